This is an optimization exercise on Yosys and OpenROAD, whose aim is small area, not a production implementation.
Where RTL was checked, it was by simulation tests only, not by an equivalence proof against the original.
Order is by start time. A run may have started before the one above it ended, and the first run may already hold edits.
The series may have gaps, and a smaller design here may also do less where the tests do not look.
Function not checked in runs 1, 2 and 9 to 12: the RTL went through the layout flow alone.
No activity file was given, so power comes from the tool's default toggle rates.

==> design/flow/design.v <==
module agc_stream #(
  parameter int          WIN_LOG2 = 10,
  parameter logic [15:0] GAIN_MIN = 16'h0010,
  parameter logic [15:0] GAIN_MAX = 16'h4000
) (
  input  logic        clk,
  input  logic        reset_n,
  input  logic        ce,
  input  logic [31:0] tdata_s,
  input  logic        tvalid_s,
  output logic        tready_s,
  output logic [31:0] tdata_m,
  output logic        tvalid_m,
  input  logic        tready_m,
  input  logic [31:0] haddr_s,
  input  logic [2:0]  hburst_s,
  input  logic [2:0]  hsize_s,
  input  logic [1:0]  htrans_s,
  input  logic [31:0] hwdata_s,
  input  logic        hwrite_s,
  input  logic        hsel_s,
  output logic [31:0] hrdata_s,
  output logic        hreadyout_s,
  output logic        hresp_s,
  output logic        irq
);
  localparam logic [2:0] A_CTRL = 3'd0;
  localparam logic [2:0] A_TGT  = 3'd1;
  localparam logic [2:0] A_HYST = 3'd2;
  localparam logic [2:0] A_STEP = 3'd3;
  localparam logic [2:0] A_MAN  = 3'd4;
  localparam logic [2:0] A_CUR  = 3'd5;
  localparam logic [2:0] A_PEAK = 3'd6;
  localparam logic [2:0] A_SAT  = 3'd7;
  logic [2:0]  r_addr;
  logic        r_wr;
  logic        r_rd;
  logic [1:0]  r_ctrl;
  logic [15:0] r_target;
  logic [15:0] r_hyst;
  logic [15:0] r_step;
  logic [15:0] r_man;
  logic [15:0] r_gain;
  logic [15:0] r_last_peak;
  logic [15:0] r_peak;
  logic [31:0] r_sat;
  logic [WIN_LOG2-1:0] r_cnt;
  logic        r_win_end;
  logic        r_irq;
  logic        r_tvalid;
  logic [31:0] r_tdata;
  logic        w_xfer;
  logic        w_wr_ctrl;
  logic        w_wr_tgt;
  logic        w_wr_hyst;
  logic        w_wr_step;
  logic        w_wr_man;
  logic        w_wr_sat;
  logic [15:0] w_man_next;
  logic        w_acc;
  logic        w_wrap;
  logic signed [32:0] w_xi;
  logic signed [32:0] w_xq;
  logic signed [32:0] w_g;
  logic signed [32:0] w_pi;
  logic signed [32:0] w_pq;
  logic        w_si;
  logic        w_sq;
  logic [15:0] w_oi;
  logic [15:0] w_oq;
  logic [15:0] w_ai;
  logic [15:0] w_aq;
  logic [15:0] w_mag;
  logic [15:0] w_pk;
  logic [16:0] w_thr_hi;
  logic [16:0] w_lp_lo;
  logic        w_dn;
  logic        w_up;
  logic [16:0] w_sub;
  logic [16:0] w_add;
  logic [15:0] w_gdn;
  logic [15:0] w_gup;
  logic        w_upd;
  logic        w_clamp;
  logic [31:0] w_rd;
  logic        w_unused;
  assign w_unused = ^{hburst_s, hsize_s, haddr_s[31:5],
                      haddr_s[1:0], htrans_s[0],
                      hwdata_s[31:16]};
  assign hreadyout_s = 1'b1;
  assign hresp_s     = 1'b0;
  assign tready_s    = !r_tvalid | tready_m;
  assign tvalid_m    = r_tvalid;
  assign tdata_m     = r_tdata;
  assign irq         = r_irq;
  assign w_xfer    = hsel_s & htrans_s[1];
  assign w_wr_ctrl = r_wr & (r_addr == A_CTRL);
  assign w_wr_tgt  = r_wr & (r_addr == A_TGT);
  assign w_wr_hyst = r_wr & (r_addr == A_HYST);
  assign w_wr_step = r_wr & (r_addr == A_STEP);
  assign w_wr_man  = r_wr & (r_addr == A_MAN);
  assign w_wr_sat  = r_wr & (r_addr == A_SAT);
  assign w_man_next = w_wr_man ? hwdata_s[15:0] : r_man;
  assign w_acc  = ce & tvalid_s & tready_s;
  assign w_wrap = w_acc & (&r_cnt);
  assign w_xi = {{17{tdata_s[15]}}, tdata_s[15:0]};
  assign w_xq = {{17{tdata_s[31]}}, tdata_s[31:16]};
  assign w_g  = {17'd0, r_gain};
  assign w_pi = w_xi * w_g;
  assign w_pq = w_xq * w_g;
  assign w_si = !((&w_pi[32:23]) | (~|w_pi[32:23]));
  assign w_sq = !((&w_pq[32:23]) | (~|w_pq[32:23]));
  assign w_oi = w_si ? {w_pi[32], {15{~w_pi[32]}}}
                     : w_pi[23:8];
  assign w_oq = w_sq ? {w_pq[32], {15{~w_pq[32]}}}
                     : w_pq[23:8];
  assign w_ai  = tdata_s[15] ? (16'd0 - tdata_s[15:0])
                             : tdata_s[15:0];
  assign w_aq  = tdata_s[31] ? (16'd0 - tdata_s[31:16])
                             : tdata_s[31:16];
  assign w_mag = (w_ai > w_aq) ? w_ai : w_aq;
  assign w_pk  = (w_mag > r_peak) ? w_mag : r_peak;
  assign w_thr_hi = {1'b0, r_target} + {1'b0, r_hyst};
  assign w_lp_lo  = {1'b0, r_last_peak} + {1'b0, r_hyst};
  assign w_dn     = {1'b0, r_last_peak} > w_thr_hi;
  assign w_up     = !w_dn & (w_lp_lo < {1'b0, r_target});
  assign w_sub = {1'b0, r_gain} - {1'b0, r_step};
  assign w_add = {1'b0, r_gain} + {1'b0, r_step};
  assign w_gdn = (w_sub[16] || (w_sub[15:0] < GAIN_MIN))
               ? GAIN_MIN : w_sub[15:0];
  assign w_gup = (w_add > {1'b0, GAIN_MAX})
               ? GAIN_MAX : w_add[15:0];
  assign w_upd   = ce & r_win_end & r_ctrl[0] & !r_ctrl[1];
  assign w_clamp = (w_dn & (w_gdn == GAIN_MIN))
                 | (w_up & (w_gup == GAIN_MAX));
  always_ff @(posedge clk) begin
    if (!reset_n) begin
      r_addr <= 3'd0;
      r_wr   <= 1'b0;
      r_rd   <= 1'b0;
    end else begin
      r_addr <= haddr_s[4:2];
      r_wr   <= w_xfer & hwrite_s;
      r_rd   <= w_xfer & !hwrite_s;
    end
  end
  always_ff @(posedge clk) begin
    if (!reset_n) begin
      r_ctrl   <= 2'd0;
      r_target <= 16'h4000;
      r_hyst   <= 16'h0800;
      r_step   <= 16'h0010;
      r_man    <= 16'h0100;
    end else begin
      if (w_wr_ctrl) r_ctrl   <= hwdata_s[1:0];
      if (w_wr_tgt)  r_target <= hwdata_s[15:0];
      if (w_wr_hyst) r_hyst   <= hwdata_s[15:0];
      if (w_wr_step) r_step   <= hwdata_s[15:0];
      r_man <= w_man_next;
    end
  end
  always_ff @(posedge clk) begin
    if (!reset_n) begin
      r_cnt       <= '0;
      r_peak      <= 16'd0;
      r_last_peak <= 16'd0;
    end else if (w_wr_ctrl) begin
      r_cnt  <= '0;
      r_peak <= 16'd0;
    end else if (w_acc) begin
      r_cnt <= r_cnt + WIN_LOG2'(1);
      if (&r_cnt) begin
        r_peak      <= 16'd0;
        r_last_peak <= w_pk;
      end else begin
        r_peak <= w_pk;
      end
    end
  end
  always_ff @(posedge clk) begin
    if (!reset_n) begin
      r_win_end <= 1'b0;
    end else if (ce) begin
      r_win_end <= w_wrap & !w_wr_ctrl;
    end
  end
  always_ff @(posedge clk) begin
    if (!reset_n) begin
      r_sat <= 32'd0;
    end else if (w_wr_sat) begin
      r_sat <= 32'd0;
    end else if (w_acc & (w_si | w_sq) & ~&r_sat) begin
      r_sat <= r_sat + 32'd1;
    end
  end
  always_ff @(posedge clk) begin
    if (!reset_n) begin
      r_gain <= 16'h0100;
    end else if (ce) begin
      if (!r_ctrl[0]) begin
        r_gain <= w_man_next;
      end else if (w_upd & w_dn) begin
        r_gain <= w_gdn;
      end else if (w_upd & w_up) begin
        r_gain <= w_gup;
      end
    end
  end
  always_ff @(posedge clk) begin
    if (!reset_n) begin
      r_irq <= 1'b0;
    end else begin
      r_irq <= w_upd & w_clamp;
    end
  end
  always_ff @(posedge clk) begin
    if (!reset_n) begin
      r_tvalid <= 1'b0;
      r_tdata  <= 32'd0;
    end else if (ce & tready_s) begin
      r_tvalid <= tvalid_s;
      if (w_acc) r_tdata <= {w_oq, w_oi};
    end
  end
  always_comb begin
    w_rd = 32'd0;
    unique case (r_addr)
      A_CTRL: w_rd = {30'd0, r_ctrl};
      A_TGT:  w_rd = {16'd0, r_target};
      A_HYST: w_rd = {16'd0, r_hyst};
      A_STEP: w_rd = {16'd0, r_step};
      A_MAN:  w_rd = {16'd0, r_man};
      A_CUR:  w_rd = {16'd0, r_gain};
      A_PEAK: w_rd = {16'd0, r_last_peak};
      A_SAT:  w_rd = r_sat;
      default: w_rd = 32'd0;
    endcase
  end
  assign hrdata_s = r_rd ? w_rd : 32'd0;
endmodule
==> design/flow/run.sh <==
#!/bin/bash
# synth_recipe.tcl (not shown) runs the flow's synth.tcl, then flattens the netlist and writes it again
# the make line also repeats each setting of config.mk as NAME=value (left out here)
make -C /OpenROAD-flow-scripts/flow DESIGN_CONFIG=/design/flow/config.mk WORK_HOME=/design/flow/orfs CLKGATE_MAP_FILE= SYNTH_SCRIPT=/design/flow/synth_recipe.tcl finish
==> design/flow/config.mk <==
export PLATFORM = sky130hd
export DESIGN_NAME = agc_stream
export DESIGN_NICKNAME = agc_stream
export VERILOG_FILES = /design/flow/design.v
export SDC_FILE = /design/flow/constraint.sdc
export NUM_CORES = 4
export LEC_CHECK = 0
export CAP_MARGIN = 20
export CORE_MARGIN = 2
export CORE_UTILIZATION = 40
export SLEW_MARGIN = 20
==> design/flow/constraint.sdc <==
create_clock -name core_clock -period 9.0 [get_ports {clk}]
set_input_delay 1.8000 -clock core_clock [delete_from_list [all_inputs] [get_ports {clk}]]
set_output_delay 1.8000 -clock core_clock [all_outputs]
set_load 0.01 [all_outputs]
==> impl_metrics.ini, run 1 <==
[run_status]
outcome = finished clean

[critical_path]
end_kind = register
required_ps = 9410
reg2reg_to = r_sat[4]$_SDFFE_PP0P_
crit_buf_inv = 7
cp_top_family = adder cells
slowest_stage = or4_4
worst_path_largest_cell_delay_ps = 600
path_class = in -> reg
crit_start = tdata_s[1]
critPathLaunchType = input pin
r2r_cells = 25
cp-endpoint = r_sat[4]$_SDFFE_PP0P_
critPathMostFrequentCell = fa_1
path_max_fanout = 11
r2r_setup_slack_ps = 830
crit_arrival_ps = 9220
r2r-start = r_gain[9]$_SDFFE_PN0P_
path_depth = 26

[routing]
routedWlPerCell_um = 18.1
antenna_left = 0
viasPerCell = 5.37
wirelength_mm = 94.9
dr.pass1.iters = 7
vias = 28182
wl_met2_mm = 46.5
drt_first_iter_violations = 1733
drc_errors = 0
wl_met1_mm = 40.8
topRoutingLayerUsed = met4
wl_met3_mm = 4.89

[logic_synthesis]
synth_cell_types = 92
yosys_warnings = 1
synthAdderAreaFrac_pct = 38.4
syn_area_per_cell_um2 = 8.19
async_flop_share_pct = 0
yosys.area_share.simple_pct = 19.5
synth_mux_area_share_pct = 2.40
yosysSeqAreaShare_pct = 12.1
synth_ff_type = dfxtp_1
syn_inst = 3955
synth_edf_count = 0
synth_top_area_cell = fa_1
netlist_area_um2 = 32400
synth_xor_area_share_pct = 3.16
yosys_register_bits = 196
synth_top_area_share_pct = 24.1
netlist_top_cells_area = fa_1 (24%), ha_1 (14%), dfxtp_1 (12%)
synth_compound_area_share_pct = 14.6
synth_comb_area_leader = adder cells

[placement]
port_buffers = 125
hpwl_mm = 76.6
place_congestion = 0.947
pre_cts_ws_ps = -609
dp_cells = 5208
postPlaceCellArea_um2 = 36500

[finish]
finalNetCount = 5043
multi_input_area_um2 = 25500
fill_cells = 7945
layout_common_cells = inv_1 (611), nand2_1 (467), fa_1 (386)
finalInstanceArea_um2 = 37500
layout-drive-gt1-share_pct = 10.8
layout_commonest_cell = inv_1
area_delta_synth_final_pct = 15.7
fin_cells = 5247
final-seq-area_um2 = 3930

[floorplanning]
die-area_um2 = 83300
start_util_pct = 40.3
fp.dieH_um = 289
io_pins = 180
coreArea_um2 = 80300
die_x_um = 289
rows = 104

[grt]
grt_max_degree = 72
grt_pass1_vias = 27943
antenna_found_initial = 4
grt.total_usage_pct = 23.1
grt_overflow_total = 0
grt_pass1_wl_mm = 152

[clock_network]
htreeDepth = 4
clk_pin_slew_ps = 80
cts_buffer_depth = 2
cts_inserted_buffers = 17
hold_buffers = 0
cts_tree = done
clock-root-buffer = clkbuf_16
clock_insertion_delay_worst_skew_ps = 500
clock_sinks = 196

[pwr]
share_comb_of_total_power_pct = 70.3
power_leakage_nw = 17.6
p_per_area_nw_per_um2 = 156
swShare_pct = 45.3
p_int_mw = 3.20
peakVddDrop_uv = 221
power_mw = 5.85
p_seq_share_pct = 15.9
p_sw_mw = 2.65
clkPwrFrac_pct = 13.8

[sta]
hold_viol = 0
skew_ps = 13.3
worstMarginPinSlew_ps = 1160
fmax_ghz = 0.113
fin_ws_ps = 185
hold_slack_ps = 495
slew_headroom_pct = 22.4
setup_viol = 0
min_period_over_period_pct = 97.9
drv_slew = 0
final.min_clock_period_ps = 8810

[run]
maxCapViolCount = 0

[worst_hold_path]
hold_path.class = reg -> reg
[layer usage]
metal	GRT usage (%)	vias to the layer above
li1	-	13510
met1	29.7	13799
met2	40.2	741
met3	2.79	132
met4	7.12	0
met5	0	-
[area by class of cell]
type	count	area share [%]
Clock buffer	18	1.15
Clock inverter	14	0.434
Tap cell	1060	3.54
Timing Repair Buffer	423	10.2
Multi-Input combinational cell	2921	68.1
Inverter	614	6.15
Antenna cell	1	0.00668
Sequential cell	196	10.5
[synth_stat cells, drive strengths merged (57+ instances only)]
| master | instances |
|---|---|
| clkbuf | 186 |
| inv | 614 |
| fa | 390 |
| ha | 369 |
| xnor2 | 57 |
| nor2 | 180 |
| a21oi | 242 |
| nand2 | 470 |
| dfxtp | 196 |
| o21ai | 132 |
| xor2 | 60 |
| nand4 | 57 |
| and2 | 246 |
[worst min-delay path: stages (launching register included)]
cell and delay, ps:
dfxtp_1 340, nand2_1 60, a21oi_1 50
[worst min path at each step]
stage	startpoint	cells past startpoint	endpoint	slack [ps]
floorplan	r_peak[0]$_SDFFE_PP0P_	2	r_peak[0]$_SDFFE_PP0P_	450
global placement	r_step[5]$_SDFFE_PN0P_	2	r_step[5]$_SDFFE_PN0P_	470
detailed placement	r_step[5]$_SDFFE_PN0P_	2	r_step[5]$_SDFFE_PN0P_	470
CTS	r_step[5]$_SDFFE_PN0P_	2	r_step[5]$_SDFFE_PN0P_	480
global route	r_peak[4]$_SDFFE_PP0P_	1	r_peak[4]$_SDFFE_PP0P_	520
finish	r_hyst[2]$_SDFFE_PN0P_	2	r_hyst[2]$_SDFFE_PN0P_	500
[metrics by stage]
step | utilization [%] | TNS, ps
after floorplan | - | 0
after CTS | 46.2 | 0
after global placement | 45.5 | -19860
after detailed placement | 45.5 | -24230
final | 46.7 | 0
after global routing | 46.7 | -32.4
[registers in the layout (all words and copies together) (netlist names)]
name         count
r_sat           32
r_gain          16
r_target        16
r_tvalid         1
r_ctrl           2
r_peak          16
r_tdata         32
r_addr           3
r_hyst          16
r_man           16
r_last_peak     16
r_step          16
r_cnt           10
r_wr             1
r_rd             1
r_irq            1
r_win_end        1
[power groups by stage]
stage               registers, mW  logic (mW)  clock network, mW
finish                      0.929        4.11              0.806
global route                0.932        4.65              0.852
CTS                         0.928        3.98              0.823
detailed placement          0.948        3.94                  0
global placement            0.948        3.93                  0
floorplan                   0.930        2.50                  0
[kinds of logic after synthesis]
| kind of cell | after synthesis |
|---|---|
| and+or+nand+nor | 1269 |
| AOI/OAI and AO/OA | 706 |
| other | 2 |
| muxes | 68 |
| adders and majority gates | 759 |
| buffers and inverters | 838 |
| xor gates and xnor gates | 117 |
| DFF | 196 |
[what timing repair did]
| action | 4_1_cts | 5_1_grt |
|---|---|---|
| setup buffers | 0 | 3 |
| setup endpoints to repair | 32 | 46 |
| endpoints found under the hold margin | 0 | 0 |
| pin swaps | 1 | 38 |
| gates cloned | 0 | 3 |
| gates resized for setup | 2 | 53 |
==> run 2, diff against run 1 <==
==> design/flow/design.v (replaced) <==
module agc_stream #(
  parameter int          WIN_LOG2 = 10,
  parameter logic [15:0] GAIN_MIN = 16'h0010,
  parameter logic [15:0] GAIN_MAX = 16'h4000
) (
  input  logic        clk,
  input  logic        reset_n,
  input  logic        ce,
  input  logic [31:0] tdata_s,
  input  logic        tvalid_s,
  output logic        tready_s,
  output logic [31:0] tdata_m,
  output logic        tvalid_m,
  input  logic        tready_m,
  input  logic [31:0] haddr_s,
  input  logic [2:0]  hburst_s,
  input  logic [2:0]  hsize_s,
  input  logic [1:0]  htrans_s,
  input  logic [31:0] hwdata_s,
  input  logic        hwrite_s,
  input  logic        hsel_s,
  output logic [31:0] hrdata_s,
  output logic        hreadyout_s,
  output logic        hresp_s,
  output logic        irq
);
  localparam logic [2:0] A_CTRL = 3'd0;
  localparam logic [2:0] A_TGT  = 3'd1;
  localparam logic [2:0] A_HYST = 3'd2;
  localparam logic [2:0] A_STEP = 3'd3;
  localparam logic [2:0] A_MAN  = 3'd4;
  localparam logic [2:0] A_CUR  = 3'd5;
  localparam logic [2:0] A_PEAK = 3'd6;
  localparam logic [2:0] A_SAT  = 3'd7;
  function automatic logic carry16(input logic [15:0] a, input logic [15:0] b,
                                   input logic cin);
    logic c;
    integer i;
    c = cin;
    for (i = 0; i < 16; i = i + 1) c = (a[i] & b[i]) | ((a[i] | b[i]) & c);
    carry16 = c;
  endfunction
  function automatic logic [16:0] add16(input logic [15:0] a, input logic [15:0] b,
                                        input logic cin);
    logic c;
    logic [16:0] s;
    integer i;
    c = cin;
    for (i = 0; i < 16; i = i + 1) begin
      s[i] = a[i] ^ b[i] ^ c;
      c = (a[i] & b[i]) | (a[i] & c) | (b[i] & c);
    end
    s[16] = c;
    add16 = s;
  endfunction
  genvar gi;
  logic [2:0]  r_addr;
  logic        r_wr;
  logic [1:0]  r_ctrl;
  logic [15:0] r_target;
  logic [15:0] r_hyst;
  logic [15:0] r_step;
  logic [15:0] r_man;
  logic [15:0] r_gain;
  logic [15:0] r_last_peak;
  logic [15:0] r_peak;         
  logic [31:0] r_sat;
  logic [WIN_LOG2-1:0] r_cnt;
  logic        r_win_end;
  logic        r_irq;
  logic        r_tvalid;
  logic [31:0] r_tdata;
  logic        w_wr_ctrl;
  logic        w_wr_tgt;
  logic        w_wr_hyst;
  logic        w_wr_step;
  logic        w_wr_man;
  logic        w_wr_sat;
  logic [15:0] w_man_next;
  logic        w_acc;
  logic        w_wrap;
  logic [15:0] w_oi, w_oq;
  logic        w_si, w_sq;
  assign hreadyout_s = 1'b1;
  assign hresp_s     = 1'b0;
  assign tready_s    = !r_tvalid | tready_m;
  assign tvalid_m    = r_tvalid;
  assign tdata_m     = r_tdata;
  assign irq         = r_irq;
  assign w_wr_ctrl = r_wr & (r_addr == A_CTRL);
  assign w_wr_tgt  = r_wr & (r_addr == A_TGT);
  assign w_wr_hyst = r_wr & (r_addr == A_HYST);
  assign w_wr_step = r_wr & (r_addr == A_STEP);
  assign w_wr_man  = r_wr & (r_addr == A_MAN);
  assign w_wr_sat  = r_wr & (r_addr == A_SAT);
  assign w_man_next = w_wr_man ? hwdata_s[15:0] : r_man;
  assign w_acc  = ce & tvalid_s & tready_s;
  assign w_wrap = w_acc & (&r_cnt);
  agc_lane u_li (.x(tdata_s[15:0]),  .g(r_gain), .y(w_oi), .sat(w_si));
  agc_lane u_lq (.x(tdata_s[31:16]), .g(r_gain), .y(w_oq), .sat(w_sq));
  logic [15:0] w_ki, w_kq, w_km, w_pk;
  logic [15:0] w_pk_mag;
  assign w_ki = {tdata_s[14:0]  ^ {15{tdata_s[15]}}, tdata_s[15]};
  assign w_kq = {tdata_s[30:16] ^ {15{tdata_s[31]}}, tdata_s[31]};
  assign w_km = carry16(w_ki, ~w_kq, 1'b0) ? w_ki : w_kq;      
  assign w_pk = carry16(w_km, ~r_peak, 1'b0) ? w_km : r_peak;   
  for (gi = 0; gi < 15; gi = gi + 1) begin : g_mag
    assign w_pk_mag[gi] = w_pk[gi+1] ^ (&w_pk[gi:0]);
  end
  assign w_pk_mag[15] = &w_pk;
  logic [15:0] w_dn_s, w_dn_c, w_up_s, w_up_c;
  logic        w_dn, w_up;
  assign w_dn_s = r_last_peak ^ ~r_target ^ ~r_hyst;
  assign w_dn_c = (r_last_peak & ~r_target) | (r_last_peak & ~r_hyst) | (~r_target & ~r_hyst);
  assign w_up_s = r_target ^ ~r_last_peak ^ ~r_hyst;
  assign w_up_c = (r_target & ~r_last_peak) | (r_target & ~r_hyst) | (~r_last_peak & ~r_hyst);
  function automatic logic csa_b17(input logic [15:0] s, input logic [15:0] c);
    logic k;
    integer i;
    k = s[0];
    for (i = 1; i < 16; i = i + 1) k = (s[i] & c[i-1]) | ((s[i] | c[i-1]) & k);
    csa_b17 = c[15] & k;
  endfunction
  assign w_dn = csa_b17(w_dn_s, w_dn_c);
  assign w_up = csa_b17(w_up_s, w_up_c);
  logic [16:0] w_sub, w_add;
  logic [15:0] w_gdn, w_gup;
  logic        w_upd, w_clamp;
  assign w_sub = add16(r_gain, ~r_step, 1'b1);    
  assign w_add = add16(r_gain, r_step, 1'b0);
  assign w_gdn = (!w_sub[16] || (w_sub[15:4] == 12'd0)) ? GAIN_MIN : w_sub[15:0];
  assign w_gup = (w_add[16] || w_add[15] || (w_add[14] && (w_add[13:0] != 14'd0)))
               ? GAIN_MAX : w_add[15:0];
  assign w_upd   = ce & r_win_end & r_ctrl[0] & !r_ctrl[1];
  assign w_clamp = (w_dn & (w_gdn == GAIN_MIN))
                 | (w_up & (w_gup == GAIN_MAX));
  always_ff @(posedge clk) begin
    r_addr <= haddr_s[4:2];
    if (!reset_n) r_wr <= 1'b0;
    else          r_wr <= hsel_s & htrans_s[1] & hwrite_s;
  end
  always_ff @(posedge clk) begin
    if (!reset_n) begin
      r_ctrl   <= 2'd0;
      r_target <= 16'h4000;
      r_hyst   <= 16'h0800;
      r_step   <= 16'h0010;
      r_man    <= 16'h0100;
    end else begin
      if (w_wr_ctrl) r_ctrl   <= hwdata_s[1:0];
      if (w_wr_tgt)  r_target <= hwdata_s[15:0];
      if (w_wr_hyst) r_hyst   <= hwdata_s[15:0];
      if (w_wr_step) r_step   <= hwdata_s[15:0];
      r_man <= w_man_next;
    end
  end
  logic [WIN_LOG2-1:0] w_cnt_pre;    
  assign w_cnt_pre[0] = 1'b1;
  for (gi = 1; gi < WIN_LOG2; gi = gi + 1) begin : g_cnt
    assign w_cnt_pre[gi] = w_cnt_pre[gi-1] & r_cnt[gi-1];
  end
  always_ff @(posedge clk) begin
    if (!reset_n) begin
      r_cnt       <= '0;
      r_peak      <= 16'd0;
      r_last_peak <= 16'd0;
    end else if (w_wr_ctrl) begin
      r_cnt  <= '0;
      r_peak <= 16'd0;
    end else if (w_acc) begin
      r_cnt <= r_cnt ^ w_cnt_pre;
      if (&r_cnt) begin
        r_peak      <= 16'd0;
        r_last_peak <= w_pk_mag;
      end else begin
        r_peak <= w_pk;
      end
    end
  end
  always_ff @(posedge clk) begin
    if (!reset_n) begin
      r_win_end <= 1'b0;
    end else if (ce) begin
      r_win_end <= w_wrap & !w_wr_ctrl;
    end
  end
  logic [31:0] w_sat_pre;
  logic        w_sat_inc;
  agc_pre32 u_sat_pre (.a(r_sat), .p(w_sat_pre));
  assign w_sat_inc = w_acc & (w_si | w_sq) & ~(w_sat_pre[31] & r_sat[31]);
  always_ff @(posedge clk) begin
    if (!reset_n || w_wr_sat) begin
      r_sat <= 32'd0;
    end else begin
      r_sat <= r_sat ^ (w_sat_pre & {32{w_sat_inc}});
    end
  end
  always_ff @(posedge clk) begin
    if (!reset_n) begin
      r_gain <= 16'h0100;
    end else if (ce) begin
      if (!r_ctrl[0]) begin
        r_gain <= w_man_next;
      end else if (w_upd & w_dn) begin
        r_gain <= w_gdn;
      end else if (w_upd & w_up) begin
        r_gain <= w_gup;
      end
    end
  end
  always_ff @(posedge clk) begin
    if (!reset_n) begin
      r_irq <= 1'b0;
    end else begin
      r_irq <= w_upd & w_clamp;
    end
  end
  always_ff @(posedge clk) begin
    if (!reset_n) begin
      r_tvalid <= 1'b0;
    end else if (ce & tready_s) begin
      r_tvalid <= tvalid_s;
    end
    if (w_acc) r_tdata <= {w_oq, w_oi};
  end
  always_comb begin
    unique case (r_addr)
      A_CTRL: hrdata_s = {30'd0, r_ctrl};
      A_TGT:  hrdata_s = {16'd0, r_target};
      A_HYST: hrdata_s = {16'd0, r_hyst};
      A_STEP: hrdata_s = {16'd0, r_step};
      A_MAN:  hrdata_s = {16'd0, r_man};
      A_CUR:  hrdata_s = {16'd0, r_gain};
      A_PEAK: hrdata_s = {16'd0, r_last_peak};
      default: hrdata_s = r_sat;
    endcase
  end
endmodule
module agc_pre32 (
  input  logic [31:0] a,
  output logic [31:0] p
);
  genvar gi;
  assign p[0] = 1'b1;
  for (gi = 1; gi < 32; gi = gi + 1) begin : g_p
    assign p[gi] = p[gi-1] & a[gi-1];
  end
endmodule
module agc_fa (input logic a, input logic b, input logic c, output logic s, output logic co);
  assign s  = a ^ b ^ c;
  assign co = (a & b) | (a & c) | (b & c);
endmodule
module agc_ha (input logic a, input logic b, output logic s, output logic co);
  assign s  = a ^ b;
  assign co = a & b;
endmodule
module agc_bpp (input logic one, input logic two, input logic neg, input logic a, input logic b, output logic y);
  assign y = ((one & a) | (two & b)) ^ neg;
endmodule
module agc_lane (
  input  logic [15:0] x,
  input  logic [15:0] g,
  output logic [15:0] y,
  output logic        sat
);
  wire one0 = x[0] ^ 1'b0;
  wire two0 = (x[1] & ~x[0] & ~1'b0) | (~x[1] & x[0] & 1'b0);
  wire neg0 = x[1];
  wire pp0_0 = (one0 & g[0]) ^ neg0;
  wire pp0_1;
  agc_bpp b0_1 (.one(one0), .two(two0), .neg(neg0), .a(g[1]), .b(g[0]), .y(pp0_1));
  wire pp0_2;
  agc_bpp b0_2 (.one(one0), .two(two0), .neg(neg0), .a(g[2]), .b(g[1]), .y(pp0_2));
  wire pp0_3;
  agc_bpp b0_3 (.one(one0), .two(two0), .neg(neg0), .a(g[3]), .b(g[2]), .y(pp0_3));
  wire pp0_4;
  agc_bpp b0_4 (.one(one0), .two(two0), .neg(neg0), .a(g[4]), .b(g[3]), .y(pp0_4));
  wire pp0_5;
  agc_bpp b0_5 (.one(one0), .two(two0), .neg(neg0), .a(g[5]), .b(g[4]), .y(pp0_5));
  wire pp0_6;
  agc_bpp b0_6 (.one(one0), .two(two0), .neg(neg0), .a(g[6]), .b(g[5]), .y(pp0_6));
  wire pp0_7;
  agc_bpp b0_7 (.one(one0), .two(two0), .neg(neg0), .a(g[7]), .b(g[6]), .y(pp0_7));
  wire pp0_8;
  agc_bpp b0_8 (.one(one0), .two(two0), .neg(neg0), .a(g[8]), .b(g[7]), .y(pp0_8));
  wire pp0_9;
  agc_bpp b0_9 (.one(one0), .two(two0), .neg(neg0), .a(g[9]), .b(g[8]), .y(pp0_9));
  wire pp0_10;
  agc_bpp b0_10 (.one(one0), .two(two0), .neg(neg0), .a(g[10]), .b(g[9]), .y(pp0_10));
  wire pp0_11;
  agc_bpp b0_11 (.one(one0), .two(two0), .neg(neg0), .a(g[11]), .b(g[10]), .y(pp0_11));
  wire pp0_12;
  agc_bpp b0_12 (.one(one0), .two(two0), .neg(neg0), .a(g[12]), .b(g[11]), .y(pp0_12));
  wire pp0_13;
  agc_bpp b0_13 (.one(one0), .two(two0), .neg(neg0), .a(g[13]), .b(g[12]), .y(pp0_13));
  wire pp0_14;
  agc_bpp b0_14 (.one(one0), .two(two0), .neg(neg0), .a(g[14]), .b(g[13]), .y(pp0_14));
  wire pp0_15;
  agc_bpp b0_15 (.one(one0), .two(two0), .neg(neg0), .a(g[15]), .b(g[14]), .y(pp0_15));
  wire pp0_16 = (two0 & g[15]) ^ neg0;
  wire sn0 = ~neg0;
  wire one1 = x[2] ^ x[1];
  wire two1 = (x[3] & ~x[2] & ~x[1]) | (~x[3] & x[2] & x[1]);
  wire neg1 = x[3];
  wire pp1_0 = (one1 & g[0]) ^ neg1;
  wire pp1_1;
  agc_bpp b1_1 (.one(one1), .two(two1), .neg(neg1), .a(g[1]), .b(g[0]), .y(pp1_1));
  wire pp1_2;
  agc_bpp b1_2 (.one(one1), .two(two1), .neg(neg1), .a(g[2]), .b(g[1]), .y(pp1_2));
  wire pp1_3;
  agc_bpp b1_3 (.one(one1), .two(two1), .neg(neg1), .a(g[3]), .b(g[2]), .y(pp1_3));
  wire pp1_4;
  agc_bpp b1_4 (.one(one1), .two(two1), .neg(neg1), .a(g[4]), .b(g[3]), .y(pp1_4));
  wire pp1_5;
  agc_bpp b1_5 (.one(one1), .two(two1), .neg(neg1), .a(g[5]), .b(g[4]), .y(pp1_5));
  wire pp1_6;
  agc_bpp b1_6 (.one(one1), .two(two1), .neg(neg1), .a(g[6]), .b(g[5]), .y(pp1_6));
  wire pp1_7;
  agc_bpp b1_7 (.one(one1), .two(two1), .neg(neg1), .a(g[7]), .b(g[6]), .y(pp1_7));
  wire pp1_8;
  agc_bpp b1_8 (.one(one1), .two(two1), .neg(neg1), .a(g[8]), .b(g[7]), .y(pp1_8));
  wire pp1_9;
  agc_bpp b1_9 (.one(one1), .two(two1), .neg(neg1), .a(g[9]), .b(g[8]), .y(pp1_9));
  wire pp1_10;
  agc_bpp b1_10 (.one(one1), .two(two1), .neg(neg1), .a(g[10]), .b(g[9]), .y(pp1_10));
  wire pp1_11;
  agc_bpp b1_11 (.one(one1), .two(two1), .neg(neg1), .a(g[11]), .b(g[10]), .y(pp1_11));
  wire pp1_12;
  agc_bpp b1_12 (.one(one1), .two(two1), .neg(neg1), .a(g[12]), .b(g[11]), .y(pp1_12));
  wire pp1_13;
  agc_bpp b1_13 (.one(one1), .two(two1), .neg(neg1), .a(g[13]), .b(g[12]), .y(pp1_13));
  wire pp1_14;
  agc_bpp b1_14 (.one(one1), .two(two1), .neg(neg1), .a(g[14]), .b(g[13]), .y(pp1_14));
  wire pp1_15;
  agc_bpp b1_15 (.one(one1), .two(two1), .neg(neg1), .a(g[15]), .b(g[14]), .y(pp1_15));
  wire pp1_16 = (two1 & g[15]) ^ neg1;
  wire sn1 = ~neg1;
  wire one2 = x[4] ^ x[3];
  wire two2 = (x[5] & ~x[4] & ~x[3]) | (~x[5] & x[4] & x[3]);
  wire neg2 = x[5];
  wire pp2_0 = (one2 & g[0]) ^ neg2;
  wire pp2_1;
  agc_bpp b2_1 (.one(one2), .two(two2), .neg(neg2), .a(g[1]), .b(g[0]), .y(pp2_1));
  wire pp2_2;
  agc_bpp b2_2 (.one(one2), .two(two2), .neg(neg2), .a(g[2]), .b(g[1]), .y(pp2_2));
  wire pp2_3;
  agc_bpp b2_3 (.one(one2), .two(two2), .neg(neg2), .a(g[3]), .b(g[2]), .y(pp2_3));
  wire pp2_4;
  agc_bpp b2_4 (.one(one2), .two(two2), .neg(neg2), .a(g[4]), .b(g[3]), .y(pp2_4));
  wire pp2_5;
  agc_bpp b2_5 (.one(one2), .two(two2), .neg(neg2), .a(g[5]), .b(g[4]), .y(pp2_5));
  wire pp2_6;
  agc_bpp b2_6 (.one(one2), .two(two2), .neg(neg2), .a(g[6]), .b(g[5]), .y(pp2_6));
  wire pp2_7;
  agc_bpp b2_7 (.one(one2), .two(two2), .neg(neg2), .a(g[7]), .b(g[6]), .y(pp2_7));
  wire pp2_8;
  agc_bpp b2_8 (.one(one2), .two(two2), .neg(neg2), .a(g[8]), .b(g[7]), .y(pp2_8));
  wire pp2_9;
  agc_bpp b2_9 (.one(one2), .two(two2), .neg(neg2), .a(g[9]), .b(g[8]), .y(pp2_9));
  wire pp2_10;
  agc_bpp b2_10 (.one(one2), .two(two2), .neg(neg2), .a(g[10]), .b(g[9]), .y(pp2_10));
  wire pp2_11;
  agc_bpp b2_11 (.one(one2), .two(two2), .neg(neg2), .a(g[11]), .b(g[10]), .y(pp2_11));
  wire pp2_12;
  agc_bpp b2_12 (.one(one2), .two(two2), .neg(neg2), .a(g[12]), .b(g[11]), .y(pp2_12));
  wire pp2_13;
  agc_bpp b2_13 (.one(one2), .two(two2), .neg(neg2), .a(g[13]), .b(g[12]), .y(pp2_13));
  wire pp2_14;
  agc_bpp b2_14 (.one(one2), .two(two2), .neg(neg2), .a(g[14]), .b(g[13]), .y(pp2_14));
  wire pp2_15;
  agc_bpp b2_15 (.one(one2), .two(two2), .neg(neg2), .a(g[15]), .b(g[14]), .y(pp2_15));
  wire pp2_16 = (two2 & g[15]) ^ neg2;
  wire sn2 = ~neg2;
  wire one3 = x[6] ^ x[5];
  wire two3 = (x[7] & ~x[6] & ~x[5]) | (~x[7] & x[6] & x[5]);
  wire neg3 = x[7];
  wire pp3_0 = (one3 & g[0]) ^ neg3;
  wire pp3_1;
  agc_bpp b3_1 (.one(one3), .two(two3), .neg(neg3), .a(g[1]), .b(g[0]), .y(pp3_1));
  wire pp3_2;
  agc_bpp b3_2 (.one(one3), .two(two3), .neg(neg3), .a(g[2]), .b(g[1]), .y(pp3_2));
  wire pp3_3;
  agc_bpp b3_3 (.one(one3), .two(two3), .neg(neg3), .a(g[3]), .b(g[2]), .y(pp3_3));
  wire pp3_4;
  agc_bpp b3_4 (.one(one3), .two(two3), .neg(neg3), .a(g[4]), .b(g[3]), .y(pp3_4));
  wire pp3_5;
  agc_bpp b3_5 (.one(one3), .two(two3), .neg(neg3), .a(g[5]), .b(g[4]), .y(pp3_5));
  wire pp3_6;
  agc_bpp b3_6 (.one(one3), .two(two3), .neg(neg3), .a(g[6]), .b(g[5]), .y(pp3_6));
  wire pp3_7;
  agc_bpp b3_7 (.one(one3), .two(two3), .neg(neg3), .a(g[7]), .b(g[6]), .y(pp3_7));
  wire pp3_8;
  agc_bpp b3_8 (.one(one3), .two(two3), .neg(neg3), .a(g[8]), .b(g[7]), .y(pp3_8));
  wire pp3_9;
  agc_bpp b3_9 (.one(one3), .two(two3), .neg(neg3), .a(g[9]), .b(g[8]), .y(pp3_9));
  wire pp3_10;
  agc_bpp b3_10 (.one(one3), .two(two3), .neg(neg3), .a(g[10]), .b(g[9]), .y(pp3_10));
  wire pp3_11;
  agc_bpp b3_11 (.one(one3), .two(two3), .neg(neg3), .a(g[11]), .b(g[10]), .y(pp3_11));
  wire pp3_12;
  agc_bpp b3_12 (.one(one3), .two(two3), .neg(neg3), .a(g[12]), .b(g[11]), .y(pp3_12));
  wire pp3_13;
  agc_bpp b3_13 (.one(one3), .two(two3), .neg(neg3), .a(g[13]), .b(g[12]), .y(pp3_13));
  wire pp3_14;
  agc_bpp b3_14 (.one(one3), .two(two3), .neg(neg3), .a(g[14]), .b(g[13]), .y(pp3_14));
  wire pp3_15;
  agc_bpp b3_15 (.one(one3), .two(two3), .neg(neg3), .a(g[15]), .b(g[14]), .y(pp3_15));
  wire pp3_16 = (two3 & g[15]) ^ neg3;
  wire sn3 = ~neg3;
  wire one4 = x[8] ^ x[7];
  wire two4 = (x[9] & ~x[8] & ~x[7]) | (~x[9] & x[8] & x[7]);
  wire neg4 = x[9];
  wire pp4_0 = (one4 & g[0]) ^ neg4;
  wire pp4_1;
  agc_bpp b4_1 (.one(one4), .two(two4), .neg(neg4), .a(g[1]), .b(g[0]), .y(pp4_1));
  wire pp4_2;
  agc_bpp b4_2 (.one(one4), .two(two4), .neg(neg4), .a(g[2]), .b(g[1]), .y(pp4_2));
  wire pp4_3;
  agc_bpp b4_3 (.one(one4), .two(two4), .neg(neg4), .a(g[3]), .b(g[2]), .y(pp4_3));
  wire pp4_4;
  agc_bpp b4_4 (.one(one4), .two(two4), .neg(neg4), .a(g[4]), .b(g[3]), .y(pp4_4));
  wire pp4_5;
  agc_bpp b4_5 (.one(one4), .two(two4), .neg(neg4), .a(g[5]), .b(g[4]), .y(pp4_5));
  wire pp4_6;
  agc_bpp b4_6 (.one(one4), .two(two4), .neg(neg4), .a(g[6]), .b(g[5]), .y(pp4_6));
  wire pp4_7;
  agc_bpp b4_7 (.one(one4), .two(two4), .neg(neg4), .a(g[7]), .b(g[6]), .y(pp4_7));
  wire pp4_8;
  agc_bpp b4_8 (.one(one4), .two(two4), .neg(neg4), .a(g[8]), .b(g[7]), .y(pp4_8));
  wire pp4_9;
  agc_bpp b4_9 (.one(one4), .two(two4), .neg(neg4), .a(g[9]), .b(g[8]), .y(pp4_9));
  wire pp4_10;
  agc_bpp b4_10 (.one(one4), .two(two4), .neg(neg4), .a(g[10]), .b(g[9]), .y(pp4_10));
  wire pp4_11;
  agc_bpp b4_11 (.one(one4), .two(two4), .neg(neg4), .a(g[11]), .b(g[10]), .y(pp4_11));
  wire pp4_12;
  agc_bpp b4_12 (.one(one4), .two(two4), .neg(neg4), .a(g[12]), .b(g[11]), .y(pp4_12));
  wire pp4_13;
  agc_bpp b4_13 (.one(one4), .two(two4), .neg(neg4), .a(g[13]), .b(g[12]), .y(pp4_13));
  wire pp4_14;
  agc_bpp b4_14 (.one(one4), .two(two4), .neg(neg4), .a(g[14]), .b(g[13]), .y(pp4_14));
  wire pp4_15;
  agc_bpp b4_15 (.one(one4), .two(two4), .neg(neg4), .a(g[15]), .b(g[14]), .y(pp4_15));
  wire pp4_16 = (two4 & g[15]) ^ neg4;
  wire sn4 = ~neg4;
  wire one5 = x[10] ^ x[9];
  wire two5 = (x[11] & ~x[10] & ~x[9]) | (~x[11] & x[10] & x[9]);
  wire neg5 = x[11];
  wire pp5_0 = (one5 & g[0]) ^ neg5;
  wire pp5_1;
  agc_bpp b5_1 (.one(one5), .two(two5), .neg(neg5), .a(g[1]), .b(g[0]), .y(pp5_1));
  wire pp5_2;
  agc_bpp b5_2 (.one(one5), .two(two5), .neg(neg5), .a(g[2]), .b(g[1]), .y(pp5_2));
  wire pp5_3;
  agc_bpp b5_3 (.one(one5), .two(two5), .neg(neg5), .a(g[3]), .b(g[2]), .y(pp5_3));
  wire pp5_4;
  agc_bpp b5_4 (.one(one5), .two(two5), .neg(neg5), .a(g[4]), .b(g[3]), .y(pp5_4));
  wire pp5_5;
  agc_bpp b5_5 (.one(one5), .two(two5), .neg(neg5), .a(g[5]), .b(g[4]), .y(pp5_5));
  wire pp5_6;
  agc_bpp b5_6 (.one(one5), .two(two5), .neg(neg5), .a(g[6]), .b(g[5]), .y(pp5_6));
  wire pp5_7;
  agc_bpp b5_7 (.one(one5), .two(two5), .neg(neg5), .a(g[7]), .b(g[6]), .y(pp5_7));
  wire pp5_8;
  agc_bpp b5_8 (.one(one5), .two(two5), .neg(neg5), .a(g[8]), .b(g[7]), .y(pp5_8));
  wire pp5_9;
  agc_bpp b5_9 (.one(one5), .two(two5), .neg(neg5), .a(g[9]), .b(g[8]), .y(pp5_9));
  wire pp5_10;
  agc_bpp b5_10 (.one(one5), .two(two5), .neg(neg5), .a(g[10]), .b(g[9]), .y(pp5_10));
  wire pp5_11;
  agc_bpp b5_11 (.one(one5), .two(two5), .neg(neg5), .a(g[11]), .b(g[10]), .y(pp5_11));
  wire pp5_12;
  agc_bpp b5_12 (.one(one5), .two(two5), .neg(neg5), .a(g[12]), .b(g[11]), .y(pp5_12));
  wire pp5_13;
  agc_bpp b5_13 (.one(one5), .two(two5), .neg(neg5), .a(g[13]), .b(g[12]), .y(pp5_13));
  wire pp5_14;
  agc_bpp b5_14 (.one(one5), .two(two5), .neg(neg5), .a(g[14]), .b(g[13]), .y(pp5_14));
  wire pp5_15;
  agc_bpp b5_15 (.one(one5), .two(two5), .neg(neg5), .a(g[15]), .b(g[14]), .y(pp5_15));
  wire pp5_16 = (two5 & g[15]) ^ neg5;
  wire sn5 = ~neg5;
  wire one6 = x[12] ^ x[11];
  wire two6 = (x[13] & ~x[12] & ~x[11]) | (~x[13] & x[12] & x[11]);
  wire neg6 = x[13];
  wire pp6_0 = (one6 & g[0]) ^ neg6;
  wire pp6_1;
  agc_bpp b6_1 (.one(one6), .two(two6), .neg(neg6), .a(g[1]), .b(g[0]), .y(pp6_1));
  wire pp6_2;
  agc_bpp b6_2 (.one(one6), .two(two6), .neg(neg6), .a(g[2]), .b(g[1]), .y(pp6_2));
  wire pp6_3;
  agc_bpp b6_3 (.one(one6), .two(two6), .neg(neg6), .a(g[3]), .b(g[2]), .y(pp6_3));
  wire pp6_4;
  agc_bpp b6_4 (.one(one6), .two(two6), .neg(neg6), .a(g[4]), .b(g[3]), .y(pp6_4));
  wire pp6_5;
  agc_bpp b6_5 (.one(one6), .two(two6), .neg(neg6), .a(g[5]), .b(g[4]), .y(pp6_5));
  wire pp6_6;
  agc_bpp b6_6 (.one(one6), .two(two6), .neg(neg6), .a(g[6]), .b(g[5]), .y(pp6_6));
  wire pp6_7;
  agc_bpp b6_7 (.one(one6), .two(two6), .neg(neg6), .a(g[7]), .b(g[6]), .y(pp6_7));
  wire pp6_8;
  agc_bpp b6_8 (.one(one6), .two(two6), .neg(neg6), .a(g[8]), .b(g[7]), .y(pp6_8));
  wire pp6_9;
  agc_bpp b6_9 (.one(one6), .two(two6), .neg(neg6), .a(g[9]), .b(g[8]), .y(pp6_9));
  wire pp6_10;
  agc_bpp b6_10 (.one(one6), .two(two6), .neg(neg6), .a(g[10]), .b(g[9]), .y(pp6_10));
  wire pp6_11;
  agc_bpp b6_11 (.one(one6), .two(two6), .neg(neg6), .a(g[11]), .b(g[10]), .y(pp6_11));
  wire pp6_12;
  agc_bpp b6_12 (.one(one6), .two(two6), .neg(neg6), .a(g[12]), .b(g[11]), .y(pp6_12));
  wire pp6_13;
  agc_bpp b6_13 (.one(one6), .two(two6), .neg(neg6), .a(g[13]), .b(g[12]), .y(pp6_13));
  wire pp6_14;
  agc_bpp b6_14 (.one(one6), .two(two6), .neg(neg6), .a(g[14]), .b(g[13]), .y(pp6_14));
  wire pp6_15;
  agc_bpp b6_15 (.one(one6), .two(two6), .neg(neg6), .a(g[15]), .b(g[14]), .y(pp6_15));
  wire pp6_16 = (two6 & g[15]) ^ neg6;
  wire sn6 = ~neg6;
  wire one7 = x[14] ^ x[13];
  wire two7 = (x[15] & ~x[14] & ~x[13]) | (~x[15] & x[14] & x[13]);
  wire neg7 = x[15];
  wire pp7_0 = (one7 & g[0]) ^ neg7;
  wire pp7_1;
  agc_bpp b7_1 (.one(one7), .two(two7), .neg(neg7), .a(g[1]), .b(g[0]), .y(pp7_1));
  wire pp7_2;
  agc_bpp b7_2 (.one(one7), .two(two7), .neg(neg7), .a(g[2]), .b(g[1]), .y(pp7_2));
  wire pp7_3;
  agc_bpp b7_3 (.one(one7), .two(two7), .neg(neg7), .a(g[3]), .b(g[2]), .y(pp7_3));
  wire pp7_4;
  agc_bpp b7_4 (.one(one7), .two(two7), .neg(neg7), .a(g[4]), .b(g[3]), .y(pp7_4));
  wire pp7_5;
  agc_bpp b7_5 (.one(one7), .two(two7), .neg(neg7), .a(g[5]), .b(g[4]), .y(pp7_5));
  wire pp7_6;
  agc_bpp b7_6 (.one(one7), .two(two7), .neg(neg7), .a(g[6]), .b(g[5]), .y(pp7_6));
  wire pp7_7;
  agc_bpp b7_7 (.one(one7), .two(two7), .neg(neg7), .a(g[7]), .b(g[6]), .y(pp7_7));
  wire pp7_8;
  agc_bpp b7_8 (.one(one7), .two(two7), .neg(neg7), .a(g[8]), .b(g[7]), .y(pp7_8));
  wire pp7_9;
  agc_bpp b7_9 (.one(one7), .two(two7), .neg(neg7), .a(g[9]), .b(g[8]), .y(pp7_9));
  wire pp7_10;
  agc_bpp b7_10 (.one(one7), .two(two7), .neg(neg7), .a(g[10]), .b(g[9]), .y(pp7_10));
  wire pp7_11;
  agc_bpp b7_11 (.one(one7), .two(two7), .neg(neg7), .a(g[11]), .b(g[10]), .y(pp7_11));
  wire pp7_12;
  agc_bpp b7_12 (.one(one7), .two(two7), .neg(neg7), .a(g[12]), .b(g[11]), .y(pp7_12));
  wire pp7_13;
  agc_bpp b7_13 (.one(one7), .two(two7), .neg(neg7), .a(g[13]), .b(g[12]), .y(pp7_13));
  wire pp7_14;
  agc_bpp b7_14 (.one(one7), .two(two7), .neg(neg7), .a(g[14]), .b(g[13]), .y(pp7_14));
  wire pp7_15;
  agc_bpp b7_15 (.one(one7), .two(two7), .neg(neg7), .a(g[15]), .b(g[14]), .y(pp7_15));
  wire pp7_16 = (two7 & g[15]) ^ neg7;
  wire sn7 = ~neg7;
  wire w1 = ~sn0;
  wire w2 = ~sn0;
  wire w3 = ~pp2_16;
  wire w4 = ~pp3_16;
  wire w5 = ~sn3;
  wire w6 = ~sn3;
  wire w7 = ~pp5_16;
  wire w8 = ~pp6_16;
  wire w9 = ~pp7_16;
  wire w10, w11;
  agc_ha h11 (.a(neg5), .b(pp0_10), .s(w10), .co(w11));
  wire w12, w13;
  agc_ha h13 (.a(pp0_11), .b(pp1_9), .s(w12), .co(w13));
  wire w14, w15;
  agc_fa f15 (.a(neg6), .b(pp0_12), .c(pp1_10), .s(w14), .co(w15));
  wire w16, w17;
  agc_ha h17 (.a(pp2_8), .b(pp3_6), .s(w16), .co(w17));
  wire w18, w19;
  agc_fa f19 (.a(pp0_13), .b(pp1_11), .c(pp2_9), .s(w18), .co(w19));
  wire w20, w21;
  agc_ha h21 (.a(pp3_7), .b(pp4_5), .s(w20), .co(w21));
  wire w22, w23;
  agc_fa f23 (.a(neg7), .b(pp0_14), .c(pp1_12), .s(w22), .co(w23));
  wire w24, w25;
  agc_fa f25 (.a(pp2_10), .b(pp3_8), .c(pp4_6), .s(w24), .co(w25));
  wire w26, w27;
  agc_ha h27 (.a(pp5_4), .b(pp6_2), .s(w26), .co(w27));
  wire w28, w29;
  agc_fa f29 (.a(pp0_15), .b(pp1_13), .c(pp2_11), .s(w28), .co(w29));
  wire w30, w31;
  agc_fa f31 (.a(pp3_9), .b(pp4_7), .c(pp5_5), .s(w30), .co(w31));
  wire w32, w33;
  agc_ha h33 (.a(pp6_3), .b(pp7_1), .s(w32), .co(w33));
  wire w34, w35;
  agc_fa f35 (.a(pp0_16), .b(pp1_14), .c(pp2_12), .s(w34), .co(w35));
  wire w36, w37;
  agc_fa f37 (.a(pp3_10), .b(pp4_8), .c(pp5_6), .s(w36), .co(w37));
  wire w38, w39;
  agc_ha h39 (.a(pp6_4), .b(pp7_2), .s(w38), .co(w39));
  wire w40, w41;
  agc_fa f41 (.a(w1), .b(pp1_15), .c(pp2_13), .s(w40), .co(w41));
  wire w42, w43;
  agc_fa f43 (.a(pp3_11), .b(pp4_9), .c(pp5_7), .s(w42), .co(w43));
  wire w44, w45;
  agc_ha h45 (.a(pp6_5), .b(pp7_3), .s(w44), .co(w45));
  wire w46, w47;
  agc_fa f47 (.a(w2), .b(pp1_16), .c(pp2_14), .s(w46), .co(w47));
  wire w48, w49;
  agc_fa f49 (.a(pp3_12), .b(pp4_10), .c(pp5_8), .s(w48), .co(w49));
  wire w50, w51;
  agc_ha h51 (.a(pp6_6), .b(pp7_4), .s(w50), .co(w51));
  wire w52, w53;
  agc_fa f53 (.a(sn1), .b(sn0), .c(pp2_15), .s(w52), .co(w53));
  wire w54, w55;
  agc_fa f55 (.a(pp3_13), .b(pp4_11), .c(pp5_9), .s(w54), .co(w55));
  wire w56, w57;
  agc_ha h57 (.a(pp6_7), .b(pp7_5), .s(w56), .co(w57));
  wire w58, w59;
  agc_fa f59 (.a(pp3_14), .b(pp4_12), .c(pp5_10), .s(w58), .co(w59));
  wire w60, w61;
  agc_ha h61 (.a(pp6_8), .b(pp7_6), .s(w60), .co(w61));
  wire w62, w63;
  agc_fa f63 (.a(sn2), .b(pp3_15), .c(pp4_13), .s(w62), .co(w63));
  wire w64, w65;
  agc_ha h65 (.a(pp5_11), .b(pp6_9), .s(w64), .co(w65));
  wire w66, w67;
  agc_ha h67 (.a(pp4_14), .b(pp5_12), .s(w66), .co(w67));
  wire w68, w69;
  agc_ha h69 (.a(w5), .b(pp4_15), .s(w68), .co(w69));
  wire w70, w71;
  agc_ha h71 (.a(neg3), .b(pp0_6), .s(w70), .co(w71));
  wire w72, w73;
  agc_ha h73 (.a(pp0_7), .b(pp1_5), .s(w72), .co(w73));
  wire w74, w75;
  agc_fa f75 (.a(neg4), .b(pp0_8), .c(pp1_6), .s(w74), .co(w75));
  wire w76, w77;
  agc_ha h77 (.a(pp2_4), .b(pp3_2), .s(w76), .co(w77));
  wire w78, w79;
  agc_fa f79 (.a(pp0_9), .b(pp1_7), .c(pp2_5), .s(w78), .co(w79));
  wire w80, w81;
  agc_ha h81 (.a(pp3_3), .b(pp4_1), .s(w80), .co(w81));
  wire w82, w83;
  agc_fa f83 (.a(pp1_8), .b(pp2_6), .c(pp3_4), .s(w82), .co(w83));
  wire w84, w85;
  agc_fa f85 (.a(pp4_2), .b(pp5_0), .c(w81), .s(w84), .co(w85));
  wire w86, w87;
  agc_fa f87 (.a(pp2_7), .b(pp3_5), .c(pp4_3), .s(w86), .co(w87));
  wire w88, w89;
  agc_fa f89 (.a(pp5_1), .b(w11), .c(w12), .s(w88), .co(w89));
  wire w90, w91;
  agc_fa f91 (.a(pp4_4), .b(pp5_2), .c(pp6_0), .s(w90), .co(w91));
  wire w92, w93;
  agc_fa f93 (.a(w13), .b(w16), .c(w87), .s(w92), .co(w93));
  wire w94, w95;
  agc_fa f95 (.a(pp5_3), .b(pp6_1), .c(w17), .s(w94), .co(w95));
  wire w96, w97;
  agc_fa f97 (.a(w20), .b(w15), .c(w91), .s(w96), .co(w97));
  wire w98, w99;
  agc_fa f99 (.a(pp7_0), .b(w21), .c(w26), .s(w98), .co(w99));
  wire w100, w101;
  agc_fa f101 (.a(w19), .b(w22), .c(w24), .s(w100), .co(w101));
  wire w102, w103;
  agc_fa f103 (.a(w27), .b(w32), .c(w23), .s(w102), .co(w103));
  wire w104, w105;
  agc_fa f105 (.a(w25), .b(w28), .c(w30), .s(w104), .co(w105));
  wire w106, w107;
  agc_fa f107 (.a(w33), .b(w38), .c(w29), .s(w106), .co(w107));
  wire w108, w109;
  agc_fa f109 (.a(w31), .b(w34), .c(w36), .s(w108), .co(w109));
  wire w110, w111;
  agc_fa f111 (.a(w39), .b(w44), .c(w35), .s(w110), .co(w111));
  wire w112, w113;
  agc_fa f113 (.a(w37), .b(w40), .c(w42), .s(w112), .co(w113));
  wire w114, w115;
  agc_fa f115 (.a(w45), .b(w50), .c(w41), .s(w114), .co(w115));
  wire w116, w117;
  agc_fa f117 (.a(w43), .b(w46), .c(w48), .s(w116), .co(w117));
  wire w118, w119;
  agc_fa f119 (.a(w51), .b(w56), .c(w47), .s(w118), .co(w119));
  wire w120, w121;
  agc_fa f121 (.a(w49), .b(w52), .c(w54), .s(w120), .co(w121));
  wire w122, w123;
  agc_fa f123 (.a(w3), .b(w57), .c(w60), .s(w122), .co(w123));
  wire w124, w125;
  agc_fa f125 (.a(w53), .b(w55), .c(w58), .s(w124), .co(w125));
  wire w126, w127;
  agc_fa f127 (.a(pp7_7), .b(pp2_16), .c(w61), .s(w126), .co(w127));
  wire w128, w129;
  agc_fa f129 (.a(w64), .b(w59), .c(w62), .s(w128), .co(w129));
  wire w130, w131;
  agc_fa f131 (.a(pp6_10), .b(pp7_8), .c(w4), .s(w130), .co(w131));
  wire w132, w133;
  agc_fa f133 (.a(w65), .b(w66), .c(w63), .s(w132), .co(w133));
  wire w134, w135;
  agc_fa f135 (.a(pp5_13), .b(pp6_11), .c(pp7_9), .s(w134), .co(w135));
  wire w136, w137;
  agc_fa f137 (.a(pp3_16), .b(w67), .c(w68), .s(w136), .co(w137));
  wire w138, w139;
  agc_fa f139 (.a(w6), .b(pp4_16), .c(pp5_14), .s(w138), .co(w139));
  wire w140, w141;
  agc_fa f141 (.a(pp6_12), .b(pp7_10), .c(w69), .s(w140), .co(w141));
  wire w142, w143;
  agc_fa f143 (.a(sn4), .b(sn3), .c(pp5_15), .s(w142), .co(w143));
  wire w144, w145;
  agc_ha h145 (.a(pp6_13), .b(pp7_11), .s(w144), .co(w145));
  wire w146, w147;
  agc_ha h147 (.a(pp6_14), .b(pp7_12), .s(w146), .co(w147));
  wire w148, w149;
  agc_ha h149 (.a(sn5), .b(pp6_15), .s(w148), .co(w149));
  wire w150, w151;
  agc_ha h151 (.a(neg2), .b(pp0_4), .s(w150), .co(w151));
  wire w152, w153;
  agc_ha h153 (.a(pp0_5), .b(pp1_3), .s(w152), .co(w153));
  wire w154, w155;
  agc_fa f155 (.a(pp1_4), .b(pp2_2), .c(pp3_0), .s(w154), .co(w155));
  wire w156, w157;
  agc_fa f157 (.a(pp2_3), .b(pp3_1), .c(w71), .s(w156), .co(w157));
  wire w158, w159;
  agc_fa f159 (.a(pp4_0), .b(w73), .c(w76), .s(w158), .co(w159));
  wire w160, w161;
  agc_fa f161 (.a(w77), .b(w80), .c(w75), .s(w160), .co(w161));
  wire w162, w163;
  agc_fa f163 (.a(w10), .b(w79), .c(w82), .s(w162), .co(w163));
  wire w164, w165;
  agc_fa f165 (.a(w83), .b(w86), .c(w85), .s(w164), .co(w165));
  wire w166, w167;
  agc_fa f167 (.a(w14), .b(w90), .c(w89), .s(w166), .co(w167));
  wire w168, w169;
  agc_fa f169 (.a(w18), .b(w94), .c(w93), .s(w168), .co(w169));
  wire w170, w171;
  agc_fa f171 (.a(w95), .b(w98), .c(w97), .s(w170), .co(w171));
  wire w172, w173;
  agc_fa f173 (.a(w99), .b(w101), .c(w102), .s(w172), .co(w173));
  wire w174, w175;
  agc_fa f175 (.a(w103), .b(w105), .c(w106), .s(w174), .co(w175));
  wire w176, w177;
  agc_fa f177 (.a(w107), .b(w109), .c(w110), .s(w176), .co(w177));
  wire w178, w179;
  agc_fa f179 (.a(w111), .b(w113), .c(w114), .s(w178), .co(w179));
  wire w180, w181;
  agc_fa f181 (.a(w115), .b(w117), .c(w118), .s(w180), .co(w181));
  wire w182, w183;
  agc_fa f183 (.a(w122), .b(w119), .c(w121), .s(w182), .co(w183));
  wire w184, w185;
  agc_fa f185 (.a(w126), .b(w123), .c(w125), .s(w184), .co(w185));
  wire w186, w187;
  agc_fa f187 (.a(w130), .b(w127), .c(w129), .s(w186), .co(w187));
  wire w188, w189;
  agc_fa f189 (.a(w131), .b(w134), .c(w136), .s(w188), .co(w189));
  wire w190, w191;
  agc_fa f191 (.a(w135), .b(w138), .c(w140), .s(w190), .co(w191));
  wire w192, w193;
  agc_fa f193 (.a(w144), .b(w139), .c(w142), .s(w192), .co(w193));
  wire w194, w195;
  agc_fa f195 (.a(w7), .b(w145), .c(w146), .s(w194), .co(w195));
  wire w196, w197;
  agc_fa f197 (.a(pp7_13), .b(pp5_16), .c(w147), .s(w196), .co(w197));
  wire w198, w199;
  agc_ha h199 (.a(pp7_14), .b(w8), .s(w198), .co(w199));
  wire w200, w201;
  agc_ha h201 (.a(sn6), .b(pp7_15), .s(w200), .co(w201));
  wire w202, w203;
  agc_ha h203 (.a(neg1), .b(pp0_2), .s(w202), .co(w203));
  wire w204, w205;
  agc_ha h205 (.a(pp0_3), .b(pp1_1), .s(w204), .co(w205));
  wire w206, w207;
  agc_fa f207 (.a(pp1_2), .b(pp2_0), .c(w205), .s(w206), .co(w207));
  wire w208, w209;
  agc_fa f209 (.a(pp2_1), .b(w151), .c(w152), .s(w208), .co(w209));
  wire w210, w211;
  agc_fa f211 (.a(w153), .b(w70), .c(w154), .s(w210), .co(w211));
  wire w212, w213;
  agc_fa f213 (.a(w72), .b(w155), .c(w156), .s(w212), .co(w213));
  wire w214, w215;
  agc_fa f215 (.a(w74), .b(w157), .c(w158), .s(w214), .co(w215));
  wire w216, w217;
  agc_fa f217 (.a(w78), .b(w159), .c(w160), .s(w216), .co(w217));
  wire w218, w219;
  agc_fa f219 (.a(w84), .b(w161), .c(w162), .s(w218), .co(w219));
  wire w220, w221;
  agc_fa f221 (.a(w88), .b(w163), .c(w164), .s(w220), .co(w221));
  wire w222, w223;
  agc_fa f223 (.a(w92), .b(w165), .c(w166), .s(w222), .co(w223));
  wire w224, w225;
  agc_fa f225 (.a(w96), .b(w167), .c(w168), .s(w224), .co(w225));
  wire w226, w227;
  agc_fa f227 (.a(w100), .b(w169), .c(w170), .s(w226), .co(w227));
  wire w228, w229;
  agc_fa f229 (.a(w104), .b(w171), .c(w172), .s(w228), .co(w229));
  wire w230, w231;
  agc_fa f231 (.a(w108), .b(w173), .c(w174), .s(w230), .co(w231));
  wire w232, w233;
  agc_fa f233 (.a(w112), .b(w175), .c(w176), .s(w232), .co(w233));
  wire w234, w235;
  agc_fa f235 (.a(w116), .b(w177), .c(w178), .s(w234), .co(w235));
  wire w236, w237;
  agc_fa f237 (.a(w120), .b(w179), .c(w180), .s(w236), .co(w237));
  wire w238, w239;
  agc_fa f239 (.a(w124), .b(w181), .c(w182), .s(w238), .co(w239));
  wire w240, w241;
  agc_fa f241 (.a(w128), .b(w183), .c(w184), .s(w240), .co(w241));
  wire w242, w243;
  agc_fa f243 (.a(w132), .b(w185), .c(w186), .s(w242), .co(w243));
  wire w244, w245;
  agc_fa f245 (.a(w133), .b(w188), .c(w187), .s(w244), .co(w245));
  wire w246, w247;
  agc_fa f247 (.a(w137), .b(w190), .c(w189), .s(w246), .co(w247));
  wire w248, w249;
  agc_fa f249 (.a(w141), .b(w192), .c(w191), .s(w248), .co(w249));
  wire w250, w251;
  agc_fa f251 (.a(w143), .b(w194), .c(w193), .s(w250), .co(w251));
  wire w252, w253;
  agc_fa f253 (.a(w148), .b(w196), .c(w195), .s(w252), .co(w253));
  wire w254, w255;
  agc_fa f255 (.a(w149), .b(w198), .c(w197), .s(w254), .co(w255));
  wire w256, w257;
  agc_fa f257 (.a(pp6_16), .b(w199), .c(w200), .s(w256), .co(w257));
  wire w258, w259;
  agc_ha h259 (.a(w9), .b(w201), .s(w258), .co(w259));
  wire w260, w261;
  agc_ha h261 (.a(sn7), .b(pp7_16), .s(w260), .co(w261));
  wire w262, w263;
  agc_ha h263 (.a(neg0), .b(pp0_0), .s(w262), .co(w263));
  wire w264, w265;
  agc_ha h265 (.a(pp1_0), .b(w202), .s(w264), .co(w265));
  wire w266, w267;
  agc_ha h267 (.a(w203), .b(w204), .s(w266), .co(w267));
  wire w268, w269;
  agc_ha h269 (.a(w150), .b(w206), .s(w268), .co(w269));
  wire w270, w271;
  agc_ha h271 (.a(w207), .b(w208), .s(w270), .co(w271));
  wire w272, w273;
  agc_ha h273 (.a(w209), .b(w210), .s(w272), .co(w273));
  wire w274, w275;
  agc_ha h275 (.a(w211), .b(w212), .s(w274), .co(w275));
  wire w276, w277;
  agc_ha h277 (.a(w213), .b(w214), .s(w276), .co(w277));
  wire w278, w279;
  agc_ha h279 (.a(w215), .b(w216), .s(w278), .co(w279));
  wire w280, w281;
  agc_ha h281 (.a(w217), .b(w218), .s(w280), .co(w281));
  wire w282, w283;
  agc_ha h283 (.a(w219), .b(w220), .s(w282), .co(w283));
  wire w284, w285;
  agc_ha h285 (.a(w221), .b(w222), .s(w284), .co(w285));
  wire w286, w287;
  agc_ha h287 (.a(w223), .b(w224), .s(w286), .co(w287));
  wire w288, w289;
  agc_ha h289 (.a(w225), .b(w226), .s(w288), .co(w289));
  wire w290, w291;
  agc_ha h291 (.a(w227), .b(w228), .s(w290), .co(w291));
  wire w292, w293;
  agc_ha h293 (.a(w229), .b(w230), .s(w292), .co(w293));
  wire w294, w295;
  agc_ha h295 (.a(w231), .b(w232), .s(w294), .co(w295));
  wire w296, w297;
  agc_ha h297 (.a(w233), .b(w234), .s(w296), .co(w297));
  wire w298, w299;
  agc_ha h299 (.a(w235), .b(w236), .s(w298), .co(w299));
  wire w300, w301;
  agc_ha h301 (.a(w237), .b(w238), .s(w300), .co(w301));
  wire w302, w303;
  agc_ha h303 (.a(w239), .b(w240), .s(w302), .co(w303));
  wire w304, w305;
  agc_ha h305 (.a(w241), .b(w242), .s(w304), .co(w305));
  wire w306, w307;
  agc_ha h307 (.a(w243), .b(w244), .s(w306), .co(w307));
  wire w308 = pp0_1 & w263;
  wire w309 = pp0_1 & w262;
  wire w310 = w267 | (w266 & w265);
  wire w311 = w266 & w264;
  wire w312 = w271 | (w270 & w269);
  wire w313 = w270 & w268;
  wire w314 = w275 | (w274 & w273);
  wire w315 = w274 & w272;
  wire w316 = w279 | (w278 & w277);
  wire w317 = w278 & w276;
  wire w318 = w283 | (w282 & w281);
  wire w319 = w282 & w280;
  wire w320 = w287 | (w286 & w285);
  wire w321 = w286 & w284;
  wire w322 = w291 | (w290 & w289);
  wire w323 = w290 & w288;
  wire w324 = w295 | (w294 & w293);
  wire w325 = w294 & w292;
  wire w326 = w299 | (w298 & w297);
  wire w327 = w298 & w296;
  wire w328 = w303 | (w302 & w301);
  wire w329 = w302 & w300;
  wire w330 = w307 | (w306 & w305);
  wire w331 = w306 & w304;
  wire w332 = w310 | (w311 & w308);
  wire w333 = w311 & w309;
  wire w334 = w314 | (w315 & w312);
  wire w335 = w315 & w313;
  wire w336 = w318 | (w319 & w316);
  wire w337 = w319 & w317;
  wire w338 = w322 | (w323 & w320);
  wire w339 = w323 & w321;
  wire w340 = w326 | (w327 & w324);
  wire w341 = w327 & w325;
  wire w342 = w330 | (w331 & w328);
  wire w343 = w331 & w329;
  wire w344 = w334 | (w335 & w332);
  wire w345 = w335 & w333;
  wire w346 = w338 | (w339 & w336);
  wire w347 = w339 & w337;
  wire w348 = w342 | (w343 & w340);
  wire w349 = w343 & w341;
  wire w350 = w346 | (w347 & w344);
  wire w351 = w347 & w345;
  wire w352 = w348 | (w349 & w350);
  wire w353 = w349 & w351;
  wire w354 = w336 | (w337 & w344);
  wire w355 = w337 & w345;
  wire w356 = w340 | (w341 & w350);
  wire w357 = w341 & w351;
  wire w358 = w312 | (w313 & w332);
  wire w359 = w313 & w333;
  wire w360 = w316 | (w317 & w344);
  wire w361 = w317 & w345;
  wire w362 = w320 | (w321 & w354);
  wire w363 = w321 & w355;
  wire w364 = w324 | (w325 & w350);
  wire w365 = w325 & w351;
  wire w366 = w328 | (w329 & w356);
  wire w367 = w329 & w357;
  wire w368 = w265 | (w264 & w308);
  wire w369 = w264 & w309;
  wire w370 = w269 | (w268 & w332);
  wire w371 = w268 & w333;
  wire w372 = w273 | (w272 & w358);
  wire w373 = w272 & w359;
  wire w374 = w277 | (w276 & w344);
  wire w375 = w276 & w345;
  wire w376 = w281 | (w280 & w360);
  wire w377 = w280 & w361;
  wire w378 = w285 | (w284 & w354);
  wire w379 = w284 & w355;
  wire w380 = w289 | (w288 & w362);
  wire w381 = w288 & w363;
  wire w382 = w293 | (w292 & w350);
  wire w383 = w292 & w351;
  wire w384 = w297 | (w296 & w364);
  wire w385 = w296 & w365;
  wire w386 = w301 | (w300 & w356);
  wire w387 = w300 & w357;
  wire w388 = w305 | (w304 & w366);
  wire w389 = w304 & w367;
  wire w390 = w276 ^ w344;
  wire w391 = w278 ^ w374;
  wire w392 = w280 ^ w360;
  wire w393 = w282 ^ w376;
  wire w394 = w284 ^ w354;
  wire w395 = w286 ^ w378;
  wire w396 = w288 ^ w362;
  wire w397 = w290 ^ w380;
  wire w398 = w292 ^ w350;
  wire w399 = w294 ^ w382;
  wire w400 = w296 ^ w364;
  wire w401 = w298 ^ w384;
  wire w402 = w300 ^ w356;
  wire w403 = w302 ^ w386;
  wire w404 = w304 ^ w366;
  wire w405 = w306 ^ w388;
  wire zr = ((w248 ^ w247) ~^ (w246 | w245)) & ((w250 ^ w249) ~^ (w248 | w247)) & ((w252 ^ w251) ~^ (w250 | w249)) & ((w254 ^ w253) ~^ (w252 | w251)) & ((w256 ^ w255) ~^ (w254 | w253)) & ((w258 ^ w257) ~^ (w256 | w255)) & ((w260 ^ w259) ~^ (w258 | w257));
  wire zx0 = w246 ^ w245;
  wire c24 = w352;
  wire [15:0] q = {w405, w404, w403, w402, w401, w400, w399, w398, w397, w396, w395, w394, w393, w392, w391, w390};
  assign sat = !(zr & (zx0 == c24));
  assign y   = sat ? {x[15], {15{~x[15]}}} : {~q[15], q[14:0]};
endmodule
--- a/design/flow/config.mk
+++ b/design/flow/config.mk
@@ -10,2 +10,3 @@
 export CORE_UTILIZATION = 40
 export SLEW_MARGIN = 20
+export SYNTH_HIERARCHICAL = 1
==> impl_metrics.ini, run 2 <==
[run_status]
outcome = finished clean

[critical_path]
required_ps = 9380
critPathLaunchType = input pin
path_max_fanout = 10
r2r-start = r_step[0]$_SDFFE_PN0P_
end_kind = register
path_class = in -> reg
r2r_setup_slack_ps = 1060
crit_arrival_ps = 8430
reg2reg_to = r_gain[13]$_SDFFE_PN0P_
r2r_cells = 23
crit_start = tdata_s[3]

[pwr]
peakVddDrop_uv = 331
clkPwrFrac_pct = 15.7
p_int_mw = 2.85
p_seq_share_pct = 17.5
p_per_area_nw_per_um2 = 181
p_sw_mw = 2.51
power_leakage_nw = 10.3
swShare_pct = 46.8
share_comb_of_total_power_pct = 66.8

[worst_hold_path]
hold_path.class = reg -> reg
worstHoldStart = r_hyst[10]$_SDFFE_PN0P_
min_path_cells = 2
hold_end = r_hyst[10]$_SDFFE_PN0P_

[grt]
grt_pass1_wl_mm = 124
grt_max_degree = 93
grt_overflow_total = 0
antenna_found_initial = 1
grt.total_usage_pct = 23.1
grt_pass1_vias = 22161

[floorplanning]
die-area_um2 = 68100
io_pins = 180
die_x_um = 261
coreArea_um2 = 65500
start_util_pct = 40.3
rows = 94
fp.dieH_um = 261

[clock_network]
clk_pin_slew_ps = 90
cts_tree = done
clock_insertion_delay_worst_skew_ps = 500
clock_sinks = 195
clock-root-buffer = clkbuf_16
hold_buffers = 0
htreeDepth = 4
ctsResizeCount = 0
cts_inserted_buffers = 17
postCtsSetupBuffers = 0
cts_buffer_depth = 2

[logic_synthesis]
synth_xor_area_share_pct = 13.1
synth_compound_area_share_pct = 21.8
synth_top_area_share_pct = 19.4
synth_top_area_cell = fa_1
synth_comb_area_leader = adder cells
yosys.area_share.simple_pct = 13.2
synth_ff_type = dfxtp_1
synth_edf_count = 32
synthAdderAreaFrac_pct = 26.7
yosysSeqAreaShare_pct = 16.0
netlist_top_cells_area = fa_1 (19%), dfxtp_1 (12%), a22oi_2 (11%)
synth_common_cells = xnor2_1 (302), nand2_1 (292), fa_1 (256)
syn_area_per_cell_um2 = 9.46
yosysMostFrequentCell = xnor2_1
yosys_warnings = 7
async_flop_share_pct = 0
yosys_register_bits = 195
netlist_area_um2 = 26400
synth_cell_types = 93
syn_inst = 2790
synth_mux_area_share_pct = 4.50

[routing]
drc_errors = 0
antenna_left = 0
routedWlPerCell_um = 20.4
viasPerCell = 5.74
vias = 21768
wirelength_mm = 77.5
dr.pass1.iters = 5
drt_first_iter_violations = 1608

[placement]
hpwl_mm = 59.6
port_buffers = 125
place_congestion = 0.902
pre_cts_ws_ps = 469
postPlaceCellArea_um2 = 28900

[sta]
worstMarginPinSlew_ps = 1040
hold_viol = 0
final.setup.tns_ps = 0
drv_slew = 0
rsz0062_at_grt = no
slew_headroom_pct = 31.0
final.min_clock_period_ps = 8050
fmax_ghz = 0.124
setup_viol = 0
skew_ps = 22.9
fin_ws_ps = 945
min_period_over_period_pct = 89.5

[finish]
utilization_pct = 45.2
antenna_cells = 0
layout_commonest_cell = xnor2_1
finalInstanceArea_um2 = 29600
finalNetCount = 3431
layout_common_cells = xnor2_1 (302), nand2_1 (291), fa_1 (256)
layout-drive-gt1-share_pct = 16.5
reg_top3 = r_sat: 32 flops, r_tdata: 32 flops
area_delta_synth_final_pct = 12.1

[run]
maxCapViolCount = 0
==> run 2: how the worst max path moves through the flow <==
| stage | slack (ps) | cells past startpoint | end |
|---|---|---|---|
| finish | 950 | 25 | r_last_peak[14]$_SDFFE_PN0P_ |
| global route | 440 | 26 | r_last_peak[13]$_SDFFE_PN0P_ |
| CTS | 1020 | 23 | r_sat[14]$_SDFF_PP0_ |
| detailed placement | 470 | 23 | r_sat[14]$_SDFF_PP0_ |
| global placement | 580 | 23 | r_sat[11]$_SDFF_PP0_ |
| floorplan | 520 | 24 | r_sat[17]$_SDFF_PP0_ |
==> run 2: cell type report <==
cell class                 count  area [um2]
fill                        6256       35900
multi-input combinational   2312       21000
sequential                   195        4250
timing repair buffer         225        2010
tap                          864        1080
inverter                     165         619
clock buffer                  19         443
clock inverter                13         183
==> run 2: routing by layer <==
| layer | share of wire [%] | routed length (um) | up-vias | global-route usage [%] |
|---|---|---|---|---|
| li1 | - | - | 10087 | - |
| met3 | 4.0 | 3100 | 150 | 3.04 |
| met4 | 3.7 | 2860 | 2 | 9.46 |
| met1 | 42 | 32900 | 10980 | 28.9 |
| met2 | 50 | 38600 | 549 | 39.9 |
| met5 | 0.017 | 13 | - | 0 |
==> run 2: cell families after synthesis <==
logic type               Yosys count
AO/OA/AOI/OAI                    660
XOR/XNOR                         386
adder cells (fa/ha/maj)          412
buffers and inverters            283
flip-flops                       195
multiplexers                     105
other                              3
AND/OR/NAND/NOR                  746
==> run 2: power groups by stage <==
| stage | Clock (mW) | Combinational (mW) | Sequential [mW] |
|---|---|---|---|
| after detailed placement | 0 | 3.57 | 0.956 |
| final | 0.844 | 3.58 | 0.936 |
| after CTS | 0.858 | 3.61 | 0.936 |
| after global routing | 0.891 | 4.06 | 0.939 |
| after floorplan | 0 | 2.67 | 0.964 |
| after global placement | 0 | 3.52 | 0.956 |
==> run 2: per-module statistics from Yosys, one instance, submodules excluded <==
module,area [um2],cells
agc_lane,1520,232
agc_bpp,21.3,2
agc_pre32,394,71
agc_fa,20.0,1
agc_ha,12.5,1
agc_stream,12700,1477
==> run 2: stage by stage <==
stage | total power [mW] | hold WS, ps | instances
after floorplan | 3.63 | 436 | 2790
after global placement | 4.47 | 446 | 3760
after detailed placement | 4.53 | 450 | 3760
after CTS | 5.40 | 463 | 3792
after global routing | 5.89 | 488 | 3793
final | 5.36 | 462 | 3793
==> run 2: worst max-delay path, stage by stage <==
cell and delay, ps:
clkdlybuf4s50_1 660, buf_4 290, xnor2_1 410, o22a_1 220, a222oi_1 90, a21oi_1 540, o21a_1 480, buf_4 250
buf_4 160, mux2i_1 70, o2111ai_1 310, o21ai_1 190, a211o_1 340, nor2_4 260, nor2_1 70, a21oi_1 130
ha_1 290, and3_1 200, mux2i_1 160, or4b_4 560, nor4_2 240, nand2b_1 150, mux2_1 320, nor3_1 130
nor3_1 80
==> run 3, diff against run 2 <==
--- a/design/flow/design.v
+++ b/design/flow/design.v
@@ -97,6 +97,8 @@
   assign w_acc  = ce & tvalid_s & tready_s;
   assign w_wrap = w_acc & (&r_cnt);
-  agc_lane u_li (.x(tdata_s[15:0]),  .g(r_gain), .y(w_oi), .sat(w_si));
-  agc_lane u_lq (.x(tdata_s[31:16]), .g(r_gain), .y(w_oq), .sat(w_sq));
+  logic [15:0] w_gain_n;
+  assign w_gain_n = ~r_gain;
+  agc_lane u_li (.x(tdata_s[15:0]),  .g(r_gain), .gn(w_gain_n), .y(w_oi), .sat(w_si));
+  agc_lane u_lq (.x(tdata_s[31:16]), .g(r_gain), .gn(w_gain_n), .y(w_oq), .sat(w_sq));
   logic [15:0] w_ki, w_kq, w_km, w_pk;
   logic [15:0] w_pk_mag;
@@ -255,10 +257,16 @@
   assign co = a & b;
 endmodule
-module agc_bpp (input logic one, input logic two, input logic neg, input logic a, input logic b, output logic y);
-  assign y = ((one & a) | (two & b)) ^ neg;
+module agc_bsel (input logic onen, input logic twon, input logic an, input logic bn, output logic y);
+  assign y = ~((onen | an) & (twon | bn));
+endmodule
+module agc_bpp (input logic onen, input logic twon, input logic neg, input logic an, input logic bn, output logic y);
+  logic t;
+  agc_bsel u_sel (.onen(onen), .twon(twon), .an(an), .bn(bn), .y(t));
+  assign y = t ^ neg;
 endmodule
 module agc_lane (
   input  logic [15:0] x,
   input  logic [15:0] g,
+  input  logic [15:0] gn,    
   output logic [15:0] y,
   output logic        sat
@@ -266,288 +274,304 @@
   wire one0 = x[0] ^ 1'b0;
   wire two0 = (x[1] & ~x[0] & ~1'b0) | (~x[1] & x[0] & 1'b0);
+  wire onen0 = ~one0;
+  wire twon0 = ~two0;
   wire neg0 = x[1];
   wire pp0_0 = (one0 & g[0]) ^ neg0;
   wire pp0_1;
-  agc_bpp b0_1 (.one(one0), .two(two0), .neg(neg0), .a(g[1]), .b(g[0]), .y(pp0_1));
+  agc_bpp b0_1 (.onen(onen0), .twon(twon0), .neg(neg0), .an(gn[1]), .bn(gn[0]), .y(pp0_1));
   wire pp0_2;
-  agc_bpp b0_2 (.one(one0), .two(two0), .neg(neg0), .a(g[2]), .b(g[1]), .y(pp0_2));
+  agc_bpp b0_2 (.onen(onen0), .twon(twon0), .neg(neg0), .an(gn[2]), .bn(gn[1]), .y(pp0_2));
   wire pp0_3;
-  agc_bpp b0_3 (.one(one0), .two(two0), .neg(neg0), .a(g[3]), .b(g[2]), .y(pp0_3));
+  agc_bpp b0_3 (.onen(onen0), .twon(twon0), .neg(neg0), .an(gn[3]), .bn(gn[2]), .y(pp0_3));
   wire pp0_4;
-  agc_bpp b0_4 (.one(one0), .two(two0), .neg(neg0), .a(g[4]), .b(g[3]), .y(pp0_4));
+  agc_bpp b0_4 (.onen(onen0), .twon(twon0), .neg(neg0), .an(gn[4]), .bn(gn[3]), .y(pp0_4));
   wire pp0_5;
-  agc_bpp b0_5 (.one(one0), .two(two0), .neg(neg0), .a(g[5]), .b(g[4]), .y(pp0_5));
+  agc_bpp b0_5 (.onen(onen0), .twon(twon0), .neg(neg0), .an(gn[5]), .bn(gn[4]), .y(pp0_5));
   wire pp0_6;
-  agc_bpp b0_6 (.one(one0), .two(two0), .neg(neg0), .a(g[6]), .b(g[5]), .y(pp0_6));
+  agc_bpp b0_6 (.onen(onen0), .twon(twon0), .neg(neg0), .an(gn[6]), .bn(gn[5]), .y(pp0_6));
   wire pp0_7;
-  agc_bpp b0_7 (.one(one0), .two(two0), .neg(neg0), .a(g[7]), .b(g[6]), .y(pp0_7));
+  agc_bpp b0_7 (.onen(onen0), .twon(twon0), .neg(neg0), .an(gn[7]), .bn(gn[6]), .y(pp0_7));
   wire pp0_8;
-  agc_bpp b0_8 (.one(one0), .two(two0), .neg(neg0), .a(g[8]), .b(g[7]), .y(pp0_8));
+  agc_bpp b0_8 (.onen(onen0), .twon(twon0), .neg(neg0), .an(gn[8]), .bn(gn[7]), .y(pp0_8));
   wire pp0_9;
-  agc_bpp b0_9 (.one(one0), .two(two0), .neg(neg0), .a(g[9]), .b(g[8]), .y(pp0_9));
+  agc_bpp b0_9 (.onen(onen0), .twon(twon0), .neg(neg0), .an(gn[9]), .bn(gn[8]), .y(pp0_9));
   wire pp0_10;
-  agc_bpp b0_10 (.one(one0), .two(two0), .neg(neg0), .a(g[10]), .b(g[9]), .y(pp0_10));
+  agc_bpp b0_10 (.onen(onen0), .twon(twon0), .neg(neg0), .an(gn[10]), .bn(gn[9]), .y(pp0_10));
   wire pp0_11;
-  agc_bpp b0_11 (.one(one0), .two(two0), .neg(neg0), .a(g[11]), .b(g[10]), .y(pp0_11));
+  agc_bpp b0_11 (.onen(onen0), .twon(twon0), .neg(neg0), .an(gn[11]), .bn(gn[10]), .y(pp0_11));
   wire pp0_12;
-  agc_bpp b0_12 (.one(one0), .two(two0), .neg(neg0), .a(g[12]), .b(g[11]), .y(pp0_12));
+  agc_bpp b0_12 (.onen(onen0), .twon(twon0), .neg(neg0), .an(gn[12]), .bn(gn[11]), .y(pp0_12));
   wire pp0_13;
-  agc_bpp b0_13 (.one(one0), .two(two0), .neg(neg0), .a(g[13]), .b(g[12]), .y(pp0_13));
+  agc_bpp b0_13 (.onen(onen0), .twon(twon0), .neg(neg0), .an(gn[13]), .bn(gn[12]), .y(pp0_13));
   wire pp0_14;
-  agc_bpp b0_14 (.one(one0), .two(two0), .neg(neg0), .a(g[14]), .b(g[13]), .y(pp0_14));
+  agc_bpp b0_14 (.onen(onen0), .twon(twon0), .neg(neg0), .an(gn[14]), .bn(gn[13]), .y(pp0_14));
   wire pp0_15;
-  agc_bpp b0_15 (.one(one0), .two(two0), .neg(neg0), .a(g[15]), .b(g[14]), .y(pp0_15));
+  agc_bpp b0_15 (.onen(onen0), .twon(twon0), .neg(neg0), .an(gn[15]), .bn(gn[14]), .y(pp0_15));
   wire pp0_16 = (two0 & g[15]) ^ neg0;
   wire sn0 = ~neg0;
   wire one1 = x[2] ^ x[1];
   wire two1 = (x[3] & ~x[2] & ~x[1]) | (~x[3] & x[2] & x[1]);
+  wire onen1 = ~one1;
+  wire twon1 = ~two1;
   wire neg1 = x[3];
   wire pp1_0 = (one1 & g[0]) ^ neg1;
   wire pp1_1;
-  agc_bpp b1_1 (.one(one1), .two(two1), .neg(neg1), .a(g[1]), .b(g[0]), .y(pp1_1));
+  agc_bpp b1_1 (.onen(onen1), .twon(twon1), .neg(neg1), .an(gn[1]), .bn(gn[0]), .y(pp1_1));
   wire pp1_2;
-  agc_bpp b1_2 (.one(one1), .two(two1), .neg(neg1), .a(g[2]), .b(g[1]), .y(pp1_2));
+  agc_bpp b1_2 (.onen(onen1), .twon(twon1), .neg(neg1), .an(gn[2]), .bn(gn[1]), .y(pp1_2));
   wire pp1_3;
-  agc_bpp b1_3 (.one(one1), .two(two1), .neg(neg1), .a(g[3]), .b(g[2]), .y(pp1_3));
+  agc_bpp b1_3 (.onen(onen1), .twon(twon1), .neg(neg1), .an(gn[3]), .bn(gn[2]), .y(pp1_3));
   wire pp1_4;
-  agc_bpp b1_4 (.one(one1), .two(two1), .neg(neg1), .a(g[4]), .b(g[3]), .y(pp1_4));
+  agc_bpp b1_4 (.onen(onen1), .twon(twon1), .neg(neg1), .an(gn[4]), .bn(gn[3]), .y(pp1_4));
   wire pp1_5;
-  agc_bpp b1_5 (.one(one1), .two(two1), .neg(neg1), .a(g[5]), .b(g[4]), .y(pp1_5));
+  agc_bpp b1_5 (.onen(onen1), .twon(twon1), .neg(neg1), .an(gn[5]), .bn(gn[4]), .y(pp1_5));
   wire pp1_6;
-  agc_bpp b1_6 (.one(one1), .two(two1), .neg(neg1), .a(g[6]), .b(g[5]), .y(pp1_6));
+  agc_bpp b1_6 (.onen(onen1), .twon(twon1), .neg(neg1), .an(gn[6]), .bn(gn[5]), .y(pp1_6));
   wire pp1_7;
-  agc_bpp b1_7 (.one(one1), .two(two1), .neg(neg1), .a(g[7]), .b(g[6]), .y(pp1_7));
+  agc_bpp b1_7 (.onen(onen1), .twon(twon1), .neg(neg1), .an(gn[7]), .bn(gn[6]), .y(pp1_7));
   wire pp1_8;
-  agc_bpp b1_8 (.one(one1), .two(two1), .neg(neg1), .a(g[8]), .b(g[7]), .y(pp1_8));
+  agc_bpp b1_8 (.onen(onen1), .twon(twon1), .neg(neg1), .an(gn[8]), .bn(gn[7]), .y(pp1_8));
   wire pp1_9;
-  agc_bpp b1_9 (.one(one1), .two(two1), .neg(neg1), .a(g[9]), .b(g[8]), .y(pp1_9));
+  agc_bpp b1_9 (.onen(onen1), .twon(twon1), .neg(neg1), .an(gn[9]), .bn(gn[8]), .y(pp1_9));
   wire pp1_10;
-  agc_bpp b1_10 (.one(one1), .two(two1), .neg(neg1), .a(g[10]), .b(g[9]), .y(pp1_10));
+  agc_bpp b1_10 (.onen(onen1), .twon(twon1), .neg(neg1), .an(gn[10]), .bn(gn[9]), .y(pp1_10));
   wire pp1_11;
-  agc_bpp b1_11 (.one(one1), .two(two1), .neg(neg1), .a(g[11]), .b(g[10]), .y(pp1_11));
+  agc_bpp b1_11 (.onen(onen1), .twon(twon1), .neg(neg1), .an(gn[11]), .bn(gn[10]), .y(pp1_11));
   wire pp1_12;
-  agc_bpp b1_12 (.one(one1), .two(two1), .neg(neg1), .a(g[12]), .b(g[11]), .y(pp1_12));
+  agc_bpp b1_12 (.onen(onen1), .twon(twon1), .neg(neg1), .an(gn[12]), .bn(gn[11]), .y(pp1_12));
   wire pp1_13;
-  agc_bpp b1_13 (.one(one1), .two(two1), .neg(neg1), .a(g[13]), .b(g[12]), .y(pp1_13));
+  agc_bpp b1_13 (.onen(onen1), .twon(twon1), .neg(neg1), .an(gn[13]), .bn(gn[12]), .y(pp1_13));
   wire pp1_14;
-  agc_bpp b1_14 (.one(one1), .two(two1), .neg(neg1), .a(g[14]), .b(g[13]), .y(pp1_14));
+  agc_bpp b1_14 (.onen(onen1), .twon(twon1), .neg(neg1), .an(gn[14]), .bn(gn[13]), .y(pp1_14));
   wire pp1_15;
-  agc_bpp b1_15 (.one(one1), .two(two1), .neg(neg1), .a(g[15]), .b(g[14]), .y(pp1_15));
+  agc_bpp b1_15 (.onen(onen1), .twon(twon1), .neg(neg1), .an(gn[15]), .bn(gn[14]), .y(pp1_15));
   wire pp1_16 = (two1 & g[15]) ^ neg1;
   wire sn1 = ~neg1;
   wire one2 = x[4] ^ x[3];
   wire two2 = (x[5] & ~x[4] & ~x[3]) | (~x[5] & x[4] & x[3]);
+  wire onen2 = ~one2;
+  wire twon2 = ~two2;
   wire neg2 = x[5];
   wire pp2_0 = (one2 & g[0]) ^ neg2;
   wire pp2_1;
-  agc_bpp b2_1 (.one(one2), .two(two2), .neg(neg2), .a(g[1]), .b(g[0]), .y(pp2_1));
+  agc_bpp b2_1 (.onen(onen2), .twon(twon2), .neg(neg2), .an(gn[1]), .bn(gn[0]), .y(pp2_1));
   wire pp2_2;
-  agc_bpp b2_2 (.one(one2), .two(two2), .neg(neg2), .a(g[2]), .b(g[1]), .y(pp2_2));
+  agc_bpp b2_2 (.onen(onen2), .twon(twon2), .neg(neg2), .an(gn[2]), .bn(gn[1]), .y(pp2_2));
   wire pp2_3;
-  agc_bpp b2_3 (.one(one2), .two(two2), .neg(neg2), .a(g[3]), .b(g[2]), .y(pp2_3));
+  agc_bpp b2_3 (.onen(onen2), .twon(twon2), .neg(neg2), .an(gn[3]), .bn(gn[2]), .y(pp2_3));
   wire pp2_4;
-  agc_bpp b2_4 (.one(one2), .two(two2), .neg(neg2), .a(g[4]), .b(g[3]), .y(pp2_4));
+  agc_bpp b2_4 (.onen(onen2), .twon(twon2), .neg(neg2), .an(gn[4]), .bn(gn[3]), .y(pp2_4));
   wire pp2_5;
-  agc_bpp b2_5 (.one(one2), .two(two2), .neg(neg2), .a(g[5]), .b(g[4]), .y(pp2_5));
+  agc_bpp b2_5 (.onen(onen2), .twon(twon2), .neg(neg2), .an(gn[5]), .bn(gn[4]), .y(pp2_5));
   wire pp2_6;
-  agc_bpp b2_6 (.one(one2), .two(two2), .neg(neg2), .a(g[6]), .b(g[5]), .y(pp2_6));
+  agc_bpp b2_6 (.onen(onen2), .twon(twon2), .neg(neg2), .an(gn[6]), .bn(gn[5]), .y(pp2_6));
   wire pp2_7;
-  agc_bpp b2_7 (.one(one2), .two(two2), .neg(neg2), .a(g[7]), .b(g[6]), .y(pp2_7));
+  agc_bpp b2_7 (.onen(onen2), .twon(twon2), .neg(neg2), .an(gn[7]), .bn(gn[6]), .y(pp2_7));
   wire pp2_8;
-  agc_bpp b2_8 (.one(one2), .two(two2), .neg(neg2), .a(g[8]), .b(g[7]), .y(pp2_8));
+  agc_bpp b2_8 (.onen(onen2), .twon(twon2), .neg(neg2), .an(gn[8]), .bn(gn[7]), .y(pp2_8));
   wire pp2_9;
-  agc_bpp b2_9 (.one(one2), .two(two2), .neg(neg2), .a(g[9]), .b(g[8]), .y(pp2_9));
+  agc_bpp b2_9 (.onen(onen2), .twon(twon2), .neg(neg2), .an(gn[9]), .bn(gn[8]), .y(pp2_9));
   wire pp2_10;
-  agc_bpp b2_10 (.one(one2), .two(two2), .neg(neg2), .a(g[10]), .b(g[9]), .y(pp2_10));
+  agc_bpp b2_10 (.onen(onen2), .twon(twon2), .neg(neg2), .an(gn[10]), .bn(gn[9]), .y(pp2_10));
   wire pp2_11;
-  agc_bpp b2_11 (.one(one2), .two(two2), .neg(neg2), .a(g[11]), .b(g[10]), .y(pp2_11));
+  agc_bpp b2_11 (.onen(onen2), .twon(twon2), .neg(neg2), .an(gn[11]), .bn(gn[10]), .y(pp2_11));
   wire pp2_12;
-  agc_bpp b2_12 (.one(one2), .two(two2), .neg(neg2), .a(g[12]), .b(g[11]), .y(pp2_12));
+  agc_bpp b2_12 (.onen(onen2), .twon(twon2), .neg(neg2), .an(gn[12]), .bn(gn[11]), .y(pp2_12));
   wire pp2_13;
-  agc_bpp b2_13 (.one(one2), .two(two2), .neg(neg2), .a(g[13]), .b(g[12]), .y(pp2_13));
+  agc_bpp b2_13 (.onen(onen2), .twon(twon2), .neg(neg2), .an(gn[13]), .bn(gn[12]), .y(pp2_13));
   wire pp2_14;
-  agc_bpp b2_14 (.one(one2), .two(two2), .neg(neg2), .a(g[14]), .b(g[13]), .y(pp2_14));
+  agc_bpp b2_14 (.onen(onen2), .twon(twon2), .neg(neg2), .an(gn[14]), .bn(gn[13]), .y(pp2_14));
   wire pp2_15;
-  agc_bpp b2_15 (.one(one2), .two(two2), .neg(neg2), .a(g[15]), .b(g[14]), .y(pp2_15));
+  agc_bpp b2_15 (.onen(onen2), .twon(twon2), .neg(neg2), .an(gn[15]), .bn(gn[14]), .y(pp2_15));
   wire pp2_16 = (two2 & g[15]) ^ neg2;
   wire sn2 = ~neg2;
   wire one3 = x[6] ^ x[5];
   wire two3 = (x[7] & ~x[6] & ~x[5]) | (~x[7] & x[6] & x[5]);
+  wire onen3 = ~one3;
+  wire twon3 = ~two3;
   wire neg3 = x[7];
   wire pp3_0 = (one3 & g[0]) ^ neg3;
   wire pp3_1;
-  agc_bpp b3_1 (.one(one3), .two(two3), .neg(neg3), .a(g[1]), .b(g[0]), .y(pp3_1));
+  agc_bpp b3_1 (.onen(onen3), .twon(twon3), .neg(neg3), .an(gn[1]), .bn(gn[0]), .y(pp3_1));
   wire pp3_2;
-  agc_bpp b3_2 (.one(one3), .two(two3), .neg(neg3), .a(g[2]), .b(g[1]), .y(pp3_2));
+  agc_bpp b3_2 (.onen(onen3), .twon(twon3), .neg(neg3), .an(gn[2]), .bn(gn[1]), .y(pp3_2));
   wire pp3_3;
-  agc_bpp b3_3 (.one(one3), .two(two3), .neg(neg3), .a(g[3]), .b(g[2]), .y(pp3_3));
+  agc_bpp b3_3 (.onen(onen3), .twon(twon3), .neg(neg3), .an(gn[3]), .bn(gn[2]), .y(pp3_3));
   wire pp3_4;
-  agc_bpp b3_4 (.one(one3), .two(two3), .neg(neg3), .a(g[4]), .b(g[3]), .y(pp3_4));
+  agc_bpp b3_4 (.onen(onen3), .twon(twon3), .neg(neg3), .an(gn[4]), .bn(gn[3]), .y(pp3_4));
   wire pp3_5;
-  agc_bpp b3_5 (.one(one3), .two(two3), .neg(neg3), .a(g[5]), .b(g[4]), .y(pp3_5));
+  agc_bpp b3_5 (.onen(onen3), .twon(twon3), .neg(neg3), .an(gn[5]), .bn(gn[4]), .y(pp3_5));
   wire pp3_6;
-  agc_bpp b3_6 (.one(one3), .two(two3), .neg(neg3), .a(g[6]), .b(g[5]), .y(pp3_6));
+  agc_bpp b3_6 (.onen(onen3), .twon(twon3), .neg(neg3), .an(gn[6]), .bn(gn[5]), .y(pp3_6));
   wire pp3_7;
-  agc_bpp b3_7 (.one(one3), .two(two3), .neg(neg3), .a(g[7]), .b(g[6]), .y(pp3_7));
+  agc_bpp b3_7 (.onen(onen3), .twon(twon3), .neg(neg3), .an(gn[7]), .bn(gn[6]), .y(pp3_7));
   wire pp3_8;
-  agc_bpp b3_8 (.one(one3), .two(two3), .neg(neg3), .a(g[8]), .b(g[7]), .y(pp3_8));
+  agc_bpp b3_8 (.onen(onen3), .twon(twon3), .neg(neg3), .an(gn[8]), .bn(gn[7]), .y(pp3_8));
   wire pp3_9;
-  agc_bpp b3_9 (.one(one3), .two(two3), .neg(neg3), .a(g[9]), .b(g[8]), .y(pp3_9));
+  agc_bpp b3_9 (.onen(onen3), .twon(twon3), .neg(neg3), .an(gn[9]), .bn(gn[8]), .y(pp3_9));
   wire pp3_10;
-  agc_bpp b3_10 (.one(one3), .two(two3), .neg(neg3), .a(g[10]), .b(g[9]), .y(pp3_10));
+  agc_bpp b3_10 (.onen(onen3), .twon(twon3), .neg(neg3), .an(gn[10]), .bn(gn[9]), .y(pp3_10));
   wire pp3_11;
-  agc_bpp b3_11 (.one(one3), .two(two3), .neg(neg3), .a(g[11]), .b(g[10]), .y(pp3_11));
+  agc_bpp b3_11 (.onen(onen3), .twon(twon3), .neg(neg3), .an(gn[11]), .bn(gn[10]), .y(pp3_11));
   wire pp3_12;
-  agc_bpp b3_12 (.one(one3), .two(two3), .neg(neg3), .a(g[12]), .b(g[11]), .y(pp3_12));
+  agc_bpp b3_12 (.onen(onen3), .twon(twon3), .neg(neg3), .an(gn[12]), .bn(gn[11]), .y(pp3_12));
   wire pp3_13;
-  agc_bpp b3_13 (.one(one3), .two(two3), .neg(neg3), .a(g[13]), .b(g[12]), .y(pp3_13));
+  agc_bpp b3_13 (.onen(onen3), .twon(twon3), .neg(neg3), .an(gn[13]), .bn(gn[12]), .y(pp3_13));
   wire pp3_14;
-  agc_bpp b3_14 (.one(one3), .two(two3), .neg(neg3), .a(g[14]), .b(g[13]), .y(pp3_14));
+  agc_bpp b3_14 (.onen(onen3), .twon(twon3), .neg(neg3), .an(gn[14]), .bn(gn[13]), .y(pp3_14));
   wire pp3_15;
-  agc_bpp b3_15 (.one(one3), .two(two3), .neg(neg3), .a(g[15]), .b(g[14]), .y(pp3_15));
+  agc_bpp b3_15 (.onen(onen3), .twon(twon3), .neg(neg3), .an(gn[15]), .bn(gn[14]), .y(pp3_15));
   wire pp3_16 = (two3 & g[15]) ^ neg3;
   wire sn3 = ~neg3;
   wire one4 = x[8] ^ x[7];
   wire two4 = (x[9] & ~x[8] & ~x[7]) | (~x[9] & x[8] & x[7]);
+  wire onen4 = ~one4;
+  wire twon4 = ~two4;
   wire neg4 = x[9];
   wire pp4_0 = (one4 & g[0]) ^ neg4;
   wire pp4_1;
-  agc_bpp b4_1 (.one(one4), .two(two4), .neg(neg4), .a(g[1]), .b(g[0]), .y(pp4_1));
+  agc_bpp b4_1 (.onen(onen4), .twon(twon4), .neg(neg4), .an(gn[1]), .bn(gn[0]), .y(pp4_1));
   wire pp4_2;
-  agc_bpp b4_2 (.one(one4), .two(two4), .neg(neg4), .a(g[2]), .b(g[1]), .y(pp4_2));
+  agc_bpp b4_2 (.onen(onen4), .twon(twon4), .neg(neg4), .an(gn[2]), .bn(gn[1]), .y(pp4_2));
   wire pp4_3;
-  agc_bpp b4_3 (.one(one4), .two(two4), .neg(neg4), .a(g[3]), .b(g[2]), .y(pp4_3));
+  agc_bpp b4_3 (.onen(onen4), .twon(twon4), .neg(neg4), .an(gn[3]), .bn(gn[2]), .y(pp4_3));
   wire pp4_4;
-  agc_bpp b4_4 (.one(one4), .two(two4), .neg(neg4), .a(g[4]), .b(g[3]), .y(pp4_4));
+  agc_bpp b4_4 (.onen(onen4), .twon(twon4), .neg(neg4), .an(gn[4]), .bn(gn[3]), .y(pp4_4));
   wire pp4_5;
-  agc_bpp b4_5 (.one(one4), .two(two4), .neg(neg4), .a(g[5]), .b(g[4]), .y(pp4_5));
+  agc_bpp b4_5 (.onen(onen4), .twon(twon4), .neg(neg4), .an(gn[5]), .bn(gn[4]), .y(pp4_5));
   wire pp4_6;
-  agc_bpp b4_6 (.one(one4), .two(two4), .neg(neg4), .a(g[6]), .b(g[5]), .y(pp4_6));
+  agc_bpp b4_6 (.onen(onen4), .twon(twon4), .neg(neg4), .an(gn[6]), .bn(gn[5]), .y(pp4_6));
   wire pp4_7;
-  agc_bpp b4_7 (.one(one4), .two(two4), .neg(neg4), .a(g[7]), .b(g[6]), .y(pp4_7));
+  agc_bpp b4_7 (.onen(onen4), .twon(twon4), .neg(neg4), .an(gn[7]), .bn(gn[6]), .y(pp4_7));
   wire pp4_8;
-  agc_bpp b4_8 (.one(one4), .two(two4), .neg(neg4), .a(g[8]), .b(g[7]), .y(pp4_8));
+  agc_bpp b4_8 (.onen(onen4), .twon(twon4), .neg(neg4), .an(gn[8]), .bn(gn[7]), .y(pp4_8));
   wire pp4_9;
-  agc_bpp b4_9 (.one(one4), .two(two4), .neg(neg4), .a(g[9]), .b(g[8]), .y(pp4_9));
+  agc_bpp b4_9 (.onen(onen4), .twon(twon4), .neg(neg4), .an(gn[9]), .bn(gn[8]), .y(pp4_9));
   wire pp4_10;
-  agc_bpp b4_10 (.one(one4), .two(two4), .neg(neg4), .a(g[10]), .b(g[9]), .y(pp4_10));
+  agc_bpp b4_10 (.onen(onen4), .twon(twon4), .neg(neg4), .an(gn[10]), .bn(gn[9]), .y(pp4_10));
   wire pp4_11;
-  agc_bpp b4_11 (.one(one4), .two(two4), .neg(neg4), .a(g[11]), .b(g[10]), .y(pp4_11));
+  agc_bpp b4_11 (.onen(onen4), .twon(twon4), .neg(neg4), .an(gn[11]), .bn(gn[10]), .y(pp4_11));
   wire pp4_12;
-  agc_bpp b4_12 (.one(one4), .two(two4), .neg(neg4), .a(g[12]), .b(g[11]), .y(pp4_12));
+  agc_bpp b4_12 (.onen(onen4), .twon(twon4), .neg(neg4), .an(gn[12]), .bn(gn[11]), .y(pp4_12));
   wire pp4_13;
-  agc_bpp b4_13 (.one(one4), .two(two4), .neg(neg4), .a(g[13]), .b(g[12]), .y(pp4_13));
+  agc_bpp b4_13 (.onen(onen4), .twon(twon4), .neg(neg4), .an(gn[13]), .bn(gn[12]), .y(pp4_13));
   wire pp4_14;
-  agc_bpp b4_14 (.one(one4), .two(two4), .neg(neg4), .a(g[14]), .b(g[13]), .y(pp4_14));
+  agc_bpp b4_14 (.onen(onen4), .twon(twon4), .neg(neg4), .an(gn[14]), .bn(gn[13]), .y(pp4_14));
   wire pp4_15;
-  agc_bpp b4_15 (.one(one4), .two(two4), .neg(neg4), .a(g[15]), .b(g[14]), .y(pp4_15));
+  agc_bpp b4_15 (.onen(onen4), .twon(twon4), .neg(neg4), .an(gn[15]), .bn(gn[14]), .y(pp4_15));
   wire pp4_16 = (two4 & g[15]) ^ neg4;
   wire sn4 = ~neg4;
   wire one5 = x[10] ^ x[9];
   wire two5 = (x[11] & ~x[10] & ~x[9]) | (~x[11] & x[10] & x[9]);
+  wire onen5 = ~one5;
+  wire twon5 = ~two5;
   wire neg5 = x[11];
   wire pp5_0 = (one5 & g[0]) ^ neg5;
   wire pp5_1;
-  agc_bpp b5_1 (.one(one5), .two(two5), .neg(neg5), .a(g[1]), .b(g[0]), .y(pp5_1));
+  agc_bpp b5_1 (.onen(onen5), .twon(twon5), .neg(neg5), .an(gn[1]), .bn(gn[0]), .y(pp5_1));
   wire pp5_2;
-  agc_bpp b5_2 (.one(one5), .two(two5), .neg(neg5), .a(g[2]), .b(g[1]), .y(pp5_2));
+  agc_bpp b5_2 (.onen(onen5), .twon(twon5), .neg(neg5), .an(gn[2]), .bn(gn[1]), .y(pp5_2));
   wire pp5_3;
-  agc_bpp b5_3 (.one(one5), .two(two5), .neg(neg5), .a(g[3]), .b(g[2]), .y(pp5_3));
+  agc_bpp b5_3 (.onen(onen5), .twon(twon5), .neg(neg5), .an(gn[3]), .bn(gn[2]), .y(pp5_3));
   wire pp5_4;
-  agc_bpp b5_4 (.one(one5), .two(two5), .neg(neg5), .a(g[4]), .b(g[3]), .y(pp5_4));
+  agc_bpp b5_4 (.onen(onen5), .twon(twon5), .neg(neg5), .an(gn[4]), .bn(gn[3]), .y(pp5_4));
   wire pp5_5;
-  agc_bpp b5_5 (.one(one5), .two(two5), .neg(neg5), .a(g[5]), .b(g[4]), .y(pp5_5));
+  agc_bpp b5_5 (.onen(onen5), .twon(twon5), .neg(neg5), .an(gn[5]), .bn(gn[4]), .y(pp5_5));
   wire pp5_6;
-  agc_bpp b5_6 (.one(one5), .two(two5), .neg(neg5), .a(g[6]), .b(g[5]), .y(pp5_6));
+  agc_bpp b5_6 (.onen(onen5), .twon(twon5), .neg(neg5), .an(gn[6]), .bn(gn[5]), .y(pp5_6));
   wire pp5_7;
-  agc_bpp b5_7 (.one(one5), .two(two5), .neg(neg5), .a(g[7]), .b(g[6]), .y(pp5_7));
+  agc_bpp b5_7 (.onen(onen5), .twon(twon5), .neg(neg5), .an(gn[7]), .bn(gn[6]), .y(pp5_7));
   wire pp5_8;
-  agc_bpp b5_8 (.one(one5), .two(two5), .neg(neg5), .a(g[8]), .b(g[7]), .y(pp5_8));
+  agc_bpp b5_8 (.onen(onen5), .twon(twon5), .neg(neg5), .an(gn[8]), .bn(gn[7]), .y(pp5_8));
   wire pp5_9;
-  agc_bpp b5_9 (.one(one5), .two(two5), .neg(neg5), .a(g[9]), .b(g[8]), .y(pp5_9));
+  agc_bpp b5_9 (.onen(onen5), .twon(twon5), .neg(neg5), .an(gn[9]), .bn(gn[8]), .y(pp5_9));
   wire pp5_10;
-  agc_bpp b5_10 (.one(one5), .two(two5), .neg(neg5), .a(g[10]), .b(g[9]), .y(pp5_10));
+  agc_bpp b5_10 (.onen(onen5), .twon(twon5), .neg(neg5), .an(gn[10]), .bn(gn[9]), .y(pp5_10));
   wire pp5_11;
-  agc_bpp b5_11 (.one(one5), .two(two5), .neg(neg5), .a(g[11]), .b(g[10]), .y(pp5_11));
+  agc_bpp b5_11 (.onen(onen5), .twon(twon5), .neg(neg5), .an(gn[11]), .bn(gn[10]), .y(pp5_11));
   wire pp5_12;
-  agc_bpp b5_12 (.one(one5), .two(two5), .neg(neg5), .a(g[12]), .b(g[11]), .y(pp5_12));
+  agc_bpp b5_12 (.onen(onen5), .twon(twon5), .neg(neg5), .an(gn[12]), .bn(gn[11]), .y(pp5_12));
   wire pp5_13;
-  agc_bpp b5_13 (.one(one5), .two(two5), .neg(neg5), .a(g[13]), .b(g[12]), .y(pp5_13));
+  agc_bpp b5_13 (.onen(onen5), .twon(twon5), .neg(neg5), .an(gn[13]), .bn(gn[12]), .y(pp5_13));
   wire pp5_14;
-  agc_bpp b5_14 (.one(one5), .two(two5), .neg(neg5), .a(g[14]), .b(g[13]), .y(pp5_14));
+  agc_bpp b5_14 (.onen(onen5), .twon(twon5), .neg(neg5), .an(gn[14]), .bn(gn[13]), .y(pp5_14));
   wire pp5_15;
-  agc_bpp b5_15 (.one(one5), .two(two5), .neg(neg5), .a(g[15]), .b(g[14]), .y(pp5_15));
+  agc_bpp b5_15 (.onen(onen5), .twon(twon5), .neg(neg5), .an(gn[15]), .bn(gn[14]), .y(pp5_15));
   wire pp5_16 = (two5 & g[15]) ^ neg5;
   wire sn5 = ~neg5;
   wire one6 = x[12] ^ x[11];
   wire two6 = (x[13] & ~x[12] & ~x[11]) | (~x[13] & x[12] & x[11]);
+  wire onen6 = ~one6;
+  wire twon6 = ~two6;
   wire neg6 = x[13];
   wire pp6_0 = (one6 & g[0]) ^ neg6;
   wire pp6_1;
-  agc_bpp b6_1 (.one(one6), .two(two6), .neg(neg6), .a(g[1]), .b(g[0]), .y(pp6_1));
+  agc_bpp b6_1 (.onen(onen6), .twon(twon6), .neg(neg6), .an(gn[1]), .bn(gn[0]), .y(pp6_1));
   wire pp6_2;
-  agc_bpp b6_2 (.one(one6), .two(two6), .neg(neg6), .a(g[2]), .b(g[1]), .y(pp6_2));
+  agc_bpp b6_2 (.onen(onen6), .twon(twon6), .neg(neg6), .an(gn[2]), .bn(gn[1]), .y(pp6_2));
   wire pp6_3;
-  agc_bpp b6_3 (.one(one6), .two(two6), .neg(neg6), .a(g[3]), .b(g[2]), .y(pp6_3));
+  agc_bpp b6_3 (.onen(onen6), .twon(twon6), .neg(neg6), .an(gn[3]), .bn(gn[2]), .y(pp6_3));
   wire pp6_4;
-  agc_bpp b6_4 (.one(one6), .two(two6), .neg(neg6), .a(g[4]), .b(g[3]), .y(pp6_4));
+  agc_bpp b6_4 (.onen(onen6), .twon(twon6), .neg(neg6), .an(gn[4]), .bn(gn[3]), .y(pp6_4));
   wire pp6_5;
-  agc_bpp b6_5 (.one(one6), .two(two6), .neg(neg6), .a(g[5]), .b(g[4]), .y(pp6_5));
+  agc_bpp b6_5 (.onen(onen6), .twon(twon6), .neg(neg6), .an(gn[5]), .bn(gn[4]), .y(pp6_5));
   wire pp6_6;
-  agc_bpp b6_6 (.one(one6), .two(two6), .neg(neg6), .a(g[6]), .b(g[5]), .y(pp6_6));
+  agc_bpp b6_6 (.onen(onen6), .twon(twon6), .neg(neg6), .an(gn[6]), .bn(gn[5]), .y(pp6_6));
   wire pp6_7;
-  agc_bpp b6_7 (.one(one6), .two(two6), .neg(neg6), .a(g[7]), .b(g[6]), .y(pp6_7));
+  agc_bpp b6_7 (.onen(onen6), .twon(twon6), .neg(neg6), .an(gn[7]), .bn(gn[6]), .y(pp6_7));
   wire pp6_8;
-  agc_bpp b6_8 (.one(one6), .two(two6), .neg(neg6), .a(g[8]), .b(g[7]), .y(pp6_8));
+  agc_bpp b6_8 (.onen(onen6), .twon(twon6), .neg(neg6), .an(gn[8]), .bn(gn[7]), .y(pp6_8));
   wire pp6_9;
-  agc_bpp b6_9 (.one(one6), .two(two6), .neg(neg6), .a(g[9]), .b(g[8]), .y(pp6_9));
+  agc_bpp b6_9 (.onen(onen6), .twon(twon6), .neg(neg6), .an(gn[9]), .bn(gn[8]), .y(pp6_9));
   wire pp6_10;
-  agc_bpp b6_10 (.one(one6), .two(two6), .neg(neg6), .a(g[10]), .b(g[9]), .y(pp6_10));
+  agc_bpp b6_10 (.onen(onen6), .twon(twon6), .neg(neg6), .an(gn[10]), .bn(gn[9]), .y(pp6_10));
   wire pp6_11;
-  agc_bpp b6_11 (.one(one6), .two(two6), .neg(neg6), .a(g[11]), .b(g[10]), .y(pp6_11));
+  agc_bpp b6_11 (.onen(onen6), .twon(twon6), .neg(neg6), .an(gn[11]), .bn(gn[10]), .y(pp6_11));
   wire pp6_12;
-  agc_bpp b6_12 (.one(one6), .two(two6), .neg(neg6), .a(g[12]), .b(g[11]), .y(pp6_12));
+  agc_bpp b6_12 (.onen(onen6), .twon(twon6), .neg(neg6), .an(gn[12]), .bn(gn[11]), .y(pp6_12));
   wire pp6_13;
-  agc_bpp b6_13 (.one(one6), .two(two6), .neg(neg6), .a(g[13]), .b(g[12]), .y(pp6_13));
+  agc_bpp b6_13 (.onen(onen6), .twon(twon6), .neg(neg6), .an(gn[13]), .bn(gn[12]), .y(pp6_13));
   wire pp6_14;
-  agc_bpp b6_14 (.one(one6), .two(two6), .neg(neg6), .a(g[14]), .b(g[13]), .y(pp6_14));
+  agc_bpp b6_14 (.onen(onen6), .twon(twon6), .neg(neg6), .an(gn[14]), .bn(gn[13]), .y(pp6_14));
   wire pp6_15;
-  agc_bpp b6_15 (.one(one6), .two(two6), .neg(neg6), .a(g[15]), .b(g[14]), .y(pp6_15));
+  agc_bpp b6_15 (.onen(onen6), .twon(twon6), .neg(neg6), .an(gn[15]), .bn(gn[14]), .y(pp6_15));
   wire pp6_16 = (two6 & g[15]) ^ neg6;
   wire sn6 = ~neg6;
   wire one7 = x[14] ^ x[13];
   wire two7 = (x[15] & ~x[14] & ~x[13]) | (~x[15] & x[14] & x[13]);
+  wire onen7 = ~one7;
+  wire twon7 = ~two7;
   wire neg7 = x[15];
   wire pp7_0 = (one7 & g[0]) ^ neg7;
   wire pp7_1;
-  agc_bpp b7_1 (.one(one7), .two(two7), .neg(neg7), .a(g[1]), .b(g[0]), .y(pp7_1));
+  agc_bpp b7_1 (.onen(onen7), .twon(twon7), .neg(neg7), .an(gn[1]), .bn(gn[0]), .y(pp7_1));
   wire pp7_2;
-  agc_bpp b7_2 (.one(one7), .two(two7), .neg(neg7), .a(g[2]), .b(g[1]), .y(pp7_2));
+  agc_bpp b7_2 (.onen(onen7), .twon(twon7), .neg(neg7), .an(gn[2]), .bn(gn[1]), .y(pp7_2));
   wire pp7_3;
-  agc_bpp b7_3 (.one(one7), .two(two7), .neg(neg7), .a(g[3]), .b(g[2]), .y(pp7_3));
+  agc_bpp b7_3 (.onen(onen7), .twon(twon7), .neg(neg7), .an(gn[3]), .bn(gn[2]), .y(pp7_3));
   wire pp7_4;
-  agc_bpp b7_4 (.one(one7), .two(two7), .neg(neg7), .a(g[4]), .b(g[3]), .y(pp7_4));
+  agc_bpp b7_4 (.onen(onen7), .twon(twon7), .neg(neg7), .an(gn[4]), .bn(gn[3]), .y(pp7_4));
   wire pp7_5;
-  agc_bpp b7_5 (.one(one7), .two(two7), .neg(neg7), .a(g[5]), .b(g[4]), .y(pp7_5));
+  agc_bpp b7_5 (.onen(onen7), .twon(twon7), .neg(neg7), .an(gn[5]), .bn(gn[4]), .y(pp7_5));
   wire pp7_6;
-  agc_bpp b7_6 (.one(one7), .two(two7), .neg(neg7), .a(g[6]), .b(g[5]), .y(pp7_6));
+  agc_bpp b7_6 (.onen(onen7), .twon(twon7), .neg(neg7), .an(gn[6]), .bn(gn[5]), .y(pp7_6));
   wire pp7_7;
-  agc_bpp b7_7 (.one(one7), .two(two7), .neg(neg7), .a(g[7]), .b(g[6]), .y(pp7_7));
+  agc_bpp b7_7 (.onen(onen7), .twon(twon7), .neg(neg7), .an(gn[7]), .bn(gn[6]), .y(pp7_7));
   wire pp7_8;
-  agc_bpp b7_8 (.one(one7), .two(two7), .neg(neg7), .a(g[8]), .b(g[7]), .y(pp7_8));
+  agc_bpp b7_8 (.onen(onen7), .twon(twon7), .neg(neg7), .an(gn[8]), .bn(gn[7]), .y(pp7_8));
   wire pp7_9;
-  agc_bpp b7_9 (.one(one7), .two(two7), .neg(neg7), .a(g[9]), .b(g[8]), .y(pp7_9));
+  agc_bpp b7_9 (.onen(onen7), .twon(twon7), .neg(neg7), .an(gn[9]), .bn(gn[8]), .y(pp7_9));
   wire pp7_10;
-  agc_bpp b7_10 (.one(one7), .two(two7), .neg(neg7), .a(g[10]), .b(g[9]), .y(pp7_10));
+  agc_bpp b7_10 (.onen(onen7), .twon(twon7), .neg(neg7), .an(gn[10]), .bn(gn[9]), .y(pp7_10));
   wire pp7_11;
-  agc_bpp b7_11 (.one(one7), .two(two7), .neg(neg7), .a(g[11]), .b(g[10]), .y(pp7_11));
+  agc_bpp b7_11 (.onen(onen7), .twon(twon7), .neg(neg7), .an(gn[11]), .bn(gn[10]), .y(pp7_11));
   wire pp7_12;
-  agc_bpp b7_12 (.one(one7), .two(two7), .neg(neg7), .a(g[12]), .b(g[11]), .y(pp7_12));
+  agc_bpp b7_12 (.onen(onen7), .twon(twon7), .neg(neg7), .an(gn[12]), .bn(gn[11]), .y(pp7_12));
   wire pp7_13;
-  agc_bpp b7_13 (.one(one7), .two(two7), .neg(neg7), .a(g[13]), .b(g[12]), .y(pp7_13));
+  agc_bpp b7_13 (.onen(onen7), .twon(twon7), .neg(neg7), .an(gn[13]), .bn(gn[12]), .y(pp7_13));
   wire pp7_14;
-  agc_bpp b7_14 (.one(one7), .two(two7), .neg(neg7), .a(g[14]), .b(g[13]), .y(pp7_14));
+  agc_bpp b7_14 (.onen(onen7), .twon(twon7), .neg(neg7), .an(gn[14]), .bn(gn[13]), .y(pp7_14));
   wire pp7_15;
-  agc_bpp b7_15 (.one(one7), .two(two7), .neg(neg7), .a(g[15]), .b(g[14]), .y(pp7_15));
+  agc_bpp b7_15 (.onen(onen7), .twon(twon7), .neg(neg7), .an(gn[15]), .bn(gn[14]), .y(pp7_15));
   wire pp7_16 = (two7 & g[15]) ^ neg7;
   wire sn7 = ~neg7;
==> impl_metrics.ini, run 3 <==
[logic_synthesis]
netlist_area_um2 = 24600
yosys.area_share.simple_pct = 13.6
yosys_register_bits = 195
netlist_top_cells_area = fa_1 (21%), dfxtp_1 (13%), xor2_1 (11%)
synth_mux_area_share_pct = 3.75
yosysMostFrequentCell = xor2_1
synthAdderAreaFrac_pct = 28.6
synth_common_cells = xor2_1 (305), o22ai_1 (267), nand2_1 (259)
synth_xor_area_share_pct = 13.7
synth_top_area_share_pct = 20.8
syn_area_per_cell_um2 = 8.91
synth_compound_area_share_pct = 18.1
synth_comb_area_leader = adder cells
async_flop_share_pct = 0
synth_edf_count = 32
yosys_warnings = 7
syn_inst = 2766
synth_ff_type = dfxtp_1
yosysSeqAreaShare_pct = 17.1
synth_cell_types = 92
synth_top_area_cell = fa_1

[sta]
final.min_clock_period_ps = 8010
hold_viol = 0
drv_slew = 0
min_period_over_period_pct = 89.0
fmax_ghz = 0.125
hold_slack_ps = 458
setup_viol = 0
final.setup.tns_ps = 0
worstMarginPinSlew_ps = 1080
slew_headroom_pct = 27.2
rsz0062_at_grt = no
skew_ps = 34.5

[clock_network]
clk_pin_slew_ps = 90
htreeDepth = 4
cts_buffer_depth = 2
clock_sinks = 195
cts_tree = done
hold_buffers = 0
ctsResizeCount = 0
postCtsSetupBuffers = 0
clock_insertion_delay_worst_skew_ps = 510
cts_inserted_buffers = 17
clock-root-buffer = clkbuf_16

[critical_path]
required_ps = 9370
end_kind = register
critPathLaunchType = input pin
worst_path_largest_cell_delay_ps = 940
worstPathCellList = clkdlybuf4s50_1 -> xnor2_1 -> o22ai_1 -> xor2_1 -> fa_1 -> fa_1 -> fa_1 -> fa_1 -> ha_1 -> a21oi_1 -> o21ai_0 -> a32oi_1 -> and4b_1 -> or3_1 -> inv_1 -> nor2_1 -> a211oi_4 -> buf_4 -> nand2_1 -> xor2_1 -> nor2_1
slowest_stage = xnor2_1
crit_arrival_ps = 8380
path_class = in -> reg
critPathMostFrequentCell = fa_1
path_max_fanout = 19

[floorplanning]
io_pins = 180
start_util_pct = 40.7
die-area_um2 = 63600
coreArea_um2 = 60600
die_x_um = 252
rows = 90
fp.dieH_um = 252

[finish]
layout_common_cells = xor2_1 (305), o22ai_1 (267), nand2_1 (258)
layout_commonest_cell = xor2_1
finalNetCount = 3421
layout-drive-gt1-share_pct = 7.40
fill_cells = 5849
antenna_cells = 0
finalInstanceArea_um2 = 27800
area_delta_synth_final_pct = 12.8
reg_top3 = r_sat: 32 flops, r_tdata: 32 flops

[placement]
port_buffers = 125
postPlaceCellArea_um2 = 27200
place_congestion = 0.917
hpwl_mm = 58.6

[routing]
dr.pass1.iters = 5
antenna_left = 0
drc_errors = 0
vias = 21954
viasPerCell = 5.93
drt_first_iter_violations = 1991
routedWlPerCell_um = 20.8
wirelength_mm = 76.9

[pwr]
power_leakage_nw = 10.9
p_per_area_nw_per_um2 = 181
peakVddDrop_uv = 227

[grt]
grt_pass1_wl_mm = 120
met2_usage_pct = 38.4
grt.total_usage_pct = 24.0
grt_pass1_vias = 21502
met3_usage_pct = 3.87
grt_busiest_layer = met2
antenna_found_initial = 0
grt_max_degree = 67
grt_overflow_total = 0
grt.met1_usage_pct = 32.8

[worst_hold_path]
hold_path.class = reg -> reg

[run_status]
outcome = finished clean

[run]
maxCapViolCount = 0
[run 3: path summary, 6_finish.rpt]
| kind | slack, ps | startpoint | depth (start not counted) | endpoint |
|---|---|---|---|---|
| worst max-delay path | 990 | tdata_s[21] | 21 | r_sat[29]$_SDFF_PP0_ |
| worst max register to register | 1180 | r_gain[0]$_SDFFE_PN0P_ | 27 | r_gain[0]$_SDFFE_PN0P_ |
| worst min register to register | 460 | r_hyst[6]$_SDFFE_PN0P_ | 2 | r_hyst[6]$_SDFFE_PN0P_ |
| worst min-delay path | 460 | r_hyst[6]$_SDFFE_PN0P_ | 2 | r_hyst[6]$_SDFFE_PN0P_ |
[run 3: power breakdown]
group / switching [mW] / total [mW] / leakage [nW] / internal [mW]
clock network: 0.434 / 0.842 / 0.306 / 0.407
logic: 1.87 / 3.26 / 8.97 / 1.39
registers: 0.0163 / 0.926 / 1.62 / 0.909
total: 2.33 / 5.03 / 10.9 / 2.70
[run 3: worst max-delay path, delay by kind of cell]
kind / cells / cell delay [ps]
XOR/XNOR: 3 / 1330
buffers and inverters: 3 / 880
AND/OR/NAND/NOR: 5 / 1170
adder cells (fa/ha/maj): 5 / 2210
AO/OA/AOI/OAI: 5 / 970
[run 3: cells by family after synthesis]
kind of cell    after synthesis
compound gates              681
xor+xnor                    382
fa+ha+maj                   412
flops                       195
other cells                   3
buf+inv                     291
mux                          86
simple gates                716
[run 3: final cells by class]
type                            count  area (um2)  share of cell area, %
Multi-Input combinational cell   2280       19200                   69.1
Sequential cell                   195        4230                   15.2
Timing Repair Buffer              236        2090                   7.51
Tap cell                          782         978                   3.52
Inverter                          176         661                   2.38
Clock buffer                       17         425                   1.53
Clock inverter                     15         204                  0.733
[run 3: Yosys stat by module (local to each module, per instance)]
module,cells,flip-flops and latches,cell area (um2),times used
agc_stream,1457,195,12400,1
agc_bsel,1,0,6.26,240
agc_fa,1,0,20.0,194
agc_bpp,1,0,8.76,240
agc_ha,1,0,12.5,104
agc_lane,230,0,1530,2
agc_pre32,71,0,394,1
[run 3: stage by stage]
stage	setup WS (ps)	instances	power (mW)	util, %
finish	993	3701	5.03	45.9
global route	638	3701	5.49	45.9
global placement	540	3669	4.13	44.8
CTS	942	3701	5.06	45.9
floorplan	1360	2766	3.36	-
detailed placement	434	3669	4.19	44.8
[run 3: layer usage]
| metal | vias to the layer above | share of wire [%] |
|---|---|---|
| met5 | - | 0 |
| met4 | 0 | 3.4 |
| met3 | 135 | 6.8 |
| met2 | 906 | 46 |
| met1 | 10864 | 44 |
| li1 | 10049 | - |
==> run 4, diff against run 3 <==
==> design/flow/flow/run.sh (new file) <==
#!/bin/bash
# The standard layout, with plain buf_1 cells (instead of the weakest-drive delay
# buffer that buffer_ports picks by default) as the port buffers.
set -euo pipefail
export BUFFER_PORTS_ARGS="-buffer_cell sky130_fd_sc_hd__buf_1"
bash standard.sh > standard.log 2>&1
==> design/flow/standard.sh (new file) <==
#!/bin/bash
# synth_recipe.tcl (not shown) runs the flow's synth.tcl, then flattens the netlist and writes it again
# the make line also repeats each setting of config.mk as NAME=value (left out here)
make -C /OpenROAD-flow-scripts/flow DESIGN_CONFIG=/design/flow/config.mk WORK_HOME=/design/flow/orfs CLKGATE_MAP_FILE= SYNTH_SCRIPT=/design/flow/synth_recipe.tcl "${@:-finish}"
removed: design/flow/run.sh
==> impl_metrics.ini, run 4 <==
[logic_synthesis]
synth_top_area_cell = fa_1
syn_inst = 2766
netlist_area_um2 = 24600
synth_top_area_share_pct = 20.8
async_flop_share_pct = 0
yosysSeqAreaShare_pct = 17.1
synth_common_cells = xor2_1 (305), o22ai_1 (267), nand2_1 (259)
yosys_register_bits = 195
synth_edf_count = 32
synth_cell_types = 92
syn_area_per_cell_um2 = 8.91
yosysMostFrequentCell = xor2_1
synth_ff_type = dfxtp_1
yosys_warnings = 7
netlist_top_cells_area = fa_1 (21%), dfxtp_1 (13%), xor2_1 (11%)

[sta]
final.setup.tns_ps = 0
skew_ps = 22.1
hold_slack_ps = 458
rsz0062_at_grt = no
setup_viol = 0
final.min_clock_period_ps = 7710
drv_slew = 0
hold_viol = 0
slew_headroom_pct = 25.0
worstMarginPinSlew_ps = 1120
fin_ws_ps = 1290
min_period_over_period_pct = 85.7
fmax_ghz = 0.130

[critical_path]
reg2reg_to = r_gain[8]$_SDFFE_PN1P_
path_max_fanout = 12
end_kind = register
r2r-start = r_step[0]$_SDFFE_PN0P_
r2r_cells = 24
required_ps = 9370
r2r_setup_slack_ps = 1290
path_class = reg -> reg
critPathLaunchType = register
crit_arrival_ps = 8080

[clock_network]
cts_inserted_buffers = 17
htreeDepth = 4
clock_insertion_delay_worst_skew_ps = 510
clock-root-buffer = clkbuf_16
ctsResizeCount = 0
cts_tree = done
clock_sinks = 195
hold_buffers = 0
clk_pin_slew_ps = 80
postCtsSetupBuffers = 0
cts_buffer_depth = 2

[finish]
finalNetCount = 3404
reg_top3 = r_sat: 32 flops, r_tdata: 32 flops
layout_commonest_cell = xor2_1
area_delta_synth_final_pct = 9.34
fin_cells = 3684
layout-drive-gt1-share_pct = 7.20
finalInstanceArea_um2 = 26900
utilization_pct = 44.5
antenna_cells = 0
layout_common_cells = xor2_1 (305), o22ai_1 (267), nand2_1 (258)

[pwr]
power_mw = 5.05
peakVddDrop_uv = 181
power_leakage_nw = 10.5
p_per_area_nw_per_um2 = 188

[run]
maxCapViolCount = 0

[routing]
dr.pass1.iters = 7
vias = 21925
drc_errors = 0
routedWlPerCell_um = 20.9
viasPerCell = 5.95
drt_first_iter_violations = 1801
antenna_left = 0
wirelength_mm = 77.1

[placement]
port_buffers = 125
pre_cts_ws_ps = 729
place_congestion = 0.908
postPlaceCellArea_um2 = 26300
dp_cells = 3652
hpwl_mm = 58.5

[grt]
antenna_found_initial = 2
grt_pass1_vias = 21405
grt_overflow_total = 0
grt.total_usage_pct = 24.3
grt_max_degree = 68
grt_pass1_wl_mm = 121

[worst_hold_path]
min_path_cells = 2
worstHoldStart = r_hyst[14]$_SDFFE_PN0P_
hold_end = r_hyst[14]$_SDFFE_PN0P_
hold_path.class = reg -> reg

[floorplanning]
die_x_um = 252
die-area_um2 = 63600
coreArea_um2 = 60600
rows = 90
start_util_pct = 40.7
fp.dieH_um = 252
io_pins = 180

[run_status]
outcome = finished clean
-- run 4: cell count changes in the layout (fill, tap and decap cells not counted), moves of 2 or more --
cell             delta
clkbuf_2           +10
clkdlybuf4s50_1   -123
inv_6               -4
inv_16              +3
buf_4              -17
inv_12              +2
buf_1             +113
-- run 4: worst max path at each step --
stage                      startpoint                      to  slack (ps)  depth (start not counted)
3_3_place_gp              tdata_s[19]    r_sat[24]$_SDFF_PP0_         880                         24
6_report       r_step[0]$_SDFFE_PN0P_  r_gain[8]$_SDFFE_PN1P_        1290                         24
5_1_grt                   tdata_s[19]    r_sat[13]$_SDFF_PP0_         860                         24
4_1_cts                   tdata_s[19]     r_sat[4]$_SDFF_PP0_        1290                         24
2_1_floorplan             tdata_s[19]    r_sat[14]$_SDFF_PP0_        1360                         25
3_5_place_dp              tdata_s[19]    r_sat[20]$_SDFF_PP0_         730                         24
-- run 4: logic make-up (layout without fill, tap and decap cells) --
group                      after synthesis  after routing  share of synthesized area [%]
and+or+nand+nor                        716            716                           13.6
AOI/OAI and AO/OA                      681            681                           18.1
adders and majority gates              412            412                           28.6
xor gates and xnor gates               382            382                           13.7
buffers and inverters                  291            427                           5.03
DFF                                    195            195                           17.1
muxes                                   86             86                           3.75
other                                    3              3                         0.0457
-- run 4: report_power, final --
group | internal [mW] | switching (mW)
registers | 0.910 | 0.0166
logic | 1.36 | 1.89
clock network | 0.401 | 0.480
total | 2.67 | 2.39
-- run 4: metal layers --
layer  up-vias  global-route usage [%]  part of all wire (%)
met5         -                       0                 0.035
met1     10954                    33.3                    44
met3       119                    3.71                   6.4
met2       835                    39.0                    47
met4         4                    8.23                   2.9
li1      10013                       -                     -
-- run 4: area by class of cell --
type,count,area (um2)
clock buffers,17,425
clock inverters,15,238
fillers,5926,33600
inverters,176,661
multi-input cells,2280,19200
flip-flops and latches,195,4230
well taps,782,978
repair buffers,219,1200
-- run 4: modules after synthesis (local to each module, per instance) --
module | flip-flops and latches | cells | cell area, um2
agc_bpp | 0 | 1 | 8.76
agc_bsel | 0 | 1 | 6.26
agc_fa | 0 | 1 | 20.0
agc_ha | 0 | 1 | 12.5
agc_lane | 0 | 230 | 1530
agc_pre32 | 0 | 71 | 394
agc_stream | 195 | 1457 | 12400
-- run 4: critical path: stages (launching register included) --
cell      delay (ps)
dfxtp_1          370
ha_1             230
fa_1             390
fa_1             390
fa_1             420
fa_1             390
fa_1             410
fa_1             400
fa_1             400
fa_1             390
fa_1             400
fa_1             410
fa_1             400
fa_1             390
fa_1             430
fa_1             390
inv_1             90
fa_1             410
nand2_1          110
a21oi_1           50
buf_4            180
nand3_1           80
o311ai_0         190
nand3_1          160
o211ai_1          90
==> run 5, diff against run 4 <==
--- a/design/flow/design.v
+++ b/design/flow/design.v
@@ -63,5 +63,5 @@
   logic [15:0] r_man;
   logic [15:0] r_gain;
-  logic [15:0] r_last_peak;
+  logic [15:0] r_last_key;     
   logic [15:0] r_peak;         
   logic [31:0] r_sat;
@@ -101,20 +101,25 @@
   agc_lane u_li (.x(tdata_s[15:0]),  .g(r_gain), .gn(w_gain_n), .y(w_oi), .sat(w_si));
   agc_lane u_lq (.x(tdata_s[31:16]), .g(r_gain), .gn(w_gain_n), .y(w_oq), .sat(w_sq));
-  logic [15:0] w_ki, w_kq, w_km, w_pk;
-  logic [15:0] w_pk_mag;
-  assign w_ki = {tdata_s[14:0]  ^ {15{tdata_s[15]}}, tdata_s[15]};
-  assign w_kq = {tdata_s[30:16] ^ {15{tdata_s[31]}}, tdata_s[31]};
-  assign w_km = carry16(w_ki, ~w_kq, 1'b0) ? w_ki : w_kq;      
-  assign w_pk = carry16(w_km, ~r_peak, 1'b0) ? w_km : r_peak;   
+  logic [15:0] w_ki, w_kq, w_max, w_last_peak;
+  logic        w_cip, w_ciq, w_cqp, w_sel_i, w_sel_q, w_sel_p;
+  assign w_ki  = {tdata_s[14:0]  ^ {15{tdata_s[15]}}, tdata_s[15]};
+  assign w_kq  = {tdata_s[30:16] ^ {15{tdata_s[31]}}, tdata_s[31]};
+  agc_gt16 u_ciq (.a(w_ki), .b(w_kq),   .gt(w_ciq));    
+  agc_gt16 u_cip (.a(w_ki), .b(r_peak), .gt(w_cip));    
+  agc_gt16 u_cqp (.a(w_kq), .b(r_peak), .gt(w_cqp));    
+  assign w_sel_i = w_ciq & w_cip;
+  assign w_sel_q = !w_ciq & w_cqp;
+  assign w_sel_p = !w_sel_i & !w_sel_q;
+  assign w_max = ({16{w_sel_i}} & w_ki) | ({16{w_sel_q}} & w_kq) | ({16{w_sel_p}} & r_peak);
   for (gi = 0; gi < 15; gi = gi + 1) begin : g_mag
-    assign w_pk_mag[gi] = w_pk[gi+1] ^ (&w_pk[gi:0]);
+    assign w_last_peak[gi] = r_last_key[gi+1] ^ (&r_last_key[gi:0]);
   end
-  assign w_pk_mag[15] = &w_pk;
+  assign w_last_peak[15] = &r_last_key;
   logic [15:0] w_dn_s, w_dn_c, w_up_s, w_up_c;
   logic        w_dn, w_up;
-  assign w_dn_s = r_last_peak ^ ~r_target ^ ~r_hyst;
-  assign w_dn_c = (r_last_peak & ~r_target) | (r_last_peak & ~r_hyst) | (~r_target & ~r_hyst);
-  assign w_up_s = r_target ^ ~r_last_peak ^ ~r_hyst;
-  assign w_up_c = (r_target & ~r_last_peak) | (r_target & ~r_hyst) | (~r_last_peak & ~r_hyst);
+  assign w_dn_s = w_last_peak ^ ~r_target ^ ~r_hyst;
+  assign w_dn_c = (w_last_peak & ~r_target) | (w_last_peak & ~r_hyst) | (~r_target & ~r_hyst);
+  assign w_up_s = r_target ^ ~w_last_peak ^ ~r_hyst;
+  assign w_up_c = (r_target & ~w_last_peak) | (r_target & ~r_hyst) | (~w_last_peak & ~r_hyst);
   function automatic logic csa_b17(input logic [15:0] s, input logic [15:0] c);
     logic k;
@@ -166,5 +171,5 @@
       r_cnt       <= '0;
       r_peak      <= 16'd0;
-      r_last_peak <= 16'd0;
+      r_last_key  <= 16'd0;
     end else if (w_wr_ctrl) begin
       r_cnt  <= '0;
@@ -174,7 +179,7 @@
       if (&r_cnt) begin
         r_peak      <= 16'd0;
-        r_last_peak <= w_pk_mag;
+        r_last_key  <= w_max;
       end else begin
-        r_peak <= w_pk;
+        r_peak <= w_max;
       end
     end
@@ -226,16 +231,15 @@
     if (w_acc) r_tdata <= {w_oq, w_oi};
   end
-  always_comb begin
-    unique case (r_addr)
-      A_CTRL: hrdata_s = {30'd0, r_ctrl};
-      A_TGT:  hrdata_s = {16'd0, r_target};
-      A_HYST: hrdata_s = {16'd0, r_hyst};
-      A_STEP: hrdata_s = {16'd0, r_step};
-      A_MAN:  hrdata_s = {16'd0, r_man};
-      A_CUR:  hrdata_s = {16'd0, r_gain};
-      A_PEAK: hrdata_s = {16'd0, r_last_peak};
-      default: hrdata_s = r_sat;
-    endcase
+  logic [7:0] w_rsel;
+  for (gi = 0; gi < 8; gi = gi + 1) begin : g_rsel
+    assign w_rsel[gi] = (r_addr == gi);
+  end
+  for (gi = 0; gi < 16; gi = gi + 1) begin : g_rd
+    agc_ao8 u_ao (.s(w_rsel),
+                  .d({r_sat[gi], w_last_peak[gi], r_gain[gi], r_man[gi], r_step[gi],
+                      r_hyst[gi], r_target[gi], (gi < 2) ? r_ctrl[gi % 2] : 1'b0}),
+                  .y(hrdata_s[gi]));
   end
+  assign hrdata_s[31:16] = r_sat[31:16] & {16{w_rsel[7]}};
 endmodule
 module agc_pre32 (
@@ -249,4 +253,27 @@
   end
 endmodule
+module agc_gt16 (
+  input  logic [15:0] a,
+  input  logic [15:0] b,
+  output logic        gt
+);
+  logic [16:0] c;
+  genvar gi;
+  assign c[0] = 1'b0;
+  for (gi = 0; gi < 16; gi = gi + 1) begin : g_c
+    agc_maj u_m (.a(a[gi]), .b(~b[gi]), .c(c[gi]), .y(c[gi+1]));
+  end
+  assign gt = c[16];
+endmodule
+module agc_maj (input logic a, input logic b, input logic c, output logic y);
+  assign y = (a & b) | (a & c) | (b & c);
+endmodule
+module agc_ao8 (
+  input  logic [7:0] s,
+  input  logic [7:0] d,
+  output logic       y
+);
+  assign y = |(s & d);
+endmodule
 module agc_fa (input logic a, input logic b, input logic c, output logic s, output logic co);
   assign s  = a ^ b ^ c;
==> design/flow/flow/run.sh (replaced) <==
#!/bin/bash
# The standard layout (standard.sh), with two changes to how it sizes cells:
#  - plain buf_1 cells as the port buffers, instead of the weakest-drive delay
#    buffer that buffer_ports picks by default;
#  - RECOVER_POWER: after global routing, downsize gates on paths with slack.
set -euo pipefail
export BUFFER_PORTS_ARGS="-buffer_cell sky130_fd_sc_hd__buf_1"
export RECOVER_POWER=100
bash standard.sh > standard.log 2>&1
==> impl_metrics.ini, run 5 <==
[pwr]
p_per_area_nw_per_um2 = 216
p_sw_mw = 2.64
peakVddDrop_uv = 234
power_leakage_nw = 10.6
clkPwrFrac_pct = 14.3
swShare_pct = 46.5
p_seq_share_pct = 16.4
power_mw = 5.67
share_comb_of_total_power_pct = 69.3
p_int_mw = 3.03

[clock_network]
clk_pin_slew_ps = 80
cts_tree = done
hold_buffers = 0
clock-root-buffer = clkbuf_16
clock_sinks = 195
htreeDepth = 4
postCtsSetupBuffers = 0
ctsResizeCount = 0
clock_insertion_delay_worst_skew_ps = 500
cts_buffer_depth = 2
cts_inserted_buffers = 17

[finish]
layout_commonest_cell = xor2_1
layout_common_cells = xor2_1 (334), nand2_1 (268), fa_1 (256)
reg_top3 = r_sat: 32 flops, r_tdata: 32 flops
layout-drive-gt1-share_pct = 7.68
finalNetCount = 3288
fill_cells = 5818
area_delta_synth_final_pct = 10.2

[floorplanning]
rows = 89
coreArea_um2 = 59000
start_util_pct = 40.4
die_x_um = 248
io_pins = 180
die-area_um2 = 61600
fp.dieH_um = 248

[critical_path]
critPathMostFrequentCell = maj3_2
worst_path_largest_cell_delay_ps = 610
required_ps = 9220
slowest_stage = maj3_1
path_max_fanout = 18
crit_arrival_ps = 8520
worstPathCellList = clkbuf_2 -> maj3_2 -> maj3_1 -> maj3_2 -> maj3_2 -> maj3_2 -> maj3_2 -> maj3_2 -> maj3_2 -> maj3_2 -> maj3_2 -> maj3_2 -> maj3_2 -> maj3_2 -> maj3_2 -> maj3_2 -> maj3_1 -> nor2b_1 -> a21oi_1 -> clkbuf_1 -> nand2_1 -> nand3_1 -> mux2i_1 -> nor2_1
r2r_cells = 24
critPathLaunchType = input pin
path_class = in -> reg
end_kind = register

[sta]
skew_ps = 18.2
worstMarginPinSlew_ps = 3830
setup_viol = 0
min_period_over_period_pct = 92.2
final.setup.tns_ps = 0
rsz0062_at_grt = no
final.min_clock_period_ps = 8300
drv_slew = 239
slew_headroom_pct = -155
hold_viol = 0
fmax_ghz = 0.120
hold_slack_ps = 482

[run_status]
outcome = failed layout checks
failed_checks = max-capacitance violations, max-slew violations

[logic_synthesis]
synth_top_area_share_pct = 21.5
netlist_area_um2 = 23900
async_flop_share_pct = 0
synth_edf_count = 32
yosys_warnings = 7
syn_inst = 2606
yosys_register_bits = 195
synth_cell_types = 75
synth_common_cells = xor2_1 (334), nand2_1 (269), fa_1 (256)
netlist_top_cells_area = fa_1 (21%), dfxtp_1 (14%), xor2_1 (12%)
synth_ff_type = dfxtp_1
syn_area_per_cell_um2 = 9.15
yosysSeqAreaShare_pct = 17.7
yosysMostFrequentCell = xor2_1
synth_top_area_cell = fa_1

[grt]
grt.met1_usage_pct = 31.5
met2_usage_pct = 39.9
met3_usage_pct = 3.80
grt.total_usage_pct = 24.0
grt_max_degree = 80
grt_pass1_vias = 20549
antenna_found_initial = 1
grt_pass1_wl_mm = 115
grt_busiest_layer = met2
grt_overflow_total = 0

[routing]
antenna_left = 0
drc_errors = 0
wirelength_mm = 73.6
drt_first_iter_violations = 1938
routedWlPerCell_um = 20.7
dr.pass1.iters = 6
vias = 20640
viasPerCell = 5.80

[worst_hold_path]
hold_path.class = reg -> reg
min_path_cells = 2

[placement]
hpwl_mm = 54.8
place_congestion = 0.885
port_buffers = 125

[run]
maxCapViolCount = 6
## run 5: worst paths after layout
| check | to | start | slack [ps] |
|---|---|---|---|
| max | r_last_key[8]$_SDFFE_PN0P_ | tdata_s[15] | 700 |
| min | r_hyst[15]$_SDFFE_PN0P_ | r_hyst[15]$_SDFFE_PN0P_ | 480 |
| max reg2reg | r_gain[3]$_SDFFE_PN0P_ | r_step[0]$_SDFFE_PN0P_ | 960 |
| min reg2reg | r_hyst[15]$_SDFFE_PN0P_ | r_hyst[15]$_SDFFE_PN0P_ | 480 |
## run 5: through the flow
stage               utilization, %  instance area, um2  setup slack, ps  std cells
floorplan                        -               23900              685       2620
detailed placement            43.5               25700              607       3526
CTS                           44.6               26300             1080       3558
global route                  44.5               26300              392       3559
finish                        44.5               26300              700       3560
global placement              43.5               25700              640       3525
## run 5: final cells by class
class	instances	area, um2	share of cell area, %
Sequential cell	195	4220	16.1
Timing Repair Buffer	218	1140	4.35
Multi-Input combinational cell	2158	18700	71.0
Tap cell	773	967	3.68
Inverter	183	687	2.61
Antenna cell	1	2.50	0.00952
Clock inverter	14	174	0.662
Clock buffer	18	429	1.63
## run 5: power groups by stage
stage | Clock, mW | Sequential (mW) | Combinational [mW]
floorplan | 0 | 0.948 | 3.02
global placement | 0 | 0.947 | 3.87
detailed placement | 0 | 0.948 | 3.95
CTS | 0.831 | 0.928 | 3.98
global route | 0.864 | 0.931 | 4.52
finish | 0.810 | 0.928 | 3.93
## run 5: Yosys stat by module, one instance, submodules excluded
module / flops+latches / area, um2 / times used
agc_stream: 195 / 10400 / 1
agc_pre32: 0 / 394 / 1
agc_fa: 0 / 20.0 / 194
agc_bpp: 0 / 8.76 / 240
agc_ha: 0 / 12.5 / 104
agc_ao8: 0 / 36.3 / 16
agc_gt16: 0 / 63.8 / 3
agc_maj: 0 / 11.3 / 48
agc_lane: 0 / 1490 / 2
agc_bsel: 0 / 6.26 / 240
## run 5: worst max-delay path, delay by kind of cell
kind	cells	cell delay [ps]
AOI/OAI and AO/OA	1	70
adders and majority gates	16	5410
buffers and inverters	2	500
muxes	1	170
and+or+nand+nor	4	560
## run 5: logic make-up (layout without fill, tap and decap cells)
logic type | after synthesis | count (layout) | synth area share, %
muxes | 77 | 77 | 3.36
adders and majority gates | 456 | 456 | 31.7
DFF | 195 | 195 | 17.7
AOI/OAI and AO/OA | 551 | 551 | 15.6
and+or+nand+nor | 677 | 677 | 13.3
xor gates and xnor gates | 377 | 377 | 13.8
buffers and inverters | 267 | 433 | 4.45
other | 6 | 21 | 0.0944
## run 5: layer usage
metal	wire, um	part of all wire, %
met2	35500	48
met1	30900	42
met5	0	0
met4	2390	3.3
met3	4770	6.5
==> run 6, diff against run 5 <==
==> design/flow/flow/run.sh (replaced) <==
#!/bin/bash
# The standard layout (standard.sh), with plain buf_1 cells as the port buffers
# instead of the weakest-drive delay buffer that buffer_ports picks by default.
set -euo pipefail
export BUFFER_PORTS_ARGS="-buffer_cell sky130_fd_sc_hd__buf_1"
bash standard.sh > standard.log 2>&1
--- a/design/flow/config.mk
+++ b/design/flow/config.mk
@@ -6,7 +6,8 @@
 export NUM_CORES = 4
 export LEC_CHECK = 0
-export CAP_MARGIN = 20
+export CAP_MARGIN = 10
 export CORE_MARGIN = 2
-export CORE_UTILIZATION = 40
-export SLEW_MARGIN = 20
+export CORE_UTILIZATION = 55
+export CTS_BUF_LIST = sky130_fd_sc_hd__clkbuf_8
+export SLEW_MARGIN = 10
 export SYNTH_HIERARCHICAL = 1
==> impl_metrics.ini, run 6 <==
[sta]
fmax_ghz = 0.125
setup_viol = 0
drv_slew = 0
final.min_clock_period_ps = 7980
hold_viol = 0
worstMarginPinSlew_ps = 1380
rsz0062_at_grt = no
slew_headroom_pct = 7.46
final.setup.tns_ps = 0
skew_ps = 21.5
hold_slack_ps = 491
min_period_over_period_pct = 88.6

[pwr]
peakVddDrop_uv = 273
p_seq_share_pct = 16.8
clkPwrFrac_pct = 10.7
power_mw = 5.52
p_int_mw = 2.88
power_leakage_nw = 10.5
swShare_pct = 47.8
p_sw_mw = 2.64
share_comb_of_total_power_pct = 72.6
p_per_area_nw_per_um2 = 214

[placement]
dp_cells = 3329
postPlaceCellArea_um2 = 25400
hpwl_mm = 55.0
port_buffers = 125
place_congestion = 0.936

[critical_path]
r2r_setup_slack_ps = 1020
r2r_cells = 23
reg2reg_to = r_gain[5]$_SDFFE_PN0P_
required_ps = 9470
path_max_fanout = 9
crit_arrival_ps = 8450
critPathLaunchType = register
path_class = reg -> reg
end_kind = register
r2r-start = r_gain[0]$_SDFFE_PN0P_

[grt]
grt_max_degree = 61
grt_overflow_total = 0
antenna_found_initial = 1
grt_pass1_vias = 20372
grt_pass1_wl_mm = 115
grt.total_usage_pct = 33.5

[floorplanning]
rows = 76
io_pins = 180
coreArea_um2 = 43000
die-area_um2 = 45100
die_x_um = 212
fp.dieH_um = 212
start_util_pct = 55.5

[clock_network]
cts_tree = done
htreeDepth = 4
cts_buffer_depth = 2
clock_sinks = 195
postCtsSetupBuffers = 0
ctsResizeCount = 0
clock_insertion_delay_worst_skew_ps = 580
clock-root-buffer = clkbuf_8
clk_pin_slew_ps = 110
cts_inserted_buffers = 17
hold_buffers = 0

[logic_synthesis]
syn_inst = 2606
yosysMostFrequentCell = xor2_1
synth_common_cells = xor2_1 (334), nand2_1 (269), fa_1 (256)
synth_top_area_cell = fa_1
yosysSeqAreaShare_pct = 17.7
synth_edf_count = 32
yosys_warnings = 7
netlist_area_um2 = 23900
async_flop_share_pct = 0
synth_cell_types = 75
synth_top_area_share_pct = 21.5
yosys_register_bits = 195
netlist_top_cells_area = fa_1 (21%), dfxtp_1 (14%), xor2_1 (12%)
syn_area_per_cell_um2 = 9.15
synth_ff_type = dfxtp_1

[finish]
area_delta_synth_final_pct = 8.12
layout_commonest_cell = xor2_1
fin_cells = 3364
reg_top3 = r_sat: 32 flops, r_tdata: 32 flops
finalNetCount = 3280
finalInstanceArea_um2 = 25800
layout-drive-gt1-share_pct = 7.92
layout_common_cells = xor2_1 (334), nand2_1 (269), fa_1 (256)

[routing]
drc_errors = 0
vias = 20389
antenna_left = 0
drt_first_iter_violations = 1699
wirelength_mm = 73.5
routedWlPerCell_um = 21.8
viasPerCell = 6.06
dr.pass1.iters = 5

[worst_hold_path]
worstHoldStart = r_cnt[5]$_SDFFE_PP0P_
hold_path.class = reg -> reg
hold_end = r_cnt[5]$_SDFFE_PP0P_
min_path_cells = 2

[run_status]
outcome = finished clean

[run]
maxCapViolCount = 0
==> run 6: worst max-delay path, cell delays in order, from the launching register on <==
cell	delay, ps
dfxtp_1	430
ha_1	240
fa_1	390
fa_1	400
fa_1	400
fa_1	400
fa_1	420
fa_1	420
fa_1	400
fa_1	390
fa_1	420
fa_1	400
fa_1	410
fa_1	410
fa_1	420
fa_1	370
inv_1	80
fa_1	410
nand2_1	90
a21oi_1	100
and2_1	310
nand2_1	110
mux2i_1	80
o311a_1	380
==> run 6: logic make-up (layout without fill, tap and decap cells) <==
group	count (synthesis)	in the layout	share of synthesized area (%)
DFF	195	195	17.7
muxes	77	77	3.36
adders and majority gates	456	456	31.7
buffers and inverters	267	424	4.45
xor gates and xnor gates	377	377	13.8
other	6	22	0.0944
AOI/OAI and AO/OA	551	551	15.6
and+or+nand+nor	677	677	13.3
==> run 6: power by group through the flow <==
stage	sequential (mW)	combinational, mW	clock, mW
final	0.927	4.01	0.588
after detailed placement	0.947	3.99	0
after global placement	0.947	3.89	0
after CTS	0.927	4.02	0.604
after floorplan	0.948	3.02	0
after global routing	0.931	4.56	0.634
==> run 6: area by class of cell <==
cell class / instances / area [um2]
multi-input cells: 2158 / 18700
clock inverters: 13 / 124
diodes: 2 / 5.00
flip-flops and latches: 195 / 4220
fillers: 3945 / 17200
inverters: 183 / 687
clock buffers: 18 / 248
well taps: 585 / 732
repair buffers: 210 / 1120
==> run 6: how the worst max path moves through the flow <==
stage                            from                      end  slack (ps)  cells past startpoint
2_1_floorplan             tdata_s[31]  r_peak[10]$_SDFFE_PP0P_         690                     27
3_3_place_gp              tdata_s[31]   r_peak[6]$_SDFFE_PP0P_         730                     25
3_5_place_dp              tdata_s[31]   r_peak[9]$_SDFFE_PP0P_         690                     25
4_1_cts        r_gain[0]$_SDFFE_PN0P_   r_gain[5]$_SDFFE_PN0P_        1060                     23
5_1_grt        r_gain[0]$_SDFFE_PN0P_  r_gain[12]$_SDFFE_PN0P_         800                     23
6_report       r_gain[0]$_SDFFE_PN0P_   r_gain[5]$_SDFFE_PN0P_        1020                     23
==> run 6: modules after synthesis (local to each module, per instance) <==
module | times used | cells inside
agc_fa | 194 | 1
agc_lane | 2 | 218
agc_bsel | 240 | 1
agc_pre32 | 1 | 71
agc_ha | 104 | 1
agc_ao8 | 16 | 5
agc_stream | 1 | 1142
agc_gt16 | 3 | 17
agc_maj | 48 | 1
agc_bpp | 240 | 1
==> run 6: routing by layer <==
metal / global-route usage [%] / vias to the layer above / wire length, um / share of wire, %
li1: - / 9429 / - / -
met1: 44.1 / 9940 / 31300 / 43
met2: 53.8 / 851 / 34100 / 46
met3: 5.48 / 167 / 4670 / 6.4
met4: 16.1 / 2 / 3410 / 4.6
met5: 0 / - / 9 / 0.012
==> run 6: stage by stage <==
step	setup WS, ps	utilization, %
2_1_floorplan	685	-
3_3_place_gp	725	59.1
3_5_place_dp	686	59.1
4_1_cts	1060	60.0
5_1_grt	802	60.0
6_report	1020	60.0
==> run 7, diff against run 6 <==
==> design/flow/flow/run.sh (replaced) <==
#!/bin/bash
# The standard layout (standard.sh) with two changes to cell sizing:
#  - after the standard synthesis, every combinational cell is set to its
#    smallest drive strength (flow/downsize.py); the layout's own repair steps
#    size cells up again where timing, slew or load need it;
#  - plain buf_1 cells as the port buffers, instead of the weakest-drive delay
#    buffer that buffer_ports picks by default.
set -euo pipefail
export BUFFER_PORTS_ARGS="-buffer_cell sky130_fd_sc_hd__buf_1"
bash standard.sh synth > synth.log 2>&1
R=orfs/results/$FLOW_PLATFORM/agc_stream/base
python3 flow/downsize.py "$FLOW_HOME/platforms/$FLOW_PLATFORM/lib/sky130_fd_sc_hd__tt_025C_1v80.lib" \
  $R/1_2_yosys.v > downsize.log 2>&1
bash standard.sh > standard.log 2>&1
==> design/flow/flow/downsize.py (new file) <==
#!/usr/bin/env python3
"""Replace every combinational cell of a synthesized netlist by the smallest
drive strength of the same cell (same pins, same function), leaving flip-flops
and clock cells alone.  The layout's repair steps size cells up again where
timing, slew or load need it.  Usage: downsize.py LIB NETLIST"""
import re, sys
lib, netf = sys.argv[1], sys.argv[2]
text = open(lib).read()
area = {}
for c in re.split(r'\n\s*cell\s*\(', text)[1:]:
    n = re.match(r'\s*"?([\w]+)"?', c).group(1)
    a = re.search(r'\barea\s*:\s*([\d.]+)', c)
    if a:
        area[n] = float(a.group(1))
skip = re.compile(r'__(df|edf|sdf|dl|clk|conb|tap|fill|decap|lpflow|probe)')
net = open(netf).read()
count = 0
out = []
for line in net.split('\n'):
    m = re.match(r'^(\s*)(sky130_fd_sc_hd__\w+)(\s+\S+\s*\(.*)$', line)
    if m:
        t = m.group(2)
        mm = re.match(r'(sky130_fd_sc_hd__\w+?)_(\d+)$', t)
        if mm and not skip.search(t):
            base = mm.group(1)
            for s in ('0', '1', '2'):
                cand = f'{base}_{s}'
                if cand in area and cand != t and area[cand] < area[t]:
                    line = m.group(1) + cand + m.group(3)
                    count += 1
                    break
    out.append(line)
open(netf, 'w').write('\n'.join(out))
print(f'downsize: {count} cells')
--- a/design/flow/config.mk
+++ b/design/flow/config.mk
@@ -9,5 +9,4 @@
 export CORE_MARGIN = 2
 export CORE_UTILIZATION = 55
-export CTS_BUF_LIST = sky130_fd_sc_hd__clkbuf_8
 export SLEW_MARGIN = 10
 export SYNTH_HIERARCHICAL = 1
==> impl_metrics.ini, run 7 <==
[pwr]
peakVddDrop_uv = 261
power_mw = 5.71
power_leakage_nw = 10.6
p_per_area_nw_per_um2 = 221

[placement]
dp_cells = 3294
place_congestion = 1.01
port_buffers = 125
hpwl_mm = 53.3

[routing]
antenna_left = 0
vias = 20712
routedWlPerCell_um = 21.9
drc_errors = 0
viasPerCell = 6.22
drt_first_iter_violations = 1856
dr.pass1.iters = 9
wirelength_mm = 72.9

[critical_path]
required_ps = 9340
critPathMostFrequentCell = maj3_1
path_max_fanout = 16
slowest_stage = maj3_1
end_kind = register
critPathLaunchType = input pin
path_class = in -> reg
worst_path_largest_cell_delay_ps = 390
crit_arrival_ps = 8750

[clock_network]
clk_pin_slew_ps = 70
hold_buffers = 0
htreeDepth = 4
cts_buffer_depth = 2
postCtsSetupBuffers = 0
cts_tree = done
clock_sinks = 195
ctsResizeCount = 0
clock_insertion_delay_worst_skew_ps = 500
cts_inserted_buffers = 17
clock-root-buffer = clkbuf_16

[finish]
fin_cells = 3330
area_delta_synth_final_pct = 9.78
fill_cells = 3781
finalNetCount = 3291
reg_top3 = r_sat: 32 flops, r_tdata: 32 flops
layout-drive-gt1-share_pct = 5.67
layout_common_cells = xor2_1 (334), nand2_1 (269), fa_1 (256)
layout_commonest_cell = xor2_1

[run_status]
outcome = finished clean

[sta]
final.setup.tns_ps = 0
min_period_over_period_pct = 93.4
fmax_ghz = 0.119
drv_slew = 0
slew_headroom_pct = 15.6
worstMarginPinSlew_ps = 1260
hold_viol = 0
final.min_clock_period_ps = 8410
setup_viol = 0
skew_ps = 10.5
rsz0062_at_grt = no

[grt]
antenna_found_initial = 2
grt.total_usage_pct = 33.1
grt_max_degree = 59
grt_pass1_vias = 20392
grt_pass1_wl_mm = 114
grt_overflow_total = 0

[logic_synthesis]
syn_area_per_cell_um2 = 9.03
syn_inst = 2606
yosys_warnings = 7
netlist_area_um2 = 23500

[floorplanning]
die_x_um = 211
fp.dieH_um = 211
start_util_pct = 56.0
rows = 75
die-area_um2 = 44400
coreArea_um2 = 42000
io_pins = 180

[run]
maxCapViolCount = 0

[worst_hold_path]
hold_path.class = reg -> reg
==> run 7: area by class of cell <==
cell class              instances  area (um2)  area share (%)
repair buffers                221        1200            4.66
flip-flops and latches        195        4220            16.4
inverters                     183         687            2.66
clock inverters                14         176           0.683
diodes                          2        5.00          0.0194
multi-input cells            2158       18400            71.3
well taps                     539         674            2.61
clock buffers                  18         439            1.70
==> run 7: metrics by stage <==
stage               setup slack [ps]  utilization, %  hold WS, ps  area (um2)
floorplan                       97.0               -          450       23600
global placement                 145            59.9          461       25200
detailed placement              84.3            59.9          472       25200
CTS                              616            61.3          483       25800
global route                     307            61.4          507       25800
finish                           593            61.4          478       25800
==> run 7: critical path: cells and delay by family <==
kind / cells / cell delay, ps
simple gates: 4 / 400
fa+ha+maj: 16 / 5850
buf+inv: 3 / 440
compound gates: 2 / 250
==> run 7: final timing paths <==
| kind | cells past startpoint | slack [ps] | end | from |
|---|---|---|---|---|
| worst max register to register | 24 | 1100 | r_gain[10]$_SDFFE_PN0P_ | r_step[0]$_SDFFE_PN0P_ |
| worst max-delay path | 25 | 590 | r_peak[4]$_SDFFE_PP0P_ | tdata_s[31] |
| worst min-delay path | 2 | 480 | r_cnt[7]$_SDFFE_PP0P_ | r_cnt[7]$_SDFFE_PP0P_ |
| worst min register to register | 2 | 480 | r_cnt[7]$_SDFFE_PP0P_ | r_cnt[7]$_SDFFE_PP0P_ |
==> run 7: where the power goes <==
group	internal (mW)	switching, mW	leakage, nW	total (mW)
clock	0.426	0.392	0.294	0.818
sequential	0.910	0.0167	1.62	0.927
combinational	1.77	2.20	8.65	3.97
==> run 7: layer usage <==
layer / share of wire [%] / vias up / routed length (um) / track usage [%]
met5: 0 / - / 0 / 0
met4: 4.8 / 0 / 3470 / 15.2
met3: 7.2 / 183 / 5260 / 5.87
met2: 47 / 931 / 34600 / 54.4
met1: 41 / 10142 / 29600 / 42.5
li1: - / 9456 / - / -
==> run 8, diff against run 7 <==
==> design/flow/flow/run.sh (replaced) <==
#!/bin/bash
# The standard layout (standard.sh), with plain buf_1 cells as the port buffers
# instead of the weakest-drive delay buffer that buffer_ports picks by default.
set -euo pipefail
export BUFFER_PORTS_ARGS="-buffer_cell sky130_fd_sc_hd__buf_1"
bash standard.sh > standard.log 2>&1
removed: design/flow/flow/downsize.py
==> impl_metrics.ini, run 8 <==
[logic_synthesis]
synth_comb_area_leader = adder cells
synth_mux_area_share_pct = 3.36
synth_top_area_cell = fa_1
yosys_warnings = 7
synth_xor_area_share_pct = 13.8
synth_common_cells = xor2_1 (334), nand2_1 (269), fa_1 (256)
syn_area_per_cell_um2 = 9.15
synthAdderAreaFrac_pct = 31.7
syn_inst = 2606
synth_top_area_share_pct = 21.5
synth_ff_type = dfxtp_1
async_flop_share_pct = 0
synth_compound_area_share_pct = 15.6
synth_cell_types = 75
yosys_register_bits = 195
yosysMostFrequentCell = xor2_1
netlist_area_um2 = 23900
synth_edf_count = 32
yosysSeqAreaShare_pct = 17.7
netlist_top_cells_area = fa_1 (21%), dfxtp_1 (14%), xor2_1 (12%)
yosys.area_share.simple_pct = 13.3

[placement]
postPlaceCellArea_um2 = 25400
pre_cts_ws_ps = 686
port_buffers = 125
hpwl_mm = 55.0
dp_cells = 3329
place_congestion = 0.936

[clock_network]
clock_insertion_delay_worst_skew_ps = 500
cts_tree = done
ctsResizeCount = 0
clk_pin_slew_ps = 70
clock_sinks = 195
clock-root-buffer = clkbuf_16
cts_inserted_buffers = 17
cts_buffer_depth = 2
postCtsSetupBuffers = 0
htreeDepth = 4
hold_buffers = 0

[floorplanning]
start_util_pct = 55.5
die-area_um2 = 45100
fp.dieH_um = 212
coreArea_um2 = 43000
rows = 76
die_x_um = 212
io_pins = 180

[critical_path]
critPathMostFrequentCell = fa_1
end_kind = register
slowest_stage = fa_1
critPathLaunchType = register
cp_top_family = adder cells
r2r_setup_slack_ps = 1050
path_class = reg -> reg
path_depth = 23
required_ps = 9390
worst_path_largest_cell_delay_ps = 420
crit_arrival_ps = 8340
crit_buf_inv = 1
r2r_cells = 23
path_max_fanout = 9
worstPathCellList = ha_1 -> fa_1 -> fa_1 -> fa_1 -> fa_1 -> fa_1 -> fa_1 -> fa_1 -> fa_1 -> fa_1 -> fa_1 -> fa_1 -> fa_1 -> fa_1 -> fa_1 -> inv_1 -> fa_1 -> nand2_1 -> a21oi_1 -> and2_1 -> nand2_1 -> mux2i_1 -> o311a_1

[grt]
grt_pass1_vias = 20409
grt_overflow_total = 0
antenna_found_initial = 1
grt_max_degree = 61
grt_pass1_wl_mm = 116
grt.total_usage_pct = 33.5

[sta]
drv_slew = 0
slew_headroom_pct = 12.9
hold_viol = 0
final.setup.tns_ps = 0
setup_viol = 0
worstMarginPinSlew_ps = 1300
fin_ws_ps = 1050
final.min_clock_period_ps = 7950
fmax_ghz = 0.126
rsz0062_at_grt = no
min_period_over_period_pct = 88.3
skew_ps = 18.7

[pwr]
p_per_area_nw_per_um2 = 220
peakVddDrop_uv = 273
power_leakage_nw = 10.6

[finish]
area_delta_synth_final_pct = 8.93
finalInstanceArea_um2 = 26000
layout-drive-gt1-share_pct = 7.92
reg_top3 = r_sat: 32 flops, r_tdata: 32 flops
finalNetCount = 3280
layout_common_cells = xor2_1 (334), nand2_1 (269), fa_1 (256)
layout_commonest_cell = xor2_1
fin_cells = 3364

[routing]
dr.pass1.iters = 5
drc_errors = 0
wirelength_mm = 73.9
viasPerCell = 6.10
antenna_left = 0
routedWlPerCell_um = 22.0
drt_first_iter_violations = 1705
vias = 20509

[worst_hold_path]
min_path_cells = 2
hold_path.class = reg -> reg

[run]
maxCapViolCount = 0

[run_status]
outcome = finished clean
==> run 8: metal layers <==
metal / track usage, % / vias up / routed length, um
met1: 44.3 / 10035 / 31200
met3: 5.26 / 164 / 4880
met4: 15.6 / 2 / 3370
met5: 0 / - / 10
li1: - / 9441 / -
met2: 54.2 / 867 / 34400
==> run 8: logic make-up after synthesis <==
family          Yosys count
other cells               6
flops                   195
mux                      77
simple gates            677
fa+ha+maj               456
xor+xnor                377
compound gates          551
buf+inv                 267
==> run 8: modules after synthesis, one instance, submodules excluded, excerpt <==
module / cells inside / copies in the design / flops+latches / area (um2)
agc_ha: 1 / 104 / 0 / 12.5
agc_gt16: 17 / 3 / 0 / 63.8
agc_stream: 1142 / 1 / 195 / 10400
agc_lane: 218 / 2 / 0 / 1490
agc_pre32: 71 / 1 / 0 / 394
agc_maj: 1 / 48 / 0 / 11.3
==> run 8: layout make-up <==
class,instances,area [um2]
multi-input cells,2158,18700
inverters,183,687
flip-flops and latches,195,4220
clock inverters,13,124
repair buffers,210,1120
clock buffers,18,439
fillers,3916,17000
well taps,585,732
diodes,2,5.00
==> run 8: stage by stage <==
step | utilization (%) | hold WS, ps | total power, mW
CTS | 60.4 | 484 | 5.74
global route | 60.4 | 502 | 6.31
detailed placement | 59.1 | 474 | 4.94
global placement | 59.1 | 462 | 4.84
finish | 60.5 | 486 | 5.71
floorplan | - | 450 | 3.96
==> run 8: report_power, final <==
| part | switching (mW) | total, mW | leakage, nW | internal, mW |
|---|---|---|---|---|
| clock | 0.405 | 0.775 | 0.269 | 0.370 |
| sequential | 0.0170 | 0.927 | 1.62 | 0.910 |
| combinational | 2.24 | 4.01 | 8.68 | 1.77 |
| total | 2.66 | 5.71 | 10.6 | 3.05 |
==> run 8: final timing paths <==
kind,startpoint,end
setup / recovery,r_gain[0]$_SDFFE_PN0P_,r_gain[5]$_SDFFE_PN0P_
hold / removal,r_cnt[3]$_SDFFE_PP0P_,r_cnt[3]$_SDFFE_PP0P_
hold reg to reg,r_cnt[3]$_SDFFE_PP0P_,r_cnt[3]$_SDFFE_PP0P_
setup reg to reg,r_gain[0]$_SDFFE_PN0P_,r_gain[5]$_SDFFE_PN0P_
==> run 8: tightest hold or removal path: stages (launching register included) <==
cell and delay (ps):
dfxtp_1 330, nand2_1 60, a21oi_1 50
==> run 9, diff against run 8 <==
--- a/design/flow/design.v
+++ b/design/flow/design.v
@@ -613,7 +613,7 @@
   wire w9 = ~pp7_16;
   wire w10, w11;
-  agc_ha h11 (.a(neg5), .b(pp0_10), .s(w10), .co(w11));
+  agc_fa f11 (.a(neg5), .b(pp0_10), .c(pp1_8), .s(w10), .co(w11));
   wire w12, w13;
-  agc_ha h13 (.a(pp0_11), .b(pp1_9), .s(w12), .co(w13));
+  agc_fa f13 (.a(pp0_11), .b(pp1_9), .c(pp2_7), .s(w12), .co(w13));
   wire w14, w15;
   agc_fa f15 (.a(neg6), .b(pp0_12), .c(pp1_10), .s(w14), .co(w15));
@@ -673,27 +673,27 @@
   agc_ha h69 (.a(w5), .b(pp4_15), .s(w68), .co(w69));
   wire w70, w71;
-  agc_ha h71 (.a(neg3), .b(pp0_6), .s(w70), .co(w71));
+  agc_fa f71 (.a(neg3), .b(pp0_6), .c(pp1_4), .s(w70), .co(w71));
   wire w72, w73;
-  agc_ha h73 (.a(pp0_7), .b(pp1_5), .s(w72), .co(w73));
+  agc_fa f73 (.a(pp0_7), .b(pp1_5), .c(pp2_3), .s(w72), .co(w73));
   wire w74, w75;
   agc_fa f75 (.a(neg4), .b(pp0_8), .c(pp1_6), .s(w74), .co(w75));
   wire w76, w77;
-  agc_ha h77 (.a(pp2_4), .b(pp3_2), .s(w76), .co(w77));
+  agc_fa f77 (.a(pp2_4), .b(pp3_2), .c(pp4_0), .s(w76), .co(w77));
   wire w78, w79;
   agc_fa f79 (.a(pp0_9), .b(pp1_7), .c(pp2_5), .s(w78), .co(w79));
   wire w80, w81;
-  agc_ha h81 (.a(pp3_3), .b(pp4_1), .s(w80), .co(w81));
+  agc_fa f81 (.a(pp3_3), .b(pp4_1), .c(w75), .s(w80), .co(w81));
   wire w82, w83;
-  agc_fa f83 (.a(pp1_8), .b(pp2_6), .c(pp3_4), .s(w82), .co(w83));
+  agc_fa f83 (.a(pp2_6), .b(pp3_4), .c(pp4_2), .s(w82), .co(w83));
   wire w84, w85;
-  agc_fa f85 (.a(pp4_2), .b(pp5_0), .c(w81), .s(w84), .co(w85));
+  agc_fa f85 (.a(pp5_0), .b(w79), .c(w10), .s(w84), .co(w85));
   wire w86, w87;
-  agc_fa f87 (.a(pp2_7), .b(pp3_5), .c(pp4_3), .s(w86), .co(w87));
+  agc_fa f87 (.a(pp3_5), .b(pp4_3), .c(pp5_1), .s(w86), .co(w87));
   wire w88, w89;
-  agc_fa f89 (.a(pp5_1), .b(w11), .c(w12), .s(w88), .co(w89));
+  agc_fa f89 (.a(w11), .b(w83), .c(w12), .s(w88), .co(w89));
   wire w90, w91;
   agc_fa f91 (.a(pp4_4), .b(pp5_2), .c(pp6_0), .s(w90), .co(w91));
   wire w92, w93;
-  agc_fa f93 (.a(w13), .b(w16), .c(w87), .s(w92), .co(w93));
+  agc_fa f93 (.a(w16), .b(w13), .c(w87), .s(w92), .co(w93));
   wire w94, w95;
   agc_fa f95 (.a(pp5_3), .b(pp6_1), .c(w17), .s(w94), .co(w95));
@@ -749,23 +749,23 @@
   agc_ha h145 (.a(pp6_13), .b(pp7_11), .s(w144), .co(w145));
   wire w146, w147;
-  agc_ha h147 (.a(pp6_14), .b(pp7_12), .s(w146), .co(w147));
+  agc_fa f147 (.a(pp6_14), .b(pp7_12), .c(w7), .s(w146), .co(w147));
   wire w148, w149;
-  agc_ha h149 (.a(sn5), .b(pp6_15), .s(w148), .co(w149));
+  agc_fa f149 (.a(sn5), .b(pp6_15), .c(pp7_13), .s(w148), .co(w149));
   wire w150, w151;
-  agc_ha h151 (.a(neg2), .b(pp0_4), .s(w150), .co(w151));
+  agc_fa f151 (.a(neg2), .b(pp0_4), .c(pp1_2), .s(w150), .co(w151));
   wire w152, w153;
-  agc_ha h153 (.a(pp0_5), .b(pp1_3), .s(w152), .co(w153));
+  agc_fa f153 (.a(pp0_5), .b(pp1_3), .c(pp2_1), .s(w152), .co(w153));
   wire w154, w155;
-  agc_fa f155 (.a(pp1_4), .b(pp2_2), .c(pp3_0), .s(w154), .co(w155));
+  agc_fa f155 (.a(pp2_2), .b(pp3_0), .c(w153), .s(w154), .co(w155));
   wire w156, w157;
-  agc_fa f157 (.a(pp2_3), .b(pp3_1), .c(w71), .s(w156), .co(w157));
+  agc_fa f157 (.a(pp3_1), .b(w71), .c(w72), .s(w156), .co(w157));
   wire w158, w159;
-  agc_fa f159 (.a(pp4_0), .b(w73), .c(w76), .s(w158), .co(w159));
+  agc_fa f159 (.a(w73), .b(w74), .c(w76), .s(w158), .co(w159));
   wire w160, w161;
-  agc_fa f161 (.a(w77), .b(w80), .c(w75), .s(w160), .co(w161));
+  agc_fa f161 (.a(w77), .b(w78), .c(w80), .s(w160), .co(w161));
   wire w162, w163;
-  agc_fa f163 (.a(w10), .b(w79), .c(w82), .s(w162), .co(w163));
+  agc_fa f163 (.a(w82), .b(w81), .c(w84), .s(w162), .co(w163));
   wire w164, w165;
-  agc_fa f165 (.a(w83), .b(w86), .c(w85), .s(w164), .co(w165));
+  agc_fa f165 (.a(w86), .b(w85), .c(w88), .s(w164), .co(w165));
   wire w166, w167;
   agc_fa f167 (.a(w14), .b(w90), .c(w89), .s(w166), .co(w167));
@@ -797,31 +797,31 @@
   agc_fa f193 (.a(w144), .b(w139), .c(w142), .s(w192), .co(w193));
   wire w194, w195;
-  agc_fa f195 (.a(w7), .b(w145), .c(w146), .s(w194), .co(w195));
+  agc_fa f195 (.a(w145), .b(w143), .c(w146), .s(w194), .co(w195));
   wire w196, w197;
-  agc_fa f197 (.a(pp7_13), .b(pp5_16), .c(w147), .s(w196), .co(w197));
+  agc_fa f197 (.a(pp5_16), .b(w147), .c(w148), .s(w196), .co(w197));
   wire w198, w199;
-  agc_ha h199 (.a(pp7_14), .b(w8), .s(w198), .co(w199));
+  agc_fa f199 (.a(pp7_14), .b(w8), .c(w149), .s(w198), .co(w199));
   wire w200, w201;
-  agc_ha h201 (.a(sn6), .b(pp7_15), .s(w200), .co(w201));
+  agc_fa f201 (.a(sn6), .b(pp7_15), .c(pp6_16), .s(w200), .co(w201));
   wire w202, w203;
-  agc_ha h203 (.a(neg1), .b(pp0_2), .s(w202), .co(w203));
+  agc_fa f203 (.a(neg1), .b(pp0_2), .c(pp1_0), .s(w202), .co(w203));
   wire w204, w205;
-  agc_ha h205 (.a(pp0_3), .b(pp1_1), .s(w204), .co(w205));
+  agc_fa f205 (.a(pp0_3), .b(pp1_1), .c(w203), .s(w204), .co(w205));
   wire w206, w207;
-  agc_fa f207 (.a(pp1_2), .b(pp2_0), .c(w205), .s(w206), .co(w207));
+  agc_fa f207 (.a(pp2_0), .b(w150), .c(w205), .s(w206), .co(w207));
   wire w208, w209;
-  agc_fa f209 (.a(pp2_1), .b(w151), .c(w152), .s(w208), .co(w209));
+  agc_fa f209 (.a(w151), .b(w152), .c(w207), .s(w208), .co(w209));
   wire w210, w211;
-  agc_fa f211 (.a(w153), .b(w70), .c(w154), .s(w210), .co(w211));
+  agc_fa f211 (.a(w70), .b(w154), .c(w209), .s(w210), .co(w211));
   wire w212, w213;
-  agc_fa f213 (.a(w72), .b(w155), .c(w156), .s(w212), .co(w213));
+  agc_fa f213 (.a(w155), .b(w156), .c(w211), .s(w212), .co(w213));
   wire w214, w215;
-  agc_fa f215 (.a(w74), .b(w157), .c(w158), .s(w214), .co(w215));
+  agc_fa f215 (.a(w157), .b(w158), .c(w213), .s(w214), .co(w215));
   wire w216, w217;
-  agc_fa f217 (.a(w78), .b(w159), .c(w160), .s(w216), .co(w217));
+  agc_fa f217 (.a(w159), .b(w160), .c(w215), .s(w216), .co(w217));
   wire w218, w219;
-  agc_fa f219 (.a(w84), .b(w161), .c(w162), .s(w218), .co(w219));
+  agc_fa f219 (.a(w161), .b(w162), .c(w217), .s(w218), .co(w219));
   wire w220, w221;
-  agc_fa f221 (.a(w88), .b(w163), .c(w164), .s(w220), .co(w221));
+  agc_fa f221 (.a(w163), .b(w164), .c(w219), .s(w220), .co(w221));
   wire w222, w223;
   agc_fa f223 (.a(w92), .b(w165), .c(w166), .s(w222), .co(w223));
@@ -853,163 +853,135 @@
   agc_fa f249 (.a(w141), .b(w192), .c(w191), .s(w248), .co(w249));
   wire w250, w251;
-  agc_fa f251 (.a(w143), .b(w194), .c(w193), .s(w250), .co(w251));
+  agc_fa f251 (.a(w193), .b(w194), .c(w249), .s(w250), .co(w251));
   wire w252, w253;
-  agc_fa f253 (.a(w148), .b(w196), .c(w195), .s(w252), .co(w253));
+  agc_fa f253 (.a(w196), .b(w195), .c(w251), .s(w252), .co(w253));
   wire w254, w255;
-  agc_fa f255 (.a(w149), .b(w198), .c(w197), .s(w254), .co(w255));
+  agc_fa f255 (.a(w197), .b(w198), .c(w253), .s(w254), .co(w255));
   wire w256, w257;
-  agc_fa f257 (.a(pp6_16), .b(w199), .c(w200), .s(w256), .co(w257));
+  agc_fa f257 (.a(w200), .b(w199), .c(w255), .s(w256), .co(w257));
   wire w258, w259;
-  agc_ha h259 (.a(w9), .b(w201), .s(w258), .co(w259));
+  agc_fa f259 (.a(w9), .b(w201), .c(w257), .s(w258), .co(w259));
   wire w260, w261;
-  agc_ha h261 (.a(sn7), .b(pp7_16), .s(w260), .co(w261));
-  wire w262, w263;
-  agc_ha h263 (.a(neg0), .b(pp0_0), .s(w262), .co(w263));
+  agc_fa f261 (.a(sn7), .b(pp7_16), .c(w259), .s(w260), .co(w261));
+  wire w262 = neg0 | pp0_0;
+  wire w263 = neg0 & pp0_0;
   wire w264, w265;
-  agc_ha h265 (.a(pp1_0), .b(w202), .s(w264), .co(w265));
+  agc_ha h265 (.a(w222), .b(w221), .s(w264), .co(w265));
   wire w266, w267;
-  agc_ha h267 (.a(w203), .b(w204), .s(w266), .co(w267));
+  agc_ha h267 (.a(w223), .b(w224), .s(w266), .co(w267));
   wire w268, w269;
-  agc_ha h269 (.a(w150), .b(w206), .s(w268), .co(w269));
+  agc_ha h269 (.a(w225), .b(w226), .s(w268), .co(w269));
   wire w270, w271;
-  agc_ha h271 (.a(w207), .b(w208), .s(w270), .co(w271));
+  agc_ha h271 (.a(w227), .b(w228), .s(w270), .co(w271));
   wire w272, w273;
-  agc_ha h273 (.a(w209), .b(w210), .s(w272), .co(w273));
+  agc_ha h273 (.a(w229), .b(w230), .s(w272), .co(w273));
   wire w274, w275;
-  agc_ha h275 (.a(w211), .b(w212), .s(w274), .co(w275));
+  agc_ha h275 (.a(w231), .b(w232), .s(w274), .co(w275));
   wire w276, w277;
-  agc_ha h277 (.a(w213), .b(w214), .s(w276), .co(w277));
+  agc_ha h277 (.a(w233), .b(w234), .s(w276), .co(w277));
   wire w278, w279;
-  agc_ha h279 (.a(w215), .b(w216), .s(w278), .co(w279));
+  agc_ha h279 (.a(w235), .b(w236), .s(w278), .co(w279));
   wire w280, w281;
-  agc_ha h281 (.a(w217), .b(w218), .s(w280), .co(w281));
+  agc_ha h281 (.a(w237), .b(w238), .s(w280), .co(w281));
   wire w282, w283;
-  agc_ha h283 (.a(w219), .b(w220), .s(w282), .co(w283));
+  agc_ha h283 (.a(w239), .b(w240), .s(w282), .co(w283));
   wire w284, w285;
-  agc_ha h285 (.a(w221), .b(w222), .s(w284), .co(w285));
+  agc_ha h285 (.a(w241), .b(w242), .s(w284), .co(w285));
   wire w286, w287;
-  agc_ha h287 (.a(w223), .b(w224), .s(w286), .co(w287));
-  wire w288, w289;
-  agc_ha h289 (.a(w225), .b(w226), .s(w288), .co(w289));
-  wire w290, w291;
-  agc_ha h291 (.a(w227), .b(w228), .s(w290), .co(w291));
-  wire w292, w293;
-  agc_ha h293 (.a(w229), .b(w230), .s(w292), .co(w293));
-  wire w294, w295;
-  agc_ha h295 (.a(w231), .b(w232), .s(w294), .co(w295));
-  wire w296, w297;
-  agc_ha h297 (.a(w233), .b(w234), .s(w296), .co(w297));
-  wire w298, w299;
-  agc_ha h299 (.a(w235), .b(w236), .s(w298), .co(w299));
-  wire w300, w301;
-  agc_ha h301 (.a(w237), .b(w238), .s(w300), .co(w301));
-  wire w302, w303;
-  agc_ha h303 (.a(w239), .b(w240), .s(w302), .co(w303));
-  wire w304, w305;
-  agc_ha h305 (.a(w241), .b(w242), .s(w304), .co(w305));
-  wire w306, w307;
-  agc_ha h307 (.a(w243), .b(w244), .s(w306), .co(w307));
-  wire w308 = pp0_1 & w263;
-  wire w309 = pp0_1 & w262;
-  wire w310 = w267 | (w266 & w265);
-  wire w311 = w266 & w264;
-  wire w312 = w271 | (w270 & w269);
-  wire w313 = w270 & w268;
-  wire w314 = w275 | (w274 & w273);
-  wire w315 = w274 & w272;
-  wire w316 = w279 | (w278 & w277);
-  wire w317 = w278 & w276;
-  wire w318 = w283 | (w282 & w281);
-  wire w319 = w282 & w280;
-  wire w320 = w287 | (w286 & w285);
-  wire w321 = w286 & w284;
-  wire w322 = w291 | (w290 & w289);
-  wire w323 = w290 & w288;
-  wire w324 = w295 | (w294 & w293);
-  wire w325 = w294 & w292;
-  wire w326 = w299 | (w298 & w297);
-  wire w327 = w298 & w296;
-  wire w328 = w303 | (w302 & w301);
-  wire w329 = w302 & w300;
-  wire w330 = w307 | (w306 & w305);
-  wire w331 = w306 & w304;
-  wire w332 = w310 | (w311 & w308);
-  wire w333 = w311 & w309;
-  wire w334 = w314 | (w315 & w312);
-  wire w335 = w315 & w313;
-  wire w336 = w318 | (w319 & w316);
-  wire w337 = w319 & w317;
-  wire w338 = w322 | (w323 & w320);
-  wire w339 = w323 & w321;
-  wire w340 = w326 | (w327 & w324);
-  wire w341 = w327 & w325;
-  wire w342 = w330 | (w331 & w328);
-  wire w343 = w331 & w329;
-  wire w344 = w334 | (w335 & w332);
-  wire w345 = w335 & w333;
-  wire w346 = w338 | (w339 & w336);
-  wire w347 = w339 & w337;
-  wire w348 = w342 | (w343 & w340);
-  wire w349 = w343 & w341;
-  wire w350 = w346 | (w347 & w344);
-  wire w351 = w347 & w345;
-  wire w352 = w348 | (w349 & w350);
-  wire w353 = w349 & w351;
-  wire w354 = w336 | (w337 & w344);
-  wire w355 = w337 & w345;
-  wire w356 = w340 | (w341 & w350);
-  wire w357 = w341 & w351;
-  wire w358 = w312 | (w313 & w332);
-  wire w359 = w313 & w333;
-  wire w360 = w316 | (w317 & w344);
-  wire w361 = w317 & w345;
-  wire w362 = w320 | (w321 & w354);
-  wire w363 = w321 & w355;
-  wire w364 = w324 | (w325 & w350);
-  wire w365 = w325 & w351;
-  wire w366 = w328 | (w329 & w356);
-  wire w367 = w329 & w357;
-  wire w368 = w265 | (w264 & w308);
-  wire w369 = w264 & w309;
-  wire w370 = w269 | (w268 & w332);
-  wire w371 = w268 & w333;
-  wire w372 = w273 | (w272 & w358);
-  wire w373 = w272 & w359;
-  wire w374 = w277 | (w276 & w344);
-  wire w375 = w276 & w345;
-  wire w376 = w281 | (w280 & w360);
-  wire w377 = w280 & w361;
-  wire w378 = w285 | (w284 & w354);
-  wire w379 = w284 & w355;
-  wire w380 = w289 | (w288 & w362);
-  wire w381 = w288 & w363;
-  wire w382 = w293 | (w292 & w350);
-  wire w383 = w292 & w351;
-  wire w384 = w297 | (w296 & w364);
-  wire w385 = w296 & w365;
-  wire w386 = w301 | (w300 & w356);
-  wire w387 = w300 & w357;
-  wire w388 = w305 | (w304 & w366);
-  wire w389 = w304 & w367;
-  wire w390 = w276 ^ w344;
-  wire w391 = w278 ^ w374;
-  wire w392 = w280 ^ w360;
-  wire w393 = w282 ^ w376;
-  wire w394 = w284 ^ w354;
-  wire w395 = w286 ^ w378;
-  wire w396 = w288 ^ w362;
-  wire w397 = w290 ^ w380;
-  wire w398 = w292 ^ w350;
-  wire w399 = w294 ^ w382;
-  wire w400 = w296 ^ w364;
-  wire w401 = w298 ^ w384;
-  wire w402 = w300 ^ w356;
-  wire w403 = w302 ^ w386;
-  wire w404 = w304 ^ w366;
-  wire w405 = w306 ^ w388;
-  wire zr = ((w248 ^ w247) ~^ (w246 | w245)) & ((w250 ^ w249) ~^ (w248 | w247)) & ((w252 ^ w251) ~^ (w250 | w249)) & ((w254 ^ w253) ~^ (w252 | w251)) & ((w256 ^ w255) ~^ (w254 | w253)) & ((w258 ^ w257) ~^ (w256 | w255)) & ((w260 ^ w259) ~^ (w258 | w257));
+  agc_ha h287 (.a(w243), .b(w244), .s(w286), .co(w287));
+  wire w288 = pp0_1 & w263;
+  wire w289 = pp0_1 & w262;
+  wire w290 = w204 & w202;
+  wire w291 = w208 & w206;
+  wire w292 = w212 & w210;
+  wire w293 = w216 & w214;
+  wire w294 = w220 & w218;
+  wire w295 = w267 | (w266 & w265);
+  wire w296 = w266 & w264;
+  wire w297 = w271 | (w270 & w269);
+  wire w298 = w270 & w268;
+  wire w299 = w275 | (w274 & w273);
+  wire w300 = w274 & w272;
+  wire w301 = w279 | (w278 & w277);
+  wire w302 = w278 & w276;
+  wire w303 = w283 | (w282 & w281);
+  wire w304 = w282 & w280;
+  wire w305 = w287 | (w286 & w285);
+  wire w306 = w286 & w284;
+  wire w307 = w290 & w288;
+  wire w308 = w290 & w289;
+  wire w309 = w292 & w291;
+  wire w310 = w294 & w293;
+  wire w311 = w297 | (w298 & w295);
+  wire w312 = w298 & w296;
+  wire w313 = w301 | (w302 & w299);
+  wire w314 = w302 & w300;
+  wire w315 = w305 | (w306 & w303);
+  wire w316 = w306 & w304;
+  wire w317 = w309 & w307;
+  wire w318 = w309 & w308;
+  wire w319 = w312 & w310;
+  wire w320 = w315 | (w316 & w313);
+  wire w321 = w316 & w314;
+  wire w322 = w311 | (w319 & w317);
+  wire w323 = w319 & w318;
+  wire w324 = w320 | (w321 & w322);
+  wire w325 = w321 & w323;
+  wire w326 = w310 & w317;
+  wire w327 = w310 & w318;
+  wire w328 = w313 | (w314 & w322);
+  wire w329 = w314 & w323;
+  wire w330 = w291 & w307;
+  wire w331 = w291 & w308;
+  wire w332 = w293 & w317;
+  wire w333 = w293 & w318;
+  wire w334 = w295 | (w296 & w326);
+  wire w335 = w296 & w327;
+  wire w336 = w299 | (w300 & w322);
+  wire w337 = w300 & w323;
+  wire w338 = w303 | (w304 & w328);
+  wire w339 = w304 & w329;
+  wire w340 = w202 & w288;
+  wire w341 = w202 & w289;
+  wire w342 = w206 & w307;
+  wire w343 = w206 & w308;
+  wire w344 = w210 & w330;
+  wire w345 = w210 & w331;
+  wire w346 = w214 & w317;
+  wire w347 = w214 & w318;
+  wire w348 = w218 & w332;
+  wire w349 = w218 & w333;
+  wire w350 = w265 | (w264 & w326);
+  wire w351 = w264 & w327;
+  wire w352 = w269 | (w268 & w334);
+  wire w353 = w268 & w335;
+  wire w354 = w273 | (w272 & w322);
+  wire w355 = w272 & w323;
+  wire w356 = w277 | (w276 & w336);
+  wire w357 = w276 & w337;
+  wire w358 = w281 | (w280 & w328);
+  wire w359 = w280 & w329;
+  wire w360 = w285 | (w284 & w338);
+  wire w361 = w284 & w339;
+  wire w362 = w214 ^ w317;
+  wire w363 = w216 ^ w346;
+  wire w364 = w218 ^ w332;
+  wire w365 = w220 ^ w348;
+  wire w366 = w264 ^ w326;
+  wire w367 = w266 ^ w350;
+  wire w368 = w268 ^ w334;
+  wire w369 = w270 ^ w352;
+  wire w370 = w272 ^ w322;
+  wire w371 = w274 ^ w354;
+  wire w372 = w276 ^ w336;
+  wire w373 = w278 ^ w356;
+  wire w374 = w280 ^ w328;
+  wire w375 = w282 ^ w358;
+  wire w376 = w284 ^ w338;
+  wire w377 = w286 ^ w360;
+  wire zr = ((w248 ^ w247) ~^ (w246 | w245)) & ((w250 ^ 1'b0) ~^ (w248 | w247)) & ((w252 ^ 1'b0) ~^ (w250 | 1'b0)) & ((w254 ^ 1'b0) ~^ (w252 | 1'b0)) & ((w256 ^ 1'b0) ~^ (w254 | 1'b0)) & ((w258 ^ 1'b0) ~^ (w256 | 1'b0)) & ((w260 ^ 1'b0) ~^ (w258 | 1'b0));
   wire zx0 = w246 ^ w245;
-  wire c24 = w352;
-  wire [15:0] q = {w405, w404, w403, w402, w401, w400, w399, w398, w397, w396, w395, w394, w393, w392, w391, w390};
+  wire c24 = w324;
+  wire [15:0] q = {w377, w376, w375, w374, w373, w372, w371, w370, w369, w368, w367, w366, w365, w364, w363, w362};
   assign sat = !(zr & (zx0 == c24));
   assign y   = sat ? {x[15], {15{~x[15]}}} : {~q[15], q[14:0]};
==> impl_metrics.ini, run 9 <==
[run_status]
outcome = finished clean

[finish]
utilization_pct = 61.2
area_delta_synth_final_pct = 9.99
reg_top3 = r_sat: 32 flops, r_tdata: 32 flops
finalNetCount = 3187
layout-drive-gt1-share_pct = 9.50
fin_cells = 3258
fill_cells = 3751
layout_commonest_cell = xor2_1
finalInstanceArea_um2 = 25700
layout_common_cells = xor2_1 (320), fa_1 (288), nand2_1 (263)

[critical_path]
worst_path_largest_cell_delay_ps = 470
critPathLaunchType = input pin
r2r_cells = 28
cp_top_family = adder cells
path_max_fanout = 31
required_ps = 9360
end_kind = register
critPathMostFrequentCell = fa_1
crit_buf_inv = 5
path_depth = 30
slowest_stage = fa_1
r2r_setup_slack_ps = 1080
path_class = in -> reg
crit_arrival_ps = 8970

[routing]
dr.pass1.iters = 7
antenna_left = 0
drc_errors = 0
vias = 20206
viasPerCell = 6.20
routedWlPerCell_um = 22.8
drt_first_iter_violations = 1747
wirelength_mm = 74.2

[floorplanning]
die-area_um2 = 44100
coreArea_um2 = 41900
start_util_pct = 55.6
die_x_um = 210
io_pins = 180
rows = 75
fp.dieH_um = 210

[placement]
postPlaceCellArea_um2 = 25100
port_buffers = 125
place_congestion = 0.964
dp_cells = 3224
hpwl_mm = 56.2
pre_cts_ws_ps = -60.5

[sta]
final.min_clock_period_ps = 8600
skew_ps = 12.5
drv_slew = 0
worstMarginPinSlew_ps = 1300
final.setup.tns_ps = 0
slew_headroom_pct = 13.3
hold_viol = 0
fmax_ghz = 0.116
hold_slack_ps = 477
fin_ws_ps = 399
rsz0062_at_grt = no
setup_viol = 0
min_period_over_period_pct = 95.6

[logic_synthesis]
synth_edf_count = 32
synth_ff_type = dfxtp_1
yosys_warnings = 7
syn_inst = 2516
async_flop_share_pct = 0
netlist_top_cells_area = fa_1 (25%), dfxtp_1 (14%), xor2_1 (12%)
yosysMostFrequentCell = xor2_1
synth_cell_types = 76
syn_area_per_cell_um2 = 9.27
synth_top_area_cell = fa_1
yosysSeqAreaShare_pct = 18.1
synth_top_area_share_pct = 24.7
yosys_register_bits = 195
synth_common_cells = xor2_1 (320), fa_1 (288), nand2_1 (263)
netlist_area_um2 = 23300

[pwr]
power_leakage_nw = 10.2
p_per_area_nw_per_um2 = 220
power_mw = 5.65
peakVddDrop_uv = 246

[grt]
grt.total_usage_pct = 34.1
grt_pass1_wl_mm = 115
grt_pass1_vias = 20275
grt_overflow_total = 0
antenna_found_initial = 1
grt_max_degree = 45

[clock_network]
postCtsSetupBuffers = 0
cts_tree = done
clk_pin_slew_ps = 80
clock-root-buffer = clkbuf_16
clock_sinks = 195
hold_buffers = 0
htreeDepth = 4
cts_buffer_depth = 2
cts_inserted_buffers = 17
clock_insertion_delay_worst_skew_ps = 510
ctsResizeCount = 0

[worst_hold_path]
hold_path.class = reg -> reg
min_path_cells = 2

[run]
maxCapViolCount = 0
## run 9: area by class of cell
class / count / area (um2) / area share [%]
multi-input combinational: 2090 / 18200 / 71.0
sequential: 195 / 4220 / 16.5
clock buffer: 19 / 443 / 1.73
tap: 539 / 674 / 2.63
timing repair buffer: 237 / 1350 / 5.25
clock inverter: 13 / 140 / 0.546
inverter: 163 / 612 / 2.38
antenna: 2 / 5.00 / 0.0195
## run 9: final timing paths
kind	endpoint	startpoint
worst max-delay path	r_sat[28]$_SDFF_PP0_	tdata_s[19]
worst min-delay path	r_cnt[3]$_SDFFE_PP0P_	r_cnt[3]$_SDFFE_PP0P_
worst max register to register	r_sat[28]$_SDFF_PP0_	r_gain[1]$_SDFFE_PN0P_
worst min register to register	r_cnt[3]$_SDFFE_PP0P_	r_cnt[3]$_SDFFE_PP0P_
## run 9: cell families after synthesis
kind of cell | Yosys count | synth area share, %
AND/OR/NAND/NOR | 673 | 13.7
AO/OA/AOI/OAI | 531 | 15.0
adder cells (fa/ha/maj) | 424 | 31.7
XOR/XNOR | 363 | 13.6
buffers and inverters | 245 | 4.20
flip-flops | 195 | 18.1
multiplexers | 79 | 3.59
other | 6 | 0.0965
## run 9: metal layers
metal / share of wire [%] / wire [um] / vias up / global-route usage (%)
li1: - / - / 9159 / -
met5: 0 / 0 / - / 0
met2: 47 / 34800 / 910 / 55.4
met3: 7.7 / 5670 / 216 / 6.90
met1: 40 / 29700 / 9921 / 43.2
met4: 5.5 / 4050 / 0 / 18.0
## run 9: report_power, final
part,leakage [nW],internal (mW),total (mW),switching [mW]
Sequential,1.62,0.910,0.927,0.0171
Combinational,8.29,1.77,3.92,2.15
Clock,0.287,0.378,0.802,0.425
## run 9: worst register-to-register path: cells and delay by family (launching register included)
kind	cells	cell delay, ps
xor+xnor	3	460
buf+inv	4	1100
flops	1	380
fa+ha+maj	11	4430
compound gates	2	410
simple gates	8	1010
## run 9: per-module statistics from Yosys (local to each module, per instance)
module | flip-flops and latches | cell area [um2]
agc_stream | 195 | 10400
agc_pre32 | 0 | 394
agc_fa | 0 | 20.0
agc_bpp | 0 | 8.76
agc_ha | 0 | 12.5
agc_maj | 0 | 11.3
agc_ao8 | 0 | 36.3
agc_gt16 | 0 | 63.8
agc_bsel | 0 | 6.26
agc_lane | 0 | 1250
==> run 10, diff against run 9 <==
--- a/design/flow/config.mk
+++ b/design/flow/config.mk
@@ -8,5 +8,5 @@
 export CAP_MARGIN = 10
 export CORE_MARGIN = 2
-export CORE_UTILIZATION = 55
+export CORE_UTILIZATION = 70
 export SLEW_MARGIN = 10
 export SYNTH_HIERARCHICAL = 1
==> impl_metrics.ini, run 10 <==
[logic_synthesis]
netlist_top_cells_area = fa_1 (25%), dfxtp_1 (14%), xor2_1 (12%)
yosysSeqAreaShare_pct = 18.1
yosys_register_bits = 195
synth_top_area_cell = fa_1
yosysMostFrequentCell = xor2_1
syn_area_per_cell_um2 = 9.27
synth_edf_count = 32
yosys_warnings = 7
synth_top_area_share_pct = 24.7
synth_common_cells = xor2_1 (320), fa_1 (288), nand2_1 (263)
syn_inst = 2516
synth_cell_types = 76
netlist_area_um2 = 23300
synth_ff_type = dfxtp_1
async_flop_share_pct = 0

[floorplanning]
coreArea_um2 = 32700
io_pins = 180
die_x_um = 187
start_util_pct = 71.3
fp.dieH_um = 187
die-area_um2 = 34800
rows = 66

[run]
maxCapViolCount = 0

[clock_network]
hold_buffers = 0
cts_inserted_buffers = 17
postCtsSetupBuffers = 0
ctsResizeCount = 0
cts_buffer_depth = 2
clk_pin_slew_ps = 90
htreeDepth = 4
clock_sinks = 195
clock_insertion_delay_worst_skew_ps = 470
cts_tree = done
clock-root-buffer = clkbuf_16

[routing]
drc_errors = 0
dr.pass1.iters = 8
drt_first_iter_violations = 2449
wirelength_mm = 72.1
vias = 21141
antenna_left = 0
routedWlPerCell_um = 22.8
viasPerCell = 6.68

[pwr]
p_sw_mw = 2.67
clkPwrFrac_pct = 14.0
p_int_mw = 3.07
p_per_area_nw_per_um2 = 224
p_seq_share_pct = 16.2
power_mw = 5.74
share_comb_of_total_power_pct = 69.8
peakVddDrop_uv = 352
swShare_pct = 46.5
power_leakage_nw = 10.2

[critical_path]
required_ps = 9330
critPathMostFrequentCell = fa_1
worst_path_largest_cell_delay_ps = 470
path_class = in -> reg
critPathLaunchType = input pin
crit_arrival_ps = 8920
end_kind = register
slowest_stage = fa_1
path_max_fanout = 31

[sta]
worstMarginPinSlew_ps = 1280
skew_ps = 11.0
setup_viol = 0
rsz0062_at_grt = no
fmax_ghz = 0.116
min_period_over_period_pct = 95.5
hold_viol = 0
final.min_clock_period_ps = 8590
slew_headroom_pct = 14.5
drv_slew = 0
final.setup.tns_ps = 0

[finish]
layout-drive-gt1-share_pct = 9.51
reg_top3 = r_sat: 32 flops, r_tdata: 32 flops
area_delta_synth_final_pct = 9.66
layout_common_cells = xor2_1 (320), fa_1 (288), nand2_1 (263)
utilization_pct = 78.2
fin_cells = 3167
finalNetCount = 3193
layout_commonest_cell = xor2_1

[worst_hold_path]
hold_path.class = reg -> reg

[placement]
place_congestion = 0.957
dp_cells = 3133
hpwl_mm = 53.9
port_buffers = 125

[grt]
grt_max_degree = 80
grt_pass1_vias = 21489
grt_overflow_total = 0
grt.total_usage_pct = 41.3
antenna_found_initial = 1
grt_pass1_wl_mm = 113

[run_status]
outcome = finished clean
run 10: through the flow:
stage | worst slack (ps) | hold slack (ps) | cell area, um2
5_1_grt | 30.9 | 517 | 25600
6_report | 409 | 482 | 25600
4_1_cts | 508 | 482 | 25600
3_3_place_gp | 196 | 460 | 25000
2_1_floorplan | 399 | 450 | 23400
3_5_place_dp | 50.4 | 471 | 25000
run 10: cells by family after synthesis:
group | synth area share, %
DFF | 18.1
AOI/OAI and AO/OA | 15.0
buffers and inverters | 4.20
adders and majority gates | 31.7
other | 0.0965
muxes | 3.59
xor gates and xnor gates | 13.6
and+or+nand+nor | 13.7
run 10: path summary, 6_finish.rpt:
check | to | depth (start not counted) | slack [ps] | startpoint
max | r_sat[5]$_SDFF_PP0_ | 29 | 410 | tdata_s[19]
min | r_hyst[15]$_SDFFE_PN0P_ | 2 | 480 | r_hyst[15]$_SDFFE_PN0P_
max reg2reg | r_gain[1]$_SDFFE_PN0P_ | 24 | 1050 | r_gain[0]$_SDFFE_PN0P_
min reg2reg | r_hyst[15]$_SDFFE_PN0P_ | 2 | 480 | r_hyst[15]$_SDFFE_PN0P_
run 10: per-module statistics from Yosys (local to each module, per instance), a selection:
module      flip-flops and latches  cells
agc_stream                     195   1142
agc_bpp                          0      1
agc_ao8                          0      5
agc_bsel                         0      1
agc_fa                           0      1
agc_gt16                         0     17
agc_ha                           0      1
agc_maj                          0      1
run 10: worst max-delay path: cells and delay by family:
kind                       cells  cell delay (ps)
adders and majority gates     10             3970
buffers and inverters          4              760
xor gates and xnor gates       3              550
AOI/OAI and AO/OA              6              960
and+or+nand+nor                6              850
run 10: area by class of cell:
cell class                 count  area [um2]
antenna                        2        5.00
clock buffer                  17         425
clock inverter                15         166
fill                        2288        7120
inverter                     163         612
multi-input combinational   2090       18200
sequential                   195        4220
tap                          442         553
timing repair buffer         243        1390
run 10: power groups by stage:
stage,combinational (mW),sequential (mW),clock [mW]
floorplan,2.89,0.949,0
global placement,3.68,0.946,0
detailed placement,3.92,0.947,0
CTS,3.95,0.927,0.806
global route,4.44,0.930,0.837
finish,4.01,0.927,0.806
run 10: per-layer routing:
layer	track usage (%)	part of all wire [%]
met1	49.4	36
met2	67.6	47
met3	7.97	9.4
met4	29.0	7.6
met5	0	0
==> run 11, diff against run 10 <==
--- a/design/flow/config.mk
+++ b/design/flow/config.mk
@@ -6,7 +6,7 @@
 export NUM_CORES = 4
 export LEC_CHECK = 0
-export CAP_MARGIN = 10
+export CAP_MARGIN = 0
 export CORE_MARGIN = 2
-export CORE_UTILIZATION = 70
-export SLEW_MARGIN = 10
+export CORE_UTILIZATION = 55
+export SLEW_MARGIN = 0
 export SYNTH_HIERARCHICAL = 1
==> impl_metrics.ini, run 11 <==
[clock_network]
clk_pin_slew_ps = 90
clock_sinks = 195
cts_buffer_depth = 2
htreeDepth = 4
cts_inserted_buffers = 17
postCtsSetupBuffers = 0
cts_tree = done
clock_insertion_delay_worst_skew_ps = 510
clock-root-buffer = clkbuf_16
ctsResizeCount = 0
hold_buffers = 0

[placement]
port_buffers = 125
postPlaceCellArea_um2 = 25100
place_congestion = 0.964
hpwl_mm = 56.2

[floorplanning]
fp.dieH_um = 210
io_pins = 180
rows = 75
coreArea_um2 = 41900
start_util_pct = 55.6
die_x_um = 210
die-area_um2 = 44100

[routing]
drc_errors = 0
antenna_left = 0
routedWlPerCell_um = 22.8
viasPerCell = 6.19
wirelength_mm = 74.2
dr.pass1.iters = 6
vias = 20177
drt_first_iter_violations = 1779

[critical_path]
crit_buf_inv = 5
slowest_stage = fa_1
cp_top_family = adder cells
path_class = in -> reg
path_max_fanout = 31
worst_path_largest_cell_delay_ps = 470
critPathLaunchType = input pin
end_kind = register
critPathMostFrequentCell = fa_1
crit_arrival_ps = 8960
required_ps = 9370

[pwr]
p_seq_share_pct = 16.4
share_comb_of_total_power_pct = 69.4
p_per_area_nw_per_um2 = 220
power_mw = 5.66
p_int_mw = 3.06
clkPwrFrac_pct = 14.2
power_leakage_nw = 10.2
peakVddDrop_uv = 247
p_sw_mw = 2.60
swShare_pct = 45.9

[sta]
rsz0062_at_grt = no
slew_headroom_pct = 14.3
min_period_over_period_pct = 95.5
final.min_clock_period_ps = 8590
hold_viol = 0
worstMarginPinSlew_ps = 1280
drv_slew = 0
fmax_ghz = 0.116
skew_ps = 13.8
setup_viol = 0

[grt]
grt_overflow_total = 0
grt_pass1_wl_mm = 115
met3_usage_pct = 6.90
antenna_found_initial = 1
grt_busiest_layer = met2
grt_max_degree = 45
grt_pass1_vias = 20275
grt.met1_usage_pct = 43.2
met2_usage_pct = 55.4
grt.total_usage_pct = 34.1

[logic_synthesis]
yosys_warnings = 7
synth_edf_count = 32
yosysMostFrequentCell = xor2_1
netlist_top_cells_area = fa_1 (25%), dfxtp_1 (14%), xor2_1 (12%)
async_flop_share_pct = 0
yosys_register_bits = 195
syn_inst = 2516
synth_top_area_cell = fa_1
synth_cell_types = 76
synth_ff_type = dfxtp_1
synth_common_cells = xor2_1 (320), fa_1 (288), nand2_1 (263)
synth_top_area_share_pct = 24.7
netlist_area_um2 = 23300
yosysSeqAreaShare_pct = 18.1
syn_area_per_cell_um2 = 9.27

[finish]
layout_common_cells = xor2_1 (320), fa_1 (288), nand2_1 (263)
layout_commonest_cell = xor2_1
area_delta_synth_final_pct = 9.97
layout-drive-gt1-share_pct = 9.46
final-seq-area_um2 = 4220
multi_input_area_um2 = 18200
reg_top3 = r_sat: 32 flops, r_tdata: 32 flops
finalInstanceArea_um2 = 25700
fill_cells = 3750
finalNetCount = 3187

[run]
maxCapViolCount = 0

[run_status]
outcome = finished clean

[worst_hold_path]
hold_path.class = reg -> reg
[run 11: power by group through the flow]
stage / clock (mW) / sequential, mW / combinational (mW)
detailed placement: 0 / 0.947 / 3.91
floorplan: 0 / 0.949 / 2.89
global route: 0.853 / 0.930 / 4.43
CTS: 0.816 / 0.927 / 3.94
global placement: 0 / 0.947 / 3.81
finish: 0.802 / 0.927 / 3.93
[run 11: tightest hold or removal path: stages, from the launching register on]
cell	delay, ps
dfxtp_1	330
nand2_1	60
a21oi_1	50
[run 11: worst paths after layout]
kind                               start               endpoint  slack, ps  depth (start not counted)
hold reg to reg    r_cnt[3]$_SDFFE_PP0P_  r_cnt[3]$_SDFFE_PP0P_        480                          2
setup reg to reg  r_gain[1]$_SDFFE_PN0P_   r_sat[28]$_SDFF_PP0_       1080                         28
hold / removal     r_cnt[3]$_SDFFE_PP0P_  r_cnt[3]$_SDFFE_PP0P_        480                          2
setup / recovery             tdata_s[19]   r_sat[28]$_SDFF_PP0_        410                         30
[run 11: through the flow]
step                setup slack (ps)  util, %  std cells  TNS [ps]  hold WS (ps)
floorplan                        399        -       2530         0           450
global placement                57.7     59.8       3224         0           460
detailed placement             -60.5     59.8       3224      -470           471
CTS                              469     61.2       3256         0           482
global route                    28.3     61.2       3256         0           509
finish                           407     61.2       3258         0           477
[run 11: Yosys stat by module (local to each module, per instance), excerpt]
module | cells inside | area, um2 | flops+latches
agc_ao8 | 5 | 36.3 | 0
agc_lane | 184 | 1250 | 0
agc_maj | 1 | 11.3 | 0
agc_fa | 1 | 20.0 | 0
agc_pre32 | 71 | 394 | 0
agc_stream | 1142 | 10400 | 195
agc_ha | 1 | 12.5 | 0
agc_gt16 | 17 | 63.8 | 0
[run 11: metal layers]
metal	vias up	share of wire (%)	wire length (um)
met5	-	0	0
met4	0	5.3	3960
met3	194	7.7	5690
met2	916	47	34900
met1	9911	40	29700
li1	9156	-	-
[run 11: area by class of cell]
class | instances | share of cell area [%]
clock inverter | 13 | 0.546
clock buffer | 19 | 1.73
antenna | 2 | 0.0195
sequential | 195 | 16.5
tap | 539 | 2.63
multi-input combinational | 2090 | 71.0
inverter | 163 | 2.38
timing repair buffer | 237 | 5.25
[run 11: cell families after synthesis]
kind of cell	count (synthesis)	share of synthesized area (%)
AO/OA/AOI/OAI	531	15.0
AND/OR/NAND/NOR	673	13.7
other	6	0.0965
adder cells (fa/ha/maj)	424	31.7
flip-flops	195	18.1
buffers and inverters	245	4.20
multiplexers	79	3.59
XOR/XNOR	363	13.6
==> run 12, diff against run 11 <==
==> design/flow/design.v (replaced) <==
module agc_stream #(
  parameter int          WIN_LOG2 = 10,
  parameter logic [15:0] GAIN_MIN = 16'h0010,
  parameter logic [15:0] GAIN_MAX = 16'h4000
) (
  input  logic        clk,
  input  logic        reset_n,
  input  logic        ce,
  input  logic [31:0] tdata_s,
  input  logic        tvalid_s,
  output logic        tready_s,
  output logic [31:0] tdata_m,
  output logic        tvalid_m,
  input  logic        tready_m,
  input  logic [31:0] haddr_s,
  input  logic [2:0]  hburst_s,
  input  logic [2:0]  hsize_s,
  input  logic [1:0]  htrans_s,
  input  logic [31:0] hwdata_s,
  input  logic        hwrite_s,
  input  logic        hsel_s,
  output logic [31:0] hrdata_s,
  output logic        hreadyout_s,
  output logic        hresp_s,
  output logic        irq
);
  localparam logic [2:0] A_CTRL = 3'd0;
  localparam logic [2:0] A_TGT  = 3'd1;
  localparam logic [2:0] A_HYST = 3'd2;
  localparam logic [2:0] A_STEP = 3'd3;
  localparam logic [2:0] A_MAN  = 3'd4;
  localparam logic [2:0] A_CUR  = 3'd5;
  localparam logic [2:0] A_PEAK = 3'd6;
  localparam logic [2:0] A_SAT  = 3'd7;
  function automatic logic carry16(input logic [15:0] a, input logic [15:0] b,
                                   input logic cin);
    logic c;
    integer i;
    c = cin;
    for (i = 0; i < 16; i = i + 1) c = (a[i] & b[i]) | ((a[i] | b[i]) & c);
    carry16 = c;
  endfunction
  function automatic logic [16:0] add16(input logic [15:0] a, input logic [15:0] b,
                                        input logic cin);
    logic c;
    logic [16:0] s;
    integer i;
    c = cin;
    for (i = 0; i < 16; i = i + 1) begin
      s[i] = a[i] ^ b[i] ^ c;
      c = (a[i] & b[i]) | (a[i] & c) | (b[i] & c);
    end
    s[16] = c;
    add16 = s;
  endfunction
  genvar gi;
  logic [2:0]  r_addr;
  logic        r_wr;
  logic [1:0]  r_ctrl;
  logic [15:0] r_target;
  logic [15:0] r_hyst;
  logic [15:0] r_step;
  logic [15:0] r_man;
  logic [15:0] r_gain;
  logic [15:0] r_last_key;     
  logic [15:0] r_peak;         
  logic [31:0] r_sat;
  logic [WIN_LOG2-1:0] r_cnt;
  logic        r_win_end;
  logic        r_irq;
  logic        r_tvalid;
  logic [31:0] r_tdata;
  logic        w_wr_ctrl;
  logic        w_wr_tgt;
  logic        w_wr_hyst;
  logic        w_wr_step;
  logic        w_wr_man;
  logic        w_wr_sat;
  logic [15:0] w_man_next;
  logic        w_acc;
  logic        w_wrap;
  logic [15:0] w_oi, w_oq;
  logic        w_si, w_sq;
  assign hreadyout_s = 1'b1;
  assign hresp_s     = 1'b0;
  assign tready_s    = !r_tvalid | tready_m;
  assign tvalid_m    = r_tvalid;
  assign tdata_m     = r_tdata;
  assign irq         = r_irq;
  assign w_wr_ctrl = r_wr & (r_addr == A_CTRL);
  assign w_wr_tgt  = r_wr & (r_addr == A_TGT);
  assign w_wr_hyst = r_wr & (r_addr == A_HYST);
  assign w_wr_step = r_wr & (r_addr == A_STEP);
  assign w_wr_man  = r_wr & (r_addr == A_MAN);
  assign w_wr_sat  = r_wr & (r_addr == A_SAT);
  assign w_man_next = w_wr_man ? hwdata_s[15:0] : r_man;
  assign w_acc  = ce & tvalid_s & tready_s;
  assign w_wrap = w_acc & (&r_cnt);
  logic [15:0] w_gain_n;
  assign w_gain_n = ~r_gain;
  agc_lane u_li (.x(tdata_s[15:0]),  .g(r_gain), .gn(w_gain_n), .y(w_oi), .sat(w_si));
  agc_lane u_lq (.x(tdata_s[31:16]), .g(r_gain), .gn(w_gain_n), .y(w_oq), .sat(w_sq));
  logic [15:0] w_ki, w_kq, w_max, w_last_peak;
  logic        w_cip, w_ciq, w_cqp, w_sel_i, w_sel_q, w_sel_p;
  assign w_ki  = {tdata_s[14:0]  ^ {15{tdata_s[15]}}, tdata_s[15]};
  assign w_kq  = {tdata_s[30:16] ^ {15{tdata_s[31]}}, tdata_s[31]};
  agc_gt16 u_ciq (.a(w_ki), .b(w_kq),   .gt(w_ciq));    
  agc_gt16 u_cip (.a(w_ki), .b(r_peak), .gt(w_cip));    
  agc_gt16 u_cqp (.a(w_kq), .b(r_peak), .gt(w_cqp));    
  assign w_sel_i = w_ciq & w_cip;
  assign w_sel_q = !w_ciq & w_cqp;
  assign w_sel_p = !w_sel_i & !w_sel_q;
  assign w_max = ({16{w_sel_i}} & w_ki) | ({16{w_sel_q}} & w_kq) | ({16{w_sel_p}} & r_peak);
  logic [15:0] w_mag_c;
  assign w_mag_c[0] = r_last_key[0];
  for (gi = 0; gi < 15; gi = gi + 1) begin : g_mag
    agc_ha u_h (.a(r_last_key[gi+1]), .b(w_mag_c[gi]), .s(w_last_peak[gi]), .co(w_mag_c[gi+1]));
  end
  assign w_last_peak[15] = w_mag_c[15];
  logic [15:0] w_dn_s, w_dn_c, w_up_s, w_up_c;
  logic        w_dn, w_up;
  assign w_dn_s = w_last_peak ^ ~r_target ^ ~r_hyst;
  assign w_dn_c = (w_last_peak & ~r_target) | (w_last_peak & ~r_hyst) | (~r_target & ~r_hyst);
  assign w_up_s = r_target ^ ~w_last_peak ^ ~r_hyst;
  assign w_up_c = (r_target & ~w_last_peak) | (r_target & ~r_hyst) | (~w_last_peak & ~r_hyst);
  function automatic logic csa_b17(input logic [15:0] s, input logic [15:0] c);
    logic k;
    integer i;
    k = s[0];
    for (i = 1; i < 16; i = i + 1) k = (s[i] & c[i-1]) | ((s[i] | c[i-1]) & k);
    csa_b17 = c[15] & k;
  endfunction
  assign w_dn = csa_b17(w_dn_s, w_dn_c);
  assign w_up = csa_b17(w_up_s, w_up_c);
  logic [16:0] w_sub, w_add;
  logic [15:0] w_gdn, w_gup;
  logic        w_upd, w_clamp;
  assign w_sub = add16(r_gain, ~r_step, 1'b1);    
  assign w_add = add16(r_gain, r_step, 1'b0);
  assign w_gdn = (!w_sub[16] || (w_sub[15:4] == 12'd0)) ? GAIN_MIN : w_sub[15:0];
  assign w_gup = (w_add[16] || w_add[15] || (w_add[14] && (w_add[13:0] != 14'd0)))
               ? GAIN_MAX : w_add[15:0];
  assign w_upd   = ce & r_win_end & r_ctrl[0] & !r_ctrl[1];
  assign w_clamp = (w_dn & (w_gdn == GAIN_MIN))
                 | (w_up & (w_gup == GAIN_MAX));
  always_ff @(posedge clk) begin
    r_addr <= haddr_s[4:2];
    if (!reset_n) r_wr <= 1'b0;
    else          r_wr <= hsel_s & htrans_s[1] & hwrite_s;
  end
  always_ff @(posedge clk) begin
    if (!reset_n) begin
      r_ctrl   <= 2'd0;
      r_target <= 16'h4000;
      r_hyst   <= 16'h0800;
      r_step   <= 16'h0010;
      r_man    <= 16'h0100;
    end else begin
      if (w_wr_ctrl) r_ctrl   <= hwdata_s[1:0];
      if (w_wr_tgt)  r_target <= hwdata_s[15:0];
      if (w_wr_hyst) r_hyst   <= hwdata_s[15:0];
      if (w_wr_step) r_step   <= hwdata_s[15:0];
      r_man <= w_man_next;
    end
  end
  logic [WIN_LOG2-1:0] w_cnt_pre;    
  assign w_cnt_pre[0] = 1'b1;
  for (gi = 1; gi < WIN_LOG2; gi = gi + 1) begin : g_cnt
    assign w_cnt_pre[gi] = w_cnt_pre[gi-1] & r_cnt[gi-1];
  end
  always_ff @(posedge clk) begin
    if (!reset_n) begin
      r_cnt       <= '0;
      r_peak      <= 16'd0;
      r_last_key  <= 16'd0;
    end else if (w_wr_ctrl) begin
      r_cnt  <= '0;
      r_peak <= 16'd0;
    end else if (w_acc) begin
      r_cnt <= r_cnt ^ w_cnt_pre;
      if (&r_cnt) begin
        r_peak      <= 16'd0;
        r_last_key  <= w_max;
      end else begin
        r_peak <= w_max;
      end
    end
  end
  always_ff @(posedge clk) begin
    if (!reset_n) begin
      r_win_end <= 1'b0;
    end else if (ce) begin
      r_win_end <= w_wrap & !w_wr_ctrl;
    end
  end
  logic [31:0] w_sat_pre;
  logic        w_sat_inc;
  agc_pre32 u_sat_pre (.a(r_sat), .p(w_sat_pre));
  assign w_sat_inc = w_acc & (w_si | w_sq) & ~(w_sat_pre[31] & r_sat[31]);
  always_ff @(posedge clk) begin
    if (!reset_n || w_wr_sat) begin
      r_sat <= 32'd0;
    end else begin
      r_sat <= r_sat ^ (w_sat_pre & {32{w_sat_inc}});
    end
  end
  always_ff @(posedge clk) begin
    if (!reset_n) begin
      r_gain <= 16'h0100;
    end else if (ce) begin
      if (!r_ctrl[0]) begin
        r_gain <= w_man_next;
      end else if (w_upd & w_dn) begin
        r_gain <= w_gdn;
      end else if (w_upd & w_up) begin
        r_gain <= w_gup;
      end
    end
  end
  always_ff @(posedge clk) begin
    if (!reset_n) begin
      r_irq <= 1'b0;
    end else begin
      r_irq <= w_upd & w_clamp;
    end
  end
  always_ff @(posedge clk) begin
    if (!reset_n) begin
      r_tvalid <= 1'b0;
    end else if (ce & tready_s) begin
      r_tvalid <= tvalid_s;
    end
    if (w_acc) r_tdata <= {w_oq, w_oi};
  end
  logic [7:0] w_rsel;
  for (gi = 0; gi < 8; gi = gi + 1) begin : g_rsel
    assign w_rsel[gi] = (r_addr == gi);
  end
  for (gi = 0; gi < 2; gi = gi + 1) begin : g_rd8
    agc_ao8 u_ao (.s(w_rsel),
                  .d({r_sat[gi], w_last_peak[gi], r_gain[gi], r_man[gi], r_step[gi],
                      r_hyst[gi], r_target[gi], r_ctrl[gi]}),
                  .y(hrdata_s[gi]));
  end
  for (gi = 2; gi < 16; gi = gi + 1) begin : g_rd7
    agc_ao7 u_ao (.s(w_rsel[7:1]),
                  .d({r_sat[gi], w_last_peak[gi], r_gain[gi], r_man[gi], r_step[gi],
                      r_hyst[gi], r_target[gi]}),
                  .y(hrdata_s[gi]));
  end
  assign hrdata_s[31:16] = r_sat[31:16] & {16{w_rsel[7]}};
endmodule
module agc_pre32 (
  input  logic [31:0] a,
  output logic [31:0] p
);
  genvar gi;
  assign p[0] = 1'b1;
  assign p[1] = a[0];
  for (gi = 2; gi < 32; gi = gi + 1) begin : g_p
    agc_and2 u_a (.a(p[gi-1]), .b(a[gi-1]), .y(p[gi]));
  end
endmodule
module agc_and2 (input logic a, input logic b, output logic y);
  assign y = a & b;
endmodule
module agc_gt16 (
  input  logic [15:0] a,
  input  logic [15:0] b,
  output logic        gt
);
  logic [16:0] c;
  genvar gi;
  assign c[0] = 1'b0;
  for (gi = 0; gi < 16; gi = gi + 1) begin : g_c
    agc_maj u_m (.a(a[gi]), .b(~b[gi]), .c(c[gi]), .y(c[gi+1]));
  end
  assign gt = c[16];
endmodule
module agc_maj (input logic a, input logic b, input logic c, output logic y);
  assign y = (a & b) | (a & c) | (b & c);
endmodule
module agc_ao8 (
  input  logic [7:0] s,
  input  logic [7:0] d,
  output logic       y
);
  logic [2:0] t;
  agc_aoi3 u_a (.a0(s[0]), .b0(d[0]), .a1(s[1]), .b1(d[1]), .a2(s[2]), .b2(d[2]), .y(t[0]));
  agc_aoi3 u_b (.a0(s[3]), .b0(d[3]), .a1(s[4]), .b1(d[4]), .a2(s[5]), .b2(d[5]), .y(t[1]));
  agc_aoi2 u_c (.a0(s[6]), .b0(d[6]), .a1(s[7]), .b1(d[7]), .y(t[2]));
  assign y = ~&t;
endmodule
module agc_ao7 (
  input  logic [6:0] s,
  input  logic [6:0] d,
  output logic       y
);
  logic [2:0] t;
  agc_aoi3 u_a (.a0(s[0]), .b0(d[0]), .a1(s[1]), .b1(d[1]), .a2(s[2]), .b2(d[2]), .y(t[0]));
  agc_aoi3 u_b (.a0(s[3]), .b0(d[3]), .a1(s[4]), .b1(d[4]), .a2(s[5]), .b2(d[5]), .y(t[1]));
  assign t[2] = ~(s[6] & d[6]);
  assign y = ~&t;
endmodule
module agc_aoi3 (input logic a0, input logic b0, input logic a1, input logic b1,
                 input logic a2, input logic b2, output logic y);
  assign y = ~((a0 & b0) | (a1 & b1) | (a2 & b2));
endmodule
module agc_aoi2 (input logic a0, input logic b0, input logic a1, input logic b1, output logic y);
  assign y = ~((a0 & b0) | (a1 & b1));
endmodule
module agc_fa (input logic a, input logic b, input logic c, output logic s, output logic co);
  assign s  = a ^ b ^ c;
  assign co = (a & b) | (a & c) | (b & c);
endmodule
module agc_ha (input logic a, input logic b, output logic s, output logic co);
  assign s  = a ^ b;
  assign co = a & b;
endmodule
module agc_bsel (input logic onen, input logic twon, input logic an, input logic bn, output logic y);
  assign y = ~((onen | an) & (twon | bn));
endmodule
module agc_bpp (input logic onen, input logic twon, input logic neg, input logic an, input logic bn, output logic y);
  logic t;
  agc_bsel u_sel (.onen(onen), .twon(twon), .an(an), .bn(bn), .y(t));
  assign y = t ^ neg;
endmodule
module agc_rsel (input logic p1, input logic n1, input logic p2, input logic a, input logic an, input logic b, output logic y);
  assign y = ~((p1 & a) | (n1 & an) | (p2 & b));
endmodule
module agc_rcarry (input logic [13:0] x, output logic [6:0] c);
  assign c[0] = x[1] & x[0];
  genvar gi;
  for (gi = 1; gi < 7; gi = gi + 1) begin : g_c
    assign c[gi] = x[2*gi+1] & (x[2*gi] | c[gi-1]);
  end
endmodule
module agc_bppn (input logic onen, input logic twon, input logic neg, input logic an, input logic bn, output logic y);
  logic t;
  agc_bsel u_sel (.onen(onen), .twon(twon), .an(an), .bn(bn), .y(t));
  assign y = t ~^ neg;
endmodule
module agc_lane (
  input  logic [15:0] x,
  input  logic [15:0] g,
  input  logic [15:0] gn,    
  output logic [15:0] y,
  output logic        sat
);
  wire c0 = 1'b0;
  wire c1, c2, c3, c4, c5, c6, c7;
  agc_rcarry u_rc (.x(x[13:0]), .c({c7, c6, c5, c4, c3, c2, c1}));
  wire h0 = x[0] ^ c0;
  wire p1_0 = ~x[1] & h0;
  wire n1_0 = x[1] & h0;
  wire p2_0 = (x[1] & ~x[0] & ~c0) | (~x[1] & x[0] & c0);
  wire y0_0 = ~((p1_0 & g[0]) | (n1_0 & gn[0]));
  wire y0_1;
  agc_rsel r0_1 (.p1(p1_0), .n1(n1_0), .p2(p2_0), .a(g[1]), .an(gn[1]), .b(g[0]), .y(y0_1));
  wire y0_2;
  agc_rsel r0_2 (.p1(p1_0), .n1(n1_0), .p2(p2_0), .a(g[2]), .an(gn[2]), .b(g[1]), .y(y0_2));
  wire y0_3;
  agc_rsel r0_3 (.p1(p1_0), .n1(n1_0), .p2(p2_0), .a(g[3]), .an(gn[3]), .b(g[2]), .y(y0_3));
  wire y0_4;
  agc_rsel r0_4 (.p1(p1_0), .n1(n1_0), .p2(p2_0), .a(g[4]), .an(gn[4]), .b(g[3]), .y(y0_4));
  wire y0_5;
  agc_rsel r0_5 (.p1(p1_0), .n1(n1_0), .p2(p2_0), .a(g[5]), .an(gn[5]), .b(g[4]), .y(y0_5));
  wire y0_6;
  agc_rsel r0_6 (.p1(p1_0), .n1(n1_0), .p2(p2_0), .a(g[6]), .an(gn[6]), .b(g[5]), .y(y0_6));
  wire y0_7;
  agc_rsel r0_7 (.p1(p1_0), .n1(n1_0), .p2(p2_0), .a(g[7]), .an(gn[7]), .b(g[6]), .y(y0_7));
  wire y0_8;
  agc_rsel r0_8 (.p1(p1_0), .n1(n1_0), .p2(p2_0), .a(g[8]), .an(gn[8]), .b(g[7]), .y(y0_8));
  wire y0_9;
  agc_rsel r0_9 (.p1(p1_0), .n1(n1_0), .p2(p2_0), .a(g[9]), .an(gn[9]), .b(g[8]), .y(y0_9));
  wire y0_10;
  agc_rsel r0_10 (.p1(p1_0), .n1(n1_0), .p2(p2_0), .a(g[10]), .an(gn[10]), .b(g[9]), .y(y0_10));
  wire y0_11;
  agc_rsel r0_11 (.p1(p1_0), .n1(n1_0), .p2(p2_0), .a(g[11]), .an(gn[11]), .b(g[10]), .y(y0_11));
  wire y0_12;
  agc_rsel r0_12 (.p1(p1_0), .n1(n1_0), .p2(p2_0), .a(g[12]), .an(gn[12]), .b(g[11]), .y(y0_12));
  wire y0_13;
  agc_rsel r0_13 (.p1(p1_0), .n1(n1_0), .p2(p2_0), .a(g[13]), .an(gn[13]), .b(g[12]), .y(y0_13));
  wire y0_14;
  agc_rsel r0_14 (.p1(p1_0), .n1(n1_0), .p2(p2_0), .a(g[14]), .an(gn[14]), .b(g[13]), .y(y0_14));
  wire y0_15;
  agc_rsel r0_15 (.p1(p1_0), .n1(n1_0), .p2(p2_0), .a(g[15]), .an(gn[15]), .b(g[14]), .y(y0_15));
  wire y0_16 = ~(n1_0 | (p2_0 & g[15]));
  wire nn0 = ~n1_0;
  wire h1 = x[2] ^ c1;
  wire p1_1 = ~x[3] & h1;
  wire n1_1 = x[3] & h1;
  wire p2_1 = (x[3] & ~x[2] & ~c1) | (~x[3] & x[2] & c1);
  wire y1_0 = ~((p1_1 & g[0]) | (n1_1 & gn[0]));
  wire y1_1;
  agc_rsel r1_1 (.p1(p1_1), .n1(n1_1), .p2(p2_1), .a(g[1]), .an(gn[1]), .b(g[0]), .y(y1_1));
  wire y1_2;
  agc_rsel r1_2 (.p1(p1_1), .n1(n1_1), .p2(p2_1), .a(g[2]), .an(gn[2]), .b(g[1]), .y(y1_2));
  wire y1_3;
  agc_rsel r1_3 (.p1(p1_1), .n1(n1_1), .p2(p2_1), .a(g[3]), .an(gn[3]), .b(g[2]), .y(y1_3));
  wire y1_4;
  agc_rsel r1_4 (.p1(p1_1), .n1(n1_1), .p2(p2_1), .a(g[4]), .an(gn[4]), .b(g[3]), .y(y1_4));
  wire y1_5;
  agc_rsel r1_5 (.p1(p1_1), .n1(n1_1), .p2(p2_1), .a(g[5]), .an(gn[5]), .b(g[4]), .y(y1_5));
  wire y1_6;
  agc_rsel r1_6 (.p1(p1_1), .n1(n1_1), .p2(p2_1), .a(g[6]), .an(gn[6]), .b(g[5]), .y(y1_6));
  wire y1_7;
  agc_rsel r1_7 (.p1(p1_1), .n1(n1_1), .p2(p2_1), .a(g[7]), .an(gn[7]), .b(g[6]), .y(y1_7));
  wire y1_8;
  agc_rsel r1_8 (.p1(p1_1), .n1(n1_1), .p2(p2_1), .a(g[8]), .an(gn[8]), .b(g[7]), .y(y1_8));
  wire y1_9;
  agc_rsel r1_9 (.p1(p1_1), .n1(n1_1), .p2(p2_1), .a(g[9]), .an(gn[9]), .b(g[8]), .y(y1_9));
  wire y1_10;
  agc_rsel r1_10 (.p1(p1_1), .n1(n1_1), .p2(p2_1), .a(g[10]), .an(gn[10]), .b(g[9]), .y(y1_10));
  wire y1_11;
  agc_rsel r1_11 (.p1(p1_1), .n1(n1_1), .p2(p2_1), .a(g[11]), .an(gn[11]), .b(g[10]), .y(y1_11));
  wire y1_12;
  agc_rsel r1_12 (.p1(p1_1), .n1(n1_1), .p2(p2_1), .a(g[12]), .an(gn[12]), .b(g[11]), .y(y1_12));
  wire y1_13;
  agc_rsel r1_13 (.p1(p1_1), .n1(n1_1), .p2(p2_1), .a(g[13]), .an(gn[13]), .b(g[12]), .y(y1_13));
  wire y1_14;
  agc_rsel r1_14 (.p1(p1_1), .n1(n1_1), .p2(p2_1), .a(g[14]), .an(gn[14]), .b(g[13]), .y(y1_14));
  wire y1_15;
  agc_rsel r1_15 (.p1(p1_1), .n1(n1_1), .p2(p2_1), .a(g[15]), .an(gn[15]), .b(g[14]), .y(y1_15));
  wire y1_16 = ~(n1_1 | (p2_1 & g[15]));
  wire nn1 = ~n1_1;
  wire h2 = x[4] ^ c2;
  wire p1_2 = ~x[5] & h2;
  wire n1_2 = x[5] & h2;
  wire p2_2 = (x[5] & ~x[4] & ~c2) | (~x[5] & x[4] & c2);
  wire y2_0 = ~((p1_2 & g[0]) | (n1_2 & gn[0]));
  wire y2_1;
  agc_rsel r2_1 (.p1(p1_2), .n1(n1_2), .p2(p2_2), .a(g[1]), .an(gn[1]), .b(g[0]), .y(y2_1));
  wire y2_2;
  agc_rsel r2_2 (.p1(p1_2), .n1(n1_2), .p2(p2_2), .a(g[2]), .an(gn[2]), .b(g[1]), .y(y2_2));
  wire y2_3;
  agc_rsel r2_3 (.p1(p1_2), .n1(n1_2), .p2(p2_2), .a(g[3]), .an(gn[3]), .b(g[2]), .y(y2_3));
  wire y2_4;
  agc_rsel r2_4 (.p1(p1_2), .n1(n1_2), .p2(p2_2), .a(g[4]), .an(gn[4]), .b(g[3]), .y(y2_4));
  wire y2_5;
  agc_rsel r2_5 (.p1(p1_2), .n1(n1_2), .p2(p2_2), .a(g[5]), .an(gn[5]), .b(g[4]), .y(y2_5));
  wire y2_6;
  agc_rsel r2_6 (.p1(p1_2), .n1(n1_2), .p2(p2_2), .a(g[6]), .an(gn[6]), .b(g[5]), .y(y2_6));
  wire y2_7;
  agc_rsel r2_7 (.p1(p1_2), .n1(n1_2), .p2(p2_2), .a(g[7]), .an(gn[7]), .b(g[6]), .y(y2_7));
  wire y2_8;
  agc_rsel r2_8 (.p1(p1_2), .n1(n1_2), .p2(p2_2), .a(g[8]), .an(gn[8]), .b(g[7]), .y(y2_8));
  wire y2_9;
  agc_rsel r2_9 (.p1(p1_2), .n1(n1_2), .p2(p2_2), .a(g[9]), .an(gn[9]), .b(g[8]), .y(y2_9));
  wire y2_10;
  agc_rsel r2_10 (.p1(p1_2), .n1(n1_2), .p2(p2_2), .a(g[10]), .an(gn[10]), .b(g[9]), .y(y2_10));
  wire y2_11;
  agc_rsel r2_11 (.p1(p1_2), .n1(n1_2), .p2(p2_2), .a(g[11]), .an(gn[11]), .b(g[10]), .y(y2_11));
  wire y2_12;
  agc_rsel r2_12 (.p1(p1_2), .n1(n1_2), .p2(p2_2), .a(g[12]), .an(gn[12]), .b(g[11]), .y(y2_12));
  wire y2_13;
  agc_rsel r2_13 (.p1(p1_2), .n1(n1_2), .p2(p2_2), .a(g[13]), .an(gn[13]), .b(g[12]), .y(y2_13));
  wire y2_14;
  agc_rsel r2_14 (.p1(p1_2), .n1(n1_2), .p2(p2_2), .a(g[14]), .an(gn[14]), .b(g[13]), .y(y2_14));
  wire y2_15;
  agc_rsel r2_15 (.p1(p1_2), .n1(n1_2), .p2(p2_2), .a(g[15]), .an(gn[15]), .b(g[14]), .y(y2_15));
  wire y2_16 = ~(n1_2 | (p2_2 & g[15]));
  wire nn2 = ~n1_2;
  wire h3 = x[6] ^ c3;
  wire p1_3 = ~x[7] & h3;
  wire n1_3 = x[7] & h3;
  wire p2_3 = (x[7] & ~x[6] & ~c3) | (~x[7] & x[6] & c3);
  wire y3_0 = ~((p1_3 & g[0]) | (n1_3 & gn[0]));
  wire y3_1;
  agc_rsel r3_1 (.p1(p1_3), .n1(n1_3), .p2(p2_3), .a(g[1]), .an(gn[1]), .b(g[0]), .y(y3_1));
  wire y3_2;
  agc_rsel r3_2 (.p1(p1_3), .n1(n1_3), .p2(p2_3), .a(g[2]), .an(gn[2]), .b(g[1]), .y(y3_2));
  wire y3_3;
  agc_rsel r3_3 (.p1(p1_3), .n1(n1_3), .p2(p2_3), .a(g[3]), .an(gn[3]), .b(g[2]), .y(y3_3));
  wire y3_4;
  agc_rsel r3_4 (.p1(p1_3), .n1(n1_3), .p2(p2_3), .a(g[4]), .an(gn[4]), .b(g[3]), .y(y3_4));
  wire y3_5;
  agc_rsel r3_5 (.p1(p1_3), .n1(n1_3), .p2(p2_3), .a(g[5]), .an(gn[5]), .b(g[4]), .y(y3_5));
  wire y3_6;
  agc_rsel r3_6 (.p1(p1_3), .n1(n1_3), .p2(p2_3), .a(g[6]), .an(gn[6]), .b(g[5]), .y(y3_6));
  wire y3_7;
  agc_rsel r3_7 (.p1(p1_3), .n1(n1_3), .p2(p2_3), .a(g[7]), .an(gn[7]), .b(g[6]), .y(y3_7));
  wire y3_8;
  agc_rsel r3_8 (.p1(p1_3), .n1(n1_3), .p2(p2_3), .a(g[8]), .an(gn[8]), .b(g[7]), .y(y3_8));
  wire y3_9;
  agc_rsel r3_9 (.p1(p1_3), .n1(n1_3), .p2(p2_3), .a(g[9]), .an(gn[9]), .b(g[8]), .y(y3_9));
  wire y3_10;
  agc_rsel r3_10 (.p1(p1_3), .n1(n1_3), .p2(p2_3), .a(g[10]), .an(gn[10]), .b(g[9]), .y(y3_10));
  wire y3_11;
  agc_rsel r3_11 (.p1(p1_3), .n1(n1_3), .p2(p2_3), .a(g[11]), .an(gn[11]), .b(g[10]), .y(y3_11));
  wire y3_12;
  agc_rsel r3_12 (.p1(p1_3), .n1(n1_3), .p2(p2_3), .a(g[12]), .an(gn[12]), .b(g[11]), .y(y3_12));
  wire y3_13;
  agc_rsel r3_13 (.p1(p1_3), .n1(n1_3), .p2(p2_3), .a(g[13]), .an(gn[13]), .b(g[12]), .y(y3_13));
  wire y3_14;
  agc_rsel r3_14 (.p1(p1_3), .n1(n1_3), .p2(p2_3), .a(g[14]), .an(gn[14]), .b(g[13]), .y(y3_14));
  wire y3_15;
  agc_rsel r3_15 (.p1(p1_3), .n1(n1_3), .p2(p2_3), .a(g[15]), .an(gn[15]), .b(g[14]), .y(y3_15));
  wire y3_16 = ~(n1_3 | (p2_3 & g[15]));
  wire nn3 = ~n1_3;
  wire h4 = x[8] ^ c4;
  wire p1_4 = ~x[9] & h4;
  wire n1_4 = x[9] & h4;
  wire p2_4 = (x[9] & ~x[8] & ~c4) | (~x[9] & x[8] & c4);
  wire y4_0 = ~((p1_4 & g[0]) | (n1_4 & gn[0]));
  wire y4_1;
  agc_rsel r4_1 (.p1(p1_4), .n1(n1_4), .p2(p2_4), .a(g[1]), .an(gn[1]), .b(g[0]), .y(y4_1));
  wire y4_2;
  agc_rsel r4_2 (.p1(p1_4), .n1(n1_4), .p2(p2_4), .a(g[2]), .an(gn[2]), .b(g[1]), .y(y4_2));
  wire y4_3;
  agc_rsel r4_3 (.p1(p1_4), .n1(n1_4), .p2(p2_4), .a(g[3]), .an(gn[3]), .b(g[2]), .y(y4_3));
  wire y4_4;
  agc_rsel r4_4 (.p1(p1_4), .n1(n1_4), .p2(p2_4), .a(g[4]), .an(gn[4]), .b(g[3]), .y(y4_4));
  wire y4_5;
  agc_rsel r4_5 (.p1(p1_4), .n1(n1_4), .p2(p2_4), .a(g[5]), .an(gn[5]), .b(g[4]), .y(y4_5));
  wire y4_6;
  agc_rsel r4_6 (.p1(p1_4), .n1(n1_4), .p2(p2_4), .a(g[6]), .an(gn[6]), .b(g[5]), .y(y4_6));
  wire y4_7;
  agc_rsel r4_7 (.p1(p1_4), .n1(n1_4), .p2(p2_4), .a(g[7]), .an(gn[7]), .b(g[6]), .y(y4_7));
  wire y4_8;
  agc_rsel r4_8 (.p1(p1_4), .n1(n1_4), .p2(p2_4), .a(g[8]), .an(gn[8]), .b(g[7]), .y(y4_8));
  wire y4_9;
  agc_rsel r4_9 (.p1(p1_4), .n1(n1_4), .p2(p2_4), .a(g[9]), .an(gn[9]), .b(g[8]), .y(y4_9));
  wire y4_10;
  agc_rsel r4_10 (.p1(p1_4), .n1(n1_4), .p2(p2_4), .a(g[10]), .an(gn[10]), .b(g[9]), .y(y4_10));
  wire y4_11;
  agc_rsel r4_11 (.p1(p1_4), .n1(n1_4), .p2(p2_4), .a(g[11]), .an(gn[11]), .b(g[10]), .y(y4_11));
  wire y4_12;
  agc_rsel r4_12 (.p1(p1_4), .n1(n1_4), .p2(p2_4), .a(g[12]), .an(gn[12]), .b(g[11]), .y(y4_12));
  wire y4_13;
  agc_rsel r4_13 (.p1(p1_4), .n1(n1_4), .p2(p2_4), .a(g[13]), .an(gn[13]), .b(g[12]), .y(y4_13));
  wire y4_14;
  agc_rsel r4_14 (.p1(p1_4), .n1(n1_4), .p2(p2_4), .a(g[14]), .an(gn[14]), .b(g[13]), .y(y4_14));
  wire y4_15;
  agc_rsel r4_15 (.p1(p1_4), .n1(n1_4), .p2(p2_4), .a(g[15]), .an(gn[15]), .b(g[14]), .y(y4_15));
  wire y4_16 = ~(n1_4 | (p2_4 & g[15]));
  wire nn4 = ~n1_4;
  wire h5 = x[10] ^ c5;
  wire p1_5 = ~x[11] & h5;
  wire n1_5 = x[11] & h5;
  wire p2_5 = (x[11] & ~x[10] & ~c5) | (~x[11] & x[10] & c5);
  wire y5_0 = ~((p1_5 & g[0]) | (n1_5 & gn[0]));
  wire y5_1;
  agc_rsel r5_1 (.p1(p1_5), .n1(n1_5), .p2(p2_5), .a(g[1]), .an(gn[1]), .b(g[0]), .y(y5_1));
  wire y5_2;
  agc_rsel r5_2 (.p1(p1_5), .n1(n1_5), .p2(p2_5), .a(g[2]), .an(gn[2]), .b(g[1]), .y(y5_2));
  wire y5_3;
  agc_rsel r5_3 (.p1(p1_5), .n1(n1_5), .p2(p2_5), .a(g[3]), .an(gn[3]), .b(g[2]), .y(y5_3));
  wire y5_4;
  agc_rsel r5_4 (.p1(p1_5), .n1(n1_5), .p2(p2_5), .a(g[4]), .an(gn[4]), .b(g[3]), .y(y5_4));
  wire y5_5;
  agc_rsel r5_5 (.p1(p1_5), .n1(n1_5), .p2(p2_5), .a(g[5]), .an(gn[5]), .b(g[4]), .y(y5_5));
  wire y5_6;
  agc_rsel r5_6 (.p1(p1_5), .n1(n1_5), .p2(p2_5), .a(g[6]), .an(gn[6]), .b(g[5]), .y(y5_6));
  wire y5_7;
  agc_rsel r5_7 (.p1(p1_5), .n1(n1_5), .p2(p2_5), .a(g[7]), .an(gn[7]), .b(g[6]), .y(y5_7));
  wire y5_8;
  agc_rsel r5_8 (.p1(p1_5), .n1(n1_5), .p2(p2_5), .a(g[8]), .an(gn[8]), .b(g[7]), .y(y5_8));
  wire y5_9;
  agc_rsel r5_9 (.p1(p1_5), .n1(n1_5), .p2(p2_5), .a(g[9]), .an(gn[9]), .b(g[8]), .y(y5_9));
  wire y5_10;
  agc_rsel r5_10 (.p1(p1_5), .n1(n1_5), .p2(p2_5), .a(g[10]), .an(gn[10]), .b(g[9]), .y(y5_10));
  wire y5_11;
  agc_rsel r5_11 (.p1(p1_5), .n1(n1_5), .p2(p2_5), .a(g[11]), .an(gn[11]), .b(g[10]), .y(y5_11));
  wire y5_12;
  agc_rsel r5_12 (.p1(p1_5), .n1(n1_5), .p2(p2_5), .a(g[12]), .an(gn[12]), .b(g[11]), .y(y5_12));
  wire y5_13;
  agc_rsel r5_13 (.p1(p1_5), .n1(n1_5), .p2(p2_5), .a(g[13]), .an(gn[13]), .b(g[12]), .y(y5_13));
  wire y5_14;
  agc_rsel r5_14 (.p1(p1_5), .n1(n1_5), .p2(p2_5), .a(g[14]), .an(gn[14]), .b(g[13]), .y(y5_14));
  wire y5_15;
  agc_rsel r5_15 (.p1(p1_5), .n1(n1_5), .p2(p2_5), .a(g[15]), .an(gn[15]), .b(g[14]), .y(y5_15));
  wire y5_16 = ~(n1_5 | (p2_5 & g[15]));
  wire nn5 = ~n1_5;
  wire h6 = x[12] ^ c6;
  wire p1_6 = ~x[13] & h6;
  wire n1_6 = x[13] & h6;
  wire p2_6 = (x[13] & ~x[12] & ~c6) | (~x[13] & x[12] & c6);
  wire y6_0 = ~((p1_6 & g[0]) | (n1_6 & gn[0]));
  wire y6_1;
  agc_rsel r6_1 (.p1(p1_6), .n1(n1_6), .p2(p2_6), .a(g[1]), .an(gn[1]), .b(g[0]), .y(y6_1));
  wire y6_2;
  agc_rsel r6_2 (.p1(p1_6), .n1(n1_6), .p2(p2_6), .a(g[2]), .an(gn[2]), .b(g[1]), .y(y6_2));
  wire y6_3;
  agc_rsel r6_3 (.p1(p1_6), .n1(n1_6), .p2(p2_6), .a(g[3]), .an(gn[3]), .b(g[2]), .y(y6_3));
  wire y6_4;
  agc_rsel r6_4 (.p1(p1_6), .n1(n1_6), .p2(p2_6), .a(g[4]), .an(gn[4]), .b(g[3]), .y(y6_4));
  wire y6_5;
  agc_rsel r6_5 (.p1(p1_6), .n1(n1_6), .p2(p2_6), .a(g[5]), .an(gn[5]), .b(g[4]), .y(y6_5));
  wire y6_6;
  agc_rsel r6_6 (.p1(p1_6), .n1(n1_6), .p2(p2_6), .a(g[6]), .an(gn[6]), .b(g[5]), .y(y6_6));
  wire y6_7;
  agc_rsel r6_7 (.p1(p1_6), .n1(n1_6), .p2(p2_6), .a(g[7]), .an(gn[7]), .b(g[6]), .y(y6_7));
  wire y6_8;
  agc_rsel r6_8 (.p1(p1_6), .n1(n1_6), .p2(p2_6), .a(g[8]), .an(gn[8]), .b(g[7]), .y(y6_8));
  wire y6_9;
  agc_rsel r6_9 (.p1(p1_6), .n1(n1_6), .p2(p2_6), .a(g[9]), .an(gn[9]), .b(g[8]), .y(y6_9));
  wire y6_10;
  agc_rsel r6_10 (.p1(p1_6), .n1(n1_6), .p2(p2_6), .a(g[10]), .an(gn[10]), .b(g[9]), .y(y6_10));
  wire y6_11;
  agc_rsel r6_11 (.p1(p1_6), .n1(n1_6), .p2(p2_6), .a(g[11]), .an(gn[11]), .b(g[10]), .y(y6_11));
  wire y6_12;
  agc_rsel r6_12 (.p1(p1_6), .n1(n1_6), .p2(p2_6), .a(g[12]), .an(gn[12]), .b(g[11]), .y(y6_12));
  wire y6_13;
  agc_rsel r6_13 (.p1(p1_6), .n1(n1_6), .p2(p2_6), .a(g[13]), .an(gn[13]), .b(g[12]), .y(y6_13));
  wire y6_14;
  agc_rsel r6_14 (.p1(p1_6), .n1(n1_6), .p2(p2_6), .a(g[14]), .an(gn[14]), .b(g[13]), .y(y6_14));
  wire y6_15;
  agc_rsel r6_15 (.p1(p1_6), .n1(n1_6), .p2(p2_6), .a(g[15]), .an(gn[15]), .b(g[14]), .y(y6_15));
  wire y6_16 = ~(n1_6 | (p2_6 & g[15]));
  wire nn6 = ~n1_6;
  wire one7 = x[14] ^ c7;
  wire two7 = (x[15] & ~x[14] & ~c7) | (~x[15] & x[14] & c7);
  wire onen7 = ~one7;
  wire twon7 = ~two7;
  wire neg7 = x[15];
  wire q7_0 = (one7 & g[0]) ~^ neg7;
  wire q7_1;
  agc_bppn b7_1 (.onen(onen7), .twon(twon7), .neg(neg7), .an(gn[1]), .bn(gn[0]), .y(q7_1));
  wire q7_2;
  agc_bppn b7_2 (.onen(onen7), .twon(twon7), .neg(neg7), .an(gn[2]), .bn(gn[1]), .y(q7_2));
  wire q7_3;
  agc_bppn b7_3 (.onen(onen7), .twon(twon7), .neg(neg7), .an(gn[3]), .bn(gn[2]), .y(q7_3));
  wire q7_4;
  agc_bppn b7_4 (.onen(onen7), .twon(twon7), .neg(neg7), .an(gn[4]), .bn(gn[3]), .y(q7_4));
  wire q7_5;
  agc_bppn b7_5 (.onen(onen7), .twon(twon7), .neg(neg7), .an(gn[5]), .bn(gn[4]), .y(q7_5));
  wire q7_6;
  agc_bppn b7_6 (.onen(onen7), .twon(twon7), .neg(neg7), .an(gn[6]), .bn(gn[5]), .y(q7_6));
  wire q7_7;
  agc_bppn b7_7 (.onen(onen7), .twon(twon7), .neg(neg7), .an(gn[7]), .bn(gn[6]), .y(q7_7));
  wire q7_8;
  agc_bppn b7_8 (.onen(onen7), .twon(twon7), .neg(neg7), .an(gn[8]), .bn(gn[7]), .y(q7_8));
  wire q7_9;
  agc_bppn b7_9 (.onen(onen7), .twon(twon7), .neg(neg7), .an(gn[9]), .bn(gn[8]), .y(q7_9));
  wire q7_10;
  agc_bppn b7_10 (.onen(onen7), .twon(twon7), .neg(neg7), .an(gn[10]), .bn(gn[9]), .y(q7_10));
  wire q7_11;
  agc_bppn b7_11 (.onen(onen7), .twon(twon7), .neg(neg7), .an(gn[11]), .bn(gn[10]), .y(q7_11));
  wire q7_12;
  agc_bppn b7_12 (.onen(onen7), .twon(twon7), .neg(neg7), .an(gn[12]), .bn(gn[11]), .y(q7_12));
  wire q7_13;
  agc_bppn b7_13 (.onen(onen7), .twon(twon7), .neg(neg7), .an(gn[13]), .bn(gn[12]), .y(q7_13));
  wire q7_14;
  agc_bppn b7_14 (.onen(onen7), .twon(twon7), .neg(neg7), .an(gn[14]), .bn(gn[13]), .y(q7_14));
  wire q7_15;
  agc_bppn b7_15 (.onen(onen7), .twon(twon7), .neg(neg7), .an(gn[15]), .bn(gn[14]), .y(q7_15));
  wire q7_16 = (two7 & g[15]) ~^ neg7;
  wire sn7 = ~neg7;
  wire w1 = ~nn0;
  wire w2 = ~nn0;
  wire w3 = ~nn1;
  wire w4 = ~nn1;
  wire w5 = ~nn2;
  wire w6 = ~nn2;
  wire w7 = ~nn3;
  wire w8 = ~nn3;
  wire w9 = ~nn4;
  wire w10 = ~nn4;
  wire w11 = ~nn5;
  wire w12 = ~nn5;
  wire w13 = ~nn6;
  wire w14 = ~nn6;
  wire w15 = ~sn7;
  wire w16 = ~sn7;
  wire w17 = ~sn7;
  wire w18 = ~y1_16;
  wire w19 = ~y2_16;
  wire w20 = ~y3_16;
  wire w21 = ~n1_3;
  wire w22 = ~n1_3;
  wire w23 = ~y5_16;
  wire w24 = ~y6_16;
  wire w25 = ~q7_16;
  wire w26, w27;
  agc_fa f27 (.a(w15), .b(nn6), .c(y0_14), .s(w26), .co(w27));
  wire w28, w29;
  agc_fa f29 (.a(w16), .b(y0_15), .c(y1_13), .s(w28), .co(w29));
  wire w30, w31;
  agc_fa f31 (.a(w17), .b(y0_16), .c(y1_14), .s(w30), .co(w31));
  wire w32, w33;
  agc_fa f33 (.a(sn7), .b(n1_0), .c(y1_15), .s(w32), .co(w33));
  wire w34, w35;
  agc_fa f35 (.a(nn3), .b(w9), .c(y0_8), .s(w34), .co(w35));
  wire w36, w37;
  agc_fa f37 (.a(w10), .b(y0_9), .c(y1_7), .s(w36), .co(w37));
  wire w38, w39;
  agc_fa f39 (.a(nn4), .b(w11), .c(y0_10), .s(w38), .co(w39));
  wire w40, w41;
  agc_fa f41 (.a(y1_8), .b(y2_6), .c(y3_4), .s(w40), .co(w41));
  wire w42, w43;
  agc_fa f43 (.a(w12), .b(y0_11), .c(y1_9), .s(w42), .co(w43));
  wire w44, w45;
  agc_fa f45 (.a(y2_7), .b(y3_5), .c(y4_3), .s(w44), .co(w45));
  wire w46, w47;
  agc_fa f47 (.a(nn5), .b(w13), .c(y0_12), .s(w46), .co(w47));
  wire w48, w49;
  agc_fa f49 (.a(y1_10), .b(y2_8), .c(y3_6), .s(w48), .co(w49));
  wire w50, w51;
  agc_fa f51 (.a(y4_4), .b(y5_2), .c(y6_0), .s(w50), .co(w51));
  wire w52, w53;
  agc_fa f53 (.a(w14), .b(y0_13), .c(y1_11), .s(w52), .co(w53));
  wire w54, w55;
  agc_fa f55 (.a(y2_9), .b(y3_7), .c(y4_5), .s(w54), .co(w55));
  wire w56, w57;
  agc_fa f57 (.a(y5_3), .b(y6_1), .c(w47), .s(w56), .co(w57));
  wire w58, w59;
  agc_fa f59 (.a(y1_12), .b(y2_10), .c(y3_8), .s(w58), .co(w59));
  wire w60, w61;
  agc_fa f61 (.a(y4_6), .b(y5_4), .c(y6_2), .s(w60), .co(w61));
  wire w62, w63;
  agc_fa f63 (.a(q7_0), .b(w53), .c(w55), .s(w62), .co(w63));
  wire w64, w65;
  agc_fa f65 (.a(y2_11), .b(y3_9), .c(y4_7), .s(w64), .co(w65));
  wire w66, w67;
  agc_fa f67 (.a(y5_5), .b(y6_3), .c(q7_1), .s(w66), .co(w67));
  wire w68, w69;
  agc_fa f69 (.a(w27), .b(w59), .c(w61), .s(w68), .co(w69));
  wire w70, w71;
  agc_fa f71 (.a(y2_12), .b(y3_10), .c(y4_8), .s(w70), .co(w71));
  wire w72, w73;
  agc_fa f73 (.a(y5_6), .b(y6_4), .c(q7_2), .s(w72), .co(w73));
  wire w74, w75;
  agc_fa f75 (.a(w29), .b(w65), .c(w67), .s(w74), .co(w75));
  wire w76, w77;
  agc_fa f77 (.a(y2_13), .b(y3_11), .c(y4_9), .s(w76), .co(w77));
  wire w78, w79;
  agc_fa f79 (.a(y5_7), .b(y6_5), .c(q7_3), .s(w78), .co(w79));
  wire w80, w81;
  agc_fa f81 (.a(w31), .b(w71), .c(w73), .s(w80), .co(w81));
  wire w82, w83;
  agc_fa f83 (.a(y2_14), .b(y3_12), .c(y4_10), .s(w82), .co(w83));
  wire w84, w85;
  agc_fa f85 (.a(y5_8), .b(y6_6), .c(q7_4), .s(w84), .co(w85));
  wire w86, w87;
  agc_fa f87 (.a(w18), .b(w33), .c(w77), .s(w86), .co(w87));
  wire w88, w89;
  agc_fa f89 (.a(n1_1), .b(y2_15), .c(y3_13), .s(w88), .co(w89));
  wire w90, w91;
  agc_fa f91 (.a(y4_11), .b(y5_9), .c(y6_7), .s(w90), .co(w91));
  wire w92, w93;
  agc_fa f93 (.a(q7_5), .b(y1_16), .c(w83), .s(w92), .co(w93));
  wire w94, w95;
  agc_fa f95 (.a(y3_14), .b(y4_12), .c(y5_10), .s(w94), .co(w95));
  wire w96, w97;
  agc_fa f97 (.a(y6_8), .b(q7_6), .c(w19), .s(w96), .co(w97));
  wire w98, w99;
  agc_fa f99 (.a(n1_2), .b(y3_15), .c(y4_13), .s(w98), .co(w99));
  wire w100, w101;
  agc_fa f101 (.a(y5_11), .b(y6_9), .c(q7_7), .s(w100), .co(w101));
  wire w102, w103;
  agc_fa f103 (.a(y4_14), .b(y5_12), .c(y6_10), .s(w102), .co(w103));
  wire w104, w105;
  agc_fa f105 (.a(w21), .b(y4_15), .c(y5_13), .s(w104), .co(w105));
  wire w106, w107;
  agc_fa f107 (.a(nn1), .b(w5), .c(y0_4), .s(w106), .co(w107));
  wire w108, w109;
  agc_fa f109 (.a(w6), .b(y0_5), .c(y1_3), .s(w108), .co(w109));
  wire w110, w111;
  agc_fa f111 (.a(nn2), .b(w7), .c(y0_6), .s(w110), .co(w111));
  wire w112, w113;
  agc_fa f113 (.a(y1_4), .b(y2_2), .c(y3_0), .s(w112), .co(w113));
  wire w114, w115;
  agc_fa f115 (.a(w8), .b(y0_7), .c(y1_5), .s(w114), .co(w115));
  wire w116, w117;
  agc_fa f117 (.a(y2_3), .b(y3_1), .c(w111), .s(w116), .co(w117));
  wire w118, w119;
  agc_fa f119 (.a(y1_6), .b(y2_4), .c(y3_2), .s(w118), .co(w119));
  wire w120, w121;
  agc_fa f121 (.a(y4_0), .b(w115), .c(w34), .s(w120), .co(w121));
  wire w122, w123;
  agc_fa f123 (.a(y2_5), .b(y3_3), .c(y4_1), .s(w122), .co(w123));
  wire w124, w125;
  agc_fa f125 (.a(w35), .b(w119), .c(w36), .s(w124), .co(w125));
  wire w126, w127;
  agc_fa f127 (.a(y4_2), .b(y5_0), .c(w37), .s(w126), .co(w127));
  wire w128, w129;
  agc_fa f129 (.a(w123), .b(w38), .c(w40), .s(w128), .co(w129));
  wire w130, w131;
  agc_fa f131 (.a(y5_1), .b(w39), .c(w41), .s(w130), .co(w131));
  wire w132, w133;
  agc_fa f133 (.a(w42), .b(w44), .c(w127), .s(w132), .co(w133));
  wire w134, w135;
  agc_fa f135 (.a(w43), .b(w45), .c(w46), .s(w134), .co(w135));
  wire w136, w137;
  agc_fa f137 (.a(w48), .b(w50), .c(w131), .s(w136), .co(w137));
  wire w138, w139;
  agc_fa f139 (.a(w49), .b(w51), .c(w52), .s(w138), .co(w139));
  wire w140, w141;
  agc_fa f141 (.a(w54), .b(w56), .c(w135), .s(w140), .co(w141));
  wire w142, w143;
  agc_fa f143 (.a(w26), .b(w58), .c(w60), .s(w142), .co(w143));
  wire w144, w145;
  agc_fa f145 (.a(w57), .b(w62), .c(w139), .s(w144), .co(w145));
  wire w146, w147;
  agc_fa f147 (.a(w28), .b(w64), .c(w66), .s(w146), .co(w147));
  wire w148, w149;
  agc_fa f149 (.a(w63), .b(w68), .c(w143), .s(w148), .co(w149));
  wire w150, w151;
  agc_fa f151 (.a(w30), .b(w70), .c(w72), .s(w150), .co(w151));
  wire w152, w153;
  agc_fa f153 (.a(w69), .b(w74), .c(w147), .s(w152), .co(w153));
  wire w154, w155;
  agc_fa f155 (.a(w32), .b(w76), .c(w78), .s(w154), .co(w155));
  wire w156, w157;
  agc_fa f157 (.a(w75), .b(w80), .c(w151), .s(w156), .co(w157));
  wire w158, w159;
  agc_fa f159 (.a(w79), .b(w82), .c(w84), .s(w158), .co(w159));
  wire w160, w161;
  agc_fa f161 (.a(w81), .b(w86), .c(w155), .s(w160), .co(w161));
  wire w162, w163;
  agc_fa f163 (.a(w85), .b(w88), .c(w90), .s(w162), .co(w163));
  wire w164, w165;
  agc_fa f165 (.a(w87), .b(w92), .c(w159), .s(w164), .co(w165));
  wire w166, w167;
  agc_fa f167 (.a(w89), .b(w91), .c(w94), .s(w166), .co(w167));
  wire w168, w169;
  agc_fa f169 (.a(w96), .b(w93), .c(w163), .s(w168), .co(w169));
  wire w170, w171;
  agc_fa f171 (.a(y2_16), .b(w95), .c(w97), .s(w170), .co(w171));
  wire w172, w173;
  agc_fa f173 (.a(w98), .b(w100), .c(w167), .s(w172), .co(w173));
  wire w174, w175;
  agc_fa f175 (.a(q7_8), .b(w20), .c(w99), .s(w174), .co(w175));
  wire w176, w177;
  agc_fa f177 (.a(w101), .b(w102), .c(w171), .s(w176), .co(w177));
  wire w178, w179;
  agc_fa f179 (.a(y6_11), .b(q7_9), .c(y3_16), .s(w178), .co(w179));
  wire w180, w181;
  agc_fa f181 (.a(w103), .b(w104), .c(w178), .s(w180), .co(w181));
  wire w182, w183;
  agc_fa f183 (.a(w22), .b(y4_16), .c(y5_14), .s(w182), .co(w183));
  wire w184, w185;
  agc_fa f185 (.a(y6_12), .b(q7_10), .c(w105), .s(w184), .co(w185));
  wire w186, w187;
  agc_fa f187 (.a(n1_4), .b(n1_3), .c(y5_15), .s(w186), .co(w187));
  wire w188, w189;
  agc_fa f189 (.a(y6_13), .b(q7_11), .c(w183), .s(w188), .co(w189));
  wire w190, w191;
  agc_ha h191 (.a(y6_14), .b(q7_12), .s(w190), .co(w191));
  wire w192, w193;
  agc_ha h193 (.a(n1_5), .b(y6_15), .s(w192), .co(w193));
  wire w194, w195;
  agc_fa f195 (.a(nn0), .b(w3), .c(y0_2), .s(w194), .co(w195));
  wire w196, w197;
  agc_fa f197 (.a(w4), .b(y0_3), .c(y1_1), .s(w196), .co(w197));
  wire w198, w199;
  agc_fa f199 (.a(y1_2), .b(y2_0), .c(w197), .s(w198), .co(w199));
  wire w200, w201;
  agc_fa f201 (.a(y2_1), .b(w107), .c(w108), .s(w200), .co(w201));
  wire w202, w203;
  agc_fa f203 (.a(w109), .b(w110), .c(w112), .s(w202), .co(w203));
  wire w204, w205;
  agc_fa f205 (.a(w113), .b(w114), .c(w116), .s(w204), .co(w205));
  wire w206, w207;
  agc_fa f207 (.a(w118), .b(w117), .c(w120), .s(w206), .co(w207));
  wire w208, w209;
  agc_fa f209 (.a(w122), .b(w121), .c(w124), .s(w208), .co(w209));
  wire w210, w211;
  agc_fa f211 (.a(w125), .b(w126), .c(w128), .s(w210), .co(w211));
  wire w212, w213;
  agc_fa f213 (.a(w129), .b(w130), .c(w132), .s(w212), .co(w213));
  wire w214, w215;
  agc_fa f215 (.a(w134), .b(w133), .c(w136), .s(w214), .co(w215));
  wire w216, w217;
  agc_fa f217 (.a(w138), .b(w137), .c(w140), .s(w216), .co(w217));
  wire w218, w219;
  agc_fa f219 (.a(w142), .b(w141), .c(w144), .s(w218), .co(w219));
  wire w220, w221;
  agc_fa f221 (.a(w146), .b(w145), .c(w148), .s(w220), .co(w221));
  wire w222, w223;
  agc_fa f223 (.a(w150), .b(w149), .c(w152), .s(w222), .co(w223));
  wire w224, w225;
  agc_fa f225 (.a(w154), .b(w153), .c(w156), .s(w224), .co(w225));
  wire w226, w227;
  agc_fa f227 (.a(w158), .b(w157), .c(w160), .s(w226), .co(w227));
  wire w228, w229;
  agc_fa f229 (.a(w162), .b(w161), .c(w164), .s(w228), .co(w229));
  wire w230, w231;
  agc_fa f231 (.a(w166), .b(w165), .c(w168), .s(w230), .co(w231));
  wire w232, w233;
  agc_fa f233 (.a(w170), .b(w169), .c(w172), .s(w232), .co(w233));
  wire w234, w235;
  agc_fa f235 (.a(w174), .b(w173), .c(w176), .s(w234), .co(w235));
  wire w236, w237;
  agc_fa f237 (.a(w175), .b(w180), .c(w177), .s(w236), .co(w237));
  wire w238, w239;
  agc_fa f239 (.a(w179), .b(w182), .c(w181), .s(w238), .co(w239));
  wire w240, w241;
  agc_fa f241 (.a(w186), .b(w185), .c(w188), .s(w240), .co(w241));
  wire w242, w243;
  agc_fa f243 (.a(w23), .b(w190), .c(w187), .s(w242), .co(w243));
  wire w244, w245;
  agc_fa f245 (.a(q7_13), .b(y5_16), .c(w191), .s(w244), .co(w245));
  wire w246, w247;
  agc_ha h247 (.a(q7_14), .b(w24), .s(w246), .co(w247));
  wire w248, w249;
  agc_ha h249 (.a(n1_6), .b(q7_15), .s(w248), .co(w249));
  wire w250, w251;
  agc_fa f251 (.a(w184), .b(w238), .c(w237), .s(w250), .co(w251));
  wire w252, w253;
  agc_fa f253 (.a(w239), .b(w240), .c(w251), .s(w252), .co(w253));
  wire w254, w255;
  agc_fa f255 (.a(w189), .b(w242), .c(w241), .s(w254), .co(w255));
  wire w256, w257;
  agc_fa f257 (.a(w192), .b(w244), .c(w243), .s(w256), .co(w257));
  wire w258, w259;
  agc_fa f259 (.a(w193), .b(w246), .c(w245), .s(w258), .co(w259));
  wire w260, w261;
  agc_fa f261 (.a(y6_16), .b(w247), .c(w248), .s(w260), .co(w261));
  wire w262, w263;
  agc_ha h263 (.a(w25), .b(w249), .s(w262), .co(w263));
  wire w264, w265;
  agc_ha h265 (.a(neg7), .b(q7_16), .s(w264), .co(w265));
  wire w266 = w1 | y0_0;
  wire w267 = w1 & y0_0;
  wire w268 = w2 | y0_1;
  wire w269 = w2 & y0_1;
  wire w270 = y1_0 | w194;
  wire w271 = y1_0 & w194;
  wire w272 = w195 | w196;
  wire w273 = w195 & w196;
  wire w274 = w106 | w198;
  wire w275 = w106 & w198;
  wire w276 = w199 | w200;
  wire w277 = w199 & w200;
  wire w278 = w201 | w202;
  wire w279 = w201 & w202;
  wire w280 = w203 | w204;
  wire w281 = w203 & w204;
  wire w282, w283;
  agc_ha h283 (.a(w205), .b(w206), .s(w282), .co(w283));
  wire w284, w285;
  agc_ha h285 (.a(w207), .b(w208), .s(w284), .co(w285));
  wire w286, w287;
  agc_ha h287 (.a(w209), .b(w210), .s(w286), .co(w287));
  wire w288, w289;
  agc_ha h289 (.a(w211), .b(w212), .s(w288), .co(w289));
  wire w290, w291;
  agc_ha h291 (.a(w213), .b(w214), .s(w290), .co(w291));
  wire w292, w293;
  agc_ha h293 (.a(w215), .b(w216), .s(w292), .co(w293));
  wire w294, w295;
  agc_ha h295 (.a(w217), .b(w218), .s(w294), .co(w295));
  wire w296, w297;
  agc_ha h297 (.a(w219), .b(w220), .s(w296), .co(w297));
  wire w298, w299;
  agc_ha h299 (.a(w221), .b(w222), .s(w298), .co(w299));
  wire w300, w301;
  agc_ha h301 (.a(w223), .b(w224), .s(w300), .co(w301));
  wire w302, w303;
  agc_ha h303 (.a(w225), .b(w226), .s(w302), .co(w303));
  wire w304, w305;
  agc_ha h305 (.a(w227), .b(w228), .s(w304), .co(w305));
  wire w306, w307;
  agc_ha h307 (.a(w229), .b(w230), .s(w306), .co(w307));
  wire w308, w309;
  agc_ha h309 (.a(w231), .b(w232), .s(w308), .co(w309));
  wire w310, w311;
  agc_ha h311 (.a(w233), .b(w234), .s(w310), .co(w311));
  wire w312, w313;
  agc_ha h313 (.a(w235), .b(w236), .s(w312), .co(w313));
  wire w314 = w269 | (w268 & w267);
  wire w315 = w268 & w266;
  wire w316 = w273 | (w272 & w271);
  wire w317 = w272 & w270;
  wire w318 = w277 | (w276 & w275);
  wire w319 = w276 & w274;
  wire w320 = w281 | (w280 & w279);
  wire w321 = w280 & w278;
  wire w322 = w285 | (w284 & w283);
  wire w323 = w284 & w282;
  wire w324 = w289 | (w288 & w287);
  wire w325 = w288 & w286;
  wire w326 = w293 | (w292 & w291);
  wire w327 = w292 & w290;
  wire w328 = w297 | (w296 & w295);
  wire w329 = w296 & w294;
  wire w330 = w301 | (w300 & w299);
  wire w331 = w300 & w298;
  wire w332 = w305 | (w304 & w303);
  wire w333 = w304 & w302;
  wire w334 = w309 | (w308 & w307);
  wire w335 = w308 & w306;
  wire w336 = w313 | (w312 & w311);
  wire w337 = w312 & w310;
  wire w338 = w316 | (w317 & w314);
  wire w339 = w317 & w315;
  wire w340 = w320 | (w321 & w318);
  wire w341 = w321 & w319;
  wire w342 = w324 | (w325 & w322);
  wire w343 = w325 & w323;
  wire w344 = w328 | (w329 & w326);
  wire w345 = w329 & w327;
  wire w346 = w332 | (w333 & w330);
  wire w347 = w333 & w331;
  wire w348 = w336 | (w337 & w334);
  wire w349 = w337 & w335;
  wire w350 = w340 | (w341 & w338);
  wire w351 = w341 & w339;
  wire w352 = w344 | (w345 & w342);
  wire w353 = w345 & w343;
  wire w354 = w348 | (w349 & w346);
  wire w355 = w349 & w347;
  wire w356 = w352 | (w353 & w350);
  wire w357 = w353 & w351;
  wire w358 = w354 | (w355 & w356);
  wire w359 = w355 & w357;
  wire w360 = w342 | (w343 & w350);
  wire w361 = w343 & w351;
  wire w362 = w346 | (w347 & w356);
  wire w363 = w347 & w357;
  wire w364 = w318 | (w319 & w338);
  wire w365 = w319 & w339;
  wire w366 = w322 | (w323 & w350);
  wire w367 = w323 & w351;
  wire w368 = w326 | (w327 & w360);
  wire w369 = w327 & w361;
  wire w370 = w330 | (w331 & w356);
  wire w371 = w331 & w357;
  wire w372 = w334 | (w335 & w362);
  wire w373 = w335 & w363;
  wire w374 = w271 | (w270 & w314);
  wire w375 = w270 & w315;
  wire w376 = w275 | (w274 & w338);
  wire w377 = w274 & w339;
  wire w378 = w279 | (w278 & w364);
  wire w379 = w278 & w365;
  wire w380 = w283 | (w282 & w350);
  wire w381 = w282 & w351;
  wire w382 = w287 | (w286 & w366);
  wire w383 = w286 & w367;
  wire w384 = w291 | (w290 & w360);
  wire w385 = w290 & w361;
  wire w386 = w295 | (w294 & w368);
  wire w387 = w294 & w369;
  wire w388 = w299 | (w298 & w356);
  wire w389 = w298 & w357;
  wire w390 = w303 | (w302 & w370);
  wire w391 = w302 & w371;
  wire w392 = w307 | (w306 & w362);
  wire w393 = w306 & w363;
  wire w394 = w311 | (w310 & w372);
  wire w395 = w310 & w373;
  wire w396 = w282 ^ w350;
  wire w397 = w284 ^ w380;
  wire w398 = w286 ^ w366;
  wire w399 = w288 ^ w382;
  wire w400 = w290 ^ w360;
  wire w401 = w292 ^ w384;
  wire w402 = w294 ^ w368;
  wire w403 = w296 ^ w386;
  wire w404 = w298 ^ w356;
  wire w405 = w300 ^ w388;
  wire w406 = w302 ^ w370;
  wire w407 = w304 ^ w390;
  wire w408 = w306 ^ w362;
  wire w409 = w308 ^ w392;
  wire w410 = w310 ^ w372;
  wire w411 = w312 ^ w394;
  wire zr = ((w252 ^ 1'b0) ~^ (w250 | 1'b0)) & ((w254 ^ w253) ~^ (w252 | 1'b0)) & ((w256 ^ w255) ~^ (w254 | w253)) & ((w258 ^ w257) ~^ (w256 | w255)) & ((w260 ^ w259) ~^ (w258 | w257)) & ((w262 ^ w261) ~^ (w260 | w259)) & ((w264 ^ w263) ~^ (w262 | w261));
  wire zx0 = w250 ^ 1'b0;
  wire c24 = w358;
  wire [15:0] q = {w411, w410, w409, w408, w407, w406, w405, w404, w403, w402, w401, w400, w399, w398, w397, w396};
  assign sat = !(zr & (zx0 == c24));
  assign y   = sat ? {x[15], {15{~x[15]}}} : {q[15], ~q[14:0]};
endmodule
--- a/design/flow/config.mk
+++ b/design/flow/config.mk
@@ -6,7 +6,7 @@
 export NUM_CORES = 4
 export LEC_CHECK = 0
-export CAP_MARGIN = 0
+export CAP_MARGIN = 10
 export CORE_MARGIN = 2
-export CORE_UTILIZATION = 55
-export SLEW_MARGIN = 0
+export CORE_UTILIZATION = 45
+export SLEW_MARGIN = 10
 export SYNTH_HIERARCHICAL = 1
==> impl_metrics.ini, run 12 <==
[logic_synthesis]
synth_top_area_share_pct = 25.9
yosys_warnings = 7
synth_ff_type = dfxtp_1
synth_top_area_cell = fa_1
synth_cell_types = 79
synth_edf_count = 32
syn_inst = 2315
netlist_top_cells_area = fa_1 (26%), dfxtp_1 (15%), a222oi_1 (11%)
yosysMostFrequentCell = fa_1
yosys_register_bits = 195
synth_common_cells = fa_1 (290), nand2_1 (277), a222oi_1 (243)
netlist_area_um2 = 22400
syn_area_per_cell_um2 = 9.68
async_flop_share_pct = 0
yosysSeqAreaShare_pct = 18.8

[run_status]
outcome = finished clean

[pwr]
power_mw = 5.78
swShare_pct = 46.0
peakVddDrop_uv = 290
share_comb_of_total_power_pct = 69.4
clkPwrFrac_pct = 14.6
p_sw_mw = 2.66
power_leakage_nw = 9.07
p_seq_share_pct = 15.9
p_per_area_nw_per_um2 = 233
p_int_mw = 3.12

[critical_path]
critPathLaunchType = input pin
end_kind = register
cp_top_family = adder cells
crit_arrival_ps = 8620
critPathMostFrequentCell = maj3_2
worst_path_largest_cell_delay_ps = 470
path_depth = 24
r2r_cells = 22
path_max_fanout = 18
crit_buf_inv = 4
worstPathCellList = clkbuf_2 -> buf_4 -> xor2_1 -> inv_1 -> maj3_2 -> maj3_2 -> maj3_2 -> maj3_2 -> maj3_2 -> maj3_2 -> maj3_2 -> maj3_2 -> maj3_2 -> maj3_2 -> maj3_2 -> maj3_2 -> maj3_2 -> maj3_2 -> a21oi_1 -> buf_4 -> nand2_1 -> nand3_1 -> nor2_1 -> nor3b_1
path_class = in -> reg
required_ps = 9410
slowest_stage = maj3_2

[floorplanning]
io_pins = 180
rows = 81
die_x_um = 227
start_util_pct = 45.7
fp.dieH_um = 227
die-area_um2 = 51600
coreArea_um2 = 49100

[worst_hold_path]
min_path_cells = 2
hold_path.class = reg -> reg

[clock_network]
cts_tree = done
postCtsSetupBuffers = 0
cts_inserted_buffers = 17
ctsResizeCount = 0
htreeDepth = 4
cts_buffer_depth = 2
hold_buffers = 0
clk_pin_slew_ps = 80
clock_insertion_delay_worst_skew_ps = 500
clock-root-buffer = clkbuf_16
clock_sinks = 195

[sta]
rsz0062_at_grt = no
worstMarginPinSlew_ps = 1130
skew_ps = 17.7
hold_viol = 0
fmax_ghz = 0.122
final.min_clock_period_ps = 8200
min_period_over_period_pct = 91.1
setup_viol = 0
drv_slew = 0
slew_headroom_pct = 24.4
final.setup.tns_ps = 0

[finish]
layout_common_cells = fa_1 (290), nand2_1 (276), a222oi_1 (243)
reg_top3 = r_sat: 32 flops, r_tdata: 32 flops
layout-drive-gt1-share_pct = 9.05
area_delta_synth_final_pct = 11.0
layout_commonest_cell = fa_1
finalInstanceArea_um2 = 24900
finalNetCount = 2992

[routing]
wirelength_mm = 75.1
routedWlPerCell_um = 23.6
drt_first_iter_violations = 3573
antenna_left = 0
viasPerCell = 6.50
drc_errors = 0
dr.pass1.iters = 17
vias = 20668

[placement]
hpwl_mm = 54.0
postPlaceCellArea_um2 = 24200
place_congestion = 0.910
port_buffers = 125

[grt]
grt.total_usage_pct = 29.4
grt_overflow_total = 0
grt_pass1_vias = 20250
antenna_found_initial = 5
grt_max_degree = 86
grt_pass1_wl_mm = 116

[run]
maxCapViolCount = 0
-- run 12: changes by cell type in the layout (fill, tap and decap cells not counted), moves of 18 or more --
cell | before | now
a31oi_1 | 5 | 33
and2_1 | 30 | 70
o22ai_1 | 249 | 39
a21oi_1 | 107 | 32
a222oi_1 | 0 | 243
xor2_1 | 320 | 78
a21boi_0 | 1 | 45
nand4_1 | 39 | 7
inv_1 | 161 | 179
nor3_1 | 31 | 13
a22oi_1 | 81 | 37
mux2i_1 | 58 | 17
-- run 12: cell type report --
type | count | area [um2]
Fill cell | 4631 | 24200
Multi-Input combinational cell | 1872 | 17200
Sequential cell | 195 | 4220
Timing Repair Buffer | 230 | 1260
Tap cell | 664 | 831
Inverter | 180 | 676
Clock buffer | 21 | 482
Clock inverter | 11 | 159
Antenna cell | 5 | 12.5
-- run 12: logic make-up (layout without fill, tap and decap cells) --
kind of cell / after synthesis / in the layout / share of synthesized area [%]
buf+inv: 248 / 442 / 4.47
fa+ha+maj: 437 / 437 / 33.8
flops: 195 / 195 / 18.8
xor+xnor: 139 / 139 / 5.50
compound gates: 586 / 586 / 22.3
mux: 19 / 19 / 0.860
other cells: 6 / 11 / 0.100
simple gates: 685 / 685 / 14.1
-- run 12: per-layer routing --
layer	wire [um]	vias up	part of all wire [%]	global-route usage [%]
li1	-	9006	-	-
met1	29800	10111	40	38.7
met2	33800	1292	45	45.7
met3	7970	257	11	7.33
met4	3450	2	4.6	13.2
met5	15	-	0.020	0
-- run 12: per-stage QoR --
step | worst slack [ps] | cells | util [%] | hold WS (ps)
3_3_place_gp | 429 | 3141 | 49.3 | 462
2_1_floorplan | 617 | 2315 | - | 451
4_1_cts | 878 | 3173 | 50.6 | 484
6_report | 798 | 3178 | 50.7 | 487
5_1_grt | 467 | 3177 | 50.7 | 516
3_5_place_dp | 337 | 3141 | 49.3 | 473
-- run 12: power by group through the flow --
stage / Sequential (mW) / Clock [mW] / Combinational (mW)
after detailed placement: 0.942 / 0 / 4.00
after floorplan: 0.948 / 0 / 3.16
after CTS: 0.922 / 0.870 / 4.03
final: 0.922 / 0.846 / 4.02
after global placement: 0.941 / 0 / 3.94
after global routing: 0.924 / 0.902 / 4.55
-- run 12: path summary, 6_finish.rpt --
check | endpoint | slack [ps] | startpoint
hold / removal | r_cnt[3]$_SDFFE_PP0P_ | 490 | r_cnt[3]$_SDFFE_PP0P_
setup reg to reg | r_gain[13]$_SDFFE_PN0P_ | 1250 | r_step[0]$_SDFFE_PN0P_
hold reg to reg | r_cnt[3]$_SDFFE_PP0P_ | 490 | r_cnt[3]$_SDFFE_PP0P_
setup / recovery | r_last_key[8]$_SDFFE_PN0P_ | 800 | tdata_s[31]
-- run 12: worst min-delay path, cell delays in order (launching register included) --
cell	delay, ps
dfxtp_1	330
nand2_1	60
a21oi_1	50
-- run 12: per-module statistics from Yosys, one instance, submodules excluded, excerpt --
module | cells inside | flops+latches
agc_ha | 1 | 0
agc_aoi2 | 1 | 0
agc_rcarry | 11 | 0
agc_bppn | 1 | 0
agc_aoi3 | 1 | 0
agc_pre32 | 3 | 0
agc_gt16 | 17 | 0
agc_ao7 | 2 | 0
agc_rsel | 1 | 0
agc_lane | 213 | 0
agc_ao8 | 1 | 0
agc_bsel | 1 | 0
agc_fa | 1 | 0
==> run 13, diff against run 12 <==
--- a/design/flow/design.v
+++ b/design/flow/design.v
@@ -112,10 +112,8 @@
   assign w_sel_p = !w_sel_i & !w_sel_q;
   assign w_max = ({16{w_sel_i}} & w_ki) | ({16{w_sel_q}} & w_kq) | ({16{w_sel_p}} & r_peak);
-  logic [15:0] w_mag_c;
-  assign w_mag_c[0] = r_last_key[0];
   for (gi = 0; gi < 15; gi = gi + 1) begin : g_mag
-    agc_ha u_h (.a(r_last_key[gi+1]), .b(w_mag_c[gi]), .s(w_last_peak[gi]), .co(w_mag_c[gi+1]));
+    assign w_last_peak[gi] = r_last_key[gi+1] ^ (&r_last_key[gi:0]);
   end
-  assign w_last_peak[15] = w_mag_c[15];
+  assign w_last_peak[15] = &r_last_key;
   logic [15:0] w_dn_s, w_dn_c, w_up_s, w_up_c;
   logic        w_dn, w_up;
@@ -237,14 +235,8 @@
     assign w_rsel[gi] = (r_addr == gi);
   end
-  for (gi = 0; gi < 2; gi = gi + 1) begin : g_rd8
+  for (gi = 0; gi < 16; gi = gi + 1) begin : g_rd
     agc_ao8 u_ao (.s(w_rsel),
                   .d({r_sat[gi], w_last_peak[gi], r_gain[gi], r_man[gi], r_step[gi],
-                      r_hyst[gi], r_target[gi], r_ctrl[gi]}),
-                  .y(hrdata_s[gi]));
-  end
-  for (gi = 2; gi < 16; gi = gi + 1) begin : g_rd7
-    agc_ao7 u_ao (.s(w_rsel[7:1]),
-                  .d({r_sat[gi], w_last_peak[gi], r_gain[gi], r_man[gi], r_step[gi],
-                      r_hyst[gi], r_target[gi]}),
+                      r_hyst[gi], r_target[gi], (gi < 2) ? r_ctrl[gi % 2] : 1'b0}),
                   .y(hrdata_s[gi]));
   end
@@ -257,12 +249,8 @@
   genvar gi;
   assign p[0] = 1'b1;
-  assign p[1] = a[0];
-  for (gi = 2; gi < 32; gi = gi + 1) begin : g_p
-    agc_and2 u_a (.a(p[gi-1]), .b(a[gi-1]), .y(p[gi]));
+  for (gi = 1; gi < 32; gi = gi + 1) begin : g_p
+    assign p[gi] = p[gi-1] & a[gi-1];
   end
 endmodule
-module agc_and2 (input logic a, input logic b, output logic y);
-  assign y = a & b;
-endmodule
 module agc_gt16 (
   input  logic [15:0] a,
@@ -286,27 +274,5 @@
   output logic       y
 );
-  logic [2:0] t;
-  agc_aoi3 u_a (.a0(s[0]), .b0(d[0]), .a1(s[1]), .b1(d[1]), .a2(s[2]), .b2(d[2]), .y(t[0]));
-  agc_aoi3 u_b (.a0(s[3]), .b0(d[3]), .a1(s[4]), .b1(d[4]), .a2(s[5]), .b2(d[5]), .y(t[1]));
-  agc_aoi2 u_c (.a0(s[6]), .b0(d[6]), .a1(s[7]), .b1(d[7]), .y(t[2]));
-  assign y = ~&t;
-endmodule
-module agc_ao7 (
-  input  logic [6:0] s,
-  input  logic [6:0] d,
-  output logic       y
-);
-  logic [2:0] t;
-  agc_aoi3 u_a (.a0(s[0]), .b0(d[0]), .a1(s[1]), .b1(d[1]), .a2(s[2]), .b2(d[2]), .y(t[0]));
-  agc_aoi3 u_b (.a0(s[3]), .b0(d[3]), .a1(s[4]), .b1(d[4]), .a2(s[5]), .b2(d[5]), .y(t[1]));
-  assign t[2] = ~(s[6] & d[6]);
-  assign y = ~&t;
-endmodule
-module agc_aoi3 (input logic a0, input logic b0, input logic a1, input logic b1,
-                 input logic a2, input logic b2, output logic y);
-  assign y = ~((a0 & b0) | (a1 & b1) | (a2 & b2));
-endmodule
-module agc_aoi2 (input logic a0, input logic b0, input logic a1, input logic b1, output logic y);
-  assign y = ~((a0 & b0) | (a1 & b1));
+  assign y = |(s & d);
 endmodule
 module agc_fa (input logic a, input logic b, input logic c, output logic s, output logic co);
--- a/design/flow/config.mk
+++ b/design/flow/config.mk
@@ -8,5 +8,5 @@
 export CAP_MARGIN = 10
 export CORE_MARGIN = 2
-export CORE_UTILIZATION = 45
+export CORE_UTILIZATION = 55
 export SLEW_MARGIN = 10
 export SYNTH_HIERARCHICAL = 1
==> impl_metrics.ini, run 13 <==
[sta]
skew_ps = 8.91
fin_ws_ps = 589
min_period_over_period_pct = 93.5
slew_headroom_pct = 15.0
fmax_ghz = 0.119
drv_slew = 0
final.min_clock_period_ps = 8410
final.setup.tns_ps = 0
hold_viol = 0
rsz0062_at_grt = no
setup_viol = 0
worstMarginPinSlew_ps = 1270

[logic_synthesis]
synth_top_area_share_pct = 25.8
synth_edf_count = 32
yosys_warnings = 7
netlist_area_um2 = 22500
yosysSeqAreaShare_pct = 18.8
synth_ff_type = dfxtp_1
synth_cell_types = 83
yosysMostFrequentCell = fa_1
synth_top_area_cell = fa_1
async_flop_share_pct = 0
netlist_top_cells_area = fa_1 (26%), dfxtp_1 (15%), a222oi_1 (9.3%)
syn_inst = 2348
synth_common_cells = fa_1 (290), nand2_1 (257), a222oi_1 (210)
yosys_register_bits = 195
syn_area_per_cell_um2 = 9.58

[critical_path]
r2r-start = r_step[0]$_SDFFE_PN0P_
end_kind = register
cp-endpoint = r_sat[20]$_SDFF_PP0_
r2r_cells = 23
path_max_fanout = 31
worst_path_largest_cell_delay_ps = 650
crit_start = tdata_s[20]
reg2reg_to = r_gain[0]$_SDFFE_PN0P_
path_class = in -> reg
slowest_stage = and2_1
r2r_setup_slack_ps = 750
critPathLaunchType = input pin
crit_arrival_ps = 8750
required_ps = 9340

[clock_network]
clk_pin_slew_ps = 70
htreeDepth = 4
cts_buffer_depth = 2
clock-root-buffer = clkbuf_16
ctsResizeCount = 0
hold_buffers = 0
cts_tree = done
postCtsSetupBuffers = 0
clock_sinks = 195
clock_insertion_delay_worst_skew_ps = 500
cts_inserted_buffers = 17

[routing]
drt_first_iter_violations = 3590
wirelength_mm = 77.8
wl_met2_mm = 35.8
viasPerCell = 6.87
wl_met3_mm = 7.99
dr.pass1.iters = 19
wl_met1_mm = 29.8
antenna_left = 0
topRoutingLayerUsed = met5
routedWlPerCell_um = 25.2
vias = 21227
drc_errors = 0

[finish]
fill_cells = 3654
layout_commonest_cell = fa_1
layout_common_cells = fa_1 (290), nand2_1 (257), a222oi_1 (210)
area_delta_synth_final_pct = 9.97
reg_top3 = r_sat: 32 flops, r_tdata: 32 flops
layout-drive-gt1-share_pct = 9.08
finalNetCount = 3027

[worst_hold_path]
hold_path.class = reg -> reg

[floorplanning]
die-area_um2 = 42500
fp.dieH_um = 206
die_x_um = 206
io_pins = 180
start_util_pct = 55.4
coreArea_um2 = 40600
rows = 74

[placement]
place_congestion = 0.998
hpwl_mm = 56.5
port_buffers = 125
pre_cts_ws_ps = 213

[pwr]
p_sw_mw = 2.79
power_mw = 5.91
clkPwrFrac_pct = 13.1
p_seq_share_pct = 15.6
share_comb_of_total_power_pct = 71.3
p_per_area_nw_per_um2 = 239
p_int_mw = 3.12
swShare_pct = 47.2
power_leakage_nw = 9.03
peakVddDrop_uv = 310

[grt]
grt_pass1_vias = 20827
antenna_found_initial = 3
grt_pass1_wl_mm = 121
grt_max_degree = 70
grt.total_usage_pct = 37.3
grt_overflow_total = 0

[run]
maxCapViolCount = 0

[run_status]
outcome = finished clean
-- run 13: cell types whose count changed after synthesis, sizes merged, moves of 18 or more --
| cell | delta |
|---|---|
| a222oi | -33 |
| and2 | -27 |
| mux2i | +18 |
| nor2 | +18 |
| nor2b | -19 |
| a22oi | +65 |
| nand4 | +25 |
| a21boi | -46 |
| a21oi | +54 |
| nand2 | -20 |
-- run 13: how the worst min path moves through the flow --
| stage | cells after the start | slack (ps) | start | to |
|---|---|---|---|---|
| 6_report | 2 | 470 | r_hyst[15]$_SDFFE_PN0P_ | r_hyst[15]$_SDFFE_PN0P_ |
| 5_1_grt | 2 | 490 | r_hyst[15]$_SDFFE_PN0P_ | r_hyst[15]$_SDFFE_PN0P_ |
| 4_1_cts | 2 | 470 | r_hyst[15]$_SDFFE_PN0P_ | r_hyst[15]$_SDFFE_PN0P_ |
| 3_5_place_dp | 2 | 460 | r_hyst[15]$_SDFFE_PN0P_ | r_hyst[15]$_SDFFE_PN0P_ |
| 3_3_place_gp | 2 | 460 | r_cnt[1]$_SDFFE_PP0P_ | r_cnt[1]$_SDFFE_PP0P_ |
| 2_1_floorplan | 2 | 450 | r_win_end$_SDFFE_PN0P_ | r_win_end$_SDFFE_PN0P_ |
-- run 13: per-stage QoR --
| stage | hold slack [ps] | area, um2 | utilization (%) | cells |
|---|---|---|---|---|
| floorplan | 447 | 22600 | - | 2362 |
| global placement | 462 | 24200 | 59.4 | 3055 |
| detailed placement | 464 | 24200 | 59.4 | 3055 |
| CTS | 474 | 24700 | 60.9 | 3087 |
| global route | 489 | 24700 | 60.9 | 3087 |
| finish | 474 | 24700 | 60.9 | 3088 |
-- run 13: cell type report --
cell class	instances	area, um2	area share, %
sequential	195	4220	17.1
timing repair buffer	228	1260	5.08
clock buffer	19	453	1.83
multi-input combinational	1924	17400	70.2
antenna	1	2.50	0.0101
clock inverter	13	120	0.485
inverter	176	661	2.67
tap	532	666	2.69
-- run 13: per-module statistics from Yosys, one instance, submodules excluded, excerpt --
module / flip-flops and latches / times used
agc_fa: 0 / 228
agc_lane: 0 / 2
agc_pre32: 0 / 1
agc_bppn: 0 / 30
agc_stream: 195 / 1
agc_rcarry: 0 / 2
agc_gt16: 0 / 3
agc_maj: 0 / 48
agc_ha: 0 / 44
-- run 13: cells by family after synthesis --
logic type | share of synthesized area, %
buffers and inverters | 4.44
flip-flops | 18.8
adder cells (fa/ha/maj) | 33.0
XOR/XNOR | 5.94
other | 0.100
multiplexers | 1.66
AND/OR/NAND/NOR | 13.7
AO/OA/AOI/OAI | 22.4
-- run 13: worst max-delay path, delay by kind of cell --
| family | cells | cell delay, ps |
|---|---|---|
| buf+inv | 2 | 620 |
| compound gates | 10 | 1930 |
| simple gates | 7 | 1590 |
| fa+ha+maj | 5 | 2270 |
| xor+xnor | 3 | 510 |
-- run 13: power groups by stage --
stage	Combinational, mW	Clock [mW]	Sequential, mW
3_5_place_dp	4.15	0	0.943
4_1_cts	4.19	0.788	0.923
6_report	4.21	0.773	0.923
2_1_floorplan	3.20	0	0.947
3_3_place_gp	4.06	0	0.942
5_1_grt	4.70	0.819	0.925
-- run 13: layer usage --
metal | GRT usage (%) | vias to the layer above
met5 | 0 | -
met4 | 17.1 | 4
met3 | 8.81 | 314
met2 | 59.5 | 1381
met1 | 48.2 | 10359
li1 | - | 9169

## static timing again, ports no longer ideal
No port has a modelled driver above. Below, the same layouts with a new extraction and two added sets of constraints. Step 1: set_driving_cell puts a clkbuf_16 on clk and a buf_2 on each other input, an assumption about the parent block. Step 2 times the ports against the registers' clock, not the clock port: input delays grow and output delays shrink by t, the midpoint of the rising clock arrivals with the driver on. Slacks: ideal / step 1 / step 2; pairs: ideal / step 1.
run	shift t [ns]	setup WS [ns]	worst setup path at the end
run 1	0.548	0.185 / 0.220 / -0.328	input to register
run 2	0.550	0.945 / 0.981 / 0.432	input to register
run 3	0.547	0.993 / 1.024 / 0.477	input to register
run 4	0.559	1.290 / 1.271 / 0.711	input to register
run 5	0.549	0.700 / 0.738 / 0.189	input to register
run 6	0.621	1.022 / 1.022 / 0.694	input to register
run 7	0.546	0.593 / 0.510 / -0.036	input to register
run 8	0.552	1.050 / 1.050 / 0.673	input to register
run 9	0.562	0.399 / 0.418 / -0.145	input to register
run 10	0.524	0.409 / 0.430 / -0.093	input to register
run 11	0.564	0.407 / 0.427 / -0.137	input to register
run 12	0.548	0.798 / 0.830 / 0.283	input to register
run 13	0.550	0.589 / 0.621 / 0.071	input to register
Met with ideal ports but missed after step 2: setup timing in 5 of these runs. The setup slack of run 7, which loses most, moves by -0.083 ns with the drivers and by -0.629 ns with both steps.
